Context: an optimization exercise on an open-source flow, tuned for small area and a short achievable clock period. The choices shown serve that exercise and are no tape-out recipe.
Where RTL was checked, it was by simulation tests only, not by an equivalence proof against the original.
The runs stand in the order in which they began. Some may have run side by side, so a run need not build on the results above it, and the first need not be the original design.
Some runs may be left out. An edit can pass the tests and still lose a function that they never use.
Function not checked in run 10: the RTL went through the layout flow alone.
Power and IR drop assume default switching activity.

==> flow/design.v <==
module gshare_ras_ongorucu #(
  parameter int ADR_BIT      = 32,
  parameter int BTB_DERINLIK = 32,
  parameter int GHR_BIT      = 8,
  parameter int RAS_DERINLIK = 4,
  localparam int IDX = $clog2(BTB_DERINLIK),
  localparam int RP  = $clog2(RAS_DERINLIK)
) (
  input  logic               clk_g,
  input  logic               rst_g,
  input  logic               i_gecerli,
  input  logic [ADR_BIT-1:0] i_buyruk_adresi,
  input  logic               i_is_branch,
  input  logic               i_is_jal,
  input  logic               i_is_jalr,
  input  logic               i_is_call,
  input  logic               i_is_ret,
  input  logic               i_is_comp,
  input  logic [ADR_BIT-1:0] i_jal_hedef,
  output logic               o_gecerli,
  output logic               o_buyruk_ongoru,
  output logic [ADR_BIT-1:0] o_atlanan_adres,
  output logic [GHR_BIT-1:0] o_ghr_ckpt,
  output logic [RP:0]        o_ras_ckpt,
  input  logic               i_guncelle_gecerli,
  input  logic [ADR_BIT-1:0] i_g_adres,
  input  logic               i_g_branch,
  input  logic               i_g_jalr,
  input  logic               i_g_atladi,
  input  logic [ADR_BIT-1:0] i_g_hedef,
  input  logic               i_g_yanlis,
  input  logic [GHR_BIT-1:0] i_g_ghr_ckpt,
  input  logic [RP:0]        i_g_ras_ckpt
);
  localparam logic [RP:0]   RAS_FULL = RAS_DERINLIK[RP:0];
  localparam logic [RP-1:0] PTR_ONE  = RP'(1);
  localparam logic [RP:0]   CNT_ONE  = (RP+1)'(1);
  logic [1:0]         ctr        [BTB_DERINLIK];
  logic               btb_valid  [BTB_DERINLIK];
  logic [ADR_BIT-1:0] btb_target [BTB_DERINLIK];
  logic [GHR_BIT-1:0] ghr;
  logic [ADR_BIT-1:0] ras        [RAS_DERINLIK];
  logic [RP-1:0]      ras_ptr;
  logic [RP:0]        ras_cnt;
  logic [IDX-1:0]     p_idx, u_idx;
  logic [ADR_BIT-1:0] fall_thru, p_target;
  logic               p_taken, fire, repair, pop_ok;
  logic [RP-1:0]      ptr_pop, ptr_nxt;
  logic [RP:0]        cnt_pop, cnt_nxt;
  logic               unused_ok;
  assign repair    = i_guncelle_gecerli & i_g_yanlis;
  assign fire      = i_gecerli & ~repair;
  assign p_idx     = i_buyruk_adresi[IDX+1:2] ^ ghr[IDX-1:0];
  assign u_idx     = i_g_adres[IDX+1:2] ^ i_g_ghr_ckpt[IDX-1:0];
  assign fall_thru = i_buyruk_adresi + {{(ADR_BIT-3){1'b0}}, ~i_is_comp, i_is_comp, 1'b0};
  assign unused_ok = ^{i_g_adres[ADR_BIT-1:IDX+2], i_g_adres[1:0]};
  always_comb begin
    p_taken  = 1'b0;
    p_target = fall_thru;
    if (i_is_branch) begin
      if (btb_valid[p_idx] && ctr[p_idx][1]) begin
        p_taken  = 1'b1;
        p_target = btb_target[p_idx];
      end
    end else if (i_is_jal) begin
      p_taken  = 1'b1;
      p_target = i_jal_hedef;
    end else if (i_is_jalr) begin
      if (i_is_ret && ras_cnt != '0) begin
        p_taken  = 1'b1;
        p_target = ras[ras_ptr];
      end else if (btb_valid[p_idx]) begin
        p_taken  = 1'b1;
        p_target = btb_target[p_idx];
      end
    end
  end
  always_comb begin
    pop_ok  = i_is_ret && (ras_cnt != '0);
    ptr_pop = pop_ok ? ras_ptr - PTR_ONE : ras_ptr;
    cnt_pop = pop_ok ? ras_cnt - CNT_ONE : ras_cnt;
    ptr_nxt = ptr_pop;
    cnt_nxt = cnt_pop;
    if (i_is_call) begin
      ptr_nxt = ptr_pop + PTR_ONE;
      if (cnt_pop != RAS_FULL) cnt_nxt = cnt_pop + CNT_ONE;
    end
  end
  always_ff @(posedge clk_g or negedge rst_g) begin
    if (!rst_g) begin
      for (int i = 0; i < BTB_DERINLIK; i++) begin
        ctr[i]        <= 2'b01;
        btb_valid[i]  <= 1'b0;
        btb_target[i] <= '0;
      end
      for (int i = 0; i < RAS_DERINLIK; i++) ras[i] <= '0;
      ghr             <= '0;
      ras_ptr         <= '0;
      ras_cnt         <= '0;
      o_gecerli       <= 1'b0;
      o_buyruk_ongoru <= 1'b0;
      o_atlanan_adres <= '0;
      o_ghr_ckpt      <= '0;
      o_ras_ckpt      <= '0;
    end else begin
      if (i_guncelle_gecerli) begin
        if (i_g_branch) begin
          if (i_g_atladi && ctr[u_idx] != 2'b11)
            ctr[u_idx] <= ctr[u_idx] + 2'b01;
          else if (!i_g_atladi && ctr[u_idx] != 2'b00)
            ctr[u_idx] <= ctr[u_idx] - 2'b01;
        end
        if (i_g_atladi || i_g_jalr) begin
          btb_target[u_idx] <= i_g_hedef;
          btb_valid[u_idx]  <= 1'b1;
        end
      end
      if (repair) begin
        ghr     <= i_g_branch ? {i_g_ghr_ckpt[GHR_BIT-2:0], i_g_atladi} : i_g_ghr_ckpt;
        ras_ptr <= i_g_ras_ckpt[RP:1];
        ras_cnt <= i_g_ras_ckpt[0] ? RAS_FULL : '0;
      end else if (fire) begin
        if (i_is_branch) ghr <= {ghr[GHR_BIT-2:0], p_taken};
        if (i_is_call) ras[ptr_nxt] <= fall_thru;
        ras_ptr <= ptr_nxt;
        ras_cnt <= cnt_nxt;
      end
      o_gecerli <= fire;
      if (fire) begin
        o_buyruk_ongoru <= p_taken;
        o_atlanan_adres <= p_target;
        o_ghr_ckpt      <= ghr;
        o_ras_ckpt      <= {ras_ptr, ras_cnt != '0};
      end
    end
  end
endmodule
==> flow/run.sh <==
#!/bin/bash
# synth_recipe.tcl (not shown) runs the flow's synth.tcl, then flattens the netlist and writes it again
# the make line also repeats each setting of config.mk as NAME=value (left out here)
make -C /OpenROAD-flow-scripts/flow DESIGN_CONFIG=/design/flow/config.mk WORK_HOME=/design/flow/orfs CLKGATE_MAP_FILE= SYNTH_SCRIPT=/design/flow/synth_recipe.tcl finish
==> flow/config.mk <==
export PLATFORM = sky130hd
export DESIGN_NAME = gshare_ras_ongorucu
export DESIGN_NICKNAME = gshare_ras_ongorucu
export VERILOG_FILES = /design/flow/design.v
export SDC_FILE = /design/flow/constraint.sdc
export NUM_CORES = 4
export LEC_CHECK = 0
export CAP_MARGIN = 20
export CORE_MARGIN = 2
export CORE_UTILIZATION = 40
export SLEW_MARGIN = 20
==> flow/constraint.sdc <==
create_clock -name core_clock -period 5.5 [get_ports {clk_g}]
set_input_delay 1.1000 -clock core_clock [delete_from_list [all_inputs] [get_ports {clk_g}]]
set_output_delay 1.1000 -clock core_clock [all_outputs]
set_load 0.01 [all_outputs]
==> metrics.md, run 1 <==
| Metric | Value |
|---|---|
| Outcome | `finished clean` |
| TritonCTS clock tree | `done` |
| Global-route congestion overflow total | `0` |
| Setup repair after global routing missed its margin | `no` |
| Crit Path Max Fanout | `46` |
| Worst slew margin relative to its limit | `0.171` |
| Source-to-sink clock delay at the later pin of the worst-skew pair | `800 ps` |
| Chain of cells forming the critical path | `clkdlybuf4s50_1, xnor2_2, buf_4, nor2_4, a311oi_1, nand3_1, o22ai_1, buf_4, a31o_2, buf_12, mux2_2, o221ai_1` |
| Core Area | `150000 sq um` |
| Prevailing post-synth register cell | `sky130_fd_sc_hd__dfrtp_1` |
| Worst path most repeated cell | `sky130_fd_sc_hd__buf_4` |
| Share of layout cells above drive strength 1 | `0.345` |
| Register clock-pin slew on the reported worst setup and hold paths | `60 ps` |
| Net count after synthesis | `5197` |
| Horizontal die dimension | `392 um` |
| Endpoint type of the worst setup path | `flip-flop` |
| Number of buffers added for setup after CTS | `0` |
| Antenna-violating nets left | `0` |
| Largest area contributor in the synthesized netlist | `sky130_fd_sc_hd__dfrtp_1` |
| Post-detailed-route via-to-cell ratio | `6.33` |
| Number of buffers inserted during clock tree synthesis | `144` |
| Cts repair resizes | `0` |
| Row count | `142` |
| Cell count after synthesis | `5033` |
| Avg Cell Area, Syn | `12.0 sq um` |
| Via total after detailed routing | `46800` |
| Number of library cell types mapped by synthesis | `73` |
| Per-cell routed wire length | `32.1 um` |
| Area taken by multi-input logic gates | `26300 sq um` |
| Sinks on Clock Net | `1306` |
| Filler instances | `13500` |
| Wire length of the first global-routing pass | `339 mm` |
| 1st-pass router iterations | `7` |
| Transition at the pin with the smallest max-transition slack | `1230 ps` |
| Layout overhead on the synthesized area | `18.4%` |
| Max Cap Violations | `0` |
| Iteration-0 DRC Markers | `5576` |
| Final Non-Filler Cells | `7395` |
| Setup slack, reg-to-reg | `1090 ps` |
| Data required time of the critical path | `6200 ps` |
| Initial standard-cell utilization of the core | `0.403` |
| Initial antenna violation count | `10` |
| Tightest Hold Check Type | `in -> async` |
| Final Hold Violating Endpoints | `0` |
| Largest stage delay, worst path | `890 ps` |
| WL final | `238 mm` |
| Placed cell count | `7134` |
| Number of I/O port buffers | `170` |
| Final period utilization | `0.892` |
| Layout net count | `5429` |
| Share of Yosys cell area claimed by the top area cell type | `0.528` |
| Maximum number of pins on one net before global-route repair | `135` |
| Final standard cell area without fillers | `71500 sq um` |
| Via count of the first global-routing pass | `45700` |
| Total Die Area | `154000 sq um` |
| Post-DP HPWL | `150 mm` |
| All-layer global routing usage | `0.306` |
| H-tree levels | `4` |
| Top-level port count | `198` |
| Placed cell areas | `66700 sq um` |
| Number of storage elements in the synthesis netlist | `1306` |
| Final Wtd Congestion | `0.935` |
| Buffer cell driving the clock tree root | `sky130_fd_sc_hd__clkbuf_16` |
| Post-synth ARST share | `1.00` |
| Setup Viol. Count Final | `0` |
| Storage element area | `32700 sq um` |
| Die span in y | `392 um` |
| Peak supply drop | `0.000373 V` |
| Post-synthesis instance area | `60300 sq um` |
| Number of synthesis warnings | `5` |
| Bufs on Longest Clock Path | `3` |
| Leading post-synthesis cells by cell area | `sky130_fd_sc_hd__dfrtp_1 (53%), sky130_fd_sc_hd__mux2_2 (21%), sky130_fd_sc_hd__a22oi_1 (2.5%)` |
| Final setup skew | `33.5 ps` |
| Nature of the critical path startpoint | `input port` |
| Power per standard cell area | `464 nW/um^2` |
| Cell at the slowest stage of the critical path | `sky130_fd_sc_hd__xnor2_2` |
| Number of synthesized flops with an enable pin | `0` |
| Cell family with the largest share of critical-path delay | `buffers and inverters` |
| Remaining routing DRC violations | `0` |
| Total power consumption of the routed design | `33.1 mW` |
| Pleak | `31.8 nW` |
| Data arrival time of the critical path | `5610 ps` |
| Hold Worst Slack | `320 ps` |
| Max-slew violations | `0` |
| Crit Path Category | `in -> reg` |
| Peak Freq | `0.204 GHz` |
| Bufs and invs on worst path | `4` |
| Number of hold buffers added after CTS | `0` |
| Final period demand of the worst path | `4910 ps` |
| Register area share after synthesis | `0.542` |
cell usage in the layout (no fill, tap or decap), types with 144 or more instances in the layout:
master                               n
sky130_fd_sc_hd__a21oi_1           274
sky130_fd_sc_hd__nand2_1           296
sky130_fd_sc_hd__dfrtp_1          1274
sky130_fd_sc_hd__o21ai_0           144
sky130_fd_sc_hd__clkbuf_16         147
sky130_fd_sc_hd__clkdlybuf4s50_1   144
sky130_fd_sc_hd__a22oi_1           197
sky130_fd_sc_hd__mux2_2           1115
sky130_fd_sc_hd__buf_4             296
sky130_fd_sc_hd__nor2_1            224
cell families (layout without fill, tap and decap cells):
kind of cell | Yosys count | count (layout) | share of synthesized area
AOI/OAI and AO/OA | 1092 | 1092 | 0.126
other | 0 | 8 | 0
buffers and inverters | 462 | 800 | 0.0290
and+or+nand+nor | 890 | 890 | 0.0657
adders and majority gates | 11 | 11 | 0.00241
muxes | 1217 | 1217 | 0.226
xor gates and xnor gates | 55 | 55 | 0.00848
DFF | 1306 | 1306 | 0.542
metrics by stage:
step	utilization	setup TNS (ps)	setup WS, ps
6_report	0.477	0	593
5_1_grt	0.477	0	467
4_1_cts	0.477	0	719
3_5_place_dp	0.445	-298	-83.6
3_3_place_gp	0.445	-56.1	-21.9
2_1_floorplan	-	0	1240
sequential cells by signal, indices dropped and copies added (netlist names):
register	count
btb_target	1024
ras	128
ctr	64
btb_valid	32
o_atlanan_adres	32
ghr	8
o_ghr_ckpt	8
o_ras_ckpt	3
ras_cnt	3
ras_ptr	2
o_buyruk_ongoru	1
o_gecerli	1
per-layer routing:
metal	share of wire	up-vias	track usage
li1	-	19100	-
met1	0.41	24500	0.417
met2	0.44	2527	0.458
met3	0.099	661	0.0718
met4	0.056	8	0.149
met5	0.00029	-	0
worst register-to-register path: stages, from the launching register on:
cell and delay, ps:
sky130_fd_sc_hd__dfrtp_1 550, sky130_fd_sc_hd__xnor2_2 840, sky130_fd_sc_hd__buf_4 290, sky130_fd_sc_hd__nor2_4 140
sky130_fd_sc_hd__a311oi_1 620, sky130_fd_sc_hd__nand3_1 190, sky130_fd_sc_hd__o22ai_1 480, sky130_fd_sc_hd__buf_4 250
sky130_fd_sc_hd__a31o_2 150, sky130_fd_sc_hd__buf_12 260, sky130_fd_sc_hd__mux2_2 420, sky130_fd_sc_hd__o221ai_1 170
cell usage after synthesis (24+ instances only):
cell,number
sky130_fd_sc_hd__a222oi_1,45
sky130_fd_sc_hd__mux2i_1,93
sky130_fd_sc_hd__xor2_1,28
sky130_fd_sc_hd__nand4_1,24
sky130_fd_sc_hd__nand3_1,78
sky130_fd_sc_hd__clkbuf_1,342
sky130_fd_sc_hd__a221oi_1,85
sky130_fd_sc_hd__a22oi_1,197
sky130_fd_sc_hd__and3_1,24
sky130_fd_sc_hd__a31oi_1,25
sky130_fd_sc_hd__nor2_1,238
sky130_fd_sc_hd__nor3_1,100
sky130_fd_sc_hd__dfstp_2,32
sky130_fd_sc_hd__a211oi_1,27
sky130_fd_sc_hd__a21oi_1,274
sky130_fd_sc_hd__o21ai_0,146
sky130_fd_sc_hd__dfrtp_1,1274
sky130_fd_sc_hd__nand2_1,330
sky130_fd_sc_hd__o22ai_1,49
sky130_fd_sc_hd__a22o_1,48
sky130_fd_sc_hd__buf_1,87
sky130_fd_sc_hd__nand2b_1,34
sky130_fd_sc_hd__mux2_2,1115
final cells by class:
type	instances	share of cell area
Sequential cell	1306	0.458
Inverter	19	0.000998
Timing Repair Buffer	529	0.0709
Tap cell	2016	0.0353
Multi-Input combinational cell	3265	0.367
Clock buffer	210	0.0590
Clock inverter	42	0.00821
Antenna cell	8	0.000280
report_power, final:
group | leakage (nW) | internal (mW) | total, mW | switching, mW
sequential | 16.6 | 12.6 | 14.2 | 1.59
combinational | 12.8 | 3.93 | 9.00 | 5.07
clock | 2.37 | 5.84 | 9.94 | 4.10
total | 31.8 | 22.4 | 33.1 | 10.8
final timing paths:
check                                    from             endpoint  depth (start not counted)
setup / recovery           i_buyruk_adresi[2]  o_atlanan_adres[26]                         12
hold / removal                          rst_g     btb_target[1][1]                          1
setup reg to reg                       ghr[0]  o_atlanan_adres[26]                         11
hold reg to reg                 btb_valid[11]        btb_valid[11]                          1
max in group asynchronous               rst_g    btb_target[6][25]                          2
min in group core_clock         btb_valid[11]        btb_valid[11]                          1
==> run 2, diff against run 1 <==
--- a/flow/design.v
+++ b/flow/design.v
@@ -35,18 +35,21 @@
   localparam logic [RP:0]   RAS_FULL = RAS_DERINLIK[RP:0];
   localparam logic [RP-1:0] PTR_ONE  = RP'(1);
   localparam logic [RP:0]   CNT_ONE  = (RP+1)'(1);
-  logic [1:0]         ctr        [BTB_DERINLIK];
+  logic               ctr_hi     [BTB_DERINLIK];
+  logic               ctr_lo_n   [BTB_DERINLIK];
   logic               btb_valid  [BTB_DERINLIK];
   logic [ADR_BIT-1:0] btb_target [BTB_DERINLIK];
   logic [GHR_BIT-1:0] ghr;
   logic [ADR_BIT-1:0] ras        [RAS_DERINLIK];
+  logic               ras_wr     [RAS_DERINLIK];
   logic [RP-1:0]      ras_ptr;
   logic [RP:0]        ras_cnt;
   logic [IDX-1:0]     p_idx, u_idx;
-  logic [ADR_BIT-1:0] fall_thru, p_target;
+  logic [ADR_BIT-1:0] fall_thru, p_target, ras_top;
   logic               p_taken, fire, repair, pop_ok;
   logic [RP-1:0]      ptr_pop, ptr_nxt;
   logic [RP:0]        cnt_pop, cnt_nxt;
+  logic [1:0]         u_ctr, u_ctr_nxt;
   logic               unused_ok;
   assign repair    = i_guncelle_gecerli & i_g_yanlis;
   assign fire      = i_gecerli & ~repair;
@@ -54,11 +57,12 @@
   assign u_idx     = i_g_adres[IDX+1:2] ^ i_g_ghr_ckpt[IDX-1:0];
   assign fall_thru = i_buyruk_adresi + {{(ADR_BIT-3){1'b0}}, ~i_is_comp, i_is_comp, 1'b0};
   assign unused_ok = ^{i_g_adres[ADR_BIT-1:IDX+2], i_g_adres[1:0]};
+  assign ras_top   = ras_wr[ras_ptr] ? ras[ras_ptr] : '0;
   always_comb begin
     p_taken  = 1'b0;
     p_target = fall_thru;
     if (i_is_branch) begin
-      if (btb_valid[p_idx] && ctr[p_idx][1]) begin
+      if (btb_valid[p_idx] && ctr_hi[p_idx]) begin
         p_taken  = 1'b1;
         p_target = btb_target[p_idx];
       end
@@ -68,7 +72,7 @@
     end else if (i_is_jalr) begin
       if (i_is_ret && ras_cnt != '0) begin
         p_taken  = 1'b1;
-        p_target = ras[ras_ptr];
+        p_target = ras_top;
       end else if (btb_valid[p_idx]) begin
         p_taken  = 1'b1;
         p_target = btb_target[p_idx];
@@ -86,34 +90,31 @@
       if (cnt_pop != RAS_FULL) cnt_nxt = cnt_pop + CNT_ONE;
     end
   end
+  always_comb begin
+    u_ctr     = {ctr_hi[u_idx], ~ctr_lo_n[u_idx]};
+    u_ctr_nxt = u_ctr;
+    if (i_g_atladi && u_ctr != 2'b11)       u_ctr_nxt = u_ctr + 2'b01;
+    else if (!i_g_atladi && u_ctr != 2'b00) u_ctr_nxt = u_ctr - 2'b01;
+  end
   always_ff @(posedge clk_g or negedge rst_g) begin
     if (!rst_g) begin
       for (int i = 0; i < BTB_DERINLIK; i++) begin
-        ctr[i]        <= 2'b01;
-        btb_valid[i]  <= 1'b0;
-        btb_target[i] <= '0;
+        ctr_hi[i]    <= 1'b0;
+        ctr_lo_n[i]  <= 1'b0;
+        btb_valid[i] <= 1'b0;
       end
-      for (int i = 0; i < RAS_DERINLIK; i++) ras[i] <= '0;
-      ghr             <= '0;
-      ras_ptr         <= '0;
-      ras_cnt         <= '0;
-      o_gecerli       <= 1'b0;
-      o_buyruk_ongoru <= 1'b0;
-      o_atlanan_adres <= '0;
-      o_ghr_ckpt      <= '0;
-      o_ras_ckpt      <= '0;
+      for (int i = 0; i < RAS_DERINLIK; i++) ras_wr[i] <= 1'b0;
+      ghr       <= '0;
+      ras_ptr   <= '0;
+      ras_cnt   <= '0;
+      o_gecerli <= 1'b0;
     end else begin
       if (i_guncelle_gecerli) begin
         if (i_g_branch) begin
-          if (i_g_atladi && ctr[u_idx] != 2'b11)
-            ctr[u_idx] <= ctr[u_idx] + 2'b01;
-          else if (!i_g_atladi && ctr[u_idx] != 2'b00)
-            ctr[u_idx] <= ctr[u_idx] - 2'b01;
+          ctr_hi[u_idx]   <= u_ctr_nxt[1];
+          ctr_lo_n[u_idx] <= ~u_ctr_nxt[0];
         end
-        if (i_g_atladi || i_g_jalr) begin
-          btb_target[u_idx] <= i_g_hedef;
-          btb_valid[u_idx]  <= 1'b1;
-        end
+        if (i_g_atladi || i_g_jalr) btb_valid[u_idx] <= 1'b1;
       end
       if (repair) begin
         ghr     <= i_g_branch ? {i_g_ghr_ckpt[GHR_BIT-2:0], i_g_atladi} : i_g_ghr_ckpt;
@@ -121,17 +122,21 @@
         ras_cnt <= i_g_ras_ckpt[0] ? RAS_FULL : '0;
       end else if (fire) begin
         if (i_is_branch) ghr <= {ghr[GHR_BIT-2:0], p_taken};
-        if (i_is_call) ras[ptr_nxt] <= fall_thru;
+        if (i_is_call) ras_wr[ptr_nxt] <= 1'b1;
         ras_ptr <= ptr_nxt;
         ras_cnt <= cnt_nxt;
       end
       o_gecerli <= fire;
-      if (fire) begin
-        o_buyruk_ongoru <= p_taken;
-        o_atlanan_adres <= p_target;
-        o_ghr_ckpt      <= ghr;
-        o_ras_ckpt      <= {ras_ptr, ras_cnt != '0};
-      end
     end
   end
+  always_ff @(posedge clk_g) begin
+    if (i_guncelle_gecerli && (i_g_atladi || i_g_jalr)) btb_target[u_idx] <= i_g_hedef;
+    if (fire && i_is_call) ras[ptr_nxt] <= fall_thru;
+  end
+  always_ff @(posedge clk_g) begin
+    o_buyruk_ongoru <= p_taken;
+    o_atlanan_adres <= p_target;
+    o_ghr_ckpt      <= ghr;
+    o_ras_ckpt      <= {ras_ptr, ras_cnt != '0};
+  end
 endmodule
==> run 2 against run 1 <==
  * Still clean on timing, DRC and antenna
  * Clock power decreased by 8.7%
  * Setup slack improved by 410 ps
  * Cell count shrank 24%
  * Power shrank 18%
  * Sequential share of layout area is 15 points higher
  * Non-clock buffer count decreased by 113
  * Hold slack better by 51 ps
  * Count of clock-buffer cells in the layout is 38 lower
  * Global-route usage shrank 6.5 points
  * Critical endpoint is now o_atlanan_adres[10]
  * Largest cell class unchanged
  * Highest routed layer is now met4
==> metrics.md, run 2 <==
| Metric | Value |
|---|---|
| Source-to-sink clock delay at the later pin of the worst-skew pair | `780 ps (was 800 ps)` |
| Maximum number of pins on one net before global-route repair | `63 (was 135)` |
| Peak Freq | `0.222 GHz (was 0.204 GHz)` |
| Post-DP HPWL | `101 mm (was 150 mm)` |
| Buffer cell driving the clock tree root | `sky130_fd_sc_hd__clkbuf_16 (unchanged)` |
| Remaining routing DRC violations | `0 (unchanged)` |
| Largest register by flop count | `btb_target (unchanged)` |
| Row count | `134 (was 142)` |
| Tightest Hold Check Type | `reg -> reg (was in -> async)` |
| Avg Cell Area, Syn | `15.7 sq um (was 12.0 sq um)` |
| R2R Path End | `o_atlanan_adres[10] (was o_atlanan_adres[26])` |
| Max Cap Violations | `0 (unchanged)` |
| Initial antenna violation count | `4 (was 10)` |
| Final period utilization | `0.818 (was 0.892)` |
| Global-route congestion overflow total | `0 (unchanged)` |
| Peak supply drop | `0.000338 V (was 0.000373 V)` |
| Number of buffers inserted during clock tree synthesis | `138 (was 144)` |
| Hold Worst Slack | `370 ps (was 320 ps)` |
| Register clock-pin slew on the reported worst setup and hold paths | `70 ps (was 60 ps)` |
| Crit Path Max Fanout | `22 (was 46)` |
| Cts repair resizes | `0 (unchanged)` |
| 1st-pass router iterations | `6 (was 7)` |
| Leading cell type by number of instances after synthesis | `sky130_fd_sc_hd__edfxtp_1 (was sky130_fd_sc_hd__dfrtp_1)` |
| HP Start | `ghr[7]` |
| Via count of the first global-routing pass | `32000 (was 45700)` |
| Post-synthesis instance area | `53400 sq um (was 60300 sq um)` |
| Worst slew margin relative to its limit | `0.239 (was 0.171)` |
| Number of synthesis warnings | `5 (unchanged)` |
| Worst path most repeated cell | `sky130_fd_sc_hd__nor4_2 (was sky130_fd_sc_hd__buf_4)` |
| Number of library cell types mapped by synthesis | `81 (was 73)` |
| Cell at the slowest stage of the critical path | `sky130_fd_sc_hd__xnor2_4 (was sky130_fd_sc_hd__xnor2_2)` |
| Leading post-synthesis cells by cell area | `sky130_fd_sc_hd__edfxtp_1 (65%), sky130_fd_sc_hd__mux4_2 (7.1%), sky130_fd_sc_hd__dfrtp_1 (5.3%) (was sky130_fd_sc_hd__dfrtp_1 (53%), sky130_fd_sc_hd__mux2_2 (21%), sky130_fd_sc_hd__a22oi_1 (2.5%))` |
| Count of cells along the worst register-to-register path | `10 (was 11)` |
| Nature of the critical path startpoint | `input port (unchanged)` |
| Iteration-0 DRC Markers | `4032 (was 5576)` |
| Top flop regs | `btb_target (1024), ras (128) (was btb_target (1024), ras (128), ctr (64))` |
| Number of buffers added for setup after CTS | `0 (unchanged)` |
| Net count after synthesis | `3557 (was 5197)` |
| Total Neg Setup Slack | `0 ps (unchanged)` |
| Pleak | `21.1 nW (was 31.8 nW)` |
| Endpoint type of the worst setup path | `flip-flop (unchanged)` |
| Largest stage delay, worst path | `960 ps (was 890 ps)` |
| Share of Yosys cell area claimed by the top area cell type | `0.648 (was 0.528)` |
| Via total after detailed routing | `33100 (was 46800)` |
| Prevailing post-synth register cell | `sky130_fd_sc_hd__edfxtp_1 (was sky130_fd_sc_hd__dfrtp_1)` |
| Antenna-violating nets left | `0 (unchanged)` |
| Layout overhead on the synthesized area | `18.3% (was 18.4%)` |
| Max-slew violations | `0 (unchanged)` |
| Register area share after synthesis | `0.718 (was 0.542)` |
| Transition at the pin with the smallest max-transition slack | `1140 ps (was 1230 ps)` |
| Share of layout cells above drive strength 1 | `0.197 (was 0.345)` |
| Crit Reg-Reg Startpoint | `ghr[3] (was ghr[0])` |
| Number of synthesized flops with an enable pin | `1152 (was 0)` |
| Setup repair after global routing missed its margin | `no (unchanged)` |
| Filler instances | `11300 (was 13500)` |
| Crit Path Category | `in -> reg (unchanged)` |
| Outcome | `finished clean (unchanged)` |
| Max FFs per register | `1024 (unchanged)` |
| Post-synth ARST share | `0.0870 (was 1.00)` |
| Total Die Area | `136000 sq um (was 154000 sq um)` |
| Sinks on Clock Net | `1310 (was 1306)` |
| Chain of cells forming the critical path | `clkdlybuf4s50_1, xnor2_4, nor4_2, and3_1, nor4_2, nand4_2, o221ai_2, and2_1, buf_4, a221oi_1, a311oi_1 (was clkdlybuf4s50_1, xnor2_2, buf_4, nor2_4, a311oi_1, nand3_1, o22ai_1, buf_4, a31o_2, buf_12, mux2_2, o221ai_1)` |
| Number of cells traversed by the worst hold path | `0` |
| Most common cell after layout, fill and taps aside | `sky130_fd_sc_hd__edfxtp_1 (was sky130_fd_sc_hd__dfrtp_1)` |
| WL final | `165 mm (was 238 mm)` |
| H-tree levels | `4 (unchanged)` |
| Setup Viol. Count Final | `0 (unchanged)` |
| Final setup skew | `23.9 ps (was 33.5 ps)` |
| Most frequent cells in the layout | `sky130_fd_sc_hd__edfxtp_1 (1152), sky130_fd_sc_hd__nand2_1 (452), sky130_fd_sc_hd__buf_4 (210) (was sky130_fd_sc_hd__dfrtp_1 (1274), sky130_fd_sc_hd__mux2_2 (1115), sky130_fd_sc_hd__nand2_1 (296), sky130_fd_sc_hd__buf_4 (296), sky130_fd_sc_hd__a21oi_1 (274))` |
| Setup slack, reg-to-reg | `1580 ps (was 1090 ps)` |
| Wire length of the first global-routing pass | `236 mm (was 339 mm)` |
| TritonCTS clock tree | `done (unchanged)` |
| Horizontal die dimension | `369 um (was 392 um)` |
| Number of storage elements in the synthesis netlist | `1310 (was 1306)` |
| Cell count after synthesis | `3391 (was 5033)` |
| Largest area contributor in the synthesized netlist | `sky130_fd_sc_hd__edfxtp_1 (was sky130_fd_sc_hd__dfrtp_1)` |
| Number of I/O port buffers | `170 (unchanged)` |
| Data arrival time of the critical path | `5150 ps (was 5610 ps)` |
| Number of hold buffers added after CTS | `0 (unchanged)` |
| Most numerous cell types in the synthesized netlist | `sky130_fd_sc_hd__edfxtp_1 (1152), sky130_fd_sc_hd__nand2_1 (452), sky130_fd_sc_hd__a21oi_1 (194) (was sky130_fd_sc_hd__dfrtp_1 (1274), sky130_fd_sc_hd__mux2_2 (1115), sky130_fd_sc_hd__clkbuf_1 (342))` |
| Final Hold Violating Endpoints | `0 (unchanged)` |
| Final Wtd Congestion | `0.874 (was 0.935)` |
| Bufs on Longest Clock Path | `3 (unchanged)` |
| Post-detailed-route via-to-cell ratio | `5.89 (was 6.33)` |
| Core Area | `133000 sq um (was 150000 sq um)` |
| Top-level port count | `198 (unchanged)` |
| Final period demand of the worst path | `4500 ps (was 4910 ps)` |
| Die span in y | `369 um (was 392 um)` |
| Power per standard cell area | `431 nW/um^2 (was 464 nW/um^2)` |
| Data required time of the critical path | `6150 ps (was 6200 ps)` |
| Per-cell routed wire length | `29.4 um (was 32.1 um)` |
| Worst Hold End | `o_ghr_ckpt[7]` |
| Initial standard-cell utilization of the core | `0.402 (was 0.403)` |
| Layout net count | `3912 (was 5429)` |
| All-layer global routing usage | `0.241 (was 0.306)` |
[run 2: cell count changes after synthesis, sizes merged, moves of 43 or more]
cell	previous run	this run
a21oi	274	194
a221oi	85	42
a22oi	197	31
clkbuf	342	70
dfrtp	1274	114
dfxtp	0	44
edfxtp	0	1152
mux2	1118	11
mux4	6	168
nand2	331	452
nor2	238	121
nor3	104	39
[run 2: critical path: cells and delay by family]
| kind | cells | cell delay (ps) |
|---|---|---|
| and+or+nand+nor | 5 | 1130 |
| AOI/OAI and AO/OA | 3 | 890 |
| xor gates and xnor gates | 1 | 960 |
| buffers and inverters | 2 | 1020 |
[run 2: cells by family after synthesis]
logic type | share of synthesized area
compound gates | 0.0856
xor+xnor | 0.0105
fa+ha+maj | 0.00319
buf+inv | 0.0236
flops | 0.718
mux | 0.0921
simple gates | 0.0671
[run 2: cell type report]
| class | instances | area, sq um | share of cell area |
|---|---|---|---|
| inverters | 25 | 93.8 | 0.00149 |
| well taps | 1768 | 2210 | 0.0350 |
| clock buffers | 172 | 3650 | 0.0579 |
| flip-flops and latches | 1310 | 38300 | 0.607 |
| repair buffers | 416 | 3920 | 0.0621 |
| multi-input cells | 1855 | 14200 | 0.226 |
| clock inverters | 74 | 691 | 0.0109 |
| diodes | 2 | 5.00 | 0.0000793 |
[run 2: stage by stage]
step                total power, mW  cells  utilization  instance area [sq um]  setup slack [ps]
floorplan                      15.4   3391            -                  53400               773
global placement               18.2   5373        0.443                  58900               232
CTS                            27.3   5619        0.475                  63200              1000
finish                         27.2   5622        0.475                  63200               999
detailed placement             18.2   5373        0.443                  58900               199
global route                   28.1   5621        0.475                  63100               847
[run 2: where the power goes]
part	total [mW]	internal, mW	switching (mW)	leakage [nW]
logic	6.37	2.45	3.92	6.78
registers	11.8	11.4	0.328	12.2
clock network	9.08	5.13	3.95	2.12
total	27.2	19.0	8.20	21.1
[run 2: routing by layer]
metal	GRT usage	routed length, um	vias up
met1	0.339	67100	17000
met5	0	0	-
li1	-	-	14000
met4	0.0807	5140	0
met3	0.0562	17200	293
met2	0.370	75900	1801
[run 2: worst max-delay path by stage]
stage                                  start                   to  slack (ps)
after floorplan              i_g_ghr_ckpt[4]     btb_target[9][0]         770
after global placement    i_buyruk_adresi[3]  o_atlanan_adres[28]         230
after detailed placement  i_buyruk_adresi[3]  o_atlanan_adres[28]         200
after CTS                 i_buyruk_adresi[3]  o_atlanan_adres[28]        1000
after global routing      i_buyruk_adresi[3]  o_atlanan_adres[28]         850
final                     i_buyruk_adresi[5]  o_atlanan_adres[10]        1000
==> run 3, diff against run 2 <==
--- a/flow/design.v
+++ b/flow/design.v
@@ -35,21 +35,19 @@
   localparam logic [RP:0]   RAS_FULL = RAS_DERINLIK[RP:0];
   localparam logic [RP-1:0] PTR_ONE  = RP'(1);
   localparam logic [RP:0]   CNT_ONE  = (RP+1)'(1);
-  logic               ctr_hi     [BTB_DERINLIK];
-  logic               ctr_lo_n   [BTB_DERINLIK];
-  logic               btb_valid  [BTB_DERINLIK];
+  logic [BTB_DERINLIK-1:0] ctr_hi, ctr_lo_n, btb_valid;
   logic [ADR_BIT-1:0] btb_target [BTB_DERINLIK];
   logic [GHR_BIT-1:0] ghr;
   logic [ADR_BIT-1:0] ras        [RAS_DERINLIK];
-  logic               ras_wr     [RAS_DERINLIK];
+  logic [RAS_DERINLIK-1:0] ras_wr;
   logic [RP-1:0]      ras_ptr;
   logic [RP:0]        ras_cnt;
   logic [IDX-1:0]     p_idx, u_idx;
-  logic [ADR_BIT-1:0] fall_thru, p_target, ras_top;
-  logic               p_taken, fire, repair, pop_ok;
+  logic [ADR_BIT-1:0] fall_thru, p_target, ras_top, other_tgt, btb_tgt;
+  logic               p_taken, fire, repair, pop_ok, ras_hit, jalr_btb, btb_hit;
   logic [RP-1:0]      ptr_pop, ptr_nxt;
   logic [RP:0]        cnt_pop, cnt_nxt;
-  logic [1:0]         u_ctr, u_ctr_nxt;
+  logic [BTB_DERINLIK-1:0] p_dec, u_dec, p_sel;
   logic               unused_ok;
   assign repair    = i_guncelle_gecerli & i_g_yanlis;
   assign fire      = i_gecerli & ~repair;
@@ -58,29 +56,29 @@
   assign fall_thru = i_buyruk_adresi + {{(ADR_BIT-3){1'b0}}, ~i_is_comp, i_is_comp, 1'b0};
   assign unused_ok = ^{i_g_adres[ADR_BIT-1:IDX+2], i_g_adres[1:0]};
   assign ras_top   = ras_wr[ras_ptr] ? ras[ras_ptr] : '0;
+  assign ras_hit  = i_is_ret && ras_cnt != '0;
+  assign jalr_btb = ~i_is_jal & i_is_jalr & ~ras_hit;
   always_comb begin
-    p_taken  = 1'b0;
-    p_target = fall_thru;
-    if (i_is_branch) begin
-      if (btb_valid[p_idx] && ctr_hi[p_idx]) begin
-        p_taken  = 1'b1;
-        p_target = btb_target[p_idx];
-      end
-    end else if (i_is_jal) begin
-      p_taken  = 1'b1;
-      p_target = i_jal_hedef;
-    end else if (i_is_jalr) begin
-      if (i_is_ret && ras_cnt != '0) begin
-        p_taken  = 1'b1;
-        p_target = ras_top;
-      end else if (btb_valid[p_idx]) begin
-        p_taken  = 1'b1;
-        p_target = btb_target[p_idx];
-      end
+    for (int i = 0; i < BTB_DERINLIK; i++) begin
+      p_dec[i] = (p_idx == IDX'(i));
+      u_dec[i] = (u_idx == IDX'(i));
+      p_sel[i] = p_dec[i] & btb_valid[i] & (i_is_branch ? ctr_hi[i] : jalr_btb);
+    end
+    btb_tgt = '0;
+    for (int i = 0; i < BTB_DERINLIK; i++) btb_tgt = btb_tgt | ({ADR_BIT{p_sel[i]}} & btb_target[i]);
+  end
+  assign btb_hit = |p_sel;
+  always_comb begin
+    other_tgt = fall_thru;
+    if (!i_is_branch) begin
+      if (i_is_jal)                  other_tgt = i_jal_hedef;
+      else if (i_is_jalr && ras_hit) other_tgt = ras_top;
     end
   end
+  assign p_taken  = btb_hit | (~i_is_branch & (i_is_jal | (i_is_jalr & ras_hit)));
+  assign p_target = btb_tgt | ({ADR_BIT{~btb_hit}} & other_tgt);
   always_comb begin
-    pop_ok  = i_is_ret && (ras_cnt != '0);
+    pop_ok  = ras_hit;
     ptr_pop = pop_ok ? ras_ptr - PTR_ONE : ras_ptr;
     cnt_pop = pop_ok ? ras_cnt - CNT_ONE : ras_cnt;
     ptr_nxt = ptr_pop;
@@ -90,31 +88,28 @@
       if (cnt_pop != RAS_FULL) cnt_nxt = cnt_pop + CNT_ONE;
     end
   end
-  always_comb begin
-    u_ctr     = {ctr_hi[u_idx], ~ctr_lo_n[u_idx]};
-    u_ctr_nxt = u_ctr;
-    if (i_g_atladi && u_ctr != 2'b11)       u_ctr_nxt = u_ctr + 2'b01;
-    else if (!i_g_atladi && u_ctr != 2'b00) u_ctr_nxt = u_ctr - 2'b01;
-  end
   always_ff @(posedge clk_g or negedge rst_g) begin
     if (!rst_g) begin
-      for (int i = 0; i < BTB_DERINLIK; i++) begin
-        ctr_hi[i]    <= 1'b0;
-        ctr_lo_n[i]  <= 1'b0;
-        btb_valid[i] <= 1'b0;
-      end
-      for (int i = 0; i < RAS_DERINLIK; i++) ras_wr[i] <= 1'b0;
+      ctr_hi    <= '0;
+      ctr_lo_n  <= '0;
+      btb_valid <= '0;
+      ras_wr    <= '0;
       ghr       <= '0;
       ras_ptr   <= '0;
       ras_cnt   <= '0;
       o_gecerli <= 1'b0;
     end else begin
-      if (i_guncelle_gecerli) begin
-        if (i_g_branch) begin
-          ctr_hi[u_idx]   <= u_ctr_nxt[1];
-          ctr_lo_n[u_idx] <= ~u_ctr_nxt[0];
+      for (int i = 0; i < BTB_DERINLIK; i++) begin
+        if (i_guncelle_gecerli && i_g_branch && u_dec[i]) begin
+          if (i_g_atladi) begin
+            ctr_hi[i]   <= ctr_hi[i] | ~ctr_lo_n[i];
+            ctr_lo_n[i] <= ~ctr_hi[i] & ~ctr_lo_n[i];
+          end else begin
+            ctr_hi[i]   <= ctr_hi[i] & ~ctr_lo_n[i];
+            ctr_lo_n[i] <= ~ctr_hi[i] | ~ctr_lo_n[i];
+          end
         end
-        if (i_g_atladi || i_g_jalr) btb_valid[u_idx] <= 1'b1;
+        if (i_guncelle_gecerli && (i_g_atladi || i_g_jalr) && u_dec[i]) btb_valid[i] <= 1'b1;
       end
       if (repair) begin
         ghr     <= i_g_branch ? {i_g_ghr_ckpt[GHR_BIT-2:0], i_g_atladi} : i_g_ghr_ckpt;
@@ -130,7 +125,8 @@
     end
   end
   always_ff @(posedge clk_g) begin
-    if (i_guncelle_gecerli && (i_g_atladi || i_g_jalr)) btb_target[u_idx] <= i_g_hedef;
+    for (int i = 0; i < BTB_DERINLIK; i++)
+      if (i_guncelle_gecerli && (i_g_atladi || i_g_jalr) && u_dec[i]) btb_target[i] <= i_g_hedef;
     if (fire && i_is_call) ras[ptr_nxt] <= fall_thru;
   end
   always_ff @(posedge clk_g) begin
==> run 3 against run 2 <==
  * Global-route usage grew 1.8 points
  * Sequential power hardly changed
  * Core utilization increased by 0.22 points
  * Critical endpoint is now o_atlanan_adres[5]
  * Clock skew hardly changed
  * Highest routed layer is now met5
  * Largest cell class unchanged
  * Die area decreased by 6.2%
  * Cell count is 8.0% lower
==> metrics.md, run 3 <==
| Metric | Value |
|---|---|
| Outcome | `finished clean (unchanged)` |
| Transition at the pin with the smallest max-transition slack | `1120 ps (was 1140 ps)` |
| Tightest Hold Check Type | `in -> async (was reg -> reg)` |
| Register clock-pin slew on the reported worst setup and hold paths | `60 ps (was 70 ps)` |
| Final period utilization | `0.765 (was 0.818)` |
| Buffer cell driving the clock tree root | `sky130_fd_sc_hd__clkbuf_16 (unchanged)` |
| Core Area | `124000 sq um (was 133000 sq um)` |
| Top flop regs | `btb_target (1024), ras (128) (unchanged)` |
| Max Cap Violations | `0 (unchanged)` |
| R2R Path End | `o_atlanan_adres[2] (was o_atlanan_adres[10])` |
| Antenna-violating nets left | `0 (unchanged)` |
| Crit Path Category | `in -> reg (unchanged)` |
| Post-DP HPWL | `90.8 mm (was 101 mm)` |
| Number of I/O port buffers | `170 (unchanged)` |
| Horizontal die dimension | `358 um (was 369 um)` |
| Crit Path Max Fanout | `10 (was 22)` |
| Combinational Power Share | `0.105 (was 0.234)` |
| Largest area contributor in the synthesized netlist | `sky130_fd_sc_hd__edfxtp_1 (unchanged)` |
| Layout overhead on the synthesized area | `18.2% (was 18.3%)` |
| Cts repair resizes | `0 (unchanged)` |
| Number of synthesis warnings | `2 (was 5)` |
| Number of buffers added for setup after CTS | `0 (unchanged)` |
| Via count of the first global-routing pass | `30200 (was 32000)` |
| Post-detailed-route via-to-cell ratio | `6.20 (was 5.89)` |
| Endpoint type of the worst setup path | `flip-flop (unchanged)` |
| Most frequent cells in the layout | `sky130_fd_sc_hd__edfxtp_1 (1152), sky130_fd_sc_hd__a22oi_1 (279), sky130_fd_sc_hd__nand2_1 (238) (was sky130_fd_sc_hd__edfxtp_1 (1152), sky130_fd_sc_hd__nand2_1 (452), sky130_fd_sc_hd__buf_4 (210))` |
| Final period demand of the worst path | `4210 ps (was 4500 ps)` |
| Internal Dissipation | `17.6 mW (was 19.0 mW)` |
| WL final | `167 mm (was 165 mm)` |
| Share of Yosys cell area claimed by the top area cell type | `0.692 (was 0.648)` |
| Max-slew violations | `0 (unchanged)` |
| Pleak | `19.4 nW (was 21.1 nW)` |
| Maximum number of pins on one net before global-route repair | `59 (was 63)` |
| Net count after synthesis | `3306 (was 3557)` |
| Total Die Area | `128000 sq um (was 136000 sq um)` |
| Cell at the slowest stage of the critical path | `sky130_fd_sc_hd__clkdlybuf4s50_1 (was sky130_fd_sc_hd__xnor2_4)` |
| Share of layout cells above drive strength 1 | `0.134 (was 0.197)` |
| Final Wtd Congestion | `0.879 (was 0.874)` |
| Leading cell type by number of instances after synthesis | `sky130_fd_sc_hd__edfxtp_1 (unchanged)` |
| Switching Power | `5.65 mW (was 8.20 mW)` |
| Switching portion of total power | `0.243 (was 0.301)` |
| Die span in y | `358 um (was 369 um)` |
| Data arrival time of the critical path | `4830 ps (was 5150 ps)` |
| Chain of cells forming the critical path | `clkdlybuf4s50_1, xor2_4, nand3_1, nor4_4, nor3_1, and4_1, and3_1, a2111o_1 (was clkdlybuf4s50_1, xnor2_4, nor4_2, and3_1, nor4_2, nand4_2, o221ai_2, and2_1, buf_4, a221oi_1, a311oi_1)` |
| Final Hold Violating Endpoints | `0 (unchanged)` |
| Avg Cell Area, Syn | `15.9 sq um (was 15.7 sq um)` |
| Row count | `129 (was 134)` |
| H-tree levels | `4 (unchanged)` |
| Wire length of the first global-routing pass | `232 mm (was 236 mm)` |
| Remaining routing DRC violations | `0 (unchanged)` |
| Peak Freq | `0.238 GHz (was 0.222 GHz)` |
| Layout net count | `3580 (was 3912)` |
| Bufs on Longest Clock Path | `3 (unchanged)` |
| Nature of the critical path startpoint | `input port (unchanged)` |
| Total Neg Setup Slack | `0 ps (unchanged)` |
| Most common cell after layout, fill and taps aside | `sky130_fd_sc_hd__edfxtp_1 (unchanged)` |
| Initial standard-cell utilization of the core | `0.404 (was 0.402)` |
| Via total after detailed routing | `32100 (was 33100)` |
| Initial antenna violation count | `10 (was 4)` |
| Cell count after synthesis | `3146 (was 3391)` |
| Peak supply drop | `0.000387 V (was 0.000338 V)` |
| Max FFs per register | `1024 (unchanged)` |
| Smallest setup slack after layout | `1290 ps (was 999 ps)` |
| Leading post-synthesis cells by cell area | `sky130_fd_sc_hd__edfxtp_1 (69%), sky130_fd_sc_hd__dfrtp_1 (5.7%), sky130_fd_sc_hd__a22oi_1 (4.2%) (was sky130_fd_sc_hd__edfxtp_1 (65%), sky130_fd_sc_hd__mux4_2 (7.1%), sky130_fd_sc_hd__dfrtp_1 (5.3%))` |
| Total power consumption of the routed design | `23.2 mW (was 27.2 mW)` |
| Number of synthesized flops with an enable pin | `1152 (unchanged)` |
| Power per standard cell area | `393 nW/um^2 (was 431 nW/um^2)` |
| Sequential Power Share | `0.506 (was 0.432)` |
| Number of storage elements in the synthesis netlist | `1310 (unchanged)` |
| Worst slack at placement | `623 ps (was 199 ps)` |
| Top-level port count | `198 (unchanged)` |
| Number of buffers inserted during clock tree synthesis | `136 (was 138)` |
| Setup Viol. Count Final | `0 (unchanged)` |
| Sinks on Clock Net | `1310 (unchanged)` |
| Prevailing post-synth register cell | `sky130_fd_sc_hd__edfxtp_1 (unchanged)` |
| Final setup skew | `23.6 ps (was 23.9 ps)` |
| Largest register by flop count | `btb_target (unchanged)` |
| Global-route congestion overflow total | `0 (unchanged)` |
| Register area share after synthesis | `0.766 (was 0.718)` |
| Post-synth ARST share | `0.0870 (unchanged)` |
| All-layer global routing usage | `0.259 (was 0.241)` |
| Setup slack, reg-to-reg | `1780 ps (was 1580 ps)` |
| Number of hold buffers added after CTS | `0 (unchanged)` |
| 1st-pass router iterations | `8 (was 6)` |
| Per-cell routed wire length | `32.4 um (was 29.4 um)` |
| Most numerous cell types in the synthesized netlist | `sky130_fd_sc_hd__edfxtp_1 (1152), sky130_fd_sc_hd__a22oi_1 (279), sky130_fd_sc_hd__nand2_1 (238) (was sky130_fd_sc_hd__edfxtp_1 (1152), sky130_fd_sc_hd__nand2_1 (452), sky130_fd_sc_hd__a21oi_1 (194))` |
| Number of library cell types mapped by synthesis | `64 (was 81)` |
| Worst slew margin relative to its limit | `0.254 (was 0.239)` |
| Post-synthesis instance area | `50000 sq um (was 53400 sq um)` |
| Fraction of power consumed by the clock network | `0.389 (was 0.334)` |
| Data required time of the critical path | `6120 ps (was 6150 ps)` |
| Source-to-sink clock delay at the later pin of the worst-skew pair | `750 ps (was 780 ps)` |
| Iteration-0 DRC Markers | `4604 (was 4032)` |
| Count of cells along the worst register-to-register path | `6 (was 10)` |
| Crit Reg-Reg Startpoint | `ras_ptr[0] (was ghr[3])` |
| Setup repair after global routing missed its margin | `no (unchanged)` |
| TritonCTS clock tree | `done (unchanged)` |
| Largest stage delay, worst path | `870 ps (was 960 ps)` |
[run 3: how the worst max path moves through the flow]
stage          cells after the start          startpoint            endpoint  slack [ps]
3_3_place_gp                       8  i_buyruk_adresi[6]  o_atlanan_adres[5]         630
4_1_cts                            8  i_buyruk_adresi[6]  o_atlanan_adres[5]        1360
3_5_place_dp                       8  i_buyruk_adresi[6]  o_atlanan_adres[5]         620
2_1_floorplan                      5  i_guncelle_gecerli           ras[1][0]         140
5_1_grt                            8  i_buyruk_adresi[6]  o_atlanan_adres[5]        1190
6_report                           8  i_buyruk_adresi[6]  o_atlanan_adres[5]        1290
[run 3: layout make-up]
type                       instances  area (sq um)
inverter                          44           165
sequential                      1310         38300
timing repair buffer             294          2910
fill                           10600         64800
clock inverter                    56           536
multi-input combinational       1634         11400
clock buffer                     190          3790
tap                             1637          2050
antenna                            5          12.5
[run 3: critical path: cells and delay by family]
family,cells,cell delay (ps)
compound gates,1,470
simple gates,5,2000
buf+inv,1,870
xor+xnor,1,380
[run 3: power by group through the flow]
stage / Sequential (mW) / Clock [mW] / Combinational (mW)
5_1_grt: 11.8 / 9.47 / 2.61
6_report: 11.8 / 9.03 / 2.45
3_5_place_dp: 12.0 / 0 / 2.42
2_1_floorplan: 11.8 / 0 / 1.27
4_1_cts: 11.8 / 9.10 / 2.43
3_3_place_gp: 11.9 / 0 / 2.38
[run 3: metal layers]
layer	vias to the layer above	GRT usage	wire [um]	share of wire
li1	13200	-	-	-
met1	16500	0.358	64400	0.38
met2	2020	0.413	77900	0.47
met3	306	0.0558	20200	0.12
met4	12	0.0769	4700	0.028
met5	-	0	67	0.00040
[run 3: through the flow]
stage | utilization | area (sq um) | instances | hold WS [ps]
after detailed placement | 0.442 | 54800 | 4917 | 359
after global placement | 0.442 | 54800 | 4917 | 358
after global routing | 0.477 | 59100 | 5167 | 272
after CTS | 0.477 | 59100 | 5163 | 240
final | 0.477 | 59100 | 5170 | 264
after floorplan | - | 50000 | 3146 | 345
[run 3: cells by family (layout without fill, tap and decap cells)]
| logic type | count (synthesis) | after routing | synth area share |
|---|---|---|---|
| AOI/OAI and AO/OA | 813 | 813 | 0.117 |
| xor gates and xnor gates | 54 | 54 | 0.0107 |
| adders and majority gates | 7 | 7 | 0.00190 |
| buffers and inverters | 202 | 584 | 0.0170 |
| DFF | 1310 | 1310 | 0.766 |
| muxes | 36 | 36 | 0.0155 |
| other | 0 | 5 | 0 |
| and+or+nand+nor | 724 | 724 | 0.0717 |
==> run 4, diff against run 3 <==
--- a/flow/config.mk
+++ b/flow/config.mk
@@ -8,4 +8,5 @@
 export CAP_MARGIN = 20
 export CORE_MARGIN = 2
 export CORE_UTILIZATION = 40
+export SETUP_SLACK_MARGIN = 2.5
 export SLEW_MARGIN = 20
==> run 4 against run 3 <==
  * Still clean
  * Non-clock buffer count increased by 83
  * Power increased by 0.80%
  * Clock power decreased by 1%
  * Wire length increased by 2.5%
  * Largest cell class unchanged
  * Highest routed layer unchanged
==> metrics.md, run 4 <==
| Metric | Value |
|---|---|
| HP Start | `ghr[7]` |
| Layout net count | `3663 (was 3580)` |
| Initial standard-cell utilization of the core | `0.404 (unchanged)` |
| Final setup skew | `31.6 ps (was 23.6 ps)` |
| Total Die Area | `128000 sq um (unchanged)` |
| Crit Path Max Fanout | `33 (was 10)` |
| Post-DP HPWL | `89.0 mm (was 90.8 mm)` |
| Register clock-pin slew on the reported worst setup and hold paths | `60 ps (about the same)` |
| Nature of the critical path startpoint | `input port (unchanged)` |
| Final period demand of the worst path | `3030 ps (was 4210 ps)` |
| Tightest Hold Check Type | `reg -> reg (was in -> async)` |
| Start point of the critical path | `i_g_ghr_ckpt[4] (was i_buyruk_adresi[6])` |
| Post-synth ARST share | `0.0870 (unchanged)` |
| Number of synthesis warnings | `2 (unchanged)` |
| Data required time of the critical path | `5860 ps (was 6120 ps)` |
| H-tree levels | `4 (unchanged)` |
| Sinks on Clock Net | `1310 (unchanged)` |
| Source-to-sink clock delay at the later pin of the worst-skew pair | `750 ps (about the same)` |
| Placed cell areas | `55100 sq um (was 54800 sq um)` |
| Post-detailed-route via-to-cell ratio | `6.21 (was 6.20)` |
| Row count | `129 (unchanged)` |
| Net count after synthesis | `3306 (unchanged)` |
| Number of synthesized flops with an enable pin | `1152 (unchanged)` |
| Share of layout cells above drive strength 1 | `0.186 (was 0.134)` |
| Final standard cell area without fillers | `61200 sq um (was 59100 sq um)` |
| Global-route congestion overflow total | `0 (unchanged)` |
| Largest area contributor in the synthesized netlist | `sky130_fd_sc_hd__edfxtp_1 (unchanged)` |
| All-layer global routing usage | `0.265 (was 0.259)` |
| Final Wtd Congestion | `0.864 (was 0.879)` |
| Largest register by flop count | `btb_target (unchanged)` |
| Number of I/O port buffers | `170 (unchanged)` |
| Setup Viol. Count Final | `0 (unchanged)` |
| Via total after detailed routing | `32600 (was 32100)` |
| Remaining routing DRC violations | `0 (unchanged)` |
| Number of buffers inserted during clock tree synthesis | `136 (unchanged)` |
| Leading post-synthesis cells by cell area | `sky130_fd_sc_hd__edfxtp_1 (69%), sky130_fd_sc_hd__dfrtp_1 (5.7%), sky130_fd_sc_hd__a22oi_1 (4.2%) (unchanged)` |
| Per-cell routed wire length | `32.7 um (was 32.4 um)` |
| Final period utilization | `0.551 (was 0.765)` |
| Peak Freq | `0.330 GHz (was 0.238 GHz)` |
| WL final | `172 mm (was 167 mm)` |
| Buffer cell driving the clock tree root | `sky130_fd_sc_hd__clkbuf_16 (unchanged)` |
| Setup slack, reg-to-reg | `2550 ps (was 1780 ps)` |
| Crit Reg-Reg Startpoint | `ras_cnt[0] (was ras_ptr[0])` |
| Horizontal die dimension | `358 um (unchanged)` |
| Avg Cell Area, Syn | `15.9 sq um (unchanged)` |
| Data arrival time of the critical path | `3390 ps (was 4830 ps)` |
| Post-synthesis instance area | `50000 sq um (unchanged)` |
| Number of library cell types mapped by synthesis | `64 (unchanged)` |
| Register area share after synthesis | `0.766 (unchanged)` |
| Power per standard cell area | `383 nW/um^2 (was 393 nW/um^2)` |
| Crit Path Category | `in -> reg (unchanged)` |
| Wire length of the first global-routing pass | `237 mm (was 232 mm)` |
| Via count of the first global-routing pass | `30900 (was 30200)` |
| Pleak | `20.3 nW (was 19.4 nW)` |
| Endpoint type of the worst setup path | `flip-flop (unchanged)` |
| Initial antenna violation count | `14 (was 10)` |
| Worst slew margin relative to its limit | `0.233 (was 0.254)` |
| Max Cap Violations | `0 (unchanged)` |
| Share of Yosys cell area claimed by the top area cell type | `0.692 (unchanged)` |
| Layout overhead on the synthesized area | `22.3% (was 18.2%)` |
| Most numerous cell types in the synthesized netlist | `sky130_fd_sc_hd__edfxtp_1 (1152), sky130_fd_sc_hd__a22oi_1 (279), sky130_fd_sc_hd__nand2_1 (238) (unchanged)` |
| Leading cell type by number of instances after synthesis | `sky130_fd_sc_hd__edfxtp_1 (unchanged)` |
| Max-slew violations | `0 (unchanged)` |
| Top flop regs | `btb_target (1024), ras (128) (unchanged)` |
| Die span in y | `358 um (unchanged)` |
| Iteration-0 DRC Markers | `4885 (was 4604)` |
| Outcome | `finished clean (unchanged)` |
| Most frequent cells in the layout | `sky130_fd_sc_hd__edfxtp_1 (1152), sky130_fd_sc_hd__a22oi_1 (263), sky130_fd_sc_hd__nand2_1 (227) (was sky130_fd_sc_hd__edfxtp_1 (1152), sky130_fd_sc_hd__a22oi_1 (279), sky130_fd_sc_hd__nand2_1 (238))` |
| Number of storage elements in the synthesis netlist | `1310 (unchanged)` |
| Bufs on Longest Clock Path | `3 (unchanged)` |
| 1st-pass router iterations | `8 (unchanged)` |
| Antenna-violating nets left | `0 (unchanged)` |
| Transition at the pin with the smallest max-transition slack | `1150 ps (was 1120 ps)` |
| Core Area | `124000 sq um (unchanged)` |
| Final Hold Violating Endpoints | `0 (unchanged)` |
| Maximum number of pins on one net before global-route repair | `70 (was 59)` |
| Total power consumption of the routed design | `23.4 mW (was 23.2 mW)` |
| Max FFs per register | `1024 (unchanged)` |
| Most common cell after layout, fill and taps aside | `sky130_fd_sc_hd__edfxtp_1 (unchanged)` |
| Peak supply drop | `0.000288 V (was 0.000387 V)` |
| Total Neg Setup Slack | `0 ps (unchanged)` |
| TritonCTS clock tree | `done (unchanged)` |
| Number of hold buffers added after CTS | `0 (unchanged)` |
| Cell count after synthesis | `3146 (unchanged)` |
| Prevailing post-synth register cell | `sky130_fd_sc_hd__edfxtp_1 (unchanged)` |
| Setup repair after global routing missed its margin | `yes (was no)` |
| Top-level port count | `198 (unchanged)` |
[run 4: cell families after synthesis]
family	synth area share
buf+inv	0.0170
flops	0.766
xor+xnor	0.0107
mux	0.0155
compound gates	0.117
simple gates	0.0717
fa+ha+maj	0.00190
[run 4: metal layers]
layer | track usage | vias up | wire (um)
met2 | 0.425 | 2112 | 80200
met4 | 0.0808 | 6 | 5470
li1 | - | 13400 | -
met3 | 0.0560 | 322 | 19500
met5 | 0 | - | 36
met1 | 0.364 | 16800 | 66400
[run 4: area by class of cell]
type	count	area, sq um
Inverter	44	168
Sequential cell	1310	38300
Clock buffer	180	3710
Timing Repair Buffer	377	4160
Antenna cell	4	10.0
Tap cell	1637	2050
Multi-Input combinational cell	1634	12200
Clock inverter	62	519
Fill cell	10400	62800
[run 4: repair_timing]
item	4_1_cts	5_1_grt
pin swaps	22	23
resized for setup	173	71
setup buffers	64	28
cloned	9	1
endpoints found under the setup margin	1140	703
[run 4: final timing paths]
check | to | cells after the start
max | btb_target[24][27] | 5
min | o_ghr_ckpt[7] | 0
min reg2reg | o_ghr_ckpt[7] | 0
max reg2reg | o_atlanan_adres[16] | 13
min in group asynchronous | ctr_lo_n[31] | 1
max in group asynchronous | ghr[4] | 2
[run 4: worst max-delay path: stages]
cell and delay [ps]:
sky130_fd_sc_hd__clkdlybuf4s50_1 690, sky130_fd_sc_hd__xor2_1 440, sky130_fd_sc_hd__nand2_2 390, sky130_fd_sc_hd__nor2_4 200, sky130_fd_sc_hd__buf_6 440
[run 4: through the flow]
step	worst slack (ps)	cells	utilization	hold WS (ps)
after floorplan	2260	3146	-	345
after global placement	547	4900	0.444	358
after detailed placement	515	4900	0.444	369
after CTS	2450	5215	0.490	382
after global routing	2420	5246	0.493	391
final	2470	5248	0.494	377
[run 4: power by group]
group	internal [mW]	leakage, nW	switching, mW	total [mW]
combinational	1.14	6.04	1.64	2.78
clock	5.08	2.07	3.83	8.91
sequential	11.4	12.2	0.346	11.7
==> run 5, diff against run 4 <==
--- a/flow/config.mk
+++ b/flow/config.mk
@@ -8,5 +8,5 @@
 export CAP_MARGIN = 20
 export CORE_MARGIN = 2
 export CORE_UTILIZATION = 40
-export SETUP_SLACK_MARGIN = 2.5
+export SETUP_SLACK_MARGIN = 3.2
 export SLEW_MARGIN = 20
==> run 5 against run 4 <==
  * Still clean
  * Non-clock buffer count grew 81
  * Global-route usage grew 1.3 points
  * Register-to-register slack improved by 90 ps
  * Count of clock-buffer cells in the layout did not move
  * Flip-flop and latch count did not move
  * Combinational power up 18%
  * Clock skew shrank 3.7 ps
  * Critical endpoint is now o_atlanan_adres[25]
  * Largest power group unchanged
==> metrics.md, run 5 <==
| Metric | Value |
|---|---|
| Outcome | `finished clean (unchanged)` |
| Share of layout cells above drive strength 1 | `0.260 (was 0.186)` |
| All-layer global routing usage | `0.277 (was 0.265)` |
| Post-synthesis instance area | `50000 sq um (unchanged)` |
| Setup repair after global routing missed its margin | `yes (unchanged)` |
| Power per standard cell area | `379 nW/um^2 (was 383 nW/um^2)` |
| Global-route congestion overflow total | `0 (unchanged)` |
| H-tree levels | `4 (unchanged)` |
| Initial antenna violation count | `11 (was 14)` |
| Filler instances | `10000 (was 10400)` |
| Register clock-pin slew on the reported worst setup and hold paths | `60 ps (about the same)` |
| Crit Path Max Fanout | `4 (was 33)` |
| Final core utilization | `0.515 (was 0.494)` |
| Layout net count | `3750 (was 3663)` |
| Final Wtd Congestion | `0.869 (was 0.864)` |
| Antenna-violating nets left | `0 (unchanged)` |
| Cell at the slowest stage of the critical path | `sky130_fd_sc_hd__a2111o_1 (was sky130_fd_sc_hd__clkdlybuf4s50_1)` |
| Initial standard-cell utilization of the core | `0.404 (unchanged)` |
| Peak supply drop | `0.000297 V (was 0.000288 V)` |
| Final period utilization | `0.525 (was 0.551)` |
| Row count | `129 (unchanged)` |
| Number of I/O port buffers | `170 (unchanged)` |
| Data required time of the critical path | `6110 ps (was 5860 ps)` |
| Number of buffers inserted during clock tree synthesis | `137 (was 136)` |
| Via total after detailed routing | `33500 (was 32600)` |
| Iteration-0 DRC Markers | `5195 (was 4885)` |
| Bufs on Longest Clock Path | `3 (unchanged)` |
| Remaining routing DRC violations | `0 (unchanged)` |
| Max Cap Violations | `0 (unchanged)` |
| Crit Path Category | `in -> reg (unchanged)` |
| Most common cell after layout, fill and taps aside | `sky130_fd_sc_hd__edfxtp_1 (unchanged)` |
| Nature of the critical path startpoint | `input port (unchanged)` |
| Via count of the first global-routing pass | `31900 (was 30900)` |
| Top flop regs | `btb_target (1024), ras (128) (unchanged)` |
| Cell count after synthesis | `3146 (unchanged)` |
| Wire length of the first global-routing pass | `248 mm (was 237 mm)` |
| Largest area contributor in the synthesized netlist | `sky130_fd_sc_hd__edfxtp_1 (unchanged)` |
| Final standard cell area without fillers | `63900 sq um (was 61200 sq um)` |
| Endpoint type of the worst setup path | `flip-flop (unchanged)` |
| Total Neg Setup Slack | `0 ps (unchanged)` |
| Leading cell type by number of instances after synthesis | `sky130_fd_sc_hd__edfxtp_1 (unchanged)` |
| Net count after synthesis | `3306 (unchanged)` |
| Top-level port count | `198 (unchanged)` |
| WL final | `181 mm (was 172 mm)` |
| Placed cell count | `4902 (was 4900)` |
| Most numerous cell types in the synthesized netlist | `sky130_fd_sc_hd__edfxtp_1 (1152), sky130_fd_sc_hd__a22oi_1 (279), sky130_fd_sc_hd__nand2_1 (238) (unchanged)` |
| Share of Yosys cell area claimed by the top area cell type | `0.692 (unchanged)` |
| Count of cells along the worst register-to-register path | `16 (was 13)` |
| Chain of cells forming the critical path | `buf_12, ha_4, inv_2, fa_2, and4b_2, nand3_4, nor2_4, nand4_1, xnor2_4, o22a_4, a2111o_1 (was clkdlybuf4s50_1, xor2_1, nand2_2, nor2_4, buf_6)` |
| Tightest Hold Check Type | `in -> async (was reg -> reg)` |
| Sinks on Clock Net | `1310 (unchanged)` |
| Largest register by flop count | `btb_target (unchanged)` |
| Per-cell routed wire length | `33.9 um (was 32.7 um)` |
| Cell family with the largest share of critical-path delay | `simple AND/OR/NAND/NOR gates (was buffers and inverters)` |
| Bufs and invs on worst path | `2 (unchanged)` |
| Data arrival time of the critical path | `3500 ps (was 3390 ps)` |
| Final period demand of the worst path | `2890 ps (was 3030 ps)` |
| TritonCTS clock tree | `done (unchanged)` |
| Number of library cell types mapped by synthesis | `64 (unchanged)` |
| Number of storage elements in the synthesis netlist | `1310 (unchanged)` |
| Maximum number of pins on one net before global-route repair | `74 (was 70)` |
| Storage element area | `38400 sq um (was 38300 sq um)` |
| Total Die Area | `128000 sq um (unchanged)` |
| Setup slack, reg-to-reg | `2640 ps (was 2550 ps)` |
| Core Area | `124000 sq um (unchanged)` |
| Final Non-Filler Cells | `5344 (was 5248)` |
| Post-detailed-route via-to-cell ratio | `6.27 (was 6.21)` |
| Worst slew margin relative to its limit | `0.246 (was 0.233)` |
| R2R Path End | `o_atlanan_adres[2] (was o_atlanan_adres[16])` |
| Die span in y | `358 um (unchanged)` |
| Buffer cell driving the clock tree root | `sky130_fd_sc_hd__clkbuf_16 (unchanged)` |
| Transition at the pin with the smallest max-transition slack | `1130 ps (was 1150 ps)` |
| Source-to-sink clock delay at the later pin of the worst-skew pair | `740 ps (was 750 ps)` |
| Worst slack at placement | `620 ps (was 515 ps)` |
| Register area share after synthesis | `0.766 (unchanged)` |
| Post-DP HPWL | `89.9 mm (was 89.0 mm)` |
| Largest stage delay, worst path | `370 ps (was 690 ps)` |
| Max FFs per register | `1024 (unchanged)` |
| Placed cell areas | `55400 sq um (was 55100 sq um)` |
| Setup Viol. Count Final | `0 (unchanged)` |
| Pleak | `21.6 nW (was 20.3 nW)` |
| Leading post-synthesis cells by cell area | `sky130_fd_sc_hd__edfxtp_1 (69%), sky130_fd_sc_hd__dfrtp_1 (5.7%), sky130_fd_sc_hd__a22oi_1 (4.2%) (unchanged)` |
| Peak Freq | `0.346 GHz (was 0.330 GHz)` |
| Smallest setup slack after layout | `2610 ps (was 2470 ps)` |
| Number of synthesis warnings | `2 (unchanged)` |
| Number of synthesized flops with an enable pin | `1152 (unchanged)` |
| Layout overhead on the synthesized area | `27.6% (was 22.3%)` |
| Final Hold Violating Endpoints | `0 (unchanged)` |
| 1st-pass router iterations | `8 (unchanged)` |
| Avg Cell Area, Syn | `15.9 sq um (unchanged)` |
| Horizontal die dimension | `358 um (unchanged)` |
| Max-slew violations | `0 (unchanged)` |
| Crit Reg-Reg Startpoint | `ras_cnt[0] (unchanged)` |
| Final setup skew | `27.9 ps (was 31.6 ps)` |
| Area taken by multi-input logic gates | `13400 sq um (was 12200 sq um)` |
| Most frequent cells in the layout | `sky130_fd_sc_hd__edfxtp_1 (1152), sky130_fd_sc_hd__a22oi_1 (263), sky130_fd_sc_hd__nand2_1 (214) (was sky130_fd_sc_hd__edfxtp_1 (1152), sky130_fd_sc_hd__a22oi_1 (263), sky130_fd_sc_hd__nand2_1 (227))` |
| Post-synth ARST share | `0.0870 (unchanged)` |
| Prevailing post-synth register cell | `sky130_fd_sc_hd__edfxtp_1 (unchanged)` |
-- run 5: power breakdown --
part	switching (mW)	total, mW	internal [mW]
Combinational	1.84	3.28	1.44
Sequential	0.406	11.8	11.4
Clock	3.86	9.07	5.21
Total	6.11	24.2	18.1
-- run 5: cells by family after synthesis --
family	synth area share
adder cells (fa/ha/maj)	0.00190
buffers and inverters	0.0170
AND/OR/NAND/NOR	0.0717
flip-flops	0.766
XOR/XNOR	0.0107
multiplexers	0.0155
AO/OA/AOI/OAI	0.117
-- run 5: what timing repair did --
action                                 4_1_cts  5_1_grt
gates resized for setup                    698      112
pin swaps                                   90       54
endpoints found under the hold margin        0        0
hold buffers                                 0        0
gates cloned                                15        5
setup endpoints to repair                 1443      732
setup buffers                              135       30
-- run 5: worst max-delay path by stage --
stage	startpoint	end	slack, ps	depth (start not counted)
2_1_floorplan	i_buyruk_adresi[4]	o_atlanan_adres[11]	2260	9
3_5_place_dp	i_is_ret	o_atlanan_adres[2]	620	10
4_1_cts	ras_cnt[1]	o_atlanan_adres[2]	2690	16
6_report	i_is_comp	o_atlanan_adres[25]	2610	11
3_3_place_gp	i_is_ret	o_atlanan_adres[2]	660	10
5_1_grt	ras_cnt[1]	o_atlanan_adres[2]	2620	16
-- run 5: routing by layer --
metal / track usage / vias up / part of all wire
li1: - / 13600 / -
met1: 0.375 / 17300 / 0.38
met2: 0.446 / 2190 / 0.47
met3: 0.0570 / 424 / 0.11
met4: 0.101 / 12 / 0.042
met5: 0 / - / 0.00036
-- run 5: layout make-up --
cell class                 instances  share of cell area
antenna                            4            0.000157
timing repair buffer             458              0.0856
clock inverter                    72             0.00923
tap                             1637              0.0321
clock buffer                     180              0.0590
multi-input combinational       1639               0.209
inverter                          44             0.00282
sequential                      1310               0.602
-- run 5: through the flow --
| step | hold slack [ps] | power, mW |
|---|---|---|
| final | 250 | 24.2 |
| after global routing | 248 | 24.9 |
| after CTS | 373 | 24.1 |
| after detailed placement | 360 | 14.5 |
| after global placement | 363 | 14.5 |
| after floorplan | 345 | 13.3 |
==> run 6, diff against run 5 <==
==> flow/flow/run.sh (new file) <==
#!/bin/bash
# Standard ORFS layout, with plain buffers on the ports (instead of the delay cells
# buffer_ports picks by default) and a clock tree without dummy loads.
set -euo pipefail
export BUFFER_PORTS_ARGS="-buffer_cell sky130_fd_sc_hd__buf_2"
export CTS_ARGS="-sink_clustering_enable -repair_clock_nets -dont_use_dummy_load"
bash standard.sh finish > standard_flow.log 2>&1
==> flow/standard.sh (new file) <==
#!/bin/bash
# synth_recipe.tcl (not shown) runs the flow's synth.tcl, then flattens the netlist and writes it again
# the make line also repeats each setting of config.mk as NAME=value (left out here)
make -C /OpenROAD-flow-scripts/flow DESIGN_CONFIG=/design/flow/config.mk WORK_HOME=/design/flow/orfs CLKGATE_MAP_FILE= SYNTH_SCRIPT=/design/flow/synth_recipe.tcl "${@:-finish}"
removed: flow/run.sh
==> run 6 against run 5 <==
  * First-iteration DRC count increased by 8.5%
  * Cell count decreased by 0.36%
  * Synthesized cell count unchanged
  * Sequential power about the same
  * Critical path depth increased by 2
  * Highest routed layer unchanged
  * Flip-flop and latch count unchanged
==> metrics.md, run 6 <==
| Metric | Value |
|---|---|
| Row count | `129 (unchanged)` |
| Peak Freq | `0.343 GHz (was 0.346 GHz)` |
| Number of buffers inserted during clock tree synthesis | `137 (unchanged)` |
| Post-synth ARST share | `0.0870 (unchanged)` |
| Largest register by flop count | `btb_target (unchanged)` |
| Leading post-synthesis cells by cell area | `sky130_fd_sc_hd__edfxtp_1 (69%), sky130_fd_sc_hd__dfrtp_1 (5.7%), sky130_fd_sc_hd__a22oi_1 (4.2%) (unchanged)` |
| Crit Path Category | `in -> reg (unchanged)` |
| Post-detailed-route via-to-cell ratio | `6.40 (was 6.27)` |
| Per-cell routed wire length | `35.2 um (was 33.9 um)` |
| Storage element area | `38400 sq um (about the same)` |
| Most common cell after layout, fill and taps aside | `sky130_fd_sc_hd__edfxtp_1 (unchanged)` |
| Max Cap Violations | `0 (unchanged)` |
| TritonCTS clock tree | `done (unchanged)` |
| Area taken by multi-input logic gates | `13600 sq um (was 13400 sq um)` |
| WL final | `187 mm (was 181 mm)` |
| Cell family with the largest share of critical-path delay | `compound AO/OA/AOI/OAI gates (was simple AND/OR/NAND/NOR gates)` |
| Max-slew violations | `0 (unchanged)` |
| Core Area | `124000 sq um (unchanged)` |
| Most numerous cell types in the synthesized netlist | `sky130_fd_sc_hd__edfxtp_1 (1152), sky130_fd_sc_hd__a22oi_1 (279), sky130_fd_sc_hd__nand2_1 (238) (unchanged)` |
| Chain of cells forming the critical path | `buf_12, nor2b_4, o2bb2ai_4, buf_12, buf_12, buf_12, buf_12, nor3_4, clkbuf_16, a22o_1, a221oi_1, nand4_1, a2111o_1 (was buf_12, ha_4, inv_2, fa_2, and4b_2, nand3_4, nor2_4, nand4_1, xnor2_4, o22a_4, a2111o_1)` |
| Endpoint type of the worst setup path | `flip-flop (unchanged)` |
| Initial standard-cell utilization of the core | `0.404 (unchanged)` |
| Most frequent cells in the layout | `sky130_fd_sc_hd__edfxtp_1 (1152), sky130_fd_sc_hd__a22oi_1 (254), sky130_fd_sc_hd__buf_4 (226) (was sky130_fd_sc_hd__edfxtp_1 (1152), sky130_fd_sc_hd__a22oi_1 (263), sky130_fd_sc_hd__nand2_1 (214))` |
| All-layer global routing usage | `0.279 (was 0.277)` |
| Share of Yosys cell area claimed by the top area cell type | `0.692 (unchanged)` |
| Cell count after synthesis | `3146 (unchanged)` |
| Placed cell areas | `54600 sq um (was 55400 sq um)` |
| Tightest Hold Check Type | `reg -> reg (was in -> async)` |
| Final period utilization | `0.530 (was 0.525)` |
| Largest area contributor in the synthesized netlist | `sky130_fd_sc_hd__edfxtp_1 (unchanged)` |
| Largest stage delay, worst path | `400 ps (was 370 ps)` |
| Via count of the first global-routing pass | `31700 (was 31900)` |
| Horizontal die dimension | `358 um (unchanged)` |
| Number of synthesized flops with an enable pin | `1152 (unchanged)` |
| Number of storage elements in the synthesis netlist | `1310 (unchanged)` |
| Crit Path Max Fanout | `15 (was 4)` |
| Top-level port count | `198 (unchanged)` |
| 1st-pass router iterations | `7 (was 8)` |
| Layout overhead on the synthesized area | `26.4% (was 27.6%)` |
| Power per standard cell area | `362 nW/um^2 (was 379 nW/um^2)` |
| Nature of the critical path startpoint | `input port (unchanged)` |
| Number of synthesis warnings | `2 (unchanged)` |
| Post-DP HPWL | `92.3 mm (was 89.9 mm)` |
| Antenna-violating nets left | `0 (unchanged)` |
| Bufs and invs on worst path | `6 (was 2)` |
| Buffer cell driving the clock tree root | `sky130_fd_sc_hd__clkbuf_16 (unchanged)` |
| Final setup skew | `101 ps (was 27.9 ps)` |
| Maximum number of pins on one net before global-route repair | `75 (was 74)` |
| Number of I/O port buffers | `170 (unchanged)` |
| Data arrival time of the critical path | `3500 ps (about the same)` |
| Post-synthesis instance area | `50000 sq um (unchanged)` |
| Total Neg Setup Slack | `0 ps (unchanged)` |
| Final Wtd Congestion | `0.849 (was 0.869)` |
| Net count after synthesis | `3306 (unchanged)` |
| Share of layout cells above drive strength 1 | `0.304 (was 0.260)` |
| Initial antenna violation count | `14 (was 11)` |
| Final period demand of the worst path | `2920 ps (was 2890 ps)` |
| Sinks on Clock Net | `1310 (unchanged)` |
| Placed cell count | `4913 (was 4902)` |
| Prevailing post-synth register cell | `sky130_fd_sc_hd__edfxtp_1 (unchanged)` |
| Leading cell type by number of instances after synthesis | `sky130_fd_sc_hd__edfxtp_1 (unchanged)` |
| Register clock-pin slew on the reported worst setup and hold paths | `60 ps (about the same)` |
| Via total after detailed routing | `34100 (was 33500)` |
| Pleak | `21.5 nW (was 21.6 nW)` |
| Setup repair after global routing missed its margin | `yes (unchanged)` |
| Final Hold Violating Endpoints | `0 (unchanged)` |
| Die span in y | `358 um (unchanged)` |
| Setup Viol. Count Final | `0 (unchanged)` |
| Number of hold buffers added after CTS | `0 (unchanged)` |
| Wire length of the first global-routing pass | `249 mm (was 248 mm)` |
| Remaining routing DRC violations | `0 (unchanged)` |
| Final Non-Filler Cells | `5325 (was 5344)` |
| Max FFs per register | `1024 (unchanged)` |
| Outcome | `finished clean (unchanged)` |
| Source-to-sink clock delay at the later pin of the worst-skew pair | `760 ps (was 740 ps)` |
| H-tree levels | `4 (unchanged)` |
| Filler instances | `9982 (was 10000)` |
| Total power consumption of the routed design | `22.9 mW (was 24.2 mW)` |
| Transition at the pin with the smallest max-transition slack | `997 ps (was 1130 ps)` |
| Total Die Area | `128000 sq um (unchanged)` |
| Iteration-0 DRC Markers | `5635 (was 5195)` |
| Global-route congestion overflow total | `0 (unchanged)` |
| Worst slack at placement | `770 ps (was 620 ps)` |
| Data required time of the critical path | `6080 ps (was 6110 ps)` |
| Register area share after synthesis | `0.766 (unchanged)` |
| Peak supply drop | `0.000261 V (was 0.000297 V)` |
| Hold Worst Slack | `371 ps (was 250 ps)` |
| Worst path most repeated cell | `sky130_fd_sc_hd__buf_12` |
| Smallest setup slack after layout | `2580 ps (was 2610 ps)` |
| Bufs on Longest Clock Path | `3 (unchanged)` |
| Final core utilization | `0.510 (was 0.515)` |
| Avg Cell Area, Syn | `15.9 sq um (unchanged)` |
| Number of library cell types mapped by synthesis | `64 (unchanged)` |
| Top flop regs | `btb_target (1024), ras (128) (unchanged)` |
| Final standard cell area without fillers | `63200 sq um (was 63900 sq um)` |
| Worst slew margin relative to its limit | `0.335 (was 0.246)` |
| Cell at the slowest stage of the critical path | `sky130_fd_sc_hd__a2111o_1 (unchanged)` |
| Layout net count | `3843 (was 3750)` |
-- run 6: path summary, 6_finish.rpt --
path / to / slack (ps) / from / cells past startpoint
setup / recovery: o_atlanan_adres[14] / 2580 / i_is_branch / 13
setup reg to reg: o_atlanan_adres[14] / 2620 / ras_cnt[0] / 14
hold reg to reg: o_ghr_ckpt[7] / 370 / ghr[7] / 0
hold / removal: o_ghr_ckpt[7] / 370 / ghr[7] / 0
min in group asynchronous: ctr_lo_n[7] / 560 / rst_g / 1
max in group asynchronous: ghr[2] / 3680 / rst_g / 2
-- run 6: cell families after synthesis --
kind of cell,after synthesis,synth area share
multiplexers,36,0.0155
AO/OA/AOI/OAI,813,0.117
AND/OR/NAND/NOR,724,0.0717
adder cells (fa/ha/maj),7,0.00190
flip-flops,1310,0.766
buffers and inverters,202,0.0170
XOR/XNOR,54,0.0107
-- run 6: layout make-up --
type | count | share of cell area
sequential | 1310 | 0.607
multi-input combinational | 1641 | 0.214
timing repair buffer | 548 | 0.0883
clock buffer | 137 | 0.0542
tap | 1637 | 0.0324
inverter | 44 | 0.00299
antenna | 7 | 0.000277
timing repair inverter | 1 | 0.000119
-- run 6: routing by layer --
layer  track usage  up-vias  routed length (um)
li1              -    13700                   -
met1         0.369    17500               68400
met2         0.442     2431               85000
met3        0.0768      530               24600
met4         0.101       10                9090
met5             0        -                  57
-- run 6: repair_timing --
action | in CTS | in global routing
resized for setup | 353 | 172
pin swaps | 80 | 99
endpoints found under the setup margin | 1248 | 541
gates cloned | 14 | 12
setup buffers | 158 | 84
-- run 6: power by group --
part / leakage, nW / switching, mW / total, mW / internal [mW]
Clock: 1.69 / 3.49 / 7.84 / 4.35
Combinational: 7.64 / 1.85 / 3.21 / 1.36
Sequential: 12.2 / 0.421 / 11.8 / 11.4
-- run 6: worst register-to-register path, delay by kind of cell, from the launching register on --
family	cells	cell delay (ps)
fa+ha+maj	1	170
flops	1	370
simple gates	3	350
compound gates	4	1080
buf+inv	6	830
==> run 7, diff against run 6 <==
--- a/flow/design.v
+++ b/flow/design.v
@@ -44,16 +44,27 @@
   logic [RP:0]        ras_cnt;
   logic [IDX-1:0]     p_idx, u_idx;
   logic [ADR_BIT-1:0] fall_thru, p_target, ras_top, other_tgt, btb_tgt;
-  logic               p_taken, fire, repair, pop_ok, ras_hit, jalr_btb, btb_hit;
+  logic               p_taken, fire, repair, pop_ok, ras_hit, jalr_btb, btb_hit, hit_br, hit_any;
   logic [RP-1:0]      ptr_pop, ptr_nxt;
   logic [RP:0]        cnt_pop, cnt_nxt;
-  logic [BTB_DERINLIK-1:0] p_dec, u_dec, p_sel;
+  logic [BTB_DERINLIK-1:0] p_dec, u_dec;
   logic               unused_ok;
   assign repair    = i_guncelle_gecerli & i_g_yanlis;
   assign fire      = i_gecerli & ~repair;
   assign p_idx     = i_buyruk_adresi[IDX+1:2] ^ ghr[IDX-1:0];
   assign u_idx     = i_g_adres[IDX+1:2] ^ i_g_ghr_ckpt[IDX-1:0];
-  assign fall_thru = i_buyruk_adresi + {{(ADR_BIT-3){1'b0}}, ~i_is_comp, i_is_comp, 1'b0};
+  always_comb begin
+    logic c2;
+    c2 = ~i_is_comp | i_buyruk_adresi[1];
+    fall_thru[0] = i_buyruk_adresi[0];
+    fall_thru[1] = i_buyruk_adresi[1] ^ i_is_comp;
+    for (int b = 2; b < ADR_BIT; b++) begin
+      logic ones;
+      ones = 1'b1;
+      for (int k = 2; k < b; k++) ones = ones & i_buyruk_adresi[k];
+      fall_thru[b] = i_buyruk_adresi[b] ^ (c2 & ones);
+    end
+  end
   assign unused_ok = ^{i_g_adres[ADR_BIT-1:IDX+2], i_g_adres[1:0]};
   assign ras_top   = ras_wr[ras_ptr] ? ras[ras_ptr] : '0;
   assign ras_hit  = i_is_ret && ras_cnt != '0;
@@ -62,12 +73,13 @@
     for (int i = 0; i < BTB_DERINLIK; i++) begin
       p_dec[i] = (p_idx == IDX'(i));
       u_dec[i] = (u_idx == IDX'(i));
-      p_sel[i] = p_dec[i] & btb_valid[i] & (i_is_branch ? ctr_hi[i] : jalr_btb);
     end
     btb_tgt = '0;
-    for (int i = 0; i < BTB_DERINLIK; i++) btb_tgt = btb_tgt | ({ADR_BIT{p_sel[i]}} & btb_target[i]);
+    for (int i = 0; i < BTB_DERINLIK; i++) btb_tgt = btb_tgt | ({ADR_BIT{p_dec[i]}} & btb_target[i]);
   end
-  assign btb_hit = |p_sel;
+  assign hit_br  = |(p_dec & btb_valid & ctr_hi);
+  assign hit_any = |(p_dec & btb_valid);
+  assign btb_hit = i_is_branch ? hit_br : (jalr_btb & hit_any);
   always_comb begin
     other_tgt = fall_thru;
     if (!i_is_branch) begin
@@ -76,7 +88,7 @@
     end
   end
   assign p_taken  = btb_hit | (~i_is_branch & (i_is_jal | (i_is_jalr & ras_hit)));
-  assign p_target = btb_tgt | ({ADR_BIT{~btb_hit}} & other_tgt);
+  assign p_target = btb_hit ? btb_tgt : other_tgt;
   always_comb begin
     pop_ok  = ras_hit;
     ptr_pop = pop_ok ? ras_ptr - PTR_ONE : ras_ptr;
==> flow/run.sh (new file) <==
#!/bin/bash
# synth_recipe.tcl (not shown) runs the flow's synth.tcl, then flattens the netlist and writes it again
# the make line also repeats each setting of config.mk as NAME=value (left out here)
make -C /OpenROAD-flow-scripts/flow DESIGN_CONFIG=/design/flow/config.mk WORK_HOME=/design/flow/orfs CLKGATE_MAP_FILE= SYNTH_SCRIPT=/design/flow/synth_recipe.tcl finish
removed: flow/flow/run.sh
removed: flow/standard.sh
==> run 7 against run 6 <==
  * Die area up 0.33%
  * Non-clock buffer count grew 27
  * Largest cell class unchanged
  * Critical path type unchanged
  * Combinational power grew 58%
  * Power increased by 12%
  * Synthesized area up 0.34%
  * Core utilization rose by 0.79 points
  * Fmax decreased by 11%
  * Cell area is 1.7% higher
  * Clock power rose by 12%
  * Cell count increased by 3.7%
  * Setup slack lost 380 ps
  * Still clean
  * Highest routed layer unchanged
==> metrics.md, run 7 <==
| Metric | Value |
|---|---|
| Outcome | `finished clean (unchanged)` |
| Adder-Cell Fraction of Synth Area | `0.00150 (was 0.00190)` |
| Max-slew violations | `0 (unchanged)` |
| Die span in y | `358 um (about the same)` |
| Detailed-routed wire length on met2 | `84.3 mm (was 85.0 mm)` |
| Largest area contributor in the synthesized netlist | `sky130_fd_sc_hd__edfxtp_1 (unchanged)` |
| All-layer global routing usage | `0.281 (was 0.279)` |
| Wire length the detailed router placed on met1 | `68.1 mm (was 68.4 mm)` |
| Final setup skew | `35.2 ps (was 101 ps)` |
| Share of layout cells above drive strength 1 | `0.276 (was 0.304)` |
| Crit Reg-Reg Startpoint | `ghr[2] (was ras_cnt[0])` |
| Worst slack at placement | `130 ps (was 770 ps)` |
| H-tree levels | `4 (unchanged)` |
| Power per standard cell area | `398 nW/um^2 (was 362 nW/um^2)` |
| HP Start | `ghr[7] (unchanged)` |
| Cell count after synthesis | `3224 (was 3146)` |
| Post-synthesis instance area | `50200 sq um (was 50000 sq um)` |
| Horizontal die dimension | `358 um (about the same)` |
| Largest register by flop count | `btb_target (unchanged)` |
| Tightest Hold Check Type | `reg -> reg (unchanged)` |
| Leading post-synthesis cells by cell area | `sky130_fd_sc_hd__edfxtp_1 (69%), sky130_fd_sc_hd__a22oi_1 (6.2%), sky130_fd_sc_hd__dfrtp_1 (5.7%) (was sky130_fd_sc_hd__edfxtp_1 (69%), sky130_fd_sc_hd__dfrtp_1 (5.7%), sky130_fd_sc_hd__a22oi_1 (4.2%))` |
| Share of Yosys cell area claimed by the top area cell type | `0.689 (was 0.692)` |
| Final period demand of the worst path | `3290 ps (was 2920 ps)` |
| Number of synthesized flops with an enable pin | `1152 (unchanged)` |
| Crit Path Max Fanout | `6 (was 15)` |
| Smallest setup slack after layout | `2210 ps (was 2580 ps)` |
| Dominant combinational cell family by area after synthesis | `compound AO/OA/AOI/OAI gates (unchanged)` |
| Via count of the first global-routing pass | `32300 (was 31700)` |
| Sinks on Clock Net | `1310 (unchanged)` |
| Most numerous cell types in the synthesized netlist | `sky130_fd_sc_hd__edfxtp_1 (1152), sky130_fd_sc_hd__a22oi_1 (414), sky130_fd_sc_hd__nand2_1 (218) (was sky130_fd_sc_hd__edfxtp_1 (1152), sky130_fd_sc_hd__a22oi_1 (279), sky130_fd_sc_hd__nand2_1 (238))` |
| Fraction of the mapped netlist area in compound gates | `0.114 (was 0.117)` |
| Layout overhead on the synthesized area | `28.1% (was 26.4%)` |
| Wire length of the first global-routing pass | `250 mm (was 249 mm)` |
| Initial standard-cell utilization of the core | `0.404 (about the same)` |
| Avg Cell Area, Syn | `15.6 sq um (was 15.9 sq um)` |
| Final Hold Violating Endpoints | `0 (unchanged)` |
| Worst slew margin relative to its limit | `0.193 (was 0.335)` |
| Buffer cell driving the clock tree root | `sky130_fd_sc_hd__clkbuf_16 (unchanged)` |
| Placed cell areas | `56100 sq um (was 54600 sq um)` |
| Final Wtd Congestion | `0.858 (was 0.849)` |
| Iteration-0 DRC Markers | `5224 (was 5635)` |
| Fraction of the mapped netlist area in simple logic gates | `0.0723 (was 0.0717)` |
| Pleak | `21.7 nW (was 21.5 nW)` |
| Total Die Area | `128000 sq um (about the same)` |
| WL final | `184 mm (was 187 mm)` |
| Number of buffers inserted during clock tree synthesis | `135 (was 137)` |
| Register clock-pin slew on the reported worst setup and hold paths | `60 ps (about the same)` |
| Number of library cell types mapped by synthesis | `65 (was 64)` |
| Top flop regs | `btb_target (1024), ras (128) (unchanged)` |
| Crit Path Category | `in -> reg (unchanged)` |
| Final core utilization | `0.518 (was 0.510)` |
| Nature of the critical path startpoint | `input port (unchanged)` |
| Antenna-violating nets left | `0 (unchanged)` |
| Register area share after synthesis | `0.764 (was 0.766)` |
| Most common cell after layout, fill and taps aside | `sky130_fd_sc_hd__edfxtp_1 (unchanged)` |
| Max FFs per register | `1024 (unchanged)` |
| Number of storage elements in the synthesis netlist | `1310 (unchanged)` |
| Final standard cell area without fillers | `64300 sq um (was 63200 sq um)` |
| Fraction of synthesized area in multiplexers | `0.0238 (was 0.0155)` |
| Peak supply drop | `0.000279 V (was 0.000261 V)` |
| Global-route congestion overflow total | `0 (unchanged)` |
| 1st-pass router iterations | `6 (was 7)` |
| Post-synth ARST share | `0.0870 (unchanged)` |
| Setup repair after global routing missed its margin | `yes (unchanged)` |
| Post-DP HPWL | `102 mm (was 92.3 mm)` |
| Remaining routing DRC violations | `0 (unchanged)` |
| Max Cap Violations | `0 (unchanged)` |
| Setup Viol. Count Final | `0 (unchanged)` |
| Met3 WL post-DR | `23.2 mm (was 24.6 mm)` |
| Endpoint type of the worst setup path | `flip-flop (unchanged)` |
| Post-synthesis xor/xnor area fraction | `0.0104 (was 0.0107)` |
| Initial antenna violation count | `11 (was 14)` |
| Number of hold buffers added after CTS | `0 (unchanged)` |
| Data required time of the critical path | `6100 ps (was 6080 ps)` |
| Maximum number of pins on one net before global-route repair | `74 (was 75)` |
| Number of I/O port buffers | `170 (unchanged)` |
| Setup slack, reg-to-reg | `2210 ps (was 2620 ps)` |
| Via total after detailed routing | `34500 (was 34100)` |
| Per-cell routed wire length | `33.3 um (was 35.2 um)` |
| Most frequent cells in the layout | `sky130_fd_sc_hd__edfxtp_1 (1152), sky130_fd_sc_hd__a22oi_1 (407), sky130_fd_sc_hd__buf_4 (253) (was sky130_fd_sc_hd__edfxtp_1 (1152), sky130_fd_sc_hd__a22oi_1 (254), sky130_fd_sc_hd__buf_4 (226))` |
| Post-detailed-route via-to-cell ratio | `6.24 (was 6.40)` |
| Row count | `129 (unchanged)` |
| Worst Hold End | `o_ghr_ckpt[7] (unchanged)` |
| Count of cells along the worst register-to-register path | `11 (was 14)` |
| Source-to-sink clock delay at the later pin of the worst-skew pair | `770 ps (was 760 ps)` |
| Top-level port count | `198 (unchanged)` |
| R2R Path End | `o_atlanan_adres[23] (was o_atlanan_adres[14])` |
| Number of synthesis warnings | `2 (unchanged)` |
| Core Area | `124000 sq um (about the same)` |
| Highest Signal Layer | `met5 (unchanged)` |
| Final period utilization | `0.599 (was 0.530)` |
| Transition at the pin with the smallest max-transition slack | `1210 ps (was 997 ps)` |
| Number of cells traversed by the worst hold path | `0 (unchanged)` |
| Data arrival time of the critical path | `3890 ps (was 3500 ps)` |
| Peak Freq | `0.304 GHz (was 0.343 GHz)` |
| Layout net count | `3930 (was 3843)` |
| Net count after synthesis | `3383 (was 3306)` |
| TritonCTS clock tree | `done (unchanged)` |
| Bufs on Longest Clock Path | `3 (unchanged)` |
| Prevailing post-synth register cell | `sky130_fd_sc_hd__edfxtp_1 (unchanged)` |
| Leading cell type by number of instances after synthesis | `sky130_fd_sc_hd__edfxtp_1 (unchanged)` |
| Total Neg Setup Slack | `0 ps (unchanged)` |
==> run 7: layout make-up <==
class / count / area (sq um)
fill: 9946 / 59800
clock buffer: 180 / 3650
inverter: 13 / 60.1
multi-input combinational: 1735 / 13500
timing repair inverter: 1 / 7.51
timing repair buffer: 575 / 6140
tap: 1637 / 2050
clock inverter: 64 / 497
antenna: 6 / 15.0
sequential: 1310 / 38400
==> run 7: cell families (layout without fill, tap and decap cells) <==
family / after synthesis / count (layout)
AOI/OAI and AO/OA: 826 / 826
xor gates and xnor gates: 56 / 57
adders and majority gates: 6 / 6
buffers and inverters: 183 / 833
DFF: 1310 / 1310
muxes: 73 / 73
other: 0 / 6
and+or+nand+nor: 770 / 773
==> run 7: worst max path at each step <==
stage                       start                  end  cells past startpoint
2_1_floorplan  i_buyruk_adresi[5]  o_atlanan_adres[14]                     12
3_3_place_gp   i_buyruk_adresi[4]  o_atlanan_adres[12]                     10
3_5_place_dp   i_buyruk_adresi[4]  o_atlanan_adres[13]                     10
4_1_cts                    ghr[3]   o_atlanan_adres[4]                     12
5_1_grt                    ghr[0]   o_atlanan_adres[4]                     11
6_report       i_buyruk_adresi[6]   o_atlanan_adres[4]                     15
==> run 7: stage by stage <==
| step | power (mW) | std cells | hold slack [ps] |
|---|---|---|---|
| after floorplan | 13.9 | 3224 | 345 |
| after global placement | 15.9 | 5040 | 385 |
| after detailed placement | 16.0 | 5041 | 388 |
| after CTS | 25.2 | 5450 | 401 |
| after global routing | 26.2 | 5516 | 408 |
| final | 25.6 | 5521 | 397 |
==> run 7: worst max-delay path: stages <==
cell,delay [ps]
sky130_fd_sc_hd__buf_6,110
sky130_fd_sc_hd__buf_6,120
sky130_fd_sc_hd__xnor2_4,180
sky130_fd_sc_hd__buf_6,180
sky130_fd_sc_hd__buf_4,140
sky130_fd_sc_hd__nand3_2,80
sky130_fd_sc_hd__nor2_2,50
sky130_fd_sc_hd__a22o_1,230
sky130_fd_sc_hd__a221oi_1,510
sky130_fd_sc_hd__a41oi_2,290
sky130_fd_sc_hd__buf_6,220
sky130_fd_sc_hd__buf_6,120
sky130_fd_sc_hd__a221oi_4,290
sky130_fd_sc_hd__buf_6,220
sky130_fd_sc_hd__a31oi_4,50
==> run 7: report_power, final <==
group / total (mW) / switching [mW] / internal (mW) / leakage, nW
sequential: 11.8 / 0.369 / 11.4 / 12.2
clock: 8.76 / 3.81 / 4.95 / 2.02
combinational: 5.06 / 3.02 / 2.04 / 7.47
total: 25.6 / 7.19 / 18.4 / 21.7
==> run 7: metal layers <==
| metal | vias to the layer above | global-route usage |
|---|---|---|
| met4 | 12 | 0.112 |
| met1 | 17600 | 0.379 |
| li1 | 14000 | - |
| met3 | 449 | 0.0651 |
| met5 | - | 0 |
| met2 | 2397 | 0.441 |
==> run 7: repair_timing <==
| action | in CTS | in global routing |
|---|---|---|
| resized for setup | 560 | 139 |
| gates cloned | 13 | 3 |
| setup buffers | 152 | 62 |
| pin swaps | 66 | 58 |
| endpoints found under the setup margin | 1430 | 789 |
==> run 8, diff against run 7 <==
--- a/flow/config.mk
+++ b/flow/config.mk
@@ -8,5 +8,6 @@
 export CAP_MARGIN = 20
 export CORE_MARGIN = 2
 export CORE_UTILIZATION = 40
+export CTS_BUF_LIST = sky130_fd_sc_hd__clkbuf_8
 export SETUP_SLACK_MARGIN = 3.2
 export SLEW_MARGIN = 20
==> run 8 against run 7 <==
  * Clock power fell by 13%
  * Clock skew rose by 5.2 ps
  * Sequential share of layout area rose by 0.99 points
  * Global-route usage rose by 0.11 points
  * First-iteration DRC count rose by 2.2%
  * Fmax rose by 0.29%
  * Critical path depth fell by 4
  * Die area did not move
  * Count of clock-buffer cells in the layout rose by 39
  * Hold slack got worse by 53 ps
  * Register-to-register slack barely moved
  * Flip-flop and latch count did not move
  * Largest power group unchanged
  * Highest routed layer unchanged
==> metrics.md, run 8 <==
| Metric | Value |
|---|---|
| Final period demand of the worst path | `3280 ps (was 3290 ps)` |
| Worst slew margin relative to its limit | `0.236 (was 0.193)` |
| Most numerous cell types in the synthesized netlist | `sky130_fd_sc_hd__edfxtp_1 (1152), sky130_fd_sc_hd__a22oi_1 (414), sky130_fd_sc_hd__nand2_1 (218) (unchanged)` |
| Largest register by flop count | `btb_target (unchanged)` |
| Final Hold Violating Endpoints | `0 (unchanged)` |
| Layout net count | `3956 (was 3930)` |
| 1st-pass router iterations | `6 (unchanged)` |
| Via count of the first global-routing pass | `32800 (was 32300)` |
| Number of synthesized flops with an enable pin | `1152 (unchanged)` |
| Bufs on Longest Clock Path | `3 (unchanged)` |
| Post-synthesis instance area | `50200 sq um (unchanged)` |
| Top-level port count | `198 (unchanged)` |
| Outcome | `finished clean (unchanged)` |
| Internal Dissipation | `17.2 mW (was 18.4 mW)` |
| Crit Path Category | `reg -> reg (was in -> reg)` |
| Data arrival time of the critical path | `4060 ps (was 3890 ps)` |
| Final core utilization | `0.510 (was 0.518)` |
| Number of synthesis warnings | `2 (unchanged)` |
| Total Neg Setup Slack | `0 ps (unchanged)` |
| Source-to-sink clock delay at the later pin of the worst-skew pair | `920 ps (was 770 ps)` |
| Via total after detailed routing | `34600 (was 34500)` |
| Most frequent cells in the layout | `sky130_fd_sc_hd__edfxtp_1 (1152), sky130_fd_sc_hd__a22oi_1 (414), sky130_fd_sc_hd__clkbuf_8 (219) (was sky130_fd_sc_hd__edfxtp_1 (1152), sky130_fd_sc_hd__a22oi_1 (407), sky130_fd_sc_hd__buf_4 (253))` |
| Tightest Hold Check Type | `in -> async (was reg -> reg)` |
| Max Cap Violations | `0 (unchanged)` |
| Post-detailed-route via-to-cell ratio | `6.18 (was 6.24)` |
| Storage element area | `38400 sq um (about the same)` |
| Leading post-synthesis cells by cell area | `sky130_fd_sc_hd__edfxtp_1 (69%), sky130_fd_sc_hd__a22oi_1 (6.2%), sky130_fd_sc_hd__dfrtp_1 (5.7%) (unchanged)` |
| Pleak | `21.6 nW (was 21.7 nW)` |
| Combinational Power Share | `0.204 (was 0.198)` |
| Row count | `129 (unchanged)` |
| Number of hold buffers added after CTS | `0 (unchanged)` |
| Iteration-0 DRC Markers | `5341 (was 5224)` |
| Wire length of the first global-routing pass | `252 mm (was 250 mm)` |
| Peak supply drop | `0.000241 V (was 0.000279 V)` |
| Fraction of power consumed by the clock network | `0.313 (was 0.342)` |
| Number of I/O port buffers | `170 (unchanged)` |
| Buffer cell driving the clock tree root | `sky130_fd_sc_hd__clkbuf_8 (was sky130_fd_sc_hd__clkbuf_16)` |
| Horizontal die dimension | `358 um (unchanged)` |
| Most common cell after layout, fill and taps aside | `sky130_fd_sc_hd__edfxtp_1 (unchanged)` |
| Final Wtd Congestion | `0.858 (unchanged)` |
| Layout overhead on the synthesized area | `26.0% (was 28.1%)` |
| Crit Path Max Fanout | `8 (was 6)` |
| Share of layout cells above drive strength 1 | `0.271 (was 0.276)` |
| Switching portion of total power | `0.295 (was 0.281)` |
| Cell count after synthesis | `3224 (unchanged)` |
| Top flop regs | `btb_target (1024), ras (128) (unchanged)` |
| Remaining routing DRC violations | `0 (unchanged)` |
| Core Area | `124000 sq um (unchanged)` |
| Antenna-violating nets left | `0 (unchanged)` |
| Global-route congestion overflow total | `0 (unchanged)` |
| Number of storage elements in the synthesis netlist | `1310 (unchanged)` |
| Transition at the pin with the smallest max-transition slack | `1140 ps (was 1210 ps)` |
| Filler instances | `10200 (was 9946)` |
| Final setup skew | `40.4 ps (was 35.2 ps)` |
| Register clock-pin slew on the reported worst setup and hold paths | `70 ps (was 60 ps)` |
| Sinks on Clock Net | `1310 (unchanged)` |
| Endpoint type of the worst setup path | `flip-flop (unchanged)` |
| Share of Yosys cell area claimed by the top area cell type | `0.689 (unchanged)` |
| Post-DP HPWL | `102 mm (unchanged)` |
| Area taken by multi-input logic gates | `13300 sq um (was 13500 sq um)` |
| Initial standard-cell utilization of the core | `0.404 (unchanged)` |
| Total Die Area | `128000 sq um (unchanged)` |
| H-tree levels | `4 (unchanged)` |
| Peak Freq | `0.304 GHz (about the same)` |
| Prevailing post-synth register cell | `sky130_fd_sc_hd__edfxtp_1 (unchanged)` |
| Initial antenna violation count | `13 (was 11)` |
| Number of buffers inserted during clock tree synthesis | `205 (was 135)` |
| WL final | `183 mm (was 184 mm)` |
| Sequential Power Share | `0.483 (was 0.460)` |
| Die span in y | `358 um (unchanged)` |
| Leading cell type by number of instances after synthesis | `sky130_fd_sc_hd__edfxtp_1 (unchanged)` |
| Setup Viol. Count Final | `0 (unchanged)` |
| Power per standard cell area | `386 nW/um^2 (was 398 nW/um^2)` |
| Nature of the critical path startpoint | `flip-flop (was input port)` |
| All-layer global routing usage | `0.282 (was 0.281)` |
| Number of library cell types mapped by synthesis | `65 (unchanged)` |
| Avg Cell Area, Syn | `15.6 sq um (unchanged)` |
| Setup repair after global routing missed its margin | `yes (unchanged)` |
| Max FFs per register | `1024 (unchanged)` |
| Maximum number of pins on one net before global-route repair | `74 (unchanged)` |
| Net count after synthesis | `3383 (unchanged)` |
| TritonCTS clock tree | `done (unchanged)` |
| Register area share after synthesis | `0.764 (unchanged)` |
| Max-slew violations | `0 (unchanged)` |
| Per-cell routed wire length | `32.7 um (was 33.3 um)` |
| Switching Power | `7.20 mW (was 7.19 mW)` |
| Post-synth ARST share | `0.0870 (unchanged)` |
| Final period utilization | `0.597 (was 0.599)` |
| Data required time of the critical path | `6270 ps (was 6100 ps)` |
| Largest area contributor in the synthesized netlist | `sky130_fd_sc_hd__edfxtp_1 (unchanged)` |
==> run 8: metrics by stage <==
| step | cell area, sq um | hold WS (ps) | setup WS [ps] | power [mW] | cells |
|---|---|---|---|---|---|
| global placement | 56100 | 385 | 238 | 15.9 | 5040 |
| finish | 63200 | 344 | 2220 | 24.4 | 5606 |
| CTS | 62700 | 343 | 2290 | 24.1 | 5559 |
| global route | 63200 | 409 | 2180 | 25.1 | 5603 |
| floorplan | 51400 | 345 | 2180 | 13.9 | 3224 |
| detailed placement | 56100 | 388 | 130 | 16.0 | 5041 |
==> run 8: timing repair <==
action / in CTS / in global routing
cloned: 11 / 2
resized for setup: 560 / 76
pin swaps: 88 / 41
endpoints found under the setup margin: 1390 / 522
setup buffers: 136 / 35
==> run 8: layer usage <==
layer | GRT usage | wire length (um) | part of all wire | up-vias
met5 | 0 | 52 | 0.00028 | -
met4 | 0.101 | 7050 | 0.038 | 8
met3 | 0.0645 | 22700 | 0.12 | 407
met2 | 0.446 | 84700 | 0.46 | 2489
met1 | 0.382 | 68700 | 0.38 | 17600
li1 | - | - | - | 14100
==> run 8: power by group through the flow <==
stage / sequential (mW) / combinational, mW / clock [mW]
after CTS: 11.8 / 4.67 / 7.68
after global routing: 11.8 / 5.15 / 8.11
after floorplan: 11.8 / 2.10 / 0
final: 11.8 / 4.98 / 7.63
after global placement: 11.9 / 4.04 / 0
after detailed placement: 11.9 / 4.08 / 0
==> run 8: path summary, 6_finish.rpt <==
| kind | endpoint | start | slack (ps) | cells after the start |
|---|---|---|---|---|
| setup / recovery | o_atlanan_adres[7] | ghr[1] | 2220 | 11 |
| hold / removal | ctr_hi[27] | rst_g | 340 | 1 |
| setup reg to reg | o_atlanan_adres[7] | ghr[1] | 2220 | 11 |
| hold reg to reg | o_ghr_ckpt[7] | ghr[7] | 380 | 0 |
| max in group asynchronous | ras_ptr[0] | rst_g | 3920 | 2 |
| min in group core_clock | o_ghr_ckpt[7] | ghr[7] | 380 | 0 |
==> run 8: area by class of cell <==
class,instances,area share
antenna,8,0.000317
clock buffer,219,0.0477
clock inverter,152,0.0116
inverter,13,0.000950
multi-input combinational,1735,0.211
sequential,1310,0.607
tap,1637,0.0324
timing repair buffer,531,0.0892
timing repair inverter,1,0.0000791
==> run 8: cell families (layout without fill, tap and decap cells) <==
family	after synthesis	count (layout)	synth area share
flops	1310	1310	0.764
compound gates	826	826	0.114
simple gates	770	774	0.0723
buf+inv	183	916	0.0145
mux	73	73	0.0238
xor+xnor	56	56	0.0104
fa+ha+maj	6	6	0.00150
other cells	0	8	0
==> run 8: critical path, cell delays in order, from the launching register on <==
cell                       delay [ps]
sky130_fd_sc_hd__dfrtp_2          500
sky130_fd_sc_hd__xor2_4           220
sky130_fd_sc_hd__buf_4            180
sky130_fd_sc_hd__nand2_8          100
sky130_fd_sc_hd__buf_16           140
sky130_fd_sc_hd__nor2_4            90
sky130_fd_sc_hd__buf_4            200
sky130_fd_sc_hd__a222oi_1         330
sky130_fd_sc_hd__nand3_1          170
sky130_fd_sc_hd__nor3_4           260
sky130_fd_sc_hd__o211ai_1         490
sky130_fd_sc_hd__mux2_4           460
==> run 9, diff against run 8 <==
==> flow/design.v: back to that of run 3 <==
--- a/flow/config.mk
+++ b/flow/config.mk
@@ -8,6 +8,6 @@
 export CAP_MARGIN = 20
 export CORE_MARGIN = 2
 export CORE_UTILIZATION = 40
-export CTS_BUF_LIST = sky130_fd_sc_hd__clkbuf_8
 export SETUP_SLACK_MARGIN = 3.2
 export SLEW_MARGIN = 20
+export TNS_END_PERCENT = 10
==> run 9 against run 8 <==
  * Fmax increased by 11%
  * Critical path type is now in -> reg
  * Count of clock-buffer cells in the layout decreased by 17
  * Global-route usage is 0.96 points lower
  * Sequential power about the same
  * Largest power group unchanged
==> metrics.md, run 9 <==
| Metric | Value |
|---|---|
| Layout net count | `3742 (was 3956)` |
| Transition at the pin with the smallest max-transition slack | `1130 ps (was 1140 ps)` |
| Tightest Hold Check Type | `reg -> reg (was in -> async)` |
| Register clock-pin slew on the reported worst setup and hold paths | `60 ps (was 70 ps)` |
| Prevailing post-synth register cell | `sky130_fd_sc_hd__edfxtp_1 (unchanged)` |
| Top flop regs | `btb_target (1024), ras (128) (unchanged)` |
| Worst path most repeated cell | `sky130_fd_sc_hd__buf_12 (was sky130_fd_sc_hd__buf_4)` |
| Total power consumption of the routed design | `23.8 mW (was 24.4 mW)` |
| Number of buffers inserted during clock tree synthesis | `137 (was 205)` |
| Register area share after synthesis | `0.766 (was 0.764)` |
| 1st-pass router iterations | `6 (unchanged)` |
| Initial standard-cell utilization of the core | `0.404 (about the same)` |
| Number of synthesis warnings | `2 (unchanged)` |
| Power per standard cell area | `374 nW/um^2 (was 386 nW/um^2)` |
| Number of synthesized flops with an enable pin | `1152 (unchanged)` |
| Data arrival time of the critical path | `3590 ps (was 4060 ps)` |
| Iteration-0 DRC Markers | `5415 (was 5341)` |
| WL final | `180 mm (was 183 mm)` |
| HP Start | `ghr[7]` |
| Horizontal die dimension | `358 um (about the same)` |
| Bufs on Longest Clock Path | `3 (unchanged)` |
| Smallest setup slack after layout | `2540 ps (was 2220 ps)` |
| Placed cell areas | `54800 sq um (was 56100 sq um)` |
| Leading post-synthesis cells by cell area | `sky130_fd_sc_hd__edfxtp_1 (69%), sky130_fd_sc_hd__dfrtp_1 (5.7%), sky130_fd_sc_hd__a22oi_1 (4.2%) (was sky130_fd_sc_hd__edfxtp_1 (69%), sky130_fd_sc_hd__a22oi_1 (6.2%), sky130_fd_sc_hd__dfrtp_1 (5.7%))` |
| Final period utilization | `0.539 (was 0.597)` |
| Via count of the first global-routing pass | `31600 (was 32800)` |
| Total Die Area | `128000 sq um (about the same)` |
| Setup Viol. Count Final | `0 (unchanged)` |
| Via total after detailed routing | `33300 (was 34600)` |
| Crit Reg-Reg Startpoint | `ras_cnt[1] (was ghr[1])` |
| Post-DP HPWL | `88.4 mm (was 102 mm)` |
| Cell at the slowest stage of the critical path | `sky130_fd_sc_hd__nor4_2 (was sky130_fd_sc_hd__dfrtp_2)` |
| Outcome | `finished clean (unchanged)` |
| Final core utilization | `0.512 (was 0.510)` |
| Cell family with the largest share of critical-path delay | `buffers and inverters (was compound AO/OA/AOI/OAI gates)` |
| Number of library cell types mapped by synthesis | `64 (was 65)` |
| Total Neg Setup Slack | `0 ps (unchanged)` |
| Share of Yosys cell area claimed by the top area cell type | `0.692 (was 0.689)` |
| Crit Path Category | `in -> reg (was reg -> reg)` |
| Layout overhead on the synthesized area | `26.8% (was 26.0%)` |
| Max Cap Violations | `0 (unchanged)` |
| Data required time of the critical path | `6130 ps (was 6270 ps)` |
| Number of storage elements in the synthesis netlist | `1310 (unchanged)` |
| Number of hold buffers added after CTS | `0 (unchanged)` |
| Final Wtd Congestion | `0.877 (was 0.858)` |
| Bufs and invs on worst path | `6 (was 3)` |
| Global-route congestion overflow total | `0 (unchanged)` |
| Peak Freq | `0.337 GHz (was 0.304 GHz)` |
| Most common cell after layout, fill and taps aside | `sky130_fd_sc_hd__edfxtp_1 (unchanged)` |
| Source-to-sink clock delay at the later pin of the worst-skew pair | `760 ps (was 920 ps)` |
| Final Hold Violating Endpoints | `0 (unchanged)` |
| Leading cell type by number of instances after synthesis | `sky130_fd_sc_hd__edfxtp_1 (unchanged)` |
| Max-slew violations | `0 (unchanged)` |
| Crit Path Max Fanout | `7 (was 8)` |
| Net count after synthesis | `3306 (was 3383)` |
| Setup repair after global routing missed its margin | `yes (unchanged)` |
| Largest register by flop count | `btb_target (unchanged)` |
| Most frequent cells in the layout | `sky130_fd_sc_hd__edfxtp_1 (1152), sky130_fd_sc_hd__a22oi_1 (266), sky130_fd_sc_hd__nand2_1 (222) (was sky130_fd_sc_hd__edfxtp_1 (1152), sky130_fd_sc_hd__a22oi_1 (414), sky130_fd_sc_hd__clkbuf_8 (219))` |
| Endpoint type of the worst setup path | `flip-flop (unchanged)` |
| Largest stage delay, worst path | `370 ps (was 500 ps)` |
| Top-level port count | `198 (unchanged)` |
| Post-synthesis instance area | `50000 sq um (was 50200 sq um)` |
| Peak supply drop | `0.000349 V (was 0.000241 V)` |
| Avg Cell Area, Syn | `15.9 sq um (was 15.6 sq um)` |
| Post-synth ARST share | `0.0870 (unchanged)` |
| TritonCTS clock tree | `done (unchanged)` |
| Largest area contributor in the synthesized netlist | `sky130_fd_sc_hd__edfxtp_1 (unchanged)` |
| Share of layout cells above drive strength 1 | `0.242 (was 0.271)` |
| Final setup skew | `27.5 ps (was 40.4 ps)` |
| Die span in y | `358 um (about the same)` |
| Core Area | `124000 sq um (about the same)` |
| Maximum number of pins on one net before global-route repair | `65 (was 74)` |
| Setup slack, reg-to-reg | `2540 ps (was 2220 ps)` |
| Wire length of the first global-routing pass | `242 mm (was 252 mm)` |
| Start point of the critical path | `i_is_jal (was ghr[1])` |
| Final standard cell area without fillers | `63400 sq um (was 63200 sq um)` |
| Chain of cells forming the critical path | `clkdlybuf4s15_1, nor2b_4, o2bb2ai_4, buf_12, buf_12, buf_12, buf_12, nor4_4, nor4_2, and4_4, nand3_4, buf_12, o211ai_1 (was xor2_4, buf_4, nand2_8, buf_16, nor2_4, buf_4, a222oi_1, nand3_1, nor3_4, o211ai_1, mux2_4)` |
| Worst slew margin relative to its limit | `0.242 (was 0.236)` |
| Sinks on Clock Net | `1310 (unchanged)` |
| Row count | `129 (unchanged)` |
| Final period demand of the worst path | `2960 ps (was 3280 ps)` |
| Nature of the critical path startpoint | `input port (was flip-flop)` |
| Most numerous cell types in the synthesized netlist | `sky130_fd_sc_hd__edfxtp_1 (1152), sky130_fd_sc_hd__a22oi_1 (279), sky130_fd_sc_hd__nand2_1 (238) (was sky130_fd_sc_hd__edfxtp_1 (1152), sky130_fd_sc_hd__a22oi_1 (414), sky130_fd_sc_hd__nand2_1 (218))` |
| Initial antenna violation count | `11 (was 13)` |
| Remaining routing DRC violations | `0 (unchanged)` |
| Pleak | `21.3 nW (was 21.6 nW)` |
| Worst slack at placement | `774 ps (was 130 ps)` |
| Post-detailed-route via-to-cell ratio | `6.25 (was 6.18)` |
| Cell count after synthesis | `3146 (was 3224)` |
| Max FFs per register | `1024 (unchanged)` |
| All-layer global routing usage | `0.272 (was 0.282)` |
| Number of I/O port buffers | `170 (unchanged)` |
| Buffer cell driving the clock tree root | `sky130_fd_sc_hd__clkbuf_16 (was sky130_fd_sc_hd__clkbuf_8)` |
| Antenna-violating nets left | `0 (unchanged)` |
| Per-cell routed wire length | `33.8 um (was 32.7 um)` |
| H-tree levels | `4 (unchanged)` |
run 9: cell count changes in the layout (fill, tap and decap cells not counted), sizes merged, moves of 43 or more:
cell	before	now
a221oi	27	77
a22o	26	80
a22oi	414	279
buf	425	321
inv	105	49
nor2	210	167
run 9: worst reg2reg max path, stage by stage (launching register included):
cell,delay (ps)
sky130_fd_sc_hd__dfrtp_1,370
sky130_fd_sc_hd__inv_2,60
sky130_fd_sc_hd__ha_4,160
sky130_fd_sc_hd__nand2b_4,90
sky130_fd_sc_hd__o2bb2ai_4,120
sky130_fd_sc_hd__buf_12,140
sky130_fd_sc_hd__buf_12,140
sky130_fd_sc_hd__buf_12,130
sky130_fd_sc_hd__buf_12,110
sky130_fd_sc_hd__nor4_4,40
sky130_fd_sc_hd__nor4_2,370
sky130_fd_sc_hd__and4_4,310
sky130_fd_sc_hd__nand3_4,220
sky130_fd_sc_hd__buf_12,250
sky130_fd_sc_hd__o211ai_1,330
run 9: cells by family (layout without fill, tap and decap cells):
family	Yosys count	after routing	synth area share
xor gates and xnor gates	54	55	0.0107
DFF	1310	1310	0.766
and+or+nand+nor	724	725	0.0717
buffers and inverters	202	747	0.0170
adders and majority gates	7	7	0.00190
AOI/OAI and AO/OA	813	813	0.117
muxes	36	37	0.0155
other	0	4	0
run 9: cell type report:
class	instances	area (sq um)
tap	1637	2050
antenna	4	10.0
sequential	1310	38400
timing repair inverter	1	5.00
clock inverter	49	359
multi-input combinational	1637	13100
fill	10000	60500
clock buffer	202	3850
timing repair buffer	451	5510
inverter	44	171
run 9: layer usage:
| metal | part of all wire | wire length [um] | up-vias | GRT usage |
|---|---|---|---|---|
| met1 | 0.37 | 66700 | 17000 | 0.367 |
| met2 | 0.46 | 83100 | 2307 | 0.429 |
| li1 | - | - | 13600 | - |
| met3 | 0.12 | 22100 | 438 | 0.0620 |
| met5 | 0.00015 | 27 | - | 0 |
| met4 | 0.046 | 8270 | 4 | 0.106 |
run 9: repair_timing:
action,CTS,global route
setup buffers,132,27
gates resized for setup,416,301
setup endpoints to repair,1441,1310
gates cloned,13,9
pin swaps,87,61
run 9: report_power, final:
| group | total (mW) | internal (mW) | switching, mW | leakage (nW) |
|---|---|---|---|---|
| Clock | 8.77 | 4.89 | 3.88 | 2.04 |
| Combinational | 3.16 | 1.38 | 1.78 | 7.04 |
| Sequential | 11.8 | 11.4 | 0.399 | 12.2 |
run 9: worst paths after layout:
path / endpoint / depth (start not counted)
worst max-delay path: o_atlanan_adres[10] / 13
worst min-delay path: o_ghr_ckpt[7] / 0
worst max register to register: o_atlanan_adres[10] / 14
worst min register to register: o_ghr_ckpt[7] / 0
max in group asynchronous: ghr[4] / 2
min in group asynchronous: ctr_lo_n[31] / 1
run 9: stage by stage:
step,hold slack [ps],instances
global route,393,5334
CTS,371,5295
global placement,358,4899
floorplan,345,3146
finish,371,5335
detailed placement,359,4899
==> run 10, diff against run 9 <==
--- a/flow/design.v
+++ b/flow/design.v
@@ -43,17 +43,30 @@
   logic [RP-1:0]      ras_ptr;
   logic [RP:0]        ras_cnt;
   logic [IDX-1:0]     p_idx, u_idx;
-  logic [ADR_BIT-1:0] fall_thru, p_target, ras_top, other_tgt, btb_tgt;
-  logic               p_taken, fire, repair, pop_ok, ras_hit, jalr_btb, btb_hit;
+  logic [ADR_BIT-1:0] fall_thru, ras_top, other_tgt, btb_tgt;
+  logic [ADR_BIT-1:0] r_btb_tgt, r_other_tgt;
+  logic               r_btb_hit;
+  logic               p_taken, fire, repair, pop_ok, ras_hit, jalr_btb, btb_hit, hit_br, hit_any;
   logic [RP-1:0]      ptr_pop, ptr_nxt;
   logic [RP:0]        cnt_pop, cnt_nxt;
-  logic [BTB_DERINLIK-1:0] p_dec, u_dec, p_sel;
+  logic [BTB_DERINLIK-1:0] p_dec, u_dec;
   logic               unused_ok;
   assign repair    = i_guncelle_gecerli & i_g_yanlis;
   assign fire      = i_gecerli & ~repair;
   assign p_idx     = i_buyruk_adresi[IDX+1:2] ^ ghr[IDX-1:0];
   assign u_idx     = i_g_adres[IDX+1:2] ^ i_g_ghr_ckpt[IDX-1:0];
-  assign fall_thru = i_buyruk_adresi + {{(ADR_BIT-3){1'b0}}, ~i_is_comp, i_is_comp, 1'b0};
+  always_comb begin
+    logic c2;
+    c2 = ~i_is_comp | i_buyruk_adresi[1];
+    fall_thru[0] = i_buyruk_adresi[0];
+    fall_thru[1] = i_buyruk_adresi[1] ^ i_is_comp;
+    for (int b = 2; b < ADR_BIT; b++) begin
+      logic ones;
+      ones = 1'b1;
+      for (int k = 2; k < b; k++) ones = ones & i_buyruk_adresi[k];
+      fall_thru[b] = i_buyruk_adresi[b] ^ (c2 & ones);
+    end
+  end
   assign unused_ok = ^{i_g_adres[ADR_BIT-1:IDX+2], i_g_adres[1:0]};
   assign ras_top   = ras_wr[ras_ptr] ? ras[ras_ptr] : '0;
   assign ras_hit  = i_is_ret && ras_cnt != '0;
@@ -62,12 +75,13 @@
     for (int i = 0; i < BTB_DERINLIK; i++) begin
       p_dec[i] = (p_idx == IDX'(i));
       u_dec[i] = (u_idx == IDX'(i));
-      p_sel[i] = p_dec[i] & btb_valid[i] & (i_is_branch ? ctr_hi[i] : jalr_btb);
     end
     btb_tgt = '0;
-    for (int i = 0; i < BTB_DERINLIK; i++) btb_tgt = btb_tgt | ({ADR_BIT{p_sel[i]}} & btb_target[i]);
+    for (int i = 0; i < BTB_DERINLIK; i++) btb_tgt = btb_tgt | ({ADR_BIT{p_dec[i]}} & btb_target[i]);
   end
-  assign btb_hit = |p_sel;
+  assign hit_br  = |(p_dec & btb_valid & ctr_hi);
+  assign hit_any = |(p_dec & btb_valid);
+  assign btb_hit = i_is_branch ? hit_br : (jalr_btb & hit_any);
   always_comb begin
     other_tgt = fall_thru;
     if (!i_is_branch) begin
@@ -76,7 +90,7 @@
     end
   end
   assign p_taken  = btb_hit | (~i_is_branch & (i_is_jal | (i_is_jalr & ras_hit)));
-  assign p_target = btb_tgt | ({ADR_BIT{~btb_hit}} & other_tgt);
+  assign o_atlanan_adres = r_btb_hit ? r_btb_tgt : r_other_tgt;
   always_comb begin
     pop_ok  = ras_hit;
     ptr_pop = pop_ok ? ras_ptr - PTR_ONE : ras_ptr;
@@ -131,7 +145,9 @@
   end
   always_ff @(posedge clk_g) begin
     o_buyruk_ongoru <= p_taken;
-    o_atlanan_adres <= p_target;
+    r_btb_hit       <= btb_hit;
+    r_btb_tgt       <= btb_tgt;
+    r_other_tgt     <= other_tgt;
     o_ghr_ckpt      <= ghr;
     o_ras_ckpt      <= {ras_ptr, ras_cnt != '0};
   end
--- a/flow/config.mk
+++ b/flow/config.mk
@@ -10,4 +10,3 @@
 export CORE_UTILIZATION = 40
 export SETUP_SLACK_MARGIN = 3.2
 export SLEW_MARGIN = 20
-export TNS_END_PERCENT = 10
==> run 10 against run 9 <==
  * Via count grew 5.3%
  * Still clean on timing, DRC and antenna
  * Synthesized area grew 1.2%
  * First-iteration DRC count grew 2.6%
  * Highest routed layer unchanged
==> metrics.md, run 10 <==
| Metric | Value |
|---|---|
| Outcome | `finished clean (unchanged)` |
| Worst slew margin relative to its limit | `0.173 (was 0.242)` |
| All-layer global routing usage | `0.286 (was 0.272)` |
| Max FFs per register | `1024 (unchanged)` |
| Post-synth ARST share | `0.0849 (was 0.0870)` |
| Initial standard-cell utilization of the core | `0.403 (was 0.404)` |
| Initial antenna violation count | `20 (was 11)` |
| Cell family with the largest share of critical-path delay | `buffers and inverters (unchanged)` |
| Peak supply drop | `0.000247 V (was 0.000349 V)` |
| Cell at the slowest stage of the critical path | `sky130_fd_sc_hd__dfxtp_4 (was sky130_fd_sc_hd__nor4_2)` |
| Horizontal die dimension | `360 um (was 358 um)` |
| Peak Freq | `0.331 GHz (was 0.337 GHz)` |
| Register clock-pin slew on the reported worst setup and hold paths | `60 ps (about the same)` |
| Via total after detailed routing | `35100 (was 33300)` |
| Endpoint type of the worst setup path | `output port (was flip-flop)` |
| Final Wtd Congestion | `0.881 (was 0.877)` |
| Crit Path Max Fanout | `8 (was 7)` |
| Setup repair after global routing missed its margin | `yes (unchanged)` |
| Number of library cell types mapped by synthesis | `57 (was 64)` |
| Setup Viol. Count Final | `0 (unchanged)` |
| Total Die Area | `129000 sq um (was 128000 sq um)` |
| Final period utilization | `0.549 (was 0.539)` |
| Most common cell after layout, fill and taps aside | `sky130_fd_sc_hd__edfxtp_1 (unchanged)` |
| Post-DP HPWL | `88.9 mm (was 88.4 mm)` |
| Post-detailed-route via-to-cell ratio | `6.30 (was 6.25)` |
| Avg Cell Area, Syn | `15.7 sq um (was 15.9 sq um)` |
| WL final | `198 mm (was 180 mm)` |
| Top flop regs | `btb_target (1024), ras (128) (unchanged)` |
| Pleak | `22.8 nW (was 21.3 nW)` |
| Leading post-synthesis cells by cell area | `sky130_fd_sc_hd__edfxtp_1 (68%), sky130_fd_sc_hd__a22oi_1 (7.7%), sky130_fd_sc_hd__dfrtp_1 (5.6%) (was sky130_fd_sc_hd__edfxtp_1 (69%), sky130_fd_sc_hd__dfrtp_1 (5.7%), sky130_fd_sc_hd__a22oi_1 (4.2%))` |
| TritonCTS clock tree | `done (unchanged)` |
| Max-slew violations | `0 (unchanged)` |
| Placed cell count | `4987 (was 4899)` |
| Data arrival time of the critical path | `1920 ps (was 3590 ps)` |
| Remaining routing DRC violations | `0 (unchanged)` |
| Per-cell routed wire length | `35.5 um (was 33.8 um)` |
| Die span in y | `360 um (was 358 um)` |
| Bufs and invs on worst path | `4 (was 6)` |
| Final Non-Filler Cells | `5573 (was 5335)` |
| Cell count after synthesis | `3223 (was 3146)` |
| Layout net count | `3959 (was 3742)` |
| Share of layout cells above drive strength 1 | `0.321 (was 0.242)` |
| Largest register by flop count | `btb_target (unchanged)` |
| Sinks on Clock Net | `1343 (was 1310)` |
| Data required time of the critical path | `4400 ps (was 6130 ps)` |
| Source-to-sink clock delay at the later pin of the worst-skew pair | `750 ps (was 760 ps)` |
| Number of buffers inserted during clock tree synthesis | `141 (was 137)` |
| Post-synthesis instance area | `50600 sq um (was 50000 sq um)` |
| Power per standard cell area | `378 nW/um^2 (was 374 nW/um^2)` |
| Via count of the first global-routing pass | `32600 (was 31600)` |
| Top-level port count | `198 (unchanged)` |
| Worst path most repeated cell | `sky130_fd_sc_hd__buf_6 (was sky130_fd_sc_hd__buf_12)` |
| Register area share after synthesis | `0.771 (was 0.766)` |
| Wire length of the first global-routing pass | `258 mm (was 242 mm)` |
| Crit Path Category | `reg -> out (was in -> reg)` |
| Number of synthesized flops with an enable pin | `1152 (unchanged)` |
| Iteration-0 DRC Markers | `5558 (was 5415)` |
| Max Cap Violations | `0 (unchanged)` |
| Tightest Hold Check Type | `in -> async (was reg -> reg)` |
| Prevailing post-synth register cell | `sky130_fd_sc_hd__edfxtp_1 (unchanged)` |
| Layout overhead on the synthesized area | `34.0% (was 26.8%)` |
| Net count after synthesis | `3382 (was 3306)` |
| Antenna-violating nets left | `0 (unchanged)` |
| Most frequent cells in the layout | `sky130_fd_sc_hd__edfxtp_1 (1152), sky130_fd_sc_hd__a22oi_1 (325), sky130_fd_sc_hd__nand2_1 (212) (was sky130_fd_sc_hd__edfxtp_1 (1152), sky130_fd_sc_hd__a22oi_1 (266), sky130_fd_sc_hd__nand2_1 (222))` |
| Bufs on Longest Clock Path | `3 (unchanged)` |
| Number of hold buffers added after CTS | `0 (unchanged)` |
| 1st-pass router iterations | `6 (unchanged)` |
| Largest area contributor in the synthesized netlist | `sky130_fd_sc_hd__edfxtp_1 (unchanged)` |
| Final period demand of the worst path | `3020 ps (was 2960 ps)` |
| Core Area | `126000 sq um (was 124000 sq um)` |
| Number of synthesis warnings | `2 (unchanged)` |
| Final Hold Violating Endpoints | `0 (unchanged)` |
| Transition at the pin with the smallest max-transition slack | `1240 ps (was 1130 ps)` |
| Chain of cells forming the critical path | `buf_12, buf_16, buf_6, mux2_4, buf_6 (was clkdlybuf4s15_1, nor2b_4, o2bb2ai_4, buf_12, buf_12, buf_12, buf_12, nor4_4, nor4_2, and4_4, nand3_4, buf_12, o211ai_1)` |
| H-tree levels | `4 (unchanged)` |
| Largest stage delay, worst path | `370 ps (about the same)` |
| WP depth | `5 (was 13)` |
| Share of Yosys cell area claimed by the top area cell type | `0.684 (was 0.692)` |
| Count of cells along the worst register-to-register path | `8 (was 14)` |
| Row count | `130 (was 129)` |
| Number of I/O port buffers | `170 (unchanged)` |
| Maximum number of pins on one net before global-route repair | `80 (was 65)` |
| Final setup skew | `22.4 ps (was 27.5 ps)` |
| Number of storage elements in the synthesis netlist | `1343 (was 1310)` |
| Nature of the critical path startpoint | `flip-flop (was input port)` |
| Global-route congestion overflow total | `0 (unchanged)` |
| Buffer cell driving the clock tree root | `sky130_fd_sc_hd__clkbuf_16 (unchanged)` |
| Leading cell type by number of instances after synthesis | `sky130_fd_sc_hd__edfxtp_1 (unchanged)` |
| Most numerous cell types in the synthesized netlist | `sky130_fd_sc_hd__edfxtp_1 (1152), sky130_fd_sc_hd__a22oi_1 (517), sky130_fd_sc_hd__nand2_1 (252) (was sky130_fd_sc_hd__edfxtp_1 (1152), sky130_fd_sc_hd__a22oi_1 (279), sky130_fd_sc_hd__nand2_1 (238))` |
| Total Neg Setup Slack | `0 ps (unchanged)` |
run 10: changes by cell type after synthesis, sizes merged, moves of 33 or more:
cell and change:
nor2 +39, nand4 +55, a221oi -76, a21oi -33, nor3 +33, a22o -79, dfxtp +33, nor4 -42
buf -44, clkbuf +41, a22oi +238
run 10: timing repair:
action | in CTS | in global routing
resized for setup | 595 | 243
setup buffers | 174 | 98
cloned | 31 | 17
pin swaps | 129 | 169
setup endpoints to repair | 1457 | 689
run 10: layout make-up:
class	instances	area, sq um
tap	1650	2060
inverter	18	78.8
antenna	10	25.0
timing repair inverter	1	7.51
clock buffer	206	3980
timing repair buffer	585	7870
sequential	1343	39000
multi-input combinational	1710	14300
fill	9707	57800
clock inverter	50	477
run 10: kinds of logic (layout without fill, tap and decap cells):
family,count (synthesis),in the layout,synth area share
adder cells (fa/ha/maj),6,6,0.00148
multiplexers,72,72,0.0232
other,0,10,0
AO/OA/AOI/OAI,758,758,0.104
XOR/XNOR,55,56,0.00997
AND/OR/NAND/NOR,816,818,0.0761
buffers and inverters,173,860,0.0142
flip-flops,1343,1343,0.771
run 10: path summary, 6_finish.rpt:
kind | start | end | slack, ps
setup / recovery | r_btb_hit | o_atlanan_adres[19] | 2480
hold / removal | rst_g | ctr_lo_n[28] | 390
setup reg to reg | ghr[4] | o_buyruk_ongoru | 2910
hold reg to reg | ghr[7] | o_ghr_ckpt[7] | 390
max in group asynchronous | rst_g | ghr[1] | 4010
min in group core_clock | ghr[7] | o_ghr_ckpt[7] | 390
run 10: through the flow:
| step | utilization | total power [mW] | hold WS [ps] | area (sq um) | setup WS, ps |
|---|---|---|---|---|---|
| 2_1_floorplan | - | 13.9 | 347 | 53000 | 2450 |
| 5_1_grt | 0.540 | 26.2 | 406 | 67800 | 2430 |
| 3_3_place_gp | 0.452 | 15.2 | 367 | 56700 | 1150 |
| 4_1_cts | 0.520 | 25.0 | 386 | 65300 | 2440 |
| 3_5_place_dp | 0.452 | 15.3 | 372 | 56700 | 1150 |
| 6_report | 0.540 | 25.6 | 386 | 67800 | 2480 |
run 10: power breakdown:
group          total (mW)  internal, mW  switching, mW
logic                4.02          1.78           2.24
registers            12.2          11.7          0.569
clock network        9.32          5.40           3.93
run 10: routing by layer:
metal / up-vias / share of wire / track usage
li1: 14000 / - / -
met1: 17900 / 0.36 / 0.379
met2: 2679 / 0.45 / 0.455
met3: 594 / 0.13 / 0.0672
met4: 22 / 0.052 / 0.113
met5: - / 0.00070 / 0
==> run 11, diff against run 10 <==
==> flow/design.v: back to that of run 3 <==
--- a/flow/config.mk
+++ b/flow/config.mk
@@ -8,5 +8,7 @@
 export CAP_MARGIN = 20
 export CORE_MARGIN = 2
 export CORE_UTILIZATION = 40
+export CTS_CLUSTER_DIAMETER = 100
+export CTS_CLUSTER_SIZE = 30
 export SETUP_SLACK_MARGIN = 3.2
 export SLEW_MARGIN = 20
==> run 11 against run 10 <==
  * Combinational power shrank 18%
  * Count of clock-buffer cells in the layout shrank 122
  * Largest cell class unchanged
  * Clock power shrank 46%
  * Non-clock buffer count shrank 94
  * Critical path depth grew 10
  * Still clean
==> metrics.md, run 11 <==
| Metric | Value |
|---|---|
| Outcome | `finished clean (unchanged)` |
| Total Die Area | `128000 sq um (was 129000 sq um)` |
| Data arrival time of the critical path | `3470 ps (was 1920 ps)` |
| Initial standard-cell utilization of the core | `0.404 (was 0.403)` |
| Post-DP HPWL | `89.9 mm (was 88.9 mm)` |
| Maximum number of pins on one net before global-route repair | `74 (was 80)` |
| R2R Path End | `o_atlanan_adres[16] (was o_buyruk_ongoru)` |
| Post-synth ARST share | `0.0870 (was 0.0849)` |
| Net count after synthesis | `3306 (was 3382)` |
| Leading cell type by number of instances after synthesis | `sky130_fd_sc_hd__edfxtp_1 (unchanged)` |
| Crit Reg-Reg Startpoint | `ras_cnt[1] (was ghr[4])` |
| Peak supply drop | `0.000261 V (was 0.000247 V)` |
| Max FFs per register | `1024 (unchanged)` |
| Final Non-Filler Cells | `5216 (was 5573)` |
| Global-route congestion overflow total | `0 (unchanged)` |
| Number of synthesis warnings | `2 (unchanged)` |
| Filler instances | `10200 (was 9707)` |
| Via total after detailed routing | `33000 (was 35100)` |
| Final Wtd Congestion | `0.869 (was 0.881)` |
| Final Hold Violating Endpoints | `0 (unchanged)` |
| Per-cell routed wire length | `34.4 um (was 35.5 um)` |
| Number of I/O port buffers | `170 (unchanged)` |
| Nature of the critical path startpoint | `input port (was flip-flop)` |
| Most numerous cell types in the synthesized netlist | `sky130_fd_sc_hd__edfxtp_1 (1152), sky130_fd_sc_hd__a22oi_1 (279), sky130_fd_sc_hd__nand2_1 (238) (was sky130_fd_sc_hd__edfxtp_1 (1152), sky130_fd_sc_hd__a22oi_1 (517), sky130_fd_sc_hd__nand2_1 (252))` |
| Transition at the pin with the smallest max-transition slack | `1150 ps (was 1240 ps)` |
| Register area share after synthesis | `0.766 (was 0.771)` |
| Buffer cell driving the clock tree root | `sky130_fd_sc_hd__clkbuf_16 (unchanged)` |
| Layout net count | `3695 (was 3959)` |
| Leading post-synthesis cells by cell area | `sky130_fd_sc_hd__edfxtp_1 (69%), sky130_fd_sc_hd__dfrtp_1 (5.7%), sky130_fd_sc_hd__a22oi_1 (4.2%) (was sky130_fd_sc_hd__edfxtp_1 (68%), sky130_fd_sc_hd__a22oi_1 (7.7%), sky130_fd_sc_hd__dfrtp_1 (5.6%))` |
| Wire length of the first global-routing pass | `246 mm (was 258 mm)` |
| Top flop regs | `btb_target (1024), ras (128) (unchanged)` |
| H-tree levels | `2 (was 4)` |
| Layout overhead on the synthesized area | `23.1% (was 34.0%)` |
| Final period demand of the worst path | `2920 ps (was 3020 ps)` |
| Number of synthesized flops with an enable pin | `1152 (unchanged)` |
| Horizontal die dimension | `358 um (was 360 um)` |
| Register clock-pin slew on the reported worst setup and hold paths | `110 ps (was 60 ps)` |
| Most frequent cells in the layout | `sky130_fd_sc_hd__edfxtp_1 (1152), sky130_fd_sc_hd__a22oi_1 (260), sky130_fd_sc_hd__nand2_1 (215) (was sky130_fd_sc_hd__edfxtp_1 (1152), sky130_fd_sc_hd__a22oi_1 (325), sky130_fd_sc_hd__nand2_1 (212))` |
| Number of storage elements in the synthesis netlist | `1310 (was 1343)` |
| Setup slack, reg-to-reg | `2590 ps (was 2910 ps)` |
| Tightest Hold Check Type | `in -> async (unchanged)` |
| Number of library cell types mapped by synthesis | `64 (was 57)` |
| Bufs on Longest Clock Path | `3 (unchanged)` |
| Prevailing post-synth register cell | `sky130_fd_sc_hd__edfxtp_1 (unchanged)` |
| End point of the critical path | `o_atlanan_adres[16] (was o_atlanan_adres[19])` |
| Setup Viol. Count Final | `0 (unchanged)` |
| Endpoint type of the worst setup path | `flip-flop (was output port)` |
| Max Cap Violations | `0 (unchanged)` |
| Iteration-0 DRC Markers | `5206 (was 5558)` |
| Share of layout cells above drive strength 1 | `0.241 (was 0.321)` |
| Post-detailed-route via-to-cell ratio | `6.32 (was 6.30)` |
| Top-level port count | `198 (unchanged)` |
| Count of cells along the worst register-to-register path | `16 (was 8)` |
| Row count | `129 (was 130)` |
| Final setup skew | `44.8 ps (was 22.4 ps)` |
| Sinks on Clock Net | `1310 (was 1343)` |
| Most common cell after layout, fill and taps aside | `sky130_fd_sc_hd__edfxtp_1 (unchanged)` |
| Initial antenna violation count | `8 (was 20)` |
| TritonCTS clock tree | `done (unchanged)` |
| All-layer global routing usage | `0.275 (was 0.286)` |
| Antenna-violating nets left | `0 (unchanged)` |
| Power per standard cell area | `326 nW/um^2 (was 378 nW/um^2)` |
| Peak Freq | `0.343 GHz (was 0.331 GHz)` |
| Pleak | `20.4 nW (was 22.8 nW)` |
| Largest register by flop count | `btb_target (unchanged)` |
| Max-slew violations | `0 (unchanged)` |
| Placed cell count | `4902 (was 4987)` |
| Avg Cell Area, Syn | `15.9 sq um (was 15.7 sq um)` |
| WL final | `179 mm (was 198 mm)` |
| Number of buffers inserted during clock tree synthesis | `51 (was 141)` |
| Worst slew margin relative to its limit | `0.232 (was 0.173)` |
| 1st-pass router iterations | `6 (unchanged)` |
| Total Neg Setup Slack | `0 ps (unchanged)` |
| Die span in y | `358 um (was 360 um)` |
| Number of hold buffers added after CTS | `0 (unchanged)` |
| Crit Path Max Fanout | `8 (unchanged)` |
| Remaining routing DRC violations | `0 (unchanged)` |
| Source-to-sink clock delay at the later pin of the worst-skew pair | `720 ps (was 750 ps)` |
| Final period utilization | `0.531 (was 0.549)` |
| Start point of the critical path | `i_is_jal (was r_btb_hit)` |
| Data required time of the critical path | `6050 ps (was 4400 ps)` |
| Largest area contributor in the synthesized netlist | `sky130_fd_sc_hd__edfxtp_1 (unchanged)` |
| Post-synthesis instance area | `50000 sq um (was 50600 sq um)` |
| Setup repair after global routing missed its margin | `yes (unchanged)` |
| Core Area | `124000 sq um (was 126000 sq um)` |
| Crit Path Category | `in -> reg (was reg -> out)` |
| Via count of the first global-routing pass | `31000 (was 32600)` |
| Share of Yosys cell area claimed by the top area cell type | `0.692 (was 0.684)` |
| Cell count after synthesis | `3146 (was 3223)` |
[run 11: changes by cell type in the layout (fill, tap and decap cells not counted), sizes merged, moves of 40 or more]
cell,delta
nand4,-55
clkbuf,-132
a221oi,+76
nor2,-40
nor4,+42
a22o,+79
buf,-84
a22oi,-238
[run 11: cell type report]
type | count | area, sq um | area share
Sequential cell | 1310 | 38400 | 0.624
Multi-Input combinational cell | 1637 | 13400 | 0.217
Timing Repair Buffer | 491 | 5950 | 0.0967
Tap cell | 1637 | 2050 | 0.0333
Clock buffer | 84 | 1440 | 0.0234
Inverter | 44 | 180 | 0.00293
Clock inverter | 9 | 135 | 0.00219
Antenna cell | 4 | 10.0 | 0.000163
[run 11: cells by family after synthesis]
group	share of synthesized area
compound gates	0.117
xor+xnor	0.0107
fa+ha+maj	0.00190
buf+inv	0.0170
flops	0.766
mux	0.0155
simple gates	0.0717
[run 11: metrics by stage]
step	worst slack, ps	hold WS, ps	cell area [sq um]	total power [mW]	util
6_report	2580	265	61600	20.1	0.497
3_5_place_dp	620	360	55400	14.5	0.447
5_1_grt	2550	271	61600	20.6	0.497
3_3_place_gp	661	363	55300	14.5	0.446
4_1_cts	2660	380	60900	20.0	0.491
2_1_floorplan	2260	345	51500	13.3	-
[run 11: repair_timing]
item / CTS / global route
resized for setup: 742 / 98
cloned: 18 / 1
pin swaps: 117 / 51
setup buffers: 166 / 29
setup endpoints to repair: 1446 / 907
[run 11: how the worst min path moves through the flow]
stage	endpoint	depth (start not counted)	slack [ps]	from
after floorplan	o_ras_ckpt[2]	0	350	ras_ptr[1]
after global placement	o_ghr_ckpt[7]	0	360	ghr[7]
after detailed placement	o_ghr_ckpt[7]	0	360	ghr[7]
after CTS	o_ghr_ckpt[6]	0	380	ghr[6]
after global routing	ctr_hi[29]	1	270	rst_g
final	ctr_lo_n[21]	1	270	rst_g
[run 11: metal layers]
layer	GRT usage	vias to the layer above	part of all wire
li1	-	13400	-
met1	0.375	17100	0.38
met2	0.442	2044	0.46
met3	0.0488	401	0.11
met4	0.102	12	0.046
met5	0	-	0.00045
[run 11: power breakdown]
group	total, mW	switching, mW	internal [mW]
Combinational	3.28	1.83	1.44
Clock	5.00	3.09	1.91
Sequential	11.8	0.393	11.4
[run 11: worst max-delay path: stages]
cell                              delay, ps
sky130_fd_sc_hd__clkdlybuf4s15_2        220
sky130_fd_sc_hd__nor2b_4                 60
sky130_fd_sc_hd__o2bb2ai_4              150
sky130_fd_sc_hd__buf_12                 130
sky130_fd_sc_hd__buf_12                 120
sky130_fd_sc_hd__buf_12                 130
sky130_fd_sc_hd__buf_12                 110
sky130_fd_sc_hd__nor4_4                  30
sky130_fd_sc_hd__buf_6                  170
sky130_fd_sc_hd__buf_16                 170
sky130_fd_sc_hd__buf_16                 170
sky130_fd_sc_hd__a22o_1                 190
sky130_fd_sc_hd__a221oi_1               190
sky130_fd_sc_hd__and4_1                 310
sky130_fd_sc_hd__o2111ai_4              170
==> run 12, diff against run 11 <==
--- a/flow/config.mk
+++ b/flow/config.mk
@@ -8,7 +8,7 @@
 export CAP_MARGIN = 20
 export CORE_MARGIN = 2
 export CORE_UTILIZATION = 40
-export CTS_CLUSTER_DIAMETER = 100
-export CTS_CLUSTER_SIZE = 30
+export CTS_CLUSTER_DIAMETER = 70
+export CTS_CLUSTER_SIZE = 24
 export SETUP_SLACK_MARGIN = 3.2
 export SLEW_MARGIN = 20
==> run 12 against run 11 <==
  * Still clean on timing, DRC and antenna
  * Global-route usage rose by 0.99 points
  * Synthesized area did not move
  * Combinational power rose by 3%
  * Setup slack got worse by 42 ps
  * Sequential power barely moved
  * Flip-flop and latch count did not move
  * Die area did not move
  * Sequential share of layout area fell by 2.2 points
  * Cell count rose by 2.4%
  * Core utilization rose by 1.8 points
  * Fmax fell by 1.4%
  * Critical endpoint is now o_atlanan_adres[2]
==> metrics.md, run 12 <==
| Metric | Value |
|---|---|
| Outcome | `finished clean (unchanged)` |
| Switching Power | `5.80 mW (was 5.32 mW)` |
| Worst slew margin relative to its limit | `0.211 (was 0.232)` |
| Count of cells along the worst register-to-register path | `16 (unchanged)` |
| Combinational Power Share | `0.155 (was 0.163)` |
| Die span in y | `358 um (unchanged)` |
| Initial standard-cell utilization of the core | `0.404 (unchanged)` |
| Leading post-synthesis cells by cell area | `sky130_fd_sc_hd__edfxtp_1 (69%), sky130_fd_sc_hd__dfrtp_1 (5.7%), sky130_fd_sc_hd__a22oi_1 (4.2%) (unchanged)` |
| Tightest Hold Check Type | `in -> async (unchanged)` |
| Global Route met1 Usage | `0.378 (was 0.375)` |
| Layout net count | `3801 (was 3695)` |
| Pleak | `21.5 nW (was 20.4 nW)` |
| Fraction of power consumed by the clock network | `0.301 (was 0.249)` |
| Top flop regs | `btb_target (1024), ras (128) (unchanged)` |
| TritonCTS clock tree | `done (unchanged)` |
| Filler instances | `9942 (was 10200)` |
| Iteration-0 DRC Markers | `5340 (was 5206)` |
| Cell count after synthesis | `3146 (unchanged)` |
| Number of synthesized flops with an enable pin | `1152 (unchanged)` |
| Setup slack, reg-to-reg | `2560 ps (was 2590 ps)` |
| Number of I/O port buffers | `170 (unchanged)` |
| WP depth | `15 (unchanged)` |
| Placed cell count | `4902 (unchanged)` |
| Worst path most repeated cell | `sky130_fd_sc_hd__buf_12 (unchanged)` |
| Setup repair after global routing missed its margin | `yes (unchanged)` |
| Max-slew violations | `0 (unchanged)` |
| Initial antenna violation count | `13 (was 8)` |
| Most crowded layer after global routing | `met2 (unchanged)` |
| Final Non-Filler Cells | `5340 (was 5216)` |
| Number of storage elements in the synthesis netlist | `1310 (unchanged)` |
| Prevailing post-synth register cell | `sky130_fd_sc_hd__edfxtp_1 (unchanged)` |
| Largest area contributor in the synthesized netlist | `sky130_fd_sc_hd__edfxtp_1 (unchanged)` |
| Net count after synthesis | `3306 (unchanged)` |
| WL final | `187 mm (was 179 mm)` |
| Bufs and invs on worst path | `8 (unchanged)` |
| Peak Freq | `0.338 GHz (was 0.343 GHz)` |
| Global-route congestion overflow total | `0 (unchanged)` |
| Number of library cell types mapped by synthesis | `64 (unchanged)` |
| Most frequent cells in the layout | `sky130_fd_sc_hd__edfxtp_1 (1152), sky130_fd_sc_hd__a22oi_1 (252), sky130_fd_sc_hd__nand2_1 (211) (was sky130_fd_sc_hd__edfxtp_1 (1152), sky130_fd_sc_hd__a22oi_1 (260), sky130_fd_sc_hd__nand2_1 (215))` |
| Buffer cell driving the clock tree root | `sky130_fd_sc_hd__clkbuf_16 (unchanged)` |
| R2R Path End | `o_atlanan_adres[2] (was o_atlanan_adres[16])` |
| Per-cell routed wire length | `35.0 um (was 34.4 um)` |
| Internal Dissipation | `15.9 mW (was 14.8 mW)` |
| Final period demand of the worst path | `2960 ps (was 2920 ps)` |
| Total Neg Setup Slack | `0 ps (unchanged)` |
| Avg Cell Area, Syn | `15.9 sq um (unchanged)` |
| Largest register by flop count | `btb_target (unchanged)` |
| Peak supply drop | `0.000231 V (was 0.000261 V)` |
| Total power consumption of the routed design | `21.7 mW (was 20.1 mW)` |
| Via total after detailed routing | `33900 (was 33000)` |
| Number of buffers inserted during clock tree synthesis | `76 (was 51)` |
| Post-DP HPWL | `89.9 mm (unchanged)` |
| Bufs on Longest Clock Path | `3 (unchanged)` |
| Final setup skew | `43.1 ps (was 44.8 ps)` |
| Endpoint type of the worst setup path | `flip-flop (unchanged)` |
| Via count of the first global-routing pass | `31700 (was 31000)` |
| Register clock-pin slew on the reported worst setup and hold paths | `100 ps (was 110 ps)` |
| Most common cell after layout, fill and taps aside | `sky130_fd_sc_hd__edfxtp_1 (unchanged)` |
| Final standard cell area without fillers | `63800 sq um (was 61600 sq um)` |
| Met3 track demand over resource in global routing | `0.0665 (was 0.0488)` |
| Chain of cells forming the critical path | `buf_8, nor2b_4, o2bb2ai_4, buf_12, buf_12, buf_12, buf_12, buf_4, nor4_4, buf_4, buf_12, a22oi_1, nand2_1, nor4_2, o311ai_2 (was clkdlybuf4s15_2, nor2b_4, o2bb2ai_4, buf_12, buf_12, buf_12, buf_12, nor4_4, buf_6, buf_16, buf_16, a22o_1, a221oi_1, and4_1, o2111ai_4)` |
| Placed cell areas | `55400 sq um (unchanged)` |
| Wire length of the first global-routing pass | `253 mm (was 246 mm)` |
| All-layer global routing usage | `0.285 (was 0.275)` |
| Cell family with the largest share of critical-path delay | `buffers and inverters (unchanged)` |
| Top-level port count | `198 (unchanged)` |
| Setup Viol. Count Final | `0 (unchanged)` |
| Switching portion of total power | `0.267 (was 0.265)` |
| Crit Path Category | `in -> reg (unchanged)` |
| Source-to-sink clock delay at the later pin of the worst-skew pair | `700 ps (was 720 ps)` |
| Most numerous cell types in the synthesized netlist | `sky130_fd_sc_hd__edfxtp_1 (1152), sky130_fd_sc_hd__a22oi_1 (279), sky130_fd_sc_hd__nand2_1 (238) (unchanged)` |
| Transition at the pin with the smallest max-transition slack | `1180 ps (was 1150 ps)` |
| 1st-pass router iterations | `6 (unchanged)` |
| Share of layout cells above drive strength 1 | `0.283 (was 0.241)` |
| Core Area | `124000 sq um (unchanged)` |
| Layout overhead on the synthesized area | `27.6% (was 23.1%)` |
| Global-route met2 utilization | `0.451 (was 0.442)` |
| Max FFs per register | `1024 (unchanged)` |
| Register area share after synthesis | `0.766 (unchanged)` |
| H-tree levels | `3 (was 2)` |
| Sequential Power Share | `0.544 (was 0.588)` |
| Total Die Area | `128000 sq um (unchanged)` |
| Leading cell type by number of instances after synthesis | `sky130_fd_sc_hd__edfxtp_1 (unchanged)` |
| Largest stage delay, worst path | `490 ps (was 310 ps)` |
| Maximum number of pins on one net before global-route repair | `74 (unchanged)` |
| Remaining routing DRC violations | `0 (unchanged)` |
| Data arrival time of the critical path | `3500 ps (was 3470 ps)` |
| Crit Path Max Fanout | `16 (was 8)` |
| Sinks on Clock Net | `1310 (unchanged)` |
| Number of hold buffers added after CTS | `0 (unchanged)` |
| Data required time of the critical path | `6040 ps (was 6050 ps)` |
| Post-synth ARST share | `0.0870 (unchanged)` |
| Final Wtd Congestion | `0.869 (unchanged)` |
| Nature of the critical path startpoint | `input port (unchanged)` |
| Antenna-violating nets left | `0 (unchanged)` |
| Row count | `129 (unchanged)` |
| Share of Yosys cell area claimed by the top area cell type | `0.692 (unchanged)` |
| Post-detailed-route via-to-cell ratio | `6.34 (was 6.32)` |
| Final Hold Violating Endpoints | `0 (unchanged)` |
| Power per standard cell area | `340 nW/um^2 (was 326 nW/um^2)` |
| Post-synthesis instance area | `50000 sq um (unchanged)` |
| Cell at the slowest stage of the critical path | `sky130_fd_sc_hd__nor4_2 (was sky130_fd_sc_hd__and4_1)` |
| Max Cap Violations | `0 (unchanged)` |
| Crit Reg-Reg Startpoint | `ras_cnt[1] (unchanged)` |
| Final period utilization | `0.538 (was 0.531)` |
| Horizontal die dimension | `358 um (unchanged)` |
| Number of synthesis warnings | `2 (unchanged)` |
-- run 12: cell counts after synthesis --
No cell type changed its count.
-- run 12: worst reg2reg max path, cell delays in order (launching register included) --
cell	delay [ps]
sky130_fd_sc_hd__dfrtp_1	370
sky130_fd_sc_hd__inv_2	60
sky130_fd_sc_hd__ha_4	160
sky130_fd_sc_hd__nand2b_4	80
sky130_fd_sc_hd__o2bb2ai_4	130
sky130_fd_sc_hd__buf_12	140
sky130_fd_sc_hd__buf_12	130
sky130_fd_sc_hd__buf_12	140
sky130_fd_sc_hd__buf_12	130
sky130_fd_sc_hd__buf_4	120
sky130_fd_sc_hd__nor4_4	40
sky130_fd_sc_hd__buf_4	180
sky130_fd_sc_hd__buf_12	190
sky130_fd_sc_hd__a22oi_1	160
sky130_fd_sc_hd__nand2_1	100
sky130_fd_sc_hd__nor4_2	490
sky130_fd_sc_hd__o311ai_2	190
-- run 12: cell families (layout without fill, tap and decap cells) --
kind of cell | after synthesis | after routing | synth area share
compound gates | 813 | 813 | 0.117
xor+xnor | 54 | 55 | 0.0107
fa+ha+maj | 7 | 7 | 0.00190
buf+inv | 202 | 753 | 0.0170
flops | 1310 | 1310 | 0.766
mux | 36 | 37 | 0.0155
other cells | 0 | 2 | 0
simple gates | 724 | 726 | 0.0717
-- run 12: worst max path at each step --
stage                       startpoint                   to
floorplan           i_buyruk_adresi[4]  o_atlanan_adres[11]
CTS                         ras_cnt[1]  o_atlanan_adres[11]
global route                ras_cnt[1]   o_atlanan_adres[2]
detailed placement            i_is_ret   o_atlanan_adres[2]
finish                     i_is_branch   o_atlanan_adres[2]
global placement              i_is_ret   o_atlanan_adres[2]
-- run 12: per-stage QoR --
stage / setup WS [ps] / utilization / hold WS (ps)
finish: 2540 / 0.515 / 271
global route: 2500 / 0.515 / 271
CTS: 2620 / 0.506 / 378
detailed placement: 620 / 0.447 / 360
global placement: 661 / 0.446 / 363
floorplan: 2260 / - / 345
-- run 12: power groups by stage --
stage / Combinational [mW] / Clock, mW / Sequential [mW]
5_1_grt: 3.53 / 6.86 / 11.9
3_3_place_gp: 2.51 / 0 / 11.9
3_5_place_dp: 2.54 / 0 / 12.0
4_1_cts: 3.19 / 6.54 / 11.8
6_report: 3.37 / 6.52 / 11.8
2_1_floorplan: 1.47 / 0 / 11.8
-- run 12: repair_timing --
item,4_1_cts,5_1_grt
pin swaps,122,71
gates cloned,27,4
endpoints found under the setup margin,1452,1004
setup buffers,220,45
endpoints found under the hold margin,0,0
gates resized for setup,798,153
-- run 12: routing by layer --
metal,routed length (um),up-vias
met4,9990,12
met1,69500,17500
met2,85500,2252
met3,22000,474
li1,-,13600
met5,72,-
-- run 12: final cells by class --
type	count	area (sq um)	area share
clock inverter	40	508	0.00796
timing repair buffer	571	6860	0.108
inverter	44	180	0.00282
tap	1637	2050	0.0321
sequential	1310	38400	0.602
multi-input combinational	1638	13700	0.215
antenna	2	5.00	0.0000784
clock buffer	98	2080	0.0326
==> run 13, diff against run 12 <==
--- a/flow/config.mk
+++ b/flow/config.mk
@@ -8,7 +8,7 @@
 export CAP_MARGIN = 20
 export CORE_MARGIN = 2
 export CORE_UTILIZATION = 40
-export CTS_CLUSTER_DIAMETER = 70
-export CTS_CLUSTER_SIZE = 24
+export CTS_CLUSTER_DIAMETER = 60
+export CTS_CLUSTER_SIZE = 30
 export SETUP_SLACK_MARGIN = 3.2
 export SLEW_MARGIN = 20
==> run 13 against run 12 <==
  * Count of clock-buffer cells in the layout increased by 15
  * Critical path depth decreased by 4
  * Power increased by 6.2%
  * Combinational power about the same
  * Largest power group unchanged
  * Register-to-register slack improved by 60 ps
  * Largest cell class unchanged
==> metrics.md, run 13 <==
| Metric | Value |
|---|---|
| Initial antenna violation count | `6 (was 13)` |
| Core Area | `124000 sq um (unchanged)` |
| Antenna-violating nets left | `0 (unchanged)` |
| Iteration-0 DRC Markers | `5223 (was 5340)` |
| Share of Yosys cell area claimed by the top area cell type | `0.692 (unchanged)` |
| Horizontal die dimension | `358 um (unchanged)` |
| Peak Freq | `0.342 GHz (was 0.338 GHz)` |
| WL final | `187 mm (about the same)` |
| Via count of the first global-routing pass | `31800 (was 31700)` |
| Outcome | `finished clean (unchanged)` |
| Post-synth ARST share | `0.0870 (unchanged)` |
| Number of hold buffers added after CTS | `0 (unchanged)` |
| Buffer cell driving the clock tree root | `sky130_fd_sc_hd__clkbuf_16 (unchanged)` |
| Maximum number of pins on one net before global-route repair | `74 (unchanged)` |
| Transition at the pin with the smallest max-transition slack | `1130 ps (was 1180 ps)` |
| Register clock-pin slew on the reported worst setup and hold paths | `80 ps (was 100 ps)` |
| Nature of the critical path startpoint | `input port (unchanged)` |
| Final period utilization | `0.532 (was 0.538)` |
| Share of layout cells above drive strength 1 | `0.291 (was 0.283)` |
| Worst slew margin relative to its limit | `0.247 (was 0.211)` |
| Sinks on Clock Net | `1310 (unchanged)` |
| Power per standard cell area | `356 nW/um^2 (was 340 nW/um^2)` |
| Final setup skew | `46.4 ps (was 43.1 ps)` |
| Pleak | `21.9 nW (was 21.5 nW)` |
| Global-route congestion overflow total | `0 (unchanged)` |
| Top flop regs | `btb_target (1024), ras (128) (unchanged)` |
| Bufs on Longest Clock Path | `3 (unchanged)` |
| Fraction of power consumed by the clock network | `0.341 (was 0.301)` |
| Layout net count | `3816 (was 3801)` |
| Setup repair after global routing missed its margin | `yes (unchanged)` |
| Row count | `129 (unchanged)` |
| 1st-pass router iterations | `8 (was 6)` |
| Smallest setup slack after layout | `2570 ps (was 2540 ps)` |
| Count of cells along the worst register-to-register path | `10 (was 16)` |
| Worst slack at placement | `620 ps (unchanged)` |
| Endpoint type of the worst setup path | `flip-flop (unchanged)` |
| Sequential Power Share | `0.512 (was 0.544)` |
| Switching portion of total power | `0.270 (was 0.267)` |
| Net count after synthesis | `3306 (unchanged)` |
| Top-level port count | `198 (unchanged)` |
| Most frequent cells in the layout | `sky130_fd_sc_hd__edfxtp_1 (1152), sky130_fd_sc_hd__a22oi_1 (246), sky130_fd_sc_hd__nand2_1 (209) (was sky130_fd_sc_hd__edfxtp_1 (1152), sky130_fd_sc_hd__a22oi_1 (252), sky130_fd_sc_hd__nand2_1 (211))` |
| Number of library cell types mapped by synthesis | `64 (unchanged)` |
| Crit Path Category | `in -> reg (unchanged)` |
| Tightest Hold Check Type | `in -> async (unchanged)` |
| Combinational Power Share | `0.147 (was 0.155)` |
| Final period demand of the worst path | `2930 ps (was 2960 ps)` |
| Initial standard-cell utilization of the core | `0.404 (unchanged)` |
| R2R Path End | `o_atlanan_adres[22] (was o_atlanan_adres[2])` |
| Post-detailed-route via-to-cell ratio | `6.35 (was 6.34)` |
| H-tree levels | `3 (unchanged)` |
| Register area share after synthesis | `0.766 (unchanged)` |
| Remaining routing DRC violations | `0 (unchanged)` |
| All-layer global routing usage | `0.281 (was 0.285)` |
| Number of buffers inserted during clock tree synthesis | `100 (was 76)` |
| Leading cell type by number of instances after synthesis | `sky130_fd_sc_hd__edfxtp_1 (unchanged)` |
| Largest area contributor in the synthesized netlist | `sky130_fd_sc_hd__edfxtp_1 (unchanged)` |
| Post-synthesis instance area | `50000 sq um (unchanged)` |
| Max FFs per register | `1024 (unchanged)` |
| Data required time of the critical path | `6120 ps (was 6040 ps)` |
| Total power consumption of the routed design | `23.1 mW (was 21.7 mW)` |
| Leading post-synthesis cells by cell area | `sky130_fd_sc_hd__edfxtp_1 (69%), sky130_fd_sc_hd__dfrtp_1 (5.7%), sky130_fd_sc_hd__a22oi_1 (4.2%) (unchanged)` |
| Layout overhead on the synthesized area | `29.3% (was 27.6%)` |
| Max-slew violations | `0 (unchanged)` |
| Peak supply drop | `0.000253 V (was 0.000231 V)` |
| Data arrival time of the critical path | `3550 ps (was 3500 ps)` |
| Most common cell after layout, fill and taps aside | `sky130_fd_sc_hd__edfxtp_1 (unchanged)` |
| Prevailing post-synth register cell | `sky130_fd_sc_hd__edfxtp_1 (unchanged)` |
| Number of storage elements in the synthesis netlist | `1310 (unchanged)` |
| Crit Reg-Reg Startpoint | `ghr[1] (was ras_cnt[1])` |
| Per-cell routed wire length | `34.7 um (was 35.0 um)` |
| Total Die Area | `128000 sq um (unchanged)` |
| Wire length of the first global-routing pass | `250 mm (was 253 mm)` |
| Switching Power | `6.23 mW (was 5.80 mW)` |
| Max Cap Violations | `0 (unchanged)` |
| Avg Cell Area, Syn | `15.9 sq um (unchanged)` |
| Final Wtd Congestion | `0.869 (unchanged)` |
| Die span in y | `358 um (unchanged)` |
| Post-DP HPWL | `89.9 mm (unchanged)` |
| Source-to-sink clock delay at the later pin of the worst-skew pair | `720 ps (was 700 ps)` |
| Via total after detailed routing | `34200 (was 33900)` |
| Setup Viol. Count Final | `0 (unchanged)` |
| Cell count after synthesis | `3146 (unchanged)` |
| Crit Path Max Fanout | `8 (was 16)` |
| Number of synthesized flops with an enable pin | `1152 (unchanged)` |
| Internal Dissipation | `16.8 mW (was 15.9 mW)` |
| Setup slack, reg-to-reg | `2620 ps (was 2560 ps)` |
| Largest register by flop count | `btb_target (unchanged)` |
| Total Neg Setup Slack | `0 ps (unchanged)` |
| Final Hold Violating Endpoints | `0 (unchanged)` |
| Number of I/O port buffers | `170 (unchanged)` |
| Number of synthesis warnings | `2 (unchanged)` |
| Most numerous cell types in the synthesized netlist | `sky130_fd_sc_hd__edfxtp_1 (1152), sky130_fd_sc_hd__a22oi_1 (279), sky130_fd_sc_hd__nand2_1 (238) (unchanged)` |
| TritonCTS clock tree | `done (unchanged)` |
run 13: cell counts after synthesis:
Identical to the previous run, type by type.
run 13: logic make-up (layout without fill, tap and decap cells):
| kind of cell | Yosys count | after routing | synth area share |
|---|---|---|---|
| AND/OR/NAND/NOR | 724 | 726 | 0.0717 |
| XOR/XNOR | 54 | 55 | 0.0107 |
| buffers and inverters | 202 | 794 | 0.0170 |
| flip-flops | 1310 | 1310 | 0.766 |
| adder cells (fa/ha/maj) | 7 | 7 | 0.00190 |
| AO/OA/AOI/OAI | 813 | 813 | 0.117 |
| other | 0 | 4 | 0 |
| multiplexers | 36 | 37 | 0.0155 |
run 13: worst max-delay path: stages:
cell and delay (ps):
sky130_fd_sc_hd__buf_4 190, sky130_fd_sc_hd__xnor2_4 340, sky130_fd_sc_hd__nand4_1 420, sky130_fd_sc_hd__nor3_4 310, sky130_fd_sc_hd__buf_6 200, sky130_fd_sc_hd__buf_12 180, sky130_fd_sc_hd__buf_8 210, sky130_fd_sc_hd__a22o_1 150
sky130_fd_sc_hd__a221oi_1 50, sky130_fd_sc_hd__and3_2 270, sky130_fd_sc_hd__o2111ai_4 110
run 13: how the worst max path moves through the flow:
stage	from	endpoint	depth (start not counted)
after CTS	i_is_comp	o_atlanan_adres[25]	11
after global placement	i_is_ret	o_atlanan_adres[2]	10
after global routing	i_is_branch	o_atlanan_adres[20]	11
after floorplan	i_buyruk_adresi[4]	o_atlanan_adres[11]	9
final	i_buyruk_adresi[3]	o_atlanan_adres[22]	11
after detailed placement	i_is_ret	o_atlanan_adres[2]	10
run 13: power groups by stage:
stage / clock network [mW] / registers [mW] / logic (mW)
global placement: 0 / 11.9 / 2.51
floorplan: 0 / 11.8 / 1.47
global route: 8.26 / 11.9 / 3.54
CTS: 7.90 / 11.8 / 3.18
detailed placement: 0 / 12.0 / 2.54
finish: 7.86 / 11.8 / 3.39
run 13: metal layers:
layer / up-vias / global-route usage / part of all wire / wire [um]
met3: 509 / 0.0608 / 0.12 / 22800
met4: 8 / 0.118 / 0.055 / 10300
li1: 13700 / - / - / -
met1: 17500 / 0.377 / 0.37 / 68400
met2: 2421 / 0.444 / 0.46 / 85300
met5: - / 0 / 0.00027 / 51
run 13: what timing repair did:
| item | in CTS | in global routing |
|---|---|---|
| cloned | 21 | 7 |
| endpoints found under the setup margin | 1446 | 1015 |
| gates resized for setup | 752 | 154 |
| setup buffers | 195 | 64 |
| pin swaps | 136 | 99 |
run 13: layout make-up:
| cell class | instances | area (sq um) |
|---|---|---|
| diodes | 4 | 10.0 |
| clock buffers | 113 | 2660 |
| clock inverters | 75 | 882 |
| fillers | 9843 | 59300 |
| inverters | 44 | 180 |
| multi-input cells | 1638 | 13700 |
| flip-flops and latches | 1310 | 38400 |
| well taps | 1637 | 2050 |
| repair buffers | 562 | 6820 |
run 13: through the flow:
stage	hold WS (ps)	util	instances	instance area [sq um]
final	272	0.522	5383	64700
after global placement	363	0.446	4901	55300
after floorplan	345	-	3146	51500
after global routing	283	0.522	5379	64700
after detailed placement	360	0.447	4902	55400
after CTS	376	0.511	5306	63300
==> run 14, diff against run 13 <==
--- a/flow/config.mk
+++ b/flow/config.mk
@@ -8,7 +8,7 @@
 export CAP_MARGIN = 20
 export CORE_MARGIN = 2
 export CORE_UTILIZATION = 40
-export CTS_CLUSTER_DIAMETER = 60
-export CTS_CLUSTER_SIZE = 30
+export CTS_CLUSTER_DIAMETER = 90
+export CTS_CLUSTER_SIZE = 26
 export SETUP_SLACK_MARGIN = 3.2
 export SLEW_MARGIN = 20
==> run 14 against run 13 <==
  * Count of clock-buffer cells in the layout down 15
  * Sequential power about the same
  * Die area unchanged
  * Critical endpoint is now o_atlanan_adres[28]
  * Via count down 2.6%
  * Setup slack gained 63 ps
==> metrics.md, run 14 <==
| Metric | Value |
|---|---|
| Most frequent cells in the layout | `sky130_fd_sc_hd__edfxtp_1 (1152), sky130_fd_sc_hd__a22oi_1 (256), sky130_fd_sc_hd__nand2_1 (217) (was sky130_fd_sc_hd__edfxtp_1 (1152), sky130_fd_sc_hd__a22oi_1 (246), sky130_fd_sc_hd__nand2_1 (209))` |
| Leading post-synthesis cells by cell area | `sky130_fd_sc_hd__edfxtp_1 (69%), sky130_fd_sc_hd__dfrtp_1 (5.7%), sky130_fd_sc_hd__a22oi_1 (4.2%) (unchanged)` |
| Final period demand of the worst path | `2860 ps (was 2930 ps)` |
| Buffer cell driving the clock tree root | `sky130_fd_sc_hd__clkbuf_16 (unchanged)` |
| Via total after detailed routing | `33300 (was 34200)` |
| Source-to-sink clock delay at the later pin of the worst-skew pair | `740 ps (was 720 ps)` |
| Maximum number of pins on one net before global-route repair | `74 (unchanged)` |
| Smallest setup slack after layout | `2640 ps (was 2570 ps)` |
| Layout overhead on the synthesized area | `24.6% (was 29.3%)` |
| TritonCTS clock tree | `done (unchanged)` |
| Data arrival time of the critical path | `3460 ps (was 3550 ps)` |
| Number of library cell types mapped by synthesis | `64 (unchanged)` |
| Peak Freq | `0.349 GHz (was 0.342 GHz)` |
| Sinks on Clock Net | `1310 (unchanged)` |
| Filler instances | `10100 (was 9843)` |
| Largest area contributor in the synthesized netlist | `sky130_fd_sc_hd__edfxtp_1 (unchanged)` |
| Iteration-0 DRC Markers | `5095 (was 5223)` |
| Total Die Area | `128000 sq um (unchanged)` |
| Net count after synthesis | `3306 (unchanged)` |
| Setup slack, reg-to-reg | `2660 ps (was 2620 ps)` |
| Tightest Hold Check Type | `in -> async (unchanged)` |
| Cell count after synthesis | `3146 (unchanged)` |
| Top-level port count | `198 (unchanged)` |
| Largest stage delay, worst path | `480 ps (was 420 ps)` |
| Wire length of the first global-routing pass | `249 mm (was 250 mm)` |
| Post-synthesis instance area | `50000 sq um (unchanged)` |
| Horizontal die dimension | `358 um (unchanged)` |
| Global-route congestion overflow total | `0 (unchanged)` |
| Crit Path Category | `in -> reg (unchanged)` |
| Core Area | `124000 sq um (unchanged)` |
| Crit Path Max Fanout | `7 (was 8)` |
| Final Wtd Congestion | `0.869 (unchanged)` |
| Most numerous cell types in the synthesized netlist | `sky130_fd_sc_hd__edfxtp_1 (1152), sky130_fd_sc_hd__a22oi_1 (279), sky130_fd_sc_hd__nand2_1 (238) (unchanged)` |
| Via count of the first global-routing pass | `31100 (was 31800)` |
| Power per standard cell area | `329 nW/um^2 (was 356 nW/um^2)` |
| Leading cell type by number of instances after synthesis | `sky130_fd_sc_hd__edfxtp_1 (unchanged)` |
| Bufs on Longest Clock Path | `3 (unchanged)` |
| Initial antenna violation count | `7 (was 6)` |
| Chain of cells forming the critical path | `buf_2, xnor2_4, nand3_2, nor4b_4, nor4_4, and4_4, nand3_4, buf_12, buf_12, o2111ai_4 (was buf_4, xnor2_4, nand4_1, nor3_4, buf_6, buf_12, buf_8, a22o_1, a221oi_1, and3_2, o2111ai_4)` |
| Register clock-pin slew on the reported worst setup and hold paths | `100 ps (was 80 ps)` |
| Post-DP HPWL | `89.9 mm (unchanged)` |
| 1st-pass router iterations | `9 (was 8)` |
| Worst path most repeated cell | `sky130_fd_sc_hd__buf_12` |
| Number of storage elements in the synthesis netlist | `1310 (unchanged)` |
| Cell at the slowest stage of the critical path | `sky130_fd_sc_hd__nor4b_4 (was sky130_fd_sc_hd__nand4_1)` |
| Setup repair after global routing missed its margin | `yes (unchanged)` |
| Layout net count | `3733 (was 3816)` |
| All-layer global routing usage | `0.280 (was 0.281)` |
| Final setup skew | `37.4 ps (was 46.4 ps)` |
| Initial standard-cell utilization of the core | `0.404 (unchanged)` |
| Transition at the pin with the smallest max-transition slack | `1130 ps (about the same)` |
| Number of hold buffers added after CTS | `0 (unchanged)` |
| Final Hold Violating Endpoints | `0 (unchanged)` |
| Hold Worst Slack | `242 ps (was 272 ps)` |
| Final period utilization | `0.521 (was 0.532)` |
| Post-synth ARST share | `0.0870 (unchanged)` |
| Largest register by flop count | `btb_target (unchanged)` |
| Max Cap Violations | `0 (unchanged)` |
| Most common cell after layout, fill and taps aside | `sky130_fd_sc_hd__edfxtp_1 (unchanged)` |
| Total power consumption of the routed design | `20.5 mW (was 23.1 mW)` |
| Final core utilization | `0.503 (was 0.522)` |
| Avg Cell Area, Syn | `15.9 sq um (unchanged)` |
| Row count | `129 (unchanged)` |
| Per-cell routed wire length | `34.7 um (about the same)` |
| Data required time of the critical path | `6100 ps (was 6120 ps)` |
| Antenna-violating nets left | `0 (unchanged)` |
| Peak supply drop | `0.000273 V (was 0.000253 V)` |
| Max-slew violations | `0 (unchanged)` |
| Pleak | `20.8 nW (was 21.9 nW)` |
| Worst slack at placement | `620 ps (unchanged)` |
| Prevailing post-synth register cell | `sky130_fd_sc_hd__edfxtp_1 (unchanged)` |
| Endpoint type of the worst setup path | `flip-flop (unchanged)` |
| Top flop regs | `btb_target (1024), ras (128) (unchanged)` |
| Number of buffers inserted during clock tree synthesis | `59 (was 100)` |
| Number of synthesized flops with an enable pin | `1152 (unchanged)` |
| Setup Viol. Count Final | `0 (unchanged)` |
| Worst slew margin relative to its limit | `0.247 (about the same)` |
| Outcome | `finished clean (unchanged)` |
| Total Neg Setup Slack | `0 ps (unchanged)` |
| Nature of the critical path startpoint | `input port (unchanged)` |
| Share of layout cells above drive strength 1 | `0.251 (was 0.291)` |
| Max FFs per register | `1024 (unchanged)` |
| H-tree levels | `2 (was 3)` |
| Post-detailed-route via-to-cell ratio | `6.33 (was 6.35)` |
| Die span in y | `358 um (unchanged)` |
| Register area share after synthesis | `0.766 (unchanged)` |
| WL final | `183 mm (was 187 mm)` |
| Number of I/O port buffers | `170 (unchanged)` |
| Number of synthesis warnings | `2 (unchanged)` |
| Share of Yosys cell area claimed by the top area cell type | `0.692 (unchanged)` |
| Remaining routing DRC violations | `0 (unchanged)` |
[run 14: worst max-delay path: cells and delay by family]
kind | cells | cell delay [ps]
AND/OR/NAND/NOR | 5 | 1210
buffers and inverters | 3 | 570
XOR/XNOR | 1 | 420
AO/OA/AOI/OAI | 1 | 140
[run 14: area by class of cell]
type / count / area (sq um) / share of cell area
inverters: 44 / 180 / 0.00289
clock inverters: 11 / 184 / 0.00295
multi-input cells: 1638 / 13500 / 0.216
clock buffers: 98 / 1670 / 0.0267
diodes: 4 / 10.0 / 0.000161
flip-flops and latches: 1310 / 38400 / 0.616
repair buffers: 520 / 6360 / 0.102
well taps: 1637 / 2050 / 0.0329
[run 14: final timing paths]
kind,start,endpoint,cells after the start
min in group core_clock,ghr[7],o_ghr_ckpt[7],0
worst max-delay path,i_buyruk_adresi[6],o_atlanan_adres[28],10
max in group asynchronous,rst_g,btb_valid[26],3
worst min-delay path,rst_g,ctr_hi[29],1
worst min register to register,ghr[7],o_ghr_ckpt[7],0
worst max register to register,ras_cnt[1],o_atlanan_adres[3],15
[run 14: through the flow]
stage,std cells,cell area (sq um)
after floorplan,3146,51500
after global placement,4901,55300
after detailed placement,4902,55400
after CTS,5205,61400
after global routing,5258,62300
final,5262,62300
[run 14: kinds of logic (layout without fill, tap and decap cells)]
kind of cell / Yosys count / in the layout / share of synthesized area
buffers and inverters: 202 / 673 / 0.0170
and+or+nand+nor: 724 / 726 / 0.0717
xor gates and xnor gates: 54 / 55 / 0.0107
DFF: 1310 / 1310 / 0.766
AOI/OAI and AO/OA: 813 / 813 / 0.117
other: 0 / 4 / 0
muxes: 36 / 37 / 0.0155
adders and majority gates: 7 / 7 / 0.00190
[run 14: layer usage]
metal	GRT usage	vias up	part of all wire
li1	-	13500	-
met1	0.379	17300	0.38
met2	0.447	2092	0.46
met3	0.0565	419	0.11
met4	0.105	8	0.050
met5	0	-	0.00035
[run 14: timing repair]
action,4_1_cts,5_1_grt
pin swaps,113,52
resized for setup,754,101
setup buffers,170,47
endpoints found under the hold margin,0,0
endpoints found under the setup margin,1442,934
gates cloned,24,5
[run 14: power breakdown]
part | internal [mW] | total, mW | switching (mW) | leakage, nW
Clock | 2.23 | 5.42 | 3.19 | 0.882
Combinational | 1.46 | 3.31 | 1.84 | 7.69
Sequential | 11.4 | 11.8 | 0.403 | 12.2
==> run 15, diff against run 14 <==
==> flow/design.v: back to that of run 7 <==
==> run 15 against run 14 <==
  * Non-clock buffer count grew 67
  * Sequential share of layout area grew 0.15 points
  * Combinational power grew 55%
  * Synthesized cell count grew 2.5%
  * Critical endpoint is now o_atlanan_adres[22]
  * Flip-flop and latch count is the same
  * Setup slack lost 470 ps
  * Highest routed layer unchanged
==> metrics.md, run 15 <==
| Metric | Value |
|---|---|
| Outcome | `finished clean (unchanged)` |
| Number of synthesized flops with an enable pin | `1152 (unchanged)` |
| Remaining routing DRC violations | `0 (unchanged)` |
| Final core utilization | `0.500 (was 0.503)` |
| Layout net count | `3866 (was 3733)` |
| Final period utilization | `0.606 (was 0.521)` |
| Total Die Area | `128000 sq um (about the same)` |
| Iteration-0 DRC Markers | `5076 (was 5095)` |
| Number of synthesis warnings | `2 (unchanged)` |
| Most common cell after layout, fill and taps aside | `sky130_fd_sc_hd__edfxtp_1 (unchanged)` |
| Buffer cell driving the clock tree root | `sky130_fd_sc_hd__clkbuf_16 (unchanged)` |
| Final setup skew | `30.2 ps (was 37.4 ps)` |
| Global-route congestion overflow total | `0 (unchanged)` |
| Share of layout cells above drive strength 1 | `0.260 (was 0.251)` |
| Layout overhead on the synthesized area | `23.7% (was 24.6%)` |
| Nature of the critical path startpoint | `input port (unchanged)` |
| Setup repair after global routing missed its margin | `yes (unchanged)` |
| Bufs on Longest Clock Path | `3 (unchanged)` |
| Share of Yosys cell area claimed by the top area cell type | `0.689 (was 0.692)` |
| Filler instances | `10200 (was 10100)` |
| Crit Path Category | `in -> reg (unchanged)` |
| Largest area contributor in the synthesized netlist | `sky130_fd_sc_hd__edfxtp_1 (unchanged)` |
| Number of library cell types mapped by synthesis | `65 (was 64)` |
| Sinks on Clock Net | `1310 (unchanged)` |
| Power per standard cell area | `355 nW/um^2 (was 329 nW/um^2)` |
| TritonCTS clock tree | `done (unchanged)` |
| Register area share after synthesis | `0.764 (was 0.766)` |
| Horizontal die dimension | `358 um (about the same)` |
| Wire length of the first global-routing pass | `248 mm (was 249 mm)` |
| Peak Freq | `0.300 GHz (was 0.349 GHz)` |
| Via total after detailed routing | `34000 (was 33300)` |
| Most numerous cell types in the synthesized netlist | `sky130_fd_sc_hd__edfxtp_1 (1152), sky130_fd_sc_hd__a22oi_1 (414), sky130_fd_sc_hd__nand2_1 (218) (was sky130_fd_sc_hd__edfxtp_1 (1152), sky130_fd_sc_hd__a22oi_1 (279), sky130_fd_sc_hd__nand2_1 (238))` |
| Initial standard-cell utilization of the core | `0.404 (about the same)` |
| 1st-pass router iterations | `7 (was 9)` |
| Number of I/O port buffers | `170 (unchanged)` |
| Max FFs per register | `1024 (unchanged)` |
| Transition at the pin with the smallest max-transition slack | `1180 ps (was 1130 ps)` |
| Pleak | `20.5 nW (was 20.8 nW)` |
| Data required time of the critical path | `6110 ps (was 6100 ps)` |
| Final Wtd Congestion | `0.858 (was 0.869)` |
| Post-detailed-route via-to-cell ratio | `6.31 (was 6.33)` |
| Prevailing post-synth register cell | `sky130_fd_sc_hd__edfxtp_1 (unchanged)` |
| Most frequent cells in the layout | `sky130_fd_sc_hd__edfxtp_1 (1152), sky130_fd_sc_hd__a22oi_1 (410), sky130_fd_sc_hd__buf_4 (255) (was sky130_fd_sc_hd__edfxtp_1 (1152), sky130_fd_sc_hd__a22oi_1 (256), sky130_fd_sc_hd__nand2_1 (217))` |
| Number of storage elements in the synthesis netlist | `1310 (unchanged)` |
| Crit Path Max Fanout | `7 (unchanged)` |
| Post-synthesis instance area | `50200 sq um (was 50000 sq um)` |
| Net count after synthesis | `3383 (was 3306)` |
| Final period demand of the worst path | `3330 ps (was 2860 ps)` |
| Leading cell type by number of instances after synthesis | `sky130_fd_sc_hd__edfxtp_1 (unchanged)` |
| Max Cap Violations | `0 (unchanged)` |
| Per-cell routed wire length | `33.8 um (was 34.7 um)` |
| Final Hold Violating Endpoints | `0 (unchanged)` |
| Row count | `129 (unchanged)` |
| Post-DP HPWL | `102 mm (was 89.9 mm)` |
| Leading post-synthesis cells by cell area | `sky130_fd_sc_hd__edfxtp_1 (69%), sky130_fd_sc_hd__a22oi_1 (6.2%), sky130_fd_sc_hd__dfrtp_1 (5.7%) (was sky130_fd_sc_hd__edfxtp_1 (69%), sky130_fd_sc_hd__dfrtp_1 (5.7%), sky130_fd_sc_hd__a22oi_1 (4.2%))` |
| WL final | `182 mm (was 183 mm)` |
| Total Neg Setup Slack | `0 ps (unchanged)` |
| Initial antenna violation count | `9 (was 7)` |
| Setup Viol. Count Final | `0 (unchanged)` |
| Number of buffers inserted during clock tree synthesis | `58 (was 59)` |
| Largest register by flop count | `btb_target (unchanged)` |
| Register clock-pin slew on the reported worst setup and hold paths | `100 ps (about the same)` |
| Maximum number of pins on one net before global-route repair | `74 (unchanged)` |
| Die span in y | `358 um (about the same)` |
| Avg Cell Area, Syn | `15.6 sq um (was 15.9 sq um)` |
| Tightest Hold Check Type | `reg -> reg (was in -> async)` |
| Post-synth ARST share | `0.0870 (unchanged)` |
| All-layer global routing usage | `0.277 (was 0.280)` |
| Via count of the first global-routing pass | `31500 (was 31100)` |
| Number of hold buffers added after CTS | `0 (unchanged)` |
| Data arrival time of the critical path | `3950 ps (was 3460 ps)` |
| Top-level port count | `198 (unchanged)` |
| Max-slew violations | `0 (unchanged)` |
| Core Area | `124000 sq um (about the same)` |
| Top flop regs | `btb_target (1024), ras (128) (unchanged)` |
| Cell count after synthesis | `3224 (was 3146)` |
| Source-to-sink clock delay at the later pin of the worst-skew pair | `710 ps (was 740 ps)` |
| Antenna-violating nets left | `0 (unchanged)` |
| Endpoint type of the worst setup path | `flip-flop (unchanged)` |
| Peak supply drop | `0.000297 V (was 0.000273 V)` |
| Worst slew margin relative to its limit | `0.208 (was 0.247)` |
| H-tree levels | `2 (unchanged)` |
-- run 15: cell families after synthesis --
family	Yosys count	synth area share
buf+inv	183	0.0145
fa+ha+maj	6	0.00150
simple gates	770	0.0723
mux	73	0.0238
flops	1310	0.764
xor+xnor	56	0.0104
compound gates	826	0.114
-- run 15: routing by layer --
layer	wire, um	vias to the layer above	global-route usage
met5	44	-	0
met4	7320	6	0.0826
met3	22200	365	0.0561
met2	84500	2416	0.446
met1	68200	17400	0.380
li1	-	13800	-
-- run 15: layout make-up --
type	count	area [sq um]	area share
sequential	1310	38400	0.618
multi-input combinational	1736	13600	0.218
timing repair buffer	587	6310	0.102
tap	1637	2050	0.0330
clock buffer	92	1640	0.0265
clock inverter	9	88.8	0.00143
inverter	13	60.1	0.000967
antenna	4	10.0	0.000161
timing repair inverter	1	7.51	0.000121
-- run 15: where the power goes --
group,total (mW),switching [mW],internal [mW]
registers,11.7,0.370,11.4
logic,5.12,3.04,2.08
clock network,5.17,3.08,2.09
-- run 15: path summary, 6_finish.rpt --
kind,from,endpoint,slack [ps],depth (start not counted)
max,i_buyruk_adresi[4],o_atlanan_adres[22],2170,11
min,ghr[5],o_ghr_ckpt[5],410,0
max reg2reg,ghr[2],o_atlanan_adres[22],2240,10
min reg2reg,ghr[5],o_ghr_ckpt[5],410,0
max in group asynchronous,rst_g,ras_ptr[0],3760,2
min in group asynchronous,rst_g,ctr_lo_n[11],500,1
-- run 15: what timing repair did --
item | CTS | global route
gates cloned | 14 | 4
setup buffers | 152 | 73
endpoints found under the setup margin | 1434 | 555
gates resized for setup | 624 | 104
hold endpoints to repair | 0 | 0
pin swaps | 88 | 67
-- run 15: critical path, cell delays in order --
cell	delay [ps]
sky130_fd_sc_hd__buf_4	170
sky130_fd_sc_hd__xnor2_4	370
sky130_fd_sc_hd__buf_4	190
sky130_fd_sc_hd__buf_4	120
sky130_fd_sc_hd__nor3_4	60
sky130_fd_sc_hd__buf_12	160
sky130_fd_sc_hd__buf_4	190
sky130_fd_sc_hd__a22o_1	210
sky130_fd_sc_hd__a222oi_1	320
sky130_fd_sc_hd__nand4_1	560
sky130_fd_sc_hd__mux2_4	480
-- run 15: metrics by stage --
| stage | std cells | power [mW] | hold WS [ps] | area (sq um) | worst slack (ps) |
|---|---|---|---|---|---|
| after CTS | 5308 | 21.7 | 411 | 61100 | 2370 |
| after global placement | 5040 | 15.9 | 385 | 56100 | 238 |
| final | 5389 | 22.0 | 409 | 62100 | 2170 |
| after detailed placement | 5041 | 16.0 | 388 | 56100 | 130 |
| after global routing | 5385 | 22.6 | 419 | 62100 | 2210 |
| after floorplan | 3224 | 13.9 | 345 | 51400 | 2180 |
==> run 16, diff against run 15 <==
==> flow/design.v: back to that of run 3 <==
--- a/flow/config.mk
+++ b/flow/config.mk
@@ -7,7 +7,7 @@
 export LEC_CHECK = 0
 export CAP_MARGIN = 20
 export CORE_MARGIN = 2
-export CORE_UTILIZATION = 40
+export CORE_UTILIZATION = 50
 export CTS_CLUSTER_DIAMETER = 90
 export CTS_CLUSTER_SIZE = 26
 export SETUP_SLACK_MARGIN = 3.2
==> run 16 against run 15 <==
  * Clock power is 1% higher
  * Still clean on timing, DRC and antenna
  * Synthesized cell count fell by 2.4%
  * Sequential share of layout area down 0.60 points
  * Critical endpoint is now o_atlanan_adres[15]
==> metrics.md, run 16 <==
| Metric | Value |
|---|---|
| Max-slew violations | `0 (unchanged)` |
| Register clock-pin slew on the reported worst setup and hold paths | `100 ps (about the same)` |
| Crit Reg-Reg Startpoint | `ras_cnt[1] (was ghr[2])` |
| Layout overhead on the synthesized area | `25.4% (was 23.7%)` |
| Number of synthesized flops with an enable pin | `1152 (unchanged)` |
| All-layer global routing usage | `0.342 (was 0.277)` |
| Total power consumption of the routed design | `20.5 mW (was 22.0 mW)` |
| Outcome | `finished clean (unchanged)` |
| Max Cap Violations | `0 (unchanged)` |
| Final setup skew | `37.5 ps (was 30.2 ps)` |
| Setup repair after global routing missed its margin | `yes (unchanged)` |
| 1st-pass router iterations | `6 (was 7)` |
| WL final | `182 mm (about the same)` |
| Largest stage delay, worst path | `400 ps (was 560 ps)` |
| Row count | `116 (was 129)` |
| Die span in y | `320 um (was 358 um)` |
| Post-synth ARST share | `0.0870 (unchanged)` |
| Final period utilization | `0.546 (was 0.606)` |
| Prevailing post-synth register cell | `sky130_fd_sc_hd__edfxtp_1 (unchanged)` |
| Fraction of power consumed by the clock network | `0.255 (was 0.235)` |
| Core Area | `99600 sq um (was 124000 sq um)` |
| Count of cells along the worst register-to-register path | `15 (was 10)` |
| Number of cells traversed by the worst hold path | `0 (unchanged)` |
| Cell count after synthesis | `3146 (was 3224)` |
| Sinks on Clock Net | `1310 (unchanged)` |
| Initial antenna violation count | `7 (was 9)` |
| Post-synthesis xor/xnor area fraction | `0.0107 (was 0.0104)` |
| Leading cell type by number of instances after synthesis | `sky130_fd_sc_hd__edfxtp_1 (unchanged)` |
| Crit Path Category | `reg -> reg (was in -> reg)` |
| Data arrival time of the critical path | `3620 ps (was 3950 ps)` |
| Share of layout cells above drive strength 1 | `0.272 (was 0.260)` |
| Number of storage elements in the synthesis netlist | `1310 (unchanged)` |
| Internal Dissipation | `15.1 mW (was 15.6 mW)` |
| Fraction of the mapped netlist area in compound gates | `0.117 (was 0.114)` |
| Avg Cell Area, Syn | `15.9 sq um (was 15.6 sq um)` |
| Peak supply drop | `0.000276 V (was 0.000297 V)` |
| Layout net count | `3810 (was 3866)` |
| Worst slack at placement | `728 ps (was 130 ps)` |
| Sequential Power Share | `0.575 (was 0.533)` |
| Adder-Cell Fraction of Synth Area | `0.00190 (was 0.00150)` |
| Number of hold buffers added after CTS | `0 (unchanged)` |
| Nature of the critical path startpoint | `flip-flop (was input port)` |
| Worst slew margin relative to its limit | `0.203 (was 0.208)` |
| Largest register by flop count | `btb_target (unchanged)` |
| Power per standard cell area | `327 nW/um^2 (was 355 nW/um^2)` |
| Max FFs per register | `1024 (unchanged)` |
| Chain of cells forming the critical path | `inv_2, ha_4, nand2b_4, o2bb2ai_4, buf_12, buf_8, buf_16, buf_4, nor2_1, a22oi_1, and4_4, nand3_4, buf_12, buf_16, o2111ai_1 (was buf_4, xnor2_4, buf_4, buf_4, nor3_4, buf_12, buf_4, a22o_1, a222oi_1, nand4_1, mux2_4)` |
| Cell family with the largest share of critical-path delay | `buffers and inverters (unchanged)` |
| Transition at the pin with the smallest max-transition slack | `1190 ps (was 1180 ps)` |
| Total Neg Setup Slack | `0 ps (unchanged)` |
| Post-detailed-route via-to-cell ratio | `6.76 (was 6.31)` |
| Switching portion of total power | `0.263 (was 0.294)` |
| Fraction of synthesized area in multiplexers | `0.0155 (was 0.0238)` |
| HP Start | `ghr[7] (was ghr[5])` |
| Post-DP HPWL | `91.5 mm (was 102 mm)` |
| Worst Hold End | `o_ghr_ckpt[7] (was o_ghr_ckpt[5])` |
| Per-cell routed wire length | `36.5 um (was 33.8 um)` |
| Remaining routing DRC violations | `0 (unchanged)` |
| Peak Freq | `0.333 GHz (was 0.300 GHz)` |
| Endpoint type of the worst setup path | `flip-flop (unchanged)` |
| Initial standard-cell utilization of the core | `0.502 (was 0.404)` |
| Final period demand of the worst path | `3000 ps (was 3330 ps)` |
| Most common cell after layout, fill and taps aside | `sky130_fd_sc_hd__edfxtp_1 (unchanged)` |
| Switching Power | `5.40 mW (was 6.49 mW)` |
| Iteration-0 DRC Markers | `5745 (was 5076)` |
| Global-route congestion overflow total | `0 (unchanged)` |
| Bufs on Longest Clock Path | `3 (unchanged)` |
| Final Hold Violating Endpoints | `0 (unchanged)` |
| Number of library cell types mapped by synthesis | `64 (was 65)` |
| Fraction of the mapped netlist area in simple logic gates | `0.0717 (was 0.0723)` |
| Maximum number of pins on one net before global-route repair | `82 (was 74)` |
| Most frequent cells in the layout | `sky130_fd_sc_hd__edfxtp_1 (1152), sky130_fd_sc_hd__a22oi_1 (249), sky130_fd_sc_hd__buf_4 (231) (was sky130_fd_sc_hd__edfxtp_1 (1152), sky130_fd_sc_hd__a22oi_1 (410), sky130_fd_sc_hd__buf_4 (255))` |
| Final Wtd Congestion | `0.887 (was 0.858)` |
| Number of synthesis warnings | `2 (unchanged)` |
| Filler instances | `7067 (was 10200)` |
| Largest area contributor in the synthesized netlist | `sky130_fd_sc_hd__edfxtp_1 (unchanged)` |
| Setup Viol. Count Final | `0 (unchanged)` |
| R2R Path End | `o_atlanan_adres[15] (was o_atlanan_adres[22])` |
| Source-to-sink clock delay at the later pin of the worst-skew pair | `720 ps (was 710 ps)` |
| Share of Yosys cell area claimed by the top area cell type | `0.692 (was 0.689)` |
| Combinational Power Share | `0.171 (was 0.232)` |
| Cell at the slowest stage of the critical path | `sky130_fd_sc_hd__dfrtp_1 (was sky130_fd_sc_hd__nand4_1)` |
| Wire length of the first global-routing pass | `244 mm (was 248 mm)` |
| Crit Path Max Fanout | `6 (was 7)` |
| Smallest setup slack after layout | `2500 ps (was 2170 ps)` |
| Pleak | `21.2 nW (was 20.5 nW)` |
| Top-level port count | `198 (unchanged)` |
| Register area share after synthesis | `0.766 (was 0.764)` |
| Antenna-violating nets left | `0 (unchanged)` |
| Via total after detailed routing | `33800 (was 34000)` |
| Post-synthesis instance area | `50000 sq um (was 50200 sq um)` |
| Via count of the first global-routing pass | `31800 (was 31500)` |
| Top flop regs | `btb_target (1024), ras (128) (unchanged)` |
| Data required time of the critical path | `6120 ps (was 6110 ps)` |
| Leading post-synthesis cells by cell area | `sky130_fd_sc_hd__edfxtp_1 (69%), sky130_fd_sc_hd__dfrtp_1 (5.7%), sky130_fd_sc_hd__a22oi_1 (4.2%) (was sky130_fd_sc_hd__edfxtp_1 (69%), sky130_fd_sc_hd__a22oi_1 (6.2%), sky130_fd_sc_hd__dfrtp_1 (5.7%))` |
| Buffer cell driving the clock tree root | `sky130_fd_sc_hd__clkbuf_16 (unchanged)` |
| Number of I/O port buffers | `170 (unchanged)` |
| Tightest Hold Check Type | `reg -> reg (unchanged)` |
| Bufs and invs on worst path | `7 (was 5)` |
| Net count after synthesis | `3306 (was 3383)` |
| Most numerous cell types in the synthesized netlist | `sky130_fd_sc_hd__edfxtp_1 (1152), sky130_fd_sc_hd__a22oi_1 (279), sky130_fd_sc_hd__nand2_1 (238) (was sky130_fd_sc_hd__edfxtp_1 (1152), sky130_fd_sc_hd__a22oi_1 (414), sky130_fd_sc_hd__nand2_1 (218))` |
| TritonCTS clock tree | `done (unchanged)` |
| Horizontal die dimension | `320 um (was 358 um)` |
| Setup slack, reg-to-reg | `2500 ps (was 2240 ps)` |
| H-tree levels | `2 (unchanged)` |
| Number of buffers inserted during clock tree synthesis | `58 (unchanged)` |
| Total Die Area | `103000 sq um (was 128000 sq um)` |
| Dominant combinational cell family by area after synthesis | `compound AO/OA/AOI/OAI gates (unchanged)` |
## run 16: cell types whose count changed in the layout (fill, tap and decap cells not counted), moves of 22 or more
| cell | delta |
|---|---|
| sky130_fd_sc_hd__a22oi_2 | +26 |
| sky130_fd_sc_hd__a22o_1 | +54 |
| sky130_fd_sc_hd__nor2_4 | -23 |
| sky130_fd_sc_hd__buf_12 | +28 |
| sky130_fd_sc_hd__buf_4 | -24 |
| sky130_fd_sc_hd__inv_1 | +31 |
| sky130_fd_sc_hd__nand4_1 | -37 |
| sky130_fd_sc_hd__o21ai_0 | -22 |
| sky130_fd_sc_hd__nor4_4 | +43 |
| sky130_fd_sc_hd__a22oi_1 | -161 |
| sky130_fd_sc_hd__o21ai_1 | +26 |
| sky130_fd_sc_hd__a221oi_1 | +34 |
| sky130_fd_sc_hd__nand2_1 | +28 |
## run 16: repair_timing
item / 4_1_cts / 5_1_grt
setup endpoints to repair: 1441 / 687
setup buffers: 206 / 79
gates resized for setup: 678 / 164
pin swaps: 131 / 99
gates cloned: 19 / 10
## run 16: cells by family (layout without fill, tap and decap cells)
| logic type | after synthesis | in the layout |
|---|---|---|
| adders and majority gates | 7 | 7 |
| AOI/OAI and AO/OA | 813 | 813 |
| buffers and inverters | 202 | 750 |
| DFF | 1310 | 1310 |
| xor gates and xnor gates | 54 | 54 |
| other | 0 | 4 |
| muxes | 36 | 37 |
| and+or+nand+nor | 724 | 725 |
## run 16: how the worst max path moves through the flow
stage | from | endpoint | slack, ps | cells after the start
final | ras_cnt[1] | o_atlanan_adres[15] | 2500 | 15
after global routing | i_buyruk_adresi[6] | o_atlanan_adres[7] | 2510 | 14
after CTS | ras_cnt[1] | o_atlanan_adres[11] | 2630 | 15
after detailed placement | i_buyruk_adresi[6] | o_atlanan_adres[14] | 730 | 10
after global placement | i_buyruk_adresi[5] | o_atlanan_adres[25] | 740 | 9
after floorplan | i_buyruk_adresi[4] | o_atlanan_adres[11] | 2260 | 9
## run 16: metrics by stage
step	instance area (sq um)	hold slack, ps	util	instances
detailed placement	55100	354	0.554	4573
floorplan	51500	345	-	3146
CTS	61000	377	0.613	4904
global placement	55100	359	0.554	4573
global route	62800	411	0.630	4997
finish	62800	378	0.630	4998
## run 16: power groups by stage
stage                     Combinational [mW]  Sequential [mW]  Clock [mW]
final                                   3.50             11.8        5.22
after global routing                    3.64             11.8        5.57
after CTS                               3.23             11.8        5.25
after detailed placement                2.55             12.0           0
after global placement                  2.48             11.9           0
after floorplan                         1.47             11.8           0
## run 16: cell type report
type | count | area, sq um | area share
Sequential cell | 1310 | 38400 | 0.612
Multi-Input combinational cell | 1636 | 13700 | 0.218
Timing Repair Buffer | 599 | 7080 | 0.113
Tap cell | 1298 | 1620 | 0.0259
Clock buffer | 96 | 1600 | 0.0256
Inverter | 44 | 184 | 0.00293
Clock inverter | 10 | 149 | 0.00237
Antenna cell | 4 | 10.0 | 0.000160
Timing Repair inverter | 1 | 7.51 | 0.000120
## run 16: metal layers
metal / up-vias / share of wire / GRT usage
met5: - / 0.00015 / 0
met2: 2309 / 0.46 / 0.542
met4: 4 / 0.052 / 0.129
met1: 17400 / 0.36 / 0.467
met3: 464 / 0.12 / 0.0748
li1: 13600 / - / -
==> run 17, diff against run 16 <==
--- a/flow/config.mk
+++ b/flow/config.mk
@@ -5,9 +5,10 @@
 export SDC_FILE = /design/flow/constraint.sdc
 export NUM_CORES = 4
 export LEC_CHECK = 0
+export ABC_AREA = 1
 export CAP_MARGIN = 20
 export CORE_MARGIN = 2
-export CORE_UTILIZATION = 50
+export CORE_UTILIZATION = 40
 export CTS_CLUSTER_DIAMETER = 90
 export CTS_CLUSTER_SIZE = 26
 export SETUP_SLACK_MARGIN = 3.2
==> run 17 against run 16 <==
  * Register-to-register slack gained 380 ps
  * Die area grew 29%
  * Via count rose by 15%
  * Power increased by 1.2%
  * Synthesized area rose by 3.6%
  * Sequential share of layout area fell by 3.4 points
  * Clock skew is 11 ps lower
  * Hold slack got worse by 130 ps
  * Largest cell class unchanged
  * Largest power group unchanged
==> metrics.md, run 17 <==
| Metric | Value |
|---|---|
| Final standard cell area without fillers | `66300 sq um (was 62800 sq um)` |
| Number of library cell types mapped by synthesis | `47 (was 64)` |
| Leading cell type by number of instances after synthesis | `sky130_fd_sc_hd__nand2_1 (was sky130_fd_sc_hd__edfxtp_1)` |
| Placed cell areas | `57100 sq um (was 55100 sq um)` |
| Combinational Power Share | `0.179 (was 0.171)` |
| Top flop regs | `btb_target (1024), ras (128) (unchanged)` |
| Post-DP HPWL | `98.9 mm (was 91.5 mm)` |
| Final Non-Filler Cells | `6649 (was 4998)` |
| Data arrival time of the critical path | `3310 ps (was 3620 ps)` |
| Most frequent cells in the layout | `sky130_fd_sc_hd__nand2_1 (1318), sky130_fd_sc_hd__edfxtp_1 (1152), sky130_fd_sc_hd__nand4_1 (288) (was sky130_fd_sc_hd__edfxtp_1 (1152), sky130_fd_sc_hd__a22oi_1 (249), sky130_fd_sc_hd__buf_4 (231))` |
| Row count | `132 (was 116)` |
| Peak supply drop | `0.000276 V (about the same)` |
| Setup Viol. Count Final | `0 (unchanged)` |
| Most numerous cell types in the synthesized netlist | `sky130_fd_sc_hd__nand2_1 (1418), sky130_fd_sc_hd__edfxtp_1 (1152), sky130_fd_sc_hd__nor2_1 (396) (was sky130_fd_sc_hd__edfxtp_1 (1152), sky130_fd_sc_hd__a22oi_1 (279), sky130_fd_sc_hd__nand2_1 (238))` |
| Layout overhead on the synthesized area | `28.1% (was 25.4%)` |
| Post-synth ARST share | `0.0870 (unchanged)` |
| Bufs on Longest Clock Path | `3 (unchanged)` |
| Wire length of the first global-routing pass | `276 mm (was 244 mm)` |
| Worst slew margin relative to its limit | `0.178 (was 0.203)` |
| Nature of the critical path startpoint | `input port (was flip-flop)` |
| 1st-pass router iterations | `6 (unchanged)` |
| Peak Freq | `0.377 GHz (was 0.333 GHz)` |
| Prevailing post-synth register cell | `sky130_fd_sc_hd__edfxtp_1 (unchanged)` |
| Register clock-pin slew on the reported worst setup and hold paths | `110 ps (was 100 ps)` |
| Buffer cell driving the clock tree root | `sky130_fd_sc_hd__clkbuf_16 (unchanged)` |
| Post-detailed-route via-to-cell ratio | `5.84 (was 6.76)` |
| Number of I/O port buffers | `170 (unchanged)` |
| Fraction of power consumed by the clock network | `0.254 (was 0.255)` |
| Initial standard-cell utilization of the core | `0.402 (was 0.502)` |
| Via total after detailed routing | `38800 (was 33800)` |
| Avg Cell Area, Syn | `11.9 sq um (was 15.9 sq um)` |
| Placed cell count | `6214 (was 4573)` |
| Die span in y | `364 um (was 320 um)` |
| TritonCTS clock tree | `done (unchanged)` |
| Core Area | `129000 sq um (was 99600 sq um)` |
| Number of storage elements in the synthesis netlist | `1310 (unchanged)` |
| Tightest Hold Check Type | `in -> async (was reg -> reg)` |
| Final Wtd Congestion | `0.919 (was 0.887)` |
| Global-route congestion overflow total | `0 (unchanged)` |
| Max FFs per register | `1024 (unchanged)` |
| Via count of the first global-routing pass | `35700 (was 31800)` |
| Crit Path Category | `in -> reg (was reg -> reg)` |
| Internal Dissipation | `15.0 mW (was 15.1 mW)` |
| Transition at the pin with the smallest max-transition slack | `1230 ps (was 1190 ps)` |
| Iteration-0 DRC Markers | `6353 (was 5745)` |
| Maximum number of pins on one net before global-route repair | `84 (was 82)` |
| Largest area contributor in the synthesized netlist | `sky130_fd_sc_hd__edfxtp_1 (unchanged)` |
| Net count after synthesis | `4500 (was 3306)` |
| Endpoint type of the worst setup path | `flip-flop (unchanged)` |
| Antenna-violating nets left | `0 (unchanged)` |
| Data required time of the critical path | `6160 ps (was 6120 ps)` |
| Final period demand of the worst path | `2650 ps (was 3000 ps)` |
| Total Neg Setup Slack | `0 ps (unchanged)` |
| Max Cap Violations | `0 (unchanged)` |
| Per-cell routed wire length | `31.2 um (was 36.5 um)` |
| All-layer global routing usage | `0.300 (was 0.342)` |
| Leading post-synthesis cells by cell area | `sky130_fd_sc_hd__edfxtp_1 (67%), sky130_fd_sc_hd__nand2_1 (10%), sky130_fd_sc_hd__dfrtp_1 (5.5%) (was sky130_fd_sc_hd__edfxtp_1 (69%), sky130_fd_sc_hd__dfrtp_1 (5.7%), sky130_fd_sc_hd__a22oi_1 (4.2%))` |
| Crit Path Max Fanout | `6 (unchanged)` |
| Sequential Power Share | `0.567 (was 0.575)` |
| WL final | `207 mm (was 182 mm)` |
| Power per standard cell area | `313 nW/um^2 (was 327 nW/um^2)` |
| Share of layout cells above drive strength 1 | `0.227 (was 0.272)` |
| H-tree levels | `2 (unchanged)` |
| Final period utilization | `0.482 (was 0.546)` |
| Source-to-sink clock delay at the later pin of the worst-skew pair | `720 ps (about the same)` |
| Number of buffers inserted during clock tree synthesis | `58 (unchanged)` |
| Remaining routing DRC violations | `0 (unchanged)` |
| Final setup skew | `26.1 ps (was 37.5 ps)` |
| Most common cell after layout, fill and taps aside | `sky130_fd_sc_hd__nand2_1 (was sky130_fd_sc_hd__edfxtp_1)` |
| Final Hold Violating Endpoints | `0 (unchanged)` |
| Post-synthesis instance area | `51800 sq um (was 50000 sq um)` |
| Share of Yosys cell area claimed by the top area cell type | `0.668 (was 0.692)` |
| Area taken by multi-input logic gates | `14500 sq um (was 13700 sq um)` |
| Cell count after synthesis | `4340 (was 3146)` |
| Layout net count | `5024 (was 3810)` |
| Total Die Area | `132000 sq um (was 103000 sq um)` |
| Setup repair after global routing missed its margin | `yes (unchanged)` |
| Register area share after synthesis | `0.740 (was 0.766)` |
| Outcome | `finished clean (unchanged)` |
| Horizontal die dimension | `364 um (was 320 um)` |
| Top-level port count | `198 (unchanged)` |
| Switching Power | `5.77 mW (was 5.40 mW)` |
| Sinks on Clock Net | `1310 (unchanged)` |
| Number of synthesis warnings | `2 (unchanged)` |
| Largest register by flop count | `btb_target (unchanged)` |
| Switching portion of total power | `0.278 (was 0.263)` |
| Pleak | `23.5 nW (was 21.2 nW)` |
| Number of synthesized flops with an enable pin | `1152 (unchanged)` |
| Filler instances | `10500 (was 7067)` |
| Max-slew violations | `0 (unchanged)` |
| Initial antenna violation count | `15 (was 7)` |
| Storage element area | `38400 sq um (about the same)` |
run 17: cell count changes in the layout (fill, tap and decap cells not counted), sizes merged, moves of 78 or more:
| cell | previous run | this run |
|---|---|---|
| inv | 47 | 176 |
| nor2 | 167 | 398 |
| a22o | 80 | 2 |
| nand2 | 239 | 1422 |
| a22oi | 279 | 0 |
| nand4 | 38 | 288 |
run 17: layer usage:
layer / up-vias / routed length [um] / global-route usage
met5: - / 62 / 0
met4: 10 / 15100 / 0.173
met3: 671 / 28200 / 0.0857
met2: 2738 / 90200 / 0.457
met1: 19100 / 73600 / 0.385
li1: 16200 / - / -
run 17: through the flow:
stage | hold WS (ps) | util | power, mW | worst slack (ps)
finish | 247 | 0.514 | 20.8 | 2850
global route | 248 | 0.514 | 21.3 | 2820
CTS | 230 | 0.503 | 20.4 | 2940
detailed placement | 361 | 0.443 | 14.6 | 955
global placement | 359 | 0.443 | 14.5 | 937
floorplan | 342 | - | 13.3 | 2370
run 17: path summary, 6_finish.rpt:
| kind | depth (start not counted) | endpoint | start | slack, ps |
|---|---|---|---|---|
| min | 1 | ras_cnt[1] | rst_g | 250 |
| max | 18 | o_atlanan_adres[12] | i_buyruk_adresi[2] | 2850 |
| min reg2reg | 0 | o_ghr_ckpt[7] | ghr[7] | 380 |
| min in group core_clock | 0 | o_ghr_ckpt[7] | ghr[7] | 380 |
| max reg2reg | 20 | o_atlanan_adres[4] | ras_cnt[1] | 2880 |
| max in group asynchronous | 2 | ctr_lo_n[15] | rst_g | 4220 |
run 17: worst max-delay path: stages:
cell and delay [ps]:
sky130_fd_sc_hd__buf_4 130, sky130_fd_sc_hd__inv_2 70, sky130_fd_sc_hd__nand2_1 80, sky130_fd_sc_hd__nand2_2 130, sky130_fd_sc_hd__nand2_4 180, sky130_fd_sc_hd__nor2_4 70
sky130_fd_sc_hd__buf_4 140, sky130_fd_sc_hd__nand3_4 100, sky130_fd_sc_hd__nand2_1 90, sky130_fd_sc_hd__nor2_1 170, sky130_fd_sc_hd__nand2_2 90, sky130_fd_sc_hd__nor2_4 170
sky130_fd_sc_hd__nand2_2 100, sky130_fd_sc_hd__clkinv_4 120, sky130_fd_sc_hd__buf_12 150, sky130_fd_sc_hd__buf_12 140, sky130_fd_sc_hd__o211ai_1 140, sky130_fd_sc_hd__nand2_1 100
run 17: power groups by stage:
stage               Clock [mW]  Sequential [mW]  Combinational [mW]
floorplan                    0             11.9                1.46
global placement             0             11.9                2.61
detailed placement           0             11.9                2.66
CTS                       5.28             11.7                3.39
global route              5.59             11.8                3.89
finish                    5.28             11.8                3.71
run 17: timing repair:
| item | in CTS | in global routing |
|---|---|---|
| setup buffers | 213 | 42 |
| pin swaps | 149 | 127 |
| setup endpoints to repair | 1439 | 952 |
| resized for setup | 997 | 202 |
| cloned | 59 | 18 |
| hold buffers | 0 | 0 |
run 17: kinds of logic (layout without fill, tap and decap cells):
| family | Yosys count | count (layout) | share of synthesized area |
|---|---|---|---|
| AND/OR/NAND/NOR | 2319 | 2323 | 0.189 |
| flip-flops | 1310 | 1310 | 0.740 |
| buffers and inverters | 353 | 908 | 0.0284 |
| AO/OA/AOI/OAI | 317 | 317 | 0.0344 |
| XOR/XNOR | 31 | 31 | 0.00553 |
| adder cells (fa/ha/maj) | 7 | 7 | 0.00184 |
| multiplexers | 3 | 3 | 0.000652 |
| other | 0 | 8 | 0 |
run 17: final cells by class:
class,instances,share of cell area
multi-input cells,2681,0.219
clock buffers,86,0.0236
flip-flops and latches,1310,0.578
inverters,174,0.0180
well taps,1742,0.0329
repair inverters,13,0.00202
clock inverters,9,0.00247
repair buffers,626,0.123
diodes,8,0.000302
==> run 18, diff against run 17 <==
--- a/flow/config.mk
+++ b/flow/config.mk
@@ -5,11 +5,10 @@
 export SDC_FILE = /design/flow/constraint.sdc
 export NUM_CORES = 4
 export LEC_CHECK = 0
-export ABC_AREA = 1
 export CAP_MARGIN = 20
 export CORE_MARGIN = 2
 export CORE_UTILIZATION = 40
 export CTS_CLUSTER_DIAMETER = 90
 export CTS_CLUSTER_SIZE = 26
-export SETUP_SLACK_MARGIN = 3.2
+export SETUP_SLACK_MARGIN = 4.0
 export SLEW_MARGIN = 20
==> run 18 against run 17 <==
  * Global-route usage is 4.4 points higher
  * Clock power is 4% higher
  * Clock skew rose by 49 ps
  * Largest cell class unchanged
  * Critical path depth down 2
  * First-iteration DRC count rose by 14%
  * Still clean on timing, DRC and antenna
==> metrics.md, run 18 <==
| Metric | Value |
|---|---|
| Share of layout cells above drive strength 1 | `0.394 (was 0.227)` |
| Die span in y | `358 um (was 364 um)` |
| Number of synthesis warnings | `2 (unchanged)` |
| Switching portion of total power | `0.279 (was 0.278)` |
| Total Neg Setup Slack | `0 ps (unchanged)` |
| Outcome | `finished clean (unchanged)` |
| R2R Path End | `o_atlanan_adres[10] (was o_atlanan_adres[4])` |
| Max-slew violations | `0 (unchanged)` |
| Leading cell type by number of instances after synthesis | `sky130_fd_sc_hd__edfxtp_1 (was sky130_fd_sc_hd__nand2_1)` |
| Initial standard-cell utilization of the core | `0.404 (was 0.402)` |
| Nature of the critical path startpoint | `flip-flop (was input port)` |
| Final Wtd Congestion | `0.846 (was 0.919)` |
| Most common cell after layout, fill and taps aside | `sky130_fd_sc_hd__edfxtp_1 (was sky130_fd_sc_hd__nand2_1)` |
| Setup slack, reg-to-reg | `2480 ps (was 2880 ps)` |
| Post-synth ARST share | `0.0870 (unchanged)` |
| Initial antenna violation count | `23 (was 15)` |
| Buffer cell driving the clock tree root | `sky130_fd_sc_hd__clkbuf_16 (unchanged)` |
| Horizontal die dimension | `358 um (was 364 um)` |
| Net count after synthesis | `3306 (was 4500)` |
| Register clock-pin slew on the reported worst setup and hold paths | `120 ps (was 110 ps)` |
| Via total after detailed routing | `38300 (was 38800)` |
| Top flop regs | `btb_target (1024), ras (128) (unchanged)` |
| H-tree levels | `2 (unchanged)` |
| Row count | `129 (was 132)` |
| All-layer global routing usage | `0.344 (was 0.300)` |
| Setup Viol. Count Final | `0 (unchanged)` |
| Via count of the first global-routing pass | `34800 (was 35700)` |
| Global-route congestion overflow total | `0 (unchanged)` |
| Setup repair after global routing missed its margin | `yes (unchanged)` |
| Max Cap Violations | `0 (unchanged)` |
| Post-synthesis instance area | `50000 sq um (was 51800 sq um)` |
| Crit Reg-Reg Startpoint | `ras_cnt[0] (was ras_cnt[1])` |
| Pleak | `24.6 nW (was 23.5 nW)` |
| Number of library cell types mapped by synthesis | `64 (was 47)` |
| Largest area contributor in the synthesized netlist | `sky130_fd_sc_hd__edfxtp_1 (unchanged)` |
| Number of hold buffers added after CTS | `0 (unchanged)` |
| Number of I/O port buffers | `170 (unchanged)` |
| Largest register by flop count | `btb_target (unchanged)` |
| Number of storage elements in the synthesis netlist | `1310 (unchanged)` |
| Layout net count | `4150 (was 5024)` |
| Transition at the pin with the smallest max-transition slack | `939 ps (was 1230 ps)` |
| Layout overhead on the synthesized area | `44.0% (was 28.1%)` |
| Top-level port count | `198 (unchanged)` |
| Register area share after synthesis | `0.766 (was 0.740)` |
| Combinational Power Share | `0.198 (was 0.179)` |
| Maximum number of pins on one net before global-route repair | `67 (was 84)` |
| TritonCTS clock tree | `done (unchanged)` |
| WL final | `232 mm (was 207 mm)` |
| Endpoint type of the worst setup path | `flip-flop (unchanged)` |
| Total Die Area | `128000 sq um (was 132000 sq um)` |
| Sequential Power Share | `0.549 (was 0.567)` |
| Post-DP HPWL | `94.0 mm (was 98.9 mm)` |
| Avg Cell Area, Syn | `15.9 sq um (was 11.9 sq um)` |
| Tightest Hold Check Type | `in -> async (unchanged)` |
| Count of cells along the worst register-to-register path | `16 (was 20)` |
| Leading post-synthesis cells by cell area | `sky130_fd_sc_hd__edfxtp_1 (69%), sky130_fd_sc_hd__dfrtp_1 (5.7%), sky130_fd_sc_hd__a22oi_1 (4.2%) (was sky130_fd_sc_hd__edfxtp_1 (67%), sky130_fd_sc_hd__nand2_1 (10%), sky130_fd_sc_hd__dfrtp_1 (5.5%))` |
| Worst slack at placement | `669 ps (was 955 ps)` |
| Worst slew margin relative to its limit | `0.374 (was 0.178)` |
| Fraction of power consumed by the clock network | `0.253 (was 0.254)` |
| Share of Yosys cell area claimed by the top area cell type | `0.692 (was 0.668)` |
| Bufs on Longest Clock Path | `3 (unchanged)` |
| Data arrival time of the critical path | `3700 ps (was 3310 ps)` |
| Per-cell routed wire length | `40.8 um (was 31.2 um)` |
| Final period utilization | `0.549 (was 0.482)` |
| Crit Path Category | `reg -> reg (was in -> reg)` |
| Sinks on Clock Net | `1310 (unchanged)` |
| Cell count after synthesis | `3146 (was 4340)` |
| Data required time of the critical path | `6180 ps (was 6160 ps)` |
| Final period demand of the worst path | `3020 ps (was 2650 ps)` |
| Antenna-violating nets left | `0 (unchanged)` |
| Peak Freq | `0.331 GHz (was 0.377 GHz)` |
| Number of buffers inserted during clock tree synthesis | `59 (was 58)` |
| Iteration-0 DRC Markers | `7212 (was 6353)` |
| Remaining routing DRC violations | `0 (unchanged)` |
| Core Area | `124000 sq um (was 129000 sq um)` |
| Final setup skew | `75.4 ps (was 26.1 ps)` |
| Crit Path Max Fanout | `8 (was 6)` |
| Peak supply drop | `0.000272 V (was 0.000276 V)` |
| Power per standard cell area | `300 nW/um^2 (was 313 nW/um^2)` |
| Number of synthesized flops with an enable pin | `1152 (unchanged)` |
| Source-to-sink clock delay at the later pin of the worst-skew pair | `800 ps (was 720 ps)` |
| Most numerous cell types in the synthesized netlist | `sky130_fd_sc_hd__edfxtp_1 (1152), sky130_fd_sc_hd__a22oi_1 (279), sky130_fd_sc_hd__nand2_1 (238) (was sky130_fd_sc_hd__nand2_1 (1418), sky130_fd_sc_hd__edfxtp_1 (1152), sky130_fd_sc_hd__nor2_1 (396))` |
| Final Hold Violating Endpoints | `0 (unchanged)` |
| Internal Dissipation | `15.6 mW (was 15.0 mW)` |
| Wire length of the first global-routing pass | `297 mm (was 276 mm)` |
| Most frequent cells in the layout | `sky130_fd_sc_hd__edfxtp_1 (1152), sky130_fd_sc_hd__a22oi_1 (252), sky130_fd_sc_hd__buf_6 (218) (was sky130_fd_sc_hd__nand2_1 (1318), sky130_fd_sc_hd__edfxtp_1 (1152), sky130_fd_sc_hd__nand4_1 (288))` |
| Max FFs per register | `1024 (unchanged)` |
| Switching Power | `6.02 mW (was 5.77 mW)` |
| Smallest setup slack after layout | `2480 ps (was 2850 ps)` |
| Prevailing post-synth register cell | `sky130_fd_sc_hd__edfxtp_1 (unchanged)` |
| 1st-pass router iterations | `7 (was 6)` |
| Post-detailed-route via-to-cell ratio | `6.73 (was 5.84)` |
run 18: changes by cell type after synthesis, sizes merged, moves of 33 or more:
cell,before,now
o21ai,158,90
a221oi,0,77
a22oi,0,279
nand2,1419,238
a21oi,69,139
inv,169,44
nand3,120,64
a22o,2,80
nor4,23,58
nor2,397,167
nand4,288,38
mux4,0,33
run 18: worst max-delay path, stage by stage, from the launching register on:
cell                        delay (ps)
sky130_fd_sc_hd__dfrtp_1           380
sky130_fd_sc_hd__inv_2              70
sky130_fd_sc_hd__ha_4              170
sky130_fd_sc_hd__nand2b_4           80
sky130_fd_sc_hd__o2bb2ai_4         120
sky130_fd_sc_hd__buf_12            160
sky130_fd_sc_hd__buf_6             130
sky130_fd_sc_hd__buf_8             120
sky130_fd_sc_hd__buf_16            140
sky130_fd_sc_hd__buf_4             130
sky130_fd_sc_hd__nor2_1             70
sky130_fd_sc_hd__a22oi_1           220
sky130_fd_sc_hd__and4_4            290
sky130_fd_sc_hd__nand3_4           190
sky130_fd_sc_hd__buf_12            230
sky130_fd_sc_hd__buf_16            160
sky130_fd_sc_hd__o211ai_1          260
run 18: cell type report:
type / instances / area (sq um)
multi-input cells: 1637 / 15100
fillers: 8730 / 51900
flip-flops and latches: 1310 / 38400
repair buffers: 938 / 14500
well taps: 1637 / 2050
inverters: 44 / 184
clock buffers: 98 / 1630
diodes: 13 / 32.5
clock inverters: 14 / 195
run 18: metal layers:
layer / global-route usage / part of all wire
met4: 0.223 / 0.093
met1: 0.412 / 0.31
met2: 0.499 / 0.42
met5: 0.0163 / 0.0021
met3: 0.158 / 0.17
run 18: how the worst max path moves through the flow:
stage / slack [ps] / startpoint / endpoint / cells past startpoint
after floorplan: 2260 / i_buyruk_adresi[4] / o_atlanan_adres[11] / 9
after global placement: 670 / i_buyruk_adresi[5] / o_atlanan_adres[5] / 8
after detailed placement: 670 / i_buyruk_adresi[5] / o_atlanan_adres[14] / 8
after CTS: 2640 / ras_cnt[1] / o_atlanan_adres[25] / 15
after global routing: 2480 / ras_cnt[0] / o_atlanan_adres[20] / 14
final: 2480 / ras_cnt[0] / o_atlanan_adres[10] / 16
run 18: cells by family (layout without fill, tap and decap cells):
group | Yosys count | count (layout) | synth area share
buffers and inverters | 202 | 1094 | 0.0170
muxes | 36 | 36 | 0.0155
xor gates and xnor gates | 54 | 56 | 0.0107
adders and majority gates | 7 | 7 | 0.00190
AOI/OAI and AO/OA | 813 | 813 | 0.117
other | 0 | 13 | 0
DFF | 1310 | 1310 | 0.766
and+or+nand+nor | 724 | 725 | 0.0717
run 18: power by group through the flow:
stage / Sequential (mW) / Combinational [mW] / Clock, mW
floorplan: 11.8 / 1.52 / 0
global placement: 11.9 / 2.59 / 0
detailed placement: 11.9 / 2.61 / 0
CTS: 11.8 / 3.80 / 5.36
global route: 11.9 / 4.38 / 5.73
finish: 11.9 / 4.27 / 5.47
run 18: per-stage QoR:
step                      hold WS [ps]  utilization  instances  instance area (sq um)  power, mW
after detailed placement           368        0.450       4920                  55700       14.6
after floorplan                    345            -       3146                  51900       13.4
after CTS                          188        0.561       5561                  69600       21.0
after global routing               223        0.581       5678                  72000       22.0
after global placement             356        0.450       4920                  55800       14.5
final                              202        0.581       5691                  72000       21.6
run 18: timing repair:
| action | CTS | global route |
|---|---|---|
| pin swaps | 225 | 124 |
| resized for setup | 1465 | 298 |
| endpoints found under the setup margin | 2428 | 1777 |
| hold endpoints to repair | 0 | 0 |
| setup buffers | 393 | 107 |
| cloned | 136 | 10 |
==> run 19, diff against run 18 <==
--- a/flow/config.mk
+++ b/flow/config.mk
@@ -5,10 +5,11 @@
 export SDC_FILE = /design/flow/constraint.sdc
 export NUM_CORES = 4
 export LEC_CHECK = 0
+export ABC_AREA = 1
 export CAP_MARGIN = 20
 export CORE_MARGIN = 2
 export CORE_UTILIZATION = 40
 export CTS_CLUSTER_DIAMETER = 90
 export CTS_CLUSTER_SIZE = 26
-export SETUP_SLACK_MARGIN = 4.0
+export SETUP_SLACK_MARGIN = 3.0
 export SLEW_MARGIN = 20
==> run 19 against run 18 <==
  * Still clean
  * Hold slack improved by 120 ps
  * Count of clock-buffer cells in the layout shrank 8
  * Cell area fell by 11%
  * Combinational power down 22%
  * Synthesized cell count is 38% higher
  * Power shrank 5.9%
  * Largest cell class unchanged
==> metrics.md, run 19 <==
| Metric | Value |
|---|---|
| Number of library cell types mapped by synthesis | `47 (was 64)` |
| Final core utilization | `0.496 (was 0.581)` |
| Net count after synthesis | `4500 (was 3306)` |
| Bufs and invs on worst path | `7 (was 8)` |
| Wire length of the first global-routing pass | `260 mm (was 297 mm)` |
| Buffer cell driving the clock tree root | `sky130_fd_sc_hd__clkbuf_16 (unchanged)` |
| Post-synth ARST share | `0.0870 (unchanged)` |
| Most frequent cells in the layout | `sky130_fd_sc_hd__nand2_1 (1335), sky130_fd_sc_hd__edfxtp_1 (1152), sky130_fd_sc_hd__nor2_1 (294) (was sky130_fd_sc_hd__edfxtp_1 (1152), sky130_fd_sc_hd__a22oi_1 (252), sky130_fd_sc_hd__buf_6 (218))` |
| Remaining routing DRC violations | `0 (unchanged)` |
| R2R Path End | `o_atlanan_adres[21] (was o_atlanan_adres[10])` |
| Post-detailed-route via-to-cell ratio | `5.73 (was 6.73)` |
| Max-slew violations | `0 (unchanged)` |
| Cell family with the largest share of critical-path delay | `buffers and inverters (unchanged)` |
| Final setup skew | `28.7 ps (was 75.4 ps)` |
| Core Area | `129000 sq um (was 124000 sq um)` |
| Count of cells along the worst register-to-register path | `18 (was 16)` |
| All-layer global routing usage | `0.280 (was 0.344)` |
| Peak Freq | `0.372 GHz (was 0.331 GHz)` |
| Wire length the detailed router placed on met1 | `71.2 mm (was 72.8 mm)` |
| Setup Viol. Count Final | `0 (unchanged)` |
| Outcome | `finished clean (unchanged)` |
| Largest area contributor in the synthesized netlist | `sky130_fd_sc_hd__edfxtp_1 (unchanged)` |
| Iteration-0 DRC Markers | `5965 (was 7212)` |
| Layout overhead on the synthesized area | `23.4% (was 44.0%)` |
| Register clock-pin slew on the reported worst setup and hold paths | `100 ps (was 120 ps)` |
| Nature of the critical path startpoint | `input port (was flip-flop)` |
| Leading post-synthesis cells by cell area | `sky130_fd_sc_hd__edfxtp_1 (67%), sky130_fd_sc_hd__nand2_1 (10%), sky130_fd_sc_hd__dfrtp_1 (5.5%) (was sky130_fd_sc_hd__edfxtp_1 (69%), sky130_fd_sc_hd__dfrtp_1 (5.7%), sky130_fd_sc_hd__a22oi_1 (4.2%))` |
| Filler instances | `11000 (was 8730)` |
| Maximum number of pins on one net before global-route repair | `83 (was 67)` |
| Final Hold Violating Endpoints | `0 (unchanged)` |
| Most numerous cell types in the synthesized netlist | `sky130_fd_sc_hd__nand2_1 (1418), sky130_fd_sc_hd__edfxtp_1 (1152), sky130_fd_sc_hd__nor2_1 (396) (was sky130_fd_sc_hd__edfxtp_1 (1152), sky130_fd_sc_hd__a22oi_1 (279), sky130_fd_sc_hd__nand2_1 (238))` |
| Source-to-sink clock delay at the later pin of the worst-skew pair | `740 ps (was 800 ps)` |
| Cell count after synthesis | `4340 (was 3146)` |
| Share of Yosys cell area claimed by the top area cell type | `0.668 (was 0.692)` |
| Row count | `132 (was 129)` |
| Layout net count | `4902 (was 4150)` |
| Most common cell after layout, fill and taps aside | `sky130_fd_sc_hd__nand2_1 (was sky130_fd_sc_hd__edfxtp_1)` |
| Initial antenna violation count | `11 (was 23)` |
| Tightest Hold Check Type | `in -> async (unchanged)` |
| Detailed-routed wire length on met2 | `88.8 mm (was 97.1 mm)` |
| Bufs on Longest Clock Path | `3 (unchanged)` |
| Post-synthesis instance area | `51800 sq um (was 50000 sq um)` |
| Total Neg Setup Slack | `0 ps (unchanged)` |
| Crit Reg-Reg Startpoint | `ras_cnt[1] (was ras_cnt[0])` |
| Number of buffers inserted during clock tree synthesis | `59 (unchanged)` |
| Data arrival time of the critical path | `3320 ps (was 3700 ps)` |
| Prevailing post-synth register cell | `sky130_fd_sc_hd__edfxtp_1 (unchanged)` |
| Number of synthesis warnings | `2 (unchanged)` |
| Number of storage elements in the synthesis netlist | `1310 (unchanged)` |
| Met3 WL post-DR | `22.8 mm (was 40.3 mm)` |
| Sinks on Clock Net | `1310 (unchanged)` |
| Setup repair after global routing missed its margin | `yes (unchanged)` |
| Post-DP HPWL | `97.4 mm (was 94.0 mm)` |
| Worst slack at placement | `955 ps (was 669 ps)` |
| Total Die Area | `132000 sq um (was 128000 sq um)` |
| Top flop regs | `btb_target (1024), ras (128) (unchanged)` |
| Number of I/O port buffers | `170 (unchanged)` |
| Smallest setup slack after layout | `2810 ps (was 2480 ps)` |
| Transition at the pin with the smallest max-transition slack | `1160 ps (was 939 ps)` |
| Highest Signal Layer | `met5 (unchanged)` |
| Via total after detailed routing | `37400 (was 38300)` |
| Final period demand of the worst path | `2690 ps (was 3020 ps)` |
| Share of layout cells above drive strength 1 | `0.176 (was 0.394)` |
| Worst slew margin relative to its limit | `0.223 (was 0.374)` |
| Initial standard-cell utilization of the core | `0.402 (was 0.404)` |
| Power per standard cell area | `318 nW/um^2 (was 300 nW/um^2)` |
| Endpoint type of the worst setup path | `flip-flop (unchanged)` |
| Largest stage delay, worst path | `220 ps (was 380 ps)` |
| Max Cap Violations | `0 (unchanged)` |
| WL final | `192 mm (was 232 mm)` |
| Max FFs per register | `1024 (unchanged)` |
| 1st-pass router iterations | `5 (was 7)` |
| Final period utilization | `0.489 (was 0.549)` |
| Data required time of the critical path | `6130 ps (was 6180 ps)` |
| Die span in y | `364 um (was 358 um)` |
| Cell at the slowest stage of the critical path | `sky130_fd_sc_hd__nor2_1 (was sky130_fd_sc_hd__dfrtp_1)` |
| Setup slack, reg-to-reg | `2810 ps (was 2480 ps)` |
| Top-level port count | `198 (unchanged)` |
| H-tree levels | `2 (unchanged)` |
| Peak supply drop | `0.000238 V (was 0.000272 V)` |
| Per-cell routed wire length | `29.5 um (was 40.8 um)` |
| Number of hold buffers added after CTS | `0 (unchanged)` |
| Pleak | `22.6 nW (was 24.6 nW)` |
| Avg Cell Area, Syn | `11.9 sq um (was 15.9 sq um)` |
| Largest register by flop count | `btb_target (unchanged)` |
| Crit Path Category | `in -> reg (was reg -> reg)` |
| Leading cell type by number of instances after synthesis | `sky130_fd_sc_hd__nand2_1 (was sky130_fd_sc_hd__edfxtp_1)` |
| Register area share after synthesis | `0.740 (was 0.766)` |
| Global-route congestion overflow total | `0 (unchanged)` |
| Crit Path Max Fanout | `13 (was 8)` |
| Placed cell count | `6212 (was 4920)` |
| TritonCTS clock tree | `done (unchanged)` |
| Hold Worst Slack | `323 ps (was 202 ps)` |
| Final Wtd Congestion | `0.877 (was 0.846)` |
| Chain of cells forming the critical path | `clkbuf_4, xor2_4, buf_12, buf_4, nor2_1, nand3_4, buf_6, nand2_4, nor2_4, nand2_2, nor2_4, nand2_2, clkinv_4, buf_12, buf_12, nand3_4, nand2_2 (was inv_2, ha_4, nand2b_4, o2bb2ai_4, buf_12, buf_6, buf_8, buf_16, buf_4, nor2_1, a22oi_1, and4_4, nand3_4, buf_12, buf_16, o211ai_1)` |
| Number of synthesized flops with an enable pin | `1152 (unchanged)` |
| Horizontal die dimension | `364 um (was 358 um)` |
| Final Non-Filler Cells | `6525 (was 5691)` |
| Via count of the first global-routing pass | `34100 (was 34800)` |
| Antenna-violating nets left | `0 (unchanged)` |
[run 19: metrics by stage]
stage | power, mW | cell area, sq um
after global placement | 14.5 | 57000
after detailed placement | 14.5 | 57000
after CTS | 20.0 | 62600
after global routing | 20.9 | 63900
after floorplan | 13.3 | 52800
final | 20.3 | 63900
[run 19: layout make-up]
type                            instances  area [sq um]  share of cell area
Timing Repair Buffer                  498          6010              0.0940
Antenna cell                            3          7.51            0.000117
Multi-Input combinational cell       2680         14200               0.222
Clock buffer                           90          1640              0.0256
Timing Repair inverter                 19           183             0.00286
Sequential cell                      1310         38300               0.600
Inverter                              174          1250              0.0195
Tap cell                             1742          2180              0.0341
Clock inverter                          9           133             0.00207
[run 19: worst max path at each step]
stage / from / end / slack [ps] / depth (start not counted)
global route: i_is_branch / o_atlanan_adres[21] / 2770 / 15
finish: i_buyruk_adresi[6] / o_atlanan_adres[21] / 2810 / 17
CTS: ras_cnt[1] / o_atlanan_adres[21] / 2920 / 20
floorplan: i_g_ghr_ckpt[1] / btb_target[25][0] / 2370 / 3
global placement: i_buyruk_adresi[6] / o_atlanan_adres[10] / 960 / 13
detailed placement: i_buyruk_adresi[6] / o_atlanan_adres[10] / 960 / 13
[run 19: metal layers]
metal	track usage	up-vias
li1	-	16000
met1	0.370	18500
met2	0.448	2341
met3	0.0603	486
met4	0.121	12
met5	0	-
[run 19: what timing repair did]
item | 4_1_cts | 5_1_grt
pin swaps | 106 | 126
gates resized for setup | 612 | 173
setup buffers | 116 | 51
cloned | 32 | 11
endpoints found under the setup margin | 1426 | 519
[run 19: cell families after synthesis]
logic type | count (synthesis) | share of synthesized area
xor gates and xnor gates | 31 | 0.00553
adders and majority gates | 7 | 0.00184
DFF | 1310 | 0.740
muxes | 3 | 0.000652
and+or+nand+nor | 2319 | 0.189
buffers and inverters | 353 | 0.0284
AOI/OAI and AO/OA | 317 | 0.0344
[run 19: power by group]
part	switching [mW]	internal (mW)	total, mW
logic	2.10	1.21	3.32
registers	0.300	11.4	11.7
clock network	3.18	2.12	5.31
==> run 20, diff against run 19 <==
--- a/flow/config.mk
+++ b/flow/config.mk
@@ -11,5 +11,5 @@
 export CORE_UTILIZATION = 40
 export CTS_CLUSTER_DIAMETER = 90
 export CTS_CLUSTER_SIZE = 26
-export SETUP_SLACK_MARGIN = 3.0
+export SETUP_SLACK_MARGIN = 2.8
 export SLEW_MARGIN = 20
==> run 20 against run 19 <==
  * Still clean on timing, DRC and antenna
  * Critical path depth shrank 4
  * Highest routed layer unchanged
  * Largest cell class unchanged
  * Combinational power shrank 12%
  * Synthesized area is the same
  * Core utilization shrank 2.0 points
  * Global-route usage shrank 1.8 points
  * Non-clock buffer count shrank 124
  * Critical path type unchanged
==> metrics.md, run 20 <==
| Metric | Value |
|---|---|
| Combinational Power Share | `0.147 (was 0.163)` |
| Number of hold buffers added after CTS | `0 (unchanged)` |
| Peak Freq | `0.367 GHz (was 0.372 GHz)` |
| Fraction of power consumed by the clock network | `0.264 (was 0.261)` |
| Prevailing post-synth register cell | `sky130_fd_sc_hd__edfxtp_1 (unchanged)` |
| Most numerous cell types in the synthesized netlist | `sky130_fd_sc_hd__nand2_1 (1418), sky130_fd_sc_hd__edfxtp_1 (1152), sky130_fd_sc_hd__nor2_1 (396) (unchanged)` |
| Global-route congestion overflow total | `0 (unchanged)` |
| Data required time of the critical path | `6120 ps (was 6130 ps)` |
| Number of storage elements in the synthesis netlist | `1310 (unchanged)` |
| Pleak | `21.4 nW (was 22.6 nW)` |
| Buffer cell driving the clock tree root | `sky130_fd_sc_hd__clkbuf_16 (unchanged)` |
| Nature of the critical path startpoint | `input port (unchanged)` |
| Crit Reg-Reg Startpoint | `ras_cnt[0] (was ras_cnt[1])` |
| Hold Worst Slack | `343 ps (was 323 ps)` |
| Total Neg Setup Slack | `0 ps (unchanged)` |
| Max-slew violations | `0 (unchanged)` |
| Number of synthesized flops with an enable pin | `1152 (unchanged)` |
| Register area share after synthesis | `0.740 (unchanged)` |
| Crit Path Category | `in -> reg (unchanged)` |
| Final period utilization | `0.496 (was 0.489)` |
| Top-level port count | `198 (unchanged)` |
| Switching Power | `5.43 mW (was 5.59 mW)` |
| Worst path most repeated cell | `sky130_fd_sc_hd__nand2_1` |
| Number of I/O port buffers | `170 (unchanged)` |
| Internal Dissipation | `14.4 mW (was 14.7 mW)` |
| Most frequent cells in the layout | `sky130_fd_sc_hd__nand2_1 (1381), sky130_fd_sc_hd__edfxtp_1 (1152), sky130_fd_sc_hd__nor2_1 (317) (was sky130_fd_sc_hd__nand2_1 (1335), sky130_fd_sc_hd__edfxtp_1 (1152), sky130_fd_sc_hd__nor2_1 (294))` |
| Power per standard cell area | `324 nW/um^2 (was 318 nW/um^2)` |
| R2R Path End | `o_atlanan_adres[14] (was o_atlanan_adres[21])` |
| Outcome | `finished clean (unchanged)` |
| Post-synthesis instance area | `51800 sq um (unchanged)` |
| Initial standard-cell utilization of the core | `0.402 (unchanged)` |
| TritonCTS clock tree | `done (unchanged)` |
| Remaining routing DRC violations | `0 (unchanged)` |
| Transition at the pin with the smallest max-transition slack | `1160 ps (about the same)` |
| Largest stage delay, worst path | `350 ps (was 220 ps)` |
| Post-synth ARST share | `0.0870 (unchanged)` |
| Switching portion of total power | `0.274 (was 0.275)` |
| Maximum number of pins on one net before global-route repair | `83 (unchanged)` |
| Cell count after synthesis | `4340 (unchanged)` |
| All-layer global routing usage | `0.263 (was 0.280)` |
| Layout overhead on the synthesized area | `18.5% (was 23.4%)` |
| Number of synthesis warnings | `2 (unchanged)` |
| Initial antenna violation count | `9 (was 11)` |
| Count of cells along the worst register-to-register path | `16 (was 18)` |
| Iteration-0 DRC Markers | `5705 (was 5965)` |
| Row count | `132 (unchanged)` |
| Worst slew margin relative to its limit | `0.224 (was 0.223)` |
| End point of the critical path | `o_atlanan_adres[13] (was o_atlanan_adres[21])` |
| Start point of the critical path | `i_is_branch (was i_buyruk_adresi[6])` |
| Sinks on Clock Net | `1310 (unchanged)` |
| Setup Viol. Count Final | `0 (unchanged)` |
| Bufs on Longest Clock Path | `3 (unchanged)` |
| Final period demand of the worst path | `2730 ps (was 2690 ps)` |
| Wire length of the first global-routing pass | `247 mm (was 260 mm)` |
| Placed cell areas | `56800 sq um (was 57000 sq um)` |
| Share of layout cells above drive strength 1 | `0.131 (was 0.176)` |
| Number of buffers inserted during clock tree synthesis | `59 (unchanged)` |
| Avg Cell Area, Syn | `11.9 sq um (unchanged)` |
| Cell at the slowest stage of the critical path | `sky130_fd_sc_hd__nor2_2 (was sky130_fd_sc_hd__nor2_1)` |
| Source-to-sink clock delay at the later pin of the worst-skew pair | `730 ps (was 740 ps)` |
| Setup slack, reg-to-reg | `2890 ps (was 2810 ps)` |
| Die span in y | `364 um (unchanged)` |
| Setup repair after global routing missed its margin | `yes (unchanged)` |
| Final standard cell area without fillers | `61400 sq um (was 63900 sq um)` |
| Final Hold Violating Endpoints | `0 (unchanged)` |
| Filler instances | `11200 (was 11000)` |
| Max FFs per register | `1024 (unchanged)` |
| Largest register by flop count | `btb_target (unchanged)` |
| Layout net count | `4782 (was 4902)` |
| Most common cell after layout, fill and taps aside | `sky130_fd_sc_hd__nand2_1 (unchanged)` |
| Horizontal die dimension | `364 um (unchanged)` |
| Post-detailed-route via-to-cell ratio | `5.69 (was 5.73)` |
| Final Wtd Congestion | `0.843 (was 0.877)` |
| Via count of the first global-routing pass | `33100 (was 34100)` |
| Antenna-violating nets left | `0 (unchanged)` |
| Leading cell type by number of instances after synthesis | `sky130_fd_sc_hd__nand2_1 (unchanged)` |
| Chain of cells forming the critical path | `buf_2, bufinv_16, o21ai_0, nor2_1, nand3_4, inv_16, buf_4, nand2_1, nand4_1, nor2_1, nand2_1, nor2_2, nand2_1 (was clkbuf_4, xor2_4, buf_12, buf_4, nor2_1, nand3_4, buf_6, nand2_4, nor2_4, nand2_2, nor2_4, nand2_2, clkinv_4, buf_12, buf_12, nand3_4, nand2_2)` |
| WL final | `184 mm (was 192 mm)` |
| Top flop regs | `btb_target (1024), ras (128) (unchanged)` |
| Largest area contributor in the synthesized netlist | `sky130_fd_sc_hd__edfxtp_1 (unchanged)` |
| Leading post-synthesis cells by cell area | `sky130_fd_sc_hd__edfxtp_1 (67%), sky130_fd_sc_hd__nand2_1 (10%), sky130_fd_sc_hd__dfrtp_1 (5.5%) (unchanged)` |
| Share of Yosys cell area claimed by the top area cell type | `0.668 (unchanged)` |
| Peak supply drop | `0.000221 V (was 0.000238 V)` |
| Number of library cell types mapped by synthesis | `47 (unchanged)` |
| Tightest Hold Check Type | `in -> async (unchanged)` |
| Data arrival time of the critical path | `3340 ps (was 3320 ps)` |
| Final setup skew | `37.4 ps (was 28.7 ps)` |
| Post-DP HPWL | `95.6 mm (was 97.4 mm)` |
| 1st-pass router iterations | `5 (unchanged)` |
| Per-cell routed wire length | `28.8 um (was 29.5 um)` |
| Endpoint type of the worst setup path | `flip-flop (unchanged)` |
| Crit Path Max Fanout | `21 (was 13)` |
| Total Die Area | `132000 sq um (unchanged)` |
| Core Area | `129000 sq um (unchanged)` |
| Net count after synthesis | `4500 (unchanged)` |
| Register clock-pin slew on the reported worst setup and hold paths | `100 ps (about the same)` |
| H-tree levels | `2 (unchanged)` |
| Via total after detailed routing | `36400 (was 37400)` |
| Sequential Power Share | `0.589 (was 0.576)` |
| Max Cap Violations | `0 (unchanged)` |
==> run 20: cell counts after synthesis <==
Identical to the previous run, type by type.
==> run 20: cell type report <==
| type | instances | area, sq um | area share |
|---|---|---|---|
| Antenna cell | 8 | 20.0 | 0.000326 |
| Inverter | 174 | 1240 | 0.0202 |
| Sequential cell | 1310 | 38300 | 0.625 |
| Clock inverter | 14 | 173 | 0.00281 |
| Timing Repair inverter | 21 | 191 | 0.00312 |
| Clock buffer | 76 | 1540 | 0.0251 |
| Tap cell | 1742 | 2180 | 0.0355 |
| Multi-Input combinational cell | 2682 | 13600 | 0.222 |
| Timing Repair Buffer | 374 | 4090 | 0.0666 |
==> run 20: power groups by stage <==
stage	Sequential, mW	Clock [mW]	Combinational (mW)
global route	11.8	5.58	3.11
detailed placement	11.9	0	2.59
finish	11.7	5.25	2.91
floorplan	11.9	0	1.40
global placement	11.9	0	2.55
CTS	11.7	5.27	2.74
==> run 20: metrics by stage <==
stage / power [mW] / cells / setup slack [ps] / util
after floorplan: 13.3 / 4340 / 2370 / -
after global placement: 14.4 / 6197 / 802 / 0.440
after detailed placement: 14.5 / 6197 / 837 / 0.440
after CTS: 19.7 / 6336 / 2750 / 0.466
after global routing: 20.4 / 6395 / 2710 / 0.476
final: 19.9 / 6401 / 2770 / 0.476
==> run 20: worst min path at each step <==
stage | to | from | cells after the start | slack [ps]
4_1_cts | ctr_lo_n[22] | rst_g | 1 | 340
5_1_grt | ctr_lo_n[22] | rst_g | 1 | 380
6_report | ctr_lo_n[22] | rst_g | 1 | 340
3_5_place_dp | o_ghr_ckpt[7] | ghr[7] | 0 | 370
3_3_place_gp | o_ghr_ckpt[7] | ghr[7] | 0 | 370
2_1_floorplan | o_ras_ckpt[2] | ras_ptr[1] | 0 | 340
==> run 20: logic make-up after synthesis <==
logic type               count (synthesis)  share of synthesized area
multiplexers                             3                   0.000652
adder cells (fa/ha/maj)                  7                    0.00184
AO/OA/AOI/OAI                          317                     0.0344
AND/OR/NAND/NOR                       2319                      0.189
XOR/XNOR                                31                    0.00553
buffers and inverters                  353                     0.0284
flip-flops                            1310                      0.740
==> run 20: critical path: cells and delay by family <==
kind,cells,cell delay [ps]
buffers and inverters,4,770
and+or+nand+nor,8,1170
AOI/OAI and AO/OA,1,250
==> run 20: what timing repair did <==
action	in CTS	in global routing
setup buffers	39	40
gates resized for setup	360	180
gates cloned	10	16
pin swaps	23	40
setup endpoints to repair	1294	558
==> run 20: metal layers <==
metal,vias up,track usage,wire [um]
met5,-,0,117
met4,6,0.0839,7480
met3,354,0.0497,21400
met2,2133,0.429,85500
met1,18200,0.355,69800
li1,15700,-,-
==> run 21, diff against run 20 <==
--- a/flow/design.v
+++ b/flow/design.v
@@ -43,7 +43,8 @@
   logic [RP-1:0]      ras_ptr;
   logic [RP:0]        ras_cnt;
   logic [IDX-1:0]     p_idx, u_idx;
-  logic [ADR_BIT-1:0] fall_thru, p_target, ras_top, other_tgt, btb_tgt;
+  logic [ADR_BIT-1:0] fall_thru, ras_top, other_tgt, btb_tgt;
+  logic [ADR_BIT-1:0] r_btb_tgt, r_other_tgt;
   logic               p_taken, fire, repair, pop_ok, ras_hit, jalr_btb, btb_hit;
   logic [RP-1:0]      ptr_pop, ptr_nxt;
   logic [RP:0]        cnt_pop, cnt_nxt;
@@ -76,7 +77,7 @@
     end
   end
   assign p_taken  = btb_hit | (~i_is_branch & (i_is_jal | (i_is_jalr & ras_hit)));
-  assign p_target = btb_tgt | ({ADR_BIT{~btb_hit}} & other_tgt);
+  assign o_atlanan_adres = r_btb_tgt | r_other_tgt;
   always_comb begin
     pop_ok  = ras_hit;
     ptr_pop = pop_ok ? ras_ptr - PTR_ONE : ras_ptr;
@@ -131,7 +132,8 @@
   end
   always_ff @(posedge clk_g) begin
     o_buyruk_ongoru <= p_taken;
-    o_atlanan_adres <= p_target;
+    r_btb_tgt       <= btb_tgt;
+    r_other_tgt     <= {ADR_BIT{~btb_hit}} & other_tgt;
     o_ghr_ckpt      <= ghr;
     o_ras_ckpt      <= {ras_ptr, ras_cnt != '0};
   end
--- a/flow/config.mk
+++ b/flow/config.mk
@@ -11,5 +11,5 @@
 export CORE_UTILIZATION = 40
 export CTS_CLUSTER_DIAMETER = 90
 export CTS_CLUSTER_SIZE = 26
-export SETUP_SLACK_MARGIN = 2.8
+export SETUP_SLACK_MARGIN = 3.0
 export SLEW_MARGIN = 20
==> run 21 against run 20 <==
  * Hold slack improved by 47 ps
  * Synthesized cell count increased by 10%
  * Combinational power increased by 8.6%
  * Sequential power increased by 3%
  * Cell area increased by 6.3%
  * Largest cell class unchanged
==> metrics.md, run 21 <==
| Metric | Value |
|---|---|
| Net count after synthesis | `4953 (was 4500)` |
| Share of layout cells above drive strength 1 | `0.138 (was 0.131)` |
| Largest register by flop count | `btb_target (unchanged)` |
| Worst slew margin relative to its limit | `0.248 (was 0.224)` |
| Via total after detailed routing | `37500 (was 36400)` |
| Data arrival time of the critical path | `1540 ps (was 3340 ps)` |
| TritonCTS clock tree | `done (unchanged)` |
| Total power consumption of the routed design | `20.7 mW (was 19.9 mW)` |
| Buffer cell driving the clock tree root | `sky130_fd_sc_hd__clkbuf_16 (unchanged)` |
| Via count of the first global-routing pass | `34100 (was 33100)` |
| Wire length of the first global-routing pass | `249 mm (was 247 mm)` |
| Final period demand of the worst path | `2640 ps (was 2730 ps)` |
| Post-DP HPWL | `91.2 mm (was 95.6 mm)` |
| Number of library cell types mapped by synthesis | `46 (was 47)` |
| Data required time of the critical path | `4400 ps (was 6120 ps)` |
| Transition at the pin with the smallest max-transition slack | `1120 ps (was 1160 ps)` |
| Top-level port count | `198 (unchanged)` |
| Maximum number of pins on one net before global-route repair | `93 (was 83)` |
| Setup repair after global routing missed its margin | `yes (unchanged)` |
| Remaining routing DRC violations | `0 (unchanged)` |
| Global-route congestion overflow total | `0 (unchanged)` |
| Placed cell areas | `59600 sq um (was 56800 sq um)` |
| Number of storage elements in the synthesis netlist | `1342 (was 1310)` |
| Total Neg Setup Slack | `0 ps (unchanged)` |
| Most numerous cell types in the synthesized netlist | `sky130_fd_sc_hd__edfxtp_1 (1152), sky130_fd_sc_hd__inv_1 (1125), sky130_fd_sc_hd__nor2_1 (558) (was sky130_fd_sc_hd__nand2_1 (1418), sky130_fd_sc_hd__edfxtp_1 (1152), sky130_fd_sc_hd__nor2_1 (396))` |
| Crit Reg-Reg Startpoint | `ras_cnt[1] (was ras_cnt[0])` |
| Crit Path Max Fanout | `1 (was 21)` |
| Crit Path Category | `reg -> out (was in -> reg)` |
| Outcome | `finished clean (unchanged)` |
| Number of synthesis warnings | `2 (unchanged)` |
| Tightest Hold Check Type | `reg -> reg (was in -> async)` |
| Leading cell type by number of instances after synthesis | `sky130_fd_sc_hd__edfxtp_1 (was sky130_fd_sc_hd__nand2_1)` |
| Number of I/O port buffers | `170 (unchanged)` |
| Number of hold buffers added after CTS | `0 (unchanged)` |
| Register area share after synthesis | `0.713 (was 0.740)` |
| Source-to-sink clock delay at the later pin of the worst-skew pair | `730 ps (about the same)` |
| Final Non-Filler Cells | `6914 (was 6401)` |
| HP Start | `ghr[5]` |
| Per-cell routed wire length | `27.1 um (was 28.8 um)` |
| Final standard cell area without fillers | `65300 sq um (was 61400 sq um)` |
| Total Die Area | `140000 sq um (was 132000 sq um)` |
| Setup Viol. Count Final | `0 (unchanged)` |
| Final Hold Violating Endpoints | `0 (unchanged)` |
| Most common cell after layout, fill and taps aside | `sky130_fd_sc_hd__edfxtp_1 (was sky130_fd_sc_hd__nand2_1)` |
| Layout net count | `5239 (was 4782)` |
| Top flop regs | `btb_target (1024), ras (128) (unchanged)` |
| Final core utilization | `0.481 (was 0.476)` |
| Post-synth ARST share | `0.0849 (was 0.0870)` |
| H-tree levels | `2 (unchanged)` |
| Peak supply drop | `0.000244 V (was 0.000221 V)` |
| Number of synthesized flops with an enable pin | `1152 (unchanged)` |
| Layout overhead on the synthesized area | `19.3% (was 18.5%)` |
| All-layer global routing usage | `0.249 (was 0.263)` |
| Post-synthesis instance area | `54700 sq um (was 51800 sq um)` |
| Iteration-0 DRC Markers | `5035 (was 5705)` |
| Worst Hold End | `o_ghr_ckpt[5]` |
| Initial standard-cell utilization of the core | `0.403 (was 0.402)` |
| Register clock-pin slew on the reported worst setup and hold paths | `110 ps (was 100 ps)` |
| Number of buffers inserted during clock tree synthesis | `59 (unchanged)` |
| Count of cells along the worst register-to-register path | `16 (unchanged)` |
| Post-detailed-route via-to-cell ratio | `5.42 (was 5.69)` |
| Largest area contributor in the synthesized netlist | `sky130_fd_sc_hd__edfxtp_1 (unchanged)` |
| Setup slack, reg-to-reg | `3010 ps (was 2890 ps)` |
| Peak Freq | `0.379 GHz (was 0.367 GHz)` |
| Share of Yosys cell area claimed by the top area cell type | `0.633 (was 0.668)` |
| Avg Cell Area, Syn | `11.4 sq um (was 11.9 sq um)` |
| Die span in y | `374 um (was 364 um)` |
| 1st-pass router iterations | `6 (was 5)` |
| Cell count after synthesis | `4793 (was 4340)` |
| Max FFs per register | `1024 (unchanged)` |
| Max Cap Violations | `0 (unchanged)` |
| Placed cell count | `6667 (was 6197)` |
| Final period utilization | `0.479 (was 0.496)` |
| Initial antenna violation count | `11 (was 9)` |
| Power per standard cell area | `317 nW/um^2 (was 324 nW/um^2)` |
| Worst slack at placement | `1210 ps (was 837 ps)` |
| Most frequent cells in the layout | `sky130_fd_sc_hd__edfxtp_1 (1152), sky130_fd_sc_hd__inv_1 (1092), sky130_fd_sc_hd__o22ai_1 (519) (was sky130_fd_sc_hd__nand2_1 (1381), sky130_fd_sc_hd__edfxtp_1 (1152), sky130_fd_sc_hd__nor2_1 (317))` |
| Nature of the critical path startpoint | `flip-flop (was input port)` |
| Horizontal die dimension | `374 um (was 364 um)` |
| Endpoint type of the worst setup path | `output port (was flip-flop)` |
| Leading post-synthesis cells by cell area | `sky130_fd_sc_hd__edfxtp_1 (63%), sky130_fd_sc_hd__inv_1 (7.7%), sky130_fd_sc_hd__o22ai_1 (6.0%) (was sky130_fd_sc_hd__edfxtp_1 (67%), sky130_fd_sc_hd__nand2_1 (10%), sky130_fd_sc_hd__dfrtp_1 (5.5%))` |
| Final setup skew | `27.5 ps (was 37.4 ps)` |
| Bufs on Longest Clock Path | `3 (unchanged)` |
| Prevailing post-synth register cell | `sky130_fd_sc_hd__edfxtp_1 (unchanged)` |
| R2R Path End | `r_other_tgt[26] (was o_atlanan_adres[14])` |
| Number of cells traversed by the worst hold path | `0` |
| Antenna-violating nets left | `0 (unchanged)` |
| Final Wtd Congestion | `0.862 (was 0.843)` |
| Row count | `135 (was 132)` |
| Pleak | `26.6 nW (was 21.4 nW)` |
| Smallest setup slack after layout | `2860 ps (was 2770 ps)` |
| WL final | `187 mm (was 184 mm)` |
| Sinks on Clock Net | `1342 (was 1310)` |
| Hold Worst Slack | `390 ps (was 343 ps)` |
| Core Area | `136000 sq um (was 129000 sq um)` |
| Max-slew violations | `0 (unchanged)` |
[run 21: cell count changes in the layout (fill, tap and decap cells not counted), sizes merged, moves of 32 or more]
cell    previous run  this run
clkbuf            79       123
dfxtp             44        76
inv              168      1129
nand2           1423       503
nand3            120        76
nand4            288        14
nor2             398       561
o21ai            158       191
o22ai             38       523
or2               41        76
[run 21: report_power, final]
part           switching [mW]  internal, mW  total, mW
Clock                    3.23          2.22       5.45
Sequential              0.387          11.7       12.1
Combinational            1.97          1.20       3.16
Total                    5.58          15.1       20.7
[run 21: timing repair]
| action | CTS | global route |
|---|---|---|
| pin swaps | 37 | 42 |
| gates resized for setup | 572 | 147 |
| setup endpoints to repair | 1434 | 418 |
| endpoints found under the hold margin | 0 | 0 |
| setup buffers | 47 | 44 |
| cloned | 22 | 19 |
[run 21: final cells by class]
| class | instances | area [sq um] |
|---|---|---|
| sequential | 1342 | 39100 |
| timing repair inverter | 3 | 25.0 |
| multi-input combinational | 2157 | 12600 |
| clock inverter | 9 | 154 |
| timing repair buffer | 385 | 5230 |
| inverter | 1131 | 4310 |
| clock buffer | 101 | 1680 |
| antenna | 5 | 12.5 |
| fill | 11800 | 70400 |
| tap | 1781 | 2230 |
[run 21: worst max path at each step]
stage	startpoint	end	slack [ps]	depth (start not counted)
6_report	r_btb_tgt[1]	o_atlanan_adres[1]	2860	2
5_1_grt	r_btb_tgt[15]	o_atlanan_adres[15]	2850	2
4_1_cts	r_btb_tgt[15]	o_atlanan_adres[15]	2830	2
3_5_place_dp	i_buyruk_adresi[6]	r_btb_tgt[21]	1210	11
3_3_place_gp	i_buyruk_adresi[6]	r_btb_tgt[10]	1190	10
2_1_floorplan	i_g_ghr_ckpt[2]	btb_target[28][0]	2310	5
[run 21: routing by layer]
layer	vias up	global-route usage	wire (um)
met5	-	0	65
met2	2051	0.408	87900
met3	366	0.0435	19900
met1	18400	0.333	71300
met4	10	0.0922	8240
li1	16600	-	-
[run 21: critical path, cell delays in order, from the launching register on]
cell                      delay [ps]
sky130_fd_sc_hd__dfxtp_2         380
sky130_fd_sc_hd__or2_4           290
sky130_fd_sc_hd__buf_6           130
[run 21: cell families (layout without fill, tap and decap cells)]
family | Yosys count | count (layout) | share of synthesized area
xor+xnor | 32 | 32 | 0.00540
simple gates | 1275 | 1280 | 0.0970
buf+inv | 1300 | 1629 | 0.0898
other cells | 0 | 5 | 0
fa+ha+maj | 7 | 7 | 0.00174
compound gates | 837 | 838 | 0.0935
flops | 1342 | 1342 | 0.713
==> run 22, diff against run 21 <==
--- a/flow/design.v
+++ b/flow/design.v
@@ -43,8 +43,7 @@
   logic [RP-1:0]      ras_ptr;
   logic [RP:0]        ras_cnt;
   logic [IDX-1:0]     p_idx, u_idx;
-  logic [ADR_BIT-1:0] fall_thru, ras_top, other_tgt, btb_tgt;
-  logic [ADR_BIT-1:0] r_btb_tgt, r_other_tgt;
+  logic [ADR_BIT-1:0] fall_thru, p_target, ras_top, other_tgt, btb_tgt;
   logic               p_taken, fire, repair, pop_ok, ras_hit, jalr_btb, btb_hit;
   logic [RP-1:0]      ptr_pop, ptr_nxt;
   logic [RP:0]        cnt_pop, cnt_nxt;
@@ -77,7 +76,7 @@
     end
   end
   assign p_taken  = btb_hit | (~i_is_branch & (i_is_jal | (i_is_jalr & ras_hit)));
-  assign o_atlanan_adres = r_btb_tgt | r_other_tgt;
+  assign p_target = btb_tgt | ({ADR_BIT{~btb_hit}} & other_tgt);
   always_comb begin
     pop_ok  = ras_hit;
     ptr_pop = pop_ok ? ras_ptr - PTR_ONE : ras_ptr;
@@ -132,8 +131,7 @@
   end
   always_ff @(posedge clk_g) begin
     o_buyruk_ongoru <= p_taken;
-    r_btb_tgt       <= btb_tgt;
-    r_other_tgt     <= {ADR_BIT{~btb_hit}} & other_tgt;
+    o_atlanan_adres <= p_target;
     o_ghr_ckpt      <= ghr;
     o_ras_ckpt      <= {ras_ptr, ras_cnt != '0};
   end
--- a/flow/config.mk
+++ b/flow/config.mk
@@ -9,7 +9,7 @@
 export CAP_MARGIN = 20
 export CORE_MARGIN = 2
 export CORE_UTILIZATION = 40
-export CTS_CLUSTER_DIAMETER = 90
-export CTS_CLUSTER_SIZE = 26
-export SETUP_SLACK_MARGIN = 3.0
+export CTS_CLUSTER_DIAMETER = 80
+export CTS_CLUSTER_SIZE = 24
+export SETUP_SLACK_MARGIN = 2.6
 export SLEW_MARGIN = 20
==> run 22 against run 21 <==
  * Critical path depth grew 12
  * Fmax shrank 9.2%
  * Core utilization shrank 1.1 points
  * Global-route usage grew 1.2 points
  * Largest power group unchanged
==> metrics.md, run 22 <==
| Metric | Value |
|---|---|
| Post-synth ARST share | `0.0870 (was 0.0849)` |
| Row count | `132 (was 135)` |
| Top flop regs | `btb_target (1024), ras (128) (unchanged)` |
| Crit Path Max Fanout | `24 (was 1)` |
| Worst slack at placement | `860 ps (was 1210 ps)` |
| Initial standard-cell utilization of the core | `0.402 (was 0.403)` |
| Net count after synthesis | `4500 (was 4953)` |
| Peak Freq | `0.344 GHz (was 0.379 GHz)` |
| Die span in y | `364 um (was 374 um)` |
| Most numerous cell types in the synthesized netlist | `sky130_fd_sc_hd__nand2_1 (1418), sky130_fd_sc_hd__edfxtp_1 (1152), sky130_fd_sc_hd__nor2_1 (396) (was sky130_fd_sc_hd__edfxtp_1 (1152), sky130_fd_sc_hd__inv_1 (1125), sky130_fd_sc_hd__nor2_1 (558))` |
| Data required time of the critical path | `6040 ps (was 4400 ps)` |
| Via count of the first global-routing pass | `32900 (was 34100)` |
| Max Cap Violations | `0 (unchanged)` |
| Filler instances | `11400 (was 11800)` |
| R2R Path End | `o_atlanan_adres[0] (was r_other_tgt[26])` |
| Total Neg Setup Slack | `0 ps (unchanged)` |
| Register clock-pin slew on the reported worst setup and hold paths | `90 ps (was 110 ps)` |
| Top-level port count | `198 (unchanged)` |
| Smallest setup slack after layout | `2600 ps (was 2860 ps)` |
| Per-cell routed wire length | `28.2 um (was 27.1 um)` |
| Final Non-Filler Cells | `6384 (was 6914)` |
| Share of Yosys cell area claimed by the top area cell type | `0.668 (was 0.633)` |
| 1st-pass router iterations | `6 (unchanged)` |
| Horizontal die dimension | `364 um (was 374 um)` |
| Number of cells traversed by the worst hold path | `0 (unchanged)` |
| Antenna-violating nets left | `0 (unchanged)` |
| Post-detailed-route via-to-cell ratio | `5.65 (was 5.42)` |
| Prevailing post-synth register cell | `sky130_fd_sc_hd__edfxtp_1 (unchanged)` |
| Data arrival time of the critical path | `3440 ps (was 1540 ps)` |
| Number of I/O port buffers | `170 (unchanged)` |
| Final setup skew | `42.1 ps (was 27.5 ps)` |
| Share of layout cells above drive strength 1 | `0.120 (was 0.138)` |
| Crit Path Category | `in -> reg (was reg -> out)` |
| Wire length of the first global-routing pass | `245 mm (was 249 mm)` |
| Global-route congestion overflow total | `0 (unchanged)` |
| Layout net count | `4765 (was 5239)` |
| TritonCTS clock tree | `done (unchanged)` |
| Leading post-synthesis cells by cell area | `sky130_fd_sc_hd__edfxtp_1 (67%), sky130_fd_sc_hd__nand2_1 (10%), sky130_fd_sc_hd__dfrtp_1 (5.5%) (was sky130_fd_sc_hd__edfxtp_1 (63%), sky130_fd_sc_hd__inv_1 (7.7%), sky130_fd_sc_hd__o22ai_1 (6.0%))` |
| Pleak | `21.2 nW (was 26.6 nW)` |
| Transition at the pin with the smallest max-transition slack | `1140 ps (was 1120 ps)` |
| Source-to-sink clock delay at the later pin of the worst-skew pair | `690 ps (was 730 ps)` |
| Most frequent cells in the layout | `sky130_fd_sc_hd__nand2_1 (1392), sky130_fd_sc_hd__edfxtp_1 (1152), sky130_fd_sc_hd__nor2_1 (335) (was sky130_fd_sc_hd__edfxtp_1 (1152), sky130_fd_sc_hd__inv_1 (1092), sky130_fd_sc_hd__o22ai_1 (519))` |
| Cell count after synthesis | `4340 (was 4793)` |
| Final Hold Violating Endpoints | `0 (unchanged)` |
| Setup Viol. Count Final | `0 (unchanged)` |
| Layout overhead on the synthesized area | `17.1% (was 19.3%)` |
| Buffer cell driving the clock tree root | `sky130_fd_sc_hd__clkbuf_16 (unchanged)` |
| HP Start | `ghr[7] (was ghr[5])` |
| Largest register by flop count | `btb_target (unchanged)` |
| Bufs on Longest Clock Path | `3 (unchanged)` |
| Number of storage elements in the synthesis netlist | `1310 (was 1342)` |
| Setup slack, reg-to-reg | `2690 ps (was 3010 ps)` |
| Number of synthesis warnings | `2 (unchanged)` |
| Core Area | `129000 sq um (was 136000 sq um)` |
| Worst Hold End | `o_ghr_ckpt[7] (was o_ghr_ckpt[5])` |
| Count of cells along the worst register-to-register path | `15 (was 16)` |
| Leading cell type by number of instances after synthesis | `sky130_fd_sc_hd__nand2_1 (was sky130_fd_sc_hd__edfxtp_1)` |
| Worst slew margin relative to its limit | `0.237 (was 0.248)` |
| Most common cell after layout, fill and taps aside | `sky130_fd_sc_hd__nand2_1 (was sky130_fd_sc_hd__edfxtp_1)` |
| Max-slew violations | `0 (unchanged)` |
| Placed cell count | `6206 (was 6667)` |
| Register area share after synthesis | `0.740 (was 0.713)` |
| Via total after detailed routing | `36100 (was 37500)` |
| Iteration-0 DRC Markers | `5453 (was 5035)` |
| Number of hold buffers added after CTS | `0 (unchanged)` |
| Peak supply drop | `0.000199 V (was 0.000244 V)` |
| Tightest Hold Check Type | `reg -> reg (unchanged)` |
| Endpoint type of the worst setup path | `flip-flop (was output port)` |
| Final period utilization | `0.528 (was 0.479)` |
| Crit Reg-Reg Startpoint | `ras_cnt[0] (was ras_cnt[1])` |
| WL final | `180 mm (was 187 mm)` |
| Final core utilization | `0.470 (was 0.481)` |
| H-tree levels | `3 (was 2)` |
| Largest area contributor in the synthesized netlist | `sky130_fd_sc_hd__edfxtp_1 (unchanged)` |
| Max FFs per register | `1024 (unchanged)` |
| Final Wtd Congestion | `0.889 (was 0.862)` |
| Post-DP HPWL | `97.0 mm (was 91.2 mm)` |
| Setup repair after global routing missed its margin | `yes (unchanged)` |
| All-layer global routing usage | `0.262 (was 0.249)` |
| Remaining routing DRC violations | `0 (unchanged)` |
| Maximum number of pins on one net before global-route repair | `83 (was 93)` |
| Number of synthesized flops with an enable pin | `1152 (unchanged)` |
| Number of buffers inserted during clock tree synthesis | `67 (was 59)` |
| Power per standard cell area | `333 nW/um^2 (was 317 nW/um^2)` |
| Post-synthesis instance area | `51800 sq um (was 54700 sq um)` |
| Total Die Area | `132000 sq um (was 140000 sq um)` |
| Sinks on Clock Net | `1310 (was 1342)` |
| Nature of the critical path startpoint | `input port (was flip-flop)` |
| Avg Cell Area, Syn | `11.9 sq um (was 11.4 sq um)` |
| Initial antenna violation count | `11 (unchanged)` |
| Final period demand of the worst path | `2900 ps (was 2640 ps)` |
| Number of library cell types mapped by synthesis | `47 (was 46)` |
| Outcome | `finished clean (unchanged)` |
run 22: cell types whose count changed in the layout (fill, tap and decap cells not counted), sizes merged, moves of 61 or more:
cell	before	now
inv	1129	163
nor2	561	397
nand2	503	1420
nand4	14	288
o22ai	523	38
clkdlybuf4s50	84	145
run 22: layout make-up:
class	count	area (sq um)	area share
timing repair inverter	12	100	0.00165
sequential	1310	38300	0.632
clock inverter	16	198	0.00326
antenna	5	12.5	0.000206
multi-input combinational	2678	13200	0.217
tap	1742	2180	0.0359
inverter	174	1140	0.0188
clock buffer	85	1790	0.0294
timing repair buffer	362	3760	0.0620
run 22: how the worst max path moves through the flow:
| stage | start | depth (start not counted) | end | slack [ps] |
|---|---|---|---|---|
| 6_report | i_is_jalr | 14 | o_atlanan_adres[0] | 2600 |
| 5_1_grt | i_buyruk_adresi[2] | 15 | o_atlanan_adres[0] | 2540 |
| 4_1_cts | i_guncelle_gecerli | 12 | ras[3][31] | 2600 |
| 3_5_place_dp | i_is_branch | 13 | o_atlanan_adres[18] | 860 |
| 3_3_place_gp | i_is_branch | 13 | o_atlanan_adres[18] | 850 |
| 2_1_floorplan | i_g_ghr_ckpt[1] | 3 | btb_target[25][0] | 2370 |
run 22: kinds of logic after synthesis:
family / count (synthesis) / share of synthesized area
simple gates: 2319 / 0.189
flops: 1310 / 0.740
compound gates: 317 / 0.0344
mux: 3 / 0.000652
fa+ha+maj: 7 / 0.00184
buf+inv: 353 / 0.0284
xor+xnor: 31 / 0.00553
run 22: what timing repair did:
action / in CTS / in global routing
hold endpoints to repair: 0 / 0
setup buffers: 40 / 16
gates cloned: 8 / 8
pin swaps: 18 / 12
resized for setup: 263 / 118
endpoints found under the setup margin: 1000 / 394
run 22: critical path, stage by stage:
cell	delay, ps
sky130_fd_sc_hd__clkdlybuf4s50_1	400
sky130_fd_sc_hd__inv_1	110
sky130_fd_sc_hd__nor2_4	70
sky130_fd_sc_hd__nand2_8	110
sky130_fd_sc_hd__nand2_8	150
sky130_fd_sc_hd__nand3_1	200
sky130_fd_sc_hd__bufinv_16	250
sky130_fd_sc_hd__buf_4	230
sky130_fd_sc_hd__nand2_1	70
sky130_fd_sc_hd__nand4_1	90
sky130_fd_sc_hd__nor2_1	170
sky130_fd_sc_hd__nand2_1	90
sky130_fd_sc_hd__nor2_2	190
sky130_fd_sc_hd__nand2_1	140
run 22: per-layer routing:
layer	wire (um)	global-route usage	up-vias
met5	46	0	-
met4	7690	0.0889	6
met3	20400	0.0514	408
met2	82800	0.424	2209
met1	68700	0.353	17800
li1	-	-	15700
run 22: metrics by stage:
step	instance area, sq um	total power [mW]	hold WS, ps
after global placement	56600	14.4	360
after floorplan	52500	13.2	342
final	60700	20.2	387
after detailed placement	56600	14.5	370
after CTS	60100	20.1	393
after global routing	60700	20.8	411
run 22: where the power goes:
| part | switching (mW) | internal (mW) |
|---|---|---|
| Combinational | 1.89 | 0.999 |
| Clock | 3.21 | 2.41 |
| Sequential | 0.295 | 11.4 |
| Total | 5.40 | 14.8 |
==> run 23, diff against run 22 <==
--- a/flow/design.v
+++ b/flow/design.v
@@ -43,7 +43,8 @@
   logic [RP-1:0]      ras_ptr;
   logic [RP:0]        ras_cnt;
   logic [IDX-1:0]     p_idx, u_idx;
-  logic [ADR_BIT-1:0] fall_thru, p_target, ras_top, other_tgt, btb_tgt;
+  logic [ADR_BIT-1:0] fall_thru, ras_top, other_tgt, btb_tgt;
+  logic [ADR_BIT-1:0] r_btb_tgt, r_other_tgt;
   logic               p_taken, fire, repair, pop_ok, ras_hit, jalr_btb, btb_hit;
   logic [RP-1:0]      ptr_pop, ptr_nxt;
   logic [RP:0]        cnt_pop, cnt_nxt;
@@ -76,7 +77,7 @@
     end
   end
   assign p_taken  = btb_hit | (~i_is_branch & (i_is_jal | (i_is_jalr & ras_hit)));
-  assign p_target = btb_tgt | ({ADR_BIT{~btb_hit}} & other_tgt);
+  assign o_atlanan_adres = r_btb_tgt | r_other_tgt;
   always_comb begin
     pop_ok  = ras_hit;
     ptr_pop = pop_ok ? ras_ptr - PTR_ONE : ras_ptr;
@@ -131,7 +132,8 @@
   end
   always_ff @(posedge clk_g) begin
     o_buyruk_ongoru <= p_taken;
-    o_atlanan_adres <= p_target;
+    r_btb_tgt       <= btb_tgt;
+    r_other_tgt     <= {ADR_BIT{~btb_hit}} & other_tgt;
     o_ghr_ckpt      <= ghr;
     o_ras_ckpt      <= {ras_ptr, ras_cnt != '0};
   end
--- a/flow/config.mk
+++ b/flow/config.mk
@@ -11,5 +11,5 @@
 export CORE_UTILIZATION = 40
 export CTS_CLUSTER_DIAMETER = 80
 export CTS_CLUSTER_SIZE = 24
-export SETUP_SLACK_MARGIN = 2.6
+export SETUP_SLACK_MARGIN = 2.7
 export SLEW_MARGIN = 20
==> run 23 against run 22 <==
  * Count of clock-buffer cells in the layout is 25 higher
  * Fmax rose by 2.9%
  * Cell area is 5.1% higher
  * Combinational power hardly changed
  * Power is 4.2% higher
  * Via count grew 2.7%
  * Setup slack gained 81 ps
  * Sequential power up 3%
  * Highest routed layer unchanged
  * Still clean on timing, DRC and antenna
  * Critical path depth shrank 7
  * Register-to-register slack better by 140 ps
  * Non-clock buffer count down 46
==> metrics.md, run 23 <==
| Metric | Value |
|---|---|
| Final core utilization | `0.470 (about the same)` |
| H-tree levels | `3 (unchanged)` |
| Post-detailed-route via-to-cell ratio | `5.41 (was 5.65)` |
| Most numerous cell types in the synthesized netlist | `sky130_fd_sc_hd__edfxtp_1 (1152), sky130_fd_sc_hd__inv_1 (1125), sky130_fd_sc_hd__nor2_1 (558) (was sky130_fd_sc_hd__nand2_1 (1418), sky130_fd_sc_hd__edfxtp_1 (1152), sky130_fd_sc_hd__nor2_1 (396))` |
| Leading post-synthesis cells by cell area | `sky130_fd_sc_hd__edfxtp_1 (63%), sky130_fd_sc_hd__inv_1 (7.7%), sky130_fd_sc_hd__o22ai_1 (6.0%) (was sky130_fd_sc_hd__edfxtp_1 (67%), sky130_fd_sc_hd__nand2_1 (10%), sky130_fd_sc_hd__dfrtp_1 (5.5%))` |
| Horizontal die dimension | `374 um (was 364 um)` |
| Net count after synthesis | `4953 (was 4500)` |
| Switching portion of total power | `0.266 (was 0.267)` |
| Final period demand of the worst path | `2820 ps (was 2900 ps)` |
| Nature of the critical path startpoint | `input port (unchanged)` |
| Transition at the pin with the smallest max-transition slack | `1090 ps (was 1140 ps)` |
| Total Neg Setup Slack | `0 ps (unchanged)` |
| Sequential Power Share | `0.573 (was 0.579)` |
| Outcome | `finished clean (unchanged)` |
| Antenna-violating nets left | `0 (unchanged)` |
| Final setup skew | `44.2 ps (was 42.1 ps)` |
| Iteration-0 DRC Markers | `4759 (was 5453)` |
| Number of buffers inserted during clock tree synthesis | `71 (was 67)` |
| Max FFs per register | `1024 (unchanged)` |
| TritonCTS clock tree | `done (unchanged)` |
| Prevailing post-synth register cell | `sky130_fd_sc_hd__edfxtp_1 (unchanged)` |
| Share of Yosys cell area claimed by the top area cell type | `0.633 (was 0.668)` |
| Via total after detailed routing | `37100 (was 36100)` |
| Max Cap Violations | `0 (unchanged)` |
| Power per standard cell area | `330 nW/um^2 (was 333 nW/um^2)` |
| Register area share after synthesis | `0.713 (was 0.740)` |
| Top-level port count | `198 (unchanged)` |
| Number of library cell types mapped by synthesis | `46 (was 47)` |
| Crit Path Max Fanout | `18 (was 24)` |
| Buffer cell driving the clock tree root | `sky130_fd_sc_hd__clkbuf_16 (unchanged)` |
| Remaining routing DRC violations | `0 (unchanged)` |
| Bufs on Longest Clock Path | `3 (unchanged)` |
| Max-slew violations | `0 (unchanged)` |
| Share of layout cells above drive strength 1 | `0.107 (was 0.120)` |
| Largest area contributor in the synthesized netlist | `sky130_fd_sc_hd__edfxtp_1 (unchanged)` |
| Initial standard-cell utilization of the core | `0.403 (was 0.402)` |
| Initial antenna violation count | `16 (was 11)` |
| Endpoint type of the worst setup path | `flip-flop (unchanged)` |
| Via count of the first global-routing pass | `34000 (was 32900)` |
| Core Area | `136000 sq um (was 129000 sq um)` |
| Internal Dissipation | `15.5 mW (was 14.8 mW)` |
| Most common cell after layout, fill and taps aside | `sky130_fd_sc_hd__edfxtp_1 (was sky130_fd_sc_hd__nand2_1)` |
| Pleak | `26.1 nW (was 21.2 nW)` |
| 1st-pass router iterations | `6 (unchanged)` |
| Post-synth ARST share | `0.0849 (was 0.0870)` |
| Wire length of the first global-routing pass | `249 mm (was 245 mm)` |
| Total power consumption of the routed design | `21.1 mW (was 20.2 mW)` |
| Leading cell type by number of instances after synthesis | `sky130_fd_sc_hd__edfxtp_1 (was sky130_fd_sc_hd__nand2_1)` |
| Peak supply drop | `0.000268 V (was 0.000199 V)` |
| Post-DP HPWL | `92.3 mm (was 97.0 mm)` |
| Post-synthesis instance area | `54700 sq um (was 51800 sq um)` |
| Tightest Hold Check Type | `in -> async (was reg -> reg)` |
| Final Wtd Congestion | `0.862 (was 0.889)` |
| Worst slew margin relative to its limit | `0.270 (was 0.237)` |
| Setup Viol. Count Final | `0 (unchanged)` |
| Final period utilization | `0.513 (was 0.528)` |
| Number of synthesized flops with an enable pin | `1152 (unchanged)` |
| Data required time of the critical path | `5860 ps (was 6040 ps)` |
| Avg Cell Area, Syn | `11.4 sq um (was 11.9 sq um)` |
| Largest register by flop count | `btb_target (unchanged)` |
| Count of cells along the worst register-to-register path | `16 (was 15)` |
| Number of storage elements in the synthesis netlist | `1342 (was 1310)` |
| Final standard cell area without fillers | `63800 sq um (was 60700 sq um)` |
| Fraction of power consumed by the clock network | `0.291 (was 0.278)` |
| All-layer global routing usage | `0.250 (was 0.262)` |
| Die span in y | `374 um (was 364 um)` |
| Peak Freq | `0.354 GHz (was 0.344 GHz)` |
| Layout overhead on the synthesized area | `16.7% (was 17.1%)` |
| Number of hold buffers added after CTS | `0 (unchanged)` |
| Setup repair after global routing missed its margin | `yes (unchanged)` |
| Sinks on Clock Net | `1342 (was 1310)` |
| Data arrival time of the critical path | `3180 ps (was 3440 ps)` |
| Cell count after synthesis | `4793 (was 4340)` |
| Global-route congestion overflow total | `0 (unchanged)` |
| Crit Path Category | `in -> reg (unchanged)` |
| WL final | `179 mm (was 180 mm)` |
| Register clock-pin slew on the reported worst setup and hold paths | `100 ps (was 90 ps)` |
| Number of I/O port buffers | `170 (unchanged)` |
| Layout net count | `5178 (was 4765)` |
| Row count | `135 (was 132)` |
| Most frequent cells in the layout | `sky130_fd_sc_hd__edfxtp_1 (1152), sky130_fd_sc_hd__inv_1 (1107), sky130_fd_sc_hd__nor2_1 (532) (was sky130_fd_sc_hd__nand2_1 (1392), sky130_fd_sc_hd__edfxtp_1 (1152), sky130_fd_sc_hd__nor2_1 (335))` |
| Source-to-sink clock delay at the later pin of the worst-skew pair | `680 ps (was 690 ps)` |
| Maximum number of pins on one net before global-route repair | `93 (was 83)` |
| Placed cell areas | `59600 sq um (was 56600 sq um)` |
| Combinational Power Share | `0.137 (was 0.143)` |
| Number of synthesis warnings | `2 (unchanged)` |
| Per-cell routed wire length | `26.1 um (was 28.2 um)` |
| Final Hold Violating Endpoints | `0 (unchanged)` |
| Top flop regs | `btb_target (1024), ras (128) (unchanged)` |
| Total Die Area | `140000 sq um (was 132000 sq um)` |
| Switching Power | `5.61 mW (was 5.40 mW)` |
[run 23: worst paths after layout]
path | from | end | slack (ps)
max | i_g_ghr_ckpt[1] | btb_target[31][22] | 2680
min | rst_g | btb_valid[26] | 390
max reg2reg | ras_cnt[1] | r_other_tgt[26] | 2830
min reg2reg | ghr[5] | o_ghr_ckpt[5] | 390
max in group asynchronous | rst_g | ghr[1] | 4040
min in group core_clock | ghr[5] | o_ghr_ckpt[5] | 390
[run 23: cell type report]
type                            count  area [sq um]
Fill cell                       11900         71800
Sequential cell                  1342         39000
Multi-Input combinational cell   2153         12000
Inverter                         1131          4310
Timing Repair Buffer              316          3980
Tap cell                         1781          2230
Clock buffer                      110          2030
Clock inverter                     18           244
Timing Repair inverter              3          25.0
Antenna cell                        2          5.00
[run 23: metrics by stage]
step,setup WS (ps),hold WS (ps),instances
final,2680,386,6856
after global routing,2640,412,6855
after CTS,2500,377,6843
after detailed placement,1130,368,6671
after global placement,1120,361,6671
after floorplan,2310,345,4793
[run 23: critical path: stages]
cell                              delay, ps
sky130_fd_sc_hd__clkdlybuf4s50_1        530
sky130_fd_sc_hd__xnor2_4                240
sky130_fd_sc_hd__inv_2                  180
sky130_fd_sc_hd__nand2_8                150
sky130_fd_sc_hd__nor4_4                 310
sky130_fd_sc_hd__buf_6                  320
sky130_fd_sc_hd__buf_8                  300
[run 23: kinds of logic (layout without fill, tap and decap cells)]
family,count (synthesis),after routing,synth area share
buf+inv,1300,1578,0.0898
xor+xnor,32,32,0.00540
other cells,0,2,0
compound gates,837,837,0.0935
flops,1342,1342,0.713
simple gates,1275,1277,0.0970
fa+ha+maj,7,7,0.00174
[run 23: layer usage]
layer  GRT usage  wire, um  vias up
met5           0       126        -
met4      0.0835      6460       20
met3      0.0442     18300      346
met2       0.416     85200     1925
met1       0.332     69200    18300
li1            -         -    16500
[run 23: what timing repair did]
item,4_1_cts,5_1_grt
cloned,16,4
endpoints found under the setup margin,1329,871
pin swaps,17,6
setup buffers,28,7
resized for setup,304,71
[run 23: power by group through the flow]
stage | sequential (mW) | clock, mW | combinational (mW)
3_3_place_gp | 12.3 | 0 | 2.61
3_5_place_dp | 12.3 | 0 | 2.66
6_report | 12.1 | 6.12 | 2.88
5_1_grt | 12.1 | 6.50 | 3.09
4_1_cts | 12.1 | 6.17 | 2.83
2_1_floorplan | 12.1 | 0 | 1.55
==> run 24, diff against run 23 <==
--- a/flow/config.mk
+++ b/flow/config.mk
@@ -9,7 +9,7 @@
 export CAP_MARGIN = 20
 export CORE_MARGIN = 2
 export CORE_UTILIZATION = 40
-export CTS_CLUSTER_DIAMETER = 80
-export CTS_CLUSTER_SIZE = 24
-export SETUP_SLACK_MARGIN = 2.7
+export CTS_CLUSTER_DIAMETER = 90
+export CTS_CLUSTER_SIZE = 26
+export SETUP_SLACK_MARGIN = 2.8
 export SLEW_MARGIN = 20
==> run 24 against run 23 <==
  * Setup slack improved by 87 ps
  * Synthesized cell count unchanged
  * Wire length is 3.3% lower
  * Power decreased by 3.3%
  * Cell area shrank 1.0%
  * Hold slack improved by 0.79 ps
  * Combinational power shrank 3%
  * Die area did not move
  * Fmax rose by 3.2%
==> metrics.md, run 24 <==
| Metric | Value |
|---|---|
| Final period utilization | `0.497 (was 0.513)` |
| Iteration-0 DRC Markers | `5163 (was 4759)` |
| TritonCTS clock tree | `done (unchanged)` |
| Storage element area | `39100 sq um (was 39000 sq um)` |
| Number of storage elements in the synthesis netlist | `1342 (unchanged)` |
| Tightest Hold Check Type | `reg -> reg (was in -> async)` |
| Most numerous cell types in the synthesized netlist | `sky130_fd_sc_hd__edfxtp_1 (1152), sky130_fd_sc_hd__inv_1 (1125), sky130_fd_sc_hd__nor2_1 (558) (unchanged)` |
| Switching Power | `5.46 mW (was 5.61 mW)` |
| Register area share after synthesis | `0.713 (unchanged)` |
| Largest area contributor in the synthesized netlist | `sky130_fd_sc_hd__edfxtp_1 (unchanged)` |
| Number of cells traversed by the worst hold path | `0` |
| Cell count after synthesis | `4793 (unchanged)` |
| Power per standard cell area | `323 nW/um^2 (was 330 nW/um^2)` |
| Cell at the slowest stage of the critical path | `sky130_fd_sc_hd__clkdlybuf4s50_1 (unchanged)` |
| Peak supply drop | `0.000255 V (was 0.000268 V)` |
| Via total after detailed routing | `36600 (was 37100)` |
| Source-to-sink clock delay at the later pin of the worst-skew pair | `730 ps (was 680 ps)` |
| Total power consumption of the routed design | `20.4 mW (was 21.1 mW)` |
| Number of buffers inserted during clock tree synthesis | `61 (was 71)` |
| Crit Path Category | `in -> reg (unchanged)` |
| Post-synthesis instance area | `54700 sq um (unchanged)` |
| Final standard cell area without fillers | `63100 sq um (was 63800 sq um)` |
| Final Hold Violating Endpoints | `0 (unchanged)` |
| Share of Yosys cell area claimed by the top area cell type | `0.633 (unchanged)` |
| Final setup skew | `44.4 ps (was 44.2 ps)` |
| Outcome | `finished clean (unchanged)` |
| WL final | `173 mm (was 179 mm)` |
| Final Non-Filler Cells | `6840 (was 6856)` |
| Number of synthesized flops with an enable pin | `1152 (unchanged)` |
| Top-level port count | `198 (unchanged)` |
| Combinational Power Share | `0.137 (about the same)` |
| Number of I/O port buffers | `170 (unchanged)` |
| Global-route congestion overflow total | `0 (unchanged)` |
| Placed cell count | `6669 (was 6671)` |
| Layout overhead on the synthesized area | `15.4% (was 16.7%)` |
| Via count of the first global-routing pass | `33300 (was 34000)` |
| Final period demand of the worst path | `2740 ps (was 2820 ps)` |
| Die span in y | `374 um (unchanged)` |
| Most common cell after layout, fill and taps aside | `sky130_fd_sc_hd__edfxtp_1 (unchanged)` |
| Total Die Area | `140000 sq um (unchanged)` |
| Share of layout cells above drive strength 1 | `0.111 (was 0.107)` |
| Initial antenna violation count | `13 (was 16)` |
| Post-DP HPWL | `90.3 mm (was 92.3 mm)` |
| Max FFs per register | `1024 (unchanged)` |
| Largest register by flop count | `btb_target (unchanged)` |
| Sinks on Clock Net | `1342 (unchanged)` |
| Leading cell type by number of instances after synthesis | `sky130_fd_sc_hd__edfxtp_1 (unchanged)` |
| Sequential Power Share | `0.594 (was 0.573)` |
| Register clock-pin slew on the reported worst setup and hold paths | `100 ps (about the same)` |
| Bufs on Longest Clock Path | `3 (unchanged)` |
| Avg Cell Area, Syn | `11.4 sq um (unchanged)` |
| Buffer cell driving the clock tree root | `sky130_fd_sc_hd__clkbuf_16 (unchanged)` |
| All-layer global routing usage | `0.239 (was 0.250)` |
| Max-slew violations | `0 (unchanged)` |
| Post-synth ARST share | `0.0849 (unchanged)` |
| Final Wtd Congestion | `0.883 (was 0.862)` |
| Chain of cells forming the critical path | `clkdlybuf4s50_1, xnor2_4, inv_1, nand2_2, nor2_1, nand2_1, nor2_4, buf_12 (was clkdlybuf4s50_1, xnor2_4, inv_2, nand2_8, nor4_4, buf_6, buf_8)` |
| Worst slack at placement | `1220 ps (was 1130 ps)` |
| Pleak | `25.7 nW (was 26.1 nW)` |
| Crit Path Max Fanout | `33 (was 18)` |
| Nature of the critical path startpoint | `input port (unchanged)` |
| Net count after synthesis | `4953 (unchanged)` |
| Prevailing post-synth register cell | `sky130_fd_sc_hd__edfxtp_1 (unchanged)` |
| Data required time of the critical path | `5890 ps (was 5860 ps)` |
| Smallest setup slack after layout | `2760 ps (was 2680 ps)` |
| Placed cell areas | `59500 sq um (was 59600 sq um)` |
| Number of hold buffers added after CTS | `0 (unchanged)` |
| Core Area | `136000 sq um (unchanged)` |
| Leading post-synthesis cells by cell area | `sky130_fd_sc_hd__edfxtp_1 (63%), sky130_fd_sc_hd__inv_1 (7.7%), sky130_fd_sc_hd__o22ai_1 (6.0%) (unchanged)` |
| Count of cells along the worst register-to-register path | `15 (was 16)` |
| Fraction of power consumed by the clock network | `0.269 (was 0.291)` |
| Maximum number of pins on one net before global-route repair | `93 (unchanged)` |
| Data arrival time of the critical path | `3130 ps (was 3180 ps)` |
| H-tree levels | `2 (was 3)` |
| Total Neg Setup Slack | `0 ps (unchanged)` |
| Setup Viol. Count Final | `0 (unchanged)` |
| Internal Dissipation | `14.9 mW (was 15.5 mW)` |
| Largest stage delay, worst path | `500 ps (was 530 ps)` |
| Filler instances | `12000 (was 11900)` |
| Peak Freq | `0.366 GHz (was 0.354 GHz)` |
| Most frequent cells in the layout | `sky130_fd_sc_hd__edfxtp_1 (1152), sky130_fd_sc_hd__inv_1 (1106), sky130_fd_sc_hd__nor2_1 (531) (was sky130_fd_sc_hd__edfxtp_1 (1152), sky130_fd_sc_hd__inv_1 (1107), sky130_fd_sc_hd__nor2_1 (532))` |
| Top flop regs | `btb_target (1024), ras (128) (unchanged)` |
| Number of library cell types mapped by synthesis | `46 (unchanged)` |
| Initial standard-cell utilization of the core | `0.403 (unchanged)` |
| Horizontal die dimension | `374 um (unchanged)` |
| Number of synthesis warnings | `2 (unchanged)` |
| Worst slew margin relative to its limit | `0.238 (was 0.270)` |
| Endpoint type of the worst setup path | `flip-flop (unchanged)` |
| Per-cell routed wire length | `25.3 um (was 26.1 um)` |
| Wire length of the first global-routing pass | `241 mm (was 249 mm)` |
| Layout net count | `5166 (was 5178)` |
| Antenna-violating nets left | `0 (unchanged)` |
| 1st-pass router iterations | `6 (unchanged)` |
| Remaining routing DRC violations | `0 (unchanged)` |
| Setup repair after global routing missed its margin | `yes (unchanged)` |
| Post-detailed-route via-to-cell ratio | `5.35 (was 5.41)` |
| Transition at the pin with the smallest max-transition slack | `1140 ps (was 1090 ps)` |
| Area taken by multi-input logic gates | `12000 sq um (about the same)` |
| Max Cap Violations | `0 (unchanged)` |
| Row count | `135 (unchanged)` |
| Switching portion of total power | `0.268 (was 0.266)` |
-- run 24: cell count changes in the layout (fill, tap and decap cells not counted), moves of 8 or more --
cell	previous run	this run
sky130_fd_sc_hd__clkbuf_16	79	70
sky130_fd_sc_hd__dlygate4sd2_1	33	16
sky130_fd_sc_hd__buf_4	34	54
sky130_fd_sc_hd__bufbuf_16	10	1
sky130_fd_sc_hd__clkdlybuf4s50_1	108	99
sky130_fd_sc_hd__buf_2	17	43
sky130_fd_sc_hd__dfxtp_4	7	23
sky130_fd_sc_hd__or2_2	68	56
sky130_fd_sc_hd__buf_8	16	8
sky130_fd_sc_hd__or2_4	8	20
sky130_fd_sc_hd__dfxtp_1	57	49
sky130_fd_sc_hd__dfxtp_2	12	4
-- run 24: cell families (layout without fill, tap and decap cells) --
| kind of cell | count (synthesis) | after routing | synth area share |
|---|---|---|---|
| DFF | 1342 | 1342 | 0.713 |
| buffers and inverters | 1300 | 1563 | 0.0898 |
| and+or+nand+nor | 1275 | 1276 | 0.0970 |
| AOI/OAI and AO/OA | 837 | 837 | 0.0935 |
| xor gates and xnor gates | 32 | 32 | 0.00540 |
| adders and majority gates | 7 | 7 | 0.00174 |
| other | 0 | 2 | 0 |
-- run 24: worst max-delay path: cells and delay by family --
family / cells / cell delay, ps
buffers and inverters: 3 / 930
XOR/XNOR: 1 / 200
AND/OR/NAND/NOR: 4 / 840
-- run 24: repair_timing --
item | 4_1_cts | 5_1_grt
endpoints found under the hold margin | 0 | 0
gates resized for setup | 435 | 85
pin swaps | 11 | 8
setup buffers | 21 | 21
endpoints found under the setup margin | 1368 | 824
gates cloned | 5 | 8
-- run 24: area by class of cell --
| type | count | area share |
|---|---|---|
| Tap cell | 1781 | 0.0353 |
| Clock inverter | 12 | 0.00228 |
| Sequential cell | 1342 | 0.619 |
| Multi-Input combinational cell | 2152 | 0.189 |
| Inverter | 1131 | 0.0683 |
| Antenna cell | 2 | 0.0000793 |
| Timing Repair inverter | 2 | 0.000258 |
| Clock buffer | 102 | 0.0273 |
| Timing Repair Buffer | 316 | 0.0583 |
-- run 24: worst paths after layout --
kind	start	end	slack, ps
max in group asynchronous	rst_g	btb_valid[5]	3840
max reg2reg	ras_cnt[1]	r_other_tgt[24]	2850
max	i_g_adres[5]	btb_target[26][21]	2760
min	ghr[5]	o_ghr_ckpt[5]	390
min in group asynchronous	rst_g	ctr_hi[19]	510
min reg2reg	ghr[5]	o_ghr_ckpt[5]	390
-- run 24: per-layer routing --
layer  GRT usage  routed length (um)
met3      0.0353               16900
met1       0.333               70300
met2       0.391               81300
met5           0                  59
met4      0.0614                4890
-- run 24: metrics by stage --
stage | util | hold slack (ps)
final | 0.465 | 386
after global routing | 0.465 | 398
after CTS | 0.461 | 388
after detailed placement | 0.439 | 364
after global placement | 0.439 | 358
after floorplan | - | 345
-- run 24: power groups by stage --
stage          sequential, mW  combinational, mW  clock (mW)
3_5_place_dp             12.3               2.62           0
3_3_place_gp             12.3               2.58           0
2_1_floorplan            12.1               1.55           0
6_report                 12.1               2.79        5.48
5_1_grt                  12.2               3.02        5.85
4_1_cts                  12.1               2.71        5.52

## afterwards: timing with drivers on the ports
No port has a modelled driver above. Below, the same layouts with a new extraction and two added sets of constraints. Step 1 (the two cells are an assumption about what drives the block):
set clk [get_ports {clk_g}]
set_driving_cell -lib_cell sky130_fd_sc_hd__clkbuf_16 $clk
set_driving_cell -lib_cell sky130_fd_sc_hd__buf_2 [delete_from_list [all_inputs] $clk]
Step 2 moves the port delays by t, midway between the first and last clock arrival at a register: inputs arrive t later, outputs are due t later. That takes back most of the time a late clock gives input paths. Slacks: no drivers / after step 1 / after step 2; pairs: no drivers / after step 1.
run | t (ns) | setup slack, ns | hold WS [ns] | latest minus earliest clock arrival (ns) | worst register clock-pin slew, ns
run 1 | 0.861 | 0.593 / 0.644 / -0.216 | 0.320 / 0.333 / 0.469 | 0.038 / 0.037 | 0.06 / 0.06
run 2 | 0.845 | 0.999 / 1.047 / 0.202 | 0.370 / 0.370 / 0.370 | 0.033 / 0.033 | 0.07 / 0.07
run 3 | 0.803 | 1.292 / 1.327 / 0.524 | 0.264 / 0.238 / 0.373 | 0.027 / 0.027 | 0.07 / 0.07
run 4 | 0.805 | 2.472 / 2.469 / 1.696 | 0.377 / 0.377 / 0.377 | 0.032 / 0.032 | 0.07 / 0.07
run 5 | 0.801 | 2.611 / 2.619 / 1.817 | 0.250 / 0.215 / 0.372 | 0.030 / 0.029 | 0.06 / 0.06
run 6 | 0.790 | 2.583 / 2.611 / 1.821 | 0.371 / 0.371 / 0.371 | 0.103 / 0.103 | 0.06 / 0.06
run 7 | 0.829 | 2.205 / 2.215 / 1.420 | 0.397 / 0.397 / 0.397 | 0.044 / 0.044 | 0.07 / 0.07
run 8 | 0.961 | 2.215 / 2.215 / 1.352 | 0.344 / 0.314 / 0.382 | 0.049 / 0.050 | 0.07 / 0.07
run 9 | 0.816 | 2.537 / 2.545 / 1.753 | 0.371 / 0.371 / 0.371 | 0.031 / 0.030 | 0.07 / 0.07
run 10 | 0.817 | 2.481 / 2.401 / 2.095 | 0.386 / 0.360 / 0.386 | 0.031 / 0.032 | 0.07 / 0.07
run 11 | 0.766 | 2.581 / 2.591 / 1.849 | 0.265 / 0.232 / 0.375 | 0.046 / 0.047 | 0.12 / 0.12
run 12 | 0.752 | 2.539 / 2.557 / 1.805 | 0.271 / 0.240 / 0.377 | 0.046 / 0.047 | 0.10 / 0.10
run 13 | 0.772 | 2.574 / 2.617 / 1.846 | 0.272 / 0.234 / 0.376 | 0.047 / 0.047 | 0.10 / 0.10
run 14 | 0.792 | 2.637 / 2.654 / 1.862 | 0.242 / 0.211 / 0.384 | 0.042 / 0.042 | 0.11 / 0.11
run 15 | 0.773 | 2.167 / 2.191 / 1.418 | 0.409 / 0.409 / 0.409 | 0.041 / 0.042 | 0.11 / 0.11
run 16 | 0.782 | 2.497 / 2.497 / 1.741 | 0.378 / 0.378 / 0.378 | 0.042 / 0.042 | 0.11 / 0.11
run 17 | 0.786 | 2.849 / 2.877 / 2.111 | 0.247 / 0.201 / 0.383 | 0.031 / 0.031 | 0.11 / 0.11
run 18 | 0.834 | 2.479 / 2.479 / 1.703 | 0.201 / 0.166 / 0.385 | 0.081 / 0.082 | 0.12 / 0.12
run 19 | 0.796 | 2.811 / 2.815 / 2.039 | 0.323 / 0.267 / 0.378 | 0.039 / 0.039 | 0.11 / 0.11
run 20 | 0.788 | 2.774 / 2.766 / 2.034 | 0.343 / 0.303 / 0.403 | 0.047 / 0.046 | 0.11 / 0.11
run 21 | 0.797 | 2.863 / 2.783 / 2.140 | 0.390 / 0.380 / 0.390 | 0.033 / 0.033 | 0.11 / 0.11
run 22 | 0.738 | 2.596 / 2.592 / 1.898 | 0.387 / 0.387 / 0.387 | 0.045 / 0.045 | 0.10 / 0.10
run 23 | 0.736 | 2.677 / 2.650 / 1.984 | 0.386 / 0.341 / 0.387 | 0.047 / 0.047 | 0.10 / 0.10
run 24 | 0.789 | 2.764 / 2.766 / 2.031 | 0.386 / 0.386 / 0.386 | 0.052 / 0.052 | 0.11 / 0.11
Met with ideal ports but missed after step 2: setup timing in run 1. The setup slack of run 8, which loses most, moves by 0.000 ns with the drivers and by -0.863 ns with both steps.
